What follows belongs to an exercise in optimizing a design on an open flow for small area and a short achievable clock period; a production flow would make more cautious choices. At most, simulation tests tie the RTL to the original design; equivalence was not proved. Order is by start time. A run may have started before the one above it ended, and the first run may already hold edits. The series may have gaps, and a smaller design here may also do less where the tests do not look. Only the layout flow was run in runs 4, 5, 11 to 14, 18 to 21, 24 to 30, 32, 34, 35, 47, 49 to 52, 58 to 62, 64, 66, 67 and 77; the RTL was not checked for function there. The clock cells of runs 12 to 86 come from the design's own scripts or RTL, not from TritonCTS. The clock input has no modelled driver; a real chip could not lean on it and would need a root buffer or a full tree. Power figures rest on the tool's default switching activity, not on a simulated workload.

[flow/constraint.sdc]
create_clock -name core_clock -period 7.0 [get_ports {clk}]
set_input_delay 1.4000 -clock core_clock [delete_from_list [all_inputs] [get_ports {clk}]]
set_output_delay 1.4000 -clock core_clock [all_outputs]
set_load 0.01 [all_outputs]
[flow/design.v]
module log2 #(
  parameter int FRAC_W = 5,
  parameter int MANT_W = 16
) (
  input  logic              clk,
  input  logic              rst_n,
  input  logic [7:0]        x,
  input  logic              validx,
  output logic [FRAC_W+2:0] y,
  output logic              validy
);
  localparam int PW = 2 * MANT_W;
  logic [7:0] cap_x;
  logic       cap_v;
  logic [2:0] lead_e;
  logic [7:0] lead_sh;
  always_comb begin
    lead_e = '0;
    for (int i = 0; i < 8; i++) begin
      if (cap_x[i]) lead_e = 3'(i);
    end
    lead_sh = cap_x << (3'd7 - lead_e);
  end
  logic [FRAC_W:0][MANT_W-1:0] m_q;
  logic [FRAC_W:0][2:0]        e_q;
  logic [FRAC_W:0][FRAC_W-1:0] f_q;
  logic [FRAC_W:0]             v_q;
  logic [FRAC_W:1][MANT_W-1:0] m_d;
  logic [FRAC_W:1][FRAC_W-1:0] f_d;
  logic [FRAC_W:1]             hi_d;
  for (genvar k = 1; k <= FRAC_W; k++) begin : g_sq
    logic [PW-1:0] p;
    assign p = {{MANT_W{1'b0}}, m_q[k-1]} * {{MANT_W{1'b0}}, m_q[k-1]};
    assign hi_d[k] = p[PW-1];
    assign m_d[k]  = hi_d[k] ? p[PW-1:MANT_W] : p[PW-2:MANT_W-1];
    assign f_d[k]  = f_q[k-1] | (hi_d[k] ? FRAC_W'(1) << (FRAC_W - k) : FRAC_W'(0));
  end
  always_ff @(posedge clk) begin
    if (!rst_n) begin
      cap_x  <= '0;
      cap_v  <= 1'b0;
      for (int k = 0; k <= FRAC_W; k++) begin
        m_q[k] <= '0;
        e_q[k] <= '0;
        f_q[k] <= '0;
        v_q[k] <= 1'b0;
      end
      y      <= '0;
      validy <= 1'b0;
    end else begin
      cap_x  <= x;
      cap_v  <= validx;
      m_q[0] <= {lead_sh, (MANT_W-8)'(0)};
      e_q[0] <= lead_e;
      f_q[0] <= '0;
      v_q[0] <= cap_v;
      for (int k = 1; k <= FRAC_W; k++) begin
        m_q[k] <= m_d[k];
        e_q[k] <= e_q[k-1];
        f_q[k] <= f_d[k];
        v_q[k] <= v_q[k-1];
      end
      validy <= v_q[FRAC_W];
      if (v_q[FRAC_W]) y <= {e_q[FRAC_W], f_q[FRAC_W]};
    end
  end
endmodule
[flow/config.mk]
export PLATFORM = sky130hd
export DESIGN_NAME = log2
export DESIGN_NICKNAME = log2
export VERILOG_FILES = /design/flow/design.v
export SDC_FILE = /design/flow/constraint.sdc
export NUM_CORES = 4
export LEC_CHECK = 0
export CAP_MARGIN = 20
export CORE_MARGIN = 2
export CORE_UTILIZATION = 40
export SLEW_MARGIN = 20
[flow/run.sh]
#!/bin/bash
# synth_recipe.tcl (not shown) runs the flow's synth.tcl, then flattens the netlist and writes it again
# the make line also repeats each setting of config.mk as NAME=value (left out here)
make -C /OpenROAD-flow-scripts/flow DESIGN_CONFIG=/design/flow/config.mk WORK_HOME=/design/flow/orfs CLKGATE_MAP_FILE= SYNTH_SCRIPT=/design/flow/synth_recipe.tcl finish
==> run_results.csv, run 1 <==
group,metric,value,unit
clock_network,cts_setup_buffers,0,
timing,tightestPinTransition,0.9545,ns
placement,io_buffers,19,
timing,rsz0062_at_grt,"no",
worst_setup_path,ff2ff_path_depth,22,
finish,areaGrowthSynthToFinish,6.701,%
timing,hold_viol_final,0,
die,die_w,293.5,um
synthesis,syn_avg_cell_area,9.046,um2
worst_hold_path,min_path_cells,1,
timing,slew_viol_final,0,
worst_setup_path,r2r_slack,0.31,ns
detailed_routing,viasPerCell,4.720,
timing,setup_viol,0,
die,fp.dieH,293.5,um
clock_network,clock_path_buffers,2,
worst_setup_path,required,7.40,ns
finish,final_cells,4790,
placement,place.detailed.hpwl,58800,um
synthesis,netlist_area,0.03353,mm2
clock_network,clk_latency,0.49,ns
placement,post-place-cells,4758,
synthesis,synth_area_leaders,"fa_1, ha_1, inv_1, dfxtp_1, and2_1",
power,peakVddDrop,0.1398,mV
detailed_routing,wl,67800,um
power,power_density,63.80,mW/mm2
global_route,grt_pass1_wl,118200,um
worst_setup_path,worstPathMaxFanout,16,
synthesis,ys_seq_elements,129,
die,initial_core_util,40.26,%
finish,fillerInstances,8164,
detailed_routing,drt-initial-drc-count,1007,
detailed_routing,vias,22610,
clock_network,tritoncts,"built",
worst_hold_path,hold_path_class,"flop to flop",
synthesis,yosysMostFrequentCell,"inv_1",
placement,placed_cell_area,0.03515,mm2
timing,finalCritPeriodShare,95.60,%
timing,max_slew_margin,36.28,%
worst_setup_path,timing.rr.end,"m_q[52]$_SDFF_PN0_",
finish,multi_input_area,0.02665,mm2
finish,antenna_cells,0,
global_route,track_usage,16.84,%
timing,setup_slack,0.3079,ns
clock_network,cts_root_buffer,"clkbuf_16",
global_route,grt_pass1_vias,24070,
global_route,grt_start_max_net_pins,74,
synthesis,yosys_most_used_dff,"dfxtp_1",
worst_setup_path,crit_type,"flop to flop",
die,core_area,0.08329,mm2
global_route,antenna_found_initial,0,
worst_setup_path,arrival,7.10,ns
detailed_routing,drt_drc_violations_left,0,
worst_setup_path,max_stage_delay,0.58,ns
synthesis,async_flop_share,0,%
worst_setup_path,cpMostUsedCell,"fa_1",
synthesis,synth_cell_type_count,78,
clock_network,cts.clk_slew.worst_paths,0.07,ns
timing,skew,0.01299,ns
global_route,grt-ovfl-total,0,
detailed_routing,drt-pass1-iter-count,5,
die,die_area,0.08616,mm2
timing,period_minus_slack,6.692,ns
synthesis,yosysWarnings,1,
synthesis,syn_nets,4835,
worst_hold_path,hold_start,"v_q[2]$_SDFF_PN0_",
synthesis,synth_edf_count,0,
clock_network,cts-buffers-inserted,17,
finish,fin_area,0.03578,mm2
die,row_count,106,
synthesis,synth_top_area_share,40.00,%
worst_setup_path,cp_cell_sequence,"buf_4 > nand2_1 > fa_1 > fa_1 > inv_1 > fa_1 > fa_1 > fa_1 > inv_1 > fa_1 > inv_1 > ha_1 > a211oi_1 > nand2_1 > nor4_2 > o22ai_2 > a2111oi_4 > o21ba_4 > xnor2_4 > buf_4 > or3_1 > a21oi_1",
worst_setup_path,cpMaxStageDelayCell,"dfxtp_1",
placement,gp_congestion,0.8391,
placement,place_ws,0.04918,ns
power,power_leakage,20.60,nW
flow_run,cap_violations,0,
finish,final_nets,4825,
worst_setup_path,r2r-start,"m_q[40]$_SDFF_PN0_",
synthesis,synth.yosys.seq_area_share,7.701,%
finish,register_area,0.002597,mm2
worst_setup_path,worstSetupStartpointType,"flop",
worst_hold_path,worstHoldEndpoint,"v_q[3]$_SDFF_PN0_",
detailed_routing,drtAntennaViolNets,0,
worst_setup_path,cp-end-kind,"flop",
die,top_level_ports,20,
timing,tns,0,ns
synthesis,synth_top_area_cell,"fa_1",
power,p_total,2.283,mW
detailed_routing,detail_route.wl_per_cell,14.15,um
run_status,status,"no timing/DRC/antenna violations",
finish,drive_gt1_share,4.016,%
timing,clock.fmax,0.1494,GHz
clock_network,cts_max_level,4,
clock_network,cts_sinks,129,
synthesis,yosys-top-cells-count,"inv_1, fa_1, ha_1",
synthesis,netlist_instances,3707,
==> cell usage in the layout (no fill, tap or decap), types with 8 or more instances in the layout <==
cell type	instances
inv_1	1023
fa_1	670
ha_1	447
nand2_1	360
and2_1	235
nor2_1	140
dfxtp_1	117
a21oi_1	80
xnor2_1	73
buf_4	67
mux2i_1	49
o21ai_0	49
a21o_1	34
xor2_1	28
nand3_1	23
nand4_1	20
nor3_1	20
a211oi_1	20
clkdlybuf4s50_1	18
clkbuf_16	17
nor2b_1	15
and3_1	14
nand2b_1	13
dfxtp_2	12
or2_2	10
o21bai_1	10
or3_1	9
o211ai_1	9
o21a_1	9
o31ai_1	8
inv_8	8
==> worst max-delay path: cells and delay by family (launching register included) <==
kind	cells	cell delay [ns]
AO/OA/AOI/OAI	5	1.18
XOR/XNOR	1	0.16
adder cells (fa/ha/maj)	7	3.28
buffers and inverters	5	0.60
flip-flops	1	0.58
AND/OR/NAND/NOR	4	0.81
==> layout make-up <==
class / count / share of cell area, %
inverters: 1024 / 10.74
clock inverters: 15 / 0.5141
flip-flops and latches: 129 / 7.260
multi-input cells: 2437 / 74.48
well taps: 1080 / 3.777
repair buffers: 88 / 2.035
clock buffers: 17 / 1.189
==> report_power, final <==
part | internal [mW] | switching [mW]
Sequential | 0.764 | 0.0682
Combinational | 0.211 | 0.306
Clock | 0.511 | 0.423
Total | 1.49 | 0.796
==> stage by stage <==
| stage | hold slack (ns) | utilization (%) |
|---|---|---|
| 2_1_floorplan | 0.4119 | - |
| 3_3_place_gp | 0.4141 | 42.20 |
| 3_5_place_dp | 0.4201 | 42.20 |
| 4_1_cts | 0.4380 | 42.93 |
| 5_1_grt | 0.4422 | 42.96 |
| 6_report | 0.4336 | 42.96 |
==> registers in the layout, indices dropped and copies added, names as in the netlist <==
register  flops
v_q           6
e_q          18
m_q          72
cap_x         8
validy        1
cap_v         1
f_q          15
y             8
==> per-layer routing <==
metal | GRT usage, % | wire length, um | vias to the layer above
met5 | 0 | 0 | -
met4 | 2.837 | 716 | 0
met3 | 2.428 | 2179 | 50
met2 | 28.51 | 32560 | 298
met1 | 23.20 | 32340 | 11170
li1 | - | - | 11090
==> cell families after synthesis <==
logic type | share of synthesized area, %
flip-flops | 7.702
AO/OA/AOI/OAI | 5.590
multiplexers | 1.810
adder cells (fa/ha/maj) | 56.68
XOR/XNOR | 2.769
AND/OR/NAND/NOR | 12.60
buffers and inverters | 12.85
==> how the worst max path moves through the flow <==
| stage | startpoint | to | slack, ns | cells after the start |
|---|---|---|---|---|
| after floorplan | m_q[17]$_SDFF_PP0_ | m_q[42]$_SDFF_PN0_ | 0.62 | 23 |
| after global placement | m_q[44]$_SDFF_PN0_ | m_q[52]$_SDFF_PN0_ | 0.15 | 24 |
| after detailed placement | m_q[44]$_SDFF_PN0_ | m_q[52]$_SDFF_PN0_ | 0.05 | 24 |
| after CTS | m_q[44]$_SDFF_PN0_ | m_q[52]$_SDFF_PN0_ | 0.04 | 24 |
| after global routing | m_q[40]$_SDFF_PN0_ | m_q[52]$_SDFF_PN0_ | 0.007 | 23 |
| final | m_q[40]$_SDFF_PN0_ | m_q[52]$_SDFF_PN0_ | 0.31 | 22 |
==> what timing repair did <==
item                                    in CTS  in global routing
gates resized for setup                      0                 15
endpoints found under the setup margin       0                 27
hold buffers                                 0                  0
==> run 2, diff against run 1 <==
==> flow/design.v (replaced) <==
module log2 #(
  parameter int FRAC_W = 5,
  parameter int MANT_W = 16
) (
  input  logic              clk,
  input  logic              rst_n,
  input  logic [7:0]        x,
  input  logic              validx,
  output logic [FRAC_W+2:0] y,
  output logic              validy
);
  function automatic logic [7:0] lut(input logic [7:0] a);
    case (a)
      8'd0: lut = 8'd0;
      8'd1: lut = 8'd0;
      8'd2: lut = 8'd32;
      8'd3: lut = 8'd50;
      8'd4: lut = 8'd64;
      8'd5: lut = 8'd74;
      8'd6: lut = 8'd82;
      8'd7: lut = 8'd89;
      8'd8: lut = 8'd96;
      8'd9: lut = 8'd101;
      8'd10: lut = 8'd106;
      8'd11: lut = 8'd110;
      8'd12: lut = 8'd114;
      8'd13: lut = 8'd118;
      8'd14: lut = 8'd121;
      8'd15: lut = 8'd125;
      8'd16: lut = 8'd128;
      8'd17: lut = 8'd130;
      8'd18: lut = 8'd133;
      8'd19: lut = 8'd135;
      8'd20: lut = 8'd138;
      8'd21: lut = 8'd140;
      8'd22: lut = 8'd142;
      8'd23: lut = 8'd144;
      8'd24: lut = 8'd146;
      8'd25: lut = 8'd148;
      8'd26: lut = 8'd150;
      8'd27: lut = 8'd152;
      8'd28: lut = 8'd153;
      8'd29: lut = 8'd155;
      8'd30: lut = 8'd157;
      8'd31: lut = 8'd158;
      8'd32: lut = 8'd160;
      8'd33: lut = 8'd161;
      8'd34: lut = 8'd162;
      8'd35: lut = 8'd164;
      8'd36: lut = 8'd165;
      8'd37: lut = 8'd166;
      8'd38: lut = 8'd167;
      8'd39: lut = 8'd169;
      8'd40: lut = 8'd170;
      8'd41: lut = 8'd171;
      8'd42: lut = 8'd172;
      8'd43: lut = 8'd173;
      8'd44: lut = 8'd174;
      8'd45: lut = 8'd175;
      8'd46: lut = 8'd176;
      8'd47: lut = 8'd177;
      8'd48: lut = 8'd178;
      8'd49: lut = 8'd179;
      8'd50: lut = 8'd180;
      8'd51: lut = 8'd181;
      8'd52: lut = 8'd182;
      8'd53: lut = 8'd183;
      8'd54: lut = 8'd184;
      8'd55: lut = 8'd185;
      8'd56: lut = 8'd185;
      8'd57: lut = 8'd186;
      8'd58: lut = 8'd187;
      8'd59: lut = 8'd188;
      8'd60: lut = 8'd189;
      8'd61: lut = 8'd189;
      8'd62: lut = 8'd190;
      8'd63: lut = 8'd191;
      8'd64: lut = 8'd192;
      8'd65: lut = 8'd192;
      8'd66: lut = 8'd193;
      8'd67: lut = 8'd194;
      8'd68: lut = 8'd194;
      8'd69: lut = 8'd195;
      8'd70: lut = 8'd196;
      8'd71: lut = 8'd196;
      8'd72: lut = 8'd197;
      8'd73: lut = 8'd198;
      8'd74: lut = 8'd198;
      8'd75: lut = 8'd199;
      8'd76: lut = 8'd199;
      8'd77: lut = 8'd200;
      8'd78: lut = 8'd201;
      8'd79: lut = 8'd201;
      8'd80: lut = 8'd202;
      8'd81: lut = 8'd202;
      8'd82: lut = 8'd203;
      8'd83: lut = 8'd204;
      8'd84: lut = 8'd204;
      8'd85: lut = 8'd205;
      8'd86: lut = 8'd205;
      8'd87: lut = 8'd206;
      8'd88: lut = 8'd206;
      8'd89: lut = 8'd207;
      8'd90: lut = 8'd207;
      8'd91: lut = 8'd208;
      8'd92: lut = 8'd208;
      8'd93: lut = 8'd209;
      8'd94: lut = 8'd209;
      8'd95: lut = 8'd210;
      8'd96: lut = 8'd210;
      8'd97: lut = 8'd211;
      8'd98: lut = 8'd211;
      8'd99: lut = 8'd212;
      8'd100: lut = 8'd212;
      8'd101: lut = 8'd213;
      8'd102: lut = 8'd213;
      8'd103: lut = 8'd213;
      8'd104: lut = 8'd214;
      8'd105: lut = 8'd214;
      8'd106: lut = 8'd215;
      8'd107: lut = 8'd215;
      8'd108: lut = 8'd216;
      8'd109: lut = 8'd216;
      8'd110: lut = 8'd217;
      8'd111: lut = 8'd217;
      8'd112: lut = 8'd217;
      8'd113: lut = 8'd218;
      8'd114: lut = 8'd218;
      8'd115: lut = 8'd219;
      8'd116: lut = 8'd219;
      8'd117: lut = 8'd219;
      8'd118: lut = 8'd220;
      8'd119: lut = 8'd220;
      8'd120: lut = 8'd221;
      8'd121: lut = 8'd221;
      8'd122: lut = 8'd221;
      8'd123: lut = 8'd222;
      8'd124: lut = 8'd222;
      8'd125: lut = 8'd222;
      8'd126: lut = 8'd223;
      8'd127: lut = 8'd223;
      8'd128: lut = 8'd224;
      8'd129: lut = 8'd224;
      8'd130: lut = 8'd224;
      8'd131: lut = 8'd225;
      8'd132: lut = 8'd225;
      8'd133: lut = 8'd225;
      8'd134: lut = 8'd226;
      8'd135: lut = 8'd226;
      8'd136: lut = 8'd226;
      8'd137: lut = 8'd227;
      8'd138: lut = 8'd227;
      8'd139: lut = 8'd227;
      8'd140: lut = 8'd228;
      8'd141: lut = 8'd228;
      8'd142: lut = 8'd228;
      8'd143: lut = 8'd229;
      8'd144: lut = 8'd229;
      8'd145: lut = 8'd229;
      8'd146: lut = 8'd230;
      8'd147: lut = 8'd230;
      8'd148: lut = 8'd230;
      8'd149: lut = 8'd231;
      8'd150: lut = 8'd231;
      8'd151: lut = 8'd231;
      8'd152: lut = 8'd231;
      8'd153: lut = 8'd232;
      8'd154: lut = 8'd232;
      8'd155: lut = 8'd232;
      8'd156: lut = 8'd233;
      8'd157: lut = 8'd233;
      8'd158: lut = 8'd233;
      8'd159: lut = 8'd234;
      8'd160: lut = 8'd234;
      8'd161: lut = 8'd234;
      8'd162: lut = 8'd234;
      8'd163: lut = 8'd235;
      8'd164: lut = 8'd235;
      8'd165: lut = 8'd235;
      8'd166: lut = 8'd236;
      8'd167: lut = 8'd236;
      8'd168: lut = 8'd236;
      8'd169: lut = 8'd236;
      8'd170: lut = 8'd237;
      8'd171: lut = 8'd237;
      8'd172: lut = 8'd237;
      8'd173: lut = 8'd237;
      8'd174: lut = 8'd238;
      8'd175: lut = 8'd238;
      8'd176: lut = 8'd238;
      8'd177: lut = 8'd238;
      8'd178: lut = 8'd239;
      8'd179: lut = 8'd239;
      8'd180: lut = 8'd239;
      8'd181: lut = 8'd239;
      8'd182: lut = 8'd240;
      8'd183: lut = 8'd240;
      8'd184: lut = 8'd240;
      8'd185: lut = 8'd241;
      8'd186: lut = 8'd241;
      8'd187: lut = 8'd241;
      8'd188: lut = 8'd241;
      8'd189: lut = 8'd241;
      8'd190: lut = 8'd242;
      8'd191: lut = 8'd242;
      8'd192: lut = 8'd242;
      8'd193: lut = 8'd242;
      8'd194: lut = 8'd243;
      8'd195: lut = 8'd243;
      8'd196: lut = 8'd243;
      8'd197: lut = 8'd243;
      8'd198: lut = 8'd244;
      8'd199: lut = 8'd244;
      8'd200: lut = 8'd244;
      8'd201: lut = 8'd244;
      8'd202: lut = 8'd245;
      8'd203: lut = 8'd245;
      8'd204: lut = 8'd245;
      8'd205: lut = 8'd245;
      8'd206: lut = 8'd245;
      8'd207: lut = 8'd246;
      8'd208: lut = 8'd246;
      8'd209: lut = 8'd246;
      8'd210: lut = 8'd246;
      8'd211: lut = 8'd247;
      8'd212: lut = 8'd247;
      8'd213: lut = 8'd247;
      8'd214: lut = 8'd247;
      8'd215: lut = 8'd247;
      8'd216: lut = 8'd248;
      8'd217: lut = 8'd248;
      8'd218: lut = 8'd248;
      8'd219: lut = 8'd248;
      8'd220: lut = 8'd249;
      8'd221: lut = 8'd249;
      8'd222: lut = 8'd249;
      8'd223: lut = 8'd249;
      8'd224: lut = 8'd249;
      8'd225: lut = 8'd250;
      8'd226: lut = 8'd250;
      8'd227: lut = 8'd250;
      8'd228: lut = 8'd250;
      8'd229: lut = 8'd250;
      8'd230: lut = 8'd251;
      8'd231: lut = 8'd251;
      8'd232: lut = 8'd251;
      8'd233: lut = 8'd251;
      8'd234: lut = 8'd251;
      8'd235: lut = 8'd252;
      8'd236: lut = 8'd252;
      8'd237: lut = 8'd252;
      8'd238: lut = 8'd252;
      8'd239: lut = 8'd252;
      8'd240: lut = 8'd253;
      8'd241: lut = 8'd253;
      8'd242: lut = 8'd253;
      8'd243: lut = 8'd253;
      8'd244: lut = 8'd253;
      8'd245: lut = 8'd253;
      8'd246: lut = 8'd254;
      8'd247: lut = 8'd254;
      8'd248: lut = 8'd254;
      8'd249: lut = 8'd254;
      8'd250: lut = 8'd254;
      8'd251: lut = 8'd255;
      8'd252: lut = 8'd255;
      8'd253: lut = 8'd255;
      8'd254: lut = 8'd255;
      8'd255: lut = 8'd255;
      default: lut = 8'd0;
    endcase
  endfunction
  always_ff @(posedge clk) begin
    validy <= rst_n & validx;
    y      <= lut(x);
  end
endmodule
==> run_results.csv, run 2 <==
group,metric,value,unit
run_status,status,"no timing/DRC/antenna violations",
placement,placed_cell_area,0.001858,mm2
finish,clock_cell_area_share,2.367,%
synthesis,synth_xor_area_share,1.410,%
detailed_routing,drt_drc_violations_left,0,
finish,signal_buffers,22,
power,power_leakage,0.7029,nW
synthesis,synth_edf_count,0,
finish,buf_share,10.91,%
clock_network,clock_path_buffers,2,
die,tap_cells,52,
finish,multi_input_area_share,72.25,%
synthesis,synth.yosys.seq_area_share,10.16,%
finish,non_clock_inverter_count,8,
synthesis,yosysWarnings,1,
synthesis,synth_fa_ha_area_share,10.58,%
clock_network,cts-resized-gates,0,
finish,multi_input_cells,198,
synthesis,yosysMostFrequentCell,"nand2_1",
finish,drive_gt1_share,7.469,%
finish,reg_top3,"y x8, validy x1",
global_route,grt_pass1_wl,7948,um
finish,largest_reg_flops,8,
detailed_routing,wl,4848,um
placement,gp_congestion,0.9500,
die,fp.dieH,70.60,um
placement,place.detailed.hpwl,3191,um
synthesis,async_flop_share,0,%
timing,tns,0,ns
synthesis,synth_area_leaders,"ha_1, dfxtp_1, o211ai_1, buf_6, a21oi_1",
detailed_routing,vias,1784,
worst_hold_path,hold_path_class,"input pin to flop",
clock_network,cts-hold-fix-buffers,0,
detailed_routing,drt-initial-drc-count,207,
clock_network,tritoncts,"built",
synthesis,synth_simple_gate_area_share,25.81,%
clock_network,cts_setup_buffers,0,
global_route,grt_start_max_net_pins,67,
global_route,grt_pass1_vias,1544,
synthesis,ys_seq_elements,9,
power,p_total,0.2283,mW
clock_network,cts_max_level,1,
synthesis,synth_top_area_cell,"ha_1",
finish,post-route-util,44.01,%
synthesis,synth_compound_area_share,33.85,%
global_route,track_usage,19.36,%
timing,setup_viol,0,
finish,areaGrowthSynthToFinish,7.264,%
finish,fin_area,0.001903,mm2
## run 2: cell types whose count changed in the layout (fill, tap and decap cells not counted), sizes merged, moves of 127 or more
cell / previous run / this run
fa: 670 / 0
inv: 1033 / 7
ha: 447 / 15
and2: 235 / 2
nor2: 142 / 15
nand2: 360 / 18
## run 2: critical path, cell delays in order
cell and delay (ns):
clkdlybuf4s50_1 0.85, clkinv_1 0.44, ha_1 0.46, and4b_1 0.21
a311oi_2 0.24, o211ai_1 0.13, o2111ai_1 0.22, nand4_1 0.11
## run 2: where the power goes
part	total (mW)	switching (mW)	internal, mW	leakage (nW)
Combinational	0.110	0.0632	0.0468	0.605
Clock	0.0602	0.0205	0.0397	0.0228
Sequential	0.0580	0.00134	0.0567	0.0754
Total	0.228	0.0851	0.143	0.703
## run 2: per-layer routing
| metal | track usage (%) | vias up | share of wire, % |
|---|---|---|---|
| li1 | - | 899 | - |
| met1 | 29.63 | 823 | 48 |
| met2 | 29.25 | 52 | 45 |
| met3 | 1.567 | 10 | 4.5 |
| met4 | 5.031 | 0 | 1.9 |
| met5 | 0 | - | 0 |
## run 2: worst paths after layout
check	startpoint	endpoint	depth (start not counted)
hold / removal	validx	validy$_DFF_P_	2
setup / recovery	x[1]	y[0]$_DFF_P_	8
==> run 3, diff against run 2 <==
==> flow/design.v (replaced) <==
module log2 #(
  parameter int FRAC_W = 5,
  parameter int MANT_W = 16
) (
  input  logic              clk,
  input  logic              rst_n,
  input  logic [7:0]        x,
  input  logic              validx,
  output logic [FRAC_W+2:0] y,
  output logic              validy
);
  logic [9:0] nrm;
  logic a20, a21, a22, a24, a25, a26, a27, a28, a29, a31;
  logic a32, a33, a34, a35, a36, a37, a38, a40, a41, a42;
  logic a43, a44, a46, a47, a48, a49, a51, a52, a53, a54;
  logic a55, a56, a57, a58, a59, a60, a61, a63, a64, a66;
  logic a67, a68, a69, a70, a72, a73;
  assign nrm[0] = x[0] & x[7];
  assign a20 = x[1] & x[7];
  assign a21 = x[6] & ~x[7];
  assign a22 = x[0] & a21;
  assign nrm[1] = a20 | a22;
  assign a24 = ~x[6] & ~x[7];
  assign a25 = x[5] & a24;
  assign a26 = x[0] & a25;
  assign a27 = x[2] & x[7];
  assign a28 = x[1] & a21;
  assign a29 = ~a27 & ~a28;
  assign nrm[2] = a26 | ~a29;
  assign a31 = ~x[5] & a24;
  assign a32 = x[0] & x[4];
  assign a33 = a31 & a32;
  assign a34 = x[1] & a25;
  assign a35 = x[2] & a21;
  assign a36 = x[3] & x[7];
  assign a37 = ~a35 & ~a36;
  assign a38 = ~a34 & a37;
  assign nrm[3] = a33 | ~a38;
  assign a40 = x[1] & a31;
  assign a41 = ~x[7] & ~a40;
  assign a42 = x[4] & ~a41;
  assign a43 = x[2] & a25;
  assign a44 = ~x[4] & ~x[5];
  assign nrm[9] = ~a24 | ~a44;
  assign a46 = x[0] & ~nrm[9];
  assign a47 = ~a21 & ~a46;
  assign a48 = x[3] & ~a47;
  assign a49 = ~a43 & ~a48;
  assign nrm[4] = a42 | ~a49;
  assign a51 = x[3] & ~x[6];
  assign a52 = ~x[7] & ~a51;
  assign a53 = ~x[4] & a40;
  assign a54 = ~x[5] & ~a53;
  assign a55 = ~a52 & ~a54;
  assign a56 = x[4] & ~x[7];
  assign a57 = ~x[3] & a46;
  assign a58 = ~a56 & ~a57;
  assign a59 = x[2] & a31;
  assign a60 = ~x[6] & ~a59;
  assign a61 = ~a58 & ~a60;
  assign nrm[5] = a55 | a61;
  assign a63 = a52 & a54;
  assign a64 = a58 & a60;
  assign nrm[6] = ~a63 & ~a64;
  assign a66 = x[1] & ~x[2];
  assign a67 = ~x[3] & ~a66;
  assign a68 = ~x[4] & ~a67;
  assign a69 = ~x[5] & ~a68;
  assign a70 = ~x[6] & ~a69;
  assign nrm[7] = x[7] | a70;
  assign a72 = ~x[2] & ~x[3];
  assign a73 = a44 & ~a72;
  assign nrm[8] = ~a24 | a73;
  logic [2:0] e_q;
  logic [6:0] m_q;
  logic       v_q;
  always_ff @(posedge clk) begin
    e_q <= nrm[9:7];
    m_q <= nrm[6:0];
    v_q <= rst_n & validx;
  end
  logic [4:0] f;
  logic b13, b14, b15, b16, b17, b18, b19, b20, b21, b22;
  logic b23, b24, b25, b26, b27, b28, b29, b30, b31, b32;
  logic b33, b34, b35, b36, b37, b38, b39, b40, b41, b42;
  logic b43, b44, b45, b46, b47, b48, b49, b50, b51, b52;
  logic b53, b54, b55, b56, b57, b58, b59, b60, b61, b62;
  logic b63, b65, b66, b67, b68, b69, b70, b71, b72, b73;
  logic b75, b76, b77, b79, b80;
  assign b13 = m_q[1] & m_q[2];
  assign b14 = ~m_q[3] & ~b13;
  assign b15 = ~m_q[1] & m_q[2];
  assign b16 = m_q[0] & ~b15;
  assign b17 = ~m_q[1] & ~b16;
  assign b18 = b14 & ~b17;
  assign b19 = m_q[0] & m_q[1];
  assign b20 = ~m_q[2] & ~b19;
  assign b21 = m_q[1] & ~m_q[4];
  assign b22 = ~m_q[3] & b21;
  assign b23 = ~b20 & ~b22;
  assign b24 = ~b18 & ~b23;
  assign b25 = m_q[4] & ~b13;
  assign b26 = m_q[3] & m_q[4];
  assign b27 = m_q[5] & ~b26;
  assign b28 = ~b25 & b27;
  assign b29 = ~b24 & b28;
  assign b30 = ~m_q[0] & m_q[3];
  assign b31 = ~m_q[4] & ~m_q[5];
  assign b32 = ~b30 & b31;
  assign b33 = m_q[6] & ~b32;
  assign b34 = b13 & ~b33;
  assign b35 = m_q[6] & ~b34;
  assign b36 = ~b29 & b35;
  assign b37 = m_q[3] & ~m_q[5];
  assign b38 = b19 & ~b37;
  assign b39 = ~m_q[2] & ~b21;
  assign b40 = ~b27 & b39;
  assign b41 = ~b38 & b40;
  assign b42 = b36 & ~b41;
  assign b43 = m_q[3] & b16;
  assign b44 = ~m_q[4] & ~b43;
  assign b45 = ~m_q[5] & ~b44;
  assign b46 = b15 & ~b37;
  assign b47 = m_q[0] & b26;
  assign b48 = ~m_q[0] & ~m_q[3];
  assign b49 = ~m_q[4] & b48;
  assign b50 = m_q[1] & ~b49;
  assign b51 = ~b47 & ~b50;
  assign b52 = ~m_q[2] & ~b51;
  assign b53 = ~b46 & ~b52;
  assign b54 = ~b45 & b53;
  assign b55 = ~m_q[1] & ~m_q[2];
  assign b56 = b25 & ~b55;
  assign b57 = ~m_q[6] & ~b47;
  assign b58 = ~b56 & b57;
  assign b59 = ~m_q[5] & ~b58;
  assign b60 = b15 & ~b48;
  assign b61 = b59 & ~b60;
  assign b62 = ~m_q[6] & ~b61;
  assign b63 = ~b54 & b62;
  assign f[0] = b42 | b63;
  assign b65 = m_q[5] & ~b36;
  assign b66 = ~b59 & ~b65;
  assign b67 = ~m_q[3] & ~b34;
  assign b68 = m_q[3] & b34;
  assign b69 = ~b67 & ~b68;
  assign b70 = ~b66 & ~b69;
  assign b71 = m_q[2] & b37;
  assign b72 = b66 & ~b71;
  assign b73 = ~b14 & b72;
  assign f[1] = b70 | b73;
  assign b75 = ~b67 & ~b72;
  assign b76 = m_q[4] & b75;
  assign b77 = ~m_q[4] & ~b75;
  assign f[2] = ~b76 & ~b77;
  assign b79 = m_q[5] & b76;
  assign b80 = ~m_q[5] & ~b76;
  assign f[3] = ~b79 & ~b80;
  assign f[4] = m_q[6] | b79;
  always_ff @(posedge clk) begin
    y      <= {e_q, f};
    validy <= rst_n & v_q;
  end
endmodule
==> flow/flow/run.sh (new file) <==
#!/bin/bash
# Layout flow: the standard ORFS flow (standard.sh) with two changes:
#  - synthesis is the standard flow's own script, except that its final ABC mapping call
#    uses flow/abc_map.script (area-oriented mapping of the AND/inverter
#    network in the RTL) in place of ORFS's speed script;
#    and the half/full-adder extraction is left out (ADDER_MAP_FILE empty);
#  - the port buffers that global placement inserts are buf_1 cells.
# Each step's full output goes to a log file in this folder, and ORFS's own
# per-step logs stay under orfs/logs/.
set -euo pipefail
W=$PWD
F=$W/flow

# Synthesis script: synth_recipe.tcl with the abc call redirected.
{
  head -n 1 synth_recipe.tcl
  cat <<TCL
proc abc {args} {
  set i [lsearch -exact \$args -script]
  if {\$i >= 0} { lset args [expr {\$i + 1}] {$F/abc_map.script} }
  yosys abc {*}\$args
}
TCL
  tail -n +2 synth_recipe.tcl
} > own_synth.tcl

VARS=(
  "SYNTH_SCRIPT=$W/own_synth.tcl"
  "BUFFER_PORTS_ARGS=-buffer_cell sky130_fd_sc_hd__buf_1"
  "ADDER_MAP_FILE="
)
bash standard.sh "${VARS[@]}" synth > synth.log 2>&1
bash standard.sh "${VARS[@]}" finish > layout.log 2>&1
==> flow/flow/abc_map.script (new file) <==
strash
dch
amap
topo
==> flow/standard.sh (new file) <==
#!/bin/bash
# synth_recipe.tcl (not shown) runs the flow's synth.tcl, then flattens the netlist and writes it again
# the make line also repeats each setting of config.mk as NAME=value (left out here)
make -C /OpenROAD-flow-scripts/flow DESIGN_CONFIG=/design/flow/config.mk WORK_HOME=/design/flow/orfs CLKGATE_MAP_FILE= SYNTH_SCRIPT=/design/flow/synth_recipe.tcl "${@:-finish}"
removed: flow/run.sh
==> run_results.csv, run 3 <==
group,metric,value,unit
synthesis,synth_top_area_cell,"dfxtp_1",
synthesis,synth_area_leaders,"dfxtp_1, clkinv_1, o21ai_0, nor2_1, o22ai_1",
worst_hold_path,hold_start,"e_q[2]$_DFF_P_",
synthesis,synth_xor_area_share,0,%
worst_hold_path,hold_path_class,"flop to flop",
global_route,track_usage,14.24,%
power,pwr-share-seq,54.6,%
synthesis,synth_simple_gate_area_share,15.55,%
worst_setup_path,cp_top_family,"simple AND/OR/NAND/NOR gates",
placement,placed_cell_area,942.2,um2
detailed_routing,wl,1715,um
finish,buf_share,7.289,%
clock_network,clock_path_buffers,2,
finish,fin_area,978.4,um2
synthesis,yosysWarnings,1,
global_route,grt_pass1_wl,2746,um
timing,tns,0,ns
detailed_routing,drt-initial-drc-count,44,
power,p_clk_share,26.9,%
run_status,status,"no timing/DRC/antenna violations",
placement,gp_congestion,0.9171,
clock_network,cts-hold-fix-buffers,0,
finish,reg_top3,"y x8, m_q x7, e_q x3",
worst_setup_path,startpoint,"x[7]",
die,tap_cells,27,
power,power_leakage,0.3501,nW
synthesis,async_flop_share,0,%
synthesis,synth_edf_count,0,
synthesis,synth_fa_ha_area_share,0,%
power,switching_share,28.06,%
power,p_total,0.2412,mW
worst_setup_path,cp.depth,8,
clock_network,tritoncts,"built",
power,p_int,0.1735,mW
finish,clock_cell_area_share,3.708,%
worst_hold_path,min_path_cells,0,
power,p_switching,0.06767,mW
worst_hold_path,worstHoldEndpoint,"y[7]$_DFF_P_",
die,fp.dieH,49.75,um
worst_setup_path,cpMaxStageDelayCell,"clkinv_1",
synthesis,ys_seq_elements,20,
finish,largest_reg_flops,8,
finish,multi_input_area_share,36.96,%
timing,setup_viol,0,
synthesis,synth_compound_area_share,27.65,%
finish,post-route-util,49.87,%
detailed_routing,drt_drc_violations_left,0,
detailed_routing,vias,857,
worst_setup_path,cp_cell_sequence,"buf_1 > clkinv_1 > nand2_1 > nor2_1 > nand2_1 > nor2_1 > a22oi_1 > o22ai_1",
[run 3: cell types whose count changed in the layout (fill, tap and decap cells not counted), moves of 7 or more]
cell / previous run / this run
nand2b_1: 7 / 0
clkdlybuf4s50_1: 18 / 0
mux2i_1: 7 / 0
o211ai_1: 15 / 1
o21ai_1: 7 / 0
inv_1: 7 / 0
nor2b_1: 9 / 2
clkinv_1: 1 / 20
ha_1: 15 / 0
nand2_1: 18 / 8
o22ai_1: 1 / 9
buf_1: 0 / 19
dfxtp_1: 9 / 20
[run 3: power groups by stage]
stage / Combinational (mW) / Clock (mW) / Sequential (mW)
after floorplan: 0.0274 / 0 / 0.137
after global placement: 0.0444 / 0 / 0.134
after detailed placement: 0.0443 / 0 / 0.134
after CTS: 0.0444 / 0.0676 / 0.132
after global routing: 0.0499 / 0.0707 / 0.133
final: 0.0446 / 0.0649 / 0.132
[run 3: cells by family (layout without fill, tap and decap cells)]
group                  after synthesis  in the layout
DFF                                 20             20
AOI/OAI and AO/OA                   40             40
buffers and inverters               20             43
and+or+nand+nor                     31             31
[run 3: layer usage]
metal  global-route usage [%]  up-vias  wire length (um)
li1                         -      433                 -
met1                    15.91      378               711
met2                    24.67       42               848
met3                    1.818        4               135
met4                    10.19        0                20
met5                        0        -                 0
==> run 4, diff against run 3 <==
--- a/flow/design.v
+++ b/flow/design.v
@@ -71,15 +71,9 @@
   assign a72 = ~x[2] & ~x[3];
   assign a73 = a44 & ~a72;
   assign nrm[8] = ~a24 | a73;
-  logic [2:0] e_q;
-  logic [6:0] m_q;
-  logic       v_q;
-  always_ff @(posedge clk) begin
-    e_q <= nrm[9:7];
-    m_q <= nrm[6:0];
-    v_q <= rst_n & validx;
-  end
+  logic [6:0] m;
   logic [4:0] f;
+  assign m = nrm[6:0];
   logic b13, b14, b15, b16, b17, b18, b19, b20, b21, b22;
   logic b23, b24, b25, b26, b27, b28, b29, b30, b31, b32;
   logic b33, b34, b35, b36, b37, b38, b39, b40, b41, b42;
@@ -87,78 +81,78 @@
   logic b53, b54, b55, b56, b57, b58, b59, b60, b61, b62;
   logic b63, b65, b66, b67, b68, b69, b70, b71, b72, b73;
   logic b75, b76, b77, b79, b80;
-  assign b13 = m_q[1] & m_q[2];
-  assign b14 = ~m_q[3] & ~b13;
-  assign b15 = ~m_q[1] & m_q[2];
-  assign b16 = m_q[0] & ~b15;
-  assign b17 = ~m_q[1] & ~b16;
+  assign b13 = m[1] & m[2];
+  assign b14 = ~m[3] & ~b13;
+  assign b15 = ~m[1] & m[2];
+  assign b16 = m[0] & ~b15;
+  assign b17 = ~m[1] & ~b16;
   assign b18 = b14 & ~b17;
-  assign b19 = m_q[0] & m_q[1];
-  assign b20 = ~m_q[2] & ~b19;
-  assign b21 = m_q[1] & ~m_q[4];
-  assign b22 = ~m_q[3] & b21;
+  assign b19 = m[0] & m[1];
+  assign b20 = ~m[2] & ~b19;
+  assign b21 = m[1] & ~m[4];
+  assign b22 = ~m[3] & b21;
   assign b23 = ~b20 & ~b22;
   assign b24 = ~b18 & ~b23;
-  assign b25 = m_q[4] & ~b13;
-  assign b26 = m_q[3] & m_q[4];
-  assign b27 = m_q[5] & ~b26;
+  assign b25 = m[4] & ~b13;
+  assign b26 = m[3] & m[4];
+  assign b27 = m[5] & ~b26;
   assign b28 = ~b25 & b27;
   assign b29 = ~b24 & b28;
-  assign b30 = ~m_q[0] & m_q[3];
-  assign b31 = ~m_q[4] & ~m_q[5];
+  assign b30 = ~m[0] & m[3];
+  assign b31 = ~m[4] & ~m[5];
   assign b32 = ~b30 & b31;
-  assign b33 = m_q[6] & ~b32;
+  assign b33 = m[6] & ~b32;
   assign b34 = b13 & ~b33;
-  assign b35 = m_q[6] & ~b34;
+  assign b35 = m[6] & ~b34;
   assign b36 = ~b29 & b35;
-  assign b37 = m_q[3] & ~m_q[5];
+  assign b37 = m[3] & ~m[5];
   assign b38 = b19 & ~b37;
-  assign b39 = ~m_q[2] & ~b21;
+  assign b39 = ~m[2] & ~b21;
   assign b40 = ~b27 & b39;
   assign b41 = ~b38 & b40;
   assign b42 = b36 & ~b41;
-  assign b43 = m_q[3] & b16;
-  assign b44 = ~m_q[4] & ~b43;
-  assign b45 = ~m_q[5] & ~b44;
+  assign b43 = m[3] & b16;
+  assign b44 = ~m[4] & ~b43;
+  assign b45 = ~m[5] & ~b44;
   assign b46 = b15 & ~b37;
-  assign b47 = m_q[0] & b26;
-  assign b48 = ~m_q[0] & ~m_q[3];
-  assign b49 = ~m_q[4] & b48;
-  assign b50 = m_q[1] & ~b49;
+  assign b47 = m[0] & b26;
+  assign b48 = ~m[0] & ~m[3];
+  assign b49 = ~m[4] & b48;
+  assign b50 = m[1] & ~b49;
   assign b51 = ~b47 & ~b50;
-  assign b52 = ~m_q[2] & ~b51;
+  assign b52 = ~m[2] & ~b51;
   assign b53 = ~b46 & ~b52;
   assign b54 = ~b45 & b53;
-  assign b55 = ~m_q[1] & ~m_q[2];
+  assign b55 = ~m[1] & ~m[2];
   assign b56 = b25 & ~b55;
-  assign b57 = ~m_q[6] & ~b47;
+  assign b57 = ~m[6] & ~b47;
   assign b58 = ~b56 & b57;
-  assign b59 = ~m_q[5] & ~b58;
+  assign b59 = ~m[5] & ~b58;
   assign b60 = b15 & ~b48;
   assign b61 = b59 & ~b60;
-  assign b62 = ~m_q[6] & ~b61;
+  assign b62 = ~m[6] & ~b61;
   assign b63 = ~b54 & b62;
   assign f[0] = b42 | b63;
-  assign b65 = m_q[5] & ~b36;
+  assign b65 = m[5] & ~b36;
   assign b66 = ~b59 & ~b65;
-  assign b67 = ~m_q[3] & ~b34;
-  assign b68 = m_q[3] & b34;
+  assign b67 = ~m[3] & ~b34;
+  assign b68 = m[3] & b34;
   assign b69 = ~b67 & ~b68;
   assign b70 = ~b66 & ~b69;
-  assign b71 = m_q[2] & b37;
+  assign b71 = m[2] & b37;
   assign b72 = b66 & ~b71;
   assign b73 = ~b14 & b72;
   assign f[1] = b70 | b73;
   assign b75 = ~b67 & ~b72;
-  assign b76 = m_q[4] & b75;
-  assign b77 = ~m_q[4] & ~b75;
+  assign b76 = m[4] & b75;
+  assign b77 = ~m[4] & ~b75;
   assign f[2] = ~b76 & ~b77;
-  assign b79 = m_q[5] & b76;
-  assign b80 = ~m_q[5] & ~b76;
+  assign b79 = m[5] & b76;
+  assign b80 = ~m[5] & ~b76;
   assign f[3] = ~b79 & ~b80;
-  assign f[4] = m_q[6] | b79;
+  assign f[4] = m[6] | b79;
   always_ff @(posedge clk) begin
-    y      <= {e_q, f};
-    validy <= rst_n & v_q;
+    y      <= {nrm[9:7], f};
+    validy <= rst_n & validx;
   end
 endmodule
==> run_results.csv, run 4 <==
group,metric,value,unit
run_status,status,"no timing/DRC/antenna violations",
placement,io_buffers,19,
timing,tightestPinTransition,0.7634,ns
global_route,grt-ovfl-total,0,
placement,post-place-cells,131,
worst_setup_path,cp.depth,17,
power,p_total,0.1465,mW
synthesis,yosys_most_used_dff,"dfxtp_1",
synthesis,yosysWarnings,1,
power,powerComb,0.0494,mW
finish,largest_reg_flops,8,
power,power_leakage,0.2681,nW
timing,setup_viol,0,
worst_setup_path,cp_top_family,"compound AO/OA/AOI/OAI gates",
worst_setup_path,cp_cell_sequence,"buf_1 > clkinv_1 > nand4_1 > or2_0 > nand2_1 > a221oi_1 > clkinv_1 > a211oi_1 > o21a_1 > nor2_1 > o21ai_0 > a21oi_1 > nand2_1 > o21ai_0 > nor2_1 > nand2_1 > o21a_1",
power,pwr-share-seq,40.4,%
detailed_routing,vias,751,
detailed_routing,drt_drc_violations_left,0,
detailed_routing,drt-initial-drc-count,61,
synthesis,synth_top_area_cell,"dfxtp_1",
finish,post-route-util,50.09,%
timing,slew_viol_final,0,
synthesis,netlist_area,611.8,um2
detailed_routing,wl,1459,um
power,seq-power,0.0591,mW
power,p_clk_share,25.9,%
power,power_leader,"sequential cells",
worst_hold_path,min_path_cells,2,
power,p_switching,0.04914,mW
clock_network,cts-hold-fix-buffers,0,
synthesis,synth_edf_count,0,
worst_setup_path,cpMaxStageDelayCell,"a221oi_1",
clock_network,tritoncts,"built",
die,fp.dieH,43.11,um
placement,place.detailed.hpwl,1160,um
clock_network,clock_path_buffers,2,
finish,reg_top3,"y x8, validy x1",
synthesis,synth_area_leaders,"dfxtp_1, nor2_1, clkinv_1, nand2_1, o21ai_0",
global_route,grt_pass1_wl,2415,um
clock_network,cts_max_level,1,
die,top_level_ports,20,
synthesis,async_flop_share,0,%
placement,placed_cell_area,710.7,um2
synthesis,ys_seq_elements,9,
global_route,track_usage,16.74,%
worst_hold_path,hold_path_class,"input pin to flop",
power,powerClk,0.0380,mW
finish,fin_area,737.0,um2
timing,tns,0,ns
## run 4: cell count changes in the layout (fill, tap and decap cells not counted), moves of 3 or more
| cell | previous run | this run |
|---|---|---|
| o21a_1 | 0 | 3 |
| o21ai_0 | 12 | 7 |
| clkinv_1 | 20 | 14 |
| o22ai_1 | 9 | 5 |
| nor2_1 | 15 | 19 |
| nand2_1 | 8 | 12 |
| dfxtp_1 | 20 | 9 |
| a21oi_1 | 11 | 6 |
## run 4: per-layer routing
layer	routed length, um	vias to the layer above	GRT usage (%)
li1	-	390	-
met1	673	316	22.68
met2	645	43	25.07
met3	132	2	1.702
met4	8	0	10.30
met5	0	-	0
## run 4: path summary, 6_finish.rpt
check	startpoint	to
worst max-delay path	x[7]	y[3]$_DFF_P_
worst min-delay path	validx	validy$_DFF_P_
## run 4: cell type report
class	count	area, um2	share of cell area [%]
clock buffers	4	26.28	3.565
flip-flops and latches	9	180.2	24.45
well taps	16	20.02	2.716
multi-input cells	72	379.1	51.44
repair buffers	20	78.83	10.70
inverters	14	52.55	7.131
## run 4: logic make-up after synthesis
logic type / Yosys count / share of synthesized area, %
buffers and inverters: 14 / 8.589
DFF: 9 / 29.45
and+or+nand+nor: 41 / 28.63
AOI/OAI and AO/OA: 31 / 33.33
==> run 5, diff against run 4 <==
--- a/flow/config.mk
+++ b/flow/config.mk
@@ -8,4 +8,5 @@
 export CAP_MARGIN = 20
 export CORE_MARGIN = 2
 export CORE_UTILIZATION = 40
+export SETUP_SLACK_MARGIN = 4.6
 export SLEW_MARGIN = 20
==> run_results.csv, run 5 <==
group,metric,value,unit
power,p_switching,0.06805,mW
synthesis,ys_seq_elements,9,
finish,nClkBuffers,4,
worst_setup_path,cp_top_family,"compound AO/OA/AOI/OAI gates",
placement,place.detailed.hpwl,1234,um
synthesis,netlist_area,611.8,um2
finish,clock_cell_area_share,2.192,%
synthesis,synth_area_leaders,"dfxtp_1, nor2_1, clkinv_1, nand2_1, o21ai_0",
placement,placed_cell_area,818.3,um2
finish,biggestCellCategory,"multi-input combinational cells",
clock_network,tritoncts,"built",
finish,register_area,180.2,um2
power,pwr-share-seq,30.5,%
synthesis,synth_top_area_cell,"dfxtp_1",
detailed_routing,drt-initial-drc-count,35,
synthesis,yosys_most_used_dff,"dfxtp_1",
run_status,status,"no timing/DRC/antenna violations",
finish,nFlopsAndLatches,9,
die,fp.dieH,43.11,um
timing,slew_viol_final,0,
die,top_level_ports,20,
finish,signal_buffers,45,
detailed_routing,wl,2248,um
global_route,track_usage,24.83,%
finish,largest_reg_flops,8,
synthesis,yosysWarnings,1,
worst_hold_path,min_path_cells,2,
detailed_routing,maxUsedRoutingLayer,"met4",
synthesis,synth_compound_area_share,33.33,%
synthesis,synth_xor_area_share,0,%
synthesis,synth_simple_gate_area_share,28.63,%
synthesis,synth_fa_ha_area_share,0,%
worst_setup_path,cpMaxStageDelayCell,"or2_4",
placement,post-place-cells,130,
global_route,grt_pass1_wl,3539,um
detailed_routing,met3_length,133,um
worst_setup_path,cp_cell_sequence,"buf_8 > clkinv_8 > nand4_1 > or2_4 > o22ai_4 > a22oi_2 > clkinv_2 > a211oi_2 > o21a_1 > nor2_1 > o21ai_1 > a21oi_2 > nand2_2 > o21ai_2 > nor2_2 > buf_4 > o21a_1",
finish,reg_top3,"y x8, validy x1",
power,p_total,0.1939,mW
global_route,grt-ovfl-total,0,
finish,multi_input_area_share,43.74,%
detailed_routing,vias,895,
die,tap_cells,16,
synthesis,synth_mux_area_share,0,%
placement,io_buffers,19,
timing,tightestPinTransition,0.5369,ns
clock_network,clock_path_buffers,2,
finish,multi_input_cells,72,
finish,fin_area,0.001199,mm2
[run 5: cell types whose count changed in the layout (fill, tap and decap cells not counted), sizes merged]
cell and delta:
clkinv -2, inv +2, buf +25
[run 5: worst max path at each step]
stage	startpoint	end	cells past startpoint
global route	x[7]	y[3]$_DFF_P_	17
detailed placement	x[7]	y[3]$_DFF_P_	17
finish	x[6]	y[3]$_DFF_P_	17
global placement	x[7]	y[3]$_DFF_P_	16
CTS	x[7]	y[3]$_DFF_P_	17
floorplan	x[7]	y[3]$_DFF_P_	16
[run 5: repair_timing]
item | 4_1_cts | 5_1_grt
gates cloned | 0 | 0
resized for setup | 31 | 15
setup buffers | 23 | 3
pin swaps | 19 | 6
endpoints found under the setup margin | 5 | 5
hold endpoints to repair | 0 | 0
[run 5: power groups by stage]
stage | Clock, mW | Combinational [mW] | Sequential, mW
after global placement | 0 | 0.0559 | 0.0603
after floorplan | 0 | 0.0362 | 0.0642
after CTS | 0.0394 | 0.0821 | 0.0593
after detailed placement | 0 | 0.0562 | 0.0604
after global routing | 0.0417 | 0.103 | 0.0595
final | 0.0383 | 0.0964 | 0.0592
[run 5: routing by layer]
metal  up-vias  track usage [%]
met5         -                0
met4         0            13.94
met3         8            2.128
met2        42            42.99
met1       409            29.46
li1        436                -
==> run 6, diff against run 5 <==
==> flow/design.v: back to that of run 3 <==
--- a/flow/config.mk
+++ b/flow/config.mk
@@ -8,5 +8,7 @@
 export CAP_MARGIN = 20
 export CORE_MARGIN = 2
 export CORE_UTILIZATION = 40
-export SETUP_SLACK_MARGIN = 4.6
+export CTS_CLUSTER_DIAMETER = 200
+export CTS_CLUSTER_SIZE = 30
+export SETUP_SLACK_MARGIN = 4.7
 export SLEW_MARGIN = 20
==> run_results.csv, run 6 <==
group,metric,value,unit
placement,gp_congestion,0.9171,
power,p_total,0.2418,mW
placement,post-place-cells,157,
synthesis,yosysWarnings,1,
run_status,status,"no timing/DRC/antenna violations",
synthesis,netlist_area,837.1,um2
timing,slew_viol_final,0,
placement,place.detailed.hpwl,1371,um
finish,nFlopsAndLatches,20,
finish,clock_cell_area_share,3.699,%
global_route,globalRoute.busiestLayer,"met2",
worst_hold_path,min_path_cells,0,
timing,max_slew_margin,73.97,%
finish,biggestCellCategory,"flip-flops and latches",
synthesis,ys_seq_elements,20,
detailed_routing,maxUsedRoutingLayer,"met4",
detailed_routing,vias,835,
die,fp.dieH,49.75,um
global_route,met3_usage,1.818,%
worst_setup_path,cp_top_family,"simple AND/OR/NAND/NOR gates",
finish,multi_input_cells,71,
global_route,met2_usage,24.67,%
clock_network,tritoncts,"built",
global_route,grt-ovfl-total,0,
placement,io_buffers,19,
detailed_routing,met3_length,97,um
synthesis,synth_top_area_cell,"dfxtp_1",
die,top_level_ports,20,
detailed_routing,wl,1759,um
synthesis,yosys_most_used_dff,"dfxtp_1",
placement,placed_cell_area,942.2,um2
finish,reg_top3,"y x8, m_q x7, e_q x3",
finish,largest_reg_flops,8,
timing,tightestPinTransition,0.3863,ns
power,pwr-share-seq,54.5,%
clock_network,clock_path_buffers,2,
finish,seq_share,40.82,%
finish,multi_input_area_share,37.12,%
clock_network,cts-resized-gates,0,
finish,final_cells,161,
synthesis,synth_area_leaders,"dfxtp_1, clkinv_1, o21ai_0, nor2_1, o22ai_1",
global_route,use_met1,15.91,%
power,p_switching,0.06829,mW
worst_setup_path,cpMaxStageDelayCell,"o22a_1",
finish,nClkBuffers,4,
finish,register_area,400.4,um2
finish,signal_buffers,19,
global_route,track_usage,14.24,%
finish,fillerInstances,214,
## run 6: how the worst max path moves through the flow
stage	start	endpoint	slack, ns	cells after the start
finish	x[7]	m_q[4]$_DFF_P_	4.79	9
CTS	x[7]	m_q[5]$_DFF_P_	4.74	8
detailed placement	x[7]	m_q[5]$_DFF_P_	4.41	8
floorplan	x[7]	m_q[4]$_DFF_P_	4.74	8
global placement	x[7]	m_q[5]$_DFF_P_	4.46	8
global route	m_q[1]$_DFF_P_	y[3]$_DFF_P_	4.71	12
## run 6: power by group through the flow
stage | clock [mW] | sequential [mW] | combinational [mW]
after global placement | 0 | 0.134 | 0.0444
after CTS | 0.0676 | 0.132 | 0.0444
after global routing | 0.0707 | 0.133 | 0.0501
final | 0.0652 | 0.132 | 0.0450
after floorplan | 0 | 0.137 | 0.0274
after detailed placement | 0 | 0.134 | 0.0443
## run 6: kinds of logic (layout without fill, tap and decap cells)
logic type | Yosys count | after routing | synth area share (%)
AOI/OAI and AO/OA | 40 | 40 | 27.65
buffers and inverters | 20 | 43 | 8.968
DFF | 20 | 20 | 47.83
and+or+nand+nor | 31 | 31 | 15.55
==> run 7, diff against run 6 <==
==> flow/config.mk (replaced) <==
export PLATFORM = sky130hd
export DESIGN_NAME = log2
export DESIGN_NICKNAME = log2
export VERILOG_FILES = /design/flow/design.v
export SDC_FILE = /design/flow/constraint.sdc
export NUM_CORES = 4
export LEC_CHECK = 0
export CAP_MARGIN = 20
export CORE_AREA = 2 2 62 62
export DIE_AREA = 0 0 64 64
export PLACE_DENSITY = 0.6
export SETUP_SLACK_MARGIN = 4.7
export SLEW_MARGIN = 20
==> run_results.csv, run 7 <==
group,metric,value,unit
placement,io_buffers,19,
placement,gp_congestion,0.9015,
power,powerComb,0.0452,mW
power,pwr-share-seq,49.2,%
clock_network,tritoncts,"built",
synthesis,ys_seq_elements,20,
global_route,grt-ovfl-total,0,
finish,reg_top3,"y x8, m_q x7, e_q x3",
placement,place.detailed.hpwl,1327,um
power,p_switching,0.06762,mW
timing,finalCritPeriodShare,32.10,%
die,die_area,0.004096,mm2
power,power_leader,"sequential cells",
synthesis,synth_top_area_cell,"dfxtp_1",
detailed_routing,wl,1751,um
timing,skew,0.001632,ns
timing,tightestPinTransition,0.3405,ns
synthesis,synth_edf_count,0,
placement,placed_cell_area,965.9,um2
finish,fillerInstances,375,
die,top_level_ports,20,
die,row_count,21,
power,seq-power,0.132,mW
finish,largest_reg_flops,8,
synthesis,yosysWarnings,1,
worst_setup_path,crit_end,"m_q[4]$_DFF_P_",
worst_setup_path,startpoint,"x[7]",
power,p_total,0.2676,mW
timing,max_slew_margin,77.06,%
synthesis,synth_cell_type_count,17,
worst_setup_path,required,7.22,ns
timing,tns,0,ns
die,fp.dieH,64,um
global_route,track_usage,8.946,%
power,powerClk,0.0907,mW
timing,slew_viol_final,0,
detailed_routing,vias,833,
finish,final_cells,181,
synthesis,netlist_area,837.1,um2
clock_network,clock_path_buffers,2,
clock_network,clk_latency,0.29,ns
clock_network,cts_root_buffer,"clkbuf_4",
run_status,status,"no timing/DRC/antenna violations",
worst_hold_path,min_path_cells,0,
synthesis,synth_area_leaders,"dfxtp_1, clkinv_1, o21ai_0, nor2_1, o22ai_1",
timing,rsz0062_at_grt,"no",
synthesis,yosys_most_used_dff,"dfxtp_1",
worst_setup_path,cp-end-kind,"flop",
placement,post-place-cells,176,
run 7: cells by family (layout without fill, tap and decap cells):
family | count (synthesis) | after routing | synth area share (%)
buffers and inverters | 20 | 44 | 8.968
flip-flops | 20 | 20 | 47.83
AO/OA/AOI/OAI | 40 | 40 | 27.65
AND/OR/NAND/NOR | 31 | 31 | 15.55
run 7: per-layer routing:
metal / up-vias / track usage [%] / share of wire (%)
li1: 436 / - / -
met3: 2 / 2.641 / 4.8
met1: 366 / 11.09 / 48
met5: - / 0 / 0
met2: 29 / 14.19 / 45
met4: 0 / 4.076 / 1.3
run 7: area by class of cell:
cell class | instances | area [um2] | area share [%]
clock buffer | 3 | 22.52 | 2.190
clock inverter | 1 | 30.03 | 2.920
inverter | 20 | 75.07 | 7.299
multi-input combinational | 71 | 364.1 | 35.40
sequential | 20 | 400.4 | 38.93
tap | 46 | 57.56 | 5.596
timing repair buffer | 20 | 78.83 | 7.664
run 7: worst max-delay path, stage by stage:
cell	delay, ns
buf_1	0.11
inv_2	0.12
nand2_1	0.12
nor2_2	0.16
nand2_1	0.08
nor2_1	0.14
nor2_1	0.06
o22a_1	0.20
o21ai_0	0.07
run 7: timing repair:
item                       CTS  global route
setup endpoints to repair    0             5
hold buffers                 0             0
gates resized for setup      0             3
setup buffers                0             1
==> run 8, diff against run 7 <==
--- a/flow/config.mk
+++ b/flow/config.mk
@@ -9,5 +9,5 @@
 export CORE_AREA = 2 2 62 62
 export DIE_AREA = 0 0 64 64
 export PLACE_DENSITY = 0.6
-export SETUP_SLACK_MARGIN = 4.7
+export SETUP_SLACK_MARGIN = 4.8
 export SLEW_MARGIN = 20
==> run_results.csv, run 8 <==
group,metric,value,unit
worst_setup_path,required,7.23,ns
global_route,use_met1,11.45,%
worst_setup_path,max_stage_delay,0.20,ns
synthesis,ys_seq_elements,20,
timing,slew_viol_final,0,
timing,finalCritPeriodShare,30.92,%
power,pwr-share-seq,48.4,%
clock_network,cts_root_buffer,"clkbuf_4",
timing,tns,0,ns
synthesis,synth_xor_area_share,0,%
global_route,grt-ovfl-total,0,
worst_setup_path,cp_cell_sequence,"clkbuf_2 > clkinv_2 > nand2_2 > nor2_2 > nand2_1 > nor2_2 > nor2_1 > o22a_1 > o21ai_0",
power,seq-power,0.133,mW
synthesis,yosysWarnings,1,
finish,largest_reg_flops,8,
detailed_routing,wl_met2,821,um
worst_setup_path,critPathBufInv,2,
synthesis,synth_mux_area_share,0,%
timing,skew,0.002938,ns
clock_network,clock_path_buffers,2,
die,die_area,0.004096,mm2
finish,reg_top3,"y x8, m_q x7, e_q x3",
clock_network,cts-resized-gates,0,
synthesis,synth_top_area_cell,"dfxtp_1",
power,powerClk,0.0923,mW
placement,place.detailed.hpwl,1311,um
placement,placed_cell_area,972.2,um2
clock_network,tritoncts,"built",
synthesis,synth_compound_area_share,27.65,%
detailed_routing,wl_met1,848,um
synthesis,synth_area_leaders,"dfxtp_1, clkinv_1, o21ai_0, nor2_1, o22ai_1",
synthesis,synth_comb_area_leader,"compound AO/OA/AOI/OAI gates",
clock_network,clk_latency,0.29,ns
power,p_total,0.2745,mW
synthesis,synth_fa_ha_area_share,0,%
power,powerComb,0.0493,mW
synthesis,synth_cell_type_count,17,
placement,gp_congestion,0.8848,
timing,max_slew_margin,77.78,%
placement,io_buffers,19,
global_route,track_usage,8.956,%
run_status,status,"no timing/DRC/antenna violations",
detailed_routing,wl,1753,um
timing,tightestPinTransition,0.3298,ns
synthesis,netlist_area,837.1,um2
power,power_leader,"sequential cells",
clock_network,cts_setup_buffers,0,
global_route,met2_usage,13.41,%
die,top_level_ports,20,
## run 8: path summary, 6_finish.rpt
path / start / to / slack [ns] / cells past startpoint
worst max-delay path: x[7] / m_q[4]$_DFF_P_ / 4.84 / 9
worst min-delay path: e_q[1]$_DFF_P_ / y[6]$_DFF_P_ / 0.34 / 0
worst min register to register: e_q[1]$_DFF_P_ / y[6]$_DFF_P_ / 0.34 / 0
worst max register to register: m_q[2]$_DFF_P_ / y[3]$_DFF_P_ / 5.02 / 10
## run 8: per-stage QoR
step           hold WS (ns)  util (%)  setup slack, ns  cells
2_1_floorplan        0.3096         -            4.831    111
3_3_place_gp         0.3109     28.68            4.442    176
3_5_place_dp         0.3121     28.68            4.499    176
4_1_cts              0.3395     30.23            4.818    180
5_1_grt              0.3454     31.89            4.775    183
6_report             0.3380     31.89            4.835    183
## run 8: cells by family after synthesis
| logic type | count (synthesis) |
|---|---|
| simple gates | 31 |
| buf+inv | 20 |
| compound gates | 40 |
| flops | 20 |
## run 8: layout make-up
type	count	area, um2	share of cell area (%)
Sequential cell	20	405.4	37.50
Multi-Input combinational cell	71	382.9	35.42
Timing Repair Buffer	22	106.4	9.838
Inverter	20	76.32	7.060
Tap cell	46	57.56	5.324
Clock inverter	1	30.03	2.778
Clock buffer	3	22.52	2.083
==> run 9, diff against run 8 <==
--- a/flow/config.mk
+++ b/flow/config.mk
@@ -9,5 +9,5 @@
 export CORE_AREA = 2 2 62 62
 export DIE_AREA = 0 0 64 64
 export PLACE_DENSITY = 0.6
-export SETUP_SLACK_MARGIN = 4.8
+export SETUP_SLACK_MARGIN = 4.9
 export SLEW_MARGIN = 20
==> run_results.csv, run 9 <==
group,metric,value,unit
run_status,status,"no timing/DRC/antenna violations",
synthesis,synth_comb_area_leader,"compound AO/OA/AOI/OAI gates",
synthesis,synth_compound_area_share,27.65,%
global_route,grt_pass1_vias,772,
synthesis,synth_area_leaders,"dfxtp_1, clkinv_1, o21ai_0, nor2_1, o22ai_1",
timing,tightestPinTransition,0.3200,ns
clock_network,cts_setup_buffers,0,
placement,io_buffers,19,
synthesis,netlist_area,837.1,um2
placement,place.detailed.hpwl,1398,um
finish,mostFrequentLayoutCells,"clkinv_1, dfxtp_1, nor2_1",
timing,skew,0.001010,ns
detailed_routing,wl,1900,um
placement,post-place-cells,176,
power,powerClk,0.0924,mW
power,p_total,0.2776,mW
synthesis,synth_fa_ha_area_share,0,%
placement,placed_cell_area,998.5,um2
clock_network,clk_latency,0.30,ns
placement,place_ws,4.460,ns
timing,whs,0.3335,ns
worst_setup_path,required,5.60,ns
clock_network,clock_path_buffers,2,
synthesis,synth_top_area_cell,"dfxtp_1",
finish,drive_gt1_share,24.63,%
synthesis,synth_edf_count,0,
die,top_level_ports,20,
synthesis,syn_avg_cell_area,7.541,um2
power,seq-power,0.133,mW
clock_network,cts-resized-gates,11,
synthesis,synth_mux_area_share,0,%
worst_setup_path,critPathBufInv,1,
finish,largest_reg_flops,8,
finish,post-route-util,33.04,%
global_route,track_usage,9.534,%
worst_setup_path,cp_cell_sequence,"buf_2",
power,pwr-share-seq,47.8,%
timing,finalCritPeriodShare,30.59,%
timing,max_slew_margin,78.67,%
synthesis,synth_xor_area_share,0,%
finish,reg_top3,"y x8, m_q x7, e_q x3",
die,die_area,0.004096,mm2
clock_network,tritoncts,"built",
power,powerComb,0.0526,mW
clock_network,cts_root_buffer,"clkbuf_4",
die,die_w,64,um
power,power_leader,"sequential cells",
timing,tns,0,ns
synthesis,ys_seq_elements,20,
-- run 9: metal layers --
layer | track usage (%) | wire length (um) | vias up
met5 | 0 | 0 | -
met4 | 3.804 | 23 | 0
met3 | 4.401 | 195 | 4
met2 | 14.45 | 859 | 53
met1 | 11.61 | 821 | 396
li1 | - | - | 435
-- run 9: worst paths after layout --
| check | startpoint | slack, ns | depth (start not counted) | to |
|---|---|---|---|---|
| setup / recovery | y[6]$_DFF_P_ | 4.86 | 1 | y[6] |
| hold / removal | e_q[0]$_DFF_P_ | 0.33 | 0 | y[5]$_DFF_P_ |
| setup reg to reg | m_q[1]$_DFF_P_ | 5.13 | 11 | y[4]$_DFF_P_ |
| hold reg to reg | e_q[0]$_DFF_P_ | 0.33 | 0 | y[5]$_DFF_P_ |
-- run 9: area by class of cell --
| class | instances | area, um2 |
|---|---|---|
| clock buffer | 3 | 22.52 |
| clock inverter | 1 | 30.03 |
| fill | 351 | 2270 |
| inverter | 20 | 92.59 |
| multi-input combinational | 71 | 414.1 |
| sequential | 20 | 410.4 |
| tap | 46 | 57.56 |
| timing repair buffer | 19 | 92.59 |
==> run 10, diff against run 9 <==
--- a/flow/flow/run.sh
+++ b/flow/flow/run.sh
@@ -3,7 +3,9 @@
 #  - synthesis is the standard flow's own script, except that its final ABC mapping call
 #    uses flow/abc_map.script (area-oriented mapping of the AND/inverter
 #    network in the RTL) in place of ORFS's speed script;
-#    and the half/full-adder extraction is left out (ADDER_MAP_FILE empty);
+#    Yosys's own quick ABC pass inside synth is skipped (SYNTH_ARGS -noabc)
+#    so that this mapping starts from the RTL's network, and the
+#    half/full-adder extraction is left out (ADDER_MAP_FILE empty);
 #  - the port buffers that global placement inserts are buf_1 cells.
 # Each step's full output goes to a log file in this folder, and ORFS's own
 # per-step logs stay under orfs/logs/.
@@ -28,6 +30,7 @@
   "SYNTH_SCRIPT=$W/own_synth.tcl"
   "BUFFER_PORTS_ARGS=-buffer_cell sky130_fd_sc_hd__buf_1"
   "ADDER_MAP_FILE="
+  "SYNTH_ARGS=-noabc"
 )
 bash standard.sh "${VARS[@]}" synth > synth.log 2>&1
 bash standard.sh "${VARS[@]}" finish > layout.log 2>&1
==> flow/flow/abc_map.script (replaced) <==
strash
amap
topo
--- a/flow/config.mk
+++ b/flow/config.mk
@@ -9,5 +9,5 @@
 export CORE_AREA = 2 2 62 62
 export DIE_AREA = 0 0 64 64
 export PLACE_DENSITY = 0.6
-export SETUP_SLACK_MARGIN = 4.9
+export SETUP_SLACK_MARGIN = 4.7
 export SLEW_MARGIN = 20
==> run_results.csv, run 10 <==
group,metric,value,unit
run_status,status,"no timing/DRC/antenna violations",
die,die_w,64,um
clock_network,cts_sinks,20,
power,powerClk,0.0646,mW
finish,drive_gt1_share,6.923,%
placement,placed_cell_area,967.2,um2
clock_network,tritoncts,"built",
synthesis,syn_avg_cell_area,7.909,um2
timing,max_slew_margin,77.74,%
placement,place_ws,4.489,ns
die,top_level_ports,20,
clock_network,cts_root_buffer,"clkbuf_4",
synthesis,synth_edf_count,0,
timing,finalCritPeriodShare,30.96,%
global_route,track_usage,9.407,%
global_route,globalRoute.busiestLayer,"met2",
detailed_routing,wl,1953,um
die,row_count,21,
timing,tightestPinTransition,0.3334,ns
placement,gp_congestion,0.9192,
detailed_routing,maxUsedRoutingLayer,"met3",
synthesis,synth_area_leaders,"dfxtp_1, clkinv_1, o21ai_0, nor2_1, a21oi_1",
global_route,use_met1,13.10,%
finish,reg_top3,"y x8, m_q x7, e_q x3",
placement,place.detailed.hpwl,1448,um
finish,largest_reg_flops,8,
worst_setup_path,required,5.60,ns
worst_setup_path,worstSetupStartpointType,"flop",
synthesis,synth_top_area_cell,"dfxtp_1",
worst_setup_path,critPathBufInv,1,
timing,skew,0.006835,ns
die,die_area,0.004096,mm2
global_route,met3_usage,3.169,%
power,seq-power,0.132,mW
placement,post-place-cells,171,
worst_setup_path,cp_cell_sequence,"buf_1",
finish,post-route-util,30.12,%
power,p_total,0.2424,mW
global_route,grt_pass1_vias,700,
detailed_routing,drt-pass1-iter-count,5,
clock_network,clock_path_buffers,2,
detailed_routing,wl_met1,904,um
power,pwr-share-seq,54.3,%
detailed_routing,met3_length,128,um
global_route,met2_usage,13.41,%
placement,io_buffers,19,
power,power_leader,"sequential cells",
clock_network,clk_latency,0.29,ns
finish,mostFrequentLayoutCells,"dfxtp_1, buf_1, clkinv_1",
## run 10: cell count changes in the layout (fill, tap and decap cells not counted), moves of 4 or more
| cell | delta |
|---|---|
| buf_2 | -8 |
| buf_1 | +10 |
| o21ai_0 | +5 |
| o22ai_1 | -7 |
| o21ai_1 | -4 |
| dfxtp_2 | -5 |
| dfxtp_1 | +6 |
## run 10: area by class of cell
type / count / area, um2
fillers: 371 / 2369
repair buffers: 20 / 78.83
well taps: 46 / 57.56
multi-input cells: 68 / 380.4
inverters: 18 / 67.56
clock buffers: 4 / 36.28
flip-flops and latches: 20 / 400.4
## run 10: path summary, 6_finish.rpt
path                        from           end  slack [ns]  cells after the start
setup reg to reg  m_q[1]$_DFF_P_  y[3]$_DFF_P_        4.84                     11
setup / recovery    y[5]$_DFF_P_          y[5]        4.83                      1
hold / removal    e_q[0]$_DFF_P_  y[5]$_DFF_P_        0.35                      0
hold reg to reg   e_q[0]$_DFF_P_  y[5]$_DFF_P_        0.35                      0
## run 10: repair_timing
item	CTS	global route
gates resized for setup	0	7
setup buffers	0	1
setup endpoints to repair	0	3
## run 10: kinds of logic after synthesis
group | count (synthesis) | synth area share, %
compound gates | 38 | 28.81
simple gates | 30 | 15.37
flops | 20 | 47.76
buf+inv | 18 | 8.059
==> run 11, diff against run 10 <==
--- a/flow/design.v
+++ b/flow/design.v
@@ -11,66 +11,79 @@
 );
   logic [9:0] nrm;
   logic a20, a21, a22, a24, a25, a26, a27, a28, a29, a31;
-  logic a32, a33, a34, a35, a36, a37, a38, a40, a41, a42;
-  logic a43, a44, a46, a47, a48, a49, a51, a52, a53, a54;
-  logic a55, a56, a57, a58, a59, a60, a61, a63, a64, a66;
-  logic a67, a68, a69, a70, a72, a73;
+  logic a32, a33, a34, a35, a36, a37, a38, a39, a40, a42;
+  logic a43, a44, a45, a46, a47, a48, a49, a50, a51, a52;
+  logic a53, a54, a56, a57, a58, a59, a60, a61, a62, a63;
+  logic a64, a65, a66, a67, a68, a70, a71, a72, a73, a74;
+  logic a75, a77, a78, a79, a80, a81, a83, a84;
   assign nrm[0] = x[0] & x[7];
-  assign a20 = x[1] & x[7];
-  assign a21 = x[6] & ~x[7];
-  assign a22 = x[0] & a21;
-  assign nrm[1] = a20 | a22;
-  assign a24 = ~x[6] & ~x[7];
-  assign a25 = x[5] & a24;
-  assign a26 = x[0] & a25;
-  assign a27 = x[2] & x[7];
-  assign a28 = x[1] & a21;
-  assign a29 = ~a27 & ~a28;
-  assign nrm[2] = a26 | ~a29;
-  assign a31 = ~x[5] & a24;
+  assign a20 = x[0] & x[6];
+  assign a21 = ~x[7] & a20;
+  assign a22 = x[1] & x[7];
+  assign nrm[1] = a21 | a22;
+  assign a24 = x[0] & x[5];
+  assign a25 = ~x[6] & a24;
+  assign a26 = x[1] & x[6];
+  assign a27 = ~x[7] & ~a26;
+  assign a28 = ~a25 & a27;
+  assign a29 = ~x[2] & x[7];
+  assign nrm[2] = ~a28 & ~a29;
+  assign a31 = ~x[5] & ~x[6];
   assign a32 = x[0] & x[4];
   assign a33 = a31 & a32;
-  assign a34 = x[1] & a25;
-  assign a35 = x[2] & a21;
-  assign a36 = x[3] & x[7];
-  assign a37 = ~a35 & ~a36;
-  assign a38 = ~a34 & a37;
-  assign nrm[3] = a33 | ~a38;
-  assign a40 = x[1] & a31;
-  assign a41 = ~x[7] & ~a40;
-  assign a42 = x[4] & ~a41;
-  assign a43 = x[2] & a25;
-  assign a44 = ~x[4] & ~x[5];
-  assign nrm[9] = ~a24 | ~a44;
-  assign a46 = x[0] & ~nrm[9];
-  assign a47 = ~a21 & ~a46;
-  assign a48 = x[3] & ~a47;
-  assign a49 = ~a43 & ~a48;
-  assign nrm[4] = a42 | ~a49;
-  assign a51 = x[3] & ~x[6];
-  assign a52 = ~x[7] & ~a51;
-  assign a53 = ~x[4] & a40;
-  assign a54 = ~x[5] & ~a53;
-  assign a55 = ~a52 & ~a54;
-  assign a56 = x[4] & ~x[7];
-  assign a57 = ~x[3] & a46;
-  assign a58 = ~a56 & ~a57;
-  assign a59 = x[2] & a31;
+  assign a34 = x[1] & x[5];
+  assign a35 = ~x[6] & a34;
+  assign a36 = x[2] & x[6];
+  assign a37 = ~x[7] & ~a36;
+  assign a38 = ~a35 & a37;
+  assign a39 = ~a33 & a38;
+  assign a40 = ~x[3] & x[7];
+  assign nrm[3] = ~a39 & ~a40;
+  assign a42 = x[1] & a31;
+  assign a43 = ~x[7] & ~a42;
+  assign a44 = x[4] & ~a43;
+  assign a45 = ~x[4] & ~x[5];
+  assign a46 = x[3] & ~x[7];
+  assign a47 = x[0] & a46;
+  assign a48 = a45 & a47;
+  assign a49 = ~x[6] & ~x[7];
+  assign a50 = x[2] & x[5];
+  assign a51 = a49 & a50;
+  assign a52 = x[6] & a46;
+  assign a53 = ~a51 & ~a52;
+  assign a54 = ~a48 & a53;
+  assign nrm[4] = a44 | ~a54;
+  assign a56 = x[0] & ~x[3];
+  assign a57 = a31 & a56;
+  assign a58 = ~x[4] & ~a57;
+  assign a59 = x[2] & ~x[5];
   assign a60 = ~x[6] & ~a59;
-  assign a61 = ~a58 & ~a60;
-  assign nrm[5] = a55 | a61;
-  assign a63 = a52 & a54;
-  assign a64 = a58 & a60;
-  assign nrm[6] = ~a63 & ~a64;
-  assign a66 = x[1] & ~x[2];
-  assign a67 = ~x[3] & ~a66;
-  assign a68 = ~x[4] & ~a67;
-  assign a69 = ~x[5] & ~a68;
-  assign a70 = ~x[6] & ~a69;
-  assign nrm[7] = x[7] | a70;
-  assign a72 = ~x[2] & ~x[3];
-  assign a73 = a44 & ~a72;
-  assign nrm[8] = ~a24 | a73;
+  assign a61 = ~x[7] & ~a60;
+  assign a62 = ~a58 & a61;
+  assign a63 = x[3] & ~x[6];
+  assign a64 = ~x[7] & ~a63;
+  assign a65 = x[1] & ~x[4];
+  assign a66 = a49 & a65;
+  assign a67 = ~x[5] & ~a66;
+  assign a68 = ~a64 & ~a67;
+  assign nrm[5] = a62 | a68;
+  assign a70 = a64 & a67;
+  assign a71 = ~x[4] & ~x[6];
+  assign a72 = ~a59 & a71;
+  assign a73 = ~a57 & a72;
+  assign a74 = ~x[6] & x[7];
+  assign a75 = ~a73 & ~a74;
+  assign nrm[6] = ~a70 & a75;
+  assign a77 = x[1] & ~x[2];
+  assign a78 = ~x[3] & ~a77;
+  assign a79 = a71 & ~a78;
+  assign a80 = x[5] & ~x[6];
+  assign a81 = ~x[7] & ~a80;
+  assign nrm[7] = a79 | ~a81;
+  assign a83 = ~x[2] & ~x[3];
+  assign a84 = a45 & ~a83;
+  assign nrm[8] = ~a49 | a84;
+  assign nrm[9] = ~a45 | ~a49;
   logic [2:0] e_q;
   logic [6:0] m_q;
   logic       v_q;
==> run_results.csv, run 11 <==
group,metric,value,unit
timing,max_slew_margin,70.86,%
timing,finalCritPeriodShare,31.75,%
global_route,use_met1,10.14,%
power,seq-power,0.132,mW
synthesis,synth_edf_count,0,
detailed_routing,met3_length,54,um
worst_setup_path,startpoint,"x[6]",
synthesis,synth_fa_ha_area_share,0,%
global_route,globalRoute.busiestLayer,"met2",
finish,mostFrequentLayoutCells,"clkinv_1, dfxtp_1, buf_1",
run_status,status,"no timing/DRC/antenna violations",
placement,place.detailed.hpwl,1432,um
worst_setup_path,crit_end,"m_q[6]$_DFF_P_",
placement,io_buffers,19,
die,row_count,21,
global_route,met3_usage,1.056,%
synthesis,synth_xor_area_share,0,%
worst_hold_path,hold_start,"e_q[2]$_DFF_P_",
global_route,track_usage,9.138,%
power,pwr-share-seq,48.9,%
worst_setup_path,cp.depth,6,
global_route,grt_pass1_vias,784,
finish,largest_reg_flops,8,
power,power_leader,"sequential cells",
clock_network,clk_latency,0.29,ns
placement,gp_congestion,0.9065,
worst_setup_path,critPathBufInv,3,
power,powerClk,0.0909,mW
worst_hold_path,min_path_cells,0,
placement,placed_cell_area,987.2,um2
finish,reg_top3,"y x8, m_q x7, e_q x3",
detailed_routing,wl,1789,um
synthesis,synth_simple_gate_area_share,13.99,%
worst_setup_path,r2r-start,"m_q[1]$_DFF_P_",
clock_network,clock_path_buffers,2,
die,top_level_ports,20,
finish,drive_gt1_share,4.545,%
worst_setup_path,required,7.20,ns
worst_setup_path,timing.rr.end,"y[3]$_DFF_P_",
clock_network,tritoncts,"built",
global_route,met2_usage,16.28,%
synthesis,syn_avg_cell_area,7.875,um2
finish,fillerInstances,358,
detailed_routing,maxUsedRoutingLayer,"met4",
die,die_w,64,um
synthesis,synth_top_area_cell,"dfxtp_1",
die,die_area,0.004096,mm2
detailed_routing,drt-pass1-iter-count,4,
synthesis,synth_area_leaders,"dfxtp_1, clkinv_1, o21ai_0, nor2_1, a21oi_1",
==> run 11: cell count changes in the layout (fill, tap and decap cells not counted), sizes merged, moves of 2 or more <==
cell / before / now
a22oi: 4 / 2
a31o: 2 / 0
a31oi: 1 / 4
clkinv: 16 / 20
inv: 2 / 0
nand2: 8 / 5
nor3: 2 / 4
==> run 11: repair_timing <==
item,4_1_cts,5_1_grt
hold endpoints to repair,0,0
setup endpoints to repair,0,4
setup buffers,0,0
resized for setup,0,3
==> run 11: area by class of cell <==
type                       count  area (um2)  share of cell area (%)
inverter                      20       75.07                   7.134
multi-input combinational     69       395.4                   37.57
clock buffer                   3       22.52                   2.140
sequential                    20       400.4                   38.05
clock inverter                 1       30.03                   2.854
timing repair buffer          19       71.32                   6.778
tap                           46       57.56                   5.470
==> run 11: per-stage QoR <==
stage               setup slack (ns)  cells  power [mW]  utilization, %  hold WS (ns)
finish                         4.778    178      0.2699           31.04        0.3374
global route                   4.644    178      0.2861           31.04        0.3468
CTS                            4.722    178      0.2726           30.68        0.3390
detailed placement             4.431    174      0.1802           29.13        0.3121
global placement               4.474    174      0.1793           29.13        0.3122
floorplan                      4.745    109      0.1638               -        0.3096
==> run 12, diff against run 11 <==
--- a/flow/design.v
+++ b/flow/design.v
@@ -12,22 +12,22 @@
   logic [9:0] nrm;
   logic a20, a21, a22, a24, a25, a26, a27, a28, a29, a31;
   logic a32, a33, a34, a35, a36, a37, a38, a39, a40, a42;
-  logic a43, a44, a45, a46, a47, a48, a49, a50, a51, a52;
-  logic a53, a54, a56, a57, a58, a59, a60, a61, a62, a63;
-  logic a64, a65, a66, a67, a68, a70, a71, a72, a73, a74;
-  logic a75, a77, a78, a79, a80, a81, a83, a84;
+  logic a44, a45, a46, a47, a48, a49, a50, a51, a52, a53;
+  logic a54, a56, a57, a58, a59, a60, a61, a62, a63, a64;
+  logic a65, a66, a67, a68, a70, a71, a72, a73, a74, a75;
+  logic a77, a78, a79, a80, a81, a83, a84;
   assign nrm[0] = x[0] & x[7];
-  assign a20 = x[0] & x[6];
-  assign a21 = ~x[7] & a20;
+  assign a20 = x[6] & ~x[7];
+  assign a21 = x[0] & a20;
   assign a22 = x[1] & x[7];
   assign nrm[1] = a21 | a22;
-  assign a24 = x[0] & x[5];
-  assign a25 = ~x[6] & a24;
-  assign a26 = x[1] & x[6];
-  assign a27 = ~x[7] & ~a26;
-  assign a28 = ~a25 & a27;
-  assign a29 = ~x[2] & x[7];
-  assign nrm[2] = ~a28 & ~a29;
+  assign a24 = ~x[6] & ~x[7];
+  assign a25 = x[0] & x[5];
+  assign a26 = a24 & a25;
+  assign a27 = x[1] & a20;
+  assign a28 = x[2] & x[7];
+  assign a29 = ~a27 & ~a28;
+  assign nrm[2] = a26 | ~a29;
   assign a31 = ~x[5] & ~x[6];
   assign a32 = x[0] & x[4];
   assign a33 = a31 & a32;
@@ -39,20 +39,20 @@
   assign a39 = ~a33 & a38;
   assign a40 = ~x[3] & x[7];
   assign nrm[3] = ~a39 & ~a40;
-  assign a42 = x[1] & a31;
-  assign a43 = ~x[7] & ~a42;
-  assign a44 = x[4] & ~a43;
-  assign a45 = ~x[4] & ~x[5];
-  assign a46 = x[3] & ~x[7];
-  assign a47 = x[0] & a46;
-  assign a48 = a45 & a47;
-  assign a49 = ~x[6] & ~x[7];
+  assign a42 = ~x[4] & ~x[5];
+  assign nrm[9] = ~a24 | ~a42;
+  assign a44 = x[0] & x[3];
+  assign a45 = ~nrm[9] & a44;
+  assign a46 = x[1] & x[4];
+  assign a47 = a31 & a46;
+  assign a48 = x[4] & x[7];
+  assign a49 = ~a47 & ~a48;
   assign a50 = x[2] & x[5];
-  assign a51 = a49 & a50;
-  assign a52 = x[6] & a46;
+  assign a51 = a24 & a50;
+  assign a52 = x[3] & a20;
   assign a53 = ~a51 & ~a52;
-  assign a54 = ~a48 & a53;
-  assign nrm[4] = a44 | ~a54;
+  assign a54 = a49 & a53;
+  assign nrm[4] = a45 | ~a54;
   assign a56 = x[0] & ~x[3];
   assign a57 = a31 & a56;
   assign a58 = ~x[4] & ~a57;
@@ -63,7 +63,7 @@
   assign a63 = x[3] & ~x[6];
   assign a64 = ~x[7] & ~a63;
   assign a65 = x[1] & ~x[4];
-  assign a66 = a49 & a65;
+  assign a66 = a24 & a65;
   assign a67 = ~x[5] & ~a66;
   assign a68 = ~a64 & ~a67;
   assign nrm[5] = a62 | a68;
@@ -76,14 +76,13 @@
   assign nrm[6] = ~a70 & a75;
   assign a77 = x[1] & ~x[2];
   assign a78 = ~x[3] & ~a77;
-  assign a79 = a71 & ~a78;
-  assign a80 = x[5] & ~x[6];
-  assign a81 = ~x[7] & ~a80;
-  assign nrm[7] = a79 | ~a81;
+  assign a79 = ~x[4] & ~a78;
+  assign a80 = ~x[5] & ~x[7];
+  assign a81 = ~a79 & a80;
+  assign nrm[7] = ~a20 & ~a81;
   assign a83 = ~x[2] & ~x[3];
-  assign a84 = a45 & ~a83;
-  assign nrm[8] = ~a49 | a84;
-  assign nrm[9] = ~a45 | ~a49;
+  assign a84 = a42 & ~a83;
+  assign nrm[8] = ~a24 | a84;
   logic [2:0] e_q;
   logic [6:0] m_q;
   logic       v_q;
--- a/flow/flow/run.sh
+++ b/flow/flow/run.sh
@@ -6,7 +6,9 @@
 #    Yosys's own quick ABC pass inside synth is skipped (SYNTH_ARGS -noabc)
 #    so that this mapping starts from the RTL's network, and the
 #    half/full-adder extraction is left out (ADDER_MAP_FILE empty);
-#  - the port buffers that global placement inserts are buf_1 cells.
+#  - the port buffers that global placement inserts are buf_1 cells;
+#  - after CTS, flow/clock_one_buffer.tcl replaces the clock tree with one
+#    clock buffer driving all the registers (there are only 20).
 # Each step's full output goes to a log file in this folder, and ORFS's own
 # per-step logs stay under orfs/logs/.
 set -euo pipefail
@@ -31,6 +33,8 @@
   "BUFFER_PORTS_ARGS=-buffer_cell sky130_fd_sc_hd__buf_1"
   "ADDER_MAP_FILE="
   "SYNTH_ARGS=-noabc"
+  "POST_CTS_TCL=$F/clock_one_buffer.tcl"
+  "CLOCK_ONE_BUFFER_CELL=sky130_fd_sc_hd__clkbuf_8"
 )
 bash standard.sh "${VARS[@]}" synth > synth.log 2>&1
 bash standard.sh "${VARS[@]}" finish > layout.log 2>&1
==> flow/flow/clock_one_buffer.tcl (new file) <==
# POST_CTS_TCL hook: the design has only a few registers, so CTS's two-level
# tree (a root buffer, leaf buffers and dummy loads) is replaced by a single
# clock buffer that drives every register's clock pin; every register still
# gets its clock through a buffer, the same one for all.
set block [ord::get_db_block]
set port_net [[$block findBTerm clk] getNet]
set sinks {}
set tree {}
set tree_nets {}
set todo [list $port_net]
# Walk the clock network from the port: registers are sinks, everything else
# on it (buffers, inverters, dummy loads) belongs to the tree.
while {[llength $todo]} {
  set net [lindex $todo 0]
  set todo [lrange $todo 1 end]
  foreach it [$net getITerms] {
    if {![$it isInputSignal]} continue
    set inst [$it getInst]
    if {[[$inst getMaster] isSequential]} {
      lappend sinks $it
    } elseif {[lsearch $tree $inst] < 0} {
      lappend tree $inst
      foreach ot [$inst getITerms] {
        if {[$ot isOutputSignal] && [$ot getNet] ne "NULL"} {
          lappend todo [$ot getNet]
          lappend tree_nets [$ot getNet]
        }
      }
    }
  }
}
puts "clock_one_buffer: [llength $sinks] clock sinks, removing [llength $tree] tree cells"
set xs 0; set ys 0
foreach it $sinks {
  lassign [[$it getInst] getLocation] x y
  set xs [expr {$xs + $x}]; set ys [expr {$ys + $y}]
  $it disconnect
}
foreach inst $tree { odb::dbInst_destroy $inst }
foreach net [lsort -unique $tree_nets] { odb::dbNet_destroy $net }
set master [[ord::get_db] findMaster $::env(CLOCK_ONE_BUFFER_CELL)]
set buf [odb::dbInst_create $block $master clkbuf_0_clk]
set net [odb::dbNet_create $block clknet_0_clk]
$net setSigType CLOCK
[$buf findITerm A] connect $port_net
[$buf findITerm X] connect $net
foreach it $sinks { $it connect $net }
set n [llength $sinks]
$buf setLocation [expr {int($xs / $n)}] [expr {int($ys / $n)}]
$buf setPlacementStatus PLACED
detailed_placement
check_placement -verbose
estimate_parasitics -placement
report_clock_skew
==> run_results.csv, run 12 <==
group,metric,value,unit
run_status,status,"no timing/DRC/antenna violations",
global_route,grt_pass1_vias,785,
worst_setup_path,required,7.07,ns
clock_network,clk_latency,0.16,ns
finish,mostFrequentLayoutCells,"dfxtp_1, buf_1, clkinv_1",
synthesis,synth_simple_gate_area_share,15.69,%
finish,post-route-util,30.60,%
placement,place.detailed.hpwl,1477,um
timing,max_slew_margin,71.47,%
global_route,track_usage,9.430,%
timing,setup_viol,0,
detailed_routing,wl,1999,um
worst_setup_path,cp.depth,6,
timing,whs,0.3373,ns
worst_setup_path,critPathBufInv,3,
synthesis,synth_area_leaders,"dfxtp_1, clkinv_1, o21ai_0, nor2_1, a21oi_1",
worst_hold_path,min_path_cells,0,
synthesis,async_flop_share,0,%
synthesis,synth_edf_count,0,
worst_setup_path,startpoint,"x[5]",
synthesis,synth_top_area_cell,"dfxtp_1",
die,top_level_ports,20,
timing,finalCritPeriodShare,32.75,%
power,p_total,0.2213,mW
placement,placed_cell_area,982.2,um2
timing,setup_slack,4.708,ns
clock_network,cts_sinks,20,
synthesis,yosys_most_used_dff,"dfxtp_1",
finish,largest_reg_flops,8,
global_route,met3_usage,0.7042,%
finish,drive_gt1_share,12.50,%
power,peakVddDrop,0.08403,mV
placement,post-place-cells,172,
die,row_count,21,
global_route,use_met1,12.18,%
worst_setup_path,r2r-start,"m_q[2]$_DFF_P_",
global_route,met2_usage,16.80,%
placement,gp_congestion,0.8228,
worst_hold_path,hold_start,"e_q[1]$_DFF_P_",
die,die_w,64,um
placement,place_ws,4.431,ns
finish,reg_top3,"y x8, m_q x7, e_q x3",
die,die_area,0.004096,mm2
synthesis,syn_avg_cell_area,7.975,um2
detailed_routing,maxUsedRoutingLayer,"met4",
worst_setup_path,timing.rr.end,"y[3]$_DFF_P_",
placement,io_buffers,19,
worst_setup_path,crit_end,"m_q[6]$_DFF_P_",
synthesis,synth_fa_ha_area_share,0,%
[run 12: cell count changes after synthesis, sizes merged, moves of 2 or more]
cell	previous run	this run
a21oi	9	6
a32oi	0	2
nand3	2	4
nor2	14	12
[run 12: area by class of cell]
cell class | count | area [um2]
inverters | 19 | 71.32
multi-input cells | 68 | 410.4
fillers | 365 | 2352
well taps | 46 | 57.56
repair buffers | 20 | 81.33
flip-flops and latches | 20 | 402.9
plain buffers | 1 | 13.76
[run 12: kinds of logic (layout without fill, tap and decap cells)]
kind of cell | Yosys count | in the layout
buffers and inverters | 19 | 40
DFF | 20 | 20
AOI/OAI and AO/OA | 38 | 38
and+or+nand+nor | 30 | 30
[run 12: report_power, final]
part / switching (mW) / total, mW / leakage [nW] / internal [mW]
Combinational: 0.0316 / 0.0498 / 0.182 / 0.0182
Clock: 0.0257 / 0.0390 / 0.00719 / 0.0133
Sequential: 0.00689 / 0.133 / 0.168 / 0.126
[run 12: worst reg2reg max path, cell delays in order (launching register included)]
cell,delay [ns]
dfxtp_1,0.36
clkinv_1,0.18
nor2_2,0.17
nor2_1,0.08
o311ai_2,0.32
a21oi_1,0.13
o21ai_0,0.12
o21ai_1,0.13
nor2_1,0.20
clkinv_1,0.10
a22oi_1,0.18
==> run 13, diff against run 12 <==
==> flow/design.v (replaced) <==
module log2 #(
  parameter int FRAC_W = 5,
  parameter int MANT_W = 16
) (
  input  logic              clk,
  input  logic              rst_n,
  input  logic [7:0]        x,
  input  logic              validx,
  output logic [FRAC_W+2:0] y,
  output logic              validy
);
  logic [9:0] nrm;
  logic a20, a21, a22, a24, a25, a26, a27, a28, a29, a31;
  logic a32, a33, a34, a35, a36, a37, a38, a40, a42, a43;
  logic a44, a45, a46, a47, a48, a49, a50, a52, a53, a54;
  logic a55, a56, a57, a58, a59, a60, a61, a62, a63, a64;
  logic a66, a67, a69, a70, a71, a72, a74, a75;
  assign nrm[0] = x[0] & x[7];
  assign a20 = x[6] & ~x[7];
  assign a21 = x[0] & a20;
  assign a22 = x[1] & x[7];
  assign nrm[1] = a21 | a22;
  assign a24 = ~x[6] & ~x[7];
  assign a25 = x[5] & a24;
  assign a26 = x[0] & a25;
  assign a27 = x[1] & a20;
  assign a28 = x[2] & x[7];
  assign a29 = ~a27 & ~a28;
  assign nrm[2] = a26 | ~a29;
  assign a31 = x[1] & a25;
  assign a32 = x[0] & x[4];
  assign a33 = ~x[5] & a32;
  assign a34 = a24 & a33;
  assign a35 = x[2] & a20;
  assign a36 = x[3] & x[7];
  assign a37 = ~a35 & ~a36;
  assign a38 = ~a34 & a37;
  assign nrm[3] = a31 | ~a38;
  assign a40 = ~x[4] & ~x[5];
  assign nrm[9] = ~a24 | ~a40;
  assign a42 = x[0] & ~nrm[9];
  assign a43 = ~a20 & ~a42;
  assign a44 = x[3] & ~a43;
  assign a45 = x[1] & ~x[5];
  assign a46 = ~x[6] & a45;
  assign a47 = ~x[7] & ~a46;
  assign a48 = x[4] & ~a47;
  assign a49 = x[2] & a25;
  assign a50 = ~a48 & ~a49;
  assign nrm[4] = a44 | ~a50;
  assign a52 = x[1] & ~nrm[9];
  assign a53 = ~x[5] & ~a52;
  assign a54 = x[3] & ~x[6];
  assign a55 = ~x[7] & ~a54;
  assign a56 = ~a53 & ~a55;
  assign a57 = x[0] & ~x[3];
  assign a58 = ~nrm[9] & a57;
  assign a59 = x[4] & ~x[7];
  assign a60 = ~a58 & ~a59;
  assign a61 = ~x[5] & ~x[7];
  assign a62 = x[2] & a61;
  assign a63 = ~x[6] & ~a62;
  assign a64 = ~a60 & ~a63;
  assign nrm[5] = a56 | a64;
  assign a66 = a53 & a55;
  assign a67 = a60 & a63;
  assign nrm[6] = ~a66 & ~a67;
  assign a69 = x[1] & ~x[2];
  assign a70 = ~x[3] & ~a69;
  assign a71 = ~x[4] & ~a70;
  assign a72 = a61 & ~a71;
  assign nrm[7] = ~a20 & ~a72;
  assign a74 = ~x[2] & ~x[3];
  assign a75 = a40 & ~a74;
  assign nrm[8] = ~a24 | a75;
  localparam logic [6:0] MINV = 7'b0011111;
  logic [2:0] e_q;
  logic [6:0] m_q;
  logic       v_q;
  always_ff @(posedge clk) begin
    e_q <= nrm[9:7];
    m_q <= nrm[6:0] ^ MINV;
    v_q <= rst_n & validx;
  end
  logic [4:0] f;
  logic [6:0] m;
  assign m = m_q ^ MINV;
  logic b13, b14, b15, b16, b17, b18, b19, b20, b21, b22;
  logic b23, b24, b25, b26, b27, b28, b29, b30, b31, b32;
  logic b33, b34, b35, b36, b37, b38, b39, b40, b41, b42;
  logic b43, b44, b45, b46, b47, b48, b49, b50, b51, b52;
  logic b53, b54, b55, b56, b57, b58, b59, b60, b61, b62;
  logic b63, b65, b66, b67, b68, b69, b70, b71, b72, b73;
  logic b75, b76, b77, b79, b80;
  assign b13 = m[1] & m[2];
  assign b14 = ~m[3] & ~b13;
  assign b15 = ~m[1] & m[2];
  assign b16 = m[0] & ~b15;
  assign b17 = ~m[1] & ~b16;
  assign b18 = b14 & ~b17;
  assign b19 = m[0] & m[1];
  assign b20 = ~m[2] & ~b19;
  assign b21 = m[1] & ~m[4];
  assign b22 = ~m[3] & b21;
  assign b23 = ~b20 & ~b22;
  assign b24 = ~b18 & ~b23;
  assign b25 = m[4] & ~b13;
  assign b26 = m[3] & m[4];
  assign b27 = m[5] & ~b26;
  assign b28 = ~b25 & b27;
  assign b29 = ~b24 & b28;
  assign b30 = ~m[0] & m[3];
  assign b31 = ~m[4] & ~m[5];
  assign b32 = ~b30 & b31;
  assign b33 = m[6] & ~b32;
  assign b34 = b13 & ~b33;
  assign b35 = m[6] & ~b34;
  assign b36 = ~b29 & b35;
  assign b37 = m[3] & ~m[5];
  assign b38 = b19 & ~b37;
  assign b39 = ~m[2] & ~b21;
  assign b40 = ~b27 & b39;
  assign b41 = ~b38 & b40;
  assign b42 = b36 & ~b41;
  assign b43 = m[3] & b16;
  assign b44 = ~m[4] & ~b43;
  assign b45 = ~m[5] & ~b44;
  assign b46 = b15 & ~b37;
  assign b47 = m[0] & b26;
  assign b48 = ~m[0] & ~m[3];
  assign b49 = ~m[4] & b48;
  assign b50 = m[1] & ~b49;
  assign b51 = ~b47 & ~b50;
  assign b52 = ~m[2] & ~b51;
  assign b53 = ~b46 & ~b52;
  assign b54 = ~b45 & b53;
  assign b55 = ~m[1] & ~m[2];
  assign b56 = b25 & ~b55;
  assign b57 = ~m[6] & ~b47;
  assign b58 = ~b56 & b57;
  assign b59 = ~m[5] & ~b58;
  assign b60 = b15 & ~b48;
  assign b61 = b59 & ~b60;
  assign b62 = ~m[6] & ~b61;
  assign b63 = ~b54 & b62;
  assign f[0] = b42 | b63;
  assign b65 = m[5] & ~b36;
  assign b66 = ~b59 & ~b65;
  assign b67 = ~m[3] & ~b34;
  assign b68 = m[3] & b34;
  assign b69 = ~b67 & ~b68;
  assign b70 = ~b66 & ~b69;
  assign b71 = m[2] & b37;
  assign b72 = b66 & ~b71;
  assign b73 = ~b14 & b72;
  assign f[1] = b70 | b73;
  assign b75 = ~b67 & ~b72;
  assign b76 = m[4] & b75;
  assign b77 = ~m[4] & ~b75;
  assign f[2] = ~b76 & ~b77;
  assign b79 = m[5] & b76;
  assign b80 = ~m[5] & ~b76;
  assign f[3] = ~b79 & ~b80;
  assign f[4] = m[6] | b79;
  always_ff @(posedge clk) begin
    y      <= {e_q, f};
    validy <= rst_n & v_q;
  end
endmodule
==> run_results.csv, run 13 <==
group,metric,value,unit
global_route,track_usage,8.370,%
power,p_comb_share,21.5,%
power,powerComb,0.0467,mW
global_route,grt_pass1_vias,679,
worst_setup_path,cp-end-kind,"flop",
finish,reg_top3,"y x8, m_q x7, e_q x3",
finish,areaGrowthSynthToFinish,20.82,%
die,top_level_ports,20,
timing,setup_slack,4.739,ns
clock_network,cts.clk_slew.worst_paths,0.10,ns
synthesis,synth.yosys.seq_area_share,48.63,%
timing,period_minus_slack,2.261,ns
global_route,met2_usage,14.32,%
global_route,use_met1,11.47,%
die,die_w,64,um
finish,final_common_cell,"dfxtp_1",
power,pwr-share-seq,60.8,%
global_route,grt_pass1_wl,2946,um
timing,setup_viol,0,
detailed_routing,maxUsedRoutingLayer,"met4",
placement,place_ws,4.489,ns
synthesis,syn_avg_cell_area,8.233,um2
clock_network,cts_sinks,20,
placement,placed_cell_area,952.2,um2
timing,hold_viol_final,0,
power,seq-power,0.132,mW
finish,post-route-util,29.35,%
synthesis,synth_edf_count,0,
placement,gp_congestion,0.9327,
worst_setup_path,required,7.08,ns
finish,register_area,401.6,um2
run_status,status,"no timing/DRC/antenna violations",
die,fp.dieH,64,um
global_route,met3_usage,0.7042,%
clock_network,clk_latency,0.16,ns
worst_setup_path,cp_cell_sequence,"clkbuf_2 > nor2_1 > nand3_1 > nor3_1 > a21oi_1 > a22oi_1",
placement,place.detailed.hpwl,1420,um
power,powerClk,0.0386,mW
synthesis,synth_top_area_share,48.63,%
synthesis,yosysMostFrequentCell,"dfxtp_1",
finish,largest_reg_flops,8,
worst_setup_path,critPathBufInv,1,
placement,io_buffers,19,
power,switching_share,27.80,%
finish,seq_share,40.38,%
die,row_count,21,
power,power_leader,"sequential cells",
detailed_routing,wl,1800,um
timing,whs,0.3374,ns
power,p_total,0.2175,mW
synthesis,netlist_instances,100,
finish,fillerInstances,366,
synthesis,yosys_most_used_dff,"dfxtp_1",
power,peakVddDrop,0.07720,mV
finish,multi_input_area_share,37.23,%
timing,finalCritPeriodShare,32.30,%
synthesis,synth_top_area_cell,"dfxtp_1",
finish,drive_gt1_share,5.738,%
finish,mostFrequentLayoutCells,"dfxtp_1, buf_1, clkinv_1",
finish,biggestCellCategory,"flip-flops and latches",
synthesis,async_flop_share,0,%
finish,multi_input_area,370.4,um2
power,p_clk_share,17.7,%
finish,multi_input_cells,64,
die,tap_cells,46,
worst_setup_path,worstSetupStartpointType,"input pin",
finish,non_clock_inverter_count,16,
power,p_int,0.1570,mW
finish,nFlopsAndLatches,20,
die,die_area,0.004096,mm2
timing,max_slew_margin,72.89,%
==> run 13: changes by cell type after synthesis, sizes merged, moves of 2 or more <==
cell / before / now
a222oi: 2 / 4
a32oi: 2 / 0
clkinv: 19 / 16
o21ai: 13 / 11
o22ai: 1 / 3
==> run 13: final timing paths <==
path	startpoint	to	depth (start not counted)
worst min-delay path	e_q[0]$_DFF_P_	y[5]$_DFF_P_	0
worst min register to register	e_q[0]$_DFF_P_	y[5]$_DFF_P_	0
worst max-delay path	x[7]	m_q[6]$_DFF_P_	6
worst max register to register	m_q[3]$_DFF_P_	y[3]$_DFF_P_	10
==> run 13: worst reg2reg max path, delay by kind of cell, from the launching register on <==
kind / cells / cell delay (ns)
AO/OA/AOI/OAI: 7 / 1.08
flip-flops: 1 / 0.43
buffers and inverters: 2 / 0.27
AND/OR/NAND/NOR: 1 / 0.21
==> run 13: logic make-up (layout without fill, tap and decap cells) <==
| logic type | Yosys count | after routing | synth area share [%] |
|---|---|---|---|
| AOI/OAI and AO/OA | 38 | 38 | 30.24 |
| and+or+nand+nor | 26 | 26 | 13.83 |
| DFF | 20 | 20 | 48.63 |
| buffers and inverters | 16 | 38 | 7.295 |
==> run 14, diff against run 13 <==
--- a/flow/design.v
+++ b/flow/design.v
@@ -73,7 +73,7 @@
   assign a74 = ~x[2] & ~x[3];
   assign a75 = a40 & ~a74;
   assign nrm[8] = ~a24 | a75;
-  localparam logic [6:0] MINV = 7'b0011111;
+  localparam logic [6:0] MINV = 7'b0010110;
   logic [2:0] e_q;
   logic [6:0] m_q;
   logic       v_q;
==> run_results.csv, run 14 <==
group,metric,value,unit
timing,setup_slack,4.765,ns
placement,placed_cell_area,952.2,um2
power,pwr-share-seq,61.3,%
timing,setup_viol,0,
global_route,grt_pass1_vias,742,
global_route,grt_pass1_wl,3056,um
finish,fillerInstances,380,
power,p_comb_share,20.5,%
finish,areaGrowthSynthToFinish,19.60,%
timing,finalCritPeriodShare,31.93,%
power,peakVddDrop,0.08912,mV
synthesis,synth_edf_count,0,
clock_network,cts_sinks,20,
clock_network,clk_latency,0.16,ns
run_status,status,"no timing/DRC/antenna violations",
power,p_int,0.1557,mW
detailed_routing,wl,1810,um
detailed_routing,drt-initial-drc-count,40,
synthesis,yosys_most_used_dff,"dfxtp_1",
finish,reg_top3,"y x8, m_q x7, e_q x3",
timing,max_slew_margin,69.12,%
synthesis,syn_avg_cell_area,8.151,um2
power,switching_share,28.10,%
global_route,track_usage,8.670,%
synthesis,yosysMostFrequentCell,"dfxtp_1",
worst_setup_path,cp-end-kind,"flop",
synthesis,synth_top_area_share,48.63,%
synthesis,netlist_instances,101,
worst_setup_path,required,7.05,ns
die,die_w,64,um
power,p_total,0.2166,mW
die,row_count,21,
die,fp.dieH,64,um
power,seq-power,0.133,mW
finish,register_area,402.9,um2
placement,io_buffers,19,
power,p_clk_share,18.2,%
clock_network,cts.clk_slew.worst_paths,0.11,ns
finish,mostFrequentLayoutCells,"dfxtp_1, buf_1, clkinv_1",
timing,hold_viol_final,0,
placement,gp_congestion,0.9620,
power,powerComb,0.0444,mW
synthesis,synth.yosys.seq_area_share,48.63,%
finish,largest_reg_flops,8,
timing,whs,0.3386,ns
timing,period_minus_slack,2.235,ns
placement,place.detailed.hpwl,1415,um
worst_setup_path,worstSetupStartpointType,"input pin",
die,die_area,0.004096,mm2
## run 14: cell type report
| type | instances | area share, % |
|---|---|---|
| Timing Repair Buffer | 19 | 7.370 |
| Multi-Input combinational cell | 65 | 38.37 |
| Tap cell | 46 | 5.845 |
| Buffer | 1 | 1.398 |
| Inverter | 16 | 6.099 |
| Sequential cell | 20 | 40.91 |
## run 14: final timing paths
kind                       start        endpoint  slack [ns]  cells after the start
setup / recovery            x[4]  m_q[4]$_DFF_P_        4.77                      5
hold / removal    e_q[2]$_DFF_P_    y[7]$_DFF_P_        0.34                      0
setup reg to reg  m_q[2]$_DFF_P_    y[3]$_DFF_P_        4.89                     10
hold reg to reg   e_q[2]$_DFF_P_    y[7]$_DFF_P_        0.34                      0
## run 14: cell families after synthesis
group                  after synthesis  share of synthesized area (%)
buffers and inverters               16                          7.295
and+or+nand+nor                     28                          14.74
AOI/OAI and AO/OA                   37                          29.33
DFF                                 20                          48.63
## run 14: routing by layer
metal / share of wire [%] / GRT usage [%]
met1: 46 / 11.92
met2: 48 / 15.23
met3: 5.8 / 0.5282
met4: 0 / 1.087
met5: 0 / 0
## run 14: worst max-delay path: stages
cell and delay (ns):
buf_1 0.16, clkinv_1 0.14, nand3_1 0.20, o22ai_1 0.11, a222oi_1 0.27
==> run 15, diff against run 14 <==
--- a/flow/design.v
+++ b/flow/design.v
@@ -73,18 +73,15 @@
   assign a74 = ~x[2] & ~x[3];
   assign a75 = a40 & ~a74;
   assign nrm[8] = ~a24 | a75;
-  localparam logic [6:0] MINV = 7'b0010110;
   logic [2:0] e_q;
   logic [6:0] m_q;
   logic       v_q;
   always_ff @(posedge clk) begin
     e_q <= nrm[9:7];
-    m_q <= nrm[6:0] ^ MINV;
+    m_q <= nrm[6:0];
     v_q <= rst_n & validx;
   end
   logic [4:0] f;
-  logic [6:0] m;
-  assign m = m_q ^ MINV;
   logic b13, b14, b15, b16, b17, b18, b19, b20, b21, b22;
   logic b23, b24, b25, b26, b27, b28, b29, b30, b31, b32;
   logic b33, b34, b35, b36, b37, b38, b39, b40, b41, b42;
@@ -92,76 +89,76 @@
   logic b53, b54, b55, b56, b57, b58, b59, b60, b61, b62;
   logic b63, b65, b66, b67, b68, b69, b70, b71, b72, b73;
   logic b75, b76, b77, b79, b80;
-  assign b13 = m[1] & m[2];
-  assign b14 = ~m[3] & ~b13;
-  assign b15 = ~m[1] & m[2];
-  assign b16 = m[0] & ~b15;
-  assign b17 = ~m[1] & ~b16;
+  assign b13 = m_q[1] & m_q[2];
+  assign b14 = ~m_q[3] & ~b13;
+  assign b15 = ~m_q[1] & m_q[2];
+  assign b16 = m_q[0] & ~b15;
+  assign b17 = ~m_q[1] & ~b16;
   assign b18 = b14 & ~b17;
-  assign b19 = m[0] & m[1];
-  assign b20 = ~m[2] & ~b19;
-  assign b21 = m[1] & ~m[4];
-  assign b22 = ~m[3] & b21;
+  assign b19 = m_q[0] & m_q[1];
+  assign b20 = ~m_q[2] & ~b19;
+  assign b21 = m_q[1] & ~m_q[4];
+  assign b22 = ~m_q[3] & b21;
   assign b23 = ~b20 & ~b22;
   assign b24 = ~b18 & ~b23;
-  assign b25 = m[4] & ~b13;
-  assign b26 = m[3] & m[4];
-  assign b27 = m[5] & ~b26;
+  assign b25 = m_q[4] & ~b13;
+  assign b26 = m_q[3] & m_q[4];
+  assign b27 = m_q[5] & ~b26;
   assign b28 = ~b25 & b27;
   assign b29 = ~b24 & b28;
-  assign b30 = ~m[0] & m[3];
-  assign b31 = ~m[4] & ~m[5];
+  assign b30 = ~m_q[0] & m_q[3];
+  assign b31 = ~m_q[4] & ~m_q[5];
   assign b32 = ~b30 & b31;
-  assign b33 = m[6] & ~b32;
+  assign b33 = m_q[6] & ~b32;
   assign b34 = b13 & ~b33;
-  assign b35 = m[6] & ~b34;
+  assign b35 = m_q[6] & ~b34;
   assign b36 = ~b29 & b35;
-  assign b37 = m[3] & ~m[5];
+  assign b37 = m_q[3] & ~m_q[5];
   assign b38 = b19 & ~b37;
-  assign b39 = ~m[2] & ~b21;
+  assign b39 = ~m_q[2] & ~b21;
   assign b40 = ~b27 & b39;
   assign b41 = ~b38 & b40;
   assign b42 = b36 & ~b41;
-  assign b43 = m[3] & b16;
-  assign b44 = ~m[4] & ~b43;
-  assign b45 = ~m[5] & ~b44;
+  assign b43 = m_q[3] & b16;
+  assign b44 = ~m_q[4] & ~b43;
+  assign b45 = ~m_q[5] & ~b44;
   assign b46 = b15 & ~b37;
-  assign b47 = m[0] & b26;
-  assign b48 = ~m[0] & ~m[3];
-  assign b49 = ~m[4] & b48;
-  assign b50 = m[1] & ~b49;
+  assign b47 = m_q[0] & b26;
+  assign b48 = ~m_q[0] & ~m_q[3];
+  assign b49 = ~m_q[4] & b48;
+  assign b50 = m_q[1] & ~b49;
   assign b51 = ~b47 & ~b50;
-  assign b52 = ~m[2] & ~b51;
+  assign b52 = ~m_q[2] & ~b51;
   assign b53 = ~b46 & ~b52;
   assign b54 = ~b45 & b53;
-  assign b55 = ~m[1] & ~m[2];
+  assign b55 = ~m_q[1] & ~m_q[2];
   assign b56 = b25 & ~b55;
-  assign b57 = ~m[6] & ~b47;
+  assign b57 = ~m_q[6] & ~b47;
   assign b58 = ~b56 & b57;
-  assign b59 = ~m[5] & ~b58;
+  assign b59 = ~m_q[5] & ~b58;
   assign b60 = b15 & ~b48;
   assign b61 = b59 & ~b60;
-  assign b62 = ~m[6] & ~b61;
+  assign b62 = ~m_q[6] & ~b61;
   assign b63 = ~b54 & b62;
   assign f[0] = b42 | b63;
-  assign b65 = m[5] & ~b36;
+  assign b65 = m_q[5] & ~b36;
   assign b66 = ~b59 & ~b65;
-  assign b67 = ~m[3] & ~b34;
-  assign b68 = m[3] & b34;
+  assign b67 = ~m_q[3] & ~b34;
+  assign b68 = m_q[3] & b34;
   assign b69 = ~b67 & ~b68;
   assign b70 = ~b66 & ~b69;
-  assign b71 = m[2] & b37;
+  assign b71 = m_q[2] & b37;
   assign b72 = b66 & ~b71;
   assign b73 = ~b14 & b72;
   assign f[1] = b70 | b73;
   assign b75 = ~b67 & ~b72;
-  assign b76 = m[4] & b75;
-  assign b77 = ~m[4] & ~b75;
+  assign b76 = m_q[4] & b75;
+  assign b77 = ~m_q[4] & ~b75;
   assign f[2] = ~b76 & ~b77;
-  assign b79 = m[5] & b76;
-  assign b80 = ~m[5] & ~b76;
+  assign b79 = m_q[5] & b76;
+  assign b80 = ~m_q[5] & ~b76;
   assign f[3] = ~b79 & ~b80;
-  assign f[4] = m[6] | b79;
+  assign f[4] = m_q[6] | b79;
   always_ff @(posedge clk) begin
     y      <= {e_q, f};
     validy <= rst_n & v_q;
==> run_results.csv, run 15 <==
group,metric,value,unit
timing,whs,0.3389,ns
global_route,grt_pass1_wl,2718,um
clock_network,cts_sinks,20,
die,die_area,0.004096,mm2
timing,hold_viol_final,0,
synthesis,yosys_most_used_dff,"dfxtp_1",
global_route,grt-ovfl-total,0,
placement,io_buffers,19,
timing,setup_viol,0,
clock_network,clk_latency,0.16,ns
finish,nFlopsAndLatches,20,
placement,place.detailed.hpwl,1300,um
timing,max_slew_margin,79.17,%
die,core_area,0.003390,mm2
power,power_density,217.2,mW/mm2
placement,placed_cell_area,959.7,um2
power,peakVddDrop,0.08637,mV
run_status,status,"no timing/DRC/antenna violations",
finish,reg_top3,"y x8, m_q x7, e_q x3",
synthesis,synth.yosys.seq_area_share,48.19,%
finish,regMostFlops,"y",
synthesis,synth_edf_count,0,
timing,finalCritPeriodShare,31.14,%
global_route,grt_pass1_vias,678,
finish,areaGrowthSynthToFinish,19.58,%
finish,fillerInstances,366,
clock_network,cts.clk_slew.worst_paths,0.11,ns
worst_setup_path,required,7.06,ns
synthesis,synth_top_area_share,48.19,%
finish,mostFrequentLayoutCells,"clkinv_1, dfxtp_1, buf_1",
detailed_routing,drt_drc_violations_left,0,
finish,non_clock_inverter_count,19,
global_route,track_usage,7.630,%
finish,largest_reg_flops,8,
worst_setup_path,cp-end-kind,"flop",
die,tap_cells,46,
finish,seq_share,40.43,%
power,p_total,0.2158,mW
synthesis,yosysMostFrequentCell,"dfxtp_1",
placement,gp_congestion,0.9299,
timing,setup_slack,4.820,ns
die,row_count,21,
timing,period_minus_slack,2.180,ns
worst_setup_path,worstSetupStartpointType,"input pin",
synthesis,syn_avg_cell_area,7.988,um2
finish,register_area,401.6,um2
finish,biggestCellCategory,"flip-flops and latches",
synthesis,netlist_instances,104,
finish,multi_input_area_share,37.66,%
[run 15: cell families after synthesis]
logic type             Yosys count  share of synthesized area [%]
DFF                             20                          48.19
and+or+nand+nor                 27                          14.01
buffers and inverters           19                          8.585
AOI/OAI and AO/OA               38                          29.22
[run 15: worst paths after layout]
check	from	to	slack, ns	depth (start not counted)
worst min-delay path	e_q[1]$_DFF_P_	y[6]$_DFF_P_	0.34	0
worst min register to register	e_q[1]$_DFF_P_	y[6]$_DFF_P_	0.34	0
worst max-delay path	x[4]	m_q[4]$_DFF_P_	4.82	6
worst max register to register	m_q[4]$_DFF_P_	y[4]$_DFF_P_	4.96	11
[run 15: where the power goes]
| group | internal [mW] | switching [mW] | total (mW) |
|---|---|---|---|
| clock network | 0.0133 | 0.0257 | 0.0391 |
| logic | 0.0172 | 0.0280 | 0.0452 |
| registers | 0.125 | 0.00635 | 0.132 |
| total | 0.156 | 0.0600 | 0.216 |
[run 15: critical path, stage by stage]
cell	delay (ns)
buf_1	0.16
clkinv_1	0.14
nand3_2	0.12
o21ai_0	0.08
a222oi_1	0.24
clkinv_1	0.10
[run 15: per-layer routing]
layer	GRT usage, %	routed length [um]
met1	10.93	784
met4	2.174	21
met5	0	0
met2	12.11	728
met3	0.7042	110
==> run 16, diff against run 15 <==
--- a/flow/flow/run.sh
+++ b/flow/flow/run.sh
@@ -35,6 +35,7 @@
   "SYNTH_ARGS=-noabc"
   "POST_CTS_TCL=$F/clock_one_buffer.tcl"
   "CLOCK_ONE_BUFFER_CELL=sky130_fd_sc_hd__clkbuf_8"
+  "INPUT_BUF_CELL=sky130_fd_sc_hd__buf_2"
 )
 bash standard.sh "${VARS[@]}" synth > synth.log 2>&1
 bash standard.sh "${VARS[@]}" finish > layout.log 2>&1
--- a/flow/flow/clock_one_buffer.tcl
+++ b/flow/flow/clock_one_buffer.tcl
@@ -52,3 +52,18 @@
 check_placement -verbose
 estimate_parasitics -placement
 report_clock_skew
+
+# Optionally give the input ports' buffers a stronger cell of the same
+# function (the paths from the inputs are the design's longest).
+if {[info exists ::env(INPUT_BUF_CELL)] && $::env(INPUT_BUF_CELL) ne ""} {
+  set bm [[ord::get_db] findMaster $::env(INPUT_BUF_CELL)]
+  foreach bt [$block getBTerms] {
+    if {[$bt getIoType] ne "INPUT" || [$bt getName] eq "clk"} continue
+    foreach it [[$bt getNet] getITerms] {
+      set inst [$it getInst]
+      if {[string match "sky130_fd_sc_hd__buf_*" [[$inst getMaster] getName]]} { $inst swapMaster $bm }
+    }
+  }
+  detailed_placement
+  estimate_parasitics -placement
+}
==> run_results.csv, run 16 <==
group,metric,value,unit
finish,biggestCellCategory,"flip-flops and latches",
worst_setup_path,cpMaxStageDelayCell,"a222oi_1",
finish,reg_top3,"y x8, m_q x7, e_q x3",
run_status,status,"no timing/DRC/antenna violations",
worst_setup_path,max_stage_delay,0.24,ns
power,peakVddDrop,0.08683,mV
finish,nFlopsAndLatches,20,
timing,hold_viol_final,0,
placement,gp_congestion,0.9299,
synthesis,synth_simple_gate_area_share,14.01,%
global_route,globalRoute.busiestLayer,"met2",
timing,whs,0.3396,ns
global_route,grt-ovfl-total,0,
placement,place.detailed.hpwl,1300,um
finish,non_clock_inverter_count,19,
global_route,met2_usage,12.37,%
finish,antenna_cells,0,
finish,areaGrowthSynthToFinish,20.03,%
synthesis,synth_comb_area_leader,"compound AO/OA/AOI/OAI gates",
synthesis,synth_fa_ha_area_share,0,%
finish,largest_reg_flops,8,
clock_network,cts.clk_slew.worst_paths,0.11,ns
finish,register_area,401.6,um2
synthesis,synth.yosys.seq_area_share,48.19,%
synthesis,yosysMostFrequentCell,"dfxtp_1",
worst_setup_path,cpMostUsedCell,"clkinv_1",
worst_setup_path,cp_top_family,"buffers and inverters",
die,die_area,0.004096,mm2
die,tap_cells,46,
synthesis,syn_avg_cell_area,7.988,um2
placement,io_buffers,19,
finish,fillerInstances,363,
finish,multi_input_area_share,37.01,%
timing,max_slew_margin,79.82,%
timing,setup_slack,4.830,ns
worst_setup_path,critPathBufInv,3,
synthesis,netlist_instances,104,
synthesis,synth_top_area_share,48.19,%
finish,seq_share,40.28,%
worst_setup_path,cp_cell_sequence,"buf_2 > clkinv_1 > nand3_1 > o21ai_0 > a222oi_1 > clkinv_1",
worst_setup_path,required,7.06,ns
detailed_routing,drt_drc_violations_left,0,
synthesis,synth_edf_count,0,
finish,regMostFlops,"y",
timing,setup_viol,0,
die,core_area,0.003390,mm2
timing,period_minus_slack,2.170,ns
worst_setup_path,worstSetupStartpointType,"input pin",
global_route,track_usage,7.667,%
run 16: cell counts after synthesis:
No cell type changed its count.
run 16: path summary, 6_finish.rpt:
check / startpoint / end / cells past startpoint / slack (ns)
max: x[5] / m_q[4]$_DFF_P_ / 6 / 4.83
min: e_q[1]$_DFF_P_ / y[6]$_DFF_P_ / 0 / 0.34
max reg2reg: m_q[4]$_DFF_P_ / y[4]$_DFF_P_ / 11 / 4.96
min reg2reg: e_q[1]$_DFF_P_ / y[6]$_DFF_P_ / 0 / 0.34
run 16: power by group:
part,total (mW),leakage [nW],internal (mW),switching (mW)
clock network,0.0394,0.00719,0.0133,0.0260
registers,0.132,0.168,0.125,0.00634
logic,0.0457,0.188,0.0177,0.0280
total,0.217,0.363,0.156,0.0604
run 16: routing by layer:
| layer | part of all wire (%) | vias to the layer above |
|---|---|---|
| li1 | - | 408 |
| met1 | 47 | 355 |
| met2 | 44 | 43 |
| met3 | 7.8 | 2 |
| met4 | 0.78 | 0 |
| met5 | 0 | - |
run 16: cells by family (layout without fill, tap and decap cells):
kind of cell    Yosys count  after routing
compound gates           38             38
simple gates             27             27
flops                    20             20
buf+inv                  19             39
==> run 17, diff against run 16 <==
--- a/flow/flow/run.sh
+++ b/flow/flow/run.sh
@@ -35,7 +35,6 @@
   "SYNTH_ARGS=-noabc"
   "POST_CTS_TCL=$F/clock_one_buffer.tcl"
   "CLOCK_ONE_BUFFER_CELL=sky130_fd_sc_hd__clkbuf_8"
-  "INPUT_BUF_CELL=sky130_fd_sc_hd__buf_2"
 )
 bash standard.sh "${VARS[@]}" synth > synth.log 2>&1
 bash standard.sh "${VARS[@]}" finish > layout.log 2>&1
==> flow/flow/abc_map.script (replaced) <==
strash
map -D 1000
topo
==> run_results.csv, run 17 <==
group,metric,value,unit
run_status,status,"no timing/DRC/antenna violations",
synthesis,yosysMostFrequentCell,"clkinv_1",
worst_setup_path,cp.depth,6,
synthesis,synth_mux_area_share,0,%
synthesis,syn_avg_cell_area,7.596,um2
timing,period_minus_slack,2.187,ns
die,core_area,0.003390,mm2
die,top_level_ports,20,
detailed_routing,wl_met2,770,um
finish,regMostFlops,"y",
detailed_routing,drt_drc_violations_left,0,
worst_setup_path,required,7.05,ns
worst_setup_path,cp_cell_sequence,"buf_1 > nor2_1 > nand2_1 > clkinv_1 > a32oi_2 > o22ai_1",
global_route,met2_usage,14.32,%
worst_setup_path,timing.rr.end,"y[3]$_DFF_P_",
die,die_area,0.004096,mm2
detailed_routing,met3_length,126,um
global_route,globalRoute.busiestLayer,"met2",
global_route,track_usage,8.700,%
worst_setup_path,ff2ff_path_depth,10,
worst_hold_path,hold_path_class,"flop to flop",
synthesis,synth_top_area_share,46.65,%
placement,gp_congestion,0.8744,
synthesis,synth.yosys.seq_area_share,46.65,%
finish,antenna_cells,0,
synthesis,synth_comb_area_leader,"compound AO/OA/AOI/OAI gates",
timing,max_slew_margin,78.54,%
timing,hold_viol_final,0,
finish,largest_reg_flops,8,
synthesis,synth_simple_gate_area_share,17.35,%
timing,whs,0.3377,ns
finish,reg_top3,"y x8, m_q x7, e_q x3",
timing,setup_slack,4.813,ns
worst_setup_path,cp_top_family,"buffers and inverters",
detailed_routing,maxUsedRoutingLayer,"met3",
worst_setup_path,critPathBufInv,2,
synthesis,synth_fa_ha_area_share,0,%
worst_setup_path,r2r_slack,5.29,ns
finish,post-route-util,29.90,%
worst_setup_path,max_stage_delay,0.21,ns
power,peakVddDrop,0.08747,mV
synthesis,netlist_instances,113,
worst_setup_path,r2r-start,"m_q[4]$_DFF_P_",
synthesis,synth_edf_count,0,
worst_setup_path,worstSetupStartpointType,"input pin",
worst_setup_path,crit_end,"m_q[5]$_DFF_P_",
placement,io_buffers,19,
finish,areaGrowthSynthToFinish,18.08,%
timing,setup_viol,0,
-- run 17: changes by cell type after synthesis, sizes merged, moves of 3 or more --
cell / delta
a21oi: +3
nand2: +9
a222oi: -3
o21ai: -5
o211ai: +5
-- run 17: power breakdown --
part | internal (mW) | switching (mW) | leakage, nW | total (mW)
clock | 0.0133 | 0.0253 | 0.00719 | 0.0386
sequential | 0.125 | 0.00727 | 0.167 | 0.133
combinational | 0.0169 | 0.0279 | 0.183 | 0.0448
-- run 17: layout make-up --
cell class | instances | area (um2)
plain buffers | 1 | 13.76
well taps | 46 | 57.56
repair buffers | 19 | 72.57
multi-input cells | 72 | 390.4
inverters | 21 | 78.83
flip-flops and latches | 20 | 400.4
fillers | 374 | 2376
-- run 17: how the worst min path moves through the flow --
stage                   start      endpoint  slack (ns)  cells past startpoint
2_1_floorplan  e_q[0]$_DFF_P_  y[5]$_DFF_P_        0.31                      0
3_3_place_gp   e_q[1]$_DFF_P_  y[6]$_DFF_P_        0.31                      0
3_5_place_dp   e_q[0]$_DFF_P_  y[5]$_DFF_P_        0.31                      0
5_1_grt        e_q[0]$_DFF_P_  y[5]$_DFF_P_        0.34                      0
6_report       e_q[0]$_DFF_P_  y[5]$_DFF_P_        0.34                      0
==> run 18, diff against run 17 <==
==> flow/design.v (replaced) <==
module log2 #(
  parameter int FRAC_W = 5,
  parameter int MANT_W = 16
) (
  input  logic              clk,
  input  logic              rst_n,
  input  logic [7:0]        x,
  input  logic              validx,
  output logic [FRAC_W+2:0] y,
  output logic              validy
);
  logic [9:0] nrm;
  logic a19, a20, a22, a23, a24, a25, a27, a29, a31, a32;
  logic a33, a35, a36, a37, a39, a40, a41, a42, a44, a45;
  logic a46, a47, a49, a51;
  assign a19 = ~x[6] & ~x[7];
  assign a20 = ~x[4] & ~x[5];
  assign nrm[9] = ~a19 | ~a20;
  assign a22 = x[3] & ~nrm[9];
  assign a23 = ~x[7] & ~a22;
  assign a24 = x[2] & ~nrm[9];
  assign a25 = ~x[6] & ~a24;
  assign nrm[8] = ~a23 | ~a25;
  assign a27 = x[0] & nrm[9];
  assign nrm[0] = nrm[8] & a27;
  assign a29 = x[1] & nrm[9];
  assign nrm[1] = nrm[8] & a29;
  assign a31 = ~nrm[8] & a27;
  assign a32 = x[2] & nrm[9];
  assign a33 = nrm[8] & a32;
  assign nrm[2] = a31 | a33;
  assign a35 = ~nrm[8] & a29;
  assign a36 = x[3] & nrm[9];
  assign a37 = nrm[8] & a36;
  assign nrm[3] = a35 | a37;
  assign a39 = ~nrm[8] & a32;
  assign a40 = x[0] & ~nrm[9];
  assign a41 = ~x[4] & ~a40;
  assign a42 = nrm[8] & ~a41;
  assign nrm[4] = a39 | a42;
  assign a44 = ~nrm[8] & a36;
  assign a45 = x[1] & ~nrm[9];
  assign a46 = ~x[5] & ~a45;
  assign a47 = nrm[8] & ~a46;
  assign nrm[5] = a44 | a47;
  assign a49 = a23 & ~a41;
  assign nrm[6] = ~a25 | a49;
  assign a51 = a25 & ~a46;
  assign nrm[7] = ~a23 | a51;
  logic [2:1] e_q;
  logic [7:0] a_q;
  logic       v_q;
  always_ff @(posedge clk) begin
    e_q <= nrm[9:8];
    a_q <= nrm[7:0];
    v_q <= rst_n & validx;
  end
  logic [6:0] m;
  logic [4:0] f;
  assign m = a_q[7] ? a_q[6:0] : {a_q[5:0], 1'b0};
  logic b13, b14, b15, b16, b17, b18, b19, b20, b21, b22;
  logic b23, b24, b25, b26, b27, b28, b29, b30, b31, b32;
  logic b33, b34, b35, b36, b37, b38, b39, b40, b41, b42;
  logic b43, b44, b45, b46, b47, b48, b49, b50, b51, b52;
  logic b53, b54, b55, b56, b57, b58, b59, b60, b61, b62;
  logic b63, b65, b66, b67, b68, b69, b70, b71, b72, b73;
  logic b75, b76, b77, b79, b80;
  assign b13 = m[1] & m[2];
  assign b14 = ~m[3] & ~b13;
  assign b15 = ~m[1] & m[2];
  assign b16 = m[0] & ~b15;
  assign b17 = ~m[1] & ~b16;
  assign b18 = b14 & ~b17;
  assign b19 = m[0] & m[1];
  assign b20 = ~m[2] & ~b19;
  assign b21 = m[1] & ~m[4];
  assign b22 = ~m[3] & b21;
  assign b23 = ~b20 & ~b22;
  assign b24 = ~b18 & ~b23;
  assign b25 = m[4] & ~b13;
  assign b26 = m[3] & m[4];
  assign b27 = m[5] & ~b26;
  assign b28 = ~b25 & b27;
  assign b29 = ~b24 & b28;
  assign b30 = ~m[0] & m[3];
  assign b31 = ~m[4] & ~m[5];
  assign b32 = ~b30 & b31;
  assign b33 = m[6] & ~b32;
  assign b34 = b13 & ~b33;
  assign b35 = m[6] & ~b34;
  assign b36 = ~b29 & b35;
  assign b37 = m[3] & ~m[5];
  assign b38 = b19 & ~b37;
  assign b39 = ~m[2] & ~b21;
  assign b40 = ~b27 & b39;
  assign b41 = ~b38 & b40;
  assign b42 = b36 & ~b41;
  assign b43 = m[3] & b16;
  assign b44 = ~m[4] & ~b43;
  assign b45 = ~m[5] & ~b44;
  assign b46 = b15 & ~b37;
  assign b47 = m[0] & b26;
  assign b48 = ~m[0] & ~m[3];
  assign b49 = ~m[4] & b48;
  assign b50 = m[1] & ~b49;
  assign b51 = ~b47 & ~b50;
  assign b52 = ~m[2] & ~b51;
  assign b53 = ~b46 & ~b52;
  assign b54 = ~b45 & b53;
  assign b55 = ~m[1] & ~m[2];
  assign b56 = b25 & ~b55;
  assign b57 = ~m[6] & ~b47;
  assign b58 = ~b56 & b57;
  assign b59 = ~m[5] & ~b58;
  assign b60 = b15 & ~b48;
  assign b61 = b59 & ~b60;
  assign b62 = ~m[6] & ~b61;
  assign b63 = ~b54 & b62;
  assign f[0] = b42 | b63;
  assign b65 = m[5] & ~b36;
  assign b66 = ~b59 & ~b65;
  assign b67 = ~m[3] & ~b34;
  assign b68 = m[3] & b34;
  assign b69 = ~b67 & ~b68;
  assign b70 = ~b66 & ~b69;
  assign b71 = m[2] & b37;
  assign b72 = b66 & ~b71;
  assign b73 = ~b14 & b72;
  assign f[1] = b70 | b73;
  assign b75 = ~b67 & ~b72;
  assign b76 = m[4] & b75;
  assign b77 = ~m[4] & ~b75;
  assign f[2] = ~b76 & ~b77;
  assign b79 = m[5] & b76;
  assign b80 = ~m[5] & ~b76;
  assign f[3] = ~b79 & ~b80;
  assign f[4] = m[6] | b79;
  always_ff @(posedge clk) begin
    y      <= {e_q, a_q[7], f};
    validy <= rst_n & v_q;
  end
endmodule
==> run_results.csv, run 18 <==
group,metric,value,unit
global_route,track_usage,8.663,%
synthesis,synth_cell_type_count,19,
worst_setup_path,timing.rr.end,"y[2]$_DFF_P_",
timing,hold_viol_final,0,
finish,multi_input_area,485.5,um2
finish,seq_share,34.78,%
worst_setup_path,crit_end,"a_q[4]$_DFF_P_",
worst_setup_path,arrival,2.42,ns
placement,gp_congestion,0.7931,
die,tap_cells,46,
global_route,antenna_found_initial,0,
worst_setup_path,cp-end-kind,"flop",
worst_hold_path,min_path_cells,0,
worst_setup_path,required,7.07,ns
synthesis,synth_top_area_cell,"dfxtp_1",
global_route,grt-ovfl-total,0,
power,peakVddDrop,0.08365,mV
finish,multi_input_area_share,42.04,%
finish,register_area,401.6,um2
worst_hold_path,hold_path_class,"flop to flop",
synthesis,synth.yosys.seq_area_share,45.33,%
die,top_level_ports,20,
placement,io_buffers,19,
finish,biggestCellCategory,"multi-input combinational cells",
timing,period_minus_slack,2.350,ns
die,die_area,0.004096,mm2
finish,post-route-util,34.07,%
finish,reg_top3,"a_q x8, y x8, e_q x2",
run_status,status,"no timing/DRC/antenna violations",
worst_hold_path,worstHoldEndpoint,"y[6]$_DFF_P_",
detailed_routing,drt_drc_violations_left,0,
synthesis,netlist_area,883.3,um2
finish,nFlopsAndLatches,20,
finish,antenna_cells,0,
clock_network,cts_sinks,20,
synthesis,synth_top_area_share,45.33,%
finish,non_clock_inverter_count,16,
placement,post-place-cells,183,
synthesis,synth_edf_count,0,
worst_setup_path,r2r-start,"a_q[7]$_DFF_P_",
timing,max_slew_margin,70.13,%
finish,fillerInstances,356,
worst_setup_path,worstSetupStartpointType,"input pin",
finish,areaGrowthSynthToFinish,30.74,%
worst_setup_path,ff2ff_path_depth,9,
timing,whs,0.3396,ns
worst_hold_path,hold_start,"e_q[1]$_DFF_P_",
timing,setup_viol,0,
synthesis,syn_avg_cell_area,7.486,um2
==> run 18: cell count changes after synthesis, moves of 3 or more <==
| cell | before | now |
|---|---|---|
| a21boi_0 | 0 | 4 |
| clkinv_1 | 21 | 16 |
| nand2_1 | 14 | 22 |
| nand3_1 | 4 | 8 |
| nor2_1 | 13 | 10 |
| nor3_1 | 3 | 0 |
| o211ai_1 | 5 | 2 |
| o21ai_0 | 8 | 13 |
==> run 18: power breakdown <==
group	internal, mW	switching (mW)	total, mW	leakage, nW
clock	0.0134	0.0273	0.0407	0.00719
sequential	0.126	0.00533	0.132	0.167
combinational	0.0267	0.0433	0.0700	0.261
==> run 18: metal layers <==
layer,share of wire [%],GRT usage (%)
met1,44,10.92
met2,50,14.97
met3,5.2,1.761
met4,0.32,2.174
met5,0,0
==> run 18: cell families (layout without fill, tap and decap cells) <==
logic type	Yosys count	after routing	synth area share (%)
AND/OR/NAND/NOR	43	43	20.40
flip-flops	20	20	45.33
buffers and inverters	16	41	6.799
AO/OA/AOI/OAI	39	39	27.48
==> run 18: worst max-delay path: stages <==
cell      delay [ns]
buf_8           0.10
nor4_4          0.40
a21oi_2         0.13
nand2_2         0.16
clkinv_4        0.10
nand3_2         0.06
o21ai_1         0.06
==> run 19, diff against run 18 <==
==> flow/flow/abc_map.script (replaced) <==
strash
amap
topo
==> run_results.csv, run 19 <==
group,metric,value,unit
run_status,status,"no timing/DRC/antenna violations",
worst_setup_path,timing.rr.end,"y[1]$_DFF_P_",
finish,areaGrowthSynthToFinish,61.41,%
synthesis,synth_cell_type_count,20,
timing,period_minus_slack,2.297,ns
worst_setup_path,required,7.10,ns
power,switching_share,31.67,%
power,p_switching,0.08797,mW
worst_setup_path,worstSetupStartpointType,"flop",
finish,reg_top3,"a_q x8, y x8, e_q x2",
power,power_leakage,0.5187,nW
synthesis,syn_avg_cell_area,8.171,um2
timing,whs,0.3398,ns
global_route,grt-ovfl-total,0,
synthesis,netlist_area,800.8,um2
finish,final_nets,155,
worst_setup_path,cp-end-kind,"flop",
power,peakVddDrop,0.07714,mV
worst_setup_path,r2r-start,"a_q[7]$_DFF_P_",
worst_setup_path,cpMostUsedCell,"buf_4",
power,p_clk_share,14.8,%
worst_setup_path,cp_top_family,"compound AO/OA/AOI/OAI gates",
worst_setup_path,ff2ff_path_depth,13,
timing,setup_viol,0,
worst_setup_path,cp_cell_sequence,"inv_8 > a22oi_2 > buf_4 > nor2_1 > nor2_2 > a21oi_2 > o311ai_2 > a21oi_2 > buf_4 > buf_4 > buf_4 > buf_4 > o22ai_1",
synthesis,synth_top_area_cell,"dfxtp_1",
synthesis,yosysMostFrequentCell,"dfxtp_1",
worst_setup_path,cp.depth,13,
finish,post-route-util,38.13,%
power,pwr-share-seq,47.4,%
timing,max_slew_margin,71.69,%
detailed_routing,drt_drc_violations_left,0,
synthesis,synth_edf_count,0,
synthesis,synth_top_area_share,50.00,%
worst_setup_path,crit_end,"y[1]$_DFF_P_",
worst_setup_path,critPathBufInv,6,
worst_setup_path,arrival,2.40,ns
global_route,track_usage,10.25,%
clock_network,cts_sinks,20,
die,row_count,21,
die,die_area,0.004096,mm2
placement,post-place-cells,163,
power,p_comb_share,37.8,%
global_route,antenna_found_initial,0,
worst_hold_path,hold_start,"e_q[1]$_DFF_P_",
placement,gp_congestion,0.8990,
worst_setup_path,cpMaxStageDelayCell,"dfxtp_4",
worst_hold_path,hold_path_class,"flop to flop",
synthesis,synth.yosys.seq_area_share,50.00,%
==> run 19: how the worst min path moves through the flow <==
stage                   endpoint  slack, ns  cells after the start
detailed placement  y[7]$_DFF_P_       0.31                      0
floorplan           y[6]$_DFF_P_       0.31                      0
global route        y[6]$_DFF_P_       0.35                      0
global placement    y[7]$_DFF_P_       0.31                      0
finish              y[6]$_DFF_P_       0.34                      0
==> run 19: power by group through the flow <==
stage	clock (mW)	sequential, mW	combinational, mW
global placement	0	0.135	0.0569
global route	0.0464	0.133	0.112
detailed placement	0	0.135	0.0579
finish	0.0412	0.132	0.105
floorplan	0	0.138	0.0373
==> run 19: final cells by class <==
cell class / instances / area (um2)
multi-input combinational: 64 / 479.2
fill: 353 / 2097
timing repair buffer: 43 / 272.8
inverter: 14 / 65.06
buffer: 1 / 13.76
sequential: 20 / 404.1
tap: 46 / 57.56
==> run 19: layer usage <==
metal / part of all wire (%) / vias up / GRT usage (%)
li1: - / 439 / -
met1: 40 / 418 / 11.66
met3: 4.4 / 6 / 1.761
met4: 1.9 / 0 / 2.989
met5: 0 / - / 0
met2: 54 / 37 / 19.27
==> run 19: logic make-up after synthesis <==
family | synth area share [%]
DFF | 50.00
AOI/OAI and AO/OA | 29.53
buffers and inverters | 6.562
and+or+nand+nor | 13.91
==> run 20, diff against run 19 <==
==> flow/flow/abc_map.script (replaced) <==
strash
map -D 1000
topo
--- a/flow/config.mk
+++ b/flow/config.mk
@@ -9,5 +9,4 @@
 export CORE_AREA = 2 2 62 62
 export DIE_AREA = 0 0 64 64
 export PLACE_DENSITY = 0.6
-export SETUP_SLACK_MARGIN = 4.7
 export SLEW_MARGIN = 20
==> run_results.csv, run 20 <==
group,metric,value,unit
clock_network,cts_sinks,20,
synthesis,synth_edf_count,0,
worst_setup_path,cp-end-kind,"flop",
worst_setup_path,ff2ff_path_depth,8,
finish,multi_input_area,422.9,um2
synthesis,synth_top_area_share,45.33,%
timing,max_slew_margin,29.85,%
synthesis,synth.yosys.seq_area_share,45.33,%
synthesis,synth_mux_area_share,0,%
finish,final_nets,151,
finish,post-route-util,30.27,%
synthesis,synth_top_area_cell,"dfxtp_1",
global_route,track_usage,9.485,%
synthesis,syn_avg_cell_area,7.486,um2
worst_setup_path,worstSetupStartpointType,"input pin",
synthesis,netlist_area,883.3,um2
global_route,globalRoute.busiestLayer,"met2",
worst_hold_path,hold_path_class,"flop to flop",
worst_setup_path,required,7.06,ns
detailed_routing,wl_met2,806,um
finish,fillerInstances,370,
synthesis,synth_comb_area_leader,"compound AO/OA/AOI/OAI gates",
worst_setup_path,cp.depth,7,
run_status,status,"no timing/DRC/antenna violations",
timing,setup_viol,0,
worst_setup_path,arrival,2.87,ns
die,die_w,64,um
timing,whs,0.3399,ns
global_route,grt-ovfl-total,0,
worst_setup_path,r2r-start,"a_q[7]$_DFF_P_",
synthesis,synth_cell_type_count,19,
global_route,antenna_found_initial,0,
detailed_routing,maxUsedRoutingLayer,"met4",
finish,reg_top3,"a_q x8, y x8, e_q x2",
global_route,met3_usage,1.056,%
worst_setup_path,timing.rr.end,"y[2]$_DFF_P_",
die,row_count,21,
placement,gp_congestion,0.7492,
worst_setup_path,cpMaxStageDelayCell,"nor4_1",
detailed_routing,wl,1706,um
worst_setup_path,crit_end,"a_q[4]$_DFF_P_",
detailed_routing,wl_met1,792,um
global_route,use_met1,10.94,%
power,peakVddDrop,0.08508,mV
worst_setup_path,critPathBufInv,2,
finish,register_area,400.4,um2
synthesis,synth_simple_gate_area_share,20.40,%
synthesis,synth_fa_ha_area_share,0,%
finish,areaGrowthSynthToFinish,16.15,%
run 20: area by class of cell:
cell class / count / share of cell area (%)
multi-input cells: 82 / 41.22
flip-flops and latches: 20 / 39.02
repair buffers: 19 / 6.951
inverters: 16 / 5.854
well taps: 46 / 5.610
plain buffers: 1 / 1.341
run 20: how the worst min path moves through the flow:
stage / start / end / slack [ns] / cells after the start
global route: e_q[1]$_DFF_P_ / y[6]$_DFF_P_ / 0.35 / 0
detailed placement: e_q[1]$_DFF_P_ / y[6]$_DFF_P_ / 0.31 / 0
floorplan: e_q[1]$_DFF_P_ / y[6]$_DFF_P_ / 0.31 / 0
finish: e_q[1]$_DFF_P_ / y[6]$_DFF_P_ / 0.34 / 0
global placement: e_q[2]$_DFF_P_ / y[7]$_DFF_P_ / 0.31 / 0
run 20: per-stage QoR:
stage	cell area, um2	std cells
final	1026	184
after global routing	1026	184
after detailed placement	1012	183
after global placement	1012	183
after floorplan	883.3	118
run 20: power by group:
| group | internal, mW | total, mW | switching, mW |
|---|---|---|---|
| Sequential | 0.126 | 0.131 | 0.00480 |
| Clock | 0.0134 | 0.0399 | 0.0266 |
| Combinational | 0.0215 | 0.0606 | 0.0391 |
==> run 21, diff against run 20 <==
==> flow/flow/abc_map.script (replaced) <==
strash
amap
topo
==> run_results.csv, run 21 <==
group,metric,value,unit
finish,final_common_cell,"dfxtp_1",
finish,final_cells,164,
global_route,antenna_found_initial,0,
synthesis,netlist_area,800.8,um2
timing,whs,0.3381,ns
synthesis,synth_top_area_share,50.00,%
timing,max_slew_margin,53.53,%
die,die_w,64,um
synthesis,synth_cell_type_count,20,
worst_setup_path,ff2ff_path_depth,12,
run_status,status,"no timing/DRC/antenna violations",
placement,gp_congestion,0.8375,
die,row_count,21,
finish,areaGrowthSynthToFinish,17.81,%
worst_setup_path,required,7.07,ns
detailed_routing,wl,1589,um
finish,post-route-util,27.83,%
detailed_routing,wl_met2,721,um
finish,final_nets,131,
worst_setup_path,cp.depth,12,
worst_setup_path,timing.rr.end,"y[3]$_DFF_P_",
worst_setup_path,arrival,3.03,ns
worst_setup_path,r2r-start,"a_q[7]$_DFF_P_",
worst_setup_path,cp_cell_sequence,"clkinv_1 > a22oi_1 > clkinv_1 > a211oi_1 > o21ai_0 > o311ai_0 > a21oi_1 > o21ai_0 > o21ai_0 > nor2_1 > nand2_1 > o21a_1",
global_route,track_usage,8.151,%
synthesis,synth_top_area_cell,"dfxtp_1",
worst_hold_path,hold_start,"e_q[1]$_DFF_P_",
timing,setup_viol,0,
worst_setup_path,cp-end-kind,"flop",
power,peakVddDrop,0.07720,mV
worst_setup_path,cpMaxStageDelayCell,"a22oi_1",
worst_setup_path,crit_end,"y[3]$_DFF_P_",
synthesis,synth_edf_count,0,
worst_setup_path,worstSetupStartpointType,"flop",
placement,placed_cell_area,929.6,um2
worst_setup_path,critPathBufInv,2,
synthesis,synth.yosys.seq_area_share,50.00,%
worst_hold_path,worstHoldEndpoint,"y[6]$_DFF_P_",
finish,reg_top3,"a_q x8, y x8, e_q x2",
global_route,globalRoute.busiestLayer,"met2",
worst_hold_path,min_path_cells,0,
placement,post-place-cells,163,
worst_hold_path,hold_path_class,"flop to flop",
clock_network,cts_sinks,20,
global_route,met3_usage,1.585,%
global_route,grt-ovfl-total,0,
finish,fin_area,943.4,um2
synthesis,syn_avg_cell_area,8.171,um2
global_route,use_met1,11.38,%
-- run 21: cell types whose count changed in the layout (fill, tap and decap cells not counted), moves of 2 or more --
cell	previous run	this run
o22ai_1	0	5
o31ai_1	2	0
o2111a_1	2	0
o21ai_0	13	11
nor2b_1	0	2
clkinv_1	16	14
nand2_1	22	10
a21boi_0	4	0
o211ai_1	2	0
a21oi_1	10	8
a22oi_1	1	7
nand3_1	8	2
-- run 21: cell type report --
| type | instances | area (um2) |
|---|---|---|
| Buffer | 1 | 13.76 |
| Fill cell | 384 | 2446 |
| Inverter | 14 | 52.55 |
| Multi-Input combinational cell | 64 | 347.8 |
| Sequential cell | 20 | 400.4 |
| Tap cell | 46 | 57.56 |
| Timing Repair Buffer | 19 | 71.32 |
-- run 21: where the power goes --
group / leakage, nW / switching [mW] / internal, mW
sequential: 0.168 / 0.00436 / 0.126
clock: 0.00719 / 0.0270 / 0.0134
combinational: 0.167 / 0.0352 / 0.0199
total: 0.342 / 0.0666 / 0.160
-- run 21: cell families (layout without fill, tap and decap cells) --
group                  after synthesis  in the layout  share of synthesized area, %
AOI/OAI and AO/OA                   38             38                         29.53
and+or+nand+nor                     26             26                         13.91
DFF                                 20             20                         50.00
buffers and inverters               14             34                         6.562
==> run 22, diff against run 21 <==
==> flow/design.v: back to that of run 15 <==
--- a/flow/flow/run.sh
+++ b/flow/flow/run.sh
@@ -21,7 +21,14 @@
   cat <<TCL
 proc abc {args} {
   set i [lsearch -exact \$args -script]
-  if {\$i >= 0} { lset args [expr {\$i + 1}] {$F/abc_map.script} }
+  if {[file exists {$F/abc_stage1.script}]} {
+    # The logic feeding the first-stage registers (the cone of wire nrm)
+    # is mapped first, with its own script.
+    set a1 \$args
+    lset a1 [expr {\$i + 1}] {$F/abc_stage1.script}
+    yosys abc {*}\$a1 w:nrm %ci*
+  }
+  lset args [expr {\$i + 1}] {$F/abc_map.script}
   yosys abc {*}\$args
 }
 TCL
==> flow/flow/abc_stage1.script (new file) <==
strash
map
topo
upsize
dnsize
--- a/flow/config.mk
+++ b/flow/config.mk
@@ -9,4 +9,5 @@
 export CORE_AREA = 2 2 62 62
 export DIE_AREA = 0 0 64 64
 export PLACE_DENSITY = 0.6
+export SETUP_SLACK_MARGIN = 4.7
 export SLEW_MARGIN = 20
==> run_results.csv, run 22 <==
group,metric,value,unit
run_status,status,"no timing/DRC/antenna violations",
power,powerComb,0.0475,mW
synthesis,synth_edf_count,0,
synthesis,syn_avg_cell_area,8.310,um2
worst_setup_path,cp_cell_sequence,"a211oi_1 > o21ai_0 > o311ai_2 > a21oi_1 > o21ai_0 > o21ai_0 > nor2_1 > a22oi_1",
worst_setup_path,crit_end,"y[3]$_DFF_P_",
synthesis,netlist_area,880.8,um2
finish,register_area,400.4,um2
worst_hold_path,worstHoldEndpoint,"y[6]$_DFF_P_",
finish,final_nets,139,
placement,post-place-cells,171,
synthesis,synth.yosys.seq_area_share,45.45,%
worst_setup_path,cpMaxStageDelayCell,"dfxtp_1",
placement,gp_congestion,0.9972,
finish,post-route-util,30.42,%
detailed_routing,wl,1729,um
global_route,track_usage,8.099,%
worst_setup_path,required,7.09,ns
timing,max_slew_margin,65.67,%
synthesis,synth_top_area_cell,"dfxtp_1",
worst_setup_path,critPathBufInv,0,
finish,final_common_cell,"dfxtp_1",
worst_hold_path,hold_path_class,"flop to flop",
synthesis,synth_top_area_share,45.45,%
power,peakVddDrop,0.08162,mV
finish,final_cells,172,
finish,multi_input_area,420.4,um2
worst_setup_path,cp-end-kind,"flop",
power,switching_share,28.35,%
finish,fin_area,0.001031,mm2
placement,placed_cell_area,0.001010,mm2
worst_setup_path,worstSetupStartpointType,"flop",
power,p_switching,0.06192,mW
global_route,grt-ovfl-total,0,
worst_setup_path,arrival,2.24,ns
worst_setup_path,timing.rr.end,"y[3]$_DFF_P_",
power,powerClk,0.0394,mW
die,die_w,64,um
timing,whs,0.3386,ns
power,seq-power,0.132,mW
global_route,antenna_found_initial,0,
worst_setup_path,ff2ff_path_depth,8,
die,row_count,21,
clock_network,cts_sinks,20,
finish,fillerInstances,362,
power,p_int,0.1565,mW
worst_setup_path,r2r-start,"m_q[3]$_DFF_P_",
timing,setup_viol,0,
power,pwr-share-seq,60.2,%
## run 22: cell count changes after synthesis, moves of 2 or more
cell,before,now
a21oi_1,8,6
o21ai_0,11,13
o22ai_1,5,3
a22oi_1,7,2
inv_2,0,3
nand3_1,2,5
a31oi_1,1,3
nand2_1,10,7
## run 22: worst reg2reg max path, stage by stage, from the launching register on
cell and delay, ns:
dfxtp_1 0.52, a211oi_1 0.12, o21ai_0 0.44, o311ai_2 0.22, a21oi_1 0.22, o21ai_0 0.14, o21ai_0 0.13, nor2_1 0.10
a22oi_1 0.18
## run 22: cells by family (layout without fill, tap and decap cells)
group / count (synthesis) / after routing / share of synthesized area, %
AOI/OAI and AO/OA: 38 / 38 / 29.97
and+or+nand+nor: 30 / 30 / 16.90
buffers and inverters: 18 / 38 / 7.670
DFF: 20 / 20 / 45.45
## run 22: per-layer routing
| metal | wire length [um] | global-route usage, % |
|---|---|---|
| met1 | 825 | 11.31 |
| met2 | 781 | 13.28 |
| met3 | 91 | 1.056 |
| met4 | 31 | 1.630 |
| met5 | 0 | 0 |
## run 22: layout make-up
cell class                      instances  area share, %
Multi-Input combinational cell         68          40.78
Sequential cell                        20          38.83
Timing Repair Buffer                   19          6.917
Inverter                               18          6.553
Tap cell                               46          5.583
Buffer                                  1          1.335
==> run 23, diff against run 22 <==
==> flow/flow/abc_stage1.script (replaced) <==
strash
map -D 400
topo
buffer -p
upsize -D 400
dnsize -D 400
==> run_results.csv, run 23 <==
group,metric,value,unit
run_status,status,"no timing/DRC/antenna violations",
detailed_routing,maxUsedRoutingLayer,"met4",
synthesis,synth_edf_count,0,
power,switching_share,28.34,%
global_route,track_usage,9.326,%
global_route,met3_usage,1.056,%
worst_setup_path,timing.rr.end,"y[3]$_DFF_P_",
synthesis,yosys_most_used_dff,"dfxtp_1",
flow_run,cap_violations,0,
detailed_routing,met3_length,91,um
timing,slew_viol_final,0,
synthesis,synth.yosys.seq_area_share,46.11,%
worst_setup_path,required,7.05,ns
synthesis,syn_nets,117,
global_route,grt-ovfl-total,0,
finish,final_nets,139,
worst_setup_path,worstSetupStartpointType,"input pin",
synthesis,synth_top_area_cell,"dfxtp_1",
die,die_w,64,um
detailed_routing,wl_met1,770,um
worst_hold_path,worstHoldEndpoint,"y[7]$_DFF_P_",
worst_setup_path,critPathBufInv,1,
worst_setup_path,ff2ff_path_depth,8,
global_route,globalRoute.busiestLayer,"met2",
worst_hold_path,hold_path_class,"flop to flop",
placement,gp_congestion,0.9542,
global_route,antenna_found_initial,0,
worst_setup_path,cp_cell_sequence,"buf_1 > nor2_4 > a31oi_1 > a22oi_1",
synthesis,syn_avg_cell_area,8.192,um2
die,row_count,21,
power,p_int,0.1565,mW
die,top_level_ports,20,
power,p_switching,0.06192,mW
detailed_routing,drt-initial-drc-count,18,
worst_setup_path,cpMaxStageDelayCell,"buf_1",
die,fp.dieH,64,um
global_route,use_met1,11.34,%
worst_setup_path,arrival,2.16,ns
clock_network,cts_sinks,20,
timing,setup_viol,0,
power,peakVddDrop,0.08395,mV
synthesis,netlist_area,868.3,um2
global_route,met2_usage,16.54,%
worst_setup_path,cp-end-kind,"flop",
power,powerClk,0.0388,mW
detailed_routing,wl_met2,907,um
detailed_routing,wl,1819,um
finish,post-route-util,30.45,%
worst_setup_path,r2r-start,"m_q[3]$_DFF_P_",
## run 23: cell count changes after synthesis, sizes merged
cell / delta
clkinv: -5
inv: +5
## run 23: final cells by class
cell class	count	area (um2)
plain buffers	1	13.76
fillers	367	2357
inverters	18	71.32
multi-input cells	68	412.9
flip-flops and latches	20	405.4
well taps	46	57.56
repair buffers	19	71.32
## run 23: cell families (layout without fill, tap and decap cells)
family          Yosys count  in the layout  share of synthesized area (%)
compound gates           38             38                          28.96
simple gates             30             30                          17.15
flops                    20             20                          46.11
buf+inv                  18             38                          7.782
## run 23: stage by stage
step                std cells  hold slack, ns  instance area (um2)
floorplan                 106          0.3096                868.3
global placement          171          0.3105                997.2
detailed placement        171          0.3144                997.2
global route              172          0.3511                 1032
finish                    172          0.3419                 1032
## run 23: worst max-delay path by stage
stage	slack (ns)	endpoint	from	cells past startpoint
floorplan	5.07	m_q[6]$_DFF_P_	x[5]	3
global placement	4.75	m_q[5]$_DFF_P_	x[5]	4
detailed placement	4.74	m_q[5]$_DFF_P_	x[5]	4
global route	4.69	y[3]$_DFF_P_	m_q[3]$_DFF_P_	8
finish	4.88	m_q[6]$_DFF_P_	x[7]	4
==> run 24, diff against run 23 <==
==> flow/design.v (replaced) <==
module log2 #(
  parameter int FRAC_W = 5,
  parameter int MANT_W = 16
) (
  input  logic              clk,
  input  logic              rst_n,
  input  logic [7:0]        x,
  input  logic              validx,
  output logic [FRAC_W+2:0] y,
  output logic              validy
);
  logic [9:0] nrm;
  logic a20, a21, a22, a24, a25, a26, a27, a28, a29, a31;
  logic a32, a33, a34, a35, a36, a37, a38, a40, a42, a43;
  logic a44, a45, a46, a47, a48, a49, a50, a52, a53, a54;
  logic a55, a56, a57, a58, a59, a60, a61, a62, a63, a64;
  logic a66, a67, a69, a70, a71, a72, a74, a75;
  assign nrm[0] = x[0] & x[7];
  assign a20 = x[6] & ~x[7];
  assign a21 = x[0] & a20;
  assign a22 = x[1] & x[7];
  assign nrm[1] = a21 | a22;
  assign a24 = ~x[6] & ~x[7];
  assign a25 = x[5] & a24;
  assign a26 = x[0] & a25;
  assign a27 = x[1] & a20;
  assign a28 = x[2] & x[7];
  assign a29 = ~a27 & ~a28;
  assign nrm[2] = a26 | ~a29;
  assign a31 = x[1] & a25;
  assign a32 = x[0] & x[4];
  assign a33 = ~x[5] & a32;
  assign a34 = a24 & a33;
  assign a35 = x[2] & a20;
  assign a36 = x[3] & x[7];
  assign a37 = ~a35 & ~a36;
  assign a38 = ~a34 & a37;
  assign nrm[3] = a31 | ~a38;
  assign a40 = ~x[4] & ~x[5];
  assign nrm[9] = ~a24 | ~a40;
  assign a42 = x[0] & ~nrm[9];
  assign a43 = ~a20 & ~a42;
  assign a44 = x[3] & ~a43;
  assign a45 = x[1] & ~x[5];
  assign a46 = ~x[6] & a45;
  assign a47 = ~x[7] & ~a46;
  assign a48 = x[4] & ~a47;
  assign a49 = x[2] & a25;
  assign a50 = ~a48 & ~a49;
  assign nrm[4] = a44 | ~a50;
  assign a52 = x[1] & ~nrm[9];
  assign a53 = ~x[5] & ~a52;
  assign a54 = x[3] & ~x[6];
  assign a55 = ~x[7] & ~a54;
  assign a56 = ~a53 & ~a55;
  assign a57 = x[0] & ~x[3];
  assign a58 = ~nrm[9] & a57;
  assign a59 = x[4] & ~x[7];
  assign a60 = ~a58 & ~a59;
  assign a61 = ~x[5] & ~x[7];
  assign a62 = x[2] & a61;
  assign a63 = ~x[6] & ~a62;
  assign a64 = ~a60 & ~a63;
  assign nrm[5] = a56 | a64;
  assign a66 = a53 & a55;
  assign a67 = a60 & a63;
  assign nrm[6] = ~a66 & ~a67;
  assign a69 = x[1] & ~x[2];
  assign a70 = ~x[3] & ~a69;
  assign a71 = ~x[4] & ~a70;
  assign a72 = a61 & ~a71;
  assign nrm[7] = ~a20 & ~a72;
  assign a74 = ~x[2] & ~x[3];
  assign a75 = a40 & ~a74;
  assign nrm[8] = ~a24 | a75;
  localparam logic [6:0] MINV = 7'b0000000;
  logic [2:0] e_q;
  logic [6:0] m_q;
  logic       v_q;
  always_ff @(posedge clk) begin
    e_q <= nrm[9:7];
    m_q <= nrm[6:0] ^ MINV;
    v_q <= rst_n & validx;
  end
  logic [4:0] f;
  logic [6:0] m;
  assign m = m_q ^ MINV;
  logic b13, b14, b15, b16, b17, b18, b19, b20, b21, b22;
  logic b23, b24, b25, b26, b27, b28, b29, b30, b31, b32;
  logic b33, b34, b35, b36, b37, b38, b39, b40, b41, b42;
  logic b43, b44, b45, b46, b47, b48, b49, b51, b52, b53;
  logic b54, b55, b56, b57, b58, b59, b60, b61, b62, b63;
  logic b64, b65, b66, b67, b68, b69, b70, b71, b72, b73;
  logic b74, b75, b76, b77, b78, b79, b80, b83, b84, b86;
  assign b13 = m[1] & m[2];
  assign b14 = ~m[3] & ~b13;
  assign b15 = ~m[0] & ~m[1];
  assign b16 = m[5] & ~b15;
  assign b17 = m[3] & ~m[5];
  assign b18 = ~m[3] & m[5];
  assign b19 = ~b17 & ~b18;
  assign b20 = m[2] & ~m[4];
  assign b21 = ~b19 & ~b20;
  assign b22 = ~b16 & b21;
  assign b23 = m[4] & m[5];
  assign b24 = b14 & b23;
  assign b25 = m[6] & ~b24;
  assign b26 = ~b22 & b25;
  assign b27 = m[0] & m[1];
  assign b28 = ~m[2] & ~b27;
  assign b29 = ~m[4] & ~b28;
  assign b30 = ~b14 & b19;
  assign b31 = b29 & b30;
  assign b32 = b26 & ~b31;
  assign b33 = m[4] & ~m[5];
  assign b34 = ~b13 & ~b33;
  assign b35 = m[1] & b19;
  assign b36 = ~b34 & b35;
  assign b37 = m[2] & b33;
  assign b38 = ~b15 & ~b34;
  assign b39 = ~b19 & ~b38;
  assign b40 = ~b37 & ~b39;
  assign b41 = ~b36 & b40;
  assign b42 = ~m[6] & ~b41;
  assign b43 = ~b32 & ~b42;
  assign b44 = ~b14 & b43;
  assign b45 = m[2] & m[3];
  assign b46 = ~b44 & ~b45;
  assign b47 = ~m[4] & b46;
  assign b48 = m[4] & ~b26;
  assign b49 = ~b46 & b48;
  assign f[2] = ~b47 & ~b49;
  assign b51 = ~m[3] & b15;
  assign b52 = m[2] & ~b27;
  assign b53 = m[1] & ~m[4];
  assign b54 = ~m[5] & b53;
  assign b55 = ~b52 & b54;
  assign b56 = ~b37 & ~b55;
  assign b57 = ~b51 & ~b56;
  assign b58 = b14 & ~b57;
  assign b59 = ~f[2] & ~b58;
  assign b60 = ~b19 & b44;
  assign b61 = b17 & b52;
  assign b62 = b19 & ~b43;
  assign b63 = ~b61 & ~b62;
  assign b64 = ~b60 & b63;
  assign b65 = ~b28 & ~b64;
  assign b66 = ~m[1] & ~m[2];
  assign b67 = m[5] & ~m[6];
  assign b68 = b66 & b67;
  assign b69 = ~b26 & ~b68;
  assign b70 = ~b65 & ~b69;
  assign b71 = ~b59 & b70;
  assign b72 = ~b57 & b69;
  assign b73 = ~b64 & b72;
  assign b74 = m[3] & ~b15;
  assign b75 = ~b27 & ~b74;
  assign b76 = ~m[2] & ~b75;
  assign b77 = ~m[6] & ~b52;
  assign b78 = ~b76 & b77;
  assign b79 = ~f[2] & b78;
  assign b80 = ~b73 & ~b79;
  assign f[0] = ~b71 & b80;
  assign f[1] = ~b43 & ~b61;
  assign b83 = ~m[5] & ~b49;
  assign b84 = m[5] & b49;
  assign f[3] = ~b83 & ~b84;
  assign b86 = ~b14 & b23;
  assign f[4] = m[6] | b86;
  always_ff @(posedge clk) begin
    y      <= {e_q, f};
    validy <= rst_n & v_q;
  end
endmodule
removed: flow/flow/abc_stage1.script
==> run_results.csv, run 24 <==
group,metric,value,unit
worst_setup_path,cp-end-kind,"flop",
die,top_level_ports,20,
placement,gp_congestion,0.8471,
timing,max_slew_margin,69.73,%
synthesis,synth.yosys.seq_area_share,47.55,%
synthesis,netlist_area,842.1,um2
worst_setup_path,cpMaxStageDelayCell,"dfxtp_4",
power,p_int,0.1667,mW
detailed_routing,drtAntennaViolNets,0,
worst_setup_path,startpoint,"m_q[5]$_DFF_P_",
global_route,grt-ovfl-total,0,
synthesis,synth_edf_count,0,
worst_setup_path,crit_end,"y[0]$_DFF_P_",
worst_setup_path,ff2ff_path_depth,11,
run_status,status,"no timing/DRC/antenna violations",
power,peakVddDrop,0.07236,mV
synthesis,syn_nets,113,
worst_setup_path,r2r-start,"m_q[5]$_DFF_P_",
timing,setup_slack,4.738,ns
detailed_routing,wl,2005,um
power,p_switching,0.07349,mW
power,powerClk,0.0401,mW
worst_hold_path,min_path_cells,0,
die,fp.dieH,64,um
worst_setup_path,cp.depth,11,
synthesis,synth_top_area_cell,"dfxtp_1",
timing,slew_viol_final,0,
worst_setup_path,arrival,2.36,ns
worst_hold_path,hold_path_class,"flop to flop",
power,switching_share,30.60,%
synthesis,yosys_most_used_dff,"dfxtp_1",
placement,placed_cell_area,970.9,um2
finish,fin_area,0.001075,mm2
die,die_w,64,um
worst_setup_path,critPathBufInv,1,
worst_setup_path,worstSetupStartpointType,"flop",
global_route,track_usage,9.326,%
synthesis,synth_top_area_share,47.55,%
synthesis,synth_area_leaders,"dfxtp_1, nor2_1, clkinv_1, nor3_1, o21ai_0",
worst_setup_path,cp_cell_sequence,"clkinv_2 > o22ai_4 > o221ai_1 > o311ai_2 > o22a_1 > nand2_1 > o21ai_0 > nand3_1 > o21a_1 > o221a_1 > nor3_1",
finish,final_nets,137,
synthesis,syn_avg_cell_area,8.255,um2
global_route,antenna_found_initial,0,
worst_setup_path,required,7.10,ns
die,row_count,21,
worst_setup_path,timing.rr.end,"y[0]$_DFF_P_",
power,seq-power,0.134,mW
worst_hold_path,worstHoldEndpoint,"y[7]$_DFF_P_",
synthesis,netlist_instances,102,
## run 24: logic make-up after synthesis
logic type	share of synthesized area, %
AO/OA/AOI/OAI	26.15
buffers and inverters	7.133
flip-flops	47.55
AND/OR/NAND/NOR	19.17
## run 24: worst register-to-register path: cells and delay by family, from the launching register on
family | cells | cell delay [ns]
AO/OA/AOI/OAI | 7 | 1.31
buffers and inverters | 1 | 0.15
AND/OR/NAND/NOR | 3 | 0.34
flip-flops | 1 | 0.41
## run 24: cell type report
type	instances	area, um2
plain buffers	1	13.76
fillers	352	2315
inverters	16	62.56
multi-input cells	66	441.7
flip-flops and latches	20	407.9
well taps	46	57.56
repair buffers	21	91.34
## run 24: per-stage QoR
step	instances	util, %	hold WS (ns)	total power, mW
after floorplan	102	-	0.3096	0.1710
after global placement	167	28.65	0.3144	0.1886
after detailed placement	167	28.65	0.3151	0.1885
after global routing	170	31.71	0.3470	0.2528
final	170	31.71	0.3401	0.2402
## run 24: per-layer routing
metal  GRT usage (%)  part of all wire, %  vias up  routed length (um)
met5               0                    0        -                   0
met4           2.174                 0.85        0                  17
met3          0.7042                  5.2        4                 105
met2           16.67                   48       41                 962
met1           12.10                   46      387                 920
li1                -                    -      415                   -
==> run 25, diff against run 24 <==
--- a/flow/design.v
+++ b/flow/design.v
@@ -88,85 +88,81 @@
   logic b13, b14, b15, b16, b17, b18, b19, b20, b21, b22;
   logic b23, b24, b25, b26, b27, b28, b29, b30, b31, b32;
   logic b33, b34, b35, b36, b37, b38, b39, b40, b41, b42;
-  logic b43, b44, b45, b46, b47, b48, b49, b51, b52, b53;
-  logic b54, b55, b56, b57, b58, b59, b60, b61, b62, b63;
-  logic b64, b65, b66, b67, b68, b69, b70, b71, b72, b73;
-  logic b74, b75, b76, b77, b78, b79, b80, b83, b84, b86;
+  logic b43, b44, b45, b46, b47, b48, b49, b50, b51, b52;
+  logic b53, b54, b55, b56, b57, b58, b59, b60, b61, b62;
+  logic b63, b64, b65, b66, b68, b69, b70, b71, b72, b73;
+  logic b75, b76, b77, b78, b80, b81;
   assign b13 = m[1] & m[2];
-  assign b14 = ~m[3] & ~b13;
-  assign b15 = ~m[0] & ~m[1];
-  assign b16 = m[5] & ~b15;
-  assign b17 = m[3] & ~m[5];
-  assign b18 = ~m[3] & m[5];
-  assign b19 = ~b17 & ~b18;
-  assign b20 = m[2] & ~m[4];
-  assign b21 = ~b19 & ~b20;
-  assign b22 = ~b16 & b21;
-  assign b23 = m[4] & m[5];
-  assign b24 = b14 & b23;
-  assign b25 = m[6] & ~b24;
-  assign b26 = ~b22 & b25;
-  assign b27 = m[0] & m[1];
-  assign b28 = ~m[2] & ~b27;
-  assign b29 = ~m[4] & ~b28;
-  assign b30 = ~b14 & b19;
-  assign b31 = b29 & b30;
-  assign b32 = b26 & ~b31;
-  assign b33 = m[4] & ~m[5];
-  assign b34 = ~b13 & ~b33;
-  assign b35 = m[1] & b19;
-  assign b36 = ~b34 & b35;
-  assign b37 = m[2] & b33;
-  assign b38 = ~b15 & ~b34;
-  assign b39 = ~b19 & ~b38;
-  assign b40 = ~b37 & ~b39;
-  assign b41 = ~b36 & b40;
-  assign b42 = ~m[6] & ~b41;
-  assign b43 = ~b32 & ~b42;
-  assign b44 = ~b14 & b43;
-  assign b45 = m[2] & m[3];
-  assign b46 = ~b44 & ~b45;
-  assign b47 = ~m[4] & b46;
-  assign b48 = m[4] & ~b26;
-  assign b49 = ~b46 & b48;
-  assign f[2] = ~b47 & ~b49;
-  assign b51 = ~m[3] & b15;
-  assign b52 = m[2] & ~b27;
-  assign b53 = m[1] & ~m[4];
-  assign b54 = ~m[5] & b53;
-  assign b55 = ~b52 & b54;
-  assign b56 = ~b37 & ~b55;
-  assign b57 = ~b51 & ~b56;
-  assign b58 = b14 & ~b57;
-  assign b59 = ~f[2] & ~b58;
-  assign b60 = ~b19 & b44;
-  assign b61 = b17 & b52;
-  assign b62 = b19 & ~b43;
-  assign b63 = ~b61 & ~b62;
-  assign b64 = ~b60 & b63;
-  assign b65 = ~b28 & ~b64;
-  assign b66 = ~m[1] & ~m[2];
-  assign b67 = m[5] & ~m[6];
-  assign b68 = b66 & b67;
-  assign b69 = ~b26 & ~b68;
-  assign b70 = ~b65 & ~b69;
-  assign b71 = ~b59 & b70;
-  assign b72 = ~b57 & b69;
-  assign b73 = ~b64 & b72;
-  assign b74 = m[3] & ~b15;
-  assign b75 = ~b27 & ~b74;
-  assign b76 = ~m[2] & ~b75;
-  assign b77 = ~m[6] & ~b52;
-  assign b78 = ~b76 & b77;
-  assign b79 = ~f[2] & b78;
-  assign b80 = ~b73 & ~b79;
-  assign f[0] = ~b71 & b80;
-  assign f[1] = ~b43 & ~b61;
-  assign b83 = ~m[5] & ~b49;
-  assign b84 = m[5] & b49;
-  assign f[3] = ~b83 & ~b84;
-  assign b86 = ~b14 & b23;
-  assign f[4] = m[6] | b86;
+  assign b14 = ~m[3] & m[5];
+  assign b15 = b13 & b14;
+  assign b16 = m[0] & ~m[3];
+  assign b17 = ~m[2] & ~b16;
+  assign b18 = m[5] & ~b17;
+  assign b19 = ~m[0] & m[3];
+  assign b20 = ~m[2] & ~m[5];
+  assign b21 = m[1] & ~b20;
+  assign b22 = ~b19 & b21;
+  assign b23 = ~b18 & ~b22;
+  assign b24 = ~b15 & ~b23;
+  assign b25 = ~m[4] & b24;
+  assign b26 = ~m[2] & m[3];
+  assign b27 = m[4] & b26;
+  assign b28 = ~m[3] & ~b13;
+  assign b29 = m[5] & ~b28;
+  assign b30 = m[4] & b29;
+  assign b31 = ~b27 & ~b30;
+  assign b32 = ~b24 & ~b31;
+  assign b33 = ~m[0] & m[4];
+  assign b34 = m[1] & ~b33;
+  assign b35 = b20 & ~b34;
+  assign b36 = m[6] & ~b35;
+  assign b37 = ~b32 & b36;
+  assign b38 = ~b25 & b37;
+  assign b39 = m[3] & ~m[5];
+  assign b40 = ~b14 & ~b39;
+  assign b41 = m[4] & ~m[5];
+  assign b42 = ~m[1] & ~b41;
+  assign b43 = m[2] & ~m[6];
+  assign b44 = ~b42 & b43;
+  assign b45 = b40 & b44;
+  assign b46 = ~b27 & ~b39;
+  assign b47 = m[0] & ~b46;
+  assign b48 = ~m[1] & m[2];
+  assign b49 = ~m[0] & ~m[3];
+  assign b50 = ~m[4] & b49;
+  assign b51 = m[1] & ~m[2];
+  assign b52 = ~b50 & b51;
+  assign b53 = ~b48 & ~b52;
+  assign b54 = ~b47 & b53;
+  assign b55 = b48 & ~b49;
+  assign b56 = b41 & ~b55;
+  assign b57 = ~b54 & b56;
+  assign b58 = ~m[6] & ~b57;
+  assign b59 = ~b25 & ~b58;
+  assign b60 = m[2] & m[3];
+  assign b61 = ~m[6] & b60;
+  assign b62 = ~b40 & ~b61;
+  assign b63 = ~b29 & b62;
+  assign b64 = ~b59 & ~b63;
+  assign b65 = b59 & b63;
+  assign b66 = ~b64 & ~b65;
+  assign f[1] = b45 | b66;
+  assign b68 = ~b28 & ~f[1];
+  assign b69 = ~m[5] & b42;
+  assign b70 = b68 & b69;
+  assign b71 = ~b41 & b54;
+  assign b72 = b58 & ~b71;
+  assign b73 = ~b70 & b72;
+  assign f[0] = b38 | b73;
+  assign b75 = ~b61 & ~b68;
+  assign b76 = m[4] & ~b75;
+  assign b77 = ~m[4] & ~b60;
+  assign b78 = ~b68 & b77;
+  assign f[2] = ~b76 & ~b78;
+  assign b80 = m[5] & ~b76;
+  assign b81 = b41 & ~b75;
+  assign f[3] = b80 | b81;
+  assign f[4] = m[6] | b30;
   always_ff @(posedge clk) begin
     y      <= {e_q, f};
     validy <= rst_n & v_q;
==> run_results.csv, run 25 <==
group,metric,value,unit
worst_hold_path,hold_path_class,"flop to flop",
power,peakVddDrop,0.07586,mV
die,top_level_ports,20,
synthesis,synth_top_area_cell,"dfxtp_1",
finish,final_nets,140,
worst_setup_path,arrival,2.28,ns
synthesis,synth.yosys.seq_area_share,47.34,%
synthesis,synth_area_leaders,"dfxtp_1, nor2_1, clkinv_1, o21ai_0, a31oi_1",
timing,max_slew_margin,73.89,%
synthesis,synth_edf_count,0,
run_status,status,"no timing/DRC/antenna violations",
worst_setup_path,cpMaxStageDelayCell,"nor2_2",
finish,final_cells,173,
placement,gp_congestion,0.9363,
die,die_area,0.004096,mm2
worst_setup_path,worstSetupStartpointType,"input pin",
global_route,track_usage,9.256,%
synthesis,yosys_most_used_dff,"dfxtp_1",
power,powerClk,0.0405,mW
global_route,globalRoute.busiestLayer,"met2",
worst_setup_path,required,7.09,ns
die,row_count,21,
finish,register_area,402.9,um2
power,p_switching,0.06547,mW
synthesis,synth_top_area_share,47.34,%
power,switching_share,29.24,%
finish,fillerInstances,373,
synthesis,netlist_area,845.8,um2
worst_setup_path,cp_cell_sequence,"clkbuf_2 > nor2_2 > nand3_2 > nor3_1 > a21oi_1 > a22oi_1",
global_route,met3_usage,1.056,%
detailed_routing,drtAntennaViolNets,0,
die,fp.dieH,64,um
synthesis,synth_cell_type_count,22,
finish,post-route-util,29.90,%
global_route,grt-ovfl-total,0,
detailed_routing,maxUsedRoutingLayer,"met4",
global_route,antenna_found_initial,0,
power,p_int,0.1584,mW
global_route,met2_usage,14.97,%
power,seq-power,0.133,mW
synthesis,netlist_instances,107,
placement,post-place-cells,172,
timing,setup_slack,4.807,ns
global_route,use_met1,12.97,%
power,p_total,0.2239,mW
worst_setup_path,critPathBufInv,1,
detailed_routing,wl_met1,830,um
timing,skew,0.001121,ns
worst_setup_path,cp-end-kind,"flop",
-- run 25: changes by cell type after synthesis, sizes merged, moves of 2 or more --
cell,before,now
a31oi,2,5
nand3,2,4
nor2,17,20
or2,0,2
-- run 25: kinds of logic (layout without fill, tap and decap cells) --
logic type,Yosys count,in the layout,synth area share [%]
simple gates,38,38,19.53
flops,20,20,47.34
buf+inv,17,37,7.544
compound gates,32,32,25.59
-- run 25: path summary, 6_finish.rpt --
path / start / to / slack [ns] / cells past startpoint
max: x[7] / m_q[6]$_DFF_P_ / 4.81 / 6
min: e_q[0]$_DFF_P_ / y[5]$_DFF_P_ / 0.34 / 0
max reg2reg: m_q[3]$_DFF_P_ / y[3]$_DFF_P_ / 4.89 / 12
min reg2reg: e_q[0]$_DFF_P_ / y[5]$_DFF_P_ / 0.34 / 0
-- run 25: metrics by stage --
stage	hold WS, ns	instance area [um2]
final	0.3427	1013
after global placement	0.3095	974.7
after global routing	0.3470	1013
after detailed placement	0.3175	974.7
after floorplan	0.3096	845.8
-- run 25: layout make-up --
type	count	share of cell area [%]
sequential	20	39.75
multi-input combinational	70	39.51
timing repair buffer	19	7.407
inverter	17	6.296
tap	46	5.679
buffer	1	1.358
==> run 26, diff against run 25 <==
==> flow/design.v: back to that of run 18 <==
==> flow/flow/abc_map.script (replaced) <==
strash
map -D 1000
topo
==> flow/flow/abc_stage1.script (new file) <==
strash
map
topo
upsize
dnsize
==> run_results.csv, run 26 <==
group,metric,value,unit
worst_hold_path,min_path_cells,0,
timing,skew,0.0006544,ns
detailed_routing,wl_met1,883,um
global_route,antenna_found_initial,0,
synthesis,netlist_instances,128,
timing,max_slew_margin,71.74,%
flow_run,cap_violations,0,
synthesis,synth_top_area_share,40.61,%
worst_setup_path,cp_cell_sequence,"buf_1 > inv_2 > a31oi_4 > o2bb2ai_1 > nand2_1",
die,fp.dieH,64,um
worst_setup_path,cpMaxStageDelayCell,"a31oi_4",
run_status,status,"no timing/DRC/antenna violations",
worst_hold_path,hold_path_class,"flop to flop",
synthesis,synth_xor_area_share,0,%
finish,mostFrequentLayoutCells,"nand2_1, dfxtp_1, buf_1",
synthesis,synth_mux_area_share,0,%
global_route,grt_pass1_wl,3601,um
worst_setup_path,ff2ff_path_depth,9,
die,top_level_ports,20,
global_route,track_usage,10.37,%
finish,final_cells,194,
synthesis,netlist_area,985.9,um2
global_route,globalRoute.busiestLayer,"met2",
synthesis,synth_simple_gate_area_share,24.87,%
finish,fin_area,0.001159,mm2
global_route,met3_usage,1.056,%
detailed_routing,maxUsedRoutingLayer,"met4",
timing,whs,0.3376,ns
synthesis,yosys_most_used_dff,"dfxtp_1",
global_route,met2_usage,18.62,%
synthesis,synth_comb_area_leader,"compound AO/OA/AOI/OAI gates",
synthesis,synth_fa_ha_area_share,0,%
power,p_total,0.2453,mW
placement,post-place-cells,193,
global_route,grt-ovfl-total,0,
synthesis,synth_area_leaders,"dfxtp_1, nand2_1, o21ai_0, a21boi_0, clkinv_1",
synthesis,synth_edf_count,0,
worst_setup_path,cp.depth,5,
detailed_routing,drtAntennaViolNets,0,
synthesis,synth_compound_area_share,29.19,%
power,peakVddDrop,0.07752,mV
die,die_area,0.004096,mm2
synthesis,synth_cell_type_count,24,
finish,final_nets,161,
worst_setup_path,required,7.06,ns
worst_setup_path,critPathBufInv,2,
synthesis,synth_top_area_cell,"dfxtp_1",
synthesis,synth.yosys.seq_area_share,40.61,%
placement,placed_cell_area,0.001115,mm2
## run 26: through the flow
step / utilization (%) / setup slack, ns
finish: 34.18 / 4.846
global route: 34.18 / 4.712
detailed placement: 32.89 / 4.451
global placement: 32.89 / 4.526
floorplan: - / 4.917
## run 26: path summary, 6_finish.rpt
check             slack (ns)        endpoint      startpoint
setup / recovery        4.85  a_q[5]$_DFF_P_            x[6]
hold reg to reg         0.34    y[7]$_DFF_P_  e_q[2]$_DFF_P_
setup reg to reg        4.92    y[2]$_DFF_P_  a_q[7]$_DFF_P_
hold / removal          0.34    y[7]$_DFF_P_  e_q[2]$_DFF_P_
## run 26: cell families after synthesis
logic type      Yosys count
buf+inv                  14
flops                    20
simple gates             55
compound gates           39
## run 26: power breakdown
part           internal [mW]  switching, mW  leakage [nW]
Combinational         0.0262         0.0472         0.269
Sequential             0.127        0.00577         0.167
Clock                 0.0134         0.0261       0.00719
Total                  0.166         0.0791         0.444
## run 26: cell type report
| type | instances | area (um2) |
|---|---|---|
| buffer | 1 | 13.76 |
| fill | 369 | 2231 |
| inverter | 14 | 52.55 |
| multi-input combinational | 94 | 561.8 |
| sequential | 20 | 401.6 |
| tap | 46 | 57.56 |
| timing repair buffer | 19 | 71.32 |
==> run 27, diff against run 26 <==
--- a/flow/design.v
+++ b/flow/design.v
@@ -10,54 +10,81 @@
   output logic              validy
 );
   logic [9:0] nrm;
-  logic a19, a20, a22, a23, a24, a25, a27, a29, a31, a32;
-  logic a33, a35, a36, a37, a39, a40, a41, a42, a44, a45;
-  logic a46, a47, a49, a51;
-  assign a19 = ~x[6] & ~x[7];
-  assign a20 = ~x[4] & ~x[5];
-  assign nrm[9] = ~a19 | ~a20;
-  assign a22 = x[3] & ~nrm[9];
-  assign a23 = ~x[7] & ~a22;
-  assign a24 = x[2] & ~nrm[9];
-  assign a25 = ~x[6] & ~a24;
-  assign nrm[8] = ~a23 | ~a25;
-  assign a27 = x[0] & nrm[9];
-  assign nrm[0] = nrm[8] & a27;
-  assign a29 = x[1] & nrm[9];
-  assign nrm[1] = nrm[8] & a29;
-  assign a31 = ~nrm[8] & a27;
-  assign a32 = x[2] & nrm[9];
-  assign a33 = nrm[8] & a32;
-  assign nrm[2] = a31 | a33;
-  assign a35 = ~nrm[8] & a29;
-  assign a36 = x[3] & nrm[9];
-  assign a37 = nrm[8] & a36;
-  assign nrm[3] = a35 | a37;
-  assign a39 = ~nrm[8] & a32;
-  assign a40 = x[0] & ~nrm[9];
-  assign a41 = ~x[4] & ~a40;
-  assign a42 = nrm[8] & ~a41;
-  assign nrm[4] = a39 | a42;
-  assign a44 = ~nrm[8] & a36;
-  assign a45 = x[1] & ~nrm[9];
-  assign a46 = ~x[5] & ~a45;
-  assign a47 = nrm[8] & ~a46;
-  assign nrm[5] = a44 | a47;
-  assign a49 = a23 & ~a41;
-  assign nrm[6] = ~a25 | a49;
-  assign a51 = a25 & ~a46;
-  assign nrm[7] = ~a23 | a51;
-  logic [2:1] e_q;
-  logic [7:0] a_q;
+  logic a20, a21, a22, a24, a25, a26, a27, a28, a29, a31;
+  logic a32, a33, a34, a35, a36, a37, a38, a39, a41, a43;
+  logic a44, a45, a46, a47, a48, a49, a50, a51, a53, a54;
+  logic a55, a56, a57, a58, a59, a60, a61, a62, a63, a64;
+  logic a66, a67, a69, a70, a71, a72, a74, a75;
+  assign nrm[0] = x[0] & x[7];
+  assign a20 = x[6] & ~x[7];
+  assign a21 = x[0] & a20;
+  assign a22 = x[1] & x[7];
+  assign nrm[1] = a21 | a22;
+  assign a24 = x[1] & a20;
+  assign a25 = x[2] & x[7];
+  assign a26 = ~a24 & ~a25;
+  assign a27 = ~x[6] & ~x[7];
+  assign a28 = x[5] & a27;
+  assign a29 = x[0] & a28;
+  assign nrm[2] = ~a26 | a29;
+  assign a31 = ~x[5] & ~x[7];
+  assign a32 = x[0] & x[4];
+  assign a33 = a31 & a32;
+  assign a34 = ~x[6] & a33;
+  assign a35 = x[2] & a20;
+  assign a36 = x[3] & x[7];
+  assign a37 = ~a35 & ~a36;
+  assign a38 = x[1] & a28;
+  assign a39 = a37 & ~a38;
+  assign nrm[3] = a34 | ~a39;
+  assign a41 = ~x[4] & ~x[5];
+  assign nrm[9] = ~a27 | ~a41;
+  assign a43 = x[0] & ~nrm[9];
+  assign a44 = ~a20 & ~a43;
+  assign a45 = x[3] & ~a44;
+  assign a46 = x[1] & ~x[6];
+  assign a47 = a31 & a46;
+  assign a48 = ~x[7] & ~a47;
+  assign a49 = x[4] & ~a48;
+  assign a50 = x[2] & a28;
+  assign a51 = ~a49 & ~a50;
+  assign nrm[4] = a45 | ~a51;
+  assign a53 = x[0] & ~x[3];
+  assign a54 = ~nrm[9] & a53;
+  assign a55 = x[4] & ~x[7];
+  assign a56 = ~a54 & ~a55;
+  assign a57 = x[2] & a31;
+  assign a58 = ~x[6] & ~a57;
+  assign a59 = ~a56 & ~a58;
+  assign a60 = ~x[4] & a47;
+  assign a61 = ~x[5] & ~a60;
+  assign a62 = x[3] & ~x[6];
+  assign a63 = ~x[7] & ~a62;
+  assign a64 = ~a61 & ~a63;
+  assign nrm[5] = a59 | a64;
+  assign a66 = a56 & a58;
+  assign a67 = a61 & a63;
+  assign nrm[6] = ~a66 & ~a67;
+  assign a69 = x[1] & ~x[2];
+  assign a70 = ~x[3] & ~a69;
+  assign a71 = ~x[4] & ~a70;
+  assign a72 = a31 & ~a71;
+  assign nrm[7] = ~a20 & ~a72;
+  assign a74 = ~x[2] & ~x[3];
+  assign a75 = a41 & ~a74;
+  assign nrm[8] = ~a27 | a75;
+  localparam logic [6:0] MINV = 7'b0000000;
+  logic [2:0] e_q;
+  logic [6:0] m_q;
   logic       v_q;
   always_ff @(posedge clk) begin
-    e_q <= nrm[9:8];
-    a_q <= nrm[7:0];
+    e_q <= nrm[9:7];
+    m_q <= nrm[6:0] ^ MINV;
     v_q <= rst_n & validx;
   end
+  logic [4:0] f;
   logic [6:0] m;
-  logic [4:0] f;
-  assign m = a_q[7] ? a_q[6:0] : {a_q[5:0], 1'b0};
+  assign m = m_q ^ MINV;
   logic b13, b14, b15, b16, b17, b18, b19, b20, b21, b22;
   logic b23, b24, b25, b26, b27, b28, b29, b30, b31, b32;
   logic b33, b34, b35, b36, b37, b38, b39, b40, b41, b42;
@@ -136,7 +163,7 @@
   assign f[3] = ~b79 & ~b80;
   assign f[4] = m[6] | b79;
   always_ff @(posedge clk) begin
-    y      <= {e_q, a_q[7], f};
+    y      <= {e_q, f};
     validy <= rst_n & v_q;
   end
 endmodule
==> flow/flow/abc_map.script (replaced) <==
strash
amap
topo
removed: flow/flow/abc_stage1.script
==> run_results.csv, run 27 <==
group,metric,value,unit
run_status,status,"no timing/DRC/antenna violations",
synthesis,synth_edf_count,0,
flow_run,cap_violations,0,
finish,seq_share,40.40,%
synthesis,yosys_most_used_dff,"dfxtp_1",
synthesis,yosys-top-cells-count,"dfxtp_1, clkinv_1, nor2_1",
power,peakVddDrop,0.09370,mV
timing,skew,0.001051,ns
power,pwr-share-seq,60.8,%
global_route,met3_usage,1.056,%
die,top_level_ports,20,
die,tap_cells,46,
detailed_routing,drtAntennaViolNets,0,
synthesis,synth_top_area_share,47.62,%
global_route,met2_usage,14.45,%
detailed_routing,wl_met1,904,um
global_route,track_usage,8.522,%
synthesis,synth_area_leaders,"dfxtp_1, clkinv_1, o21ai_0, nor2_1, a21oi_1",
finish,nFlopsAndLatches,20,
global_route,grt_pass1_wl,2980,um
power,p_comb_share,20.9,%
finish,multi_input_area_share,38.02,%
synthesis,netlist_area,840.8,um2
global_route,globalRoute.busiestLayer,"met2",
global_route,grt-ovfl-total,0,
worst_setup_path,cpMaxStageDelayCell,"buf_1",
worst_hold_path,hold_path_class,"flop to flop",
finish,multi_input_cells,68,
timing,whs,0.3371,ns
synthesis,yosysMostFrequentCell,"dfxtp_1",
power,p_clk_share,18.3,%
global_route,antenna_found_initial,0,
worst_setup_path,critPathBufInv,2,
synthesis,synth_cell_type_count,22,
finish,register_area,402.9,um2
synthesis,netlist_instances,107,
power,powerComb,0.0454,mW
power,seq-power,0.132,mW
timing,max_slew_margin,66.30,%
finish,biggestCellCategory,"flip-flops and latches",
worst_setup_path,required,7.05,ns
finish,non_clock_inverter_count,19,
power,p_int,0.1557,mW
die,die_area,0.004096,mm2
die,fp.dieH,64,um
worst_setup_path,cp_cell_sequence,"buf_1 > clkinv_1 > nand4_1 > nor3_1 > a21oi_1 > o22ai_1",
power,switching_share,28.31,%
power,power_leader,"sequential cells",
finish,mostFrequentLayoutCells,"dfxtp_1, buf_1, clkinv_1",
==> run 27: cell count changes after synthesis, sizes merged, moves of 4 or more <==
cell / delta
nor2: +4
nand3: -6
clkinv: +7
a21boi: -6
nand2: -22
==> run 27: worst paths after layout <==
| check | start | end | slack (ns) | depth (start not counted) |
|---|---|---|---|---|
| worst min register to register | e_q[1]$_DFF_P_ | y[6]$_DFF_P_ | 0.34 | 0 |
| worst max-delay path | x[4] | m_q[5]$_DFF_P_ | 4.78 | 6 |
| worst max register to register | m_q[3]$_DFF_P_ | y[3]$_DFF_P_ | 4.84 | 8 |
| worst min-delay path | e_q[1]$_DFF_P_ | y[6]$_DFF_P_ | 0.34 | 0 |
==> run 27: through the flow <==
stage               cells  instance area (um2)  utilization (%)  setup slack [ns]
floorplan             107                840.8                -             4.858
global placement      172                969.7            28.61             4.431
detailed placement    172                969.7            28.61             4.471
global route          173                997.2            29.42             4.665
finish                173                997.2            29.42             4.783
==> run 27: logic make-up after synthesis <==
| group | count (synthesis) | share of synthesized area (%) |
|---|---|---|
| and+or+nand+nor | 31 | 15.77 |
| buffers and inverters | 19 | 8.482 |
| AOI/OAI and AO/OA | 37 | 28.13 |
| DFF | 20 | 47.62 |
==> run 28, diff against run 27 <==
==> flow/design.v: back to that of run 18 <==
==> flow/flow/abc_stage1.script (new file) <==
strash
map
topo
upsize
dnsize
==> run_results.csv, run 28 <==
group,metric,value,unit
run_status,status,"no timing/DRC/antenna violations",
die,die_area,0.004096,mm2
synthesis,yosys-top-cells-count,"dfxtp_1, nand2_1, o21ai_0",
finish,fin_area,0.001304,mm2
worst_setup_path,ff2ff_path_depth,13,
worst_setup_path,cpMaxStageDelayCell,"dfxtp_4",
global_route,met3_usage,2.641,%
timing,setup_slack,4.718,ns
flow_run,cap_violations,0,
die,top_level_ports,20,
synthesis,synth_area_leaders,"dfxtp_1, nand2_1, o21ai_0, a22oi_1, a31oi_4",
finish,final_nets,166,
die,fp.dieH,64,um
timing,max_slew_margin,69.52,%
global_route,grt-ovfl-total,0,
worst_setup_path,cp_cell_sequence,"clkinv_4 > a22oi_2 > clkinv_2 > buf_4 > buf_4 > buf_4 > o21ai_1 > a31oi_1 > a21oi_2 > o21ai_1 > o21ai_1 > nor2_2 > o21a_1",
global_route,met2_usage,21.74,%
die,die_w,64,um
finish,final_cells,199,
synthesis,synth_edf_count,0,
finish,areaGrowthSynthToFinish,43.13,%
worst_setup_path,r2r_slack,4.72,ns
power,peakVddDrop,0.07234,mV
global_route,track_usage,11.51,%
synthesis,yosysMostFrequentCell,"dfxtp_1",
worst_hold_path,hold_path_class,"flop to flop",
clock_network,cts_sinks,20,
detailed_routing,drtAntennaViolNets,0,
placement,placed_cell_area,0.001064,mm2
worst_setup_path,timing.rr.end,"y[3]$_DFF_P_",
worst_setup_path,r2r-start,"a_q[7]$_DFF_P_",
global_route,antenna_found_initial,0,
worst_hold_path,min_path_cells,0,
synthesis,yosys_most_used_dff,"dfxtp_1",
detailed_routing,wl_met1,886,um
placement,place_ws,4.458,ns
global_route,grt_pass1_wl,3808,um
timing,whs,0.3389,ns
timing,skew,0.001051,ns
synthesis,netlist_area,910.9,um2
global_route,globalRoute.busiestLayer,"met2",
finish,mostFrequentLayoutCells,"buf_4, dfxtp_1, buf_1",
worst_hold_path,worstHoldEndpoint,"y[7]$_DFF_P_",
worst_hold_path,hold_start,"e_q[2]$_DFF_P_",
worst_setup_path,required,7.07,ns
worst_setup_path,startpoint,"a_q[7]$_DFF_P_",
placement,post-place-cells,175,
synthesis,synth_top_area_share,43.96,%
worst_setup_path,crit_type,"flop to flop",
[run 28: cell count changes after synthesis, moves of 4 or more]
| cell | change |
|---|---|
| a22oi_1 | +4 |
| clkinv_1 | -9 |
| nand2_1 | +9 |
| nand3_1 | +4 |
| nor2_1 | -8 |
[run 28: power by group]
group / switching [mW] / leakage [nW] / internal, mW
Clock: 0.0260 / 0.00719 / 0.0133
Combinational: 0.0551 / 0.344 / 0.0469
Sequential: 0.00529 / 0.168 / 0.127
Total: 0.0864 / 0.519 / 0.187
[run 28: logic make-up after synthesis]
group,count (synthesis),synth area share [%]
and+or+nand+nor,40,20.74
buffers and inverters,12,4.946
DFF,20,43.96
AOI/OAI and AO/OA,38,30.36
[run 28: layout make-up]
class / count / area (um2) / area share [%]
multi-input combinational: 78 / 526.8 / 40.40
sequential: 20 / 404.1 / 31.00
timing repair buffer: 42 / 247.7 / 19.00
tap: 46 / 57.56 / 4.415
inverter: 12 / 53.80 / 4.127
buffer: 1 / 13.76 / 1.056
[run 28: worst max-delay path: cells and delay by family (launching register included)]
| kind | cells | cell delay, ns |
|---|---|---|
| compound gates | 7 | 1.07 |
| buf+inv | 5 | 0.65 |
| flops | 1 | 0.41 |
| simple gates | 1 | 0.07 |
==> run 29, diff against run 28 <==
--- a/flow/design.v
+++ b/flow/design.v
@@ -10,54 +10,81 @@
   output logic              validy
 );
   logic [9:0] nrm;
-  logic a19, a20, a22, a23, a24, a25, a27, a29, a31, a32;
-  logic a33, a35, a36, a37, a39, a40, a41, a42, a44, a45;
-  logic a46, a47, a49, a51;
-  assign a19 = ~x[6] & ~x[7];
-  assign a20 = ~x[4] & ~x[5];
-  assign nrm[9] = ~a19 | ~a20;
-  assign a22 = x[3] & ~nrm[9];
-  assign a23 = ~x[7] & ~a22;
-  assign a24 = x[2] & ~nrm[9];
-  assign a25 = ~x[6] & ~a24;
-  assign nrm[8] = ~a23 | ~a25;
-  assign a27 = x[0] & nrm[9];
-  assign nrm[0] = nrm[8] & a27;
-  assign a29 = x[1] & nrm[9];
-  assign nrm[1] = nrm[8] & a29;
-  assign a31 = ~nrm[8] & a27;
-  assign a32 = x[2] & nrm[9];
-  assign a33 = nrm[8] & a32;
-  assign nrm[2] = a31 | a33;
-  assign a35 = ~nrm[8] & a29;
-  assign a36 = x[3] & nrm[9];
-  assign a37 = nrm[8] & a36;
-  assign nrm[3] = a35 | a37;
-  assign a39 = ~nrm[8] & a32;
-  assign a40 = x[0] & ~nrm[9];
-  assign a41 = ~x[4] & ~a40;
-  assign a42 = nrm[8] & ~a41;
-  assign nrm[4] = a39 | a42;
-  assign a44 = ~nrm[8] & a36;
-  assign a45 = x[1] & ~nrm[9];
-  assign a46 = ~x[5] & ~a45;
-  assign a47 = nrm[8] & ~a46;
-  assign nrm[5] = a44 | a47;
-  assign a49 = a23 & ~a41;
-  assign nrm[6] = ~a25 | a49;
-  assign a51 = a25 & ~a46;
-  assign nrm[7] = ~a23 | a51;
-  logic [2:1] e_q;
-  logic [7:0] a_q;
+  logic a20, a21, a22, a24, a25, a26, a27, a28, a29, a31;
+  logic a32, a33, a34, a35, a36, a37, a38, a39, a41, a43;
+  logic a44, a45, a46, a47, a48, a49, a50, a51, a53, a54;
+  logic a55, a56, a57, a58, a59, a60, a61, a62, a63, a64;
+  logic a66, a67, a69, a70, a71, a72, a74, a75;
+  assign nrm[0] = x[0] & x[7];
+  assign a20 = x[6] & ~x[7];
+  assign a21 = x[0] & a20;
+  assign a22 = x[1] & x[7];
+  assign nrm[1] = a21 | a22;
+  assign a24 = ~x[6] & ~x[7];
+  assign a25 = x[5] & a24;
+  assign a26 = x[0] & a25;
+  assign a27 = x[1] & a20;
+  assign a28 = x[2] & x[7];
+  assign a29 = ~a27 & ~a28;
+  assign nrm[2] = a26 | ~a29;
+  assign a31 = x[1] & a25;
+  assign a32 = ~x[5] & ~x[7];
+  assign a33 = x[0] & x[4];
+  assign a34 = ~x[6] & a33;
+  assign a35 = a32 & a34;
+  assign a36 = x[2] & a20;
+  assign a37 = x[3] & x[7];
+  assign a38 = ~a36 & ~a37;
+  assign a39 = ~a35 & a38;
+  assign nrm[3] = a31 | ~a39;
+  assign a41 = ~x[4] & ~x[5];
+  assign nrm[9] = ~a24 | ~a41;
+  assign a43 = x[0] & ~nrm[9];
+  assign a44 = ~a20 & ~a43;
+  assign a45 = x[3] & ~a44;
+  assign a46 = x[1] & ~x[5];
+  assign a47 = ~x[6] & a46;
+  assign a48 = ~x[7] & ~a47;
+  assign a49 = x[4] & ~a48;
+  assign a50 = x[2] & a25;
+  assign a51 = ~a49 & ~a50;
+  assign nrm[4] = a45 | ~a51;
+  assign a53 = x[0] & ~x[3];
+  assign a54 = ~nrm[9] & a53;
+  assign a55 = x[4] & ~x[7];
+  assign a56 = ~a54 & ~a55;
+  assign a57 = x[2] & a32;
+  assign a58 = ~x[6] & ~a57;
+  assign a59 = ~a56 & ~a58;
+  assign a60 = x[1] & ~nrm[9];
+  assign a61 = ~x[5] & ~a60;
+  assign a62 = x[3] & ~x[6];
+  assign a63 = ~x[7] & ~a62;
+  assign a64 = ~a61 & ~a63;
+  assign nrm[5] = a59 | a64;
+  assign a66 = a56 & a58;
+  assign a67 = a61 & a63;
+  assign nrm[6] = ~a66 & ~a67;
+  assign a69 = x[1] & ~x[2];
+  assign a70 = ~x[3] & ~a69;
+  assign a71 = ~x[4] & ~a70;
+  assign a72 = a32 & ~a71;
+  assign nrm[7] = ~a20 & ~a72;
+  assign a74 = ~x[2] & ~x[3];
+  assign a75 = a41 & ~a74;
+  assign nrm[8] = ~a24 | a75;
+  localparam logic [6:0] MINV = 7'b0000000;
+  logic [2:0] e_q;
+  logic [6:0] m_q;
   logic       v_q;
   always_ff @(posedge clk) begin
-    e_q <= nrm[9:8];
-    a_q <= nrm[7:0];
+    e_q <= nrm[9:7];
+    m_q <= nrm[6:0] ^ MINV;
     v_q <= rst_n & validx;
   end
+  logic [4:0] f;
   logic [6:0] m;
-  logic [4:0] f;
-  assign m = a_q[7] ? a_q[6:0] : {a_q[5:0], 1'b0};
+  assign m = m_q ^ MINV;
   logic b13, b14, b15, b16, b17, b18, b19, b20, b21, b22;
   logic b23, b24, b25, b26, b27, b28, b29, b30, b31, b32;
   logic b33, b34, b35, b36, b37, b38, b39, b40, b41, b42;
@@ -136,7 +163,7 @@
   assign f[3] = ~b79 & ~b80;
   assign f[4] = m[6] | b79;
   always_ff @(posedge clk) begin
-    y      <= {e_q, a_q[7], f};
+    y      <= {e_q, f};
     validy <= rst_n & v_q;
   end
 endmodule
removed: flow/flow/abc_stage1.script
==> run_results.csv, run 29 <==
group,metric,value,unit
power,switching_share,28.24,%
placement,post-place-cells,171,
global_route,grt_pass1_wl,2656,um
finish,register_area,402.9,um2
finish,final_cells,173,
synthesis,netlist_area,842.1,um2
timing,max_slew_margin,67.14,%
worst_setup_path,ff2ff_path_depth,8,
worst_setup_path,r2r_slack,4.88,ns
synthesis,yosysMostFrequentCell,"dfxtp_1",
finish,mostFrequentLayoutCells,"dfxtp_1, clkinv_1, buf_1",
die,top_level_ports,20,
timing,setup_slack,4.748,ns
timing,whs,0.3398,ns
power,p_switching,0.06153,mW
power,p_clk_share,18.2,%
worst_setup_path,startpoint,"x[5]",
power,p_int,0.1564,mW
global_route,met2_usage,12.50,%
synthesis,synth_top_area_share,47.55,%
global_route,grt-ovfl-total,0,
synthesis,synth_edf_count,0,
worst_setup_path,crit_end,"m_q[4]$_DFF_P_",
finish,multi_input_area,377.9,um2
worst_setup_path,required,7.05,ns
clock_network,cts_sinks,20,
detailed_routing,wl_met1,796,um
worst_setup_path,cp_cell_sequence,"clkbuf_2 > clkinv_1 > nand4_1 > o21ai_1 > a222oi_1 > clkinv_1",
power,powerClk,0.0397,mW
worst_setup_path,timing.rr.end,"y[3]$_DFF_P_",
power,p_comb_share,21.3,%
power,power_leader,"sequential cells",
global_route,track_usage,7.840,%
power,powerComb,0.0464,mW
run_status,status,"no timing/DRC/antenna violations",
placement,place_ws,4.371,ns
finish,final_nets,140,
synthesis,yosys_most_used_dff,"dfxtp_1",
die,die_area,0.004096,mm2
power,peakVddDrop,0.08477,mV
synthesis,yosys-top-cells-count,"dfxtp_1, clkinv_1, nor2_1",
finish,fin_area,0.001008,mm2
worst_setup_path,cp.depth,6,
global_route,met3_usage,1.232,%
power,seq-power,0.132,mW
timing,tns,0,ns
die,fp.dieH,64,um
worst_hold_path,hold_path_class,"flop to flop",
worst_setup_path,r2r-start,"m_q[3]$_DFF_P_",
[run 29: cell types whose count changed after synthesis, moves of 4 or more]
cell	before	now
nor2_1	6	15
a22oi_1	7	3
clkinv_1	10	19
nand2_1	17	5
nand3_1	6	2
[run 29: how the worst min path moves through the flow]
stage,start,endpoint,slack (ns),cells after the start
6_report,e_q[1]$_DFF_P_,y[6]$_DFF_P_,0.34,0
2_1_floorplan,e_q[0]$_DFF_P_,y[5]$_DFF_P_,0.31,0
3_3_place_gp,e_q[1]$_DFF_P_,y[6]$_DFF_P_,0.31,0
3_5_place_dp,e_q[0]$_DFF_P_,y[5]$_DFF_P_,0.31,0
5_1_grt,e_q[1]$_DFF_P_,y[6]$_DFF_P_,0.35,0
[run 29: cell families after synthesis]
group,count (synthesis),synth area share [%]
buffers and inverters,19,8.470
AND/OR/NAND/NOR,30,15.60
AO/OA/AOI/OAI,37,28.38
flip-flops,20,47.55
[run 29: cell type report]
cell class              instances  share of cell area, %
repair buffers                 20                  8.189
flip-flops and latches         20                  39.95
well taps                      46                  5.707
multi-input cells              67                  37.47
inverters                      19                  7.320
plain buffers                   1                  1.365
==> run 30, diff against run 29 <==
==> flow/design.v: back to that of run 18 <==
==> flow/flow/abc_map.script (replaced) <==
strash
map -D 1100
topo
==> flow/flow/abc_stage1.script (new file) <==
strash
map -D 300
topo
buffer -p
upsize -D 300
dnsize -D 300
==> run_results.csv, run 30 <==
group,metric,value,unit
run_status,status,"no timing/DRC/antenna violations",
synthesis,synth_top_area_share,41.18,%
worst_setup_path,r2r-start,"a_q[7]$_DFF_P_",
timing,setup_slack,4.814,ns
worst_hold_path,hold_path_class,"flop to flop",
global_route,grt_pass1_wl,3408,um
worst_setup_path,startpoint,"x[6]",
power,peakVddDrop,0.07552,mV
global_route,track_usage,9.919,%
die,die_area,0.004096,mm2
finish,multi_input_area,569.3,um2
worst_setup_path,crit_end,"a_q[4]$_DFF_P_",
timing,max_slew_margin,65.39,%
synthesis,netlist_area,972.2,um2
clock_network,cts_sinks,20,
timing,tns,0,ns
finish,mostFrequentLayoutCells,"nand2_1, dfxtp_1, buf_1",
synthesis,yosys-top-cells-count,"nand2_1, dfxtp_1, clkinv_1",
synthesis,synth_edf_count,0,
die,row_count,21,
worst_hold_path,hold_start,"e_q[1]$_DFF_P_",
synthesis,syn_avg_cell_area,7.595,um2
worst_setup_path,ff2ff_path_depth,11,
finish,final_nets,166,
timing,whs,0.3396,ns
clock_network,clk_latency,0.16,ns
worst_hold_path,min_path_cells,0,
finish,fin_area,0.001211,mm2
timing,setup_viol,0,
placement,place_ws,4.342,ns
worst_setup_path,max_stage_delay,0.30,ns
placement,post-place-cells,193,
finish,final_cells,199,
timing,tightestPinTransition,0.5138,ns
timing,finalCritPeriodShare,31.23,%
synthesis,yosysMostFrequentCell,"nand2_1",
synthesis,yosys_most_used_dff,"dfxtp_1",
worst_hold_path,worstHoldEndpoint,"y[6]$_DFF_P_",
finish,final_common_cell,"nand2_1",
die,fp.dieH,64,um
worst_setup_path,cp_cell_sequence,"buf_1 > inv_1 > a31oi_4 > o2bb2ai_1 > nand2_1",
global_route,grt-ovfl-total,0,
finish,register_area,404.1,um2
finish,antenna_cells,0,
worst_setup_path,r2r_slack,4.89,ns
worst_setup_path,required,7.06,ns
worst_setup_path,timing.rr.end,"y[3]$_DFF_P_",
die,top_level_ports,20,
synthesis,synth_area_leaders,"dfxtp_1, nand2_1, o21ai_0, a21oi_1, a21boi_0",
run 30: cell types whose count changed after synthesis, sizes merged, moves of 4 or more:
cell    previous run  this run
nand2              5        29
a21boi             0         6
clkinv            19        12
nor2              15        11
nand3              2         8
run 30: worst max-delay path: cells and delay by family:
kind | cells | cell delay, ns
AO/OA/AOI/OAI | 2 | 0.48
AND/OR/NAND/NOR | 1 | 0.07
buffers and inverters | 2 | 0.30
run 30: logic make-up after synthesis:
family	count (synthesis)	share of synthesized area (%)
flops	20	41.18
compound gates	39	28.19
simple gates	55	25.23
buf+inv	14	5.405
run 30: cell type report:
class                   count  area share (%)
multi-input cells          94           47.00
flip-flops and latches     20           33.37
repair buffers             24           8.988
inverters                  14           4.752
well taps                  46           4.752
plain buffers               1           1.136
run 30: power by group:
| group | switching [mW] | internal, mW |
|---|---|---|
| clock network | 0.0262 | 0.0134 |
| registers | 0.00564 | 0.127 |
| logic | 0.0492 | 0.0307 |
| total | 0.0811 | 0.171 |
run 30: routing by layer:
layer	vias to the layer above	wire [um]	GRT usage, %
met5	-	0	0
met3	2	80	2.113
met1	454	938	12.10
met4	0	16	1.087
li1	495	-	-
met2	19	1047	18.23
==> run 31, diff against run 30 <==
--- a/flow/design.v
+++ b/flow/design.v
@@ -10,54 +10,81 @@
   output logic              validy
 );
   logic [9:0] nrm;
-  logic a19, a20, a22, a23, a24, a25, a27, a29, a31, a32;
-  logic a33, a35, a36, a37, a39, a40, a41, a42, a44, a45;
-  logic a46, a47, a49, a51;
-  assign a19 = ~x[6] & ~x[7];
-  assign a20 = ~x[4] & ~x[5];
-  assign nrm[9] = ~a19 | ~a20;
-  assign a22 = x[3] & ~nrm[9];
-  assign a23 = ~x[7] & ~a22;
-  assign a24 = x[2] & ~nrm[9];
-  assign a25 = ~x[6] & ~a24;
-  assign nrm[8] = ~a23 | ~a25;
-  assign a27 = x[0] & nrm[9];
-  assign nrm[0] = nrm[8] & a27;
-  assign a29 = x[1] & nrm[9];
-  assign nrm[1] = nrm[8] & a29;
-  assign a31 = ~nrm[8] & a27;
-  assign a32 = x[2] & nrm[9];
-  assign a33 = nrm[8] & a32;
-  assign nrm[2] = a31 | a33;
-  assign a35 = ~nrm[8] & a29;
-  assign a36 = x[3] & nrm[9];
-  assign a37 = nrm[8] & a36;
-  assign nrm[3] = a35 | a37;
-  assign a39 = ~nrm[8] & a32;
-  assign a40 = x[0] & ~nrm[9];
-  assign a41 = ~x[4] & ~a40;
-  assign a42 = nrm[8] & ~a41;
-  assign nrm[4] = a39 | a42;
-  assign a44 = ~nrm[8] & a36;
-  assign a45 = x[1] & ~nrm[9];
-  assign a46 = ~x[5] & ~a45;
-  assign a47 = nrm[8] & ~a46;
-  assign nrm[5] = a44 | a47;
-  assign a49 = a23 & ~a41;
-  assign nrm[6] = ~a25 | a49;
-  assign a51 = a25 & ~a46;
-  assign nrm[7] = ~a23 | a51;
-  logic [2:1] e_q;
-  logic [7:0] a_q;
+  logic a20, a21, a22, a24, a25, a26, a27, a28, a29, a31;
+  logic a32, a33, a34, a35, a36, a37, a38, a40, a42, a43;
+  logic a44, a45, a46, a47, a48, a49, a50, a52, a53, a54;
+  logic a55, a56, a57, a58, a59, a60, a61, a62, a63, a64;
+  logic a66, a67, a69, a70, a71, a72, a74, a75;
+  assign nrm[0] = x[0] & x[7];
+  assign a20 = x[6] & ~x[7];
+  assign a21 = x[0] & a20;
+  assign a22 = x[1] & x[7];
+  assign nrm[1] = a21 | a22;
+  assign a24 = ~x[6] & ~x[7];
+  assign a25 = x[5] & a24;
+  assign a26 = x[0] & a25;
+  assign a27 = x[1] & a20;
+  assign a28 = x[2] & x[7];
+  assign a29 = ~a27 & ~a28;
+  assign nrm[2] = a26 | ~a29;
+  assign a31 = x[1] & a25;
+  assign a32 = x[0] & x[4];
+  assign a33 = ~x[5] & a32;
+  assign a34 = a24 & a33;
+  assign a35 = x[2] & a20;
+  assign a36 = x[3] & x[7];
+  assign a37 = ~a35 & ~a36;
+  assign a38 = ~a34 & a37;
+  assign nrm[3] = a31 | ~a38;
+  assign a40 = ~x[4] & ~x[5];
+  assign nrm[9] = ~a24 | ~a40;
+  assign a42 = x[0] & ~nrm[9];
+  assign a43 = ~a20 & ~a42;
+  assign a44 = x[3] & ~a43;
+  assign a45 = x[1] & ~x[5];
+  assign a46 = ~x[6] & a45;
+  assign a47 = ~x[7] & ~a46;
+  assign a48 = x[4] & ~a47;
+  assign a49 = x[2] & a25;
+  assign a50 = ~a48 & ~a49;
+  assign nrm[4] = a44 | ~a50;
+  assign a52 = x[1] & ~nrm[9];
+  assign a53 = ~x[5] & ~a52;
+  assign a54 = x[3] & ~x[6];
+  assign a55 = ~x[7] & ~a54;
+  assign a56 = ~a53 & ~a55;
+  assign a57 = x[0] & ~x[3];
+  assign a58 = ~nrm[9] & a57;
+  assign a59 = x[4] & ~x[7];
+  assign a60 = ~a58 & ~a59;
+  assign a61 = ~x[5] & ~x[7];
+  assign a62 = x[2] & a61;
+  assign a63 = ~x[6] & ~a62;
+  assign a64 = ~a60 & ~a63;
+  assign nrm[5] = a56 | a64;
+  assign a66 = a53 & a55;
+  assign a67 = a60 & a63;
+  assign nrm[6] = ~a66 & ~a67;
+  assign a69 = x[1] & ~x[2];
+  assign a70 = ~x[3] & ~a69;
+  assign a71 = ~x[4] & ~a70;
+  assign a72 = a61 & ~a71;
+  assign nrm[7] = ~a20 & ~a72;
+  assign a74 = ~x[2] & ~x[3];
+  assign a75 = a40 & ~a74;
+  assign nrm[8] = ~a24 | a75;
+  localparam logic [6:0] MINV = 7'b0000000;
+  logic [2:0] e_q;
+  logic [6:0] m_q;
   logic       v_q;
   always_ff @(posedge clk) begin
-    e_q <= nrm[9:8];
-    a_q <= nrm[7:0];
+    e_q <= nrm[9:7];
+    m_q <= nrm[6:0] ^ MINV;
     v_q <= rst_n & validx;
   end
+  logic [4:0] f;
   logic [6:0] m;
-  logic [4:0] f;
-  assign m = a_q[7] ? a_q[6:0] : {a_q[5:0], 1'b0};
+  assign m = m_q ^ MINV;
   logic b13, b14, b15, b16, b17, b18, b19, b20, b21, b22;
   logic b23, b24, b25, b26, b27, b28, b29, b30, b31, b32;
   logic b33, b34, b35, b36, b37, b38, b39, b40, b41, b42;
@@ -136,7 +163,7 @@
   assign f[3] = ~b79 & ~b80;
   assign f[4] = m[6] | b79;
   always_ff @(posedge clk) begin
-    y      <= {e_q, a_q[7], f};
+    y      <= {e_q, f};
     validy <= rst_n & v_q;
   end
 endmodule
==> flow/flow/abc_map.script (replaced) <==
strash
amap
topo
--- a/flow/config.mk
+++ b/flow/config.mk
@@ -9,5 +9,5 @@
 export CORE_AREA = 2 2 62 62
 export DIE_AREA = 0 0 64 64
 export PLACE_DENSITY = 0.6
-export SETUP_SLACK_MARGIN = 4.7
+export SETUP_SLACK_MARGIN = 4.75
 export SLEW_MARGIN = 20
removed: flow/flow/abc_stage1.script
==> run_results.csv, run 31 <==
group,metric,value,unit
timing,setup_slack,4.824,ns
clock_network,cts_sinks,20,
die,row_count,21,
finish,final_common_cell,"dfxtp_1",
detailed_routing,maxUsedRoutingLayer,"met3",
die,top_level_ports,20,
synthesis,yosys_most_used_dff,"dfxtp_1",
die,fp.dieH,64,um
synthesis,yosysMostFrequentCell,"dfxtp_1",
worst_setup_path,r2r_slack,5.03,ns
power,pwr-share-seq,60.8,%
timing,setup_viol,0,
power,p_comb_share,21.6,%
timing,finalCritPeriodShare,31.08,%
global_route,grt_pass1_wl,2904,um
detailed_routing,wl_met1,796,um
synthesis,synth_area_leaders,"dfxtp_1, clkinv_1, o21ai_0, nor2_1, a21oi_1",
finish,fin_area,0.001016,mm2
run_status,status,"no timing/DRC/antenna violations",
power,power_leader,"sequential cells",
power,switching_share,27.70,%
power,powerComb,0.0470,mW
synthesis,synth_edf_count,0,
detailed_routing,wl_met2,792,um
global_route,met3_usage,1.232,%
synthesis,syn_avg_cell_area,7.988,um2
worst_hold_path,hold_path_class,"flop to flop",
timing,tightestPinTransition,0.3151,ns
worst_hold_path,worstHoldEndpoint,"y[5]$_DFF_P_",
power,p_switching,0.06018,mW
placement,place_ws,4.505,ns
worst_hold_path,hold_start,"e_q[0]$_DFF_P_",
power,p_clk_share,17.6,%
power,peakVddDrop,0.08917,mV
global_route,globalRoute.busiestLayer,"met2",
synthesis,netlist_area,830.8,um2
worst_hold_path,min_path_cells,0,
clock_network,clk_latency,0.16,ns
power,seq-power,0.132,mW
die,die_area,0.004096,mm2
synthesis,synth_top_area_share,48.19,%
global_route,track_usage,8.259,%
timing,max_slew_margin,78.85,%
detailed_routing,met3_length,83,um
worst_setup_path,max_stage_delay,0.26,ns
worst_setup_path,cp_cell_sequence,"clkbuf_2 > clkinv_1 > nand3_2 > o21ai_0 > a222oi_1 > clkinv_1",
power,powerClk,0.0382,mW
finish,antenna_cells,0,
worst_setup_path,ff2ff_path_depth,11,
[run 31: through the flow]
step / hold slack, ns / cells / utilization, %
global route: 0.3488 / 171 / 29.97
global placement: 0.3095 / 169 / 28.31
detailed placement: 0.3121 / 169 / 28.31
floorplan: 0.3096 / 104 / -
finish: 0.3370 / 171 / 29.97
[run 31: how the worst max path moves through the flow]
stage / start / cells past startpoint / end / slack, ns
2_1_floorplan: x[4] / 5 / m_q[4]$_DFF_P_ / 4.88
3_3_place_gp: x[5] / 6 / m_q[4]$_DFF_P_ / 4.57
3_5_place_dp: x[5] / 6 / m_q[4]$_DFF_P_ / 4.50
5_1_grt: m_q[1]$_DFF_P_ / 11 / y[4]$_DFF_P_ / 4.73
6_report: x[5] / 6 / m_q[4]$_DFF_P_ / 4.82
[run 31: cell families after synthesis]
kind of cell    count (synthesis)  share of synthesized area [%]
simple gates                   27                          14.01
compound gates                 38                          29.22
buf+inv                        19                          8.585
flops                          20                          48.19
[run 31: layout make-up]
cell class              count  area [um2]
inverters                  19       71.32
well taps                  46       57.56
plain buffers               1       13.76
multi-input cells          65       384.1
repair buffers             20       85.08
fillers                   372        2374
flip-flops and latches     20       404.1
==> run 32, diff against run 31 <==
--- a/flow/design.v
+++ b/flow/design.v
@@ -11,68 +11,66 @@
 );
   logic [9:0] nrm;
   logic a20, a21, a22, a24, a25, a26, a27, a28, a29, a31;
-  logic a32, a33, a34, a35, a36, a37, a38, a40, a42, a43;
-  logic a44, a45, a46, a47, a48, a49, a50, a52, a53, a54;
-  logic a55, a56, a57, a58, a59, a60, a61, a62, a63, a64;
-  logic a66, a67, a69, a70, a71, a72, a74, a75;
+  logic a32, a33, a34, a35, a36, a37, a38, a40, a41, a42;
+  logic a43, a44, a46, a47, a48, a49, a51, a52, a53, a54;
+  logic a55, a56, a57, a58, a59, a60, a61, a63, a64, a66;
+  logic a67, a68, a69, a70, a72, a73;
   assign nrm[0] = x[0] & x[7];
-  assign a20 = x[6] & ~x[7];
-  assign a21 = x[0] & a20;
-  assign a22 = x[1] & x[7];
-  assign nrm[1] = a21 | a22;
+  assign a20 = x[1] & x[7];
+  assign a21 = x[6] & ~x[7];
+  assign a22 = x[0] & a21;
+  assign nrm[1] = a20 | a22;
   assign a24 = ~x[6] & ~x[7];
   assign a25 = x[5] & a24;
   assign a26 = x[0] & a25;
-  assign a27 = x[1] & a20;
-  assign a28 = x[2] & x[7];
+  assign a27 = x[2] & x[7];
+  assign a28 = x[1] & a21;
   assign a29 = ~a27 & ~a28;
   assign nrm[2] = a26 | ~a29;
-  assign a31 = x[1] & a25;
+  assign a31 = ~x[5] & a24;
   assign a32 = x[0] & x[4];
-  assign a33 = ~x[5] & a32;
-  assign a34 = a24 & a33;
-  assign a35 = x[2] & a20;
+  assign a33 = a31 & a32;
+  assign a34 = x[1] & a25;
+  assign a35 = x[2] & a21;
   assign a36 = x[3] & x[7];
   assign a37 = ~a35 & ~a36;
   assign a38 = ~a34 & a37;
-  assign nrm[3] = a31 | ~a38;
-  assign a40 = ~x[4] & ~x[5];
-  assign nrm[9] = ~a24 | ~a40;
-  assign a42 = x[0] & ~nrm[9];
-  assign a43 = ~a20 & ~a42;
-  assign a44 = x[3] & ~a43;
-  assign a45 = x[1] & ~x[5];
-  assign a46 = ~x[6] & a45;
-  assign a47 = ~x[7] & ~a46;
-  assign a48 = x[4] & ~a47;
-  assign a49 = x[2] & a25;
-  assign a50 = ~a48 & ~a49;
-  assign nrm[4] = a44 | ~a50;
-  assign a52 = x[1] & ~nrm[9];
-  assign a53 = ~x[5] & ~a52;
-  assign a54 = x[3] & ~x[6];
-  assign a55 = ~x[7] & ~a54;
-  assign a56 = ~a53 & ~a55;
-  assign a57 = x[0] & ~x[3];
-  assign a58 = ~nrm[9] & a57;
-  assign a59 = x[4] & ~x[7];
-  assign a60 = ~a58 & ~a59;
-  assign a61 = ~x[5] & ~x[7];
-  assign a62 = x[2] & a61;
-  assign a63 = ~x[6] & ~a62;
-  assign a64 = ~a60 & ~a63;
-  assign nrm[5] = a56 | a64;
-  assign a66 = a53 & a55;
-  assign a67 = a60 & a63;
-  assign nrm[6] = ~a66 & ~a67;
-  assign a69 = x[1] & ~x[2];
-  assign a70 = ~x[3] & ~a69;
-  assign a71 = ~x[4] & ~a70;
-  assign a72 = a61 & ~a71;
-  assign nrm[7] = ~a20 & ~a72;
-  assign a74 = ~x[2] & ~x[3];
-  assign a75 = a40 & ~a74;
-  assign nrm[8] = ~a24 | a75;
+  assign nrm[3] = a33 | ~a38;
+  assign a40 = x[1] & a31;
+  assign a41 = ~x[7] & ~a40;
+  assign a42 = x[4] & ~a41;
+  assign a43 = x[2] & a25;
+  assign a44 = ~x[4] & ~x[5];
+  assign nrm[9] = ~a24 | ~a44;
+  assign a46 = x[0] & ~nrm[9];
+  assign a47 = ~a21 & ~a46;
+  assign a48 = x[3] & ~a47;
+  assign a49 = ~a43 & ~a48;
+  assign nrm[4] = a42 | ~a49;
+  assign a51 = x[3] & ~x[6];
+  assign a52 = ~x[7] & ~a51;
+  assign a53 = ~x[4] & a40;
+  assign a54 = ~x[5] & ~a53;
+  assign a55 = ~a52 & ~a54;
+  assign a56 = x[4] & ~x[7];
+  assign a57 = ~x[3] & a46;
+  assign a58 = ~a56 & ~a57;
+  assign a59 = x[2] & a31;
+  assign a60 = ~x[6] & ~a59;
+  assign a61 = ~a58 & ~a60;
+  assign nrm[5] = a55 | a61;
+  assign a63 = a52 & a54;
+  assign a64 = a58 & a60;
+  assign nrm[6] = ~a63 & ~a64;
+  assign a66 = x[1] & ~x[2];
+  assign a67 = ~x[3] & ~a66;
+  assign a68 = ~x[4] & ~a67;
+  assign a69 = ~x[5] & ~a68;
+  assign a70 = ~x[6] & ~a69;
+  assign nrm[7] = x[7] | a70;
+  assign a72 = ~x[2] & ~x[3];
+  assign a73 = a44 & ~a72;
+  assign nrm[8] = ~a24 | a73;
   localparam logic [6:0] MINV = 7'b0000000;
   logic [2:0] e_q;
   logic [6:0] m_q;
--- a/flow/config.mk
+++ b/flow/config.mk
@@ -9,5 +9,5 @@
 export CORE_AREA = 2 2 62 62
 export DIE_AREA = 0 0 64 64
 export PLACE_DENSITY = 0.6
-export SETUP_SLACK_MARGIN = 4.75
+export SETUP_SLACK_MARGIN = 4.7
 export SLEW_MARGIN = 20
==> run_results.csv, run 32 <==
group,metric,value,unit
run_status,status,"no timing/DRC/antenna violations",
finish,final_cells,173,
synthesis,netlist_area,838.3,um2
placement,post-place-cells,171,
timing,max_slew_margin,73.11,%
worst_hold_path,hold_path_class,"flop to flop",
global_route,grt_pass1_wl,2911,um
finish,antenna_cells,0,
worst_setup_path,required,7.05,ns
die,top_level_ports,20,
finish,post-route-util,29.46,%
placement,place_ws,4.506,ns
detailed_routing,wl,1875,um
finish,fillerInstances,371,
synthesis,async_flop_share,0,%
synthesis,synth_top_area_share,47.76,%
global_route,grt_pass1_vias,711,
synthesis,yosysMostFrequentCell,"dfxtp_1",
placement,placed_cell_area,967.2,um2
global_route,track_usage,8.559,%
worst_setup_path,cp_top_family,"compound AO/OA/AOI/OAI gates",
synthesis,synth_edf_count,0,
synthesis,synth_area_leaders,"dfxtp_1, clkinv_1, o21ai_0, nor2_1, a21oi_1",
worst_setup_path,cp_cell_sequence,"buf_1 > inv_2 > nand4_1 > nor2_1 > a22oi_1 > o22ai_1",
clock_network,cts_sinks,20,
power,peakVddDrop,0.07864,mV
clock_network,clk_latency,0.16,ns
synthesis,yosysWarnings,1,
finish,multi_input_area,377.9,um2
die,die_w,64,um
synthesis,syn_avg_cell_area,7.909,um2
finish,register_area,401.6,um2
finish,final_common_cell,"dfxtp_1",
timing,setup_viol,0,
die,die_area,0.004096,mm2
timing,setup_slack,4.811,ns
worst_setup_path,max_stage_delay,0.24,ns
timing,tightestPinTransition,0.3992,ns
flow_run,cap_violations,0,
worst_setup_path,r2r_slack,4.91,ns
timing,whs,0.3381,ns
die,fp.dieH,64,um
timing,finalCritPeriodShare,31.27,%
die,row_count,21,
placement,gp_congestion,0.8550,
clock_network,cts.clk_slew.worst_paths,0.11,ns
synthesis,yosys_most_used_dff,"dfxtp_1",
power,power_leakage,0.3577,nW
finish,fin_area,998.5,um2
==> run 32: final cells by class <==
cell class              instances  share of cell area (%)
well taps                      46                   5.764
flip-flops and latches         20                   40.23
inverters                      18                   6.767
multi-input cells              68                   37.84
repair buffers                 20                   8.020
plain buffers                   1                   1.378
==> run 32: logic make-up after synthesis <==
group	count (synthesis)	share of synthesized area (%)
AOI/OAI and AO/OA	38	28.81
and+or+nand+nor	30	15.37
DFF	20	47.76
buffers and inverters	18	8.059
==> run 32: worst paths after layout <==
| check | to | depth (start not counted) | start |
|---|---|---|---|
| worst max-delay path | m_q[5]$_DFF_P_ | 6 | x[4] |
| worst min-delay path | y[6]$_DFF_P_ | 0 | e_q[1]$_DFF_P_ |
| worst max register to register | y[3]$_DFF_P_ | 11 | m_q[1]$_DFF_P_ |
| worst min register to register | y[6]$_DFF_P_ | 0 | e_q[1]$_DFF_P_ |
==> run 32: power by group <==
part           total (mW)  switching (mW)  internal [mW]
registers           0.132         0.00664          0.125
clock network      0.0398          0.0264         0.0134
logic              0.0451          0.0280         0.0171
==> run 32: per-layer routing <==
layer  global-route usage, %  share of wire (%)
met3                   1.585                5.6
met4                   3.261                2.1
met1                   11.38                 48
met2                   13.67                 44
met5                       0                  0
==> run 33, diff against run 32 <==
==> flow/design.v: back to that of run 31 <==
--- a/flow/flow/run.sh
+++ b/flow/flow/run.sh
@@ -42,6 +42,7 @@
   "SYNTH_ARGS=-noabc"
   "POST_CTS_TCL=$F/clock_one_buffer.tcl"
   "CLOCK_ONE_BUFFER_CELL=sky130_fd_sc_hd__clkbuf_8"
+  "INPUT_BUF_CELL=sky130_fd_sc_hd__buf_2"
 )
 bash standard.sh "${VARS[@]}" synth > synth.log 2>&1
 bash standard.sh "${VARS[@]}" finish > layout.log 2>&1
--- a/flow/config.mk
+++ b/flow/config.mk
@@ -9,5 +9,5 @@
 export CORE_AREA = 2 2 62 62
 export DIE_AREA = 0 0 64 64
 export PLACE_DENSITY = 0.6
-export SETUP_SLACK_MARGIN = 4.7
+export SETUP_SLACK_MARGIN = 4.75
 export SLEW_MARGIN = 20
==> run_results.csv, run 33 <==
group,metric,value,unit
run_status,status,"no timing/DRC/antenna violations",
synthesis,syn_avg_cell_area,7.988,um2
power,p_comb_share,21.8,%
timing,max_slew_margin,78.86,%
timing,whs,0.3369,ns
power,switching_share,27.71,%
finish,antenna_cells,0,
placement,gp_congestion,0.9256,
power,p_clk_share,17.5,%
die,top_level_ports,20,
die,die_w,64,um
worst_hold_path,min_path_cells,0,
placement,placed_cell_area,959.7,um2
timing,finalCritPeriodShare,31.07,%
clock_network,cts.clk_slew.worst_paths,0.10,ns
worst_setup_path,ff2ff_path_depth,11,
power,peakVddDrop,0.09180,mV
power,p_int,0.1575,mW
finish,register_area,404.1,um2
synthesis,yosysWarnings,1,
clock_network,cts_sinks,20,
worst_setup_path,startpoint,"x[7]",
timing,setup_viol,0,
worst_hold_path,hold_path_class,"flop to flop",
worst_setup_path,cp_top_family,"simple AND/OR/NAND/NOR gates",
finish,fin_area,0.001025,mm2
global_route,grt_pass1_wl,2904,um
die,row_count,21,
finish,multi_input_area,386.6,um2
worst_hold_path,hold_start,"e_q[0]$_DFF_P_",
synthesis,async_flop_share,0,%
finish,final_cells,171,
synthesis,yosysMostFrequentCell,"dfxtp_1",
timing,setup_slack,4.825,ns
worst_setup_path,r2r-start,"m_q[1]$_DFF_P_",
power,p_switching,0.06036,mW
synthesis,netlist_area,830.8,um2
power,pwr-share-seq,60.7,%
die,die_area,0.004096,mm2
global_route,track_usage,8.259,%
worst_setup_path,cp_cell_sequence,"buf_2 > nor2_2 > nand3_2 > nor2_1 > nor2_1 > a22oi_1",
timing,tightestPinTransition,0.3150,ns
flow_run,cap_violations,0,
power,power_leakage,0.3751,nW
power,powerClk,0.0382,mW
finish,post-route-util,30.23,%
synthesis,synth_top_area_share,48.19,%
power,powerComb,0.0475,mW
synthesis,synth_edf_count,0,
==> run 33: path summary, 6_finish.rpt <==
path,endpoint,slack (ns)
worst min register to register,y[5]$_DFF_P_,0.34
worst max register to register,y[3]$_DFF_P_,5.03
worst min-delay path,y[5]$_DFF_P_,0.34
worst max-delay path,m_q[6]$_DFF_P_,4.82
==> run 33: layer usage <==
metal  track usage, %  wire length (um)
met3            1.232               108
met4            1.087                 0
met1            11.90               800
met5                0                 0
met2            13.28               800
==> run 33: cells by family (layout without fill, tap and decap cells) <==
kind of cell           after synthesis  count (layout)  share of synthesized area (%)
AOI/OAI and AO/OA                   38              38                          29.22
and+or+nand+nor                     27              27                          14.01
DFF                                 20              20                          48.19
buffers and inverters               19              40                          8.585
==> run 33: cell type report <==
class                   count  share of cell area [%]
well taps                  46                   5.617
repair buffers             20                   8.913
inverters                  19                   6.960
plain buffers               1                   1.343
multi-input cells          65                   37.73
flip-flops and latches     20                   39.44
==> run 33: worst reg2reg max path, cell delays in order (launching register included) <==
cell	delay (ns)
dfxtp_2	0.38
clkinv_1	0.13
nor2_1	0.17
o22a_1	0.15
a21oi_1	0.04
o311ai_2	0.25
a21oi_1	0.13
o21ai_0	0.11
o21ai_1	0.13
nor2_2	0.16
clkinv_1	0.09
a22oi_1	0.16
==> run 34, diff against run 33 <==
==> flow/design.v (replaced) <==
module log2 #(
  parameter int FRAC_W = 5,
  parameter int MANT_W = 16
) (
  input  logic              clk,
  input  logic              rst_n,
  input  logic [7:0]        x,
  input  logic              validx,
  output logic [FRAC_W+2:0] y,
  output logic              validy
);
  logic [9:0] nrm;
  logic a20, a21, a22, a24, a25, a26, a27, a28, a29, a31;
  logic a32, a33, a34, a35, a36, a37, a38, a40, a41, a42;
  logic a43, a44, a46, a47, a48, a49, a51, a52, a53, a54;
  logic a55, a56, a57, a58, a59, a60, a61, a63, a64, a66;
  logic a67, a68, a69, a70, a72, a73;
  assign nrm[0] = x[0] & x[7];
  assign a20 = x[1] & x[7];
  assign a21 = x[6] & ~x[7];
  assign a22 = x[0] & a21;
  assign nrm[1] = a20 | a22;
  assign a24 = ~x[6] & ~x[7];
  assign a25 = x[5] & a24;
  assign a26 = x[0] & a25;
  assign a27 = x[2] & x[7];
  assign a28 = x[1] & a21;
  assign a29 = ~a27 & ~a28;
  assign nrm[2] = a26 | ~a29;
  assign a31 = ~x[5] & a24;
  assign a32 = x[0] & x[4];
  assign a33 = a31 & a32;
  assign a34 = x[1] & a25;
  assign a35 = x[2] & a21;
  assign a36 = x[3] & x[7];
  assign a37 = ~a35 & ~a36;
  assign a38 = ~a34 & a37;
  assign nrm[3] = a33 | ~a38;
  assign a40 = x[1] & a31;
  assign a41 = ~x[7] & ~a40;
  assign a42 = x[4] & ~a41;
  assign a43 = x[2] & a25;
  assign a44 = ~x[4] & ~x[5];
  assign nrm[9] = ~a24 | ~a44;
  assign a46 = x[0] & ~nrm[9];
  assign a47 = ~a21 & ~a46;
  assign a48 = x[3] & ~a47;
  assign a49 = ~a43 & ~a48;
  assign nrm[4] = a42 | ~a49;
  assign a51 = x[3] & ~x[6];
  assign a52 = ~x[7] & ~a51;
  assign a53 = ~x[4] & a40;
  assign a54 = ~x[5] & ~a53;
  assign a55 = ~a52 & ~a54;
  assign a56 = x[4] & ~x[7];
  assign a57 = ~x[3] & a46;
  assign a58 = ~a56 & ~a57;
  assign a59 = x[2] & a31;
  assign a60 = ~x[6] & ~a59;
  assign a61 = ~a58 & ~a60;
  assign nrm[5] = a55 | a61;
  assign a63 = a52 & a54;
  assign a64 = a58 & a60;
  assign nrm[6] = ~a63 & ~a64;
  assign a66 = x[1] & ~x[2];
  assign a67 = ~x[3] & ~a66;
  assign a68 = ~x[4] & ~a67;
  assign a69 = ~x[5] & ~a68;
  assign a70 = ~x[6] & ~a69;
  assign nrm[7] = x[7] | a70;
  assign a72 = ~x[2] & ~x[3];
  assign a73 = a44 & ~a72;
  assign nrm[8] = ~a24 | a73;
  localparam logic [6:0] MINV = 7'b0000000;
  logic [2:0] e_q;
  logic [6:0] m_q;
  logic       v_q;
  always_ff @(posedge clk) begin
    e_q <= nrm[9:7];
    m_q <= nrm[6:0] ^ MINV;
    v_q <= rst_n & validx;
  end
  logic [4:0] f;
  logic [6:0] m;
  assign m = m_q ^ MINV;
  logic b13, b14, b15, b16, b17, b18, b19, b20, b21, b22;
  logic b23, b24, b25, b26, b27, b28, b29, b30, b31, b32;
  logic b33, b34, b35, b36, b37, b38, b39, b40, b41, b42;
  logic b43, b44, b45, b46, b47, b48, b49, b51, b52, b53;
  logic b54, b55, b56, b57, b58, b59, b60, b61, b62, b63;
  logic b64, b65, b66, b67, b68, b69, b70, b71, b72, b73;
  logic b74, b75, b76, b77, b78, b79, b80, b83, b84, b86;
  assign b13 = m[1] & m[2];
  assign b14 = ~m[3] & ~b13;
  assign b15 = ~m[0] & ~m[1];
  assign b16 = m[5] & ~b15;
  assign b17 = m[3] & ~m[5];
  assign b18 = ~m[3] & m[5];
  assign b19 = ~b17 & ~b18;
  assign b20 = m[2] & ~m[4];
  assign b21 = ~b19 & ~b20;
  assign b22 = ~b16 & b21;
  assign b23 = m[4] & m[5];
  assign b24 = b14 & b23;
  assign b25 = m[6] & ~b24;
  assign b26 = ~b22 & b25;
  assign b27 = m[0] & m[1];
  assign b28 = ~m[2] & ~b27;
  assign b29 = ~m[4] & ~b28;
  assign b30 = ~b14 & b19;
  assign b31 = b29 & b30;
  assign b32 = b26 & ~b31;
  assign b33 = m[4] & ~m[5];
  assign b34 = ~b13 & ~b33;
  assign b35 = m[1] & b19;
  assign b36 = ~b34 & b35;
  assign b37 = m[2] & b33;
  assign b38 = ~b15 & ~b34;
  assign b39 = ~b19 & ~b38;
  assign b40 = ~b37 & ~b39;
  assign b41 = ~b36 & b40;
  assign b42 = ~m[6] & ~b41;
  assign b43 = ~b32 & ~b42;
  assign b44 = ~b14 & b43;
  assign b45 = m[2] & m[3];
  assign b46 = ~b44 & ~b45;
  assign b47 = ~m[4] & b46;
  assign b48 = m[4] & ~b26;
  assign b49 = ~b46 & b48;
  assign f[2] = ~b47 & ~b49;
  assign b51 = ~m[3] & b15;
  assign b52 = m[2] & ~b27;
  assign b53 = m[1] & ~m[4];
  assign b54 = ~m[5] & b53;
  assign b55 = ~b52 & b54;
  assign b56 = ~b37 & ~b55;
  assign b57 = ~b51 & ~b56;
  assign b58 = b14 & ~b57;
  assign b59 = ~f[2] & ~b58;
  assign b60 = ~b19 & b44;
  assign b61 = b17 & b52;
  assign b62 = b19 & ~b43;
  assign b63 = ~b61 & ~b62;
  assign b64 = ~b60 & b63;
  assign b65 = ~b28 & ~b64;
  assign b66 = ~m[1] & ~m[2];
  assign b67 = m[5] & ~m[6];
  assign b68 = b66 & b67;
  assign b69 = ~b26 & ~b68;
  assign b70 = ~b65 & ~b69;
  assign b71 = ~b59 & b70;
  assign b72 = ~b57 & b69;
  assign b73 = ~b64 & b72;
  assign b74 = m[3] & ~b15;
  assign b75 = ~b27 & ~b74;
  assign b76 = ~m[2] & ~b75;
  assign b77 = ~m[6] & ~b52;
  assign b78 = ~b76 & b77;
  assign b79 = ~f[2] & b78;
  assign b80 = ~b73 & ~b79;
  assign f[0] = ~b71 & b80;
  assign f[1] = ~b43 & ~b61;
  assign b83 = ~m[5] & ~b49;
  assign b84 = m[5] & b49;
  assign f[3] = ~b83 & ~b84;
  assign b86 = ~b14 & b23;
  assign f[4] = m[6] | b86;
  always_ff @(posedge clk) begin
    y      <= {e_q, f};
    validy <= rst_n & v_q;
  end
endmodule
--- a/flow/flow/run.sh
+++ b/flow/flow/run.sh
@@ -42,7 +42,6 @@
   "SYNTH_ARGS=-noabc"
   "POST_CTS_TCL=$F/clock_one_buffer.tcl"
   "CLOCK_ONE_BUFFER_CELL=sky130_fd_sc_hd__clkbuf_8"
-  "INPUT_BUF_CELL=sky130_fd_sc_hd__buf_2"
 )
 bash standard.sh "${VARS[@]}" synth > synth.log 2>&1
 bash standard.sh "${VARS[@]}" finish > layout.log 2>&1
--- a/flow/config.mk
+++ b/flow/config.mk
@@ -9,5 +9,5 @@
 export CORE_AREA = 2 2 62 62
 export DIE_AREA = 0 0 64 64
 export PLACE_DENSITY = 0.6
-export SETUP_SLACK_MARGIN = 4.75
+export SETUP_SLACK_MARGIN = 4.7
 export SLEW_MARGIN = 20
==> run_results.csv, run 34 <==
group,metric,value,unit
worst_hold_path,min_path_cells,0,
finish,multi_input_area,437.9,um2
detailed_routing,viasPerCell,4.861,
worst_setup_path,cp-end-kind,"flop",
finish,antenna_cells,0,
timing,max_slew_margin,70.26,%
synthesis,synth_edf_count,0,
detailed_routing,maxUsedRoutingLayer,"met4",
global_route,grt_pass1_wl,2994,um
global_route,grt_start_max_net_pins,21,
worst_setup_path,worstPathMaxFanout,4,
timing,setup_viol,0,
clock_network,cts.clk_slew.worst_paths,0.11,ns
global_route,met3_usage,1.056,%
finish,post-route-util,31.49,%
synthesis,netlist_area,849.6,um2
worst_setup_path,crit_type,"input pin to flop",
global_route,met2_usage,14.97,%
power,p_int,0.1656,mW
power,p_total,0.2361,mW
synthesis,synth_area_leaders,"dfxtp_1, nor2_1, clkinv_1, o221ai_1, a21oi_1",
timing,tightestPinTransition,0.4403,ns
finish,register_area,404.1,um2
timing,slew_viol_final,0,
clock_network,cts_sinks,20,
die,top_level_ports,20,
die,die_area,0.004096,mm2
synthesis,syn_avg_cell_area,8.169,um2
detailed_routing,met3_length,89,um
power,switching_share,29.86,%
power,peakVddDrop,0.09057,mV
placement,post-place-cells,169,
synthesis,yosysMostFrequentCell,"dfxtp_1",
worst_setup_path,ff2ff_path_depth,9,
power,p_clk_share,16.7,%
global_route,use_met1,11.56,%
detailed_routing,drt_drc_violations_left,0,
finish,fin_area,0.001067,mm2
power,p_comb_share,26.5,%
worst_setup_path,arrival,2.28,ns
synthesis,yosysWarnings,1,
global_route,track_usage,8.771,%
power,powerClk,0.0394,mW
power,p_switching,0.07049,mW
timing,finalCritPeriodShare,31.85,%
timing,whs,0.3428,ns
timing,setup_slack,4.770,ns
flow_run,cap_violations,0,
global_route,globalRoute.busiestLayer,"met2",
synthesis,netlist_instances,104,
die,die_w,64,um
synthesis,synth_top_area_share,47.13,%
detailed_routing,wl_met1,898,um
power,power_leakage,0.3687,nW
finish,regMostFlops,"y",
power,pwr-share-seq,56.8,%
power,powerComb,0.0627,mW
power,seq-power,0.134,mW
global_route,grt-ovfl-total,0,
worst_hold_path,hold_path_class,"flop to flop",
die,row_count,21,
placement,gp_congestion,0.9008,
die,core_area,0.003390,mm2
synthesis,async_flop_share,0,%
detailed_routing,wl_met2,915,um
placement,placed_cell_area,978.4,um2
die,initial_core_util,25.06,%
run_status,status,"no timing/DRC/antenna violations",
global_route,grt_pass1_vias,712,
placement,place_ws,4.354,ns
finish,final_cells,173,
[run 34: kinds of logic (layout without fill, tap and decap cells)]
| kind of cell | count (synthesis) | count (layout) | share of synthesized area, % |
|---|---|---|---|
| flip-flops | 20 | 20 | 47.13 |
| buffers and inverters | 15 | 38 | 6.627 |
| AO/OA/AOI/OAI | 31 | 31 | 25.77 |
| AND/OR/NAND/NOR | 38 | 38 | 20.47 |
[run 34: area by class of cell]
type                       instances  share of cell area [%]
timing repair buffer              22                   8.910
tap                               46                   5.393
buffer                             1                   1.290
multi-input combinational         69                   41.03
sequential                        20                   37.87
inverter                          15                   5.510
[run 34: path summary, 6_finish.rpt]
path / startpoint / endpoint / slack [ns]
hold / removal: e_q[1]$_DFF_P_ / y[6]$_DFF_P_ / 0.34
setup reg to reg: m_q[4]$_DFF_P_ / y[0]$_DFF_P_ / 4.78
setup / recovery: x[4] / m_q[6]$_DFF_P_ / 4.77
hold reg to reg: e_q[1]$_DFF_P_ / y[6]$_DFF_P_ / 0.34
[run 34: critical path: stages]
cell and delay, ns:
buf_1 0.17, clkinv_1 0.17, nand4_1 0.15, nor2_1 0.06
a22oi_1 0.21, a22oi_1 0.11
==> run 35, diff against run 34 <==
==> flow/design.v (replaced) <==
module log2 #(
  parameter int FRAC_W = 5,
  parameter int MANT_W = 16
) (
  input  logic              clk,
  input  logic              rst_n,
  input  logic [7:0]        x,
  input  logic              validx,
  output logic [FRAC_W+2:0] y,
  output logic              validy
);
  logic [9:0] nrm;
  logic a20, a21, a22, a24, a25, a26, a27, a28, a29, a31;
  logic a32, a33, a34, a35, a36, a37, a38, a40, a41, a42;
  logic a43, a44, a46, a47, a48, a49, a51, a52, a53, a54;
  logic a55, a56, a57, a58, a59, a60, a61, a63, a64, a66;
  logic a67, a68, a69, a70, a72, a73;
  assign nrm[0] = x[0] & x[7];
  assign a20 = x[1] & x[7];
  assign a21 = x[6] & ~x[7];
  assign a22 = x[0] & a21;
  assign nrm[1] = a20 | a22;
  assign a24 = ~x[6] & ~x[7];
  assign a25 = x[5] & a24;
  assign a26 = x[0] & a25;
  assign a27 = x[2] & x[7];
  assign a28 = x[1] & a21;
  assign a29 = ~a27 & ~a28;
  assign nrm[2] = a26 | ~a29;
  assign a31 = ~x[5] & a24;
  assign a32 = x[0] & x[4];
  assign a33 = a31 & a32;
  assign a34 = x[1] & a25;
  assign a35 = x[2] & a21;
  assign a36 = x[3] & x[7];
  assign a37 = ~a35 & ~a36;
  assign a38 = ~a34 & a37;
  assign nrm[3] = a33 | ~a38;
  assign a40 = x[1] & a31;
  assign a41 = ~x[7] & ~a40;
  assign a42 = x[4] & ~a41;
  assign a43 = x[2] & a25;
  assign a44 = ~x[4] & ~x[5];
  assign nrm[9] = ~a24 | ~a44;
  assign a46 = x[0] & ~nrm[9];
  assign a47 = ~a21 & ~a46;
  assign a48 = x[3] & ~a47;
  assign a49 = ~a43 & ~a48;
  assign nrm[4] = a42 | ~a49;
  assign a51 = x[3] & ~x[6];
  assign a52 = ~x[7] & ~a51;
  assign a53 = ~x[4] & a40;
  assign a54 = ~x[5] & ~a53;
  assign a55 = ~a52 & ~a54;
  assign a56 = x[4] & ~x[7];
  assign a57 = ~x[3] & a46;
  assign a58 = ~a56 & ~a57;
  assign a59 = x[2] & a31;
  assign a60 = ~x[6] & ~a59;
  assign a61 = ~a58 & ~a60;
  assign nrm[5] = a55 | a61;
  assign a63 = a52 & a54;
  assign a64 = a58 & a60;
  assign nrm[6] = ~a63 & ~a64;
  assign a66 = x[1] & ~x[2];
  assign a67 = ~x[3] & ~a66;
  assign a68 = ~x[4] & ~a67;
  assign a69 = ~x[5] & ~a68;
  assign a70 = ~x[6] & ~a69;
  assign nrm[7] = x[7] | a70;
  assign a72 = ~x[2] & ~x[3];
  assign a73 = a44 & ~a72;
  assign nrm[8] = ~a24 | a73;
  localparam logic [6:0] MINV = 7'b0000000;
  logic [2:0] e_q;
  logic [6:0] m_q;
  logic       v_q;
  always_ff @(posedge clk) begin
    e_q <= nrm[9:7];
    m_q <= nrm[6:0] ^ MINV;
    v_q <= rst_n & validx;
  end
  logic [4:0] f;
  logic [6:0] m;
  assign m = m_q ^ MINV;
  logic b13, b14, b15, b16, b17, b18, b19, b20, b21, b22;
  logic b23, b24, b25, b26, b27, b28, b29, b30, b31, b32;
  logic b33, b34, b35, b36, b37, b38, b39, b40, b41, b42;
  logic b43, b44, b45, b46, b47, b48, b49, b50, b51, b52;
  logic b53, b54, b55, b56, b57, b58, b59, b60, b61, b62;
  logic b63, b64, b65, b66, b68, b69, b70, b71, b72, b73;
  logic b75, b76, b77, b78, b80, b81;
  assign b13 = m[1] & m[2];
  assign b14 = ~m[3] & m[5];
  assign b15 = b13 & b14;
  assign b16 = m[0] & ~m[3];
  assign b17 = ~m[2] & ~b16;
  assign b18 = m[5] & ~b17;
  assign b19 = ~m[0] & m[3];
  assign b20 = ~m[2] & ~m[5];
  assign b21 = m[1] & ~b20;
  assign b22 = ~b19 & b21;
  assign b23 = ~b18 & ~b22;
  assign b24 = ~b15 & ~b23;
  assign b25 = ~m[4] & b24;
  assign b26 = ~m[2] & m[3];
  assign b27 = m[4] & b26;
  assign b28 = ~m[3] & ~b13;
  assign b29 = m[5] & ~b28;
  assign b30 = m[4] & b29;
  assign b31 = ~b27 & ~b30;
  assign b32 = ~b24 & ~b31;
  assign b33 = ~m[0] & m[4];
  assign b34 = m[1] & ~b33;
  assign b35 = b20 & ~b34;
  assign b36 = m[6] & ~b35;
  assign b37 = ~b32 & b36;
  assign b38 = ~b25 & b37;
  assign b39 = m[3] & ~m[5];
  assign b40 = ~b14 & ~b39;
  assign b41 = m[4] & ~m[5];
  assign b42 = ~m[1] & ~b41;
  assign b43 = m[2] & ~m[6];
  assign b44 = ~b42 & b43;
  assign b45 = b40 & b44;
  assign b46 = ~b27 & ~b39;
  assign b47 = m[0] & ~b46;
  assign b48 = ~m[1] & m[2];
  assign b49 = ~m[0] & ~m[3];
  assign b50 = ~m[4] & b49;
  assign b51 = m[1] & ~m[2];
  assign b52 = ~b50 & b51;
  assign b53 = ~b48 & ~b52;
  assign b54 = ~b47 & b53;
  assign b55 = b48 & ~b49;
  assign b56 = b41 & ~b55;
  assign b57 = ~b54 & b56;
  assign b58 = ~m[6] & ~b57;
  assign b59 = ~b25 & ~b58;
  assign b60 = m[2] & m[3];
  assign b61 = ~m[6] & b60;
  assign b62 = ~b40 & ~b61;
  assign b63 = ~b29 & b62;
  assign b64 = ~b59 & ~b63;
  assign b65 = b59 & b63;
  assign b66 = ~b64 & ~b65;
  assign f[1] = b45 | b66;
  assign b68 = ~b28 & ~f[1];
  assign b69 = ~m[5] & b42;
  assign b70 = b68 & b69;
  assign b71 = ~b41 & b54;
  assign b72 = b58 & ~b71;
  assign b73 = ~b70 & b72;
  assign f[0] = b38 | b73;
  assign b75 = ~b61 & ~b68;
  assign b76 = m[4] & ~b75;
  assign b77 = ~m[4] & ~b60;
  assign b78 = ~b68 & b77;
  assign f[2] = ~b76 & ~b78;
  assign b80 = m[5] & ~b76;
  assign b81 = b41 & ~b75;
  assign f[3] = b80 | b81;
  assign f[4] = m[6] | b30;
  always_ff @(posedge clk) begin
    y      <= {e_q, f};
    validy <= rst_n & v_q;
  end
endmodule
==> run_results.csv, run 35 <==
group,metric,value,unit
run_status,status,"no timing/DRC/antenna violations",
timing,max_slew_margin,78.28,%
placement,post-place-cells,174,
die,top_level_ports,20,
finish,multi_input_area,430.4,um2
power,p_total,0.2346,mW
finish,fin_area,0.001104,mm2
clock_network,cts.clk_slew.worst_paths,0.10,ns
global_route,grt_pass1_wl,3049,um
detailed_routing,maxUsedRoutingLayer,"met4",
global_route,met3_usage,1.056,%
worst_setup_path,cp_cell_sequence,"or2_4 > nor2_4 > nor3_2 > a211o_1 > a31oi_1 > nor2_1 > o21ai_1 > o41ai_2 > nor2_1 > buf_4 > a31oi_1 > o21bai_1",
finish,register_area,410.4,um2
power,p_clk_share,16.5,%
die,row_count,21,
global_route,use_met1,11.85,%
global_route,met2_usage,14.32,%
worst_hold_path,min_path_cells,0,
clock_network,cts_sinks,20,
synthesis,synth_top_area_share,46.92,%
synthesis,netlist_instances,109,
placement,gp_congestion,0.9008,
worst_hold_path,hold_path_class,"flop to flop",
worst_hold_path,worstHoldEndpoint,"y[5]$_DFF_P_",
die,die_area,0.004096,mm2
power,powerClk,0.0386,mW
worst_setup_path,cp-end-kind,"flop",
worst_setup_path,r2r-start,"m_q[3]$_DFF_P_",
placement,placed_cell_area,982.2,um2
global_route,globalRoute.busiestLayer,"met2",
power,pwr-share-seq,57.1,%
power,p_switching,0.06854,mW
detailed_routing,viasPerCell,4.819,
finish,regMostFlops,"y",
worst_setup_path,cp_top_family,"compound AO/OA/AOI/OAI gates",
worst_setup_path,timing.rr.end,"y[0]$_DFF_P_",
die,die_w,64,um
finish,antenna_cells,0,
timing,tightestPinTransition,0.3223,ns
timing,whs,0.3397,ns
global_route,grt_pass1_vias,724,
synthesis,netlist_area,853.3,um2
power,powerComb,0.0621,mW
flow_run,cap_violations,0,
die,core_area,0.003390,mm2
global_route,track_usage,8.802,%
global_route,grt-ovfl-total,0,
synthesis,yosysWarnings,1,
power,p_int,0.1660,mW
run 35: cell types whose count changed in the layout (fill, tap and decap cells not counted), moves of 2 or more:
cell	before	now
nand3_1	2	4
nor3_2	1	3
nor3_1	5	2
nor2_1	17	19
buf_4	3	7
dfxtp_4	0	2
a31oi_1	0	3
run 35: kinds of logic (layout without fill, tap and decap cells):
logic type	Yosys count	in the layout	synth area share, %
AO/OA/AOI/OAI	32	32	25.22
AND/OR/NAND/NOR	41	41	20.82
flip-flops	20	20	46.92
buffers and inverters	16	43	7.038
run 35: layout make-up:
class | instances | share of cell area, %
repair buffers | 26 | 11.34
inverters | 16 | 6.009
multi-input cells | 73 | 39.00
flip-flops and latches | 20 | 37.19
plain buffers | 1 | 1.247
well taps | 46 | 5.215
run 35: how the worst max path moves through the flow:
stage / startpoint / cells after the start / endpoint / slack, ns
final: m_q[3]$_DFF_P_ / 12 / y[0]$_DFF_P_ / 4.70
after global routing: m_q[3]$_DFF_P_ / 12 / y[3]$_DFF_P_ / 4.57
after detailed placement: x[7] / 6 / m_q[5]$_DFF_P_ / 4.50
after global placement: x[7] / 6 / m_q[5]$_DFF_P_ / 4.45
after floorplan: x[7] / 5 / m_q[6]$_DFF_P_ / 4.86
==> run 36, diff against run 35 <==
==> flow/design.v: back to that of run 31 <==
--- a/flow/config.mk
+++ b/flow/config.mk
@@ -9,5 +9,5 @@
 export CORE_AREA = 2 2 62 62
 export DIE_AREA = 0 0 64 64
 export PLACE_DENSITY = 0.6
-export SETUP_SLACK_MARGIN = 4.7
+export SETUP_SLACK_MARGIN = 4.8
 export SLEW_MARGIN = 20
==> run_results.csv, run 36 <==
group,metric,value,unit
power,p_switching,0.06036,mW
worst_setup_path,crit_end,"m_q[4]$_DFF_P_",
timing,whs,0.3370,ns
worst_setup_path,startpoint,"x[5]",
global_route,globalRoute.busiestLayer,"met2",
synthesis,synth_top_area_share,48.19,%
synthesis,synth_fa_ha_area_share,0,%
timing,max_slew_margin,78.81,%
global_route,grt-ovfl-total,0,
die,die_w,64,um
synthesis,netlist_area,830.8,um2
clock_network,cts_sinks,20,
worst_setup_path,r2r-start,"m_q[0]$_DFF_P_",
global_route,track_usage,8.259,%
global_route,use_met1,11.90,%
worst_setup_path,cp.depth,6,
worst_setup_path,timing.rr.end,"y[3]$_DFF_P_",
worst_hold_path,hold_path_class,"flop to flop",
clock_network,cts.clk_slew.worst_paths,0.10,ns
timing,tightestPinTransition,0.3158,ns
die,core_area,0.003390,mm2
detailed_routing,viasPerCell,4.719,
die,top_level_ports,20,
synthesis,synth_comb_area_leader,"compound AO/OA/AOI/OAI gates",
global_route,grt_pass1_wl,2904,um
synthesis,synth_compound_area_share,29.22,%
worst_setup_path,cp_cell_sequence,"clkbuf_2 > clkinv_1 > nand3_2 > o21ai_0 > a222oi_1 > clkinv_1",
worst_setup_path,cp_top_family,"buffers and inverters",
synthesis,synth_xor_area_share,0,%
finish,antenna_cells,0,
synthesis,synth_simple_gate_area_share,14.01,%
power,pwr-share-seq,60.7,%
placement,placed_cell_area,959.7,um2
global_route,grt_pass1_vias,686,
power,p_total,0.2175,mW
die,row_count,21,
global_route,met2_usage,13.28,%
worst_setup_path,cp-end-kind,"flop",
finish,register_area,404.1,um2
flow_run,cap_violations,0,
placement,post-place-cells,169,
synthesis,netlist_instances,104,
power,p_clk_share,17.6,%
synthesis,synth_mux_area_share,0,%
placement,gp_congestion,0.9256,
run_status,status,"no timing/DRC/antenna violations",
finish,multi_input_area,386.6,um2
global_route,met3_usage,1.232,%
die,die_area,0.004096,mm2
[run 36: worst min-delay path by stage]
stage                         from      endpoint  slack, ns  cells after the start
finish              e_q[0]$_DFF_P_  y[5]$_DFF_P_       0.34                      0
detailed placement  e_q[0]$_DFF_P_  y[5]$_DFF_P_       0.31                      0
global route        e_q[1]$_DFF_P_  y[6]$_DFF_P_       0.35                      0
floorplan           e_q[0]$_DFF_P_  y[5]$_DFF_P_       0.31                      0
global placement    e_q[1]$_DFF_P_  y[6]$_DFF_P_       0.31                      0
[run 36: cell type report]
cell class / count / area share [%]
Buffer: 1 / 1.351
Inverter: 19 / 7.002
Multi-Input combinational cell: 65 / 37.96
Sequential cell: 20 / 39.68
Tap cell: 46 / 5.651
Timing Repair Buffer: 20 / 8.354
[run 36: layer usage]
metal | routed length [um] | vias up | share of wire, %
met5 | 0 | - | 0
met4 | 0 | 0 | 0
met3 | 101 | 0 | 6.0
met2 | 785 | 29 | 47
met1 | 795 | 359 | 47
li1 | - | 419 | -
[run 36: power groups by stage]
stage	logic [mW]	clock network (mW)	registers, mW
finish	0.0473	0.0382	0.132
global route	0.0543	0.0439	0.134
detailed placement	0.0426	0	0.134
global placement	0.0424	0	0.134
floorplan	0.0257	0	0.136
==> run 37, diff against run 36 <==
==> flow/flow/abc_map.script (replaced) <==
strash
amap
topo
buffer -p
upsize -D 1300
dnsize -D 1300
==> flow/flow/abc_stage1.script (new file) <==
strash
map -D 500
topo
buffer -p
upsize -D 500
dnsize -D 500
--- a/flow/config.mk
+++ b/flow/config.mk
@@ -9,5 +9,5 @@
 export CORE_AREA = 2 2 62 62
 export DIE_AREA = 0 0 64 64
 export PLACE_DENSITY = 0.6
-export SETUP_SLACK_MARGIN = 4.8
+export SETUP_SLACK_MARGIN = 4.7
 export SLEW_MARGIN = 20
==> run_results.csv, run 37 <==
group,metric,value,unit
run_status,status,"no timing/DRC/antenna violations",
global_route,met3_usage,1.761,%
clock_network,cts.clk_slew.worst_paths,0.11,ns
timing,tns,0,ns
global_route,met2_usage,16.15,%
worst_hold_path,hold_start,"e_q[2]$_DFF_P_",
timing,slew_viol_final,0,
worst_setup_path,worstPathMaxFanout,7,
timing,skew,0.001078,ns
finish,antenna_cells,0,
global_route,grt-ovfl-total,0,
placement,placed_cell_area,0.001012,mm2
clock_network,cts_sinks,20,
worst_hold_path,worstHoldEndpoint,"y[7]$_DFF_P_",
power,peakVddDrop,0.07296,mV
detailed_routing,maxUsedRoutingLayer,"met4",
worst_setup_path,cp-end-kind,"flop",
power,p_switching,0.06470,mW
detailed_routing,wl_met2,897,um
worst_hold_path,hold_path_class,"flop to flop",
detailed_routing,met3_length,121,um
global_route,grt_pass1_wl,3305,um
worst_setup_path,cp_cell_sequence,"buf_1 > nor2_4 > a31oi_1 > a22oi_1",
global_route,globalRoute.busiestLayer,"met2",
detailed_routing,wl_met1,855,um
die,die_area,0.004096,mm2
placement,gp_congestion,0.9334,
power,seq-power,0.132,mW
worst_setup_path,startpoint,"x[7]",
power,powerComb,0.0506,mW
worst_hold_path,min_path_cells,0,
power,p_clk_share,17.8,%
timing,max_slew_margin,74.00,%
worst_setup_path,r2r-start,"m_q[3]$_DFF_P_",
worst_setup_path,r2r_slack,5.07,ns
synthesis,synth_top_area_share,44.94,%
power,power_leader,"sequential cells",
die,die_w,64,um
die,row_count,21,
flow_run,cap_violations,0,
timing,hold_viol_final,0,
die,top_level_ports,20,
timing,period_minus_slack,2.135,ns
global_route,track_usage,9.644,%
global_route,use_met1,12.61,%
synthesis,netlist_area,890.9,um2
power,p_total,0.2218,mW
timing,tightestPinTransition,0.3901,ns
worst_setup_path,cp_top_family,"compound AO/OA/AOI/OAI gates",
[run 37: how the worst max path moves through the flow]
stage	end	cells past startpoint
finish	m_q[6]$_DFF_P_	4
floorplan	m_q[6]$_DFF_P_	3
global route	m_q[5]$_DFF_P_	4
global placement	m_q[6]$_DFF_P_	4
detailed placement	m_q[6]$_DFF_P_	4
[run 37: cells by family (layout without fill, tap and decap cells)]
group | after synthesis | count (layout) | share of synthesized area [%]
simple gates | 28 | 28 | 16.01
buf+inv | 19 | 38 | 8.427
flops | 20 | 20 | 44.94
compound gates | 39 | 39 | 30.62
[run 37: area by class of cell]
class	instances	area [um2]	area share, %
Sequential cell	20	400.4	39.02
Multi-Input combinational cell	67	415.4	40.49
Buffer	1	13.76	1.341
Tap cell	46	57.56	5.610
Inverter	18	67.56	6.585
Timing Repair Buffer	19	71.32	6.951
[run 37: per-stage QoR]
step	setup WS, ns	hold WS (ns)	util [%]
3_5_place_dp	4.694	0.3188	29.86
6_report	4.865	0.3378	30.27
2_1_floorplan	5.059	0.3096	-
3_3_place_gp	4.651	0.3102	29.86
5_1_grt	4.799	0.3443	30.27
==> run 38, diff against run 37 <==
--- a/flow/config.mk
+++ b/flow/config.mk
@@ -9,5 +9,5 @@
 export CORE_AREA = 2 2 62 62
 export DIE_AREA = 0 0 64 64
 export PLACE_DENSITY = 0.6
-export SETUP_SLACK_MARGIN = 4.7
+export SETUP_SLACK_MARGIN = 0
 export SLEW_MARGIN = 20
==> run_results.csv, run 38 <==
group,metric,value,unit
run_status,status,"no timing/DRC/antenna violations",
timing,period_minus_slack,2.135,ns
synthesis,syn_nets,117,
worst_setup_path,arrival,2.18,ns
timing,hold_viol_final,0,
synthesis,synth_top_area_share,44.94,%
placement,io_buffers,19,
placement,placed_cell_area,0.001012,mm2
global_route,use_met1,12.61,%
power,power_density,216.2,mW/mm2
worst_setup_path,cpMaxStageDelayCell,"buf_1",
die,die_area,0.004096,mm2
worst_setup_path,cp_cell_sequence,"buf_1 > nor2_4 > a31oi_1 > a22oi_1",
global_route,grt_pass1_wl,3305,um
detailed_routing,wl_met1,855,um
finish,drive_gt1_share,13.60,%
finish,regMostFlops,"y",
timing,max_slew_margin,74.00,%
clock_network,cts_sinks,20,
clock_network,cts.clk_slew.worst_paths,0.11,ns
die,top_level_ports,20,
finish,final_cells,171,
die,row_count,21,
detailed_routing,drt-initial-drc-count,44,
timing,tns,0,ns
placement,gp_congestion,0.9334,
detailed_routing,met3_length,121,um
finish,post-route-util,30.27,%
synthesis,netlist_area,890.9,um2
die,initial_core_util,26.28,%
worst_setup_path,required,7.05,ns
global_route,grt_start_max_net_pins,21,
placement,place_ws,4.694,ns
finish,mostFrequentLayoutCells,"dfxtp_1, buf_1, inv_1",
die,die_w,64,um
power,peakVddDrop,0.07296,mV
finish,fillerInstances,360,
timing,clock.fmax,0.4684,GHz
global_route,grt-ovfl-total,0,
global_route,met3_usage,1.761,%
synthesis,ys_seq_elements,20,
placement,post-place-cells,170,
detailed_routing,maxUsedRoutingLayer,"met4",
timing,skew,0.001078,ns
finish,final_nets,138,
synthesis,synth.yosys.seq_area_share,44.94,%
synthesis,yosysWarnings,1,
flow_run,cap_violations,0,
worst_setup_path,cp-end-kind,"flop",
global_route,antenna_found_initial,0,
worst_setup_path,critPathBufInv,1,
finish,antenna_cells,0,
global_route,met2_usage,16.15,%
finish,fin_area,0.001026,mm2
worst_setup_path,worstPathMaxFanout,7,
detailed_routing,drt-pass1-iter-count,5,
timing,setup_slack,4.865,ns
detailed_routing,viasPerCell,4.784,
clock_network,clk_latency,0.16,ns
detailed_routing,vias,818,
worst_setup_path,cp_top_family,"compound AO/OA/AOI/OAI gates",
worst_setup_path,crit_type,"input pin to flop",
worst_hold_path,hold_path_class,"flop to flop",
placement,place.detailed.hpwl,1553,um
timing,whs,0.3378,ns
timing,tightestPinTransition,0.3901,ns
global_route,track_usage,9.644,%
power,p_total,0.2218,mW
global_route,globalRoute.busiestLayer,"met2",
detailed_routing,wl_met2,897,um
timing,slew_viol_final,0,
==> run 38: cell counts after synthesis <==
No cell type changed its count.
==> run 38: kinds of logic after synthesis <==
| group | synth area share (%) |
|---|---|
| flip-flops | 44.94 |
| AND/OR/NAND/NOR | 16.01 |
| buffers and inverters | 8.427 |
| AO/OA/AOI/OAI | 30.62 |
==> run 38: final timing paths <==
check / start / to / slack [ns] / cells past startpoint
setup / recovery: x[7] / m_q[6]$_DFF_P_ / 4.87 / 4
hold / removal: e_q[2]$_DFF_P_ / y[7]$_DFF_P_ / 0.34 / 0
setup reg to reg: m_q[3]$_DFF_P_ / y[3]$_DFF_P_ / 5.07 / 8
hold reg to reg: e_q[2]$_DFF_P_ / y[7]$_DFF_P_ / 0.34 / 0
==> run 38: cell type report <==
type	count	area (um2)	share of cell area, %
Multi-Input combinational cell	67	415.4	40.49
Sequential cell	20	400.4	39.02
Timing Repair Buffer	19	71.32	6.951
Inverter	18	67.56	6.585
Tap cell	46	57.56	5.610
Buffer	1	13.76	1.341
==> run 38: power by group <==
group          internal, mW  switching, mW  total, mW
clock network        0.0133         0.0260     0.0394
logic                0.0186         0.0320     0.0506
registers             0.125        0.00663      0.132
==> run 39, diff against run 38 <==
--- a/flow/flow/run.sh
+++ b/flow/flow/run.sh
@@ -42,6 +42,7 @@
   "SYNTH_ARGS=-noabc"
   "POST_CTS_TCL=$F/clock_one_buffer.tcl"
   "CLOCK_ONE_BUFFER_CELL=sky130_fd_sc_hd__clkbuf_8"
+  "INPUT_BUF_CELL=sky130_fd_sc_hd__buf_2"
 )
 bash standard.sh "${VARS[@]}" synth > synth.log 2>&1
 bash standard.sh "${VARS[@]}" finish > layout.log 2>&1
==> flow/flow/abc_map.script (replaced) <==
strash
amap
topo
--- a/flow/config.mk
+++ b/flow/config.mk
@@ -9,5 +9,5 @@
 export CORE_AREA = 2 2 62 62
 export DIE_AREA = 0 0 64 64
 export PLACE_DENSITY = 0.6
-export SETUP_SLACK_MARGIN = 0
+export SETUP_SLACK_MARGIN = 4.8
 export SLEW_MARGIN = 20
removed: flow/flow/abc_stage1.script
==> run_results.csv, run 39 <==
group,metric,value,unit
finish,final_cells,174,
finish,post-route-util,31.38,%
worst_setup_path,critPathBufInv,3,
placement,place_ws,4.505,ns
worst_setup_path,arrival,2.20,ns
placement,place.detailed.hpwl,1341,um
global_route,met3_usage,1.232,%
die,die_area,0.004096,mm2
finish,fillerInstances,374,
detailed_routing,maxUsedRoutingLayer,"met3",
timing,setup_slack,4.848,ns
detailed_routing,vias,833,
run_status,status,"no timing/DRC/antenna violations",
timing,hold_viol_final,0,
detailed_routing,drt-initial-drc-count,59,
die,top_level_ports,20,
synthesis,netlist_area,830.8,um2
timing,tns,0,ns
finish,final_nets,141,
worst_setup_path,cpMaxStageDelayCell,"a222oi_1",
worst_setup_path,cp-end-kind,"flop",
finish,mostFrequentLayoutCells,"dfxtp_1, clkinv_1, o21ai_0",
timing,max_slew_margin,78.99,%
placement,post-place-cells,169,
clock_network,clk_latency,0.16,ns
placement,io_buffers,19,
worst_setup_path,r2r-start,"m_q[1]$_DFF_P_",
placement,gp_congestion,0.9256,
power,p_total,0.2199,mW
timing,whs,0.3367,ns
detailed_routing,met3_length,106,um
worst_setup_path,cp_cell_sequence,"buf_4 > clkinvlp_4 > o31ai_1 > a222oi_1 > clkinv_1",
placement,placed_cell_area,959.7,um2
worst_setup_path,cp_top_family,"compound AO/OA/AOI/OAI gates",
global_route,grt_pass1_wl,2904,um
timing,clock.fmax,0.4647,GHz
synthesis,synth_top_area_share,48.19,%
worst_setup_path,worstPathMaxFanout,6,
worst_setup_path,r2r_slack,5.06,ns
detailed_routing,wl_met1,805,um
detailed_routing,drt-pass1-iter-count,5,
worst_setup_path,startpoint,"x[7]",
global_route,met2_usage,13.28,%
clock_network,cts.clk_slew.worst_paths,0.10,ns
finish,regMostFlops,"y",
worst_hold_path,hold_path_class,"flop to flop",
global_route,track_usage,8.259,%
global_route,globalRoute.busiestLayer,"met2",
detailed_routing,wl_met2,845,um
## run 39: cell types whose count changed after synthesis, sizes merged, moves of 2 or more
cell,previous run,this run
a222oi,1,3
o31ai,0,2
nor2,11,13
inv,18,0
clkinv,0,19
a31oi,5,3
nand2,9,5
## run 39: cells by family (layout without fill, tap and decap cells)
| family | after synthesis | in the layout | synth area share [%] |
|---|---|---|---|
| AO/OA/AOI/OAI | 38 | 38 | 29.22 |
| AND/OR/NAND/NOR | 27 | 27 | 14.01 |
| buffers and inverters | 19 | 43 | 8.585 |
| flip-flops | 20 | 20 | 48.19 |
## run 39: cell type report
type                       instances  area (um2)  share of cell area (%)
sequential                        20       404.1                   38.00
inverter                          19       75.07                   7.059
tap                               46       57.56                   5.412
buffer                             1       13.76                   1.294
multi-input combinational         65       396.6                   37.29
timing repair buffer              23       116.4                   10.94
## run 39: final timing paths
path | to | cells past startpoint
max | m_q[4]$_DFF_P_ | 5
min | y[5]$_DFF_P_ | 0
max reg2reg | y[3]$_DFF_P_ | 10
min reg2reg | y[5]$_DFF_P_ | 0
## run 39: where the power goes
part	switching, mW	internal (mW)
sequential	0.00671	0.125
combinational	0.0297	0.0201
clock	0.0247	0.0133
total	0.0611	0.159
==> run 40, diff against run 39 <==
--- a/flow/flow/run.sh
+++ b/flow/flow/run.sh
@@ -42,7 +42,6 @@
   "SYNTH_ARGS=-noabc"
   "POST_CTS_TCL=$F/clock_one_buffer.tcl"
   "CLOCK_ONE_BUFFER_CELL=sky130_fd_sc_hd__clkbuf_8"
-  "INPUT_BUF_CELL=sky130_fd_sc_hd__buf_2"
 )
 bash standard.sh "${VARS[@]}" synth > synth.log 2>&1
 bash standard.sh "${VARS[@]}" finish > layout.log 2>&1
==> flow/flow/abc_map.script (replaced) <==
strash
amap
topo
buffer -p
upsize -D 1300
dnsize -D 1300
==> flow/flow/abc_stage1.script (new file) <==
strash
map -D 450
topo
buffer -p
upsize -D 450
dnsize -D 450
--- a/flow/config.mk
+++ b/flow/config.mk
@@ -9,5 +9,5 @@
 export CORE_AREA = 2 2 62 62
 export DIE_AREA = 0 0 64 64
 export PLACE_DENSITY = 0.6
-export SETUP_SLACK_MARGIN = 4.8
+export SETUP_SLACK_MARGIN = 4.7
 export SLEW_MARGIN = 20
==> run_results.csv, run 40 <==
group,metric,value,unit
run_status,status,"no timing/DRC/antenna violations",
placement,place.detailed.hpwl,1429,um
global_route,track_usage,9.374,%
finish,multi_input_area_share,41.00,%
worst_setup_path,cp_top_family,"compound AO/OA/AOI/OAI gates",
worst_setup_path,ff2ff_path_depth,8,
finish,non_clock_inverter_count,17,
worst_setup_path,r2r-start,"m_q[3]$_DFF_P_",
flow_run,cap_violations,0,
die,die_area,0.004096,mm2
finish,regMostFlops,"y",
finish,fillerInstances,367,
worst_setup_path,critPathBufInv,1,
worst_setup_path,startpoint,"x[7]",
worst_hold_path,hold_path_class,"flop to flop",
worst_setup_path,cpMaxStageDelayCell,"buf_1",
placement,io_buffers,19,
finish,multi_input_area,421.7,um2
worst_setup_path,crit_end,"m_q[6]$_DFF_P_",
worst_hold_path,min_path_cells,0,
worst_setup_path,r2r_slack,5.11,ns
finish,seq_share,38.93,%
detailed_routing,drt-initial-drc-count,86,
placement,gp_congestion,0.9436,
finish,biggestCellCategory,"multi-input combinational cells",
clock_network,clk_latency,0.16,ns
timing,max_slew_margin,74.13,%
timing,whs,0.3390,ns
finish,mostFrequentLayoutCells,"dfxtp_1, buf_1, inv_1",
timing,clock.fmax,0.4738,GHz
synthesis,netlist_area,893.4,um2
worst_hold_path,worstHoldEndpoint,"y[6]$_DFF_P_",
die,top_level_ports,20,
synthesis,synth_top_area_share,44.82,%
worst_setup_path,timing.rr.end,"y[3]$_DFF_P_",
timing,tns,0,ns
worst_setup_path,worstPathMaxFanout,9,
worst_setup_path,cp.depth,4,
detailed_routing,vias,857,
finish,final_nets,139,
synthesis,ys_seq_elements,20,
worst_setup_path,cp-end-kind,"flop",
worst_setup_path,arrival,2.16,ns
global_route,grt_pass1_wl,3236,um
synthesis,yosys_most_used_dff,"dfxtp_1",
finish,multi_input_cells,69,
placement,placed_cell_area,0.001015,mm2
die,tap_cells,46,
finish,nFlopsAndLatches,20,
==> run 40: cell types whose count changed after synthesis, moves of 3 or more <==
cell	change
nand2_1	+4
o21ai_0	-5
inv_2	+6
inv_1	+11
clkinv_1	-19
nor2_2	+3
o21ai_1	+4
nor2_1	-7
==> run 40: per-stage QoR <==
stage	cells	worst slack [ns]	total power, mW	utilization [%]
final	172	4.889	0.2217	30.34
after global routing	172	4.822	0.2356	30.34
after detailed placement	171	4.725	0.1841	29.94
after global placement	171	4.752	0.1832	29.94
after floorplan	107	5.053	0.1687	-
==> run 40: routing by layer <==
metal / GRT usage, % / vias up / wire, um
met5: 0 / - / 0
met4: 2.717 / 0 / 25
met3: 1.937 / 7 / 156
met2: 15.49 / 50 / 882
met1: 12.24 / 383 / 810
li1: - / 417 / -
==> run 40: power breakdown <==
part           switching [mW]  internal (mW)  leakage, nW
sequential            0.00680          0.125        0.167
clock                  0.0258         0.0133      0.00719
combinational          0.0321         0.0185        0.220
total                  0.0647          0.157        0.395
==> run 40: logic make-up after synthesis <==
family | after synthesis | synth area share (%)
AOI/OAI and AO/OA | 38 | 29.55
and+or+nand+nor | 31 | 17.65
buffers and inverters | 18 | 7.983
DFF | 20 | 44.82
==> run 41, diff against run 40 <==
--- a/flow/config.mk
+++ b/flow/config.mk
@@ -9,5 +9,5 @@
 export CORE_AREA = 2 2 62 62
 export DIE_AREA = 0 0 64 64
 export PLACE_DENSITY = 0.6
-export SETUP_SLACK_MARGIN = 4.7
+export SETUP_SLACK_MARGIN = 0
 export SLEW_MARGIN = 20
==> run_results.csv, run 41 <==
group,metric,value,unit
placement,placed_cell_area,0.001015,mm2
finish,final_nets,139,
placement,io_buffers,19,
power,p_int,0.1570,mW
global_route,track_usage,9.374,%
placement,gp_congestion,0.9436,
global_route,grt_pass1_wl,3236,um
power,p_total,0.2217,mW
timing,whs,0.3390,ns
synthesis,synth_top_area_share,44.82,%
power,p_switching,0.06472,mW
worst_setup_path,cpMaxStageDelayCell,"buf_1",
timing,tns,0,ns
finish,multi_input_area,421.7,um2
clock_network,cts.clk_slew.worst_paths,0.11,ns
finish,fillerInstances,367,
synthesis,netlist_area,893.4,um2
run_status,status,"no timing/DRC/antenna violations",
placement,post-place-cells,171,
power,peakVddDrop,0.07004,mV
finish,regMostFlops,"y",
placement,place.detailed.hpwl,1429,um
power,powerClk,0.0392,mW
die,top_level_ports,20,
power,switching_share,29.19,%
die,die_area,0.004096,mm2
clock_network,clk_latency,0.16,ns
power,seq-power,0.132,mW
worst_setup_path,arrival,2.16,ns
power,p_comb_share,22.8,%
timing,clock.fmax,0.4738,GHz
placement,place_ws,4.725,ns
flow_run,cap_violations,0,
power,power_leader,"sequential cells",
power,pwr-share-seq,59.5,%
finish,mostFrequentLayoutCells,"dfxtp_1, buf_1, inv_1",
finish,final_cells,172,
finish,antenna_cells,0,
power,power_density,215.6,mW/mm2
worst_hold_path,hold_path_class,"flop to flop",
worst_setup_path,worstPathMaxFanout,9,
detailed_routing,vias,857,
power,powerComb,0.0506,mW
timing,max_slew_margin,74.13,%
synthesis,ys_seq_elements,20,
detailed_routing,drt-initial-drc-count,86,
timing,setup_slack,4.889,ns
finish,post-route-util,30.34,%
power,p_clk_share,17.7,%
[run 41: cell counts after synthesis]
No cell type changed its count.
[run 41: cells by family after synthesis]
family / synth area share [%]
and+or+nand+nor: 17.65
DFF: 44.82
buffers and inverters: 7.983
AOI/OAI and AO/OA: 29.55
[run 41: area by class of cell]
type	count	share of cell area, %
buffer	1	1.338
tap	46	5.596
inverter	17	6.204
multi-input combinational	69	41.00
timing repair buffer	19	6.934
sequential	20	38.93
[run 41: worst max-delay path, delay by kind of cell]
family | cells | cell delay [ns]
and+or+nand+nor | 1 | 0.13
buffers and inverters | 1 | 0.30
AOI/OAI and AO/OA | 2 | 0.33
[run 41: path summary, 6_finish.rpt]
kind	start	to	slack (ns)	cells after the start
worst max-delay path	x[7]	m_q[6]$_DFF_P_	4.89	4
worst min-delay path	e_q[1]$_DFF_P_	y[6]$_DFF_P_	0.34	0
worst max register to register	m_q[3]$_DFF_P_	y[3]$_DFF_P_	5.11	8
worst min register to register	e_q[1]$_DFF_P_	y[6]$_DFF_P_	0.34	0
[run 41: routing by layer]
layer | vias up | track usage, % | routed length, um
li1 | 417 | - | -
met2 | 50 | 15.49 | 882
met3 | 7 | 1.937 | 156
met4 | 0 | 2.717 | 25
met5 | - | 0 | 0
met1 | 383 | 12.24 | 810
==> run 42, diff against run 41 <==
==> flow/flow/abc_map.script (replaced) <==
strash
amap
topo
--- a/flow/config.mk
+++ b/flow/config.mk
@@ -9,5 +9,5 @@
 export CORE_AREA = 2 2 62 62
 export DIE_AREA = 0 0 64 64
 export PLACE_DENSITY = 0.6
-export SETUP_SLACK_MARGIN = 0
+export SETUP_SLACK_MARGIN = 4.85
 export SLEW_MARGIN = 20
removed: flow/flow/abc_stage1.script
==> run_results.csv, run 42 <==
group,metric,value,unit
timing,whs,0.3371,ns
power,power_density,207.6,mW/mm2
power,p_switching,0.06252,mW
worst_setup_path,arrival,2.14,ns
die,tap_cells,46,
power,pwr-share-seq,59.1,%
finish,biggestCellCategory,"multi-input combinational cells",
power,p_total,0.2237,mW
power,powerComb,0.0532,mW
synthesis,ys_seq_elements,20,
timing,max_slew_margin,78.82,%
synthesis,synth_mux_area_share,0,%
synthesis,synth_comb_area_leader,"compound AO/OA/AOI/OAI gates",
finish,antenna_cells,0,
synthesis,synth_fa_ha_area_share,0,%
finish,final_nets,140,
worst_hold_path,hold_path_class,"flop to flop",
power,p_int,0.1611,mW
synthesis,synth_simple_gate_area_share,14.01,%
finish,non_clock_inverter_count,19,
timing,clock.fmax,0.4801,GHz
synthesis,netlist_area,830.8,um2
power,peakVddDrop,0.09214,mV
global_route,track_usage,8.222,%
finish,multi_input_area,407.9,um2
finish,regMostFlops,"y",
timing,tns,0,ns
power,switching_share,27.95,%
clock_network,clk_latency,0.16,ns
die,die_area,0.004096,mm2
placement,gp_congestion,0.9256,
detailed_routing,maxUsedRoutingLayer,"met4",
detailed_routing,wl_met2,879,um
finish,multi_input_cells,65,
finish,seq_share,37.51,%
power,p_clk_share,17.1,%
synthesis,synth_top_area_share,48.19,%
finish,post-route-util,31.78,%
synthesis,synth_xor_area_share,0,%
finish,mostFrequentLayoutCells,"dfxtp_1, clkinv_1, buf_2",
synthesis,synth_compound_area_share,29.22,%
clock_network,cts.clk_slew.worst_paths,0.10,ns
worst_setup_path,cp_top_family,"compound AO/OA/AOI/OAI gates",
detailed_routing,drt-initial-drc-count,60,
finish,multi_input_area_share,37.86,%
power,seq-power,0.132,mW
detailed_routing,met3_length,96,um
flow_run,cap_violations,0,
run_status,status,"no timing/DRC/antenna violations",
run 42: cell count changes in the layout (fill, tap and decap cells not counted), sizes merged, moves of 2 or more:
cell | previous run | this run
buf | 19 | 21
inv | 17 | 7
nand2 | 9 | 5
a222oi | 1 | 3
a31oi | 5 | 3
clkinv | 0 | 11
nand3 | 5 | 3
o31ai | 0 | 2
nor2 | 11 | 13
run 42: path summary, 6_finish.rpt:
path         slack (ns)        endpoint      startpoint  cells past startpoint
max                4.92  m_q[4]$_DFF_P_            x[7]                      5
min reg2reg        0.34    y[5]$_DFF_P_  e_q[0]$_DFF_P_                      0
min                0.34    y[5]$_DFF_P_  e_q[0]$_DFF_P_                      0
max reg2reg        5.12    y[3]$_DFF_P_  m_q[0]$_DFF_P_                     11
run 42: metrics by stage:
step	std cells	worst slack, ns
6_report	173	4.917
5_1_grt	173	4.831
3_5_place_dp	169	4.505
3_3_place_gp	169	4.570
2_1_floorplan	104	4.880
run 42: routing by layer:
metal,up-vias,global-route usage [%]
met1,378,11.90
met2,32,13.15
met4,0,1.087
met5,-,0
li1,422,-
met3,2,1.232
run 42: cells by family after synthesis:
| kind of cell | count (synthesis) |
|---|---|
| AOI/OAI and AO/OA | 38 |
| and+or+nand+nor | 27 |
| DFF | 20 |
| buffers and inverters | 19 |
==> run 43, diff against run 42 <==
--- a/flow/flow/run.sh
+++ b/flow/flow/run.sh
@@ -42,6 +42,7 @@
   "SYNTH_ARGS=-noabc"
   "POST_CTS_TCL=$F/clock_one_buffer.tcl"
   "CLOCK_ONE_BUFFER_CELL=sky130_fd_sc_hd__clkbuf_8"
+  "INPUT_BUF_CELL=sky130_fd_sc_hd__buf_2"
 )
 bash standard.sh "${VARS[@]}" synth > synth.log 2>&1
 bash standard.sh "${VARS[@]}" finish > layout.log 2>&1
==> run_results.csv, run 43 <==
group,metric,value,unit
power,seq-power,0.132,mW
worst_hold_path,min_path_cells,0,
timing,clock.fmax,0.4776,GHz
detailed_routing,drtAntennaViolNets,0,
placement,place_ws,4.505,ns
power,power_density,200.5,mW/mm2
finish,final_nets,143,
finish,final_cells,176,
finish,regMostFlops,"y",
global_route,track_usage,8.222,%
worst_hold_path,worstHoldEndpoint,"y[5]$_DFF_P_",
placement,post-place-cells,169,
power,p_int,0.1630,mW
detailed_routing,drt-initial-drc-count,56,
die,top_level_ports,20,
power,p_total,0.2265,mW
worst_setup_path,r2r_slack,5.12,ns
power,pwr-share-seq,58.3,%
die,die_area,0.004096,mm2
timing,tns,0,ns
clock_network,clk_latency,0.16,ns
finish,post-route-util,33.33,%
worst_hold_path,hold_start,"e_q[0]$_DFF_P_",
synthesis,netlist_area,830.8,um2
detailed_routing,detail_route.wl_per_cell,10.49,um
timing,whs,0.3367,ns
worst_setup_path,ff2ff_path_depth,11,
power,p_clk_share,16.8,%
worst_hold_path,hold_path_class,"flop to flop",
worst_setup_path,r2r-start,"m_q[0]$_DFF_P_",
power,peakVddDrop,0.09233,mV
synthesis,yosysWarnings,1,
flow_run,cap_violations,0,
finish,mostFrequentLayoutCells,"dfxtp_1, buf_2, clkinv_1",
timing,setup_slack,4.906,ns
global_route,grt_pass1_wl,2891,um
synthesis,ys_seq_elements,20,
clock_network,cts.clk_slew.worst_paths,0.10,ns
worst_setup_path,cp-end-kind,"flop",
worst_setup_path,arrival,2.18,ns
run_status,status,"no timing/DRC/antenna violations",
detailed_routing,viasPerCell,4.869,
power,switching_share,28.02,%
synthesis,synth_top_area_share,48.19,%
finish,antenna_cells,0,
synthesis,syn_nets,115,
detailed_routing,wl,1846,um
power,p_switching,0.06347,mW
power,powerComb,0.0563,mW
run 43: cell counts after synthesis:
Identical to the previous run, type by type.
run 43: area by class of cell:
cell class	count	area [um2]
inverter	19	78.83
sequential	20	404.1
fill	364	2260
timing repair buffer	25	155.1
multi-input combinational	65	420.4
buffer	1	13.76
tap	46	57.56
run 43: how the worst max path moves through the flow:
stage	from	to	slack, ns	cells past startpoint
5_1_grt	x[5]	m_q[4]$_DFF_P_	4.83	6
2_1_floorplan	x[4]	m_q[4]$_DFF_P_	4.88	5
3_5_place_dp	x[5]	m_q[4]$_DFF_P_	4.50	6
6_report	x[7]	m_q[5]$_DFF_P_	4.91	6
3_3_place_gp	x[5]	m_q[4]$_DFF_P_	4.57	6
run 43: worst max-delay path, stage by stage:
cell,delay (ns)
buf_6,0.12
nor2_4,0.18
nand3_4,0.11
nor2_1,0.12
nor2_1,0.07
o22ai_1,0.17
run 43: layer usage:
layer,GRT usage (%),vias to the layer above,share of wire (%)
li1,-,425,-
met1,11.90,391,44
met2,13.15,37,50
met5,0,-,0
met3,1.232,4,5.8
met4,1.087,0,0.65
run 43: logic make-up after synthesis:
family / synth area share, %
AO/OA/AOI/OAI: 29.22
AND/OR/NAND/NOR: 14.01
flip-flops: 48.19
buffers and inverters: 8.585
==> run 44, diff against run 43 <==
--- a/flow/flow/run.sh
+++ b/flow/flow/run.sh
@@ -42,7 +42,6 @@
   "SYNTH_ARGS=-noabc"
   "POST_CTS_TCL=$F/clock_one_buffer.tcl"
   "CLOCK_ONE_BUFFER_CELL=sky130_fd_sc_hd__clkbuf_8"
-  "INPUT_BUF_CELL=sky130_fd_sc_hd__buf_2"
 )
 bash standard.sh "${VARS[@]}" synth > synth.log 2>&1
 bash standard.sh "${VARS[@]}" finish > layout.log 2>&1
==> flow/flow/abc_stage1.script (new file) <==
strash
map -D 450
topo
buffer -p
upsize -D 450
dnsize -D 450
--- a/flow/config.mk
+++ b/flow/config.mk
@@ -9,5 +9,5 @@
 export CORE_AREA = 2 2 62 62
 export DIE_AREA = 0 0 64 64
 export PLACE_DENSITY = 0.6
-export SETUP_SLACK_MARGIN = 4.85
+export SETUP_SLACK_MARGIN = 4.7
 export SLEW_MARGIN = 20
==> run_results.csv, run 44 <==
group,metric,value,unit
run_status,status,"no timing/DRC/antenna violations",
worst_setup_path,startpoint,"m_q[3]$_DFF_P_",
finish,mostFrequentLayoutCells,"buf_1, dfxtp_1, o21ai_0",
synthesis,synth_top_area_share,46.85,%
timing,clock.fmax,0.4652,GHz
global_route,globalRoute.busiestLayer,"met2",
power,powerComb,0.0467,mW
flow_run,cap_violations,0,
detailed_routing,drtAntennaViolNets,0,
global_route,met3_usage,1.937,%
synthesis,yosysWarnings,1,
detailed_routing,maxUsedRoutingLayer,"met4",
finish,biggestCellCategory,"flip-flops and latches",
detailed_routing,wl_met2,921,um
die,die_area,0.004096,mm2
synthesis,netlist_area,854.6,um2
finish,register_area,402.9,um2
finish,multi_input_area_share,39.65,%
detailed_routing,wl_met1,768,um
worst_setup_path,max_stage_delay,0.53,ns
detailed_routing,detail_route.wl_per_cell,10.97,um
clock_network,clk_latency,0.16,ns
global_route,grt_pass1_wl,3111,um
placement,post-place-cells,171,
worst_setup_path,arrival,2.24,ns
timing,whs,0.3370,ns
global_route,use_met1,10.27,%
timing,setup_slack,4.850,ns
finish,final_cells,172,
detailed_routing,met3_length,165,um
power,p_clk_share,17.5,%
worst_hold_path,hold_path_class,"flop to flop",
worst_setup_path,r2r-start,"m_q[3]$_DFF_P_",
clock_network,cts.clk_slew.worst_paths,0.10,ns
synthesis,synth_compound_area_share,28.70,%
detailed_routing,viasPerCell,4.977,
placement,place_ws,4.735,ns
worst_setup_path,cp.depth,8,
worst_setup_path,ff2ff_path_depth,8,
worst_setup_path,cpMostUsedCell,"o21ai_0",
finish,final_nets,139,
timing,tns,0,ns
finish,nFlopsAndLatches,20,
finish,post-route-util,29.79,%
power,p_switching,0.06129,mW
finish,regMostFlops,"y",
synthesis,synth_mux_area_share,0,%
power,p_int,0.1558,mW
synthesis,synth_comb_area_leader,"compound AO/OA/AOI/OAI gates",
-- run 44: cell types whose count changed after synthesis, sizes merged, moves of 2 or more --
cell / change
o31ai: -2
nand3: +2
clkinv: -9
a31oi: +2
nor2: -2
nand2: +4
a222oi: -2
inv: +7
-- run 44: worst min path at each step --
| stage | cells past startpoint | from | endpoint | slack (ns) |
|---|---|---|---|---|
| 2_1_floorplan | 0 | e_q[0]$_DFF_P_ | y[5]$_DFF_P_ | 0.31 |
| 3_3_place_gp | 0 | e_q[1]$_DFF_P_ | y[6]$_DFF_P_ | 0.31 |
| 3_5_place_dp | 0 | e_q[2]$_DFF_P_ | y[7]$_DFF_P_ | 0.31 |
| 5_1_grt | 0 | e_q[0]$_DFF_P_ | y[5]$_DFF_P_ | 0.35 |
| 6_report | 0 | e_q[2]$_DFF_P_ | y[7]$_DFF_P_ | 0.34 |
-- run 44: worst reg2reg max path, cell delays in order (launching register included) --
cell and delay, ns:
dfxtp_1 0.53, a211oi_1 0.12, o21ai_0 0.43, o311ai_2 0.22, a21oi_1 0.23, o21ai_0 0.14
o21ai_0 0.13, nor2_1 0.11, a22oi_1 0.18
==> run 45, diff against run 44 <==
==> flow/flow/abc_stage1.script (replaced) <==
strash
map -D 400
topo
buffer -p
upsize -D 400
dnsize -D 400
==> run_results.csv, run 45 <==
group,metric,value,unit
run_status,status,"no timing/DRC/antenna violations",
timing,whs,0.3377,ns
worst_hold_path,hold_path_class,"flop to flop",
power,power_leader,"sequential cells",
power,powerClk,0.0382,mW
timing,setup_viol,0,
worst_setup_path,arrival,2.13,ns
placement,io_buffers,19,
die,row_count,21,
clock_network,cts.clk_slew.worst_paths,0.10,ns
timing,period_minus_slack,2.076,ns
finish,reg_top3,"y x8, m_q x7, e_q x3",
die,die_area,0.004096,mm2
synthesis,yosys_most_used_dff,"dfxtp_1",
synthesis,synth_top_area_share,46.11,%
detailed_routing,detail_route.wl_per_cell,10.58,um
power,p_switching,0.06098,mW
worst_setup_path,crit_type,"input pin to flop",
synthesis,synth_area_leaders,"dfxtp_1, o21ai_0, clkinv_1, nor2_1, a21oi_1",
finish,final_nets,139,
finish,final_cells,172,
flow_run,cap_violations,0,
global_route,grt_pass1_wl,3208,um
clock_network,clk_latency,0.16,ns
timing,tns,0,ns
synthesis,yosysMostFrequentCell,"dfxtp_1",
placement,place_ws,4.753,ns
die,top_level_ports,20,
placement,placed_cell_area,997.2,um2
placement,place.detailed.hpwl,1468,um
power,switching_share,28.05,%
detailed_routing,drtAntennaViolNets,0,
die,initial_core_util,25.62,%
detailed_routing,vias,838,
power,p_int,0.1564,mW
timing,setup_slack,4.924,ns
placement,post-place-cells,171,
finish,post-route-util,30.12,%
power,powerComb,0.0471,mW
detailed_routing,drt_drc_violations_left,0,
detailed_routing,viasPerCell,4.872,
worst_setup_path,worstSetupStartpointType,"input pin",
finish,mostFrequentLayoutCells,"buf_1, dfxtp_1, o21ai_0",
finish,final_common_cell,"buf_1",
synthesis,yosysWarnings,1,
timing,clock.fmax,0.4816,GHz
synthesis,netlist_area,868.3,um2
finish,regMostFlops,"y",
power,p_clk_share,17.6,%
-- run 45: per-layer routing --
layer	global-route usage (%)	up-vias	wire length, um
met5	0	-	0
met4	2.174	0	16
met3	0.5282	5	126
met2	18.10	44	927
met1	10.69	371	750
li1	-	418	-
-- run 45: cell families after synthesis --
group                  count (synthesis)  synth area share [%]
and+or+nand+nor                       30                 17.15
AOI/OAI and AO/OA                     38                 28.96
DFF                                   20                 46.11
buffers and inverters                 18                 7.782
-- run 45: final timing paths --
check | start | end | slack (ns) | cells after the start
setup / recovery | x[5] | m_q[4]$_DFF_P_ | 4.92 | 4
hold / removal | e_q[2]$_DFF_P_ | y[7]$_DFF_P_ | 0.34 | 0
setup reg to reg | m_q[3]$_DFF_P_ | y[3]$_DFF_P_ | 4.93 | 8
hold reg to reg | e_q[2]$_DFF_P_ | y[7]$_DFF_P_ | 0.34 | 0
-- run 45: area by class of cell --
cell class	instances	area (um2)	share of cell area, %
inverters	18	67.56	6.618
plain buffers	1	13.76	1.348
multi-input cells	68	407.9	39.95
well taps	46	57.56	5.637
repair buffers	19	71.32	6.985
flip-flops and latches	20	402.9	39.46
-- run 45: critical path: stages --
cell and delay, ns:
buf_1 0.24, nor2_1 0.15, a31oi_1 0.25, o211ai_2 0.09
==> run 46, diff against run 45 <==
==> flow/flow/abc_map.script (replaced) <==
strash
amap
topo
buffer -p
upsize -D 1400
dnsize -D 1400
==> flow/flow/abc_stage1.script (replaced) <==
strash
map -D 350
topo
buffer -p
upsize -D 350
dnsize -D 350
==> run_results.csv, run 46 <==
group,metric,value,unit
run_status,status,"no timing/DRC/antenna violations",
placement,placed_cell_area,0.001002,mm2
power,p_int,0.1561,mW
flow_run,cap_violations,0,
synthesis,yosysWarnings,1,
synthesis,synth_area_leaders,"dfxtp_1, inv_1, o21ai_0, a21oi_1, nand2_1",
timing,tns,0,ns
timing,setup_viol,0,
worst_setup_path,crit_end,"m_q[6]$_DFF_P_",
worst_setup_path,cp.depth,4,
clock_network,cts.clk_slew.worst_paths,0.11,ns
power,powerClk,0.0386,mW
worst_setup_path,cp_cell_sequence,"buf_1 > nor2_1 > a41oi_1 > a22oi_1",
worst_setup_path,ff2ff_path_depth,11,
worst_setup_path,max_stage_delay,0.26,ns
detailed_routing,detail_route.wl_per_cell,10.00,um
detailed_routing,drtAntennaViolNets,0,
synthesis,yosysMostFrequentCell,"dfxtp_1",
detailed_routing,drt_drc_violations_left,0,
worst_setup_path,r2r_slack,5.05,ns
detailed_routing,drt-initial-drc-count,35,
finish,reg_top3,"y x8, m_q x7, e_q x3",
timing,clock.fmax,0.4783,GHz
finish,mostFrequentLayoutCells,"dfxtp_1, buf_1, inv_1",
worst_setup_path,cp_top_family,"compound AO/OA/AOI/OAI gates",
worst_setup_path,startpoint,"x[5]",
die,top_level_ports,20,
power,p_switching,0.06042,mW
power,powerComb,0.0465,mW
die,die_area,0.004096,mm2
global_route,grt_pass1_wl,3132,um
worst_setup_path,r2r-start,"m_q[0]$_DFF_P_",
clock_network,clk_latency,0.16,ns
placement,place.detailed.hpwl,1411,um
synthesis,netlist_area,878.3,um2
power,switching_share,27.91,%
worst_setup_path,critPathBufInv,1,
power,power_leader,"sequential cells",
die,initial_core_util,25.91,%
synthesis,yosys_most_used_dff,"dfxtp_1",
worst_setup_path,cpMaxStageDelayCell,"a41oi_1",
worst_hold_path,hold_path_class,"flop to flop",
placement,io_buffers,19,
synthesis,synth_top_area_share,45.58,%
finish,final_common_cell,"dfxtp_1",
worst_setup_path,crit_type,"input pin to flop",
worst_setup_path,worstSetupStartpointType,"input pin",
worst_hold_path,worstHoldEndpoint,"y[7]$_DFF_P_",
worst_setup_path,required,7.05,ns
run 46: cell count changes after synthesis, moves of 2 or more:
cell,before,now
clkinv_1,10,0
nor2_1,9,7
o21ai_0,12,10
o21ai_1,1,3
nor2_2,0,2
inv_1,6,16
run 46: layer usage:
metal  vias to the layer above  wire length, um  GRT usage [%]
met1                       368              764          11.77
met4                         0               40          2.446
li1                        414                -              -
met2                        37              815          15.89
met3                         6              100         0.5282
met5                         -                0              0
run 46: cell families after synthesis:
group	share of synthesized area, %
AOI/OAI and AO/OA	28.63
and+or+nand+nor	17.52
buffers and inverters	8.262
DFF	45.58
run 46: through the flow:
step           hold slack, ns  instances  worst slack, ns  util, %
6_report               0.3372        172            4.909    29.97
5_1_grt                0.3479        172            4.805    29.97
3_5_place_dp           0.3121        171            4.742    29.57
3_3_place_gp           0.3112        171            4.775    29.57
2_1_floorplan          0.3096        107            5.074        -
run 46: cell type report:
class / count / area, um2 / area share, %
flip-flops and latches: 20 / 400.4 / 39.41
inverters: 18 / 67.56 / 6.650
well taps: 46 / 57.56 / 5.665
repair buffers: 19 / 71.32 / 7.020
multi-input cells: 68 / 405.4 / 39.90
plain buffers: 1 / 13.76 / 1.355
==> run 47, diff against run 46 <==
--- a/flow/design.v
+++ b/flow/design.v
@@ -11,68 +11,78 @@
 );
   logic [9:0] nrm;
   logic a20, a21, a22, a24, a25, a26, a27, a28, a29, a31;
-  logic a32, a33, a34, a35, a36, a37, a38, a40, a42, a43;
-  logic a44, a45, a46, a47, a48, a49, a50, a52, a53, a54;
-  logic a55, a56, a57, a58, a59, a60, a61, a62, a63, a64;
-  logic a66, a67, a69, a70, a71, a72, a74, a75;
+  logic a32, a33, a34, a35, a36, a37, a38, a39, a40, a42;
+  logic a44, a45, a46, a47, a48, a49, a50, a51, a52, a53;
+  logic a54, a56, a57, a58, a59, a60, a61, a62, a63, a64;
+  logic a65, a66, a67, a68, a70, a71, a72, a73, a74, a75;
+  logic a77, a78, a79, a80, a81, a83, a84;
   assign nrm[0] = x[0] & x[7];
   assign a20 = x[6] & ~x[7];
   assign a21 = x[0] & a20;
   assign a22 = x[1] & x[7];
   assign nrm[1] = a21 | a22;
   assign a24 = ~x[6] & ~x[7];
-  assign a25 = x[5] & a24;
-  assign a26 = x[0] & a25;
+  assign a25 = x[0] & x[5];
+  assign a26 = a24 & a25;
   assign a27 = x[1] & a20;
   assign a28 = x[2] & x[7];
   assign a29 = ~a27 & ~a28;
   assign nrm[2] = a26 | ~a29;
-  assign a31 = x[1] & a25;
+  assign a31 = ~x[5] & ~x[6];
   assign a32 = x[0] & x[4];
-  assign a33 = ~x[5] & a32;
-  assign a34 = a24 & a33;
-  assign a35 = x[2] & a20;
-  assign a36 = x[3] & x[7];
-  assign a37 = ~a35 & ~a36;
-  assign a38 = ~a34 & a37;
-  assign nrm[3] = a31 | ~a38;
-  assign a40 = ~x[4] & ~x[5];
-  assign nrm[9] = ~a24 | ~a40;
-  assign a42 = x[0] & ~nrm[9];
-  assign a43 = ~a20 & ~a42;
-  assign a44 = x[3] & ~a43;
-  assign a45 = x[1] & ~x[5];
-  assign a46 = ~x[6] & a45;
-  assign a47 = ~x[7] & ~a46;
-  assign a48 = x[4] & ~a47;
-  assign a49 = x[2] & a25;
-  assign a50 = ~a48 & ~a49;
-  assign nrm[4] = a44 | ~a50;
-  assign a52 = x[1] & ~nrm[9];
-  assign a53 = ~x[5] & ~a52;
-  assign a54 = x[3] & ~x[6];
-  assign a55 = ~x[7] & ~a54;
-  assign a56 = ~a53 & ~a55;
-  assign a57 = x[0] & ~x[3];
-  assign a58 = ~nrm[9] & a57;
-  assign a59 = x[4] & ~x[7];
-  assign a60 = ~a58 & ~a59;
-  assign a61 = ~x[5] & ~x[7];
-  assign a62 = x[2] & a61;
-  assign a63 = ~x[6] & ~a62;
-  assign a64 = ~a60 & ~a63;
-  assign nrm[5] = a56 | a64;
-  assign a66 = a53 & a55;
-  assign a67 = a60 & a63;
-  assign nrm[6] = ~a66 & ~a67;
-  assign a69 = x[1] & ~x[2];
-  assign a70 = ~x[3] & ~a69;
-  assign a71 = ~x[4] & ~a70;
-  assign a72 = a61 & ~a71;
-  assign nrm[7] = ~a20 & ~a72;
-  assign a74 = ~x[2] & ~x[3];
-  assign a75 = a40 & ~a74;
-  assign nrm[8] = ~a24 | a75;
+  assign a33 = a31 & a32;
+  assign a34 = x[1] & x[5];
+  assign a35 = ~x[6] & a34;
+  assign a36 = x[2] & x[6];
+  assign a37 = ~x[7] & ~a36;
+  assign a38 = ~a35 & a37;
+  assign a39 = ~a33 & a38;
+  assign a40 = ~x[3] & x[7];
+  assign nrm[3] = ~a39 & ~a40;
+  assign a42 = ~x[4] & ~x[5];
+  assign nrm[9] = ~a24 | ~a42;
+  assign a44 = x[0] & x[3];
+  assign a45 = ~nrm[9] & a44;
+  assign a46 = x[1] & x[4];
+  assign a47 = a31 & a46;
+  assign a48 = x[4] & x[7];
+  assign a49 = ~a47 & ~a48;
+  assign a50 = x[2] & x[5];
+  assign a51 = a24 & a50;
+  assign a52 = x[3] & a20;
+  assign a53 = ~a51 & ~a52;
+  assign a54 = a49 & a53;
+  assign nrm[4] = a45 | ~a54;
+  assign a56 = x[0] & ~x[3];
+  assign a57 = a31 & a56;
+  assign a58 = ~x[4] & ~a57;
+  assign a59 = x[2] & ~x[5];
+  assign a60 = ~x[6] & ~a59;
+  assign a61 = ~x[7] & ~a60;
+  assign a62 = ~a58 & a61;
+  assign a63 = x[3] & ~x[6];
+  assign a64 = ~x[7] & ~a63;
+  assign a65 = x[1] & ~x[4];
+  assign a66 = a24 & a65;
+  assign a67 = ~x[5] & ~a66;
+  assign a68 = ~a64 & ~a67;
+  assign nrm[5] = a62 | a68;
+  assign a70 = a64 & a67;
+  assign a71 = ~x[4] & ~x[6];
+  assign a72 = ~a59 & a71;
+  assign a73 = ~a57 & a72;
+  assign a74 = ~x[6] & x[7];
+  assign a75 = ~a73 & ~a74;
+  assign nrm[6] = ~a70 & a75;
+  assign a77 = x[1] & ~x[2];
+  assign a78 = ~x[3] & ~a77;
+  assign a79 = ~x[4] & ~a78;
+  assign a80 = ~x[5] & ~x[7];
+  assign a81 = ~a79 & a80;
+  assign nrm[7] = ~a20 & ~a81;
+  assign a83 = ~x[2] & ~x[3];
+  assign a84 = a42 & ~a83;
+  assign nrm[8] = ~a24 | a84;
   localparam logic [6:0] MINV = 7'b0000000;
   logic [2:0] e_q;
   logic [6:0] m_q;
==> flow/flow/abc_stage1.script (replaced) <==
strash
map -D 400
topo
buffer -p
upsize -D 400
dnsize -D 400
==> run_results.csv, run 47 <==
group,metric,value,unit
flow_run,cap_violations,0,
placement,io_buffers,19,
die,initial_core_util,26.21,%
finish,post-route-util,30.27,%
worst_setup_path,cp_cell_sequence,"buf_1 > nor2_2 > nand3_2 > nand4_1 > o211a_1",
placement,post-place-cells,178,
worst_setup_path,worstSetupStartpointType,"input pin",
power,p_int,0.1564,mW
worst_setup_path,max_stage_delay,0.29,ns
placement,placed_cell_area,0.001012,mm2
power,switching_share,28.94,%
finish,reg_top3,"y x8, m_q x7, e_q x3",
worst_setup_path,startpoint,"x[7]",
worst_setup_path,critPathBufInv,1,
timing,whs,0.3390,ns
synthesis,yosysMostFrequentCell,"dfxtp_1",
global_route,met2_usage,16.67,%
power,power_leader,"sequential cells",
power,powerClk,0.0402,mW
worst_setup_path,r2r-start,"m_q[3]$_DFF_P_",
worst_setup_path,cp_top_family,"simple AND/OR/NAND/NOR gates",
detailed_routing,drt_drc_violations_left,0,
synthesis,yosysWarnings,1,
detailed_routing,drtAntennaViolNets,0,
synthesis,yosys_most_used_dff,"dfxtp_1",
worst_setup_path,cp.depth,5,
global_route,use_met1,11.80,%
placement,place.detailed.hpwl,1485,um
worst_setup_path,cpMaxStageDelayCell,"nor2_2",
worst_setup_path,crit_type,"input pin to flop",
finish,mostFrequentLayoutCells,"dfxtp_1, buf_1, inv_1",
detailed_routing,drt-initial-drc-count,60,
worst_setup_path,crit_end,"m_q[6]$_DFF_P_",
timing,clock.fmax,0.4783,GHz
worst_hold_path,hold_path_class,"flop to flop",
worst_setup_path,required,7.12,ns
power,p_switching,0.06371,mW
die,top_level_ports,20,
detailed_routing,met3_length,110,um
placement,place_ws,4.765,ns
run_status,status,"no timing/DRC/antenna violations",
synthesis,synth_area_leaders,"dfxtp_1, inv_1, o21ai_0, nand2_1, nand3_1",
finish,final_cells,179,
global_route,globalRoute.busiestLayer,"met2",
die,die_area,0.004096,mm2
timing,setup_slack,4.909,ns
power,powerComb,0.0480,mW
finish,final_common_cell,"dfxtp_1",
synthesis,netlist_area,888.4,um2
-- run 47: cell count changes in the layout (fill, tap and decap cells not counted), sizes merged, moves of 2 or more --
cell / previous run / this run
nand3: 5 / 9
nand2: 7 / 11
nor2b: 4 / 2
nor2: 10 / 12
-- run 47: kinds of logic after synthesis --
| kind of cell | share of synthesized area [%] |
|---|---|
| flip-flops | 45.07 |
| AND/OR/NAND/NOR | 20.28 |
| buffers and inverters | 8.168 |
| AO/OA/AOI/OAI | 26.48 |
-- run 47: area by class of cell --
cell class | count | area, um2
inverters | 18 | 67.56
fillers | 365 | 2364
flip-flops and latches | 20 | 400.4
multi-input cells | 75 | 415.4
repair buffers | 19 | 71.32
well taps | 46 | 57.56
plain buffers | 1 | 13.76
-- run 47: worst min-delay path by stage --
stage	from	to	slack (ns)	cells after the start
2_1_floorplan	e_q[0]$_DFF_P_	y[5]$_DFF_P_	0.31	0
3_5_place_dp	e_q[0]$_DFF_P_	y[5]$_DFF_P_	0.31	0
6_report	e_q[1]$_DFF_P_	y[6]$_DFF_P_	0.34	0
3_3_place_gp	e_q[1]$_DFF_P_	y[6]$_DFF_P_	0.31	0
5_1_grt	e_q[0]$_DFF_P_	y[5]$_DFF_P_	0.34	0
==> run 48, diff against run 47 <==
==> flow/design.v: back to that of run 31 <==
==> run_results.csv, run 48 <==
group,metric,value,unit
run_status,status,"no timing/DRC/antenna violations",
power,powerComb,0.0465,mW
power,p_switching,0.06042,mW
power,powerClk,0.0386,mW
worst_setup_path,worstSetupStartpointType,"input pin",
finish,fillerInstances,382,
placement,gp_congestion,0.8361,
synthesis,netlist_area,878.3,um2
synthesis,yosysWarnings,1,
worst_hold_path,hold_path_class,"flop to flop",
worst_setup_path,cp_cell_sequence,"buf_1 > nor2_1 > a41oi_1 > a22oi_1",
synthesis,synth_top_area_share,45.58,%
power,p_int,0.1561,mW
finish,final_cells,172,
placement,place.detailed.hpwl,1411,um
die,core_area,0.003390,mm2
detailed_routing,drt_drc_violations_left,0,
synthesis,yosys_most_used_dff,"dfxtp_1",
finish,antenna_cells,0,
detailed_routing,drtAntennaViolNets,0,
placement,placed_cell_area,0.001002,mm2
finish,post-route-util,29.97,%
synthesis,synth_area_leaders,"dfxtp_1, inv_1, o21ai_0, a21oi_1, nand2_1",
worst_setup_path,critPathBufInv,1,
global_route,grt_pass1_vias,739,
worst_setup_path,cpMaxStageDelayCell,"a41oi_1",
worst_setup_path,crit_type,"input pin to flop",
global_route,grt-ovfl-total,0,
placement,io_buffers,19,
placement,place_ws,4.742,ns
worst_setup_path,max_stage_delay,0.26,ns
timing,whs,0.3372,ns
synthesis,netlist_instances,107,
power,seq-power,0.131,mW
detailed_routing,drt-initial-drc-count,35,
global_route,antenna_found_initial,0,
die,die_area,0.004096,mm2
finish,final_common_cell,"dfxtp_1",
die,initial_core_util,25.91,%
power,power_leader,"sequential cells",
placement,post-place-cells,171,
finish,reg_top3,"y x8, m_q x7, e_q x3",
power,switching_share,27.91,%
finish,regMostFlops,"y",
flow_run,cap_violations,0,
timing,setup_slack,4.909,ns
worst_setup_path,cp_top_family,"compound AO/OA/AOI/OAI gates",
worst_setup_path,required,7.05,ns
die,top_level_ports,20,
run 48: layout make-up:
cell class / count / area (um2) / share of cell area [%]
Timing Repair Buffer: 19 / 71.32 / 7.020
Inverter: 18 / 67.56 / 6.650
Tap cell: 46 / 57.56 / 5.665
Sequential cell: 20 / 400.4 / 39.41
Multi-Input combinational cell: 68 / 405.4 / 39.90
Buffer: 1 / 13.76 / 1.355
run 48: cells by family after synthesis:
group | count (synthesis) | synth area share, %
AO/OA/AOI/OAI | 38 | 28.63
AND/OR/NAND/NOR | 30 | 17.52
flip-flops | 20 | 45.58
buffers and inverters | 19 | 8.262
run 48: per-layer routing:
metal	GRT usage [%]	vias up	wire [um]	part of all wire, %
li1	-	414	-	-
met1	11.77	368	764	44
met2	15.89	37	815	47
met3	0.5282	6	100	5.8
met4	2.446	0	40	2.3
met5	0	-	0	0
run 48: worst paths after layout:
check / slack, ns / depth (start not counted) / startpoint / endpoint
worst max-delay path: 4.91 / 4 / x[5] / m_q[6]$_DFF_P_
worst min-delay path: 0.34 / 0 / e_q[2]$_DFF_P_ / y[7]$_DFF_P_
worst max register to register: 5.05 / 11 / m_q[0]$_DFF_P_ / y[4]$_DFF_P_
worst min register to register: 0.34 / 0 / e_q[2]$_DFF_P_ / y[7]$_DFF_P_
==> run 49, diff against run 48 <==
==> flow/design.v: back to that of run 27 <==
==> run_results.csv, run 49 <==
group,metric,value,unit
run_status,status,"no timing/DRC/antenna violations",
synthesis,synth_compound_area_share,27.83,%
finish,final_common_cell,"dfxtp_1",
global_route,antenna_found_initial,0,
synthesis,yosys_most_used_dff,"dfxtp_1",
global_route,met3_usage,0.8803,%
synthesis,synth_mux_area_share,0,%
global_route,grt_pass1_vias,722,
global_route,use_met1,11.76,%
synthesis,netlist_area,872.1,um2
finish,regMostFlops,"y",
worst_setup_path,cp_top_family,"compound AO/OA/AOI/OAI gates",
worst_hold_path,worstHoldEndpoint,"y[5]$_DFF_P_",
worst_setup_path,crit_type,"input pin to flop",
detailed_routing,drt-initial-drc-count,112,
synthesis,synth_simple_gate_area_share,17.93,%
synthesis,synth_top_area_share,45.91,%
worst_setup_path,r2r_slack,5.03,ns
die,initial_core_util,25.73,%
synthesis,synth_area_leaders,"dfxtp_1, inv_1, o21ai_0, a21oi_1, nand2_1",
worst_setup_path,cpMaxStageDelayCell,"a41oi_1",
placement,place.detailed.hpwl,1435,um
placement,place_ws,4.695,ns
global_route,grt-ovfl-total,0,
worst_setup_path,startpoint,"x[5]",
finish,register_area,400.4,um2
die,core_area,0.003390,mm2
detailed_routing,drtAntennaViolNets,0,
flow_run,cap_violations,0,
worst_hold_path,hold_start,"e_q[0]$_DFF_P_",
synthesis,synth_fa_ha_area_share,0,%
finish,multi_input_area,399.1,um2
placement,post-place-cells,172,
finish,final_cells,173,
placement,placed_cell_area,996.0,um2
worst_setup_path,timing.rr.end,"y[3]$_DFF_P_",
die,top_level_ports,20,
placement,io_buffers,19,
worst_setup_path,max_stage_delay,0.27,ns
worst_setup_path,cp_cell_sequence,"buf_1 > nor2_1 > a41oi_1 > o22ai_1",
worst_setup_path,worstSetupStartpointType,"input pin",
finish,reg_top3,"y x8, m_q x7, e_q x3",
finish,antenna_cells,0,
finish,post-route-util,29.79,%
detailed_routing,drt_drc_violations_left,0,
detailed_routing,wl_met1,799,um
global_route,globalRoute.busiestLayer,"met2",
synthesis,synth_comb_area_leader,"compound AO/OA/AOI/OAI gates",
die,die_area,0.004096,mm2
==> run 49: cell types whose count changed after synthesis, sizes merged <==
cell / before / now
o21ai: 13 / 12
nand4: 1 / 2
a32oi: 0 / 1
nor3b: 1 / 0
a41oi: 1 / 2
a21oi: 6 / 7
nand2: 7 / 8
o21a: 1 / 0
o211ai: 1 / 0
==> run 49: cell type report <==
type / instances / share of cell area [%]
sequential: 20 / 39.65
multi-input combinational: 69 / 39.53
timing repair buffer: 19 / 7.063
inverter: 18 / 6.691
tap: 46 / 5.700
buffer: 1 / 1.363
==> run 49: power breakdown <==
group | total, mW | switching [mW] | internal (mW)
Combinational | 0.0455 | 0.0284 | 0.0171
Sequential | 0.131 | 0.00633 | 0.125
Clock | 0.0405 | 0.0271 | 0.0134
==> run 49: logic make-up after synthesis <==
kind of cell,Yosys count
compound gates,38
simple gates,31
flops,20
buf+inv,19
==> run 49: how the worst max path moves through the flow <==
stage,cells after the start,to
final,4,m_q[5]$_DFF_P_
after floorplan,3,m_q[6]$_DFF_P_
after global routing,11,y[3]$_DFF_P_
after detailed placement,4,m_q[5]$_DFF_P_
after global placement,4,m_q[6]$_DFF_P_
==> run 50, diff against run 49 <==
--- a/flow/design.v
+++ b/flow/design.v
@@ -11,68 +11,79 @@
 );
   logic [9:0] nrm;
   logic a20, a21, a22, a24, a25, a26, a27, a28, a29, a31;
-  logic a32, a33, a34, a35, a36, a37, a38, a39, a41, a43;
-  logic a44, a45, a46, a47, a48, a49, a50, a51, a53, a54;
-  logic a55, a56, a57, a58, a59, a60, a61, a62, a63, a64;
-  logic a66, a67, a69, a70, a71, a72, a74, a75;
+  logic a32, a33, a34, a35, a36, a37, a38, a39, a40, a41;
+  logic a43, a44, a45, a46, a48, a49, a50, a51, a52, a53;
+  logic a54, a56, a57, a58, a59, a60, a61, a62, a63, a64;
+  logic a65, a66, a67, a68, a70, a71, a72, a73, a74, a75;
+  logic a77, a78, a79, a80, a81, a82, a84, a85;
   assign nrm[0] = x[0] & x[7];
   assign a20 = x[6] & ~x[7];
   assign a21 = x[0] & a20;
   assign a22 = x[1] & x[7];
   assign nrm[1] = a21 | a22;
-  assign a24 = x[1] & a20;
-  assign a25 = x[2] & x[7];
-  assign a26 = ~a24 & ~a25;
-  assign a27 = ~x[6] & ~x[7];
-  assign a28 = x[5] & a27;
-  assign a29 = x[0] & a28;
-  assign nrm[2] = ~a26 | a29;
-  assign a31 = ~x[5] & ~x[7];
-  assign a32 = x[0] & x[4];
-  assign a33 = a31 & a32;
-  assign a34 = ~x[6] & a33;
-  assign a35 = x[2] & a20;
-  assign a36 = x[3] & x[7];
-  assign a37 = ~a35 & ~a36;
-  assign a38 = x[1] & a28;
-  assign a39 = a37 & ~a38;
-  assign nrm[3] = a34 | ~a39;
-  assign a41 = ~x[4] & ~x[5];
-  assign nrm[9] = ~a27 | ~a41;
-  assign a43 = x[0] & ~nrm[9];
-  assign a44 = ~a20 & ~a43;
-  assign a45 = x[3] & ~a44;
-  assign a46 = x[1] & ~x[6];
-  assign a47 = a31 & a46;
-  assign a48 = ~x[7] & ~a47;
-  assign a49 = x[4] & ~a48;
-  assign a50 = x[2] & a28;
-  assign a51 = ~a49 & ~a50;
-  assign nrm[4] = a45 | ~a51;
-  assign a53 = x[0] & ~x[3];
-  assign a54 = ~nrm[9] & a53;
-  assign a55 = x[4] & ~x[7];
-  assign a56 = ~a54 & ~a55;
-  assign a57 = x[2] & a31;
-  assign a58 = ~x[6] & ~a57;
-  assign a59 = ~a56 & ~a58;
-  assign a60 = ~x[4] & a47;
-  assign a61 = ~x[5] & ~a60;
-  assign a62 = x[3] & ~x[6];
-  assign a63 = ~x[7] & ~a62;
-  assign a64 = ~a61 & ~a63;
-  assign nrm[5] = a59 | a64;
-  assign a66 = a56 & a58;
-  assign a67 = a61 & a63;
-  assign nrm[6] = ~a66 & ~a67;
-  assign a69 = x[1] & ~x[2];
-  assign a70 = ~x[3] & ~a69;
-  assign a71 = ~x[4] & ~a70;
-  assign a72 = a31 & ~a71;
-  assign nrm[7] = ~a20 & ~a72;
-  assign a74 = ~x[2] & ~x[3];
-  assign a75 = a41 & ~a74;
-  assign nrm[8] = ~a27 | a75;
+  assign a24 = ~x[6] & ~x[7];
+  assign a25 = x[0] & x[5];
+  assign a26 = a24 & a25;
+  assign a27 = x[1] & a20;
+  assign a28 = x[2] & x[7];
+  assign a29 = ~a27 & ~a28;
+  assign nrm[2] = a26 | ~a29;
+  assign a31 = x[1] & x[5];
+  assign a32 = ~x[6] & a31;
+  assign a33 = x[2] & x[6];
+  assign a34 = ~a32 & ~a33;
+  assign a35 = ~x[7] & ~a34;
+  assign a36 = x[4] & ~x[7];
+  assign a37 = ~x[5] & ~x[6];
+  assign a38 = x[0] & a37;
+  assign a39 = a36 & a38;
+  assign a40 = x[3] & x[7];
+  assign a41 = ~a39 & ~a40;
+  assign nrm[3] = a35 | ~a41;
+  assign a43 = x[1] & a37;
+  assign a44 = ~x[7] & ~a43;
+  assign a45 = x[4] & ~a44;
+  assign a46 = ~x[4] & ~x[5];
+  assign nrm[9] = ~a24 | ~a46;
+  assign a48 = x[0] & x[3];
+  assign a49 = ~nrm[9] & a48;
+  assign a50 = x[2] & x[5];
+  assign a51 = a24 & a50;
+  assign a52 = x[3] & a20;
+  assign a53 = ~a51 & ~a52;
+  assign a54 = ~a49 & a53;
+  assign nrm[4] = a45 | ~a54;
+  assign a56 = x[0] & ~x[3];
+  assign a57 = a37 & a56;
+  assign a58 = ~x[4] & ~a57;
+  assign a59 = x[2] & ~x[5];
+  assign a60 = ~x[6] & ~a59;
+  assign a61 = ~x[7] & ~a60;
+  assign a62 = ~a58 & a61;
+  assign a63 = x[3] & ~x[6];
+  assign a64 = ~x[7] & ~a63;
+  assign a65 = x[1] & ~x[4];
+  assign a66 = a24 & a65;
+  assign a67 = ~x[5] & ~a66;
+  assign a68 = ~a64 & ~a67;
+  assign nrm[5] = a62 | a68;
+  assign a70 = ~nrm[9] & a56;
+  assign a71 = ~x[7] & a59;
+  assign a72 = ~x[6] & ~a36;
+  assign a73 = ~a71 & a72;
+  assign a74 = ~a70 & a73;
+  assign a75 = a64 & a67;
+  assign nrm[6] = ~a74 & ~a75;
+  assign a77 = x[1] & ~x[2];
+  assign a78 = ~x[3] & ~a77;
+  assign a79 = ~x[4] & ~x[6];
+  assign a80 = ~a78 & a79;
+  assign a81 = x[5] & ~x[6];
+  assign a82 = ~x[7] & ~a81;
+  assign nrm[7] = a80 | ~a82;
+  assign a84 = ~x[2] & ~x[3];
+  assign a85 = a46 & ~a84;
+  assign nrm[8] = ~a24 | a85;
   localparam logic [6:0] MINV = 7'b0000000;
   logic [2:0] e_q;
   logic [6:0] m_q;
==> run_results.csv, run 50 <==
group,metric,value,unit
run_status,status,"no timing/DRC/antenna violations",
synthesis,synth_comb_area_leader,"compound AO/OA/AOI/OAI gates",
synthesis,yosys_most_used_dff,"dfxtp_1",
worst_setup_path,cp_top_family,"buffers and inverters",
detailed_routing,drtAntennaViolNets,0,
finish,antenna_cells,0,
global_route,grt-ovfl-total,0,
worst_setup_path,cpMaxStageDelayCell,"buf_1",
flow_run,cap_violations,0,
detailed_routing,drt-initial-drc-count,45,
finish,non_clock_inverter_count,18,
synthesis,synth_top_area_share,43.78,%
finish,areaGrowthSynthToFinish,12.59,%
finish,biggestCellCategory,"multi-input combinational cells",
synthesis,synth_simple_gate_area_share,18.74,%
worst_setup_path,crit_type,"input pin to flop",
detailed_routing,drt_drc_violations_left,0,
global_route,antenna_found_initial,0,
synthesis,netlist_area,914.6,um2
finish,multi_input_area,419.2,um2
finish,register_area,400.4,um2
die,die_area,0.004096,mm2
worst_setup_path,worstSetupStartpointType,"input pin",
global_route,grt_pass1_vias,784,
die,core_area,0.003390,mm2
finish,nFlopsAndLatches,20,
finish,regMostFlops,"y",
die,initial_core_util,26.98,%
detailed_routing,viasPerCell,4.933,
global_route,grt_pass1_wl,3160,um
worst_setup_path,max_stage_delay,0.32,ns
finish,final_common_cell,"dfxtp_1",
die,tap_cells,46,
synthesis,synth_fa_ha_area_share,0,%
placement,place_ws,4.727,ns
timing,rsz0062_at_grt,"no",
synthesis,synth_mux_area_share,0,%
power,peakVddDrop,0.08420,mV
finish,reg_top3,"y x8, m_q x7, e_q x3",
finish,post-route-util,30.38,%
finish,multi_input_area_share,40.70,%
placement,place.detailed.hpwl,1518,um
placement,io_buffers,19,
synthesis,synth_area_leaders,"dfxtp_1, inv_1, o21ai_0, a21oi_1, nand2_1",
timing,slew_viol_final,0,
finish,multi_input_cells,74,
die,top_level_ports,20,
synthesis,synth_compound_area_share,27.09,%
worst_setup_path,cp_cell_sequence,"buf_1 > inv_1 > a21oi_1 > o22ai_1",
-- run 50: worst paths after layout --
path / to / slack (ns) / cells past startpoint / from
hold reg to reg: y[5]$_DFF_P_ / 0.34 / 0 / e_q[0]$_DFF_P_
setup reg to reg: y[3]$_DFF_P_ / 5.01 / 11 / m_q[1]$_DFF_P_
hold / removal: y[5]$_DFF_P_ / 0.34 / 0 / e_q[0]$_DFF_P_
setup / recovery: m_q[5]$_DFF_P_ / 4.87 / 4 / x[6]
-- run 50: cells by family after synthesis --
family,count (synthesis)
compound gates,40
buf+inv,21
flops,20
simple gates,34
-- run 50: through the flow --
stage / power (mW) / instance area (um2) / cells
after floorplan: 0.1667 / 914.6 / 115
after global placement: 0.1798 / 1016 / 177
after detailed placement: 0.1809 / 1016 / 177
after global routing: 0.2334 / 1030 / 178
final: 0.2182 / 1030 / 178
-- run 50: per-layer routing --
layer  global-route usage (%)  routed length, um  up-vias
li1                         -                  -      438
met1                    10.46                859      385
met2                    17.84                898       55
met3                    2.113                156        0
met4                   0.2717                  0        0
met5                        0                  0        -
-- run 50: report_power, final --
group	total (mW)	switching, mW	internal, mW
Clock	0.0388	0.0255	0.0133
Combinational	0.0482	0.0309	0.0173
Sequential	0.131	0.00618	0.125
Total	0.218	0.0625	0.156
==> run 51, diff against run 50 <==
==> flow/design.v: back to that of run 32 <==
==> run_results.csv, run 51 <==
group,metric,value,unit
detailed_routing,viasPerCell,4.801,
worst_setup_path,timing.rr.end,"y[3]$_DFF_P_",
global_route,grt-ovfl-total,0,
power,seq-power,0.131,mW
die,initial_core_util,25.95,%
finish,final_cells,171,
placement,place_ws,4.657,ns
power,power_leader,"sequential cells",
placement,place.detailed.hpwl,1485,um
synthesis,synth_edf_count,0,
finish,final_common_cell,"dfxtp_1",
worst_hold_path,hold_start,"e_q[1]$_DFF_P_",
detailed_routing,drtAntennaViolNets,0,
worst_setup_path,ff2ff_path_depth,8,
timing,slew_viol_final,0,
worst_setup_path,worstSetupStartpointType,"input pin",
worst_setup_path,startpoint,"x[7]",
worst_setup_path,max_stage_delay,0.32,ns
placement,io_buffers,19,
finish,post-route-util,30.01,%
worst_setup_path,r2r-start,"m_q[3]$_DFF_P_",
power,p_total,0.2172,mW
die,top_level_ports,20,
worst_hold_path,worstHoldEndpoint,"y[6]$_DFF_P_",
run_status,status,"no timing/DRC/antenna violations",
power,pwr-share-seq,60.4,%
synthesis,yosys_most_used_dff,"dfxtp_1",
finish,antenna_cells,0,
finish,areaGrowthSynthToFinish,15.65,%
worst_setup_path,required,7.04,ns
timing,rsz0062_at_grt,"no",
detailed_routing,drt-initial-drc-count,59,
synthesis,netlist_area,879.6,um2
placement,post-place-cells,170,
power,powerComb,0.0467,mW
power,p_clk_share,18.1,%
finish,reg_top3,"y x8, m_q x7, e_q x3",
worst_hold_path,min_path_cells,0,
worst_setup_path,r2r_slack,5.00,ns
worst_setup_path,crit_type,"input pin to flop",
synthesis,synth_area_leaders,"dfxtp_1, inv_1, o21ai_0, a21oi_1, nand2_1",
power,p_switching,0.06142,mW
power,p_int,0.1558,mW
die,core_area,0.003390,mm2
power,switching_share,28.27,%
placement,placed_cell_area,0.001003,mm2
worst_setup_path,cpMaxStageDelayCell,"buf_1",
finish,fin_area,0.001017,mm2
flow_run,cap_violations,0,
## run 51: changes by cell type after synthesis, sizes merged, moves of 2 or more
cell	delta
nor2	-3
o21ai	-3
a21oi	-2
a22oi	+2
buf	-2
nand2	-2
o21bai	+2
## run 51: critical path, delay by kind of cell
| family | cells | cell delay [ns] |
|---|---|---|
| and+or+nand+nor | 1 | 0.16 |
| AOI/OAI and AO/OA | 2 | 0.32 |
| buffers and inverters | 1 | 0.32 |
## run 51: cells by family (layout without fill, tap and decap cells)
group / after synthesis / after routing / synth area share [%]
flip-flops: 20 / 20 / 45.52
AND/OR/NAND/NOR: 28 / 28 / 15.65
buffers and inverters: 19 / 38 / 8.249
AO/OA/AOI/OAI: 39 / 39 / 30.58
## run 51: per-layer routing
metal / part of all wire (%) / track usage (%) / vias up
met1: 46 / 11.65 / 377
li1: - / - / 413
met2: 49 / 16.67 / 29
met4: 0.65 / 2.446 / 0
met5: 0 / 0 / -
met3: 4.5 / 1.232 / 2
## run 51: layout make-up
| type | count | area, um2 |
|---|---|---|
| buffer | 1 | 13.76 |
| fill | 361 | 2372 |
| inverter | 18 | 67.56 |
| multi-input combinational | 67 | 406.6 |
| sequential | 20 | 400.4 |
| tap | 46 | 57.56 |
| timing repair buffer | 19 | 71.32 |
==> run 52, diff against run 51 <==
==> flow/design.v: back to that of run 29 <==
==> run_results.csv, run 52 <==
group,metric,value,unit
finish,areaGrowthSynthToFinish,15.78,%
worst_setup_path,cpMaxStageDelayCell,"buf_1",
power,p_total,0.2169,mW
placement,placed_cell_area,996.0,um2
finish,largest_reg_flops,8,
global_route,grt-ovfl-total,0,
synthesis,synth_area_leaders,"dfxtp_1, inv_1, o21ai_0, a21oi_1, a22oi_1",
timing,rsz0062_at_grt,"no",
finish,post-route-util,29.79,%
worst_setup_path,crit_type,"input pin to flop",
worst_setup_path,cp.depth,4,
synthesis,synth_edf_count,0,
finish,fillerInstances,346,
run_status,status,"no timing/DRC/antenna violations",
die,initial_core_util,25.73,%
timing,slew_viol_final,0,
detailed_routing,drtAntennaViolNets,0,
die,top_level_ports,20,
power,power_leader,"sequential cells",
synthesis,yosys_most_used_dff,"dfxtp_1",
worst_setup_path,required,7.05,ns
finish,final_nets,139,
placement,place.detailed.hpwl,1379,um
power,power_leakage,0.3976,nW
power,peakVddDrop,0.07691,mV
power,p_switching,0.06112,mW
worst_setup_path,ff2ff_path_depth,8,
synthesis,netlist_area,872.1,um2
power,p_clk_share,18.1,%
placement,io_buffers,19,
power,powerComb,0.0462,mW
worst_setup_path,worstSetupStartpointType,"input pin",
die,core_area,0.003390,mm2
flow_run,cap_violations,0,
power,switching_share,28.18,%
finish,antenna_cells,0,
worst_hold_path,min_path_cells,0,
finish,reg_top3,"y x8, m_q x7, e_q x3",
timing,setup_slack,4.829,ns
worst_setup_path,max_stage_delay,0.35,ns
finish,final_common_cell,"dfxtp_1",
detailed_routing,viasPerCell,4.773,
power,seq-power,0.131,mW
detailed_routing,drt-initial-drc-count,61,
placement,place_ws,4.673,ns
power,pwr-share-seq,60.6,%
worst_setup_path,cp_top_family,"buffers and inverters",
power,p_int,0.1558,mW
finish,fin_area,0.001010,mm2
run 52: cells by family (layout without fill, tap and decap cells):
kind of cell	count (synthesis)	in the layout	synth area share, %
compound gates	38	38	28.12
simple gates	31	31	18.08
flops	20	20	45.91
buf+inv	18	37	7.890
run 52: layer usage:
| metal | part of all wire (%) | GRT usage (%) | vias to the layer above |
|---|---|---|---|
| li1 | - | - | 415 |
| met1 | 47 | 10.87 | 372 |
| met2 | 46 | 14.45 | 32 |
| met3 | 6.4 | 1.761 | 2 |
| met4 | 0.79 | 2.174 | 0 |
| met5 | 0 | 0 | - |
run 52: path summary, 6_finish.rpt:
path | start | endpoint | slack [ns]
hold reg to reg | e_q[1]$_DFF_P_ | y[6]$_DFF_P_ | 0.34
setup / recovery | x[7] | m_q[6]$_DFF_P_ | 4.83
hold / removal | e_q[1]$_DFF_P_ | y[6]$_DFF_P_ | 0.34
setup reg to reg | m_q[3]$_DFF_P_ | y[3]$_DFF_P_ | 5.05
run 52: final cells by class:
type / count / area (um2) / share of cell area [%]
plain buffers: 1 / 13.76 / 1.363
flip-flops and latches: 20 / 400.4 / 39.65
repair buffers: 19 / 71.32 / 7.063
inverters: 17 / 63.81 / 6.320
multi-input cells: 69 / 402.9 / 39.90
well taps: 46 / 57.56 / 5.700
==> run 53, diff against run 52 <==
==> flow/design.v: back to that of run 31 <==
--- a/flow/flow/run.sh
+++ b/flow/flow/run.sh
@@ -42,6 +42,7 @@
   "SYNTH_ARGS=-noabc"
   "POST_CTS_TCL=$F/clock_one_buffer.tcl"
   "CLOCK_ONE_BUFFER_CELL=sky130_fd_sc_hd__clkbuf_8"
+  "INPUT_BUF_CELL=sky130_fd_sc_hd__buf_2"
 )
 bash standard.sh "${VARS[@]}" synth > synth.log 2>&1
 bash standard.sh "${VARS[@]}" finish > layout.log 2>&1
==> run_results.csv, run 53 <==
group,metric,value,unit
worst_setup_path,r2r-start,"m_q[0]$_DFF_P_",
worst_setup_path,ff2ff_path_depth,11,
finish,areaGrowthSynthToFinish,17.09,%
placement,place.detailed.hpwl,1411,um
finish,largest_reg_flops,8,
finish,post-route-util,30.34,%
power,p_clk_share,17.8,%
die,top_level_ports,20,
die,initial_core_util,25.91,%
synthesis,synth_simple_gate_area_share,17.52,%
worst_hold_path,hold_start,"e_q[2]$_DFF_P_",
detailed_routing,viasPerCell,4.808,
power,p_int,0.1569,mW
finish,antenna_cells,0,
die,core_area,0.003390,mm2
flow_run,cap_violations,0,
power,power_leakage,0.4266,nW
power,powerComb,0.0473,mW
power,power_leader,"sequential cells",
finish,final_common_cell,"dfxtp_1",
finish,multi_input_area,405.4,um2
finish,reg_top3,"y x8, m_q x7, e_q x3",
worst_setup_path,crit_type,"flop to output pin",
finish,final_nets,139,
finish,register_area,400.4,um2
power,switching_share,27.80,%
worst_setup_path,max_stage_delay,0.32,ns
worst_setup_path,cpMaxStageDelayCell,"dfxtp_1",
worst_setup_path,cp_top_family,"flip-flops",
worst_hold_path,worstHoldEndpoint,"y[7]$_DFF_P_",
timing,slew_viol_final,0,
synthesis,synth_xor_area_share,0,%
synthesis,synth_area_leaders,"dfxtp_1, inv_1, o21ai_0, a21oi_1, nand2_1",
timing,rsz0062_at_grt,"no",
synthesis,synth_edf_count,0,
power,seq-power,0.131,mW
power,peakVddDrop,0.05551,mV
worst_setup_path,r2r_slack,5.05,ns
run_status,status,"no timing/DRC/antenna violations",
synthesis,netlist_area,878.3,um2
synthesis,synth_compound_area_share,28.63,%
worst_setup_path,worstSetupStartpointType,"flop",
worst_setup_path,cp.depth,1,
synthesis,yosys_most_used_dff,"dfxtp_1",
power,pwr-share-seq,60.5,%
detailed_routing,drt-initial-drc-count,34,
synthesis,synth_fa_ha_area_share,0,%
worst_hold_path,min_path_cells,0,
worst_setup_path,timing.rr.end,"y[4]$_DFF_P_",
## run 53: changes by cell type in the layout (fill, tap and decap cells not counted), sizes merged
cell and delta:
o221ai +1, nand2 -1, a21oi -1, a22oi -1, o21a +1, inv +1
## run 53: cell type report
type                    instances  share of cell area, %
multi-input cells              68                  39.42
flip-flops and latches         20                  38.93
repair buffers                 19                  8.151
inverters                      18                  6.569
well taps                      46                  5.596
plain buffers                   1                  1.338
## run 53: metrics by stage
step / power, mW / instance area (um2) / worst slack (ns)
2_1_floorplan: 0.1648 / 878.3 / 5.074
3_3_place_gp: 0.1788 / 1002 / 4.775
3_5_place_dp: 0.1802 / 1002 / 4.742
5_1_grt: 0.2330 / 1028 / 4.811
6_report: 0.2173 / 1028 / 4.961
## run 53: metal layers
metal	share of wire, %	global-route usage, %
met5	0	0
met4	1.3	2.446
met2	48	15.89
met1	44	11.88
met3	6.1	0.5282
## run 53: how the worst max path moves through the flow
stage	startpoint	end	slack, ns
after floorplan	x[5]	m_q[6]$_DFF_P_	5.07
after global placement	x[6]	m_q[4]$_DFF_P_	4.78
after detailed placement	x[5]	m_q[6]$_DFF_P_	4.74
after global routing	m_q[0]$_DFF_P_	y[4]$_DFF_P_	4.81
final	y[6]$_DFF_P_	y[6]	4.96
==> run 54, diff against run 53 <==
==> flow/flow/abc_map.script (replaced) <==
strash
amap
topo
buffer -p
upsize -D 1500
dnsize -D 1500
--- a/flow/flow/clock_one_buffer.tcl
+++ b/flow/flow/clock_one_buffer.tcl
@@ -67,3 +67,17 @@
   detailed_placement
   estimate_parasitics -placement
 }
+
+# Optionally the same for the output ports' buffers.
+if {[info exists ::env(OUTPUT_BUF_CELL)] && $::env(OUTPUT_BUF_CELL) ne ""} {
+  set bm [[ord::get_db] findMaster $::env(OUTPUT_BUF_CELL)]
+  foreach bt [$block getBTerms] {
+    if {[$bt getIoType] ne "OUTPUT"} continue
+    foreach it [[$bt getNet] getITerms] {
+      set inst [$it getInst]
+      if {[$it isOutputSignal] && [string match "sky130_fd_sc_hd__buf_*" [[$inst getMaster] getName]]} { $inst swapMaster $bm }
+    }
+  }
+  detailed_placement
+  estimate_parasitics -placement
+}
==> run_results.csv, run 54 <==
group,metric,value,unit
finish,final_common_cell,"dfxtp_1",
detailed_routing,drt-initial-drc-count,40,
synthesis,synth_top_area_share,45.85,%
placement,place_ws,4.720,ns
power,power_leakage,0.4283,nW
finish,mostFrequentLayoutCells,"dfxtp_1, inv_1, o21ai_0",
finish,reg_top3,"y x8, m_q x7, e_q x3",
die,core_area,0.003390,mm2
timing,slew_viol_final,0,
placement,placed_cell_area,997.2,um2
finish,multi_input_cells,68,
finish,register_area,400.4,um2
finish,areaGrowthSynthToFinish,18.05,%
worst_setup_path,crit_type,"flop to flop",
finish,post-route-util,30.42,%
finish,seq_share,38.83,%
worst_setup_path,max_stage_delay,0.54,ns
timing,setup_slack,4.861,ns
finish,antenna_cells,0,
clock_network,cts.clk_slew.worst_paths,0.11,ns
detailed_routing,drt-pass1-iter-count,4,
synthesis,synth_area_leaders,"dfxtp_1, o21ai_0, inv_1, nor2_1, a21oi_1",
finish,biggestCellCategory,"multi-input combinational cells",
finish,multi_input_area,407.9,um2
worst_setup_path,cp_top_family,"compound AO/OA/AOI/OAI gates",
timing,rsz0062_at_grt,"no",
finish,largest_reg_flops,8,
clock_network,clk_latency,0.17,ns
flow_run,cap_violations,0,
die,initial_core_util,25.77,%
worst_setup_path,worstSetupStartpointType,"flop",
timing,setup_viol,0,
finish,non_clock_inverter_count,18,
synthesis,synth_edf_count,0,
synthesis,yosys_most_used_dff,"dfxtp_1",
finish,nFlopsAndLatches,20,
worst_setup_path,cpMaxStageDelayCell,"dfxtp_1",
power,power_density,213.6,mW/mm2
finish,fin_area,0.001031,mm2
finish,final_nets,139,
die,top_level_ports,20,
timing,skew,0.002924,ns
finish,multi_input_area_share,39.56,%
die,tap_cells,46,
run_status,status,"no timing/DRC/antenna violations",
detailed_routing,vias,819,
die,fp.dieH,64,um
timing,tns,0,ns
power,peakVddDrop,0.07969,mV
[run 54: worst paths after layout]
check / from / to / slack (ns) / cells after the start
worst max-delay path: m_q[3]$_DFF_P_ / y[3]$_DFF_P_ / 4.86 / 8
worst min-delay path: e_q[2]$_DFF_P_ / y[7]$_DFF_P_ / 0.34 / 0
worst max register to register: m_q[3]$_DFF_P_ / y[3]$_DFF_P_ / 4.86 / 8
worst min register to register: e_q[2]$_DFF_P_ / y[7]$_DFF_P_ / 0.34 / 0
[run 54: report_power, final]
part / internal (mW) / total [mW] / switching [mW] / leakage [nW]
Clock: 0.0134 / 0.0406 / 0.0273 / 0.00719
Combinational: 0.0186 / 0.0480 / 0.0294 / 0.254
Sequential: 0.125 / 0.132 / 0.00643 / 0.167
Total: 0.157 / 0.220 / 0.0631 / 0.428
[run 54: kinds of logic (layout without fill, tap and decap cells)]
logic type,count (synthesis),count (layout),share of synthesized area (%)
AOI/OAI and AO/OA,38,38,28.80
buffers and inverters,19,38,8.310
DFF,20,20,45.84
and+or+nand+nor,30,30,17.05
[run 54: metal layers]
layer  track usage (%)  up-vias  share of wire [%]
met3            0.7042        4                5.1
met2             15.49       34                 48
met1             10.48      368                 45
met5                 0        -                  0
li1                  -      413                  -
met4             4.891        0                2.7
==> run 55, diff against run 54 <==
==> flow/flow/abc_map.script (replaced) <==
strash
amap
topo
buffer -p
upsize -D 1400
dnsize -D 1400
==> flow/flow/abc_stage1.script (replaced) <==
strash
map -D 450
topo
buffer -p
upsize -D 450
dnsize -D 450
==> run_results.csv, run 55 <==
group,metric,value,unit
run_status,status,"no timing/DRC/antenna violations",
timing,rsz0062_at_grt,"no",
timing,tns,0,ns
placement,place_ws,4.719,ns
timing,setup_viol,0,
power,power_leader,"sequential cells",
power,pwr-share-seq,60.3,%
worst_hold_path,min_path_cells,0,
detailed_routing,met3_length,116,um
die,tap_cells,46,
timing,setup_slack,4.932,ns
finish,seq_share,39.46,%
power,power_density,215.1,mW/mm2
die,initial_core_util,25.51,%
die,top_level_ports,20,
global_route,use_met1,10.17,%
timing,slew_viol_final,0,
clock_network,cts.clk_slew.worst_paths,0.11,ns
detailed_routing,drt-pass1-iter-count,6,
finish,largest_reg_flops,8,
finish,multi_input_area,395.4,um2
power,powerComb,0.0474,mW
worst_setup_path,timing.rr.end,"y[4]$_DFF_P_",
finish,nFlopsAndLatches,20,
power,seq-power,0.132,mW
power,peakVddDrop,0.08625,mV
die,fp.dieH,64,um
die,core_area,0.003390,mm2
finish,register_area,400.4,um2
finish,final_nets,139,
finish,areaGrowthSynthToFinish,17.37,%
power,p_comb_share,21.7,%
detailed_routing,wl_met1,773,um
finish,reg_top3,"y x8, m_q x7, e_q x3",
detailed_routing,wl_met2,993,um
flow_run,cap_violations,0,
worst_hold_path,worstHoldEndpoint,"y[7]$_DFF_P_",
finish,final_common_cell,"dfxtp_1",
finish,multi_input_area_share,38.96,%
power,powerClk,0.0394,mW
clock_network,clk_latency,0.16,ns
global_route,met3_usage,1.761,%
finish,multi_input_cells,69,
finish,biggestCellCategory,"flip-flops and latches",
synthesis,yosys_most_used_dff,"dfxtp_1",
global_route,met2_usage,19.27,%
power,power_leakage,0.4211,nW
power,p_switching,0.06200,mW
timing,skew,0.0009533,ns
## run 55: critical path: cells and delay by family
family                 cells  cell delay (ns)
AOI/OAI and AO/OA          2             0.36
buffers and inverters      1             0.14
and+or+nand+nor            1             0.26
## run 55: per-stage QoR
stage | instance area (um2) | cells | hold WS (ns) | util, %
after global routing | 1015 | 172 | 0.3469 | 29.94
final | 1015 | 172 | 0.3406 | 29.94
after global placement | 988.4 | 171 | 0.3111 | 29.16
after detailed placement | 988.4 | 171 | 0.3171 | 29.16
after floorplan | 864.6 | 107 | 0.3096 | -
## run 55: how the worst max path moves through the flow
stage	slack (ns)	to	cells past startpoint	start
after floorplan	5.05	m_q[6]$_DFF_P_	3	x[5]
after global placement	4.78	m_q[6]$_DFF_P_	4	x[7]
after detailed placement	4.72	m_q[6]$_DFF_P_	4	x[7]
after global routing	4.77	y[3]$_DFF_P_	11	m_q[1]$_DFF_P_
final	4.93	m_q[6]$_DFF_P_	4	x[5]
## run 55: logic make-up after synthesis
family,synth area share (%)
AND/OR/NAND/NOR,17.37
AO/OA/AOI/OAI,28.37
buffers and inverters,7.959
flip-flops,46.31
==> run 56, diff against run 55 <==
--- a/flow/flow/run.sh
+++ b/flow/flow/run.sh
@@ -43,6 +43,7 @@
   "POST_CTS_TCL=$F/clock_one_buffer.tcl"
   "CLOCK_ONE_BUFFER_CELL=sky130_fd_sc_hd__clkbuf_8"
   "INPUT_BUF_CELL=sky130_fd_sc_hd__buf_2"
+  "OUTPUT_BUF_CELL=sky130_fd_sc_hd__buf_2"
 )
 bash standard.sh "${VARS[@]}" synth > synth.log 2>&1
 bash standard.sh "${VARS[@]}" finish > layout.log 2>&1
==> flow/flow/abc_map.script (replaced) <==
strash
amap
topo
buffer -p
upsize -D 1300
dnsize -D 1300
==> flow/flow/abc_stage1.script (replaced) <==
strash
map -D 400
topo
buffer -p
upsize -D 400
dnsize -D 400
==> run_results.csv, run 56 <==
group,metric,value,unit
placement,place_ws,4.736,ns
worst_setup_path,timing.rr.end,"y[3]$_DFF_P_",
synthesis,yosys_most_used_dff,"dfxtp_1",
worst_setup_path,cp_top_family,"compound AO/OA/AOI/OAI gates",
power,peakVddDrop,0.07679,mV
synthesis,synth_top_area_share,44.14,%
timing,whs,0.3377,ns
synthesis,synth.yosys.seq_area_share,44.14,%
worst_setup_path,arrival,2.12,ns
die,core_area,0.003390,mm2
power,powerComb,0.0534,mW
synthesis,netlist_instances,107,
synthesis,netlist_area,907.1,um2
power,seq-power,0.132,mW
power,pwr-share-seq,59.0,%
power,p_switching,0.06312,mW
power,powerClk,0.0382,mW
worst_setup_path,critPathBufInv,1,
finish,areaGrowthSynthToFinish,17.52,%
finish,largest_reg_flops,8,
synthesis,synth_area_leaders,"dfxtp_1, inv_1, o21ai_0, inv_2, nand2_1",
power,power_leakage,0.4514,nW
timing,slew_viol_final,0,
finish,final_nets,139,
timing,setup_viol,0,
timing,tns,0,ns
clock_network,cts_sinks,20,
finish,register_area,400.4,um2
die,top_level_ports,20,
finish,post-route-util,31.45,%
detailed_routing,drt-pass1-iter-count,4,
worst_setup_path,cp.depth,4,
die,fp.dieH,64,um
finish,fin_area,0.001066,mm2
flow_run,cap_violations,0,
timing,rsz0062_at_grt,"no",
finish,final_cells,172,
timing,skew,0.001388,ns
finish,final_common_cell,"dfxtp_1",
clock_network,clk_latency,0.16,ns
power,p_comb_share,23.9,%
finish,reg_top3,"y x8, m_q x7, e_q x3",
power,power_leader,"sequential cells",
run_status,status,"no timing/DRC/antenna violations",
worst_hold_path,worstHoldEndpoint,"y[5]$_DFF_P_",
worst_hold_path,min_path_cells,0,
placement,placed_cell_area,0.001028,mm2
placement,post-place-cells,171,
finish,multi_input_area,431.7,um2
==> run 56: kinds of logic after synthesis <==
kind of cell	count (synthesis)	synth area share, %
compound gates	38	29.79
simple gates	30	17.79
buf+inv	19	8.277
flops	20	44.14
==> run 56: cell type report <==
cell class | instances | share of cell area, %
Tap cell | 46 | 5.399
Multi-Input combinational cell | 68 | 40.49
Sequential cell | 20 | 37.56
Buffer | 1 | 1.291
Timing Repair Buffer | 19 | 8.920
Inverter | 18 | 6.338
==> run 56: layer usage <==
layer / wire, um / vias to the layer above / part of all wire (%) / GRT usage [%]
met5: 0 / - / 0 / 0
met4: 14 / 0 / 0.79 / 1.630
met3: 105 / 2 / 5.9 / 1.585
met2: 852 / 30 / 48 / 15.36
met1: 808 / 381 / 45 / 11.94
li1: - / 418 / - / -
==> run 56: worst max path at each step <==
stage | startpoint | endpoint | slack, ns
floorplan | x[5] | m_q[6]$_DFF_P_ | 5.07
global placement | x[5] | m_q[6]$_DFF_P_ | 4.77
detailed placement | x[5] | m_q[6]$_DFF_P_ | 4.74
global route | x[5] | m_q[6]$_DFF_P_ | 4.89
finish | x[5] | m_q[6]$_DFF_P_ | 4.97
==> run 57, diff against run 56 <==
--- a/flow/flow/run.sh
+++ b/flow/flow/run.sh
@@ -43,7 +43,6 @@
   "POST_CTS_TCL=$F/clock_one_buffer.tcl"
   "CLOCK_ONE_BUFFER_CELL=sky130_fd_sc_hd__clkbuf_8"
   "INPUT_BUF_CELL=sky130_fd_sc_hd__buf_2"
-  "OUTPUT_BUF_CELL=sky130_fd_sc_hd__buf_2"
 )
 bash standard.sh "${VARS[@]}" synth > synth.log 2>&1
 bash standard.sh "${VARS[@]}" finish > layout.log 2>&1
==> flow/flow/abc_map.script (replaced) <==
strash
amap
topo
==> run_results.csv, run 57 <==
group,metric,value,unit
finish,reg_top3,"y x8, m_q x7, e_q x3",
detailed_routing,met3_length,117,um
placement,post-place-cells,171,
detailed_routing,maxUsedRoutingLayer,"met4",
synthesis,netlist_instances,106,
finish,areaGrowthSynthToFinish,19.02,%
synthesis,synth_compound_area_share,28.96,%
global_route,grt_pass1_vias,782,
placement,io_buffers,19,
die,top_level_ports,20,
synthesis,synth_top_area_share,46.11,%
synthesis,synth.yosys.seq_area_share,46.11,%
finish,final_common_cell,"dfxtp_1",
finish,post-route-util,30.49,%
worst_setup_path,cp_top_family,"compound AO/OA/AOI/OAI gates",
global_route,met3_usage,0.5282,%
power,p_comb_share,21.9,%
synthesis,synth_simple_gate_area_share,17.15,%
finish,final_nets,139,
timing,slew_viol_final,0,
global_route,met2_usage,18.10,%
finish,final_cells,172,
timing,rsz0062_at_grt,"no",
detailed_routing,drt-pass1-iter-count,4,
run_status,status,"no timing/DRC/antenna violations",
timing,setup_viol,0,
synthesis,synth_mux_area_share,0,%
detailed_routing,wl_met2,934,um
synthesis,synth_fa_ha_area_share,0,%
timing,clock.fmax,0.4847,GHz
synthesis,synth_area_leaders,"dfxtp_1, o21ai_0, clkinv_1, nor2_1, a21oi_1",
synthesis,synth_comb_area_leader,"compound AO/OA/AOI/OAI gates",
finish,fin_area,0.001033,mm2
worst_setup_path,arrival,2.15,ns
die,core_area,0.003390,mm2
global_route,use_met1,10.69,%
timing,tns,0,ns
die,fp.dieH,64,um
placement,placed_cell_area,997.2,um2
detailed_routing,wl_met1,745,um
clock_network,cts_sinks,20,
power,p_switching,0.06083,mW
flow_run,cap_violations,0,
worst_setup_path,critPathBufInv,0,
synthesis,yosys_most_used_dff,"dfxtp_1",
synthesis,synth_xor_area_share,0,%
placement,place_ws,4.753,ns
synthesis,synth_top_area_cell,"dfxtp_1",
global_route,globalRoute.busiestLayer,"met2",
## run 57: cell count changes in the layout (fill, tap and decap cells not counted), moves of 3 or more
cell	delta
buf_1	+9
buf_2	-9
inv_1	-5
clkinv_1	+9
nor2_1	+3
inv_2	-4
o21ai_0	+4
## run 57: power groups by stage
stage / combinational, mW / clock, mW / sequential [mW]
floorplan: 0.0271 / 0 / 0.137
global placement: 0.0443 / 0 / 0.134
detailed placement: 0.0452 / 0 / 0.134
global route: 0.0536 / 0.0459 / 0.134
finish: 0.0478 / 0.0382 / 0.132
## run 57: final timing paths
check | to | cells after the start | slack, ns | startpoint
max | y[3]$_DFF_P_ | 8 | 4.94 | m_q[3]$_DFF_P_
min reg2reg | y[7]$_DFF_P_ | 0 | 0.34 | e_q[2]$_DFF_P_
min | y[7]$_DFF_P_ | 0 | 0.34 | e_q[2]$_DFF_P_
max reg2reg | y[3]$_DFF_P_ | 8 | 4.94 | m_q[3]$_DFF_P_
## run 57: final cells by class
cell class | count | area, um2 | share of cell area [%]
multi-input cells | 68 | 407.9 | 39.47
plain buffers | 1 | 13.76 | 1.332
well taps | 46 | 57.56 | 5.569
flip-flops and latches | 20 | 402.9 | 38.98
inverters | 18 | 67.56 | 6.538
repair buffers | 19 | 83.83 | 8.111
==> run 58, diff against run 57 <==
--- a/flow/design.v
+++ b/flow/design.v
@@ -73,7 +73,7 @@
   assign a74 = ~x[2] & ~x[3];
   assign a75 = a40 & ~a74;
   assign nrm[8] = ~a24 | a75;
-  localparam logic [6:0] MINV = 7'b0000000;
+  localparam logic [6:0] MINV = 7'b0010110;
   logic [2:0] e_q;
   logic [6:0] m_q;
   logic       v_q;
==> flow/flow/abc_map.script (replaced) <==
strash
amap
topo
buffer -p
upsize -D 1400
dnsize -D 1400
==> run_results.csv, run 58 <==
group,metric,value,unit
timing,slew_viol_final,0,
synthesis,syn_nets,121,
finish,antenna_cells,0,
finish,nFlopsAndLatches,20,
synthesis,synth_top_area_cell,"dfxtp_1",
finish,final_cells,175,
finish,fin_area,0.001042,mm2
finish,final_common_cell,"dfxtp_1",
timing,setup_viol,0,
finish,seq_share,38.42,%
flow_run,cap_violations,0,
synthesis,yosys_most_used_dff,"dfxtp_1",
synthesis,synth_cell_type_count,30,
global_route,grt_pass1_vias,726,
synthesis,synth_area_leaders,"dfxtp_1, inv_1, o21ai_0, nor2_1, a21oi_1",
detailed_routing,maxUsedRoutingLayer,"met4",
timing,tns,0,ns
power,p_comb_share,21.7,%
placement,placed_cell_area,0.001016,mm2
detailed_routing,viasPerCell,4.709,
die,tap_cells,46,
finish,final_nets,142,
die,core_area,0.003390,mm2
die,die_w,64,um
placement,io_buffers,19,
finish,register_area,400.4,um2
power,p_int,0.1574,mW
synthesis,synth.yosys.seq_area_share,44.76,%
run_status,status,"no timing/DRC/antenna violations",
timing,hold_viol_final,0,
finish,reg_top3,"y x8, m_q x7, e_q x3",
finish,post-route-util,30.75,%
finish,biggestCellCategory,"multi-input combinational cells",
detailed_routing,wl_met1,787,um
global_route,use_met1,11.41,%
detailed_routing,wl_met2,841,um
global_route,antenna_found_initial,0,
clock_network,cts_sinks,20,
placement,post-place-cells,174,
worst_setup_path,arrival,0.64,ns
timing,clock.fmax,0.4910,GHz
worst_setup_path,worstSetupStartpointType,"flop",
worst_setup_path,critPathBufInv,1,
worst_setup_path,cp_top_family,"flip-flops",
power,peakVddDrop,0.08379,mV
finish,largest_reg_flops,8,
finish,non_clock_inverter_count,21,
global_route,met2_usage,15.63,%
synthesis,synth_top_area_share,44.76,%
finish,multi_input_cells,68,
global_route,globalRoute.busiestLayer,"met2",
timing,finalCritPeriodShare,29.10,%
timing,setup_slack,4.963,ns
die,top_level_ports,20,
detailed_routing,drt-pass1-iter-count,5,
global_route,track_usage,9.088,%
worst_setup_path,cp_cell_sequence,"buf_1",
timing,rsz0062_at_grt,"no",
global_route,met3_usage,1.937,%
placement,place_ws,4.651,ns
synthesis,syn_avg_cell_area,8.133,um2
synthesis,netlist_instances,110,
die,fp.dieH,64,um
worst_setup_path,cp-end-kind,"output pin",
finish,areaGrowthSynthToFinish,16.50,%
detailed_routing,met3_length,116,um
finish,multi_input_area_share,39.14,%
detailed_routing,wl,1768,um
finish,multi_input_area,407.9,um2
synthesis,async_flop_share,0,%
power,p_switching,0.06025,mW
run 58: cell count changes after synthesis, sizes merged:
cell	previous run	this run
clkinv	10	0
inv	8	21
buf	0	1
run 58: path summary, 6_finish.rpt:
| check | start | end | slack (ns) | cells past startpoint |
|---|---|---|---|---|
| setup reg to reg | m_q[3]$_DFF_P_ | y[4]$_DFF_P_ | 4.98 | 9 |
| hold / removal | e_q[2]$_DFF_P_ | y[7]$_DFF_P_ | 0.34 | 0 |
| hold reg to reg | e_q[2]$_DFF_P_ | y[7]$_DFF_P_ | 0.34 | 0 |
| setup / recovery | y[6]$_DFF_P_ | y[6] | 4.96 | 1 |
run 58: power by group through the flow:
| stage | Combinational (mW) | Sequential [mW] | Clock (mW) |
|---|---|---|---|
| 2_1_floorplan | 0.0299 | 0.136 | 0 |
| 3_3_place_gp | 0.0452 | 0.135 | 0 |
| 3_5_place_dp | 0.0459 | 0.135 | 0 |
| 5_1_grt | 0.0533 | 0.134 | 0.0457 |
| 6_report | 0.0471 | 0.133 | 0.0378 |
run 58: cell families after synthesis:
family | Yosys count | synth area share, %
flops | 20 | 44.75
simple gates | 30 | 16.64
buf+inv | 22 | 9.651
compound gates | 38 | 28.95
==> run 59, diff against run 58 <==
--- a/flow/design.v
+++ b/flow/design.v
@@ -73,7 +73,7 @@
   assign a74 = ~x[2] & ~x[3];
   assign a75 = a40 & ~a74;
   assign nrm[8] = ~a24 | a75;
-  localparam logic [6:0] MINV = 7'b0010110;
+  localparam logic [6:0] MINV = 7'b0010000;
   logic [2:0] e_q;
   logic [6:0] m_q;
   logic       v_q;
==> run_results.csv, run 59 <==
group,metric,value,unit
detailed_routing,viasPerCell,4.855,
synthesis,syn_nets,119,
worst_setup_path,cp_top_family,"compound AO/OA/AOI/OAI gates",
finish,multi_input_area,405.4,um2
finish,post-route-util,30.45,%
timing,rsz0062_at_grt,"no",
synthesis,yosys_most_used_dff,"dfxtp_1",
timing,tns,0,ns
worst_hold_path,min_path_cells,0,
finish,areaGrowthSynthToFinish,17.02,%
synthesis,synth_top_area_share,45.39,%
die,core_area,0.003390,mm2
finish,antenna_cells,0,
worst_setup_path,r2r_slack,4.99,ns
global_route,grt_pass1_vias,766,
detailed_routing,wl,1815,um
synthesis,netlist_instances,108,
finish,reg_top3,"y x8, m_q x7, e_q x3",
run_status,status,"no timing/DRC/antenna violations",
synthesis,synth.yosys.seq_area_share,45.39,%
placement,place_ws,4.676,ns
worst_setup_path,startpoint,"x[5]",
synthesis,synth_simple_gate_area_share,17.45,%
worst_hold_path,hold_start,"e_q[1]$_DFF_P_",
synthesis,synth_cell_type_count,31,
placement,placed_cell_area,0.001006,mm2
power,p_switching,0.06197,mW
synthesis,synth_top_area_cell,"dfxtp_1",
placement,io_buffers,19,
worst_setup_path,worstSetupStartpointType,"input pin",
synthesis,synth_area_leaders,"dfxtp_1, inv_1, o21ai_0, a21oi_1, nand2_1",
detailed_routing,drt-pass1-iter-count,4,
worst_setup_path,ff2ff_path_depth,11,
placement,post-place-cells,172,
finish,fin_area,0.001032,mm2
timing,clock.fmax,0.4841,GHz
worst_setup_path,timing.rr.end,"y[3]$_DFF_P_",
timing,slew_viol_final,0,
synthesis,synth_fa_ha_area_share,0,%
finish,final_common_cell,"dfxtp_1",
finish,final_nets,140,
synthesis,synth_xor_area_share,0,%
die,top_level_ports,20,
timing,setup_viol,0,
finish,register_area,400.4,um2
synthesis,synth_compound_area_share,28.51,%
die,fp.dieH,64,um
worst_hold_path,worstHoldEndpoint,"y[6]$_DFF_P_",
power,peakVddDrop,0.08338,mV
[run 59: cell types whose count changed after synthesis]
cell      change
o311ai_2      -1
buf_4         -1
nor2_2        +2
nor2_1        -2
o311ai_1      +1
buf_2         +1
inv_1         -2
[run 59: worst max path at each step]
stage	endpoint	slack [ns]	cells after the start
after detailed placement	m_q[6]$_DFF_P_	4.68	4
after global routing	y[4]$_DFF_P_	4.82	11
after global placement	m_q[5]$_DFF_P_	4.68	4
after floorplan	m_q[4]$_DFF_P_	5.04	4
final	m_q[6]$_DFF_P_	4.93	4
[run 59: per-layer routing]
layer | global-route usage [%] | wire (um) | up-vias
li1 | - | - | 417
met2 | 16.15 | 876 | 32
met1 | 11.22 | 801 | 389
met3 | 1.937 | 123 | 2
met5 | 0 | 0 | -
met4 | 1.902 | 14 | 0
[run 59: power groups by stage]
stage,combinational [mW],clock [mW],sequential [mW]
final,0.0471,0.0398,0.132
after global routing,0.0527,0.0453,0.133
after detailed placement,0.0459,0,0.135
after global placement,0.0454,0,0.134
after floorplan,0.0292,0,0.136
[run 59: area by class of cell]
class | instances | area share (%)
multi-input combinational | 68 | 39.27
timing repair buffer | 19 | 8.121
buffer | 1 | 1.333
sequential | 20 | 38.79
inverter | 19 | 6.909
tap | 46 | 5.576
==> run 60, diff against run 59 <==
==> flow/design.v: back to that of run 27 <==
==> run_results.csv, run 60 <==
group,metric,value,unit
die,row_count,21,
synthesis,syn_nets,119,
power,peakVddDrop,0.08324,mV
global_route,met3_usage,0.8803,%
detailed_routing,drt-pass1-iter-count,4,
timing,tns,0,ns
detailed_routing,wl_met2,844,um
die,fp.dieH,64,um
worst_setup_path,cp.depth,4,
die,top_level_ports,20,
die,core_area,0.003390,mm2
finish,fin_area,0.001022,mm2
synthesis,synth_top_area_cell,"dfxtp_1",
placement,post-place-cells,172,
timing,clock.fmax,0.4847,GHz
detailed_routing,met3_length,126,um
timing,slew_viol_final,0,
global_route,globalRoute.busiestLayer,"met2",
synthesis,synth_compound_area_share,27.83,%
synthesis,synth.yosys.seq_area_share,45.91,%
timing,rsz0062_at_grt,"no",
global_route,met2_usage,15.23,%
timing,setup_viol,0,
synthesis,netlist_instances,108,
finish,final_common_cell,"dfxtp_1",
worst_hold_path,min_path_cells,0,
synthesis,synth_fa_ha_area_share,0,%
synthesis,synth_cell_type_count,28,
synthesis,yosys_most_used_dff,"dfxtp_1",
run_status,status,"no timing/DRC/antenna violations",
synthesis,synth_area_leaders,"dfxtp_1, inv_1, o21ai_0, a21oi_1, nand2_1",
detailed_routing,maxUsedRoutingLayer,"met4",
synthesis,synth_xor_area_share,0,%
finish,antenna_cells,0,
global_route,use_met1,11.76,%
worst_setup_path,cp_top_family,"compound AO/OA/AOI/OAI gates",
finish,fillerInstances,374,
synthesis,synth_top_area_share,45.91,%
finish,reg_top3,"y x8, m_q x7, e_q x3",
worst_setup_path,ff2ff_path_depth,8,
finish,final_nets,140,
global_route,grt_start_max_net_pins,21,
finish,post-route-util,30.16,%
global_route,grt_pass1_vias,722,
finish,areaGrowthSynthToFinish,17.22,%
placement,placed_cell_area,996.0,um2
placement,io_buffers,19,
synthesis,synth_simple_gate_area_share,17.93,%
worst_setup_path,worstSetupStartpointType,"input pin",
run 60: path summary, 6_finish.rpt:
check                           slack (ns)        endpoint      startpoint
worst min-delay path                  0.34    y[5]$_DFF_P_  e_q[0]$_DFF_P_
worst max register to register        5.03    y[3]$_DFF_P_  m_q[3]$_DFF_P_
worst min register to register        0.34    y[5]$_DFF_P_  e_q[0]$_DFF_P_
worst max-delay path                  4.94  m_q[6]$_DFF_P_            x[5]
run 60: final cells by class:
| class | count | area [um2] | share of cell area (%) |
|---|---|---|---|
| Buffer | 1 | 13.76 | 1.346 |
| Inverter | 18 | 67.56 | 6.610 |
| Multi-Input combinational cell | 69 | 399.1 | 39.05 |
| Sequential cell | 20 | 400.4 | 39.17 |
| Tap cell | 46 | 57.56 | 5.630 |
| Timing Repair Buffer | 19 | 83.83 | 8.201 |
run 60: per-stage QoR:
step	power [mW]	worst slack, ns
3_5_place_dp	0.1793	4.695
3_3_place_gp	0.1793	4.698
2_1_floorplan	0.1640	5.066
6_report	0.2183	4.937
5_1_grt	0.2326	4.817
run 60: power breakdown:
group	leakage [nW]	internal, mW	total (mW)	switching [mW]
sequential	0.167	0.125	0.131	0.00633
combinational	0.251	0.0179	0.0463	0.0284
clock	0.00719	0.0134	0.0405	0.0271
==> run 61, diff against run 60 <==
--- a/flow/design.v
+++ b/flow/design.v
@@ -11,8 +11,8 @@
 );
   logic [9:0] nrm;
   logic a20, a21, a22, a24, a25, a26, a27, a28, a29, a31;
-  logic a32, a33, a34, a35, a36, a37, a38, a39, a41, a43;
-  logic a44, a45, a46, a47, a48, a49, a50, a51, a53, a54;
+  logic a32, a33, a34, a35, a36, a37, a38, a40, a42, a43;
+  logic a44, a45, a46, a47, a48, a49, a50, a52, a53, a54;
   logic a55, a56, a57, a58, a59, a60, a61, a62, a63, a64;
   logic a66, a67, a69, a70, a71, a72, a74, a75;
   assign nrm[0] = x[0] & x[7];
@@ -20,60 +20,60 @@
   assign a21 = x[0] & a20;
   assign a22 = x[1] & x[7];
   assign nrm[1] = a21 | a22;
-  assign a24 = x[1] & a20;
-  assign a25 = x[2] & x[7];
-  assign a26 = ~a24 & ~a25;
-  assign a27 = ~x[6] & ~x[7];
-  assign a28 = x[5] & a27;
-  assign a29 = x[0] & a28;
-  assign nrm[2] = ~a26 | a29;
-  assign a31 = ~x[5] & ~x[7];
+  assign a24 = ~x[6] & ~x[7];
+  assign a25 = x[5] & a24;
+  assign a26 = x[0] & a25;
+  assign a27 = x[1] & a20;
+  assign a28 = x[2] & x[7];
+  assign a29 = ~a27 & ~a28;
+  assign nrm[2] = a26 | ~a29;
+  assign a31 = x[1] & a25;
   assign a32 = x[0] & x[4];
-  assign a33 = a31 & a32;
-  assign a34 = ~x[6] & a33;
+  assign a33 = ~x[5] & a32;
+  assign a34 = a24 & a33;
   assign a35 = x[2] & a20;
   assign a36 = x[3] & x[7];
   assign a37 = ~a35 & ~a36;
-  assign a38 = x[1] & a28;
-  assign a39 = a37 & ~a38;
-  assign nrm[3] = a34 | ~a39;
-  assign a41 = ~x[4] & ~x[5];
-  assign nrm[9] = ~a27 | ~a41;
-  assign a43 = x[0] & ~nrm[9];
-  assign a44 = ~a20 & ~a43;
-  assign a45 = x[3] & ~a44;
-  assign a46 = x[1] & ~x[6];
-  assign a47 = a31 & a46;
-  assign a48 = ~x[7] & ~a47;
-  assign a49 = x[4] & ~a48;
-  assign a50 = x[2] & a28;
-  assign a51 = ~a49 & ~a50;
-  assign nrm[4] = a45 | ~a51;
-  assign a53 = x[0] & ~x[3];
-  assign a54 = ~nrm[9] & a53;
-  assign a55 = x[4] & ~x[7];
-  assign a56 = ~a54 & ~a55;
-  assign a57 = x[2] & a31;
-  assign a58 = ~x[6] & ~a57;
-  assign a59 = ~a56 & ~a58;
-  assign a60 = ~x[4] & a47;
-  assign a61 = ~x[5] & ~a60;
-  assign a62 = x[3] & ~x[6];
-  assign a63 = ~x[7] & ~a62;
-  assign a64 = ~a61 & ~a63;
-  assign nrm[5] = a59 | a64;
-  assign a66 = a56 & a58;
-  assign a67 = a61 & a63;
+  assign a38 = ~a34 & a37;
+  assign nrm[3] = a31 | ~a38;
+  assign a40 = ~x[4] & ~x[5];
+  assign nrm[9] = ~a24 | ~a40;
+  assign a42 = x[0] & ~nrm[9];
+  assign a43 = ~a20 & ~a42;
+  assign a44 = x[3] & ~a43;
+  assign a45 = x[1] & ~x[5];
+  assign a46 = ~x[6] & a45;
+  assign a47 = ~x[7] & ~a46;
+  assign a48 = x[4] & ~a47;
+  assign a49 = x[2] & a25;
+  assign a50 = ~a48 & ~a49;
+  assign nrm[4] = a44 | ~a50;
+  assign a52 = x[1] & ~nrm[9];
+  assign a53 = ~x[5] & ~a52;
+  assign a54 = x[3] & ~x[6];
+  assign a55 = ~x[7] & ~a54;
+  assign a56 = ~a53 & ~a55;
+  assign a57 = x[0] & ~x[3];
+  assign a58 = ~nrm[9] & a57;
+  assign a59 = x[4] & ~x[7];
+  assign a60 = ~a58 & ~a59;
+  assign a61 = ~x[5] & ~x[7];
+  assign a62 = x[2] & a61;
+  assign a63 = ~x[6] & ~a62;
+  assign a64 = ~a60 & ~a63;
+  assign nrm[5] = a56 | a64;
+  assign a66 = a53 & a55;
+  assign a67 = a60 & a63;
   assign nrm[6] = ~a66 & ~a67;
   assign a69 = x[1] & ~x[2];
   assign a70 = ~x[3] & ~a69;
   assign a71 = ~x[4] & ~a70;
-  assign a72 = a31 & ~a71;
+  assign a72 = a61 & ~a71;
   assign nrm[7] = ~a20 & ~a72;
   assign a74 = ~x[2] & ~x[3];
-  assign a75 = a41 & ~a74;
-  assign nrm[8] = ~a27 | a75;
-  localparam logic [6:0] MINV = 7'b0000000;
+  assign a75 = a40 & ~a74;
+  assign nrm[8] = ~a24 | a75;
+  localparam logic [6:0] MINV = 7'b1111111;
   logic [2:0] e_q;
   logic [6:0] m_q;
   logic       v_q;
==> run_results.csv, run 61 <==
group,metric,value,unit
run_status,status,"no timing/DRC/antenna violations",
finish,areaGrowthSynthToFinish,17.34,%
worst_setup_path,r2r-start,"m_q[3]$_DFF_P_",
finish,final_nets,146,
power,switching_share,27.88,%
worst_hold_path,hold_start,"e_q[0]$_DFF_P_",
placement,post-place-cells,178,
finish,reg_top3,"y x8, m_q x7, e_q x3",
global_route,grt_start_max_net_pins,21,
finish,nFlopsAndLatches,20,
synthesis,synth_area_leaders,"dfxtp_1, inv_1, o21ai_0, nor2_1, a21oi_1",
worst_setup_path,ff2ff_path_depth,10,
worst_hold_path,worstHoldEndpoint,"y[5]$_DFF_P_",
synthesis,synth_cell_type_count,29,
finish,multi_input_area,400.4,um2
finish,register_area,400.4,um2
finish,post-route-util,30.97,%
power,pwr-share-seq,60.5,%
finish,seq_share,38.14,%
timing,setup_viol,0,
placement,place_ws,4.630,ns
synthesis,yosys_most_used_dff,"dfxtp_1",
synthesis,netlist_instances,113,
finish,fin_area,0.001050,mm2
placement,io_buffers,19,
die,top_level_ports,20,
worst_setup_path,r2r_slack,5.01,ns
detailed_routing,drt-pass1-iter-count,4,
finish,final_common_cell,"inv_1",
synthesis,syn_nets,124,
finish,multi_input_area_share,38.14,%
finish,non_clock_inverter_count,25,
global_route,use_met1,12.73,%
worst_setup_path,worstSetupStartpointType,"input pin",
die,tap_cells,46,
finish,fillerInstances,355,
finish,antenna_cells,0,
die,core_area,0.003390,mm2
finish,biggestCellCategory,"flip-flops and latches",
power,p_total,0.2179,mW
placement,placed_cell_area,0.001023,mm2
timing,rsz0062_at_grt,"no",
finish,multi_input_cells,68,
power,seq-power,0.132,mW
timing,slew_viol_final,0,
power,powerClk,0.0382,mW
global_route,grt_pass1_vias,765,
power,p_comb_share,22.0,%
global_route,met3_usage,1.408,%
[run 61: cell count changes after synthesis, moves of 2 or more]
| cell | delta |
|---|---|
| inv_1 | +5 |
| inv_2 | +2 |
| nor2_2 | -2 |
| nor2_1 | +2 |
[run 61: how the worst max path moves through the flow]
| stage | end | slack [ns] | cells after the start |
|---|---|---|---|
| 2_1_floorplan | m_q[6]$_DFF_P_ | 4.98 | 4 |
| 3_3_place_gp | m_q[6]$_DFF_P_ | 4.64 | 5 |
| 3_5_place_dp | m_q[6]$_DFF_P_ | 4.63 | 5 |
| 5_1_grt | y[4]$_DFF_P_ | 4.73 | 10 |
| 6_report | m_q[6]$_DFF_P_ | 4.85 | 5 |
[run 61: critical path, cell delays in order]
cell	delay, ns
buf_2	0.14
nor2_1	0.23
a41oi_1	0.20
a22oi_1	0.18
inv_1	0.05
[run 61: logic make-up (layout without fill, tap and decap cells)]
kind of cell	Yosys count	in the layout	share of synthesized area (%)
and+or+nand+nor	30	30	16.64
DFF	20	20	44.75
AOI/OAI and AO/OA	38	38	28.11
buffers and inverters	25	45	10.49
[run 61: routing by layer]
metal	vias up	part of all wire [%]	routed length (um)
met5	-	0	0
met4	0	1.1	19
met3	2	8.3	149
met2	41	47	845
met1	392	43	777
li1	432	-	-
==> run 62, diff against run 61 <==
==> flow/design.v: back to that of run 47 <==
==> run_results.csv, run 62 <==
group,metric,value,unit
worst_setup_path,cp.depth,1,
worst_setup_path,cp_cell_sequence,"buf_1",
finish,final_nets,146,
die,core_area,0.003390,mm2
detailed_routing,drt-initial-drc-count,63,
worst_setup_path,cpMaxStageDelayCell,"dfxtp_1",
power,p_total,0.2211,mW
worst_setup_path,crit_type,"flop to output pin",
detailed_routing,drt-pass1-iter-count,4,
detailed_routing,maxUsedRoutingLayer,"met4",
placement,place_ws,4.765,ns
synthesis,netlist_instances,114,
timing,rsz0062_at_grt,"no",
run_status,status,"no timing/DRC/antenna violations",
placement,placed_cell_area,0.001012,mm2
detailed_routing,wl_met2,921,um
worst_setup_path,ff2ff_path_depth,8,
synthesis,synth_cell_type_count,29,
global_route,use_met1,11.80,%
timing,setup_viol,0,
detailed_routing,met3_length,103,um
finish,final_common_cell,"dfxtp_1",
placement,io_buffers,19,
placement,post-place-cells,178,
finish,fin_area,0.001039,mm2
finish,reg_top3,"y x8, m_q x7, e_q x3",
finish,post-route-util,30.64,%
worst_setup_path,worstSetupStartpointType,"flop",
worst_setup_path,r2r-start,"m_q[3]$_DFF_P_",
die,top_level_ports,20,
synthesis,syn_nets,125,
timing,slew_viol_final,0,
finish,mostFrequentLayoutCells,"dfxtp_1, inv_1, nand2_1",
detailed_routing,wl_met1,910,um
worst_setup_path,max_stage_delay,0.33,ns
die,initial_core_util,26.21,%
worst_setup_path,r2r_slack,4.96,ns
global_route,grt_start_max_net_pins,21,
power,power_leakage,0.4449,nW
global_route,grt_pass1_vias,751,
placement,gp_congestion,0.8962,
worst_setup_path,critPathBufInv,1,
synthesis,yosys_most_used_dff,"dfxtp_1",
finish,antenna_cells,0,
finish,areaGrowthSynthToFinish,16.90,%
finish,fillerInstances,359,
detailed_routing,detail_route.wl_per_cell,10.89,um
finish,regMostFlops,"y",
synthesis,synth_area_leaders,"dfxtp_1, inv_1, o21ai_0, nand2_1, nand3_1",
## run 62: worst min-delay path by stage
stage | start | to | cells after the start
floorplan | e_q[0]$_DFF_P_ | y[5]$_DFF_P_ | 0
global placement | e_q[1]$_DFF_P_ | y[6]$_DFF_P_ | 0
detailed placement | e_q[0]$_DFF_P_ | y[5]$_DFF_P_ | 0
global route | e_q[0]$_DFF_P_ | y[5]$_DFF_P_ | 0
finish | e_q[1]$_DFF_P_ | y[6]$_DFF_P_ | 0
## run 62: layout make-up
| type | instances | area (um2) | area share, % |
|---|---|---|---|
| Inverter | 18 | 67.56 | 6.506 |
| Timing Repair Buffer | 19 | 83.83 | 8.072 |
| Sequential cell | 20 | 400.4 | 38.55 |
| Tap cell | 46 | 57.56 | 5.542 |
| Multi-Input combinational cell | 75 | 415.4 | 40.00 |
| Buffer | 1 | 13.76 | 1.325 |
## run 62: report_power, final
group	switching [mW]	leakage, nW	internal, mW
sequential	0.00640	0.167	0.125
combinational	0.0305	0.270	0.0184
clock	0.0270	0.00719	0.0134
total	0.0638	0.445	0.157
## run 62: kinds of logic (layout without fill, tap and decap cells)
group           after synthesis  in the layout  synth area share [%]
compound gates               37             37                 26.48
buf+inv                      19             38                 8.168
flops                        20             20                 45.07
simple gates                 38             38                 20.28
==> run 63, diff against run 62 <==
==> flow/design.v: back to that of run 31 <==
==> flow/flow/abc_map.script (replaced) <==
strash
amap
topo
buffer -p
upsize -D 1300
dnsize -D 1300
==> run_results.csv, run 63 <==
group,metric,value,unit
worst_setup_path,max_stage_delay,0.34,ns
synthesis,yosys_most_used_dff,"dfxtp_1",
timing,rsz0062_at_grt,"no",
synthesis,synth_mux_area_share,0,%
placement,place_ws,4.736,ns
finish,final_common_cell,"dfxtp_1",
power,p_switching,0.06331,mW
synthesis,synth_comb_area_leader,"compound AO/OA/AOI/OAI gates",
power,power_leakage,0.4279,nW
finish,regMostFlops,"y",
worst_setup_path,worstSetupStartpointType,"flop",
synthesis,syn_nets,118,
detailed_routing,detail_route.wl_per_cell,10.35,um
synthesis,synth_compound_area_share,29.79,%
synthesis,synth_simple_gate_area_share,17.79,%
power,powerComb,0.0516,mW
detailed_routing,wl_met2,852,um
global_route,use_met1,11.94,%
detailed_routing,drt-pass1-iter-count,4,
finish,antenna_cells,0,
synthesis,synth_xor_area_share,0,%
power,p_int,0.1585,mW
power,p_clk_share,17.2,%
finish,multi_input_area,431.7,um2
worst_hold_path,hold_start,"e_q[0]$_DFF_P_",
timing,slew_viol_final,0,
power,pwr-share-seq,59.5,%
finish,register_area,400.4,um2
worst_setup_path,cpMaxStageDelayCell,"dfxtp_1",
worst_setup_path,r2r-start,"m_q[3]$_DFF_P_",
synthesis,synth_cell_type_count,33,
finish,final_nets,139,
detailed_routing,wl_met1,808,um
power,switching_share,28.54,%
die,initial_core_util,26.76,%
synthesis,netlist_instances,107,
power,p_comb_share,23.3,%
synthesis,synth_area_leaders,"dfxtp_1, inv_1, o21ai_0, inv_2, nand2_1",
die,core_area,0.003390,mm2
global_route,grt_pass1_vias,756,
timing,setup_viol,0,
worst_setup_path,critPathBufInv,1,
worst_setup_path,crit_type,"flop to output pin",
run_status,status,"no timing/DRC/antenna violations",
placement,io_buffers,19,
die,top_level_ports,20,
worst_setup_path,cp.depth,1,
power,power_leader,"sequential cells",
power,seq-power,0.132,mW
## run 63: cell types whose count changed after synthesis, moves of 2 or more
| cell | delta |
|---|---|
| a21oi_1 | -2 |
| inv_1 | -6 |
| nor2_1 | -3 |
| nor2_4 | +2 |
| o21ai_0 | -2 |
| o21ai_2 | +2 |
| nand2_1 | -4 |
| nand3_1 | -3 |
| inv_2 | +6 |
## run 63: how the worst min path moves through the flow
stage	endpoint	slack, ns	cells past startpoint
floorplan	y[5]$_DFF_P_	0.31	0
global placement	y[5]$_DFF_P_	0.31	0
detailed placement	y[5]$_DFF_P_	0.31	0
global route	y[5]$_DFF_P_	0.35	0
finish	y[5]$_DFF_P_	0.34	0
## run 63: metrics by stage
stage	hold WS, ns	utilization [%]	total power [mW]	instance area [um2]	instances
final	0.3377	31.12	0.2218	1055	172
after global placement	0.3106	30.34	0.1836	1028	171
after detailed placement	0.3121	30.34	0.1849	1028	171
after global routing	0.3475	31.12	0.2384	1055	172
after floorplan	0.3096	-	0.1696	907.1	107
## run 63: area by class of cell
type | instances | share of cell area, %
Inverter | 18 | 6.406
Tap cell | 46 | 5.457
Timing Repair Buffer | 19 | 7.948
Sequential cell | 20 | 37.96
Buffer | 1 | 1.305
Multi-Input combinational cell | 68 | 40.93
==> run 64, diff against run 63 <==
--- a/flow/design.v
+++ b/flow/design.v
@@ -11,10 +11,11 @@
 );
   logic [9:0] nrm;
   logic a20, a21, a22, a24, a25, a26, a27, a28, a29, a31;
-  logic a32, a33, a34, a35, a36, a37, a38, a40, a42, a43;
-  logic a44, a45, a46, a47, a48, a49, a50, a52, a53, a54;
+  logic a32, a33, a34, a35, a37, a38, a39, a40, a41, a43;
+  logic a44, a45, a46, a47, a48, a49, a50, a51, a52, a53;
   logic a55, a56, a57, a58, a59, a60, a61, a62, a63, a64;
-  logic a66, a67, a69, a70, a71, a72, a74, a75;
+  logic a65, a66, a67, a69, a70, a71, a72, a73, a74, a75;
+  logic a77, a78, a79, a80, a81, a82, a84, a85;
   assign nrm[0] = x[0] & x[7];
   assign a20 = x[6] & ~x[7];
   assign a21 = x[0] & a20;
@@ -27,52 +28,62 @@
   assign a28 = x[2] & x[7];
   assign a29 = ~a27 & ~a28;
   assign nrm[2] = a26 | ~a29;
-  assign a31 = x[1] & a25;
-  assign a32 = x[0] & x[4];
-  assign a33 = ~x[5] & a32;
-  assign a34 = a24 & a33;
-  assign a35 = x[2] & a20;
-  assign a36 = x[3] & x[7];
-  assign a37 = ~a35 & ~a36;
-  assign a38 = ~a34 & a37;
-  assign nrm[3] = a31 | ~a38;
-  assign a40 = ~x[4] & ~x[5];
-  assign nrm[9] = ~a24 | ~a40;
-  assign a42 = x[0] & ~nrm[9];
-  assign a43 = ~a20 & ~a42;
-  assign a44 = x[3] & ~a43;
-  assign a45 = x[1] & ~x[5];
-  assign a46 = ~x[6] & a45;
-  assign a47 = ~x[7] & ~a46;
-  assign a48 = x[4] & ~a47;
-  assign a49 = x[2] & a25;
-  assign a50 = ~a48 & ~a49;
-  assign nrm[4] = a44 | ~a50;
-  assign a52 = x[1] & ~nrm[9];
-  assign a53 = ~x[5] & ~a52;
-  assign a54 = x[3] & ~x[6];
-  assign a55 = ~x[7] & ~a54;
-  assign a56 = ~a53 & ~a55;
-  assign a57 = x[0] & ~x[3];
-  assign a58 = ~nrm[9] & a57;
-  assign a59 = x[4] & ~x[7];
-  assign a60 = ~a58 & ~a59;
-  assign a61 = ~x[5] & ~x[7];
-  assign a62 = x[2] & a61;
-  assign a63 = ~x[6] & ~a62;
-  assign a64 = ~a60 & ~a63;
-  assign nrm[5] = a56 | a64;
-  assign a66 = a53 & a55;
-  assign a67 = a60 & a63;
-  assign nrm[6] = ~a66 & ~a67;
-  assign a69 = x[1] & ~x[2];
-  assign a70 = ~x[3] & ~a69;
-  assign a71 = ~x[4] & ~a70;
-  assign a72 = a61 & ~a71;
-  assign nrm[7] = ~a20 & ~a72;
-  assign a74 = ~x[2] & ~x[3];
-  assign a75 = a40 & ~a74;
-  assign nrm[8] = ~a24 | a75;
+  assign a31 = x[1] & x[5];
+  assign a32 = x[0] & ~x[5];
+  assign a33 = ~x[6] & ~a32;
+  assign a34 = ~a31 & a33;
+  assign a35 = ~x[4] & ~x[5];
+  assign nrm[9] = ~a24 | ~a35;
+  assign a37 = ~x[2] & x[6];
+  assign a38 = ~x[7] & ~a37;
+  assign a39 = nrm[9] & a38;
+  assign a40 = ~a34 & a39;
+  assign a41 = x[3] & x[7];
+  assign nrm[3] = a40 | a41;
+  assign a43 = x[0] & a35;
+  assign a44 = ~x[6] & ~a43;
+  assign a45 = x[3] & ~x[7];
+  assign a46 = ~a44 & a45;
+  assign a47 = x[2] & a25;
+  assign a48 = x[4] & x[7];
+  assign a49 = x[1] & x[4];
+  assign a50 = ~x[5] & ~x[6];
+  assign a51 = a49 & a50;
+  assign a52 = ~a48 & ~a51;
+  assign a53 = ~a47 & a52;
+  assign nrm[4] = a46 | ~a53;
+  assign a55 = x[3] & ~x[6];
+  assign a56 = ~x[7] & ~a55;
+  assign a57 = x[1] & ~x[4];
+  assign a58 = a24 & a57;
+  assign a59 = ~x[5] & ~a58;
+  assign a60 = ~a56 & ~a59;
+  assign a61 = x[0] & ~x[3];
+  assign a62 = ~x[4] & ~a61;
+  assign a63 = x[2] & ~x[5];
+  assign a64 = a24 & a63;
+  assign a65 = ~a62 & a64;
+  assign a66 = x[4] & a20;
+  assign a67 = ~a65 & ~a66;
+  assign nrm[5] = a60 | ~a67;
+  assign a69 = ~x[2] & ~x[4];
+  assign a70 = ~a61 & a69;
+  assign a71 = ~x[4] & x[5];
+  assign a72 = ~x[7] & ~a71;
+  assign a73 = ~a70 & a72;
+  assign a74 = ~x[6] & ~a73;
+  assign a75 = a56 & a59;
+  assign nrm[6] = ~a74 & ~a75;
+  assign a77 = x[1] & ~x[2];
+  assign a78 = ~x[3] & ~a77;
+  assign a79 = ~x[4] & ~x[6];
+  assign a80 = ~a78 & a79;
+  assign a81 = x[5] & ~x[6];
+  assign a82 = ~x[7] & ~a81;
+  assign nrm[7] = a80 | ~a82;
+  assign a84 = ~x[2] & ~x[3];
+  assign a85 = a35 & ~a84;
+  assign nrm[8] = ~a24 | a85;
   localparam logic [6:0] MINV = 7'b0000000;
   logic [2:0] e_q;
   logic [6:0] m_q;
==> flow/flow/abc_map.script (replaced) <==
strash
amap
topo
buffer -p
upsize -D 1400
dnsize -D 1400
==> run_results.csv, run 64 <==
group,metric,value,unit
die,die_w,64,um
timing,tightestPinTransition,0.3577,ns
worst_setup_path,worstSetupStartpointType,"flop",
placement,place_ws,4.750,ns
worst_setup_path,critPathBufInv,1,
power,power_leakage,0.4394,nW
synthesis,synth_compound_area_share,29.49,%
finish,drive_gt1_share,12.31,%
synthesis,yosys_most_used_dff,"dfxtp_1",
synthesis,syn_nets,122,
worst_setup_path,required,5.60,ns
finish,antenna_cells,0,
worst_setup_path,cp.depth,1,
worst_setup_path,crit_type,"flop to output pin",
finish,regMostFlops,"y",
synthesis,synth_comb_area_leader,"compound AO/OA/AOI/OAI gates",
synthesis,synth_top_area_cell,"dfxtp_1",
worst_setup_path,r2r-start,"m_q[1]$_DFF_P_",
placement,post-place-cells,175,
global_route,grt_pass1_vias,745,
worst_hold_path,worstHoldEndpoint,"y[6]$_DFF_P_",
synthesis,netlist_area,878.3,um2
finish,final_cells,176,
finish,final_common_cell,"dfxtp_1",
timing,slew_viol_final,0,
worst_setup_path,cp_cell_sequence,"buf_1",
placement,io_buffers,19,
die,core_area,0.003390,mm2
worst_hold_path,hold_start,"e_q[1]$_DFF_P_",
synthesis,synth_simple_gate_area_share,17.09,%
worst_hold_path,min_path_cells,0,
timing,setup_viol,0,
detailed_routing,viasPerCell,4.920,
run_status,status,"no timing/DRC/antenna violations",
synthesis,synth_mux_area_share,0,%
worst_setup_path,cpMaxStageDelayCell,"dfxtp_1",
synthesis,netlist_instances,111,
die,initial_core_util,25.91,%
timing,rsz0062_at_grt,"no",
placement,place.detailed.hpwl,1488,um
detailed_routing,detail_route.wl_per_cell,10.92,um
detailed_routing,drt-pass1-iter-count,5,
finish,final_nets,143,
global_route,grt_pass1_wl,3105,um
synthesis,synth_area_leaders,"dfxtp_1, inv_1, o21ai_0, nand2_1, a21oi_1",
synthesis,synth_xor_area_share,0,%
worst_setup_path,max_stage_delay,0.32,ns
die,top_level_ports,20,
synthesis,synth_cell_type_count,28,
==> run 64: cells by family after synthesis <==
family,Yosys count
simple gates,32
compound gates,41
buf+inv,18
flops,20
==> run 64: power by group <==
part / switching (mW) / leakage (nW) / internal [mW]
Combinational: 0.0299 / 0.265 / 0.0183
Clock: 0.0257 / 0.00719 / 0.0133
Sequential: 0.00656 / 0.167 / 0.125
Total: 0.0622 / 0.439 / 0.157
==> run 64: layer usage <==
metal	track usage (%)	wire length, um	vias to the layer above
met5	0	0	-
met4	3.533	10	0
met3	1.761	113	4
met2	14.97	924	45
met1	11.99	872	387
li1	-	-	430
==> run 64: final cells by class <==
type	count	area [um2]	share of cell area, %
well taps	46	57.56	5.596
multi-input cells	73	409.1	39.78
inverters	17	63.81	6.204
repair buffers	19	83.83	8.151
plain buffers	1	13.76	1.338
flip-flops and latches	20	400.4	38.93
==> run 64: metrics by stage <==
step                      power, mW  hold slack, ns  util [%]  cell area (um2)
after floorplan              0.1649          0.3096         -            878.3
after global placement       0.1811          0.3114     29.57             1002
after detailed placement     0.1809          0.3193     29.57             1002
after global routing         0.2307          0.3455     30.34             1028
final                        0.2190          0.3390     30.34             1028
==> run 65, diff against run 64 <==
--- a/flow/design.v
+++ b/flow/design.v
@@ -11,11 +11,11 @@
 );
   logic [9:0] nrm;
   logic a20, a21, a22, a24, a25, a26, a27, a28, a29, a31;
-  logic a32, a33, a34, a35, a37, a38, a39, a40, a41, a43;
-  logic a44, a45, a46, a47, a48, a49, a50, a51, a52, a53;
+  logic a32, a33, a34, a35, a36, a37, a38, a39, a41, a42;
+  logic a43, a44, a45, a46, a47, a49, a50, a51, a52, a54;
   logic a55, a56, a57, a58, a59, a60, a61, a62, a63, a64;
-  logic a65, a66, a67, a69, a70, a71, a72, a73, a74, a75;
-  logic a77, a78, a79, a80, a81, a82, a84, a85;
+  logic a66, a67, a68, a69, a70, a71, a73, a74, a75, a77;
+  logic a78;
   assign nrm[0] = x[0] & x[7];
   assign a20 = x[6] & ~x[7];
   assign a21 = x[0] & a20;
@@ -28,62 +28,55 @@
   assign a28 = x[2] & x[7];
   assign a29 = ~a27 & ~a28;
   assign nrm[2] = a26 | ~a29;
-  assign a31 = x[1] & x[5];
-  assign a32 = x[0] & ~x[5];
-  assign a33 = ~x[6] & ~a32;
-  assign a34 = ~a31 & a33;
-  assign a35 = ~x[4] & ~x[5];
-  assign nrm[9] = ~a24 | ~a35;
-  assign a37 = ~x[2] & x[6];
-  assign a38 = ~x[7] & ~a37;
-  assign a39 = nrm[9] & a38;
-  assign a40 = ~a34 & a39;
-  assign a41 = x[3] & x[7];
-  assign nrm[3] = a40 | a41;
-  assign a43 = x[0] & a35;
-  assign a44 = ~x[6] & ~a43;
-  assign a45 = x[3] & ~x[7];
-  assign a46 = ~a44 & a45;
-  assign a47 = x[2] & a25;
-  assign a48 = x[4] & x[7];
-  assign a49 = x[1] & x[4];
-  assign a50 = ~x[5] & ~x[6];
-  assign a51 = a49 & a50;
-  assign a52 = ~a48 & ~a51;
-  assign a53 = ~a47 & a52;
-  assign nrm[4] = a46 | ~a53;
-  assign a55 = x[3] & ~x[6];
-  assign a56 = ~x[7] & ~a55;
-  assign a57 = x[1] & ~x[4];
-  assign a58 = a24 & a57;
-  assign a59 = ~x[5] & ~a58;
-  assign a60 = ~a56 & ~a59;
-  assign a61 = x[0] & ~x[3];
-  assign a62 = ~x[4] & ~a61;
-  assign a63 = x[2] & ~x[5];
-  assign a64 = a24 & a63;
-  assign a65 = ~a62 & a64;
-  assign a66 = x[4] & a20;
-  assign a67 = ~a65 & ~a66;
-  assign nrm[5] = a60 | ~a67;
-  assign a69 = ~x[2] & ~x[4];
-  assign a70 = ~a61 & a69;
-  assign a71 = ~x[4] & x[5];
-  assign a72 = ~x[7] & ~a71;
-  assign a73 = ~a70 & a72;
-  assign a74 = ~x[6] & ~a73;
-  assign a75 = a56 & a59;
-  assign nrm[6] = ~a74 & ~a75;
-  assign a77 = x[1] & ~x[2];
-  assign a78 = ~x[3] & ~a77;
-  assign a79 = ~x[4] & ~x[6];
-  assign a80 = ~a78 & a79;
-  assign a81 = x[5] & ~x[6];
-  assign a82 = ~x[7] & ~a81;
-  assign nrm[7] = a80 | ~a82;
-  assign a84 = ~x[2] & ~x[3];
-  assign a85 = a35 & ~a84;
-  assign nrm[8] = ~a24 | a85;
+  assign a31 = x[1] & a25;
+  assign a32 = ~x[5] & ~x[7];
+  assign a33 = x[0] & ~x[6];
+  assign a34 = x[4] & a33;
+  assign a35 = a32 & a34;
+  assign a36 = x[2] & a20;
+  assign a37 = x[3] & x[7];
+  assign a38 = ~a36 & ~a37;
+  assign a39 = ~a35 & a38;
+  assign nrm[3] = a31 | ~a39;
+  assign a41 = x[1] & ~x[5];
+  assign a42 = ~x[7] & ~a41;
+  assign a43 = x[4] & ~a20;
+  assign a44 = ~a42 & a43;
+  assign a45 = x[3] & a20;
+  assign a46 = ~a44 & ~a45;
+  assign a47 = ~x[4] & ~x[5];
+  assign nrm[9] = ~a24 | ~a47;
+  assign a49 = x[0] & x[3];
+  assign a50 = ~nrm[9] & a49;
+  assign a51 = x[2] & a25;
+  assign a52 = ~a50 & ~a51;
+  assign nrm[4] = ~a46 | ~a52;
+  assign a54 = x[2] & a32;
+  assign a55 = ~a20 & ~a54;
+  assign a56 = ~x[3] & a33;
+  assign a57 = ~x[4] & ~a56;
+  assign a58 = ~a55 & ~a57;
+  assign a59 = x[1] & ~x[4];
+  assign a60 = a24 & a59;
+  assign a61 = ~x[5] & ~a60;
+  assign a62 = x[3] & ~x[6];
+  assign a63 = ~x[7] & ~a62;
+  assign a64 = ~a61 & ~a63;
+  assign nrm[5] = a58 | a64;
+  assign a66 = a32 & a56;
+  assign a67 = x[4] & ~x[7];
+  assign a68 = ~x[6] & ~a67;
+  assign a69 = ~a54 & a68;
+  assign a70 = ~a66 & a69;
+  assign a71 = a61 & a63;
+  assign nrm[6] = ~a70 & ~a71;
+  assign a73 = a32 & ~a59;
+  assign a74 = a55 & ~a73;
+  assign a75 = x[3] & ~nrm[9];
+  assign nrm[7] = a74 | a75;
+  assign a77 = ~x[2] & ~x[3];
+  assign a78 = a47 & ~a77;
+  assign nrm[8] = ~a24 | a78;
   localparam logic [6:0] MINV = 7'b0000000;
   logic [2:0] e_q;
   logic [6:0] m_q;
==> run_results.csv, run 65 <==
group,metric,value,unit
synthesis,yosys_most_used_dff,"dfxtp_1",
die,top_level_ports,20,
global_route,grt_pass1_vias,754,
synthesis,synth_simple_gate_area_share,17.61,%
placement,io_buffers,19,
worst_setup_path,required,5.60,ns
worst_hold_path,hold_start,"e_q[1]$_DFF_P_",
finish,final_common_cell,"dfxtp_1",
detailed_routing,viasPerCell,4.884,
synthesis,netlist_instances,107,
placement,place.detailed.hpwl,1473,um
synthesis,netlist_area,859.6,um2
power,powerComb,0.0473,mW
finish,antenna_cells,0,
detailed_routing,wl_met1,789,um
worst_setup_path,critPathBufInv,1,
power,power_leader,"sequential cells",
global_route,met3_usage,1.761,%
detailed_routing,met3_length,139,um
detailed_routing,wl_met2,886,um
run_status,status,"no timing/DRC/antenna violations",
finish,regMostFlops,"y",
worst_setup_path,max_stage_delay,0.33,ns
power,p_switching,0.06050,mW
global_route,met2_usage,16.02,%
detailed_routing,drt-pass1-iter-count,5,
worst_setup_path,cpMaxStageDelayCell,"dfxtp_1",
worst_setup_path,cp.depth,1,
synthesis,synth_top_area_cell,"dfxtp_1",
worst_setup_path,crit_type,"flop to output pin",
power,power_leakage,0.4219,nW
synthesis,synth_xor_area_share,0,%
synthesis,synth_comb_area_leader,"compound AO/OA/AOI/OAI gates",
power,p_comb_share,21.8,%
synthesis,synth_mux_area_share,0,%
worst_setup_path,worstSetupStartpointType,"flop",
power,pwr-share-seq,60.8,%
finish,final_nets,139,
die,core_area,0.003390,mm2
global_route,grt_pass1_wl,3015,um
placement,post-place-cells,171,
power,p_clk_share,17.4,%
timing,setup_viol,0,
synthesis,synth_compound_area_share,27.80,%
power,powerClk,0.0378,mW
die,die_w,64,um
timing,rsz0062_at_grt,"no",
synthesis,syn_nets,118,
timing,slew_viol_final,0,
[run 65: changes by cell type in the layout (fill, tap and decap cells not counted), sizes merged, moves of 2 or more]
cell and delta:
nand2 -5, o221ai -3, o2111ai +2, nand3 +4
nand4 +2, o21ai -2, a21oi -3
[run 65: cell type report]
type	instances	area [um2]	area share, %
Sequential cell	20	400.4	39.65
Multi-Input combinational cell	69	390.4	38.66
Timing Repair Buffer	19	83.83	8.302
Inverter	17	63.81	6.320
Tap cell	46	57.56	5.700
Buffer	1	13.76	1.363
[run 65: per-stage QoR]
step / cell area [um2] / power, mW / hold WS (ns)
finish: 1010 / 0.2173 / 0.3368
global route: 1010 / 0.2307 / 0.3435
floorplan: 859.6 / 0.1648 / 0.3096
global placement: 983.4 / 0.1797 / 0.3102
detailed placement: 983.4 / 0.1808 / 0.3121
[run 65: worst min path at each step]
stage | depth (start not counted) | slack (ns) | endpoint
floorplan | 0 | 0.31 | y[5]$_DFF_P_
global placement | 0 | 0.31 | y[6]$_DFF_P_
detailed placement | 0 | 0.31 | y[6]$_DFF_P_
global route | 0 | 0.34 | y[6]$_DFF_P_
finish | 0 | 0.34 | y[6]$_DFF_P_
==> run 66, diff against run 65 <==
==> flow/design.v: back to that of run 18 <==
==> flow/flow/run.sh (replaced) <==
#!/bin/bash
# Layout flow: the standard ORFS flow (standard.sh), with these changes:
#  - synthesis is the standard flow's own script (synth_recipe.tcl), except for its final
#    ABC mapping call: the logic feeding the first-stage registers (the input
#    cone of wire nrm, on the paths from the inputs) is mapped first with
#    flow/abc_stage1.script (delay-driven mapping and sizing), then the rest
#    with flow/abc_map.script (area mapping, sized to a looser delay target);
#    Yosys's own quick ABC pass inside synth is skipped (SYNTH_ARGS -noabc)
#    so that this mapping starts from the RTL's AND/inverter network, and the
#    half/full-adder extraction is left out (ADDER_MAP_FILE empty);
#  - the port buffers that global placement inserts are buf_1 cells;
#  - after CTS, flow/clock_one_buffer.tcl replaces the clock tree with one
#    clock buffer driving all the registers (there are only 20), and gives
#    the input ports' buffers the cell INPUT_BUF_CELL when that is set.
# Each step's full output goes to a log file in this folder (synth.log,
# layout.log), and ORFS's own per-step logs stay under orfs/logs/.
set -euo pipefail
W=$PWD
F=$W/flow

# Synthesis script: synth_recipe.tcl with the abc call redirected.
{
  head -n 1 synth_recipe.tcl
  cat <<TCL
proc abc {args} {
  set i [lsearch -exact \$args -script]
  if {[file exists {$F/abc_stage1.script}]} {
    # The logic feeding the first-stage registers (the cone of wire nrm)
    # is mapped first, with its own script.
    set a1 \$args
    lset a1 [expr {\$i + 1}] {$F/abc_stage1.script}
    yosys abc {*}\$a1 w:nrm %ci*
  }
  lset args [expr {\$i + 1}] {$F/abc_map.script}
  yosys abc {*}\$args
}
TCL
  tail -n +2 synth_recipe.tcl
} > own_synth.tcl

VARS=(
  "SYNTH_SCRIPT=$W/own_synth.tcl"
  "BUFFER_PORTS_ARGS=-buffer_cell sky130_fd_sc_hd__buf_1"
  "ADDER_MAP_FILE="
  "SYNTH_ARGS=-noabc"
  "POST_CTS_TCL=$F/clock_one_buffer.tcl"
  "CLOCK_ONE_BUFFER_CELL=sky130_fd_sc_hd__clkbuf_8"
)
bash standard.sh "${VARS[@]}" synth > synth.log 2>&1
bash standard.sh "${VARS[@]}" finish > layout.log 2>&1
==> flow/flow/abc_map.script (replaced) <==
strash
amap
topo
buffer -p
upsize -D 1250
dnsize -D 1250
==> flow/flow/abc_stage1.script (replaced) <==
strash
map -D 300
topo
buffer -p
upsize -D 300
dnsize -D 300
==> run_results.csv, run 66 <==
group,metric,value,unit
detailed_routing,wl_met1,856,um
synthesis,yosys-top-cells-count,"dfxtp_1, nand2_1, inv_1",
global_route,met2_usage,18.75,%
global_route,grt_pass1_wl,3298,um
timing,setup_viol,0,
finish,non_clock_inverter_count,12,
synthesis,netlist_area,960.9,um2
power,power_leakage,0.4737,nW
synthesis,netlist_instances,110,
power,p_total,0.2516,mW
timing,slew_viol_final,0,
finish,seq_share,34.55,%
finish,biggestCellCategory,"multi-input combinational cells",
timing,skew,0.002149,ns
detailed_routing,met3_length,122,um
finish,antenna_cells,0,
placement,placed_cell_area,0.001090,mm2
detailed_routing,wl_met2,1018,um
die,top_level_ports,20,
global_route,grt_pass1_vias,778,
die,core_area,0.003390,mm2
die,die_w,64,um
finish,register_area,404.1,um2
global_route,met3_usage,2.817,%
timing,rsz0062_at_grt,"no",
detailed_routing,viasPerCell,4.945,
die,die_area,0.004096,mm2
worst_setup_path,cp-end-kind,"flop",
placement,post-place-cells,175,
worst_setup_path,worstSetupStartpointType,"flop",
placement,place.detailed.hpwl,1553,um
placement,io_buffers,19,
worst_setup_path,crit_type,"flop to flop",
finish,multi_input_area,525.5,um2
finish,nFlopsAndLatches,20,
detailed_routing,drt-pass1-iter-count,4,
synthesis,yosys_most_used_dff,"dfxtp_1",
synthesis,synth_top_area_cell,"dfxtp_1",
finish,multi_input_area_share,44.92,%
finish,fin_area,0.001170,mm2
finish,final_nets,150,
worst_setup_path,required,7.07,ns
global_route,track_usage,9.837,%
worst_hold_path,hold_path_class,"flop to flop",
run_status,status,"no timing/DRC/antenna violations",
synthesis,syn_nets,121,
worst_hold_path,min_path_cells,0,
die,tap_cells,46,
timing,whs,0.3368,ns
-- run 66: cell families after synthesis --
group / after synthesis / share of synthesized area [%]
compound gates: 38 / 32.69
buf+inv: 12 / 4.687
flops: 20 / 41.67
simple gates: 40 / 20.96
-- run 66: path summary, 6_finish.rpt --
path                  start  slack [ns]           end
min          e_q[2]$_DFF_P_        0.34  y[7]$_DFF_P_
max          a_q[7]$_DFF_P_        4.85  y[3]$_DFF_P_
min reg2reg  e_q[2]$_DFF_P_        0.34  y[7]$_DFF_P_
max reg2reg  a_q[7]$_DFF_P_        4.85  y[3]$_DFF_P_
-- run 66: power by group --
group / switching, mW / total (mW) / leakage, nW / internal [mW]
clock: 0.0255 / 0.0388 / 0.00719 / 0.0133
combinational: 0.0487 / 0.0811 / 0.299 / 0.0323
sequential: 0.00515 / 0.132 / 0.168 / 0.127
total: 0.0793 / 0.252 / 0.474 / 0.172
-- run 66: worst max-delay path, cell delays in order, from the launching register on --
cell and delay, ns:
dfxtp_4 0.41, inv_2 0.08, a22oi_2 0.29, buf_4 0.18, nor2_2 0.04, o22a_1 0.20, a21oi_2 0.11, o311ai_2 0.14
a21oi_2 0.19, o21ai_2 0.09, o21ai_2 0.10, nor2_4 0.05, o21a_1 0.16
==> run 67, diff against run 66 <==
==> flow/flow/abc_map.script (replaced) <==
strash
map -D 1200
topo
buffer -p
upsize -D 1200
dnsize -D 1200
==> run_results.csv, run 67 <==
group,metric,value,unit
run_status,status,"no timing/DRC/antenna violations",
power,p_comb_share,30.8,%
finish,fin_area,0.001209,mm2
timing,rsz0062_at_grt,"no",
synthesis,synth_mux_area_share,0,%
worst_setup_path,worstSetupStartpointType,"input pin",
die,die_area,0.004096,mm2
worst_hold_path,worstHoldEndpoint,"y[7]$_DFF_P_",
power,p_int,0.1691,mW
synthesis,netlist_instances,128,
synthesis,syn_nets,139,
worst_setup_path,r2r_slack,4.91,ns
timing,setup_viol,0,
power,seq-power,0.133,mW
power,switching_share,33.10,%
synthesis,synth_top_area_cell,"dfxtp_1",
power,powerClk,0.0416,mW
power,power_leakage,0.5045,nW
detailed_routing,drt-pass1-iter-count,4,
global_route,track_usage,10.09,%
worst_setup_path,max_stage_delay,0.30,ns
power,p_switching,0.08369,mW
synthesis,synth_xor_area_share,0.8130,%
synthesis,yosys-top-cells-count,"dfxtp_1, nand2_1, inv_1",
synthesis,yosys_most_used_dff,"dfxtp_1",
worst_setup_path,cp-end-kind,"flop",
worst_hold_path,hold_path_class,"flop to flop",
worst_hold_path,min_path_cells,0,
power,p_clk_share,16.4,%
worst_setup_path,critPathBufInv,2,
worst_setup_path,cp_top_family,"compound AO/OA/AOI/OAI gates",
die,top_level_ports,20,
worst_setup_path,r2r-start,"a_q[7]$_DFF_P_",
finish,antenna_cells,0,
detailed_routing,viasPerCell,4.627,
worst_setup_path,crit_type,"input pin to flop",
worst_setup_path,cp.depth,5,
placement,placed_cell_area,0.001195,mm2
worst_setup_path,cpMaxStageDelayCell,"a31oi_4",
placement,io_buffers,19,
power,powerComb,0.0780,mW
timing,slew_viol_final,0,
synthesis,synth_simple_gate_area_share,25.55,%
power,p_total,0.2528,mW
worst_setup_path,cp_cell_sequence,"buf_1 > inv_1 > a31oi_4 > o2bb2ai_1 > nand2_1",
timing,skew,0.001646,ns
worst_hold_path,hold_start,"e_q[2]$_DFF_P_",
power,power_leader,"sequential cells",
die,die_w,64,um
[run 67: cell count changes in the layout (fill, tap and decap cells not counted), sizes merged, moves of 2 or more]
cell and delta:
o211ai +2, nor2 +3, a21boi +2, nand2 +8, buf -7, nand3 +2
nor2b -2, a21oi +3, a22oi -5, inv +6
[run 67: worst max path at each step]
stage	startpoint	slack (ns)	endpoint
global route	a_q[7]$_DFF_P_	4.72	y[3]$_DFF_P_
floorplan	x[7]	4.96	a_q[2]$_DFF_P_
global placement	x[6]	4.70	a_q[5]$_DFF_P_
detailed placement	x[6]	4.67	a_q[5]$_DFF_P_
finish	x[7]	4.87	a_q[5]$_DFF_P_
[run 67: metal layers]
layer	global-route usage (%)	up-vias	wire (um)
met1	12.28	387	872
met2	17.71	31	904
met5	0	-	0
met3	2.289	2	113
li1	-	473	-
met4	2.717	0	23
[run 67: cell type report]
class	instances	area (um2)
buffer	1	13.76
fill	373	2181
inverter	18	72.57
multi-input combinational	89	593.1
sequential	20	400.4
tap	46	57.56
timing repair buffer	19	71.32
[run 67: metrics by stage]
stage	hold slack (ns)	std cells
6_report	0.3426	193
5_1_grt	0.3544	193
3_5_place_dp	0.3186	192
3_3_place_gp	0.3133	192
2_1_floorplan	0.3096	128
==> run 68, diff against run 67 <==
==> flow/design.v: back to that of run 65 <==
--- a/flow/flow/run.sh
+++ b/flow/flow/run.sh
@@ -45,6 +45,7 @@
   "SYNTH_ARGS=-noabc"
   "POST_CTS_TCL=$F/clock_one_buffer.tcl"
   "CLOCK_ONE_BUFFER_CELL=sky130_fd_sc_hd__clkbuf_8"
+  "INPUT_BUF_CELL=sky130_fd_sc_hd__buf_2"
 )
 bash standard.sh "${VARS[@]}" synth > synth.log 2>&1
 bash standard.sh "${VARS[@]}" finish > layout.log 2>&1
==> flow/flow/abc_map.script (replaced) <==
strash
amap
topo
buffer -p
upsize -D 1400
dnsize -D 1400
==> flow/flow/abc_stage1.script (replaced) <==
strash
map -D 400
topo
buffer -p
upsize -D 400
dnsize -D 400
==> run_results.csv, run 68 <==
group,metric,value,unit
worst_setup_path,critPathBufInv,1,
power,power_leakage,0.4219,nW
global_route,met3_usage,1.761,%
global_route,globalRoute.busiestLayer,"met2",
timing,tightestPinTransition,0.3440,ns
die,top_level_ports,20,
worst_setup_path,cpMaxStageDelayCell,"dfxtp_1",
timing,whs,0.3368,ns
timing,setup_viol,0,
synthesis,netlist_instances,107,
placement,place_ws,4.751,ns
synthesis,syn_nets,118,
worst_setup_path,cp-end-kind,"output pin",
worst_setup_path,crit_type,"flop to output pin",
power,p_total,0.2173,mW
synthesis,synth_top_area_cell,"dfxtp_1",
worst_setup_path,cp_cell_sequence,"buf_1",
global_route,track_usage,8.781,%
worst_setup_path,r2r-start,"m_q[3]$_DFF_P_",
timing,setup_slack,4.955,ns
finish,fin_area,0.001010,mm2
die,die_area,0.004096,mm2
timing,rsz0062_at_grt,"no",
placement,post-place-cells,171,
worst_hold_path,hold_path_class,"flop to flop",
worst_setup_path,worstSetupStartpointType,"flop",
finish,antenna_cells,0,
synthesis,yosys_most_used_dff,"dfxtp_1",
placement,placed_cell_area,983.4,um2
finish,areaGrowthSynthToFinish,17.47,%
timing,period_minus_slack,2.045,ns
finish,fillerInstances,364,
detailed_routing,drt_drc_violations_left,0,
detailed_routing,vias,840,
die,die_w,64,um
detailed_routing,drt-pass1-iter-count,5,
worst_setup_path,startpoint,"y[7]$_DFF_P_",
run_status,status,"no timing/DRC/antenna violations",
worst_setup_path,required,5.60,ns
timing,slew_viol_final,0,
finish,final_cells,172,
placement,io_buffers,19,
worst_setup_path,max_stage_delay,0.33,ns
detailed_routing,viasPerCell,4.884,
global_route,use_met1,10.94,%
worst_setup_path,cp_top_family,"flip-flops",
synthesis,yosysMostFrequentCell,"dfxtp_1",
global_route,met2_usage,16.02,%
synthesis,yosys-top-cells-count,"dfxtp_1, inv_1, o21ai_0",
==> run 68: path summary, 6_finish.rpt <==
check                                    end  slack, ns  cells after the start
worst max-delay path                    y[7]       4.96                      1
worst min-delay path            y[6]$_DFF_P_       0.34                      0
worst max register to register  y[4]$_DFF_P_       5.02                      9
worst min register to register  y[6]$_DFF_P_       0.34                      0
==> run 68: final cells by class <==
class | instances | area (um2) | share of cell area [%]
buffer | 1 | 13.76 | 1.363
timing repair buffer | 19 | 83.83 | 8.302
multi-input combinational | 69 | 390.4 | 38.66
tap | 46 | 57.56 | 5.700
sequential | 20 | 400.4 | 39.65
inverter | 17 | 63.81 | 6.320
==> run 68: cell families (layout without fill, tap and decap cells) <==
group / after synthesis / after routing / share of synthesized area [%]
AND/OR/NAND/NOR: 32 / 32 / 17.61
buffers and inverters: 18 / 37 / 8.005
AO/OA/AOI/OAI: 37 / 37 / 27.80
flip-flops: 20 / 20 / 46.58
==> run 68: power by group <==
part	internal [mW]	switching (mW)
Clock	0.0133	0.0244
Combinational	0.0179	0.0295
Sequential	0.126	0.00658
Total	0.157	0.0605
==> run 68: layer usage <==
layer	up-vias	wire length [um]
met4	0	0
met2	39	886
met3	0	139
met5	-	0
li1	424	-
met1	377	789
==> run 69, diff against run 68 <==
--- a/flow/flow/run.sh
+++ b/flow/flow/run.sh
@@ -45,7 +45,6 @@
   "SYNTH_ARGS=-noabc"
   "POST_CTS_TCL=$F/clock_one_buffer.tcl"
   "CLOCK_ONE_BUFFER_CELL=sky130_fd_sc_hd__clkbuf_8"
-  "INPUT_BUF_CELL=sky130_fd_sc_hd__buf_2"
 )
 bash standard.sh "${VARS[@]}" synth > synth.log 2>&1
 bash standard.sh "${VARS[@]}" finish > layout.log 2>&1
--- a/flow/config.mk
+++ b/flow/config.mk
@@ -9,5 +9,5 @@
 export CORE_AREA = 2 2 62 62
 export DIE_AREA = 0 0 64 64
 export PLACE_DENSITY = 0.6
-export SETUP_SLACK_MARGIN = 4.7
+export SETUP_SLACK_MARGIN = 4.95
 export SLEW_MARGIN = 20
==> run_results.csv, run 69 <==
group,metric,value,unit
finish,non_clock_inverter_count,17,
worst_setup_path,cpMaxStageDelayCell,"inv_1",
finish,final_cells,172,
power,power_leakage,0.4338,nW
finish,nFlopsAndLatches,20,
power,powerClk,0.0378,mW
timing,rsz0062_at_grt,"no",
detailed_routing,wl_met1,781,um
timing,slew_viol_final,0,
timing,setup_slack,4.995,ns
worst_setup_path,cp-end-kind,"flop",
worst_hold_path,hold_path_class,"flop to flop",
power,switching_share,28.08,%
worst_setup_path,critPathBufInv,2,
detailed_routing,viasPerCell,4.977,
placement,io_buffers,19,
timing,whs,0.3368,ns
worst_setup_path,cp_cell_sequence,"clkbuf_2 > inv_1 > nand2_2 > nand3_1 > o2111ai_1",
finish,multi_input_area,419.2,um2
die,tap_cells,46,
power,p_int,0.1592,mW
finish,multi_input_cells,69,
power,p_comb_share,23.2,%
finish,register_area,402.9,um2
synthesis,synth_top_area_cell,"dfxtp_1",
finish,biggestCellCategory,"multi-input combinational cells",
die,die_w,64,um
placement,placed_cell_area,983.4,um2
finish,multi_input_area_share,39.93,%
detailed_routing,drtAntennaViolNets,0,
finish,final_common_cell,"dfxtp_1",
worst_setup_path,cp_top_family,"buffers and inverters",
detailed_routing,drt-pass1-iter-count,4,
finish,fin_area,0.001050,mm2
timing,tightestPinTransition,0.2960,ns
worst_setup_path,crit_type,"input pin to flop",
global_route,track_usage,8.633,%
placement,post-place-cells,171,
finish,fillerInstances,359,
worst_setup_path,worstSetupStartpointType,"input pin",
detailed_routing,wl_met2,918,um
power,pwr-share-seq,59.7,%
die,top_level_ports,20,
power,powerComb,0.0514,mW
finish,drive_gt1_share,18.25,%
die,die_area,0.004096,mm2
placement,place.detailed.hpwl,1473,um
detailed_routing,vias,856,
finish,seq_share,38.38,%
detailed_routing,maxUsedRoutingLayer,"met4",
power,p_switching,0.06219,mW
power,seq-power,0.132,mW
finish,areaGrowthSynthToFinish,22.13,%
power,p_clk_share,17.1,%
timing,setup_viol,0,
run_status,status,"no timing/DRC/antenna violations",
power,power_leader,"sequential cells",
synthesis,netlist_instances,107,
synthesis,yosys_most_used_dff,"dfxtp_1",
detailed_routing,met3_length,140,um
synthesis,yosys-top-cells-count,"dfxtp_1, inv_1, o21ai_0",
synthesis,syn_nets,118,
timing,period_minus_slack,2.005,ns
synthesis,yosysMostFrequentCell,"dfxtp_1",
die,core_area,0.003390,mm2
synthesis,synth_area_leaders,"dfxtp_1, inv_1, o21ai_0, nand2_1, a21oi_1",
worst_setup_path,max_stage_delay,0.17,ns
power,p_total,0.2214,mW
detailed_routing,drt_drc_violations_left,0,
placement,place_ws,4.751,ns
worst_setup_path,required,7.04,ns
==> run 69: metal layers <==
metal	track usage, %	vias to the layer above
li1	-	422
met1	10.83	380
met2	15.63	48
met3	1.761	6
met4	0.8152	0
met5	0	-
==> run 69: worst paths after layout <==
| path | start | endpoint | slack [ns] | depth (start not counted) |
|---|---|---|---|---|
| worst min-delay path | e_q[1]$_DFF_P_ | y[6]$_DFF_P_ | 0.34 | 0 |
| worst min register to register | e_q[1]$_DFF_P_ | y[6]$_DFF_P_ | 0.34 | 0 |
| worst max-delay path | x[7] | m_q[4]$_DFF_P_ | 5.00 | 5 |
| worst max register to register | m_q[2]$_DFF_P_ | y[4]$_DFF_P_ | 5.08 | 11 |
==> run 69: cell families after synthesis <==
logic type | after synthesis | share of synthesized area (%)
AO/OA/AOI/OAI | 37 | 27.80
AND/OR/NAND/NOR | 32 | 17.61
flip-flops | 20 | 46.58
buffers and inverters | 18 | 8.005
==> run 70, diff against run 69 <==
--- a/flow/flow/run.sh
+++ b/flow/flow/run.sh
@@ -45,6 +45,7 @@
   "SYNTH_ARGS=-noabc"
   "POST_CTS_TCL=$F/clock_one_buffer.tcl"
   "CLOCK_ONE_BUFFER_CELL=sky130_fd_sc_hd__clkbuf_8"
+  "INPUT_BUF_CELL=sky130_fd_sc_hd__buf_2"
 )
 bash standard.sh "${VARS[@]}" synth > synth.log 2>&1
 bash standard.sh "${VARS[@]}" finish > layout.log 2>&1
==> run_results.csv, run 70 <==
group,metric,value,unit
run_status,status,"no timing/DRC/antenna violations",
power,p_comb_share,23.2,%
placement,place.detailed.hpwl,1473,um
detailed_routing,drtAntennaViolNets,0,
worst_hold_path,hold_start,"e_q[1]$_DFF_P_",
finish,fillerInstances,362,
worst_hold_path,hold_path_class,"flop to flop",
worst_setup_path,r2r-start,"m_q[2]$_DFF_P_",
detailed_routing,drt_drc_violations_left,0,
worst_setup_path,ff2ff_path_depth,11,
power,pwr-share-seq,59.7,%
timing,tightestPinTransition,0.2979,ns
power,powerComb,0.0514,mW
detailed_routing,viasPerCell,5.047,
timing,setup_viol,0,
synthesis,syn_nets,118,
timing,rsz0062_at_grt,"no",
die,top_level_ports,20,
timing,whs,0.3370,ns
die,die_area,0.004096,mm2
synthesis,yosys_most_used_dff,"dfxtp_1",
worst_setup_path,cp-end-kind,"output pin",
power,powerClk,0.0380,mW
placement,place_ws,4.751,ns
power,p_total,0.2218,mW
worst_setup_path,cp.depth,1,
worst_setup_path,timing.rr.end,"y[4]$_DFF_P_",
die,die_w,64,um
finish,drive_gt1_share,23.02,%
timing,finalCritPeriodShare,28.63,%
placement,placed_cell_area,983.4,um2
worst_setup_path,worstSetupStartpointType,"flop",
worst_setup_path,max_stage_delay,0.33,ns
synthesis,yosysMostFrequentCell,"dfxtp_1",
finish,areaGrowthSynthToFinish,21.83,%
worst_setup_path,cpMaxStageDelayCell,"dfxtp_2",
placement,post-place-cells,171,
finish,multi_input_area,407.9,um2
finish,fin_area,0.001047,mm2
worst_setup_path,required,5.60,ns
worst_setup_path,cp_top_family,"flip-flops",
worst_setup_path,crit_type,"flop to output pin",
finish,register_area,402.9,um2
worst_setup_path,cp_cell_sequence,"buf_6",
detailed_routing,vias,868,
power,p_clk_share,17.1,%
synthesis,synth_area_leaders,"dfxtp_1, inv_1, o21ai_0, nand2_1, a21oi_1",
power,seq-power,0.132,mW
power,power_leader,"sequential cells",
## run 70: cell counts after synthesis
Identical to the previous run, type by type.
## run 70: per-layer routing
| layer | GRT usage, % | wire, um | vias up |
|---|---|---|---|
| met1 | 10.83 | 798 | 399 |
| met3 | 1.761 | 144 | 0 |
| li1 | - | - | 422 |
| met4 | 0.8152 | 0 | 0 |
| met2 | 16.15 | 956 | 47 |
| met5 | 0 | 0 | - |
## run 70: kinds of logic (layout without fill, tap and decap cells)
group / count (synthesis) / count (layout) / share of synthesized area [%]
compound gates: 37 / 37 / 27.80
buf+inv: 18 / 37 / 8.005
flops: 20 / 20 / 46.58
simple gates: 32 / 32 / 17.61
## run 70: area by class of cell
class	instances	area share [%]
plain buffers	1	1.314
inverters	17	6.093
flip-flops and latches	20	38.47
well taps	46	5.496
repair buffers	19	9.677
multi-input cells	69	38.95
## run 70: how the worst max path moves through the flow
stage                     slack [ns]          from             end
final                           5.00  y[7]$_DFF_P_            y[7]
after detailed placement        4.75          x[7]  m_q[5]$_DFF_P_
after global placement          4.79          x[7]  m_q[5]$_DFF_P_
after global routing            4.94          x[7]  m_q[6]$_DFF_P_
after floorplan                 5.07          x[7]  m_q[4]$_DFF_P_
==> run 71, diff against run 70 <==
==> flow/flow/abc_stage1.script (replaced) <==
strash
map -D 380
topo
buffer -p
upsize -D 380
dnsize -D 380
--- a/flow/config.mk
+++ b/flow/config.mk
@@ -9,5 +9,5 @@
 export CORE_AREA = 2 2 62 62
 export DIE_AREA = 0 0 64 64
 export PLACE_DENSITY = 0.6
-export SETUP_SLACK_MARGIN = 4.95
+export SETUP_SLACK_MARGIN = 4.7
 export SLEW_MARGIN = 20
==> run_results.csv, run 71 <==
group,metric,value,unit
run_status,status,"no timing/DRC/antenna violations",
global_route,use_met1,10.67,%
timing,setup_viol,0,
worst_setup_path,cpMaxStageDelayCell,"dfxtp_1",
timing,finalCritPeriodShare,28.95,%
placement,post-place-cells,173,
clock_network,cts_sinks,20,
worst_hold_path,hold_path_class,"flop to flop",
finish,drive_gt1_share,14.84,%
finish,reg_top3,"y x8, m_q x7, e_q x3",
synthesis,synth_xor_area_share,0,%
timing,whs,0.3360,ns
detailed_routing,wl_met1,796,um
placement,placed_cell_area,0.001003,mm2
worst_setup_path,cp-end-kind,"output pin",
worst_setup_path,max_stage_delay,0.32,ns
power,p_clk_share,17.3,%
finish,register_area,400.4,um2
die,die_w,64,um
synthesis,synth_mux_area_share,0,%
detailed_routing,met3_length,118,um
synthesis,yosys_most_used_dff,"dfxtp_1",
global_route,met2_usage,15.49,%
placement,place.detailed.hpwl,1521,um
synthesis,synth_simple_gate_area_share,21.19,%
synthesis,syn_nets,120,
synthesis,synth_area_leaders,"dfxtp_1, o21ai_0, inv_1, nand3_1, a21oi_1",
detailed_routing,viasPerCell,4.845,
power,p_total,0.2185,mW
detailed_routing,maxUsedRoutingLayer,"met4",
die,die_area,0.004096,mm2
synthesis,yosysMostFrequentCell,"dfxtp_1",
worst_setup_path,crit_type,"flop to output pin",
worst_setup_path,cp_top_family,"flip-flops",
global_route,globalRoute.busiestLayer,"met2",
worst_setup_path,required,5.60,ns
finish,fillerInstances,358,
placement,place_ws,4.771,ns
power,p_comb_share,22.2,%
synthesis,synth_compound_area_share,25.46,%
worst_setup_path,worstSetupStartpointType,"flop",
detailed_routing,drt_drc_violations_left,0,
detailed_routing,drtAntennaViolNets,0,
timing,tightestPinTransition,0.3523,ns
clock_network,cts.clk_slew.worst_paths,0.10,ns
synthesis,synth_fa_ha_area_share,0,%
finish,multi_input_area,410.4,um2
detailed_routing,vias,843,
synthesis,ys_seq_elements,20,
## run 71: cell count changes after synthesis, sizes merged
cell and change:
o2111ai -1, o22ai -1, nand4 +1, o21ai +3, nand3 +2, nand2 -1, o21a -1, o31ai -1
nor3b +1
## run 71: path summary, 6_finish.rpt
kind | from | to | depth (start not counted) | slack [ns]
worst min register to register | e_q[2]$_DFF_P_ | y[7]$_DFF_P_ | 0 | 0.34
worst max register to register | m_q[1]$_DFF_P_ | y[3]$_DFF_P_ | 11 | 5.04
worst max-delay path | y[1]$_DFF_P_ | y[1] | 1 | 4.97
worst min-delay path | e_q[2]$_DFF_P_ | y[7]$_DFF_P_ | 0 | 0.34
## run 71: power groups by stage
stage | clock, mW | sequential (mW) | combinational [mW]
global route | 0.0449 | 0.134 | 0.0545
floorplan | 0 | 0.136 | 0.0291
detailed placement | 0 | 0.135 | 0.0472
global placement | 0 | 0.134 | 0.0460
finish | 0.0378 | 0.132 | 0.0484
## run 71: layout make-up
type / instances / area share, %
Buffer: 1 / 1.337
Inverter: 17 / 6.197
Multi-Input combinational cell: 71 / 39.85
Sequential cell: 20 / 38.88
Tap cell: 46 / 5.589
Timing Repair Buffer: 19 / 8.141
==> run 72, diff against run 71 <==
==> flow/flow/abc_stage1.script (replaced) <==
strash
map -D 420
topo
buffer -p
upsize -D 420
dnsize -D 420
==> run_results.csv, run 72 <==
group,metric,value,unit
global_route,globalRoute.busiestLayer,"met2",
detailed_routing,met3_length,144,um
timing,whs,0.3372,ns
detailed_routing,viasPerCell,4.821,
timing,clock.fmax,0.4921,GHz
synthesis,synth_top_area_share,45.52,%
placement,placed_cell_area,0.001003,mm2
global_route,use_met1,10.94,%
clock_network,cts.clk_slew.worst_paths,0.11,ns
synthesis,synth.yosys.seq_area_share,45.52,%
detailed_routing,wl_met1,821,um
worst_setup_path,cpMaxStageDelayCell,"dfxtp_1",
worst_hold_path,hold_path_class,"flop to flop",
detailed_routing,drtAntennaViolNets,0,
clock_network,cts_sinks,20,
timing,tightestPinTransition,0.3591,ns
placement,place_ws,4.769,ns
synthesis,yosysMostFrequentCell,"dfxtp_1",
worst_setup_path,worstSetupStartpointType,"flop",
placement,place.detailed.hpwl,1421,um
detailed_routing,vias,834,
synthesis,synth_area_leaders,"dfxtp_1, inv_1, o21ai_0, a21oi_1, nand3_1",
die,die_area,0.004096,mm2
synthesis,yosys_most_used_dff,"dfxtp_1",
global_route,met2_usage,14.58,%
power,p_comb_share,22.0,%
finish,post-route-util,30.38,%
worst_setup_path,required,5.60,ns
worst_setup_path,max_stage_delay,0.33,ns
detailed_routing,drt_drc_violations_left,0,
finish,reg_top3,"y x8, m_q x7, e_q x3",
power,p_clk_share,17.6,%
detailed_routing,drt-pass1-iter-count,4,
placement,post-place-cells,172,
synthesis,syn_nets,119,
timing,setup_viol,0,
run_status,status,"no timing/DRC/antenna violations",
global_route,grt_start_max_net_pins,21,
synthesis,ys_seq_elements,20,
die,core_area,0.003390,mm2
clock_network,clk_latency,0.16,ns
worst_setup_path,crit_type,"flop to output pin",
worst_setup_path,cp-end-kind,"output pin",
worst_setup_path,cp_top_family,"flip-flops",
timing,finalCritPeriodShare,29.03,%
finish,drive_gt1_share,15.75,%
detailed_routing,maxUsedRoutingLayer,"met4",
die,die_w,64,um
power,p_total,0.2194,mW
[run 72: kinds of logic after synthesis]
family | share of synthesized area [%]
simple gates | 19.77
flops | 45.52
buf+inv | 7.823
compound gates | 26.89
[run 72: power groups by stage]
stage | Clock, mW | Sequential, mW | Combinational (mW)
finish | 0.0387 | 0.133 | 0.0482
global route | 0.0453 | 0.134 | 0.0539
detailed placement | 0 | 0.135 | 0.0467
global placement | 0 | 0.134 | 0.0463
floorplan | 0 | 0.136 | 0.0295
[run 72: worst paths after layout]
| check | startpoint | endpoint | slack [ns] | cells after the start |
|---|---|---|---|---|
| worst max-delay path | y[3]$_DFF_P_ | y[3] | 4.97 | 1 |
| worst min-delay path | e_q[1]$_DFF_P_ | y[6]$_DFF_P_ | 0.34 | 0 |
| worst max register to register | m_q[3]$_DFF_P_ | y[3]$_DFF_P_ | 5.02 | 8 |
| worst min register to register | e_q[1]$_DFF_P_ | y[6]$_DFF_P_ | 0.34 | 0 |
[run 72: layout make-up]
type | instances | area [um2]
Fill cell | 363 | 2360
Multi-Input combinational cell | 70 | 410.4
Sequential cell | 20 | 400.4
Timing Repair Buffer | 19 | 83.83
Inverter | 17 | 63.81
Tap cell | 46 | 57.56
Buffer | 1 | 13.76
==> run 73, diff against run 72 <==
==> flow/flow/abc_map.script (replaced) <==
strash
amap
topo
buffer -p
upsize -D 1350
dnsize -D 1350
==> flow/flow/abc_stage1.script (replaced) <==
strash
map -D 400
topo
buffer -p
upsize -D 400
dnsize -D 400
==> run_results.csv, run 73 <==
group,metric,value,unit
finish,register_area,400.4,um2
worst_setup_path,worstSetupStartpointType,"flop",
global_route,grt_pass1_wl,2953,um
finish,mostFrequentLayoutCells,"dfxtp_1, inv_1, buf_2",
synthesis,yosys_most_used_dff,"dfxtp_1",
worst_hold_path,hold_start,"e_q[1]$_DFF_P_",
run_status,status,"no timing/DRC/antenna violations",
power,p_total,0.2222,mW
synthesis,synth_top_area_share,45.85,%
finish,drive_gt1_share,15.87,%
clock_network,cts.clk_slew.worst_paths,0.11,ns
detailed_routing,drt-pass1-iter-count,4,
worst_setup_path,cp-end-kind,"output pin",
finish,final_nets,139,
timing,tightestPinTransition,0.3303,ns
clock_network,clk_latency,0.16,ns
worst_setup_path,r2r-start,"m_q[2]$_DFF_P_",
timing,whs,0.3387,ns
die,die_w,64,um
synthesis,synth.yosys.seq_area_share,45.85,%
synthesis,ys_seq_elements,20,
flow_run,cap_violations,0,
timing,setup_viol,0,
worst_hold_path,hold_path_class,"flop to flop",
placement,place_ws,4.755,ns
worst_setup_path,cp_top_family,"flip-flops",
clock_network,cts_sinks,20,
die,die_area,0.004096,mm2
worst_setup_path,cpMaxStageDelayCell,"dfxtp_1",
synthesis,synth_area_leaders,"dfxtp_1, inv_1, o21ai_0, nand2_1, a21oi_1",
finish,post-route-util,30.20,%
placement,placed_cell_area,997.2,um2
detailed_routing,drtAntennaViolNets,0,
finish,reg_top3,"y x8, m_q x7, e_q x3",
timing,clock.fmax,0.4885,GHz
placement,place.detailed.hpwl,1504,um
synthesis,yosysMostFrequentCell,"dfxtp_1",
synthesis,syn_nets,118,
finish,multi_input_area,404.1,um2
global_route,grt_start_max_net_pins,21,
die,core_area,0.003390,mm2
placement,post-place-cells,171,
detailed_routing,drt_drc_violations_left,0,
timing,finalCritPeriodShare,29.25,%
detailed_routing,viasPerCell,4.936,
worst_setup_path,required,5.60,ns
worst_setup_path,startpoint,"y[7]$_DFF_P_",
finish,fillerInstances,362,
worst_setup_path,worstPathMaxFanout,1,
## run 73: worst paths after layout
path / to / slack, ns / cells after the start
max: y[7] / 4.95 / 1
min: y[6]$_DFF_P_ / 0.34 / 0
max reg2reg: y[3]$_DFF_P_ / 5.11 / 11
min reg2reg: y[6]$_DFF_P_ / 0.34 / 0
## run 73: routing by layer
layer | global-route usage, % | routed length (um)
met1 | 11.82 | 855
met2 | 14.71 | 856
met3 | 1.585 | 163
met4 | 1.630 | 21
met5 | 0 | 0
## run 73: cell type report
cell class / instances / share of cell area, %
Buffer: 1 / 1.345
Inverter: 17 / 6.235
Tap cell: 46 / 5.623
Sequential cell: 20 / 39.12
Timing Repair Buffer: 19 / 8.191
Multi-Input combinational cell: 69 / 39.49
## run 73: report_power, final
| part | internal [mW] | leakage (nW) | total (mW) | switching, mW |
|---|---|---|---|---|
| clock | 0.0134 | 0.00719 | 0.0399 | 0.0266 |
| sequential | 0.126 | 0.167 | 0.133 | 0.00702 |
| combinational | 0.0188 | 0.248 | 0.0497 | 0.0309 |
## run 73: kinds of logic after synthesis
family	share of synthesized area (%)
AOI/OAI and AO/OA	28.37
buffers and inverters	7.879
DFF	45.84
and+or+nand+nor	17.91
==> run 74, diff against run 73 <==
==> flow/flow/abc_map.script (replaced) <==
strash
amap
topo
buffer -p
upsize -D 1450
dnsize -D 1450
==> run_results.csv, run 74 <==
group,metric,value,unit
synthesis,ys_seq_elements,20,
run_status,status,"no timing/DRC/antenna violations",
worst_setup_path,ff2ff_path_depth,11,
finish,final_nets,139,
global_route,globalRoute.busiestLayer,"met2",
clock_network,cts.clk_slew.worst_paths,0.10,ns
global_route,grt_start_max_net_pins,21,
worst_hold_path,hold_path_class,"flop to flop",
detailed_routing,drt-pass1-iter-count,4,
worst_setup_path,cp.depth,4,
die,core_area,0.003390,mm2
worst_setup_path,r2r_slack,5.01,ns
detailed_routing,wl_met2,895,um
clock_network,cts_sinks,20,
detailed_routing,viasPerCell,4.907,
synthesis,synth_comb_area_leader,"compound AO/OA/AOI/OAI gates",
synthesis,synth_compound_area_share,28.07,%
global_route,met2_usage,15.89,%
synthesis,synth_mux_area_share,0,%
worst_setup_path,startpoint,"x[7]",
worst_setup_path,cp_top_family,"simple AND/OR/NAND/NOR gates",
synthesis,synth_top_area_share,46.78,%
detailed_routing,drt_drc_violations_left,0,
finish,mostFrequentLayoutCells,"dfxtp_1, inv_1, o21ai_0, buf_2",
die,die_area,0.004096,mm2
global_route,grt_pass1_wl,3070,um
timing,setup_viol,0,
placement,placed_cell_area,979.7,um2
worst_hold_path,min_path_cells,0,
synthesis,synth.yosys.seq_area_share,46.78,%
timing,clock.fmax,0.4886,GHz
worst_setup_path,r2r-start,"m_q[1]$_DFF_P_",
worst_setup_path,cpMaxStageDelayCell,"nor2_1",
die,die_w,64,um
worst_setup_path,cp-end-kind,"flop",
synthesis,synth_area_leaders,"dfxtp_1, inv_1, o21ai_0, nand2_1, nor2_1",
detailed_routing,maxUsedRoutingLayer,"met3",
worst_setup_path,timing.rr.end,"y[3]$_DFF_P_",
synthesis,synth_xor_area_share,0,%
global_route,use_met1,10.20,%
synthesis,syn_nets,118,
timing,tightestPinTransition,0.3256,ns
synthesis,synth_fa_ha_area_share,0,%
worst_setup_path,required,7.09,ns
finish,register_area,400.4,um2
synthesis,synth_simple_gate_area_share,17.11,%
worst_setup_path,crit_end,"m_q[6]$_DFF_P_",
detailed_routing,met3_length,132,um
flow_run,cap_violations,0,
-- run 74: power by group --
group / total, mW / switching, mW / internal, mW
sequential: 0.132 / 0.00653 / 0.126
combinational: 0.0470 / 0.0292 / 0.0178
clock: 0.0381 / 0.0248 / 0.0133
total: 0.217 / 0.0605 / 0.157
-- run 74: how the worst min path moves through the flow --
stage / to / slack, ns
global route: y[5]$_DFF_P_ / 0.36
floorplan: y[5]$_DFF_P_ / 0.31
global placement: y[7]$_DFF_P_ / 0.31
finish: y[5]$_DFF_P_ / 0.34
detailed placement: y[5]$_DFF_P_ / 0.31
-- run 74: layout make-up --
cell class / count / share of cell area, %
Sequential cell: 20 / 39.80
Inverter: 17 / 6.343
Timing Repair Buffer: 19 / 8.333
Multi-Input combinational cell: 69 / 38.43
Tap cell: 46 / 5.721
Buffer: 1 / 1.368
-- run 74: stage by stage --
| stage | hold slack, ns | worst slack (ns) | std cells |
|---|---|---|---|
| after floorplan | 0.3096 | 5.068 | 107 |
| final | 0.3386 | 4.953 | 172 |
| after global routing | 0.3583 | 4.708 | 172 |
| after detailed placement | 0.3143 | 4.741 | 171 |
| after global placement | 0.3130 | 4.793 | 171 |
==> run 75, diff against run 74 <==
--- a/flow/design.v
+++ b/flow/design.v
@@ -94,78 +94,69 @@
   logic b33, b34, b35, b36, b37, b38, b39, b40, b41, b42;
   logic b43, b44, b45, b46, b47, b48, b49, b50, b51, b52;
   logic b53, b54, b55, b56, b57, b58, b59, b60, b61, b62;
-  logic b63, b65, b66, b67, b68, b69, b70, b71, b72, b73;
-  logic b75, b76, b77, b79, b80;
-  assign b13 = m[1] & m[2];
-  assign b14 = ~m[3] & ~b13;
-  assign b15 = ~m[1] & m[2];
-  assign b16 = m[0] & ~b15;
-  assign b17 = ~m[1] & ~b16;
-  assign b18 = b14 & ~b17;
-  assign b19 = m[0] & m[1];
-  assign b20 = ~m[2] & ~b19;
-  assign b21 = m[1] & ~m[4];
-  assign b22 = ~m[3] & b21;
-  assign b23 = ~b20 & ~b22;
-  assign b24 = ~b18 & ~b23;
-  assign b25 = m[4] & ~b13;
-  assign b26 = m[3] & m[4];
-  assign b27 = m[5] & ~b26;
-  assign b28 = ~b25 & b27;
-  assign b29 = ~b24 & b28;
-  assign b30 = ~m[0] & m[3];
-  assign b31 = ~m[4] & ~m[5];
-  assign b32 = ~b30 & b31;
-  assign b33 = m[6] & ~b32;
-  assign b34 = b13 & ~b33;
-  assign b35 = m[6] & ~b34;
-  assign b36 = ~b29 & b35;
-  assign b37 = m[3] & ~m[5];
-  assign b38 = b19 & ~b37;
-  assign b39 = ~m[2] & ~b21;
-  assign b40 = ~b27 & b39;
-  assign b41 = ~b38 & b40;
-  assign b42 = b36 & ~b41;
-  assign b43 = m[3] & b16;
-  assign b44 = ~m[4] & ~b43;
-  assign b45 = ~m[5] & ~b44;
-  assign b46 = b15 & ~b37;
-  assign b47 = m[0] & b26;
-  assign b48 = ~m[0] & ~m[3];
-  assign b49 = ~m[4] & b48;
-  assign b50 = m[1] & ~b49;
-  assign b51 = ~b47 & ~b50;
-  assign b52 = ~m[2] & ~b51;
-  assign b53 = ~b46 & ~b52;
-  assign b54 = ~b45 & b53;
-  assign b55 = ~m[1] & ~m[2];
-  assign b56 = b25 & ~b55;
-  assign b57 = ~m[6] & ~b47;
-  assign b58 = ~b56 & b57;
-  assign b59 = ~m[5] & ~b58;
-  assign b60 = b15 & ~b48;
-  assign b61 = b59 & ~b60;
-  assign b62 = ~m[6] & ~b61;
-  assign b63 = ~b54 & b62;
-  assign f[0] = b42 | b63;
-  assign b65 = m[5] & ~b36;
-  assign b66 = ~b59 & ~b65;
-  assign b67 = ~m[3] & ~b34;
-  assign b68 = m[3] & b34;
-  assign b69 = ~b67 & ~b68;
-  assign b70 = ~b66 & ~b69;
-  assign b71 = m[2] & b37;
-  assign b72 = b66 & ~b71;
-  assign b73 = ~b14 & b72;
-  assign f[1] = b70 | b73;
-  assign b75 = ~b67 & ~b72;
-  assign b76 = m[4] & b75;
-  assign b77 = ~m[4] & ~b75;
-  assign f[2] = ~b76 & ~b77;
-  assign b79 = m[5] & b76;
-  assign b80 = ~m[5] & ~b76;
-  assign f[3] = ~b79 & ~b80;
-  assign f[4] = m[6] | b79;
+  logic b63, b64, b65, b68, b69, b71, b72;
+  assign b13 = m[4] & m[6];
+  assign b14 = ~m[1] & ~m[2];
+  assign b15 = m[5] & m[6];
+  assign b16 = ~m[5] & ~m[6];
+  assign b17 = ~b15 & ~b16;
+  assign b18 = ~m[4] & ~m[6];
+  assign b19 = ~b13 & ~b18;
+  assign b20 = ~b17 & ~b19;
+  assign b21 = ~b14 & ~b20;
+  assign b22 = ~m[1] & ~m[4];
+  assign b23 = m[0] & ~b22;
+  assign b24 = ~b21 & ~b23;
+  assign b25 = m[3] & ~b15;
+  assign b26 = ~m[2] & ~m[5];
+  assign b27 = ~m[4] & m[6];
+  assign b28 = b26 & ~b27;
+  assign b29 = b25 & ~b28;
+  assign b30 = ~b24 & b29;
+  assign b31 = ~m[3] & ~b21;
+  assign b32 = m[1] & m[2];
+  assign b33 = ~m[3] & ~b32;
+  assign b34 = ~b17 & b33;
+  assign b35 = m[0] & ~m[6];
+  assign b36 = m[2] & b35;
+  assign b37 = b34 & ~b36;
+  assign b38 = ~b31 & ~b37;
+  assign b39 = ~b30 & b38;
+  assign b40 = b13 & b39;
+  assign b41 = b14 & ~b35;
+  assign b42 = m[3] & ~b41;
+  assign b43 = b17 & ~b33;
+  assign b44 = ~b42 & ~b43;
+  assign b45 = b18 & b44;
+  assign b46 = ~b40 & ~b45;
+  assign b47 = ~m[0] & ~m[2];
+  assign b48 = ~b14 & ~b47;
+  assign b49 = ~b46 & ~b48;
+  assign b50 = ~b13 & ~b47;
+  assign b51 = ~b25 & ~b50;
+  assign b52 = ~b44 & ~b51;
+  assign b53 = b18 & b26;
+  assign b54 = b52 & ~b53;
+  assign b55 = ~b21 & b34;
+  assign b56 = ~b54 & ~b55;
+  assign b57 = m[0] & b19;
+  assign b58 = b15 & b57;
+  assign b59 = ~b32 & ~b58;
+  assign b60 = ~m[5] & ~b57;
+  assign b61 = ~b59 & ~b60;
+  assign b62 = ~b56 & ~b61;
+  assign b63 = ~b39 & ~b62;
+  assign b64 = b39 & ~b56;
+  assign b65 = ~b63 & ~b64;
+  assign f[0] = ~b49 & b65;
+  assign f[1] = ~b62 & ~b64;
+  assign b68 = m[4] & b52;
+  assign b69 = ~m[4] & ~b54;
+  assign f[2] = ~b68 & ~b69;
+  assign b71 = m[5] & b68;
+  assign b72 = ~m[5] & ~b68;
+  assign f[3] = ~b71 & ~b72;
+  assign f[4] = m[6] | b71;
   always_ff @(posedge clk) begin
     y      <= {e_q, f};
     validy <= rst_n & v_q;
==> flow/flow/abc_map.script (replaced) <==
strash
map -D 1000
topo
buffer -p
upsize -D 1400
dnsize -D 1400
==> run_results.csv, run 75 <==
group,metric,value,unit
detailed_routing,maxUsedRoutingLayer,"met4",
die,fp.dieH,64,um
power,seq-power,0.135,mW
die,die_w,64,um
power,power_leader,"sequential cells",
power,p_total,0.2291,mW
detailed_routing,met3_length,127,um
worst_setup_path,timing.rr.end,"y[0]$_DFF_P_",
power,p_int,0.1608,mW
synthesis,synth_area_leaders,"dfxtp_1, nand2_1, inv_1, a21oi_1, o21ai_0",
worst_setup_path,startpoint,"y[7]$_DFF_P_",
power,pwr-share-seq,59.0,%
power,p_clk_share,17.9,%
worst_setup_path,ff2ff_path_depth,7,
finish,mostFrequentLayoutCells,"nand2_1, dfxtp_1, inv_1",
timing,setup_viol,0,
power,powerComb,0.0528,mW
power,switching_share,29.80,%
global_route,grt_pass1_wl,3022,um
power,powerClk,0.0411,mW
worst_setup_path,worstPathMaxFanout,1,
worst_hold_path,hold_path_class,"flop to flop",
worst_hold_path,worstHoldEndpoint,"y[5]$_DFF_P_",
synthesis,ys_seq_elements,20,
worst_hold_path,min_path_cells,0,
worst_setup_path,cp-end-kind,"output pin",
worst_setup_path,required,5.60,ns
global_route,grt_start_max_net_pins,21,
worst_setup_path,crit_end,"y[7]",
clock_network,cts_sinks,20,
die,core_area,0.003390,mm2
synthesis,synth_top_area_share,47.06,%
detailed_routing,drt_drc_violations_left,0,
timing,period_minus_slack,2.046,ns
flow_run,cap_violations,0,
timing,clock.fmax,0.4888,GHz
worst_setup_path,cp_top_family,"flip-flops",
finish,final_nets,140,
timing,hold_viol_final,0,
detailed_routing,drt-pass1-iter-count,4,
run_status,status,"no timing/DRC/antenna violations",
timing,rsz0062_at_grt,"no",
timing,tightestPinTransition,0.4002,ns
power,p_switching,0.06827,mW
worst_setup_path,cpMaxStageDelayCell,"dfxtp_1",
worst_setup_path,cp.depth,1,
worst_setup_path,r2r-start,"m_q[5]$_DFF_P_",
power,p_comb_share,23.0,%
die,die_area,0.004096,mm2
==> run 75: cell count changes after synthesis, sizes merged, moves of 2 or more <==
cell   change
nand2     +11
inv        -4
o21ai      -4
a21oi      +2
a22oi      -2
nor2       -2
nor2b      -2
==> run 75: area by class of cell <==
cell class / count / area, um2 / share of cell area, %
Buffer: 1 / 13.76 / 1.375
Sequential cell: 20 / 400.4 / 40.00
Multi-Input combinational cell: 74 / 396.6 / 39.62
Timing Repair Buffer: 19 / 83.83 / 8.375
Tap cell: 46 / 57.56 / 5.750
Inverter: 13 / 48.80 / 4.875
==> run 75: per-stage QoR <==
stage                     area (um2)  instances  setup slack [ns]  hold slack [ns]
final                           1001        173             4.954           0.3392
after global placement         974.7        172             4.695           0.3105
after floorplan                850.8        108             5.068           0.3096
after detailed placement       974.7        172             4.721           0.3121
after global routing            1001        173             4.914           0.3444
==> run 75: routing by layer <==
metal,GRT usage [%],vias to the layer above
li1,-,420
met1,11.47,361
met2,14.97,33
met3,1.937,2
met4,2.717,0
met5,0,-
==> run 75: cells by family after synthesis <==
group,count (synthesis),synth area share (%)
simple gates,39,20.00
compound gates,33,24.56
flops,20,47.06
buf+inv,14,6.323
xor+xnor,2,2.059
==> run 76, diff against run 75 <==
==> flow/flow/abc_map.script (replaced) <==
strash
map -D 1200
topo
buffer -p
upsize -D 1600
dnsize -D 1600
==> run_results.csv, run 76 <==
group,metric,value,unit
run_status,status,"no timing/DRC/antenna violations",
flow_run,cap_violations,0,
synthesis,synth_top_area_share,47.20,%
finish,seq_share,40.05,%
global_route,met3_usage,1.232,%
power,p_total,0.2276,mW
global_route,grt_pass1_wl,3305,um
synthesis,synth_area_leaders,"dfxtp_1, nand2_1, inv_1, a21oi_1, o21ai_0",
finish,multi_input_area,395.4,um2
finish,register_area,400.4,um2
synthesis,ys_seq_elements,20,
finish,drive_gt1_share,10.32,%
finish,biggestCellCategory,"flip-flops and latches",
detailed_routing,maxUsedRoutingLayer,"met4",
global_route,globalRoute.busiestLayer,"met2",
die,die_area,0.004096,mm2
global_route,met2_usage,17.19,%
finish,mostFrequentLayoutCells,"dfxtp_1, nand2_1, inv_1",
worst_hold_path,hold_path_class,"flop to flop",
finish,fillerInstances,359,
worst_setup_path,cpMaxStageDelayCell,"dfxtp_1",
die,die_w,64,um
global_route,grt_start_max_net_pins,21,
finish,non_clock_inverter_count,13,
global_route,use_met1,12.60,%
timing,setup_viol,0,
worst_setup_path,required,5.60,ns
timing,tightestPinTransition,0.4536,ns
worst_setup_path,cp_top_family,"flip-flops",
timing,setup_slack,4.957,ns
placement,placed_cell_area,973.4,um2
worst_setup_path,worstPathMaxFanout,1,
finish,final_nets,139,
die,fp.dieH,64,um
detailed_routing,drt-pass1-iter-count,4,
finish,multi_input_area_share,39.55,%
timing,rsz0062_at_grt,"no",
detailed_routing,met3_length,89,um
worst_setup_path,cp-end-kind,"output pin",
worst_setup_path,critPathBufInv,1,
die,tap_cells,46,
finish,nFlopsAndLatches,20,
die,core_area,0.003390,mm2
timing,clock.fmax,0.4895,GHz
finish,fin_area,999.7,um2
finish,multi_input_cells,73,
timing,period_minus_slack,2.043,ns
synthesis,syn_avg_cell_area,7.928,um2
placement,place_ws,4.763,ns
[run 76: stage by stage]
step / util [%] / cells / hold WS, ns
6_report: 29.49 / 172 / 0.3395
3_5_place_dp: 28.72 / 171 / 0.3128
2_1_floorplan: - / 107 / 0.3096
3_3_place_gp: 28.72 / 171 / 0.3104
5_1_grt: 29.49 / 172 / 0.3446
[run 76: worst paths after layout]
kind                            cells past startpoint            from      endpoint  slack [ns]
worst max-delay path                                1    y[5]$_DFF_P_          y[5]        4.96
worst min-delay path                                0  e_q[1]$_DFF_P_  y[6]$_DFF_P_        0.34
worst max register to register                      7  m_q[5]$_DFF_P_  y[0]$_DFF_P_        5.12
worst min register to register                      0  e_q[1]$_DFF_P_  y[6]$_DFF_P_        0.34
[run 76: cells by family (layout without fill, tap and decap cells)]
family | Yosys count | count (layout) | share of synthesized area (%)
buffers and inverters | 14 | 33 | 6.195
AND/OR/NAND/NOR | 38 | 38 | 19.62
flip-flops | 20 | 20 | 47.20
XOR/XNOR | 2 | 2 | 2.065
AO/OA/AOI/OAI | 33 | 33 | 24.93
[run 76: power breakdown]
group	leakage (nW)	total (mW)	internal, mW	switching (mW)
logic	0.244	0.0530	0.0204	0.0325
clock network	0.00719	0.0397	0.0134	0.0263
registers	0.167	0.135	0.127	0.00769
==> run 77, diff against run 76 <==
--- a/flow/design.v
+++ b/flow/design.v
@@ -93,70 +93,73 @@
   logic b23, b24, b25, b26, b27, b28, b29, b30, b31, b32;
   logic b33, b34, b35, b36, b37, b38, b39, b40, b41, b42;
   logic b43, b44, b45, b46, b47, b48, b49, b50, b51, b52;
-  logic b53, b54, b55, b56, b57, b58, b59, b60, b61, b62;
-  logic b63, b64, b65, b68, b69, b71, b72;
-  assign b13 = m[4] & m[6];
-  assign b14 = ~m[1] & ~m[2];
-  assign b15 = m[5] & m[6];
-  assign b16 = ~m[5] & ~m[6];
-  assign b17 = ~b15 & ~b16;
-  assign b18 = ~m[4] & ~m[6];
-  assign b19 = ~b13 & ~b18;
-  assign b20 = ~b17 & ~b19;
-  assign b21 = ~b14 & ~b20;
-  assign b22 = ~m[1] & ~m[4];
-  assign b23 = m[0] & ~b22;
-  assign b24 = ~b21 & ~b23;
-  assign b25 = m[3] & ~b15;
-  assign b26 = ~m[2] & ~m[5];
-  assign b27 = ~m[4] & m[6];
-  assign b28 = b26 & ~b27;
-  assign b29 = b25 & ~b28;
-  assign b30 = ~b24 & b29;
-  assign b31 = ~m[3] & ~b21;
-  assign b32 = m[1] & m[2];
-  assign b33 = ~m[3] & ~b32;
-  assign b34 = ~b17 & b33;
-  assign b35 = m[0] & ~m[6];
-  assign b36 = m[2] & b35;
-  assign b37 = b34 & ~b36;
-  assign b38 = ~b31 & ~b37;
-  assign b39 = ~b30 & b38;
-  assign b40 = b13 & b39;
-  assign b41 = b14 & ~b35;
-  assign b42 = m[3] & ~b41;
-  assign b43 = b17 & ~b33;
-  assign b44 = ~b42 & ~b43;
-  assign b45 = b18 & b44;
-  assign b46 = ~b40 & ~b45;
-  assign b47 = ~m[0] & ~m[2];
-  assign b48 = ~b14 & ~b47;
-  assign b49 = ~b46 & ~b48;
-  assign b50 = ~b13 & ~b47;
-  assign b51 = ~b25 & ~b50;
-  assign b52 = ~b44 & ~b51;
-  assign b53 = b18 & b26;
-  assign b54 = b52 & ~b53;
-  assign b55 = ~b21 & b34;
-  assign b56 = ~b54 & ~b55;
-  assign b57 = m[0] & b19;
-  assign b58 = b15 & b57;
-  assign b59 = ~b32 & ~b58;
-  assign b60 = ~m[5] & ~b57;
-  assign b61 = ~b59 & ~b60;
-  assign b62 = ~b56 & ~b61;
-  assign b63 = ~b39 & ~b62;
-  assign b64 = b39 & ~b56;
+  logic b53, b54, b55, b56, b57, b59, b60, b61, b62, b63;
+  logic b64, b65, b66, b67, b69, b70, b71, b72, b74, b75;
+  assign b13 = ~m[3] & m[6];
+  assign b14 = m[0] & m[3];
+  assign b15 = ~m[1] & ~b14;
+  assign b16 = m[4] & ~b15;
+  assign b17 = ~m[6] & b16;
+  assign b18 = ~b13 & ~b17;
+  assign b19 = m[5] & ~b18;
+  assign b20 = m[4] & ~m[5];
+  assign b21 = ~m[2] & ~b13;
+  assign b22 = b20 & b21;
+  assign b23 = ~m[3] & ~m[6];
+  assign b24 = ~m[4] & ~b23;
+  assign b25 = ~m[0] & ~m[2];
+  assign b26 = ~b24 & b25;
+  assign b27 = ~m[1] & ~m[2];
+  assign b28 = ~b26 & ~b27;
+  assign b29 = ~b22 & b28;
+  assign b30 = ~b19 & ~b29;
+  assign b31 = ~m[6] & b14;
+  assign b32 = b20 & ~b31;
+  assign b33 = m[1] & m[2];
+  assign b34 = ~b32 & b33;
+  assign b35 = m[0] & ~m[5];
+  assign b36 = m[3] & m[6];
+  assign b37 = ~b35 & b36;
+  assign b38 = b34 & ~b37;
+  assign b39 = ~b30 & ~b38;
+  assign b40 = m[5] & m[6];
+  assign b41 = ~m[4] & b40;
+  assign b42 = ~m[5] & ~m[6];
+  assign b43 = ~m[3] & ~m[4];
+  assign b44 = ~m[1] & ~b43;
+  assign b45 = b42 & b44;
+  assign b46 = ~b41 & ~b45;
+  assign b47 = ~m[4] & ~b25;
+  assign b48 = ~m[0] & ~m[3];
+  assign b49 = ~b27 & b48;
+  assign b50 = ~b47 & ~b49;
+  assign b51 = ~b46 & ~b50;
+  assign b52 = b39 & b51;
+  assign b53 = ~b16 & b42;
+  assign b54 = ~m[4] & ~b14;
+  assign b55 = b53 & ~b54;
+  assign b56 = ~b41 & ~b55;
+  assign b57 = ~b39 & b56;
+  assign f[0] = ~b52 & ~b57;
+  assign b59 = ~b20 & ~b51;
+  assign b60 = b39 & ~b59;
+  assign b61 = ~b40 & ~b53;
+  assign b62 = ~b60 & ~b61;
+  assign b63 = ~m[3] & ~b34;
+  assign b64 = m[3] & b38;
   assign b65 = ~b63 & ~b64;
-  assign f[0] = ~b49 & b65;
-  assign f[1] = ~b62 & ~b64;
-  assign b68 = m[4] & b52;
-  assign b69 = ~m[4] & ~b54;
-  assign f[2] = ~b68 & ~b69;
-  assign b71 = m[5] & b68;
-  assign b72 = ~m[5] & ~b68;
-  assign f[3] = ~b71 & ~b72;
-  assign f[4] = m[6] | b71;
+  assign b66 = b62 & ~b65;
+  assign b67 = ~b62 & b65;
+  assign f[1] = ~b66 & ~b67;
+  assign b69 = ~b62 & ~b63;
+  assign b70 = m[4] & b69;
+  assign b71 = ~m[4] & ~b64;
+  assign b72 = ~b69 & b71;
+  assign f[2] = ~b70 & ~b72;
+  assign b74 = m[5] & b70;
+  assign b75 = ~m[5] & ~b70;
+  assign f[3] = ~b74 & ~b75;
+  assign f[4] = m[6] | b74;
   always_ff @(posedge clk) begin
     y      <= {e_q, f};
     validy <= rst_n & v_q;
==> flow/flow/abc_map.script (replaced) <==
strash
amap
topo
buffer -p
upsize -D 1400
dnsize -D 1400
==> run_results.csv, run 77 <==
group,metric,value,unit
finish,post-route-util,29.83,%
worst_setup_path,cpMaxStageDelayCell,"dfxtp_1",
finish,nFlopsAndLatches,20,
run_status,status,"no timing/DRC/antenna violations",
finish,mostFrequentLayoutCells,"dfxtp_1, nand2_1, inv_1",
finish,register_area,401.6,um2
timing,setup_viol,0,
worst_setup_path,r2r-start,"m_q[4]$_DFF_P_",
finish,biggestCellCategory,"multi-input combinational cells",
worst_setup_path,timing.rr.end,"y[3]$_DFF_P_",
worst_hold_path,hold_start,"e_q[2]$_DFF_P_",
timing,setup_slack,4.961,ns
die,die_w,64,um
die,fp.dieH,64,um
worst_setup_path,r2r_slack,5.03,ns
worst_setup_path,ff2ff_path_depth,9,
worst_setup_path,worstPathMaxFanout,1,
die,die_area,0.004096,mm2
timing,whs,0.3384,ns
finish,fillerInstances,361,
timing,rsz0062_at_grt,"no",
finish,multi_input_cells,73,
die,core_area,0.003390,mm2
worst_setup_path,cp_top_family,"flip-flops",
timing,tightestPinTransition,0.4602,ns
global_route,antenna_found_initial,0,
synthesis,synth_top_area_share,46.85,%
synthesis,ys_seq_elements,20,
flow_run,cap_violations,0,
global_route,grt_start_max_net_pins,21,
finish,non_clock_inverter_count,13,
timing,period_minus_slack,2.039,ns
power,p_total,0.2206,mW
placement,place_ws,4.734,ns
synthesis,syn_avg_cell_area,8.062,um2
finish,fin_area,0.001011,mm2
placement,placed_cell_area,983.4,um2
timing,max_slew_margin,68.53,%
worst_setup_path,required,5.60,ns
worst_hold_path,worstHoldEndpoint,"y[7]$_DFF_P_",
finish,multi_input_area_share,40.10,%
die,tap_cells,46,
finish,final_nets,139,
placement,io_buffers,19,
finish,multi_input_area,405.4,um2
global_route,grt_pass1_wl,3001,um
detailed_routing,drt-pass1-iter-count,4,
worst_setup_path,cp-end-kind,"output pin",
worst_setup_path,critPathBufInv,1,
[run 77: where the power goes]
| group | switching [mW] | internal (mW) |
|---|---|---|
| Clock | 0.0260 | 0.0133 |
| Sequential | 0.00693 | 0.126 |
| Combinational | 0.0296 | 0.0186 |
| Total | 0.0625 | 0.158 |
[run 77: layer usage]
layer	GRT usage, %	vias to the layer above	share of wire, %
li1	-	419	-
met1	12.99	361	47
met2	13.02	38	46
met3	1.761	0	6.6
met4	1.630	0	0
met5	0	-	0
[run 77: cells by family after synthesis]
logic type | after synthesis | share of synthesized area, %
AO/OA/AOI/OAI | 31 | 24.60
buffers and inverters | 13 | 5.709
flip-flops | 20 | 46.85
AND/OR/NAND/NOR | 42 | 22.84
[run 77: worst max path at each step]
stage	slack, ns	endpoint	depth (start not counted)	start
2_1_floorplan	5.07	m_q[4]$_DFF_P_	4	x[7]
3_3_place_gp	4.80	m_q[5]$_DFF_P_	5	x[7]
3_5_place_dp	4.73	m_q[5]$_DFF_P_	5	x[7]
5_1_grt	4.78	y[3]$_DFF_P_	14	m_q[3]$_DFF_P_
6_report	4.96	y[5]	1	y[5]$_DFF_P_
==> run 78, diff against run 77 <==
==> flow/design.v: back to that of run 75 <==
==> run_results.csv, run 78 <==
group,metric,value,unit
timing,rsz0062_at_grt,"no",
worst_setup_path,crit_end,"y[6]",
worst_setup_path,cp-end-kind,"output pin",
worst_setup_path,cp_top_family,"flip-flops",
global_route,antenna_found_initial,0,
worst_setup_path,ff2ff_path_depth,9,
worst_setup_path,timing.rr.end,"y[0]$_DFF_P_",
synthesis,syn_avg_cell_area,7.771,um2
worst_hold_path,worstHoldEndpoint,"y[6]$_DFF_P_",
worst_setup_path,critPathBufInv,1,
die,die_w,64,um
timing,tightestPinTransition,0.2769,ns
worst_setup_path,required,5.60,ns
worst_setup_path,worstPathMaxFanout,1,
die,core_area,0.003390,mm2
synthesis,synth_fa_ha_area_share,0,%
worst_setup_path,startpoint,"y[6]$_DFF_P_",
finish,final_nets,142,
detailed_routing,viasPerCell,4.851,
placement,gp_congestion,1.019,
run_status,status,"no timing/DRC/antenna violations",
timing,period_minus_slack,2.034,ns
timing,setup_slack,4.966,ns
worst_setup_path,r2r-start,"m_q[6]$_DFF_P_",
worst_setup_path,cpMaxStageDelayCell,"dfxtp_1",
power,p_total,0.2280,mW
finish,fin_area,0.001002,mm2
placement,place_ws,4.760,ns
synthesis,synth_xor_area_share,0,%
worst_hold_path,hold_start,"e_q[1]$_DFF_P_",
worst_setup_path,r2r_slack,5.09,ns
global_route,grt_start_max_net_pins,21,
synthesis,synth_mux_area_share,0,%
timing,setup_viol,0,
placement,placed_cell_area,975.9,um2
synthesis,synth_comb_area_leader,"compound AO/OA/AOI/OAI gates",
synthesis,yosysWarnings,1,
synthesis,synth_compound_area_share,23.93,%
placement,io_buffers,19,
finish,drive_gt1_share,9.302,%
global_route,grt_pass1_wl,2953,um
synthesis,ys_seq_elements,20,
timing,max_slew_margin,81.46,%
synthesis,synth_simple_gate_area_share,22.60,%
timing,whs,0.3377,ns
flow_run,cap_violations,0,
finish,post-route-util,29.57,%
worst_setup_path,cp.depth,1,
synthesis,synth_top_area_share,47.27,%
## run 78: changes by cell type in the layout (fill, tap and decap cells not counted), sizes merged, moves of 2 or more
cell	before	now
nor2	13	20
o21a	5	2
nand3	6	4
nand2	13	11
o22ai	2	6
o21ai	6	3
## run 78: where the power goes
part / total, mW / switching [mW] / internal [mW]
Combinational: 0.0561 / 0.0354 / 0.0207
Clock: 0.0384 / 0.0251 / 0.0133
Sequential: 0.133 / 0.00623 / 0.127
Total: 0.228 / 0.0668 / 0.161
## run 78: kinds of logic (layout without fill, tap and decap cells)
group / count (synthesis) / count (layout)
buffers and inverters: 14 / 34
DFF: 20 / 20
and+or+nand+nor: 44 / 44
AOI/OAI and AO/OA: 31 / 31
## run 78: area by class of cell
type                       instances  area [um2]
fill                             362        2387
sequential                        20       400.4
multi-input combinational         75       394.1
timing repair buffer              19       83.83
tap                               46       57.56
inverter                          14       52.55
buffer                             1       13.76
## run 78: layer usage
| metal | up-vias | wire [um] | GRT usage, % |
|---|---|---|---|
| met3 | 2 | 160 | 1.937 |
| met1 | 372 | 787 | 10.64 |
| met5 | - | 0 | 0 |
| met4 | 0 | 14 | 1.902 |
| li1 | 423 | - | - |
| met2 | 52 | 886 | 15.36 |
==> run 79, diff against run 78 <==
==> flow/flow/abc_map.script (replaced) <==
strash
amap
topo
==> run_results.csv, run 79 <==
group,metric,value,unit
finish,final_nets,142,
synthesis,synth_comb_area_leader,"compound AO/OA/AOI/OAI gates",
power,pwr-share-seq,58.8,%
timing,rsz0062_at_grt,"no",
power,p_int,0.1613,mW
worst_setup_path,cp_top_family,"flip-flops",
power,powerComb,0.0545,mW
synthesis,syn_avg_cell_area,7.771,um2
power,power_leader,"sequential cells",
worst_hold_path,hold_start,"e_q[2]$_DFF_P_",
worst_hold_path,worstHoldEndpoint,"y[7]$_DFF_P_",
finish,fillerInstances,363,
finish,fin_area,0.001002,mm2
power,p_switching,0.06597,mW
worst_setup_path,cp-end-kind,"output pin",
placement,placed_cell_area,975.9,um2
timing,whs,0.3418,ns
worst_setup_path,r2r_slack,5.10,ns
worst_setup_path,critPathBufInv,1,
synthesis,synth_mux_area_share,0,%
timing,setup_slack,4.949,ns
global_route,grt_pass1_wl,2967,um
worst_setup_path,cpMaxStageDelayCell,"dfxtp_1",
power,p_total,0.2273,mW
power,powerClk,0.0391,mW
worst_setup_path,required,5.60,ns
worst_setup_path,worstPathMaxFanout,1,
worst_setup_path,ff2ff_path_depth,8,
synthesis,synth_compound_area_share,23.93,%
worst_setup_path,r2r-start,"m_q[6]$_DFF_P_",
detailed_routing,viasPerCell,4.680,
global_route,grt_start_max_net_pins,21,
timing,max_slew_margin,82.24,%
global_route,antenna_found_initial,0,
timing,setup_viol,0,
synthesis,ys_seq_elements,20,
finish,post-route-util,29.57,%
run_status,status,"no timing/DRC/antenna violations",
synthesis,synth_xor_area_share,0,%
power,seq-power,0.134,mW
synthesis,synth_simple_gate_area_share,22.60,%
die,die_w,64,um
power,switching_share,29.03,%
worst_setup_path,timing.rr.end,"y[0]$_DFF_P_",
flow_run,cap_violations,0,
finish,drive_gt1_share,9.302,%
placement,place_ws,4.755,ns
synthesis,synth_fa_ha_area_share,0,%
power,p_clk_share,17.2,%
## run 79: cell count changes in the layout (fill, tap and decap cells not counted)
| cell | before | now |
|---|---|---|
| inv_1 | 14 | 7 |
| clkinv_1 | 0 | 7 |
## run 79: worst max-delay path by stage
stage / startpoint / end / slack, ns / cells past startpoint
6_report: y[7]$_DFF_P_ / y[7] / 4.95 / 1
3_5_place_dp: x[7] / m_q[5]$_DFF_P_ / 4.75 / 5
2_1_floorplan: x[7] / m_q[4]$_DFF_P_ / 5.07 / 4
5_1_grt: m_q[6]$_DFF_P_ / y[0]$_DFF_P_ / 4.80 / 8
3_3_place_gp: x[7] / m_q[5]$_DFF_P_ / 4.80 / 5
## run 79: cell type report
class                      instances  area (um2)  share of cell area [%]
sequential                        20       400.4                   39.95
multi-input combinational         75       394.1                   39.33
timing repair buffer              19       83.83                   8.365
tap                               46       57.56                   5.743
inverter                          14       52.55                   5.243
buffer                             1       13.76                   1.373
## run 79: per-layer routing
metal	track usage [%]	vias up	routed length, um
met5	0	-	0
met4	2.989	0	22
met3	0.7042	2	114
met2	13.80	35	736
met1	12.20	360	788
li1	-	422	-
==> run 80, diff against run 79 <==
==> flow/flow/abc_map.script (replaced) <==
strash
amap
topo
buffer -p
upsize -D 1600
dnsize -D 1600
==> run_results.csv, run 80 <==
group,metric,value,unit
worst_setup_path,cpMaxStageDelayCell,"dfxtp_1",
detailed_routing,wl_met1,787,um
die,die_w,64,um
global_route,met2_usage,15.36,%
global_route,use_met1,10.64,%
worst_setup_path,required,5.60,ns
finish,post-route-util,29.57,%
global_route,grt_pass1_wl,2953,um
worst_setup_path,ff2ff_path_depth,9,
global_route,met3_usage,1.937,%
worst_setup_path,r2r_slack,5.09,ns
timing,max_slew_margin,81.46,%
worst_setup_path,worstSetupStartpointType,"flop",
finish,largest_reg_flops,8,
finish,final_nets,142,
worst_setup_path,cp.depth,1,
power,seq-power,0.133,mW
power,switching_share,29.28,%
worst_setup_path,cp_top_family,"flip-flops",
synthesis,ys_seq_elements,20,
power,powerComb,0.0561,mW
global_route,grt_start_max_net_pins,21,
timing,whs,0.3377,ns
timing,rsz0062_at_grt,"no",
detailed_routing,met3_length,160,um
die,top_level_ports,20,
detailed_routing,wl_met2,886,um
synthesis,yosys-top-cells-count,"dfxtp_1, nor2_1, inv_1",
flow_run,cap_violations,0,
global_route,antenna_found_initial,0,
synthesis,syn_avg_cell_area,7.771,um2
detailed_routing,maxUsedRoutingLayer,"met4",
power,power_leader,"sequential cells",
finish,fillerInstances,362,
finish,drive_gt1_share,9.302,%
detailed_routing,viasPerCell,4.851,
worst_setup_path,critPathBufInv,1,
worst_setup_path,timing.rr.end,"y[0]$_DFF_P_",
timing,clock.fmax,0.4917,GHz
power,p_switching,0.06676,mW
power,p_total,0.2280,mW
worst_setup_path,crit_end,"y[6]",
power,pwr-share-seq,58.5,%
timing,setup_viol,0,
synthesis,synth_cell_type_count,23,
run_status,status,"no timing/DRC/antenna violations",
clock_network,cts_sinks,20,
worst_setup_path,cp_cell_sequence,"buf_1",
power,p_int,0.1612,mW
## run 80: changes by cell type after synthesis, sizes merged
cell	previous run	this run
clkinv	7	0
inv	7	14
## run 80: cell type report
cell class	count	area (um2)	share of cell area (%)
multi-input cells	75	394.1	39.33
inverters	14	52.55	5.243
repair buffers	19	83.83	8.365
well taps	46	57.56	5.743
flip-flops and latches	20	400.4	39.95
plain buffers	1	13.76	1.373
## run 80: cell families after synthesis
logic type | after synthesis | synth area share (%)
buffers and inverters | 14 | 6.204
and+or+nand+nor | 44 | 22.60
AOI/OAI and AO/OA | 31 | 23.93
DFF | 20 | 47.27
## run 80: how the worst min path moves through the flow
stage	startpoint	endpoint	slack [ns]
6_report	e_q[1]$_DFF_P_	y[6]$_DFF_P_	0.34
5_1_grt	e_q[0]$_DFF_P_	y[5]$_DFF_P_	0.34
3_5_place_dp	e_q[0]$_DFF_P_	y[5]$_DFF_P_	0.31
3_3_place_gp	e_q[1]$_DFF_P_	y[6]$_DFF_P_	0.31
2_1_floorplan	e_q[0]$_DFF_P_	y[5]$_DFF_P_	0.31
## run 80: per-stage QoR
step	setup WS (ns)	cell area, um2
after floorplan	5.068	847.1
after global placement	4.802	975.9
after detailed placement	4.760	975.9
after global routing	4.875	1002
final	4.966	1002
==> run 81, diff against run 80 <==
--- a/flow/design.v
+++ b/flow/design.v
@@ -93,70 +93,69 @@
   logic b23, b24, b25, b26, b27, b28, b29, b30, b31, b32;
   logic b33, b34, b35, b36, b37, b38, b39, b40, b41, b42;
   logic b43, b44, b45, b46, b47, b48, b49, b50, b51, b52;
-  logic b53, b54, b55, b56, b57, b58, b59, b60, b61, b62;
-  logic b63, b64, b65, b68, b69, b71, b72;
-  assign b13 = m[4] & m[6];
-  assign b14 = ~m[1] & ~m[2];
+  logic b53, b54, b55, b56, b57, b59, b60, b61, b62, b63;
+  logic b64, b65, b67, b68, b70, b71;
+  assign b13 = ~m[1] & ~m[2];
+  assign b14 = ~m[0] & b13;
   assign b15 = m[5] & m[6];
-  assign b16 = ~m[5] & ~m[6];
-  assign b17 = ~b15 & ~b16;
-  assign b18 = ~m[4] & ~m[6];
-  assign b19 = ~b13 & ~b18;
-  assign b20 = ~b17 & ~b19;
-  assign b21 = ~b14 & ~b20;
-  assign b22 = ~m[1] & ~m[4];
-  assign b23 = m[0] & ~b22;
-  assign b24 = ~b21 & ~b23;
-  assign b25 = m[3] & ~b15;
-  assign b26 = ~m[2] & ~m[5];
-  assign b27 = ~m[4] & m[6];
-  assign b28 = b26 & ~b27;
-  assign b29 = b25 & ~b28;
-  assign b30 = ~b24 & b29;
-  assign b31 = ~m[3] & ~b21;
-  assign b32 = m[1] & m[2];
+  assign b16 = m[3] & ~b15;
+  assign b17 = ~b14 & b16;
+  assign b18 = m[0] & m[1];
+  assign b19 = m[4] & m[6];
+  assign b20 = ~m[4] & ~m[6];
+  assign b21 = ~b19 & ~b20;
+  assign b22 = ~b18 & ~b21;
+  assign b23 = ~m[5] & ~m[6];
+  assign b24 = b22 & b23;
+  assign b25 = m[2] & ~b24;
+  assign b26 = ~m[1] & ~m[4];
+  assign b27 = ~b19 & ~b23;
+  assign b28 = ~b26 & b27;
+  assign b29 = ~b25 & ~b28;
+  assign b30 = b17 & ~b29;
+  assign b31 = ~b15 & ~b23;
+  assign b32 = m[1] & b31;
   assign b33 = ~m[3] & ~b32;
-  assign b34 = ~b17 & b33;
-  assign b35 = m[0] & ~m[6];
-  assign b36 = m[2] & b35;
-  assign b37 = b34 & ~b36;
-  assign b38 = ~b31 & ~b37;
-  assign b39 = ~b30 & b38;
-  assign b40 = b13 & b39;
-  assign b41 = b14 & ~b35;
-  assign b42 = m[3] & ~b41;
-  assign b43 = b17 & ~b33;
-  assign b44 = ~b42 & ~b43;
-  assign b45 = b18 & b44;
-  assign b46 = ~b40 & ~b45;
-  assign b47 = ~m[0] & ~m[2];
-  assign b48 = ~b14 & ~b47;
-  assign b49 = ~b46 & ~b48;
-  assign b50 = ~b13 & ~b47;
-  assign b51 = ~b25 & ~b50;
-  assign b52 = ~b44 & ~b51;
-  assign b53 = b18 & b26;
-  assign b54 = b52 & ~b53;
-  assign b55 = ~b21 & b34;
-  assign b56 = ~b54 & ~b55;
-  assign b57 = m[0] & b19;
-  assign b58 = b15 & b57;
-  assign b59 = ~b32 & ~b58;
-  assign b60 = ~m[5] & ~b57;
-  assign b61 = ~b59 & ~b60;
-  assign b62 = ~b56 & ~b61;
-  assign b63 = ~b39 & ~b62;
-  assign b64 = b39 & ~b56;
-  assign b65 = ~b63 & ~b64;
-  assign f[0] = ~b49 & b65;
-  assign f[1] = ~b62 & ~b64;
-  assign b68 = m[4] & b52;
-  assign b69 = ~m[4] & ~b54;
-  assign f[2] = ~b68 & ~b69;
-  assign b71 = m[5] & b68;
-  assign b72 = ~m[5] & ~b68;
-  assign f[3] = ~b71 & ~b72;
-  assign f[4] = m[6] | b71;
+  assign b34 = m[0] & ~b15;
+  assign b35 = ~m[1] & ~b34;
+  assign b36 = b21 & ~b35;
+  assign b37 = ~b31 & ~b36;
+  assign b38 = m[2] & ~b37;
+  assign b39 = b33 & ~b38;
+  assign b40 = ~b30 & ~b39;
+  assign b41 = m[0] & b21;
+  assign b42 = b15 & ~b41;
+  assign b43 = m[3] & ~b42;
+  assign b44 = ~b37 & b43;
+  assign b45 = m[2] & ~b19;
+  assign b46 = ~b33 & b45;
+  assign b47 = ~b44 & ~b46;
+  assign b48 = ~b23 & ~b42;
+  assign b49 = ~b13 & b21;
+  assign b50 = ~b48 & ~b49;
+  assign b51 = ~b40 & b50;
+  assign b52 = b47 & ~b51;
+  assign b53 = m[3] & ~m[5];
+  assign b54 = ~b41 & b53;
+  assign b55 = m[1] & m[2];
+  assign b56 = ~b54 & b55;
+  assign b57 = ~b40 & b56;
+  assign f[1] = b52 | b57;
+  assign b59 = ~b40 & f[1];
+  assign b60 = b40 & ~b52;
+  assign b61 = ~m[3] & b15;
+  assign b62 = ~m[2] & ~b61;
+  assign b63 = ~b17 & b62;
+  assign b64 = b22 & b63;
+  assign b65 = ~b60 & ~b64;
+  assign f[0] = ~b59 & b65;
+  assign b67 = m[4] & ~b47;
+  assign b68 = ~m[4] & b47;
+  assign f[2] = ~b67 & ~b68;
+  assign b70 = m[5] & b67;
+  assign b71 = ~m[5] & ~b67;
+  assign f[3] = ~b70 & ~b71;
+  assign f[4] = m[6] | b70;
   always_ff @(posedge clk) begin
     y      <= {e_q, f};
     validy <= rst_n & v_q;
==> flow/flow/abc_map.script (replaced) <==
strash
amap
topo
buffer -p
upsize -D 1200
dnsize -D 1200
==> run_results.csv, run 81 <==
group,metric,value,unit
run_status,status,"no timing/DRC/antenna violations",
flow_run,cap_violations,0,
finish,fin_area,0.001005,mm2
global_route,use_met1,11.83,%
global_route,grt_start_max_net_pins,21,
global_route,met3_usage,1.761,%
timing,max_slew_margin,76.54,%
worst_setup_path,r2r_slack,5.12,ns
finish,post-route-util,29.64,%
worst_setup_path,cp.depth,1,
detailed_routing,viasPerCell,4.629,
synthesis,syn_avg_cell_area,8.169,um2
worst_setup_path,ff2ff_path_depth,10,
synthesis,synth_xor_area_share,0,%
global_route,met2_usage,13.93,%
worst_setup_path,critPathBufInv,1,
power,p_total,0.2254,mW
timing,setup_viol,0,
clock_network,cts_sinks,20,
global_route,antenna_found_initial,0,
worst_setup_path,required,5.60,ns
worst_setup_path,cp_cell_sequence,"buf_1",
timing,whs,0.3412,ns
worst_setup_path,worstSetupStartpointType,"flop",
finish,regMostFlops,"y",
synthesis,synth_cell_type_count,28,
worst_setup_path,cp-end-kind,"output pin",
detailed_routing,wl_met1,811,um
finish,largest_reg_flops,8,
placement,placed_cell_area,978.4,um2
worst_setup_path,cp_top_family,"flip-flops",
timing,clock.fmax,0.4927,GHz
finish,final_nets,137,
detailed_routing,met3_length,108,um
worst_setup_path,timing.rr.end,"y[0]$_DFF_P_",
worst_setup_path,cpMaxStageDelayCell,"dfxtp_1",
detailed_routing,maxUsedRoutingLayer,"met4",
die,top_level_ports,20,
finish,drive_gt1_share,16.13,%
global_route,grt_pass1_wl,3001,um
timing,rsz0062_at_grt,"no",
timing,setup_slack,4.970,ns
die,die_w,64,um
worst_setup_path,crit_end,"y[4]",
synthesis,synth_mux_area_share,0,%
synthesis,synth_fa_ha_area_share,0,%
synthesis,synth_compound_area_share,27.10,%
detailed_routing,wl_met2,789,um
synthesis,yosys-top-cells-count,"dfxtp_1, inv_1, nor2_1",
## run 81: cell count changes after synthesis, sizes merged, moves of 2 or more
cell,before,now
nor3,3,1
nor2,20,12
o21ai,3,8
inv,14,19
o22ai,6,3
nand2,11,8
## run 81: how the worst min path moves through the flow
| stage | start | end | slack, ns |
|---|---|---|---|
| floorplan | e_q[0]$_DFF_P_ | y[5]$_DFF_P_ | 0.31 |
| global placement | e_q[2]$_DFF_P_ | y[7]$_DFF_P_ | 0.31 |
| detailed placement | e_q[0]$_DFF_P_ | y[5]$_DFF_P_ | 0.32 |
| global route | e_q[0]$_DFF_P_ | y[5]$_DFF_P_ | 0.35 |
| finish | e_q[0]$_DFF_P_ | y[5]$_DFF_P_ | 0.34 |
## run 81: cell type report
type                            count  area, um2
Inverter                           19      71.32
Multi-Input combinational cell     65      377.9
Timing Repair Buffer               19      83.83
Tap cell                           46      57.56
Fill cell                         362       2385
Buffer                              1      13.76
Sequential cell                    20      400.4
## run 81: where the power goes
group / leakage, nW / switching [mW] / internal, mW
registers: 0.167 / 0.00596 / 0.127
logic: 0.248 / 0.0338 / 0.0201
clock network: 0.00719 / 0.0255 / 0.0133
==> run 82, diff against run 81 <==
==> flow/flow/abc_map.script (replaced) <==
strash
amap
topo
buffer -p
upsize -D 1400
dnsize -D 1400
==> run_results.csv, run 82 <==
group,metric,value,unit
run_status,status,"no timing/DRC/antenna violations",
worst_setup_path,worstSetupStartpointType,"flop",
timing,clock.fmax,0.4927,GHz
global_route,met3_usage,1.761,%
power,switching_share,28.94,%
global_route,use_met1,11.83,%
global_route,antenna_found_initial,0,
detailed_routing,wl_met1,811,um
detailed_routing,maxUsedRoutingLayer,"met4",
power,p_clk_share,17.2,%
worst_setup_path,cp.depth,1,
timing,max_slew_margin,76.54,%
finish,fin_area,0.001005,mm2
worst_setup_path,timing.rr.end,"y[0]$_DFF_P_",
worst_setup_path,ff2ff_path_depth,10,
power,pwr-share-seq,58.8,%
die,die_w,64,um
clock_network,cts_sinks,20,
clock_network,clk_latency,0.16,ns
finish,largest_reg_flops,8,
power,p_int,0.1601,mW
detailed_routing,wl_met2,789,um
worst_setup_path,cp_top_family,"flip-flops",
synthesis,synth_mux_area_share,0,%
finish,regMostFlops,"y",
power,power_leader,"sequential cells",
detailed_routing,met3_length,108,um
finish,drive_gt1_share,16.13,%
worst_hold_path,worstHoldEndpoint,"y[5]$_DFF_P_",
finish,fillerInstances,362,
worst_setup_path,required,5.60,ns
synthesis,yosys-top-cells-count,"dfxtp_1, inv_1, nor2_1",
worst_setup_path,r2r_slack,5.12,ns
power,powerClk,0.0388,mW
die,top_level_ports,20,
finish,final_nets,137,
flow_run,cap_violations,0,
worst_setup_path,critPathBufInv,1,
synthesis,synth_compound_area_share,27.10,%
power,p_switching,0.06524,mW
timing,setup_viol,0,
power,p_comb_share,23.9,%
synthesis,synth_cell_type_count,28,
detailed_routing,viasPerCell,4.629,
global_route,grt_start_max_net_pins,21,
synthesis,syn_avg_cell_area,8.169,um2
synthesis,synth_xor_area_share,0,%
worst_setup_path,crit_end,"y[4]",
power,p_total,0.2254,mW
-- run 82: cell counts after synthesis --
No cell type changed its count.
-- run 82: through the flow --
stage / hold WS [ns] / setup WS [ns] / std cells / utilization, %
global route: 0.3470 / 4.898 / 170 / 29.64
finish: 0.3412 / 4.970 / 170 / 29.64
floorplan: 0.3096 / 5.068 / 104 / -
global placement: 0.3125 / 4.799 / 169 / 28.87
detailed placement: 0.3157 / 4.755 / 169 / 28.87
-- run 82: cells by family after synthesis --
| kind of cell | after synthesis |
|---|---|
| compound gates | 33 |
| simple gates | 32 |
| flops | 20 |
| buf+inv | 19 |
-- run 82: worst register-to-register path, stage by stage (launching register included) --
cell and delay, ns:
dfxtp_1 0.44, nand2_1 0.17, a21oi_1 0.18, nor2_1 0.05, a21oi_1 0.18, o21ai_1 0.10, o21ai_2 0.09, inv_2 0.07
o21ai_2 0.14, o21ai_1 0.10, a221oi_1 0.28
-- run 82: layout make-up --
| cell class | instances | area (um2) | area share [%] |
|---|---|---|---|
| repair buffers | 19 | 83.83 | 8.344 |
| well taps | 46 | 57.56 | 5.729 |
| inverters | 19 | 71.32 | 7.098 |
| plain buffers | 1 | 13.76 | 1.370 |
| flip-flops and latches | 20 | 400.4 | 39.85 |
| multi-input cells | 65 | 377.9 | 37.61 |
==> run 83, diff against run 82 <==
==> flow/flow/abc_map.script (replaced) <==
strash
amap
topo
==> run_results.csv, run 83 <==
group,metric,value,unit
run_status,status,"no timing/DRC/antenna violations",
die,die_area,0.004096,mm2
timing,setup_slack,4.965,ns
finish,largest_reg_flops,8,
die,die_w,64,um
synthesis,synth_xor_area_share,0,%
worst_setup_path,required,7.07,ns
die,top_level_ports,20,
finish,areaGrowthSynthToFinish,19.25,%
worst_hold_path,worstHoldEndpoint,"y[7]$_DFF_P_",
timing,setup_viol,0,
power,p_total,0.2216,mW
finish,fillerInstances,368,
synthesis,syn_avg_cell_area,8.000,um2
worst_setup_path,r2r-start,"m_q[4]$_DFF_P_",
global_route,met3_usage,0.8803,%
global_route,antenna_found_initial,0,
finish,final_nets,137,
global_route,use_met1,11.38,%
synthesis,synth_cell_type_count,26,
worst_setup_path,r2r_slack,4.96,ns
worst_setup_path,ff2ff_path_depth,12,
timing,max_slew_margin,77.70,%
timing,slew_viol_final,0,
worst_setup_path,worstSetupStartpointType,"flop",
finish,post-route-util,29.27,%
finish,final_cells,170,
synthesis,yosys-top-cells-count,"dfxtp_1, clkinv_1, nor2_1",
synthesis,synth_mux_area_share,0,%
timing,clock.fmax,0.4914,GHz
synthesis,synth_compound_area_share,25.86,%
clock_network,clk_latency,0.16,ns
worst_setup_path,crit_end,"y[0]$_DFF_P_",
detailed_routing,viasPerCell,4.618,
timing,whs,0.3369,ns
global_route,grt_start_max_net_pins,21,
finish,regMostFlops,"y",
finish,fin_area,992.2,um2
synthesis,yosys_most_used_dff,"dfxtp_1",
worst_setup_path,cp-end-kind,"flop",
synthesis,syn_nets,115,
placement,place_ws,4.739,ns
flow_run,cap_violations,0,
worst_setup_path,cpMaxStageDelayCell,"dfxtp_1",
placement,post-place-cells,169,
finish,register_area,401.6,um2
worst_setup_path,timing.rr.end,"y[0]$_DFF_P_",
power,power_leakage,0.3890,nW
finish,multi_input_area,364.1,um2
==> run 83: cell types whose count changed in the layout (fill, tap and decap cells not counted), sizes merged <==
cell and delta:
inv -11, clkinv +11
==> run 83: power breakdown <==
part	leakage [nW]	switching [mW]	internal, mW
Clock	0.00719	0.0250	0.0133
Combinational	0.214	0.0319	0.0188
Sequential	0.167	0.00582	0.127
==> run 83: cell families (layout without fill, tap and decap cells) <==
group,after synthesis,in the layout
DFF,20,20
and+or+nand+nor,32,32
AOI/OAI and AO/OA,33,33
buffers and inverters,19,39
==> run 83: area by class of cell <==
type                    count  share of cell area, %
repair buffers             19                  8.449
multi-input cells          65                  36.70
plain buffers               1                  1.387
well taps                  46                  5.801
flip-flops and latches     20                  40.48
inverters                  19                  7.188
==> run 83: critical path: cells and delay by family (launching register included) <==
family | cells | cell delay (ns)
compound gates | 7 | 1.07
flops | 1 | 0.38
buf+inv | 3 | 0.29
simple gates | 2 | 0.23
==> run 83: metal layers <==
layer  vias up  routed length (um)  share of wire (%)
li1        407                   -                  -
met1       350                 837                 49
met2        26                 774                 45
met3         2                  91                5.3
met4         0                  19                1.1
met5         -                   0                  0
==> run 84, diff against run 83 <==
==> flow/flow/abc_map.script (replaced) <==
strash
amap
topo
buffer -p
upsize -D 1700
dnsize -D 1700
==> run_results.csv, run 84 <==
group,metric,value,unit
synthesis,yosys_most_used_dff,"dfxtp_1",
detailed_routing,wl_met2,768,um
finish,areaGrowthSynthToFinish,19.25,%
timing,setup_viol,0,
finish,fin_area,992.2,um2
finish,post-route-util,29.27,%
flow_run,cap_violations,0,
finish,final_nets,137,
die,die_area,0.004096,mm2
die,top_level_ports,20,
die,core_area,0.003390,mm2
placement,place_ws,4.750,ns
global_route,track_usage,8.784,%
synthesis,syn_nets,115,
placement,post-place-cells,169,
finish,register_area,401.6,um2
power,p_total,0.2218,mW
finish,fillerInstances,363,
detailed_routing,met3_length,160,um
power,power_leakage,0.4197,nW
global_route,grt_start_max_net_pins,21,
synthesis,syn_avg_cell_area,8.000,um2
die,die_w,64,um
detailed_routing,viasPerCell,4.741,
synthesis,synth_cell_type_count,25,
finish,multi_input_area,364.1,um2
worst_setup_path,worstSetupStartpointType,"flop",
detailed_routing,maxUsedRoutingLayer,"met4",
worst_setup_path,cpMaxStageDelayCell,"dfxtp_1",
run_status,status,"no timing/DRC/antenna violations",
timing,slew_viol_final,0,
worst_setup_path,required,5.60,ns
worst_setup_path,worstPathMaxFanout,1,
timing,whs,0.3375,ns
finish,largest_reg_flops,8,
worst_setup_path,r2r_slack,4.97,ns
clock_network,clk_latency,0.16,ns
worst_setup_path,critPathBufInv,1,
synthesis,yosys-top-cells-count,"dfxtp_1, inv_1, nor2_1",
synthesis,netlist_instances,104,
timing,clock.fmax,0.4892,GHz
worst_setup_path,cp-end-kind,"output pin",
power,peakVddDrop,0.07770,mV
timing,max_slew_margin,75.62,%
finish,final_cells,170,
global_route,antenna_found_initial,0,
worst_setup_path,r2r-start,"m_q[4]$_DFF_P_",
synthesis,yosysWarnings,1,
timing,setup_slack,4.956,ns
-- run 84: logic make-up after synthesis --
group | after synthesis | share of synthesized area (%)
AOI/OAI and AO/OA | 33 | 25.87
and+or+nand+nor | 32 | 17.44
DFF | 20 | 48.12
buffers and inverters | 19 | 8.572
-- run 84: worst paths after layout --
| path | to | cells after the start |
|---|---|---|
| hold / removal | y[6]$_DFF_P_ | 0 |
| hold reg to reg | y[6]$_DFF_P_ | 0 |
| setup / recovery | y[7] | 1 |
| setup reg to reg | y[0]$_DFF_P_ | 12 |
-- run 84: power by group --
part           leakage [nW]  switching, mW  total, mW  internal (mW)
Sequential            0.167        0.00574      0.133          0.127
Combinational         0.245         0.0315     0.0501         0.0186
Clock               0.00719         0.0259     0.0392         0.0133
Total                 0.420         0.0631      0.222          0.159
-- run 84: layout make-up --
cell class | instances | area share (%)
repair buffers | 19 | 8.449
flip-flops and latches | 20 | 40.48
multi-input cells | 65 | 36.70
plain buffers | 1 | 1.387
inverters | 19 | 7.188
well taps | 46 | 5.801
-- run 84: metal layers --
metal  track usage (%)  up-vias
met2             15.10       45
met4             2.446        0
met1             10.85      352
li1                  -      405
met3             2.113        4
met5                 0        -
==> run 85, diff against run 84 <==
==> flow/flow/abc_map.script (replaced) <==
strash
amap
topo
buffer -p
upsize -D 1580
dnsize -D 1580
==> run_results.csv, run 85 <==
group,metric,value,unit
power,peakVddDrop,0.07365,mV
worst_setup_path,r2r_slack,5.01,ns
synthesis,yosysWarnings,1,
global_route,met3_usage,1.761,%
finish,largest_reg_flops,8,
worst_setup_path,r2r-start,"m_q[6]$_DFF_P_",
power,p_int,0.1587,mW
die,die_w,64,um
finish,final_cells,170,
placement,io_buffers,19,
die,die_area,0.004096,mm2
run_status,status,"no timing/DRC/antenna violations",
finish,mostFrequentLayoutCells,"dfxtp_1, inv_1, nor2_1",
global_route,met2_usage,14.58,%
worst_setup_path,cpMaxStageDelayCell,"dfxtp_1",
finish,final_nets,137,
synthesis,syn_avg_cell_area,8.000,um2
worst_setup_path,crit_end,"y[7]",
worst_setup_path,worstSetupStartpointType,"flop",
global_route,antenna_found_initial,0,
detailed_routing,wl_met2,798,um
worst_setup_path,crit_type,"flop to output pin",
worst_setup_path,timing.rr.end,"y[0]$_DFF_P_",
die,top_level_ports,20,
worst_setup_path,ff2ff_path_depth,11,
synthesis,yosys_most_used_dff,"dfxtp_1",
power,switching_share,28.06,%
clock_network,cts.clk_slew.worst_paths,0.10,ns
flow_run,cap_violations,0,
worst_setup_path,worstPathMaxFanout,1,
power,p_clk_share,17.4,%
detailed_routing,viasPerCell,4.706,
power,pwr-share-seq,60.1,%
clock_network,clk_latency,0.16,ns
timing,setup_viol,0,
synthesis,netlist_instances,104,
worst_hold_path,worstHoldEndpoint,"y[5]$_DFF_P_",
global_route,track_usage,8.886,%
global_route,globalRoute.busiestLayer,"met2",
synthesis,syn_nets,115,
finish,antenna_cells,0,
worst_setup_path,startpoint,"y[7]$_DFF_P_",
timing,hold_viol_final,0,
detailed_routing,met3_length,111,um
finish,multi_input_area,364.1,um2
detailed_routing,detail_route.wl_per_cell,10.27,um
detailed_routing,wl_met1,820,um
timing,clock.fmax,0.4910,GHz
worst_setup_path,required,5.60,ns
finish,fin_area,991.0,um2
global_route,grt_start_max_net_pins,21,
worst_hold_path,min_path_cells,0,
detailed_routing,maxUsedRoutingLayer,"met4",
global_route,grt_pass1_vias,745,
synthesis,synth_cell_type_count,26,
finish,post-route-util,29.24,%
placement,post-place-cells,169,
finish,register_area,400.4,um2
worst_setup_path,cp.depth,1,
power,p_comb_share,22.5,%
synthesis,netlist_area,832.0,um2
timing,whs,0.3369,ns
power,p_switching,0.06187,mW
timing,max_slew_margin,79.70,%
power,power_leakage,0.4197,nW
timing,slew_viol_final,0,
die,fp.dieH,64,um
worst_setup_path,critPathBufInv,1,
finish,fillerInstances,372,
synthesis,yosys-top-cells-count,"dfxtp_1, inv_1, nor2_1",
global_route,grt_pass1_wl,2973,um
-- run 85: cell types whose count changed after synthesis --
| cell | delta |
|---|---|
| o21ai_1 | +1 |
| o21ai_0 | -1 |
-- run 85: metrics by stage --
stage,power (mW),worst slack [ns]
3_3_place_gp,0.1826,4.761
2_1_floorplan,0.1666,5.068
6_report,0.2205,4.963
3_5_place_dp,0.1834,4.719
5_1_grt,0.2372,4.768
-- run 85: logic make-up after synthesis --
group / count (synthesis) / synth area share (%)
AOI/OAI and AO/OA: 33 / 25.87
buffers and inverters: 19 / 8.572
DFF: 20 / 48.12
and+or+nand+nor: 32 / 17.44
-- run 85: layout make-up --
cell class	count	area share, %
Sequential cell	20	40.40
Multi-Input combinational cell	65	36.74
Timing Repair Buffer	19	8.460
Inverter	19	7.197
Tap cell	46	5.808
Buffer	1	1.389
-- run 85: power groups by stage --
stage               clock [mW]  sequential (mW)  combinational, mW
floorplan                    0            0.138             0.0285
global placement             0            0.135             0.0480
global route            0.0469            0.134             0.0562
detailed placement           0            0.135             0.0484
finish                  0.0384            0.133             0.0497
==> run 86, diff against run 85 <==
==> flow/flow/abc_map.script (replaced) <==
strash
amap
topo
buffer -p
upsize -D 1500
dnsize -D 1500
==> run_results.csv, run 86 <==
group,metric,value,unit
run_status,status,"no timing/DRC/antenna violations",
finish,final_cells,170,
finish,multi_input_area,364.1,um2
timing,max_slew_margin,77.89,%
worst_setup_path,crit_type,"flop to output pin",
finish,register_area,400.4,um2
timing,hold_viol_final,0,
placement,post-place-cells,169,
die,fp.dieH,64,um
finish,final_nets,137,
die,die_area,0.004096,mm2
finish,post-route-util,29.24,%
finish,fillerInstances,360,
power,peakVddDrop,0.07911,mV
global_route,grt_pass1_wl,2918,um
worst_setup_path,r2r_slack,5.06,ns
worst_hold_path,min_path_cells,0,
global_route,antenna_found_initial,0,
global_route,grt_start_max_net_pins,21,
detailed_routing,viasPerCell,4.576,
worst_setup_path,worstSetupStartpointType,"flop",
die,top_level_ports,20,
timing,setup_slack,4.961,ns
synthesis,netlist_instances,104,
worst_setup_path,startpoint,"y[7]$_DFF_P_",
placement,place_ws,4.753,ns
power,p_total,0.2221,mW
power,power_leakage,0.4203,nW
synthesis,yosys-top-cells-count,"dfxtp_1, inv_1, nor2_1",
synthesis,netlist_area,832.0,um2
timing,slew_viol_final,0,
synthesis,syn_nets,115,
worst_setup_path,required,5.60,ns
worst_setup_path,critPathBufInv,1,
finish,largest_reg_flops,8,
synthesis,syn_avg_cell_area,8.000,um2
flow_run,cap_violations,0,
placement,io_buffers,19,
synthesis,yosys_most_used_dff,"dfxtp_1",
finish,fin_area,991.0,um2
worst_setup_path,cp.depth,1,
worst_setup_path,cpMaxStageDelayCell,"dfxtp_1",
timing,clock.fmax,0.4903,GHz
die,core_area,0.003390,mm2
global_route,grt_pass1_vias,713,
clock_network,cts.clk_slew.worst_paths,0.11,ns
clock_network,clk_latency,0.16,ns
worst_setup_path,worstPathMaxFanout,1,
detailed_routing,detail_route.wl_per_cell,9.741,um
run 86: cell types whose count changed in the layout (fill, tap and decap cells not counted):
| cell | previous run | this run |
|---|---|---|
| o21ai_0 | 6 | 4 |
| a21boi_0 | 1 | 0 |
| a21boi_1 | 0 | 1 |
| o21ai_1 | 1 | 3 |
run 86: power breakdown:
group | switching (mW) | total (mW) | internal, mW
sequential | 0.00564 | 0.132 | 0.127
combinational | 0.0314 | 0.0504 | 0.0190
clock | 0.0260 | 0.0394 | 0.0133
run 86: cell families after synthesis:
kind of cell | Yosys count | share of synthesized area (%)
AO/OA/AOI/OAI | 33 | 25.87
buffers and inverters | 19 | 8.572
flip-flops | 20 | 48.12
AND/OR/NAND/NOR | 32 | 17.44
run 86: worst paths after layout:
check | endpoint
worst max-delay path | y[7]
worst min-delay path | y[6]$_DFF_P_
worst max register to register | y[0]$_DFF_P_
worst min register to register | y[6]$_DFF_P_
run 86: layout make-up:
type,count,area share [%]
repair buffers,19,8.460
inverters,19,7.197
plain buffers,1,1.389
multi-input cells,65,36.74
well taps,46,5.808
flip-flops and latches,20,40.40
run 86: routing by layer:
layer,wire (um),global-route usage (%)
met1,779,11.16
met3,120,1.937
met4,0,2.717
met2,755,14.06
met5,0,0

-- afterwards: timing with drivers on the ports --
The flow's constraints put no driver on any port. The routed layouts listed below were extracted and timed again, unchanged, in two steps. Step 1, drivers: a clkbuf_16 drives clk and a buf_2 each remaining input, both assumed. Step 2, shift: input delay + t, output delay - t, t = (earliest + latest rising clock arrival at the registers) / 2. This alone moves slack from input paths to output paths. a / b / c = ideal / step 1 / step 2; a / b = the first two.
run	t (ns)	setup slack, ns	worst register clock-pin slew, ns
run 1	0.530	0.308 / 0.308 / 0.308	0.07 / 0.07
run 2	0.254	3.039 / 3.041 / 2.787	0.05 / 0.05
run 3	0.310	4.692 / 4.690 / 4.380	0.11 / 0.11
run 4	0.269	2.705 / 2.700 / 2.431	0.06 / 0.06
run 5	0.268	3.530 / 3.478 / 3.210	0.06 / 0.06
run 6	0.310	4.788 / 4.788 / 4.477	0.11 / 0.11
run 7	0.308	4.753 / 4.754 / 4.446	0.11 / 0.11
run 8	0.311	4.835 / 4.835 / 4.524	0.11 / 0.11
run 9	0.319	4.859 / 4.837 / 4.618	0.11 / 0.11
run 10	0.310	4.833 / 4.813 / 4.526	0.11 / 0.11
run 11	0.309	4.778 / 4.778 / 4.469	0.11 / 0.11
run 12	0.180	4.708 / 4.706 / 4.526	0.11 / 0.11
run 13	0.179	4.739 / 4.735 / 4.556	0.10 / 0.10
run 14	0.179	4.765 / 4.761 / 4.582	0.11 / 0.11
run 15	0.180	4.820 / 4.816 / 4.636	0.11 / 0.11
run 16	0.181	4.830 / 4.826 / 4.644	0.11 / 0.11
run 17	0.180	4.813 / 4.813 / 4.632	0.11 / 0.11
run 18	0.186	4.650 / 4.629 / 4.443	0.11 / 0.11
run 19	0.190	4.703 / 4.703 / 4.544	0.11 / 0.11
run 20	0.186	4.184 / 4.188 / 4.001	0.11 / 0.11
run 21	0.184	4.042 / 4.043 / 4.043	0.11 / 0.11
run 22	0.181	4.855 / 4.855 / 4.696	0.11 / 0.11
run 23	0.179	4.885 / 4.881 / 4.701	0.11 / 0.11
run 24	0.184	4.738 / 4.738 / 4.630	0.11 / 0.11
run 25	0.189	4.807 / 4.808 / 4.619	0.11 / 0.11
run 26	0.181	4.846 / 4.839 / 4.657	0.11 / 0.11
run 27	0.182	4.783 / 4.782 / 4.600	0.11 / 0.11
run 28	0.182	4.718 / 4.718 / 4.674	0.11 / 0.11
run 29	0.183	4.748 / 4.747 / 4.564	0.11 / 0.11
run 30	0.184	4.814 / 4.812 / 4.628	0.11 / 0.11
run 31	0.177	4.824 / 4.821 / 4.644	0.10 / 0.10
run 32	0.184	4.811 / 4.810 / 4.626	0.11 / 0.11
run 33	0.177	4.825 / 4.824 / 4.647	0.10 / 0.10
run 34	0.185	4.770 / 4.769 / 4.584	0.11 / 0.11
run 35	0.181	4.700 / 4.700 / 4.631	0.10 / 0.10
run 36	0.177	4.824 / 4.821 / 4.644	0.10 / 0.10
run 37	0.182	4.865 / 4.864 / 4.681	0.11 / 0.11
run 38	0.182	4.865 / 4.864 / 4.681	0.11 / 0.11
run 39	0.176	4.848 / 4.845 / 4.668	0.10 / 0.10
run 40	0.182	4.889 / 4.887 / 4.705	0.11 / 0.11
run 41	0.182	4.889 / 4.887 / 4.705	0.11 / 0.11
run 42	0.177	4.917 / 4.904 / 4.727	0.10 / 0.10
run 43	0.176	4.906 / 4.893 / 4.717	0.10 / 0.10
run 44	0.179	4.850 / 4.850 / 4.714	0.10 / 0.10
run 45	0.178	4.924 / 4.916 / 4.738	0.10 / 0.10
run 46	0.181	4.909 / 4.910 / 4.728	0.11 / 0.11
run 47	0.184	4.909 / 4.909 / 4.725	0.11 / 0.11
run 48	0.181	4.909 / 4.910 / 4.728	0.11 / 0.11
run 49	0.186	4.867 / 4.865 / 4.678	0.11 / 0.11
run 50	0.182	4.873 / 4.873 / 4.690	0.11 / 0.11
run 51	0.182	4.839 / 4.832 / 4.650	0.11 / 0.11
run 52	0.183	4.829 / 4.829 / 4.645	0.11 / 0.11
run 53	0.181	4.961 / 4.940 / 4.809	0.11 / 0.11
run 54	0.188	4.861 / 4.861 / 4.819	0.11 / 0.11
run 55	0.182	4.932 / 4.934 / 4.751	0.11 / 0.11
run 56	0.181	4.968 / 4.961 / 4.791	0.10 / 0.10
run 57	0.178	4.937 / 4.937 / 4.817	0.10 / 0.10
run 58	0.179	4.963 / 4.941 / 4.782	0.10 / 0.10
run 59	0.185	4.934 / 4.938 / 4.753	0.11 / 0.11
run 60	0.186	4.937 / 4.935 / 4.752	0.11 / 0.11
run 61	0.179	4.852 / 4.853 / 4.673	0.10 / 0.10
run 62	0.184	4.961 / 4.941 / 4.788	0.11 / 0.11
run 63	0.181	4.956 / 4.934 / 4.791	0.10 / 0.10
run 64	0.182	4.959 / 4.938 / 4.858	0.11 / 0.11
run 65	0.178	4.955 / 4.934 / 4.799	0.10 / 0.10
run 66	0.182	4.847 / 4.847 / 4.667	0.11 / 0.11
run 67	0.194	4.871 / 4.876 / 4.682	0.12 / 0.12
run 68	0.178	4.955 / 4.934 / 4.799	0.10 / 0.10
run 69	0.178	4.995 / 4.975 / 4.816	0.10 / 0.10
run 70	0.179	4.996 / 4.975 / 4.834	0.10 / 0.10
run 71	0.179	4.973 / 4.952 / 4.886	0.10 / 0.10
run 72	0.182	4.968 / 4.946 / 4.872	0.11 / 0.11
run 73	0.186	4.953 / 4.930 / 4.796	0.11 / 0.11
run 74	0.179	4.953 / 4.942 / 4.776	0.10 / 0.10
run 75	0.192	4.954 / 4.929 / 4.803	0.11 / 0.11
run 76	0.185	4.957 / 4.933 / 4.778	0.11 / 0.11
run 77	0.183	4.961 / 4.940 / 4.795	0.11 / 0.11
run 78	0.182	4.966 / 4.943 / 4.801	0.10 / 0.10
run 79	0.182	4.949 / 4.929 / 4.801	0.11 / 0.11
run 80	0.182	4.966 / 4.943 / 4.801	0.10 / 0.10
run 81	0.182	4.970 / 4.948 / 4.793	0.11 / 0.11
run 82	0.182	4.970 / 4.948 / 4.793	0.11 / 0.11
run 83	0.179	4.965 / 4.947 / 4.796	0.10 / 0.10
run 84	0.186	4.956 / 4.931 / 4.786	0.11 / 0.11
run 85	0.184	4.963 / 4.938 / 4.805	0.10 / 0.10
run 86	0.185	4.961 / 4.938 / 4.800	0.11 / 0.11
After both steps setup and hold are still met in every run listed. For run 5, which loses most, drivers alone change the setup slack by -0.052 ns; drivers and shift together by -0.320 ns.
